From an optimization exercise on the open Yosys and OpenROAD flow, aimed at small area, a short achievable clock period and few clock cycles; shortcuts taken in it are not production practice.
At most, simulation tests tie the RTL to the original design; equivalence was not proved.
Runs are listed by start time; runs that overlapped did not see each other's results, and the first one shown may already differ from the original design.
Some runs may be left out. An edit can pass the tests and still lose a function that they never use.
No functional check of the RTL was part of runs 3 to 11, 15, 16, 18 to 20, 22 to 24 and 34.
Power is estimated from default activity; no workload was simulated.

[design/flow/design.v]
package rfsc_pkg;
	localparam int DUR_W     = 16;
	localparam int LIM_W     = 16;
	localparam int RN_W      = 15;
	localparam int ELAPSED_W = 17;
	localparam int POS_W     = 5;
	localparam int CNT_W     = 5;
	localparam int STEP_W    = 4;
	localparam logic [LIM_W-1:0] NO_LIMIT = '1;
	localparam logic [RN_W-1:0]  RN_TOP   = '1;
	localparam int QUEUE_DEPTH = 2;
	localparam int QPTR_W      = $clog2(QUEUE_DEPTH);
	localparam int QCNT_W      = $clog2(QUEUE_DEPTH + 1);
	typedef enum logic [1:0] {
		OP_TICK  = 2'd0,
		OP_PLAY  = 2'd1,
		OP_STOP  = 2'd2,
		OP_WRITE = 2'd3
	} op_t;
	typedef enum logic [1:0] {
		EV_ACT        = 2'd0,
		EV_DEACT      = 2'd1,
		EV_NONE_FOUND = 2'd2
	} kind_t;
	typedef struct packed {
		logic [DUR_W-1:0] dur;
		logic [LIM_W-1:0] min_r;
		logic [LIM_W-1:0] exact_r;
		logic [LIM_W-1:0] max_r;
		logic [1:0]       flags;    
	} entry_t;
	typedef struct packed {
		op_t               op;
		logic [STEP_W-1:0] index;
		entry_t            entry;
	} cmd_t;
	typedef struct packed {
		kind_t             kind;
		logic [STEP_W-1:0] step;
		logic [RN_W-1:0]   rnum;
		logic              last;
	} result_t;
endpackage
import rfsc_pkg::*;
module rfsc_front #(
	parameter int MAX_STEPS = 16
) (
	input  logic        clk,
	input  logic        arst_n,
	input  logic        s_tvalid,
	output logic        s_tready,
	input  logic [1:0]  s_tuser,
	input  logic [71:0] s_tdata,
	output logic        cmd_valid,
	input  logic        cmd_ready,
	output rfsc_pkg::cmd_t cmd
);
	logic accept;
	logic drop;
	rfsc_pkg::cmd_t dec;
	logic vld_s1;
	rfsc_pkg::cmd_t cmd_s1;
	always_comb begin
		dec.op            = rfsc_pkg::op_t'(s_tuser);
		dec.index         = s_tdata[3:0];
		dec.entry.dur     = s_tdata[19:4];
		dec.entry.min_r   = s_tdata[35:20];
		dec.entry.exact_r = s_tdata[51:36];
		dec.entry.max_r   = s_tdata[67:52];
		dec.entry.flags   = s_tdata[69:68];
	end
	assign drop = (dec.op == OP_WRITE) && (32'(dec.index) >= 32'(MAX_STEPS));
	assign s_tready = !vld_s1 || cmd_ready;
	assign accept   = s_tvalid && s_tready;
	always_ff @(posedge clk or negedge arst_n) begin
		if (!arst_n) begin
			vld_s1 <= 1'b0;
		end else if (accept) begin
			vld_s1 <= !drop;
		end else if (cmd_ready) begin
			vld_s1 <= 1'b0;
		end
	end
	always_ff @(posedge clk) begin
		if (accept) begin
			cmd_s1 <= dec;
		end
	end
	assign cmd_valid = vld_s1;
	assign cmd       = cmd_s1;
endmodule
import rfsc_pkg::*;
module rfsc_queue (
	input  logic clk,
	input  logic arst_n,
	input  logic in_valid,
	output logic in_ready,
	input  rfsc_pkg::cmd_t in_cmd,
	output logic out_valid,
	input  logic out_pop,
	output rfsc_pkg::cmd_t out_cmd
);
	logic [DUR_W+3*LIM_W+STEP_W+3:0] slots [QUEUE_DEPTH];
	logic [QPTR_W-1:0] wr_ptr_q;
	logic [QPTR_W-1:0] rd_ptr_q;
	logic [QCNT_W-1:0] count_q;
	logic              push;
	logic              pop;
	assign in_ready  = count_q != QCNT_W'(QUEUE_DEPTH);
	assign out_valid = count_q != '0;
	assign push      = in_valid && in_ready;
	assign pop       = out_pop && out_valid;
	assign out_cmd   = slots[rd_ptr_q];
	always_ff @(posedge clk or negedge arst_n) begin
		if (!arst_n) begin
			wr_ptr_q <= '0;
			rd_ptr_q <= '0;
			count_q  <= '0;
		end else begin
			if (push) begin
				wr_ptr_q <= (wr_ptr_q == QPTR_W'(QUEUE_DEPTH - 1)) ? '0 : wr_ptr_q + 1'b1;
			end
			if (pop) begin
				rd_ptr_q <= (rd_ptr_q == QPTR_W'(QUEUE_DEPTH - 1)) ? '0 : rd_ptr_q + 1'b1;
			end
			if (push && !pop) begin
				count_q <= count_q + 1'b1;
			end else if (pop && !push) begin
				count_q <= count_q - 1'b1;
			end
		end
	end
	always_ff @(posedge clk) begin
		if (push) begin
			slots[wr_ptr_q] <= in_cmd;
		end
	end
endmodule
import rfsc_pkg::*;
module rfsc_engine #(
	parameter int MAX_STEPS    = 16,
	parameter int SEARCH_LIMIT = 256
) (
	input  logic             clk,
	input  logic             arst_n,
	input  logic             cfg_we,
	input  logic [CNT_W-1:0] cfg_wdata,
	input  logic             cmd_valid,
	output logic             cmd_pop,
	input  rfsc_pkg::cmd_t             cmd,
	output logic             res_valid,
	input  logic             res_ready,
	output rfsc_pkg::result_t          res
);
	localparam int IDX_W = (MAX_STEPS > 1) ? $clog2(MAX_STEPS) : 1;
	localparam int SL_W  = $clog2(SEARCH_LIMIT);
	typedef enum logic [4:0] {
		S_IDLE    = 5'b00001,
		S_TICK_RD = 5'b00010,
		S_STOP_RD = 5'b00100,
		S_SEARCH  = 5'b01000,
		S_EMIT    = 5'b10000
	} state_t;
	typedef struct packed {
		logic [POS_W-1:0] pos;
		logic [RN_W-1:0]  rn;
	} cand_t;
	function automatic logic [POS_W+RN_W-1:0] next_cand(input logic [POS_W-1:0] pos,
		input logic [RN_W-1:0] rn, input logic [CNT_W-1:0] cnt);
		logic [POS_W-1:0] c_pos;
		logic [RN_W-1:0]  c_rn;
		logic [POS_W:0]   p1;
		p1 = {1'b0, pos} + 1'b1;
		c_pos = (p1 >= {1'b0, cnt}) ? '0 : p1[POS_W-1:0];
		c_rn  = ((c_pos == '0) && (rn != RN_TOP)) ? rn + 1'b1 : rn;
		next_cand = {c_pos, c_rn};
	endfunction
	function automatic logic eligible(input rfsc_pkg::entry_t e, input logic [RN_W-1:0] rn);
		logic signed [LIM_W:0] r;
		logic                  ok_min;
		logic                  ok_exact;
		logic                  ok_max;
		r        = $signed({2'b00, rn});
		ok_min   = (e.min_r == NO_LIMIT) || (r >= $signed({e.min_r[LIM_W-1], e.min_r}));
		ok_exact = (e.exact_r == NO_LIMIT) || (r == $signed({e.exact_r[LIM_W-1], e.exact_r}));
		ok_max   = (e.max_r == NO_LIMIT) || (r <= $signed({e.max_r[LIM_W-1], e.max_r}));
		eligible = ok_min && ok_exact && ok_max;
	endfunction
	logic [DUR_W+3*LIM_W+1:0] mem [MAX_STEPS];
	rfsc_pkg::entry_t rd_q;
	logic [IDX_W-1:0] rd_addr;
	logic             mem_we;
	state_t               state_q;
	logic [CNT_W-1:0]     cnt_q;
	logic                 playing_q;
	logic [POS_W-1:0]     cur_q;
	logic [RN_W-1:0]      rn_q;
	logic [ELAPSED_W-1:0] elapsed_q;
	logic [POS_W-1:0]     pos_iss_q;
	logic [RN_W-1:0]      rn_iss_q;
	logic [SL_W-1:0]      chk_q;
	logic [POS_W-1:0]     old_pos_q;
	logic [DUR_W-1:0]     old_dur_q;
	logic [1:0]           old_flags_q;
	logic                 is_tick_q;
	rfsc_pkg::result_t              pend0_q;
	rfsc_pkg::result_t              pend1_q;
	logic [1:0]           pend_n_q;
	logic                 out_vld_q;
	rfsc_pkg::result_t              out_q;
	cand_t   tick_start;
	cand_t   nxt;
	logic    slot_free;
	logic    emit_load;
	logic    hit;
	logic    act_ev;
	logic    deact_ev;
	assign tick_start = next_cand(cur_q, rn_q, cnt_q);
	assign nxt        = next_cand(pos_iss_q, rn_iss_q, cnt_q);
	assign slot_free  = !out_vld_q || res_ready;
	assign emit_load  = (state_q == S_EMIT) && slot_free;
	assign cmd_pop    = (state_q == S_IDLE) && cmd_valid;
	assign mem_we     = cmd_pop && (cmd.op == OP_WRITE);
	assign hit        = eligible(rd_q, rn_iss_q);
	assign act_ev     = rd_q.flags[0];
	assign deact_ev   = is_tick_q && old_flags_q[1];
	always_comb begin
		rd_addr = IDX_W'(cur_q);
		case (state_q)
			S_IDLE: begin
				if (cmd.op == OP_PLAY) begin
					rd_addr = '0;
				end
			end
			S_TICK_RD: rd_addr = IDX_W'(tick_start.pos);
			S_SEARCH:  rd_addr = IDX_W'(nxt.pos);
			default:   rd_addr = IDX_W'(cur_q);
		endcase
	end
	always_ff @(posedge clk) begin
		if (mem_we) begin
			mem[IDX_W'(cmd.index)] <= cmd.entry;
		end
		rd_q <= mem[rd_addr];
	end
	always_ff @(posedge clk or negedge arst_n) begin
		if (!arst_n) begin
			cnt_q <= CNT_W'(1);
		end else if (cfg_we) begin
			if (cfg_wdata == '0) begin
				cnt_q <= CNT_W'(1);
			end else if (32'(cfg_wdata) > 32'(MAX_STEPS)) begin
				cnt_q <= CNT_W'(MAX_STEPS);
			end else begin
				cnt_q <= cfg_wdata;
			end
		end
	end
	always_ff @(posedge clk or negedge arst_n) begin
		if (!arst_n) begin
			out_vld_q <= 1'b0;
		end else if (emit_load) begin
			out_vld_q <= 1'b1;
		end else if (res_ready) begin
			out_vld_q <= 1'b0;
		end
	end
	always_ff @(posedge clk) begin
		if (emit_load) begin
			out_q <= pend0_q;
		end
	end
	always_ff @(posedge clk or negedge arst_n) begin
		if (!arst_n) begin
			state_q     <= S_IDLE;
			playing_q   <= 1'b0;
			cur_q       <= '0;
			rn_q        <= '0;
			elapsed_q   <= '0;
			pos_iss_q   <= '0;
			rn_iss_q    <= '0;
			chk_q       <= '0;
			old_pos_q   <= '0;
			old_dur_q   <= '0;
			old_flags_q <= '0;
			is_tick_q   <= 1'b0;
			pend0_q     <= '0;
			pend1_q     <= '0;
			pend_n_q    <= '0;
		end else begin
			case (state_q)
				S_IDLE: begin
					if (cmd_valid) begin
						case (cmd.op)
							OP_PLAY: begin
								if (!playing_q) begin
									playing_q <= 1'b1;
									rn_q      <= '0;
									elapsed_q <= '0;
									cur_q     <= '0;
									pos_iss_q <= '0;
									rn_iss_q  <= RN_W'(1);
									chk_q     <= '0;
									is_tick_q <= 1'b0;
									state_q   <= S_SEARCH;
								end
							end
							OP_STOP: begin
								if (playing_q) begin
									playing_q <= 1'b0;
									state_q   <= S_STOP_RD;
								end
							end
							OP_TICK: begin
								if (playing_q) begin
									if (elapsed_q != '1) begin
										elapsed_q <= elapsed_q + 1'b1;
									end
									state_q <= S_TICK_RD;
								end
							end
							default: ;
						endcase
					end
				end
				S_TICK_RD: begin
					if (elapsed_q > {1'b0, rd_q.dur}) begin
						old_pos_q   <= cur_q;
						old_dur_q   <= rd_q.dur;
						old_flags_q <= rd_q.flags;
						is_tick_q   <= 1'b1;
						pos_iss_q   <= tick_start.pos;
						rn_iss_q    <= tick_start.rn;
						chk_q       <= '0;
						state_q     <= S_SEARCH;
					end else begin
						state_q <= S_IDLE;
					end
				end
				S_STOP_RD: begin
					if (rd_q.flags[1]) begin
						pend0_q  <= {EV_DEACT, cur_q[STEP_W-1:0], rn_q, 1'b1};
						pend_n_q <= 2'd1;
						state_q  <= S_EMIT;
					end else begin
						state_q <= S_IDLE;
					end
				end
				S_SEARCH: begin
					if (hit) begin
						cur_q <= pos_iss_q;
						rn_q  <= rn_iss_q;
						if (is_tick_q) begin
							elapsed_q <= elapsed_q - {1'b0, old_dur_q};
						end
						if (act_ev) begin
							pend0_q <= {EV_ACT, pos_iss_q[STEP_W-1:0], rn_iss_q, !deact_ev};
						end else begin
							pend0_q <= {EV_DEACT, old_pos_q[STEP_W-1:0], rn_iss_q, 1'b1};
						end
						pend1_q  <= {EV_DEACT, old_pos_q[STEP_W-1:0], rn_iss_q, 1'b1};
						pend_n_q <= {1'b0, act_ev} + {1'b0, deact_ev};
						state_q  <= (act_ev || deact_ev) ? S_EMIT : S_IDLE;
					end else if (chk_q == SL_W'(SEARCH_LIMIT - 1)) begin
						cur_q     <= pos_iss_q;
						rn_q      <= rn_iss_q;
						playing_q <= 1'b0;
						pend0_q   <= {EV_NONE_FOUND, pos_iss_q[STEP_W-1:0], rn_iss_q, 1'b1};
						pend_n_q  <= 2'd1;
						state_q   <= S_EMIT;
					end else begin
						pos_iss_q <= nxt.pos;
						rn_iss_q  <= nxt.rn;
						chk_q     <= chk_q + 1'b1;
					end
				end
				S_EMIT: begin
					if (slot_free) begin
						pend0_q  <= pend1_q;
						pend_n_q <= pend_n_q - 1'b1;
						if (pend_n_q == 2'd1) begin
							state_q <= S_IDLE;
						end
					end
				end
				default: state_q <= S_IDLE;
			endcase
		end
	end
	assign res_valid = out_vld_q;
	assign res       = out_q;
endmodule
import rfsc_pkg::*;
module round_filtered_step_chaser_core #(
	parameter int MAX_STEPS    = 16,
	parameter int SEARCH_LIMIT = 256
) (
	input  logic             clk,
	input  logic             arst_n,
	input  logic             cfg_we,
	input  logic [CNT_W-1:0] cfg_wdata,       
	input  logic             s_tvalid,
	output logic             s_tready,
	input  logic [1:0]       s_tuser,         
	input  logic [71:0]      s_tdata,
	output logic             m_tvalid,
	input  logic             m_tready,
	output logic [1:0]       m_tuser,         
	output logic [23:0]      m_tdata,         
	output logic             m_tlast
);
	logic    fr_valid;
	logic    fr_ready;
	rfsc_pkg::cmd_t    fr_cmd;
	logic    q_valid;
	logic    q_pop;
	rfsc_pkg::cmd_t    q_cmd;
	rfsc_pkg::result_t res;
	rfsc_front #(
		.MAX_STEPS(MAX_STEPS)
	) u_front (
		.clk       (clk),
		.arst_n    (arst_n),
		.s_tvalid  (s_tvalid),
		.s_tready  (s_tready),
		.s_tuser   (s_tuser),
		.s_tdata   (s_tdata),
		.cmd_valid (fr_valid),
		.cmd_ready (fr_ready),
		.cmd       (fr_cmd)
	);
	rfsc_queue u_queue (
		.clk       (clk),
		.arst_n    (arst_n),
		.in_valid  (fr_valid),
		.in_ready  (fr_ready),
		.in_cmd    (fr_cmd),
		.out_valid (q_valid),
		.out_pop   (q_pop),
		.out_cmd   (q_cmd)
	);
	rfsc_engine #(
		.MAX_STEPS    (MAX_STEPS),
		.SEARCH_LIMIT (SEARCH_LIMIT)
	) u_engine (
		.clk       (clk),
		.arst_n    (arst_n),
		.cfg_we    (cfg_we),
		.cfg_wdata (cfg_wdata),
		.cmd_valid (q_valid),
		.cmd_pop   (q_pop),
		.cmd       (q_cmd),
		.res_valid (m_tvalid),
		.res_ready (m_tready),
		.res       (res)
	);
	assign m_tuser = res.kind;
	assign m_tdata = {5'b0, res.rnum, res.step};
	assign m_tlast = res.last;
endmodule
[design/flow/run.sh]
#!/bin/bash
# synth_recipe.tcl (not shown) runs the flow's synth.tcl, then flattens the netlist and writes it again
# the make line also repeats each setting of config.mk as NAME=value (left out here)
make -C /OpenROAD-flow-scripts/flow DESIGN_CONFIG=/design/flow/config.mk WORK_HOME=/design/flow/orfs CLKGATE_MAP_FILE= SYNTH_SCRIPT=/design/flow/synth_recipe.tcl finish
[design/flow/config.mk]
export PLATFORM = sky130hd
export DESIGN_NAME = round_filtered_step_chaser_core
export DESIGN_NICKNAME = round_filtered_step_chaser_core
export VERILOG_FILES = /design/flow/design.v
export SDC_FILE = /design/flow/constraint.sdc
export NUM_CORES = 4
export LEC_CHECK = 0
export CAP_MARGIN = 20
export CORE_MARGIN = 2
export CORE_UTILIZATION = 40
export SLEW_MARGIN = 20
[design/flow/constraint.sdc]
create_clock -name core_clock -period 5.0 [get_ports {clk}]
set_input_delay 1.0000 -clock core_clock [delete_from_list [all_inputs] [get_ports {clk}]]
set_output_delay 1.0000 -clock core_clock [all_outputs]
set_load 0.01 [all_outputs]
==> summary.txt, run 1 <==
The antenna violation net count after detailed routing came out at 0. The number of max-capacitance violations reported came out at 0. The global-route wire length before repair is 241000 µm. The synthesis-to-layout area growth is 14.8%. The share of the synthesized area in compound gates (AO/OA/AOI/OAI) is 0.0803. The count of distinct cell types in the synthesized netlist came out at 97.

The design draws 37.9 mW. For this configuration, the core starts out at a cell density of 0.404. The final worst-path setup slack came out at 535 ps. Clock skew on the completed layout was measured at 49.6 ps.

After detailed placement, the design holds a cell count of 6343. Measured against the total synthesized area, the mux share comes to 0.0374. In this design, the critical path's most frequently occurring cell is sky130_fd_sc_hd__ha_1. The placement-stage worst setup slack is 719 ps. The clock passes through at most 3 buffers.

Across all hold checks on the routed design, the worst slack comes to 314 ps. The worst setup path is launched from a flop. For the pin with the worst max-slew slack, the measured transition is 1030 ps. Entering global routing, the biggest net connects 219 pins. The fraction of post-synthesis cell area in the top cell type by area came out at 0.632. The switching power total is 12.1 mW. On the worst path, the slowest cell contributes a delay of 490 ps. The core box area came out at 0.152 mm². The clock slew at the register clock pins of the worst setup and hold paths is 60 ps. The worst endpoint required time is 5710 ps. The final max-slew violation count came out at 0.

On the critical path, the stage with the largest delay is an instance of sky130_fd_sc_hd__nand3b_1. The initialized floorplan defines 143 standard-cell rows. TritonCTS built the clock tree. The worst flop-to-flop path endpoint is u_engine.rd_q[60]. The final sum of negative setup slack is 0 ps.

STA classifies the critical path endpoint as a flop. The clock insertion delay at the later pin of the skew report came out at 810 ps. The ratio of cells with drive above 1 in the final layout came out at 0.116.

The final wirelength is 163000 µm. Of the total power, combinational logic draws 0.242. The number of setup violations in the final report is 0.

The depth of the worst register-to-register path came out at 15. The final route contains 38044 vias. The final instance count without filler cells is 6634. The chip width is 396 µm. Averaged over all synthesized cells, the footprint is 14.0 µm².

The cell leakage power is 24.7 nW. The worst slew slack as a fraction of its limit came out at 0.310. The I/O pin total came out at 113. The number of instances in the synthesized netlist came out at 4386. Walking the worst path, the cells encountered are ha_1 -> nand3_1 -> xor2_1 -> inv_1 -> ha_1 -> o21a_1 -> a221oi_4 -> nand3b_1 -> buf_4 -> buf_12 -> buf_16 -> and3_1 -> a211oi_1 -> o21ai_0 -> and4b_1. In the synthesized netlist the dominant register cell turns out to be sky130_fd_sc_hd__edfxtp_1. The arithmetic-cell share of the synthesized area counting full adders, half adders and majority gates is 0.0180.

The final net count came out at 4645. The number of global-route vias before repair came out at 37259. The buffering stage count on the worst path with inverters included is 4. The setup path with the least slack is of type reg -> reg.

The flow ran to the end and the layout has no timing, DRC or antenna violations. Clock tree synthesis found a total of 1508 sinks. Setup repair after global routing left no endpoint under its margin. Data on the critical path arrives at its endpoint at 5170 ps. After detailed routing, the average wire length per cell comes to 24.6 µm. VDD sags by at most 0.405 mV. The area of the die is 0.157 mm².

The cell-internal power came out at 25.8 mW. The number of warnings printed during yosys synthesis came out at 3. From bottom edge to top edge, the die measures 396 µm. The critical path starts at u_engine.pos_iss_q[1].

The number of logic stages on the critical path including buffering is 15. The H-tree was split into 4 levels. The worst register-to-register path begins at u_engine.pos_iss_q[1].

Buffers added to address setup during post-CTS repair amount to 0. The clock root buffer is sky130_fd_sc_hd__clkbuf_16. The biggest area contributor in the post-synthesis netlist is sky130_fd_sc_hd__edfxtp_1. The fraction of the cycle the final worst path needs is 0.893. The half-perimeter wire length after placement is 90000 µm. After synthesis, the largest family of logic cells by area is simple AND/OR/NAND/NOR gates. The library cell used most frequently in the layout, excluding fill and tap cells, is sky130_fd_sc_hd__edfxtp_1. The final critical delay including setup and external delays is 4460 ps. The synthesis-stage register bit count is 1508. The register share of total power came out at 0.451.

The cts-stage hold buffer count is 0. The switching share of power came out at 0.320. The number of antenna violations at the first check in global routing was 2. Of the total synthesized cell area, the portion taken by XOR and XNOR cells is 0.00670.

By area the synthesized netlist is led by sky130_fd_sc_hd__edfxtp_1, sky130_fd_sc_hd__dfrtp_1, sky130_fd_sc_hd__o21ai_0. The peak clock frequency supported by timing came out at 224 MHz. The number of resized instances in the post-cts repair step came out at 0. The overflow left after global routing is 0. The synthesized design contains 1294 enable-type register cells. The congestion estimate from routability-driven global placement came to 0.838.

The hold violation count in the final report was 0. The top cell types in the final layout, fill and taps aside, are sky130_fd_sc_hd__edfxtp_1, sky130_fd_sc_hd__nand2_1, sky130_fd_sc_hd__o21ai_0, sky130_fd_sc_hd__nand3_1, sky130_fd_sc_hd__nand4_1. The sequential cell area fraction in the yosys report came out at 0.714. Counting flops with an async set or reset pin after synthesis yields a share of 0.0981. The area share of and/or/nand/nor cells after synthesis came out at 0.116.

The overall global routing resource usage is 0.206. The tightest min-delay check is of the in -> async type. The first TritonRoute pass finished after 6 iterations. The most critical setup path has its endpoint at u_engine.rd_q[60]. The maximum fanout along the worst path came out at 116. The total CTS buffers is 157. The power density over cell area came out at 537 mW/mm². The first routing iteration left 3941 violations. In the routed design, unresolved DRC markers number 0. The clock group share of total power is 0.308. Among cell families on the critical path, the largest total delay comes from simple AND/OR/NAND/NOR gates. The count of buffers added on input and output ports is 105. The slack of the worst reg-to-reg path came out at 540 ps. The synthesized netlist occupies a cell area of 0.0614 mm². The via density per instance is 5.73.
through the flow:
step	util	cell area [µm²]
2_1_floorplan	-	61500
3_3_place_gp	0.429	65300
3_5_place_dp	0.429	65300
4_1_cts	0.463	70500
5_1_grt	0.463	70500
6_report	0.463	70600
worst min path at each step:
stage,to,cells past startpoint,startpoint
3_3_place_gp,u_queue.slots[0][39],0,u_front.cmd_s1[39]
6_report,u_engine.chk_q[1],1,arst_n
3_5_place_dp,u_queue.slots[1][5],0,u_front.cmd_s1[5]
4_1_cts,u_engine.chk_q[7],1,arst_n
5_1_grt,u_engine.cnt_q[3],1,arst_n
2_1_floorplan,u_queue.slots[0][0],0,u_front.cmd_s1[0]
sequential cells by signal, summed over array words and instances, names as in the netlist, 2 cells and up:
signal / count
u_engine.chk_q: 8
u_engine.cnt_q: 5
u_engine.cur_q: 5
u_engine.elapsed_q: 17
u_engine.mem: 1056
u_engine.old_dur_q: 16
u_engine.old_pos_q: 4
u_engine.out_q: 22
u_engine.pend0_q: 22
u_engine.pend1_q: 20
u_engine.pend_n_q: 2
u_engine.pos_iss_q: 5
u_engine.rd_q: 66
u_engine.rn_iss_q: 15
u_engine.rn_q: 15
u_engine.state_q: 5
u_front.cmd_s1: 72
u_queue.count_q: 2
u_queue.slots: 144
Yosys cell counts (6+ instances only):
| library cell | instances |
|---|---|
| sky130_fd_sc_hd__and3_1 | 101 |
| sky130_fd_sc_hd__o22ai_1 | 7 |
| sky130_fd_sc_hd__and4_1 | 14 |
| sky130_fd_sc_hd__o21a_1 | 9 |
| sky130_fd_sc_hd__nand2_1 | 468 |
| sky130_fd_sc_hd__o21ai_1 | 18 |
| sky130_fd_sc_hd__o31ai_1 | 18 |
| sky130_fd_sc_hd__dfxtp_1 | 66 |
| sky130_fd_sc_hd__a31oi_1 | 7 |
| sky130_fd_sc_hd__ha_1 | 87 |
| sky130_fd_sc_hd__nor3_1 | 29 |
| sky130_fd_sc_hd__clkbuf_1 | 180 |
| sky130_fd_sc_hd__xnor2_1 | 25 |
| sky130_fd_sc_hd__nand3b_1 | 10 |
| sky130_fd_sc_hd__nand3_1 | 293 |
| sky130_fd_sc_hd__mux2i_1 | 98 |
| sky130_fd_sc_hd__nand4_1 | 228 |
| sky130_fd_sc_hd__a211oi_1 | 86 |
| sky130_fd_sc_hd__nor3_2 | 13 |
| sky130_fd_sc_hd__buf_6 | 6 |
| sky130_fd_sc_hd__nor2_1 | 94 |
| sky130_fd_sc_hd__buf_1 | 20 |
| sky130_fd_sc_hd__or4_1 | 6 |
| sky130_fd_sc_hd__o21ai_0 | 351 |
| sky130_fd_sc_hd__a21o_1 | 16 |
| sky130_fd_sc_hd__buf_2 | 72 |
| sky130_fd_sc_hd__buf_4 | 15 |
| sky130_fd_sc_hd__a21oi_1 | 66 |
| sky130_fd_sc_hd__mux2_1 | 10 |
| sky130_fd_sc_hd__o211ai_1 | 8 |
| sky130_fd_sc_hd__mux2_2 | 107 |
| sky130_fd_sc_hd__xor2_1 | 22 |
| sky130_fd_sc_hd__a32oi_1 | 44 |
| sky130_fd_sc_hd__a32o_1 | 39 |
| sky130_fd_sc_hd__nor4_1 | 16 |
| sky130_fd_sc_hd__edfxtp_1 | 1294 |
| sky130_fd_sc_hd__dfrtp_1 | 146 |
| sky130_fd_sc_hd__and2_1 | 14 |
| sky130_fd_sc_hd__o2111ai_1 | 37 |
| sky130_fd_sc_hd__nand2b_1 | 11 |
| sky130_fd_sc_hd__and4b_1 | 37 |
| sky130_fd_sc_hd__inv_1 | 107 |
cell type report:
cell class              instances  area [µm²]
fillers                     13200       81700
flip-flops and latches       1508       43900
multi-input cells            2482       16100
clock buffers                 210        4320
well taps                    2030        2540
repair buffers                217        2410
clock inverters                78         868
inverters                     107         402
diodes                          2        5.00
cell families (layout without fill, tap and decap cells):
logic type | Yosys count | in the layout
AND/OR/NAND/NOR | 1370 | 1370
buffers and inverters | 400 | 612
multiplexers | 215 | 215
AO/OA/AOI/OAI | 757 | 757
XOR/XNOR | 47 | 47
other | 1 | 7
flip-flops | 1508 | 1508
adder cells (fa/ha/maj) | 88 | 88
routing by layer:
metal  vias to the layer above  track usage  routed length, µm
met3                       302       0.0322              12300
met5                         -            0                  0
li1                      17052            -                  -
met4                         0       0.0771               5120
met2                      1554        0.328              76500
met1                     19136        0.284              69300
power groups by stage:
stage / clock network (mW) / logic, mW / registers, mW
6_report: 11.7 / 9.16 / 17.1
3_5_place_dp: 0 / 9.14 / 17.3
2_1_floorplan: 0 / 6.16 / 16.9
4_1_cts: 11.9 / 9.17 / 17.1
3_3_place_gp: 0 / 8.97 / 17.3
5_1_grt: 12.4 / 10.1 / 17.1
Testbench counts, summed over its fixed seeds: cycles 22,773.
==> run 2, diff against run 1 <==
==> design/flow/design.v (replaced) <==
package rfsc_pkg;
	localparam logic [1:0] OP_TICK  = 2'd0;
	localparam logic [1:0] OP_PLAY  = 2'd1;
	localparam logic [1:0] OP_STOP  = 2'd2;
	localparam logic [1:0] OP_WRITE = 2'd3;
	localparam logic [1:0] EV_ACT        = 2'd0;
	localparam logic [1:0] EV_DEACT      = 2'd1;
	localparam logic [1:0] EV_NONE_FOUND = 2'd2;
endpackage
module round_filtered_step_chaser_core (
	input  logic        clk,
	input  logic        arst_n,
	input  logic        cfg_we,
	input  logic [4:0]  cfg_wdata,
	input  logic        s_tvalid,
	output logic        s_tready,
	input  logic [1:0]  s_tuser,
	input  logic [71:0] s_tdata,
	output logic        m_tvalid,
	input  logic        m_tready,
	output logic [1:0]  m_tuser,
	output logic [23:0] m_tdata,
	output logic        m_tlast
);
	localparam logic [14:0] RN_TOP = 15'h7fff;
	logic [15:0] t_dur [16];
	logic [14:0] t_lo  [16];
	logic [14:0] t_hi  [16];
	logic [1:0]  t_fl  [16];
	logic [3:0]  last_q;       
	logic        playing_q;
	logic        srch_q;       
	logic        tick_q;       
	logic [7:0]  cnt_q;        
	logic [3:0]  cur_q;
	logic [14:0] rn_q;
	logic [16:0] el_q;
	logic [15:0] dcur_q;       
	logic        dfl_q;        
	logic [3:0]  cp_q;         
	logic [14:0] cr_q;
	logic        ov_q;         
	logic [1:0]  ok_q;
	logic [3:0]  os_q;
	logic [14:0] or_q;
	logic        ol_q;
	logic        pv_q;         
	logic [3:0]  ps_q;
	logic        accept;
	logic        op_tick, op_play, op_stop, op_write;
	assign s_tready = !srch_q && !pv_q && (!ov_q || m_tready);
	assign accept   = s_tvalid && s_tready;
	assign op_tick  = accept && (s_tuser == rfsc_pkg::OP_TICK);
	assign op_play  = accept && (s_tuser == rfsc_pkg::OP_PLAY);
	assign op_stop  = accept && (s_tuser == rfsc_pkg::OP_STOP);
	assign op_write = accept && (s_tuser == rfsc_pkg::OP_WRITE);
	logic [3:0]  w_idx;
	logic [15:0] w_min, w_ex, w_max;
	logic [14:0] lo_m, hi_m, lo_x, hi_x, w_lo, w_hi;
	logic        ex_on, never;
	assign w_idx = s_tdata[3:0];
	assign w_min = s_tdata[35:20];
	assign w_ex  = s_tdata[51:36];
	assign w_max = s_tdata[67:52];
	assign lo_m  = w_min[15] ? 15'd0 : w_min[14:0];
	assign hi_m  = w_max[15] ? RN_TOP : w_max[14:0];
	assign ex_on = !w_ex[15];
	assign never = (w_max[15] && (w_max != 16'hffff)) || (w_ex[15] && (w_ex != 16'hffff));
	assign lo_x  = (ex_on && (w_ex[14:0] > lo_m)) ? w_ex[14:0] : lo_m;
	assign hi_x  = (ex_on && (w_ex[14:0] < hi_m)) ? w_ex[14:0] : hi_m;
	assign w_lo  = never ? RN_TOP : lo_x;
	assign w_hi  = never ? 15'd0 : hi_x;
	always_ff @(posedge clk) begin
		if (op_write) begin
			t_dur[w_idx] <= s_tdata[19:4];
			t_lo[w_idx]  <= w_lo;
			t_hi[w_idx]  <= w_hi;
			t_fl[w_idx]  <= s_tdata[69:68];
		end
	end
	logic        hit;
	logic        wrap;
	logic [3:0]  np;
	logic [14:0] nr;
	assign hit  = (cr_q >= t_lo[cp_q]) && (cr_q <= t_hi[cp_q]);
	assign wrap = cp_q >= last_q;
	assign np   = wrap ? 4'd0 : cp_q + 4'd1;
	assign nr   = (wrap && (cr_q != RN_TOP)) ? cr_q + 15'd1 : cr_q;
	logic [16:0] el_inc;
	logic        adv;
	logic        try_c;        
	logic        is_tick;
	logic [16:0] el_base;
	assign el_inc  = (el_q == 17'h1ffff) ? el_q : el_q + 17'd1;
	assign adv     = el_q >= {1'b0, dcur_q};
	assign try_c   = srch_q || (op_tick && playing_q && adv) || (op_play && !playing_q);
	assign is_tick = srch_q ? tick_q : op_tick;
	assign el_base = srch_q ? el_q : el_inc;
	logic act_ev, deact_ev;
	assign act_ev   = t_fl[cp_q][0];
	assign deact_ev = is_tick && dfl_q;
	always_ff @(posedge clk or negedge arst_n) begin
		if (!arst_n) begin
			last_q    <= 4'd0;
			playing_q <= 1'b0;
			srch_q    <= 1'b0;
			cp_q      <= 4'd0;
			cr_q      <= 15'd1;
			ov_q      <= 1'b0;
			pv_q      <= 1'b0;
		end else begin
			if (cfg_we) begin
				if (cfg_wdata == 5'd0) last_q <= 4'd0;
				else if (cfg_wdata > 5'd16) last_q <= 4'd15;
				else last_q <= 4'(cfg_wdata - 5'd1);
			end
			if (ov_q && m_tready) begin
				ov_q <= pv_q;
				pv_q <= 1'b0;
			end
			if (op_play && !playing_q) playing_q <= 1'b1;
			if (op_stop && playing_q) begin
				playing_q <= 1'b0;
				cp_q      <= 4'd0;
				cr_q      <= 15'd1;
				if (dfl_q) ov_q <= 1'b1;
			end
			if (try_c) begin
				if (hit) begin
					srch_q <= 1'b0;
					cp_q   <= np;
					cr_q   <= nr;
					if (act_ev || deact_ev) ov_q <= 1'b1;
					pv_q   <= act_ev && deact_ev;
				end else if (srch_q && (cnt_q == 8'd255)) begin
					srch_q    <= 1'b0;
					playing_q <= 1'b0;
					cp_q      <= 4'd0;
					cr_q      <= 15'd1;
					ov_q      <= 1'b1;
				end else begin
					srch_q <= 1'b1;
					cp_q   <= np;
					cr_q   <= nr;
				end
			end
		end
	end
	always_ff @(posedge clk) begin
		if (op_tick && playing_q) el_q <= el_inc;
		if (op_play && !playing_q) begin
			el_q <= 17'd0;
			cur_q <= 4'd0;
			rn_q  <= 15'd0;
		end
		if (op_write && (w_idx == cur_q)) begin
			dcur_q <= s_tdata[19:4];
			dfl_q  <= s_tdata[69];
		end
		if (ov_q && m_tready) begin
			ok_q <= rfsc_pkg::EV_DEACT;
			os_q <= ps_q;
			ol_q <= 1'b1;
		end
		if (op_stop && playing_q) begin
			ok_q <= rfsc_pkg::EV_DEACT;
			os_q <= cur_q;
			or_q <= rn_q;
			ol_q <= 1'b1;
		end
		if (try_c) begin
			if (!srch_q) tick_q <= op_tick;
			if (hit) begin
				cur_q  <= cp_q;
				rn_q   <= cr_q;
				dcur_q <= t_dur[cp_q];
				dfl_q  <= t_fl[cp_q][1];
				if (is_tick) el_q <= el_base - {1'b0, dcur_q};
				ok_q   <= act_ev ? rfsc_pkg::EV_ACT : rfsc_pkg::EV_DEACT;
				os_q   <= act_ev ? cp_q : cur_q;
				or_q   <= cr_q;
				ol_q   <= !(act_ev && deact_ev);
				ps_q   <= cur_q;
			end else if (srch_q && (cnt_q == 8'd255)) begin
				cur_q <= cp_q;
				rn_q  <= cr_q;
				ok_q  <= rfsc_pkg::EV_NONE_FOUND;
				os_q  <= cp_q;
				or_q  <= cr_q;
				ol_q  <= 1'b1;
			end else begin
				cnt_q <= srch_q ? cnt_q + 8'd1 : 8'd1;
			end
		end
	end
	assign m_tvalid = ov_q;
	assign m_tuser  = ok_q;
	assign m_tdata  = {5'd0, or_q, os_q};
	assign m_tlast  = ol_q;
endmodule
==> run 2 against run 1 <==
Compared with the run above:
- wire length is 44% lower
- non-clock buffer count decreased by 27
- critical path type unchanged
- combinational power fell by 38%
- die area decreased by 38%
- utilization grew 0.38 points
==> summary.txt, run 2 <==
The final critical delay including setup and external delays is 4610 ps (+146 ps). The half-perimeter wire length after placement came out at 52200 µm (-42%). The deepest level of the CTS H-tree was 3 (-1). The maximum fanout along the worst path came out at 34 (-71%). The number of sinks on the clock net is 883 (-41%).

The total CTS buffers is 89 (-43%). The mean area per synthesized cell came out at 17.3 µm² (+24%). The post-CTS repair timing setup buffer count is 0 (unchanged). The cell leakage power is 15.0 nW (-39%). The number of filler cells placed in the layout came out at 7951 (-40%). The data arrival time of the critical path is 5100 ps (-70 ps).

The cts-stage hold buffer count came out at 0 (unchanged). The core box area is 0.0947 mm² (-38%). The overall global routing resource usage is 0.186 (-0.0192). The core utilization of the finished layout was 0.467 (+0.00375). The vertical die dimension came out at 313 µm (-21%).

The share of synthesized area spent on multiplexers is 0.164 (+0.127). The overflow left after global routing is 0 (unchanged). The count of distinct cell types in the synthesized netlist came out at 87 (-10%). The total via count in the routed design was 21007 (-45%).

In the final layout, the registers with the most flip-flops are t_dur (256), t_hi (240), t_lo (240). The peak clock frequency supported by timing came to 217 MHz (-3.2%). The number of rows created at floorplan is 113 (-21%). The antenna violation net count after detailed routing was 0 (unchanged). The hold violation count in the final report came out at 0 (unchanged).

The clock insertion delay at the later pin of the skew report is 660 ps (-150 ps). The worst endpoint required time came out at 5490 ps (-220 ps). The worst-path cell with the longest stage delay is sky130_fd_sc_hd__o21ai_0.

The final routed DRC violation total came out at 0 (unchanged). Setup repair after global routing left no endpoint under its margin. The number of DRC markers in iteration 0 is 1846 (-53%). The chip width is 313 µm (-21%). The global-route wire length before repair is 137000 µm (-43%). The number of antenna violations at the first check in global routing is 2 (unchanged). The signal on the critical path passes through buf_12 -> buf_12 -> mux4_2 -> mux4_2 -> inv_1 -> ha_1 -> nand4_1 -> a21oi_1 -> o31a_1 -> o21ai_0 -> o311ai_4 -> buf_4 -> nor2_1 -> a21oi_1.

The worst setup path is launched from a flop. The kind of critical path is reg -> reg. The number of max-capacitance violations reported came out at 0 (unchanged).

The tightest min-delay check is of the reg -> reg type. The run finished with no timing, DRC or antenna violations. The number of resized instances in the post-cts repair step came to 0 (unchanged). The ratio of cells with drive above 1 in the final layout came out at 0.202 (+0.0858).

The fraction of synthesis flops using an asynchronous set or reset pin is 0.0306 (-0.0676). The most frequent standard cell in the layout excluding fill and tap cells is sky130_fd_sc_hd__edfxtp_1. The number of setup violations in the final report came out at 0 (unchanged). The number of flops mapped to enable cells by yosys is 781 (-40%). For this run, the leading register cell type out of synthesis is sky130_fd_sc_hd__edfxtp_1. Counting instances in the post-synthesis netlist gives the leading cell types as sky130_fd_sc_hd__edfxtp_1, sky130_fd_sc_hd__mux4_2, sky130_fd_sc_hd__ha_1. The average wire per standard cell came out at 24.6 µm (about the same). The area share of and/or/nand/nor cells after synthesis came to 0.0501 (-0.0657).

The final max-slew violation count is 0 (unchanged). The worst voltage drop across the vdd grid is 0.274 mV (-32%). The I/O pin total was 113 (unchanged). The xor and xnor fraction of the mapped netlist area is 0.0106 (+0.00386). The biggest cell delay along the critical path came out at 530 ps (+40 ps). The number of iterations in the first detailed-routing pass came out at 7 (+1).

The synthesis-stage register bit count came out at 883 (-41%). The power density over cell area is 470 mW/mm² (-13%). The dominant combinational cell family by area after synthesis is multiplexers.

The number of flip-flops under the largest register name came out at 256 (-76%). The final net count is 2558 (-45%). The initial cell density of the core was 0.403 (-0.000682). After synthesis, the cell types taking the most area are sky130_fd_sc_hd__edfxtp_1, sky130_fd_sc_hd__mux4_2, sky130_fd_sc_hd__dfxtp_1. The worst slew slack as a fraction of its limit came to 0.276 (-0.0343). The area of the mapped netlist came out at 0.0382 mm² (-38%). The number of buffers on the longest clock path is 3 (unchanged). The final estimated routing congestion in global placement is 0.854 (+1.8%). The via density per instance is 5.66 (-1.3%).

The transition time of the tightest slew-check pin is 1090 ps (+54.0 ps). The pin count of the biggest net entering global routing is 69 (-68%). The synthesized design spends more area on one cell type than any other, namely sky130_fd_sc_hd__edfxtp_1. t_dur holds more flip-flops than any other register. Relative to the synthesized area, the layout overhead comes to 15.9%. The fraction of post-synthesis cell area in the top cell type by area came to 0.615 (-0.0179).

The fraction of the cycle the final worst path needs is 0.922 (+0.0292). The worst clock skew on the final layout was 37.7 ps (-11.9 ps). The sequential cell area fraction in the yosys report came out at 0.672 (-0.0426).

By instance count, the leading cell after synthesis is sky130_fd_sc_hd__edfxtp_1. TritonCTS built the clock tree. The share of the synthesized area in compound gates (AO/OA/AOI/OAI) is 0.0477 (-0.0326). The count of input and output buffers is 105 (unchanged).

The area of the die was 0.0979 mm² (-38%). The clock slew at the register clock pins of the worst setup and hold paths was 60 ps (about the same). In the layout the commonest cells are sky130_fd_sc_hd__edfxtp_1, sky130_fd_sc_hd__mux4_2, sky130_fd_sc_hd__clkdlybuf4s50_1, sky130_fd_sc_hd__ha_1, sky130_fd_sc_hd__nand2_1. The number of instances in the synthesized netlist came out at 2201 (-50%).

The cell sitting at the root of the clock tree is a sky130_fd_sc_hd__clkbuf_16. The number of global-route vias before repair is 21505 (-42%). STA classifies the critical path endpoint as a flop. The number of warnings printed during yosys synthesis came out at 1 (-2).

The final sum of negative setup slack is 0 ps (unchanged). The final wirelength is 91300 µm (-44%). The arithmetic-cell share of the synthesized area counting full adders, half adders and majority gates is 0.0338 (+0.0158).
-- run 2: changes by cell type after synthesis, moves of 202 or more --
cell,delta
sky130_fd_sc_hd__mux4_2,+239
sky130_fd_sc_hd__nand4_1,-202
sky130_fd_sc_hd__edfxtp_1,-513
sky130_fd_sc_hd__nand2_1,-374
sky130_fd_sc_hd__o21ai_0,-303
sky130_fd_sc_hd__nand3_1,-237
-- run 2: final timing paths --
check                        start         end  slack, ps  cells past startpoint
setup reg to reg           cp_q[0]  dcur_q[12]        390                     14
min in group asynchronous   arst_n   last_q[0]        750                      2
setup / recovery           cp_q[0]  dcur_q[12]        390                     14
max in group asynchronous   arst_n     cr_q[0]       3930                      2
hold / removal             rn_q[0]     rn_q[0]        460                      2
hold reg to reg            rn_q[0]     rn_q[0]        460                      2
-- run 2: logic make-up after synthesis --
group / after synthesis
XOR/XNOR: 46
AND/OR/NAND/NOR: 374
AO/OA/AOI/OAI: 270
adder cells (fa/ha/maj): 103
buffers and inverters: 197
multiplexers: 327
flip-flops: 883
other: 1
-- run 2: layout make-up --
| cell class | instances | area [µm²] | share of cell area |
|---|---|---|---|
| timing repair buffer | 190 | 1990 | 0.0449 |
| clock buffer | 114 | 2380 | 0.0538 |
| tap | 1265 | 1580 | 0.0358 |
| sequential | 883 | 25600 | 0.579 |
| clock inverter | 49 | 444 | 0.0100 |
| inverter | 84 | 317 | 0.00715 |
| multi-input combinational | 1125 | 11900 | 0.269 |
| antenna | 1 | 2.50 | 0.0000566 |
-- run 2: power by group --
| part | leakage, nW | switching [mW] | internal, mW |
|---|---|---|---|
| sequential | 7.99 | 0.339 | 8.35 |
| combinational | 5.64 | 2.86 | 2.80 |
| clock | 1.37 | 2.79 | 3.65 |
-- run 2: per-stage QoR --
stage                     area, µm²  hold WS [ps]  total power, mW  cells  setup slack (ps)
after floorplan               38200           438             12.9   2205               569
after global placement        41400           445             14.4   3542               363
after detailed placement      41400           455             14.5   3543               304
after CTS                     44200           466             21.0   3706               342
after global routing          44200           484             21.8   3710               156
final                         44200           463             20.8   3711               389
-- run 2: metal layers --
layer / track usage / up-vias / wire [µm]
met5: 0 / - / 0
met4: 0.0457 / 0 / 1490
met3: 0.0263 / 102 / 5640
met2: 0.300 / 679 / 43300
met1: 0.269 / 10981 / 40900
li1: - / 9245 / -
-- run 2: critical path: cells and delay by family (launching register included) --
family | cells | cell delay, ps
flops | 1 | 480
buf+inv | 4 | 1010
simple gates | 2 | 310
fa+ha+maj | 1 | 270
mux | 2 | 1020
compound gates | 5 | 1280
Testbench counts for the RTL of run 2, summed over its fixed seeds: cycles 11,029.
==> run 3, diff against run 2 <==
--- a/design/flow/design.v
+++ b/design/flow/design.v
@@ -32,20 +32,22 @@
 	logic        srch_q;       
 	logic        tick_q;       
 	logic [7:0]  cnt_q;        
-	logic [3:0]  cur_q;
-	logic [14:0] rn_q;
 	logic [16:0] el_q;
 	logic [15:0] dcur_q;       
 	logic        dfl_q;        
 	logic [3:0]  cp_q;         
 	logic [14:0] cr_q;
+	logic        inc_q;        
+	logic [14:0] clo_q;        
+	logic [14:0] chi_q;
+	logic        cact_q;
 	logic        ov_q;         
 	logic [1:0]  ok_q;
 	logic [3:0]  os_q;
 	logic [14:0] or_q;
 	logic        ol_q;
 	logic        pv_q;         
-	logic [3:0]  ps_q;
+	logic [3:0]  ps_q;         
 	logic        accept;
 	logic        op_tick, op_play, op_stop, op_write;
 	assign s_tready = !srch_q && !pv_q && (!ov_q || m_tready);
@@ -82,23 +84,32 @@
 	logic        wrap;
 	logic [3:0]  np;
 	logic [14:0] nr;
-	assign hit  = (cr_q >= t_lo[cp_q]) && (cr_q <= t_hi[cp_q]);
+	logic [3:0]  cur;          
+	logic [14:0] rn;           
+	assign hit  = (cr_q >= clo_q) && (cr_q <= chi_q);
 	assign wrap = cp_q >= last_q;
 	assign np   = wrap ? 4'd0 : cp_q + 4'd1;
 	assign nr   = (wrap && (cr_q != RN_TOP)) ? cr_q + 15'd1 : cr_q;
+	assign cur  = (cp_q == 4'd0) ? last_q : cp_q - 4'd1;
+	assign rn   = inc_q ? cr_q - 15'd1 : cr_q;
 	logic [16:0] el_inc;
 	logic        adv;
 	logic        try_c;        
 	logic        is_tick;
+	logic        nf;           
+	logic        to_first;     
 	logic [16:0] el_base;
-	assign el_inc  = (el_q == 17'h1ffff) ? el_q : el_q + 17'd1;
-	assign adv     = el_q >= {1'b0, dcur_q};
-	assign try_c   = srch_q || (op_tick && playing_q && adv) || (op_play && !playing_q);
-	assign is_tick = srch_q ? tick_q : op_tick;
-	assign el_base = srch_q ? el_q : el_inc;
-	logic act_ev, deact_ev;
-	assign act_ev   = t_fl[cp_q][0];
+	assign el_inc   = (el_q == 17'h1ffff) ? el_q : el_q + 17'd1;
+	assign adv      = el_q >= {1'b0, dcur_q};
+	assign try_c    = srch_q || (op_tick && playing_q && adv) || (op_play && !playing_q);
+	assign is_tick  = srch_q ? tick_q : op_tick;
+	assign nf       = srch_q && !hit && (cnt_q == 8'd255);
+	assign to_first = (op_stop && playing_q) || nf;
+	assign el_base  = srch_q ? el_q : el_inc;
+	logic deact_ev;
+	logic [3:0] old;
 	assign deact_ev = is_tick && dfl_q;
+	assign old      = srch_q ? ps_q : cur;
 	always_ff @(posedge clk or negedge arst_n) begin
 		if (!arst_n) begin
 			last_q    <= 4'd0;
@@ -121,41 +132,47 @@
 			if (op_play && !playing_q) playing_q <= 1'b1;
 			if (op_stop && playing_q) begin
 				playing_q <= 1'b0;
-				cp_q      <= 4'd0;
-				cr_q      <= 15'd1;
 				if (dfl_q) ov_q <= 1'b1;
 			end
 			if (try_c) begin
+				srch_q <= !hit && !nf;
 				if (hit) begin
-					srch_q <= 1'b0;
-					cp_q   <= np;
-					cr_q   <= nr;
-					if (act_ev || deact_ev) ov_q <= 1'b1;
-					pv_q   <= act_ev && deact_ev;
-				end else if (srch_q && (cnt_q == 8'd255)) begin
-					srch_q    <= 1'b0;
+					if (cact_q || deact_ev) ov_q <= 1'b1;
+					pv_q <= cact_q && deact_ev;
+				end else if (nf) begin
 					playing_q <= 1'b0;
-					cp_q      <= 4'd0;
-					cr_q      <= 15'd1;
 					ov_q      <= 1'b1;
-				end else begin
-					srch_q <= 1'b1;
-					cp_q   <= np;
-					cr_q   <= nr;
 				end
+			end
+			if (to_first) begin
+				cp_q <= 4'd0;
+				cr_q <= 15'd1;
+			end else if (try_c) begin
+				cp_q <= np;
+				cr_q <= nr;
 			end
 		end
 	end
 	always_ff @(posedge clk) begin
 		if (op_tick && playing_q) el_q <= el_inc;
-		if (op_play && !playing_q) begin
-			el_q <= 17'd0;
-			cur_q <= 4'd0;
-			rn_q  <= 15'd0;
-		end
-		if (op_write && (w_idx == cur_q)) begin
+		if (op_play && !playing_q) el_q <= 17'd0;
+		if (op_write && (w_idx == cur)) begin
 			dcur_q <= s_tdata[19:4];
 			dfl_q  <= s_tdata[69];
+		end
+		if (to_first) begin
+			clo_q  <= t_lo[0];
+			chi_q  <= t_hi[0];
+			cact_q <= t_fl[0][0];
+		end else if (try_c) begin
+			clo_q  <= t_lo[np];
+			chi_q  <= t_hi[np];
+			cact_q <= t_fl[np][0];
+			inc_q  <= wrap && (cr_q != RN_TOP);
+		end else if (op_write && (w_idx == cp_q)) begin
+			clo_q  <= w_lo;
+			chi_q  <= w_hi;
+			cact_q <= s_tdata[68];
 		end
 		if (ov_q && m_tready) begin
 			ok_q <= rfsc_pkg::EV_DEACT;
@@ -164,32 +181,26 @@
 		end
 		if (op_stop && playing_q) begin
 			ok_q <= rfsc_pkg::EV_DEACT;
-			os_q <= cur_q;
-			or_q <= rn_q;
+			os_q <= cur;
+			or_q <= rn;
 			ol_q <= 1'b1;
 		end
 		if (try_c) begin
-			if (!srch_q) tick_q <= op_tick;
+			if (!srch_q) begin
+				tick_q <= op_tick;
+				ps_q   <= cur;
+				cnt_q  <= 8'd1;
+			end else begin
+				cnt_q  <= cnt_q + 8'd1;
+			end
+			ok_q <= (cact_q || nf) ? {nf, 1'b0} : rfsc_pkg::EV_DEACT;
+			os_q <= (cact_q || nf) ? cp_q : old;
+			or_q <= cr_q;
+			ol_q <= !(cact_q && deact_ev) || nf;
 			if (hit) begin
-				cur_q  <= cp_q;
-				rn_q   <= cr_q;
 				dcur_q <= t_dur[cp_q];
 				dfl_q  <= t_fl[cp_q][1];
 				if (is_tick) el_q <= el_base - {1'b0, dcur_q};
-				ok_q   <= act_ev ? rfsc_pkg::EV_ACT : rfsc_pkg::EV_DEACT;
-				os_q   <= act_ev ? cp_q : cur_q;
-				or_q   <= cr_q;
-				ol_q   <= !(act_ev && deact_ev);
-				ps_q   <= cur_q;
-			end else if (srch_q && (cnt_q == 8'd255)) begin
-				cur_q <= cp_q;
-				rn_q  <= cr_q;
-				ok_q  <= rfsc_pkg::EV_NONE_FOUND;
-				os_q  <= cp_q;
-				or_q  <= cr_q;
-				ol_q  <= 1'b1;
-			end else begin
-				cnt_q <= srch_q ? cnt_q + 8'd1 : 8'd1;
 			end
 		end
 	end
--- a/design/flow/config.mk
+++ b/design/flow/config.mk
@@ -5,7 +5,9 @@
 export SDC_FILE = /design/flow/constraint.sdc
 export NUM_CORES = 4
 export LEC_CHECK = 0
+export ABC_CLOCK_PERIOD_IN_PS = 2400
 export CAP_MARGIN = 20
 export CORE_MARGIN = 2
 export CORE_UTILIZATION = 40
+export SETUP_SLACK_MARGIN = 2.6
 export SLEW_MARGIN = 20
==> run 3 against run 2 <==
Compared with the run above:
- count of clock-buffer cells in the layout up 4
- critical path depth increased by 4
- register-to-register slack improved by 1100 ps
- utilization up 9.7 points
- worst hold slack better by 67 ps
- flip-flop and latch count up 13
- sequential share of layout area shrank 10 points
- final cell count is 27% higher
- clock power increased by 6.4%
- largest cell class unchanged
- largest power group is now combinational logic
==> summary.txt, run 3 <==
The final routed DRC violation total is 0 (unchanged). The number of instances in the synthesized netlist came out at 2688 (+22%). The initial cell density of the core is 0.403 (about the same). The overflow left after global routing came out at 0 (unchanged). Walking the worst path, the cells encountered are ha_4 -> and3_4 -> and3_4 -> and2_4 -> nor2_4 -> and3_4 -> nand2_2 -> xnor2_2 -> ha_4 -> a21o_4 -> nor3_4 -> a211oi_4 -> o41ai_4 -> buf_4 -> nand2b_4 -> a21oi_4 -> xor2_1 -> o21ai_1.

The worst voltage drop across the vdd grid came to 0.312 mV (+14%). The half-perimeter wire length after placement came to 62400 µm (+20%). The multi-input combinational cell area came out at 0.0151 mm² (+27%). The most frequent standard cell in the layout excluding fill and tap cells is sky130_fd_sc_hd__edfxtp_1. The count of input and output buffers is 105 (unchanged). The pin count of the biggest net entering global routing came to 73 (+5.8%).

The number of flops mapped to enable cells by yosys came out at 835 (+6.9%). The transition time of the tightest slew-check pin came out at 733 ps (-353 ps). The count of distinct cell types in the synthesized netlist is 89 (+2.3%). The fraction of the cycle the final worst path needs came to 0.711 (-0.211). The fraction of synthesis flops using an asynchronous set or reset pin is 0.0301 (-0.000444). Among all cell types in the netlist, the one instantiated most often is sky130_fd_sc_hd__edfxtp_1. The deepest level of the CTS H-tree is 3 (unchanged). TritonCTS built the clock tree. The largest registers in the layout are t_dur (256), t_hi (240), t_lo (240). The minimum hold slack is 530 ps (+66.9 ps). Broken down by cell family, the worst path's largest delay share belongs to simple AND/OR/NAND/NOR gates.

The maximum fanout along the worst path is 5 (-85%). The number of DRC markers in iteration 0 is 3273 (+77%). The chip width came out at 318 µm (+1.8%). The sort of element at the end of the critical path is a flop. The average wire per standard cell came out at 28.8 µm (+17%).

The via density per instance was 6.04 (+6.7%). The data arrival time of the critical path came to 4100 ps (-1000 ps). The number of iterations in the first detailed-routing pass is 6 (-1).

The ratio of cells with drive above 1 in the final layout came to 0.392 (+0.191). Setup repair after global routing could not meet its margin everywhere. The number of rows created at floorplan is 115 (+1.8%).

The flow ran to the end and the layout has no timing, DRC or antenna violations. The number of filler cells placed in the layout was 7353 (-7.5%). The commonest cells after synthesis are sky130_fd_sc_hd__edfxtp_1, sky130_fd_sc_hd__nand2_1, sky130_fd_sc_hd__nor2_1. The power density over cell area is 484 mW/mm² (+3.0%). In the post-synthesis netlist, the biggest area contributors are sky130_fd_sc_hd__edfxtp_1, sky130_fd_sc_hd__mux4_2, sky130_fd_sc_hd__ha_1. The number of antenna violations at the first check in global routing came out at 1 (-1). The number of warnings printed during yosys synthesis is 1 (unchanged). The final max-slew violation count came out at 0 (unchanged).

The length of routed met2 wiring came to 63400 µm (+47%). The final wirelength is 136000 µm (+49%). The number of flip-flops under the largest register name is 256 (unchanged). The overall global routing resource usage was 0.253 (+0.0664).

By startpoint and endpoint, the worst setup path is classified as reg -> reg. STA classifies the critical path startpoint as a flop. The worst hold path belongs to the class reg -> reg.

The total via count in the routed design came out at 28575 (+36%). The I/O pin total came out at 113 (unchanged). The amount of wire on met3 after detailed routing is 14300 µm (+150%). The sequential cell area fraction in the yosys report was 0.669 (-0.00306). The buffering stage count on the worst path with inverters included is 1 (-3). The area of the die is 0.101 mm² (+3.5%). The synthesis-stage register bit count is 896 (+1.5%). Routed signal wires occupy layers up through met4. The final estimated routing congestion in global placement is 0.847 (-0.83%). The biggest cell delay along the critical path is 340 ps (-190 ps). The post-layout instance area is 0.0553 mm² (+25%). The instance area after placement came out at 0.0432 mm² (+4.4%). The worst endpoint required time is 5550 ps (+60 ps).

The synthesis-to-layout area growth is 39.9%. In the synthesized netlist the dominant register cell turns out to be sky130_fd_sc_hd__edfxtp_1. For this design, the slowest cell found on the critical path is sky130_fd_sc_hd__dfxtp_2.

The mean area per synthesized cell is 14.7 µm² (-15%). The worst register-to-register path begins at el_q[0]. Counting stages on the worst path, the most repeated cell is sky130_fd_sc_hd__and3_4.

The vertical die dimension was 318 µm (+1.8%). The number of global-route vias before repair came out at 28213 (+31%). The post-layout total power came to 26.8 mW (+29%). The number of buffers on the longest clock path is 3 (unchanged). The global-route wire length before repair was 189000 µm (+38%).

The number of setup violations in the final report came out at 0 (unchanged). The top cell types in the final layout, fill and taps aside, are sky130_fd_sc_hd__edfxtp_1, sky130_fd_sc_hd__buf_4, sky130_fd_sc_hd__nand2_1, sky130_fd_sc_hd__buf_6, sky130_fd_sc_hd__clkbuf_16. Counting flops per register, the top entry is t_dur. The core box area came to 0.0981 mm² (+3.6%). The clock slew at the register clock pins of the worst setup and hold paths is 60 ps (about the same). The final critical delay including setup and external delays is 3560 ps (-1050 ps). The antenna violation net count after detailed routing was 0 (unchanged). The final net count came out at 3550 (+39%). The number of sinks on the clock net came to 896 (+1.5%). The clock insertion delay at the later pin of the skew report came out at 690 ps (+30 ps).

The worst slew slack as a fraction of its limit is 0.511 (+0.235). In this run the most critical hold path is launched from dcur_q[5]. The fraction of post-synthesis cell area in the top cell type by area came out at 0.634 (+0.0197). The met1 routed wirelength after detailed routing came out at 53400 µm (+31%). The final sum of negative setup slack came out at 0 ps (unchanged). The peak clock frequency supported by timing is 281 MHz (+30%). Summed over all instances, the cell type with the most area after synthesis is sky130_fd_sc_hd__edfxtp_1.

The cell leakage power was 19.6 nW (+31%). The flip-flop and latch area came out at 0.0265 mm² (+3.3%). The critical path starts at el_q[0]. The worst clock skew on the final layout came out at 45.4 ps (+7.66 ps). The area of the mapped netlist came out at 0.0395 mm² (+3.6%). The number of max-capacitance violations reported is 0 (unchanged).

The clock root buffer is sky130_fd_sc_hd__clkbuf_16. The hold violation count in the final report came out at 0 (unchanged). The total CTS buffers is 93 (+4.5%).
-- run 3: changes by cell type in the layout (fill, tap and decap cells not counted), sizes merged, moves of 30 or more --
cell,delta
a211oi,+60
buf,+543
clkdlybuf4s50,-79
dfxtp,-41
dlygate4sd2,+36
edfxtp,+54
mux2,+53
mux4,-140
nand2,+121
nand3,+30
nor2b,+31
o21ai,+51
o22ai,+41
-- run 3: power breakdown --
group / leakage, nW / switching [mW] / internal, mW
Combinational: 10.0 / 5.98 / 5.08
Clock: 1.45 / 2.91 / 3.94
Sequential: 8.14 / 0.239 / 8.62
-- run 3: path summary, 6_finish.rpt --
check | cells past startpoint | slack (ps) | end
worst min register to register | 2 | 530 | dcur_q[5]
worst max register to register | 18 | 1440 | el_q[14]
max in group asynchronous | 2 | 3950 | cr_q[0]
min in group asynchronous | 2 | 730 | last_q[0]
worst max-delay path | 18 | 1440 | el_q[14]
worst min-delay path | 2 | 530 | dcur_q[5]
-- run 3: timing repair --
| action | 4_1_cts | 5_1_grt |
|---|---|---|
| pin swaps | 148 | 123 |
| hold buffers | 0 | 0 |
| setup endpoints to repair | 1453 | 960 |
| resized for setup | 787 | 254 |
| setup buffers | 363 | 92 |
| gates cloned | 62 | 14 |
| hold endpoints to repair | 0 | 0 |
-- run 3: cell families (layout without fill, tap and decap cells) --
family | Yosys count | in the layout | share of synthesized area
AND/OR/NAND/NOR | 654 | 658 | 0.0817
adder cells (fa/ha/maj) | 105 | 105 | 0.0333
AO/OA/AOI/OAI | 499 | 502 | 0.0865
other | 1 | 6 | 0.0000949
buffers and inverters | 235 | 977 | 0.0239
multiplexers | 214 | 214 | 0.0874
flip-flops | 896 | 896 | 0.669
XOR/XNOR | 84 | 84 | 0.0186
-- run 3: final cells by class --
class | instances | area share
Sequential cell | 896 | 0.479
Tap cell | 1287 | 0.0291
Timing Repair Buffer | 729 | 0.159
Clock buffer | 118 | 0.0456
Clock inverter | 55 | 0.00848
Inverter | 75 | 0.00534
Antenna cell | 1 | 0.0000452
Multi-Input combinational cell | 1568 | 0.273
-- run 3: metal layers --
metal,up-vias,track usage
met5,-,0
met1,14606,0.350
met4,0,0.0907
met2,1702,0.397
met3,315,0.0502
li1,11952,-
-- run 3: through the flow --
step,worst slack (ps),util,instances
3_3_place_gp,357,0.440,4024
3_5_place_dp,301,0.440,4024
5_1_grt,1270,0.564,4729
4_1_cts,1460,0.544,4622
6_report,1440,0.564,4729
2_1_floorplan,1380,-,2692
-- run 3: tightest hold or removal path, stage by stage (launching register included) --
cell                      delay [ps]
sky130_fd_sc_hd__dfxtp_1         330
sky130_fd_sc_hd__mux2i_1          70
sky130_fd_sc_hd__o21ai_1         100
==> run 4, diff against run 3 <==
--- a/design/flow/config.mk
+++ b/design/flow/config.mk
@@ -5,9 +5,7 @@
 export SDC_FILE = /design/flow/constraint.sdc
 export NUM_CORES = 4
 export LEC_CHECK = 0
-export ABC_CLOCK_PERIOD_IN_PS = 2400
 export CAP_MARGIN = 20
 export CORE_MARGIN = 2
 export CORE_UTILIZATION = 40
-export SETUP_SLACK_MARGIN = 2.6
 export SLEW_MARGIN = 20
==> run 4 against run 3 <==
Compared with the run above:
- still clean on timing, DRC and antenna
- synthesized area is the same
- worst hold slack better by 12 ps
- clock skew down 14 ps
- via count decreased by 14%
- final cell count is 11% lower
- synthesized cell count unchanged
- count of clock-buffer cells in the layout decreased by 1
- sequential power barely moved
- worst setup slack lost 1100 ps
- flip-flop and latch count is the same
- power shrank 14%
- maximum frequency decreased by 23%
==> summary.txt, run 4 <==
The run finished with no timing, DRC or antenna violations. The sequential cell area fraction in the yosys report is 0.669 (unchanged). The number of instances in the synthesized netlist came out at 2688 (unchanged).

The pin count of the biggest net entering global routing came to 70 (-4.1%). The half-perimeter wire length after placement came to 61500 µm (-1.5%). The initial cell density of the core came to 0.403 (unchanged). The share of synthesized area spent on multiplexers came out at 0.0874 (unchanged).

More flip-flops sit in one register than any other, and that register is t_dur. The critical path in this run is classified as reg -> reg. The most instantiated library cell after synthesis is sky130_fd_sc_hd__edfxtp_1. The final routed DRC violation total was 0 (unchanged). The number of flops mapped to enable cells by yosys came out at 835 (unchanged). The clock slew at the register clock pins of the worst setup and hold paths is 60 ps (about the same).

The global-route wire length before repair came out at 158000 µm (-17%). The arithmetic-cell share of the synthesized area counting full adders, half adders and majority gates is 0.0333 (unchanged). The number of global-route vias before repair is 24579 (-13%).

The clock insertion delay at the later pin of the skew report came out at 670 ps (-20 ps). The worst setup path is captured at a flop. The met2 usage in global routing is 0.342 (-0.0552). The data arrival time of the critical path came out at 5160 ps (+1060 ps). The number of sinks on the clock net is 896 (unchanged). The worst setup path is launched from a flop. The worst slew slack as a fraction of its limit is 0.239 (-0.272).

The cell leakage power is 15.4 nW (-21%). The number of resized instances in the post-cts repair step came out at 0 (-100%). Leaving out fill and tap cells, the most frequent cells in the layout are sky130_fd_sc_hd__edfxtp_1, sky130_fd_sc_hd__nand2_1, sky130_fd_sc_hd__clkdlybuf4s50_1, sky130_fd_sc_hd__ha_1, sky130_fd_sc_hd__mux4_2. The chip width is 318 µm (unchanged). TritonCTS built the clock tree.

The antenna violation net count after detailed routing is 0 (unchanged). The hold violation count in the final report is 0 (unchanged). The fraction of synthesis flops using an asynchronous set or reset pin is 0.0301 (unchanged). The area of the die came out at 0.101 mm² (unchanged).

The fraction of the cycle the final worst path needs came out at 0.925 (+0.214). The tightest min-delay check is of the reg -> reg type. The total CTS buffers came out at 92 (-1.1%). The synthesis-stage register bit count is 896 (unchanged). The number of warnings printed during yosys synthesis came out at 1 (unchanged).

The overall global routing resource usage is 0.207 (-0.0460). The maximum fanout along the worst path came to 6 (+1). The library cell used most frequently in the layout, excluding fill and tap cells, is sky130_fd_sc_hd__edfxtp_1. The mean area per synthesized cell is 14.7 µm² (unchanged). The synthesis-to-layout area growth is 16.2%. The final critical delay including setup and external delays is 4630 ps (+1070 ps). The worst endpoint required time was 5530 ps (-20 ps). The vertical die dimension came out at 318 µm (unchanged).

The transition time of the tightest slew-check pin is 1140 ps (+404 ps). The largest registers in the layout are t_dur (256), t_hi (240), t_lo (240). The number of rows created at floorplan came out at 115 (unchanged). The area share of and/or/nand/nor cells after synthesis came out at 0.0817 (unchanged). The I/O pin total is 113 (unchanged). The tree is rooted in a sky130_fd_sc_hd__clkbuf_16. The share of the synthesized area in compound gates (AO/OA/AOI/OAI) is 0.0865 (unchanged).

The total via count in the routed design is 24569 (-14%). The area of the mapped netlist is 0.0395 mm² (unchanged). The number of buffers on the longest clock path was 3 (unchanged).

The worst clock skew on the final layout is 31.3 ps (-14.1 ps). The overflow left after global routing was 0 (unchanged). The cell accounting for the most synthesized area is sky130_fd_sc_hd__edfxtp_1.

In the post-synthesis netlist, the biggest area contributors are sky130_fd_sc_hd__edfxtp_1, sky130_fd_sc_hd__mux4_2, sky130_fd_sc_hd__ha_1. The number of flip-flops under the largest register name was 256 (unchanged). The final sum of negative setup slack was 0 ps (unchanged). The xor and xnor fraction of the mapped netlist area is 0.0186 (unchanged). The post-CTS repair timing setup buffer count is 0 (-100%). The final wirelength came out at 106000 µm (-22%). The ratio of cells with drive above 1 in the final layout is 0.159 (-0.233). The dominant combinational cell family by area after synthesis is multiplexers. The deepest level of the CTS H-tree is 3 (unchanged). The fraction of post-synthesis cell area in the top cell type by area is 0.634 (unchanged). After synthesis, the most frequently instantiated cells are sky130_fd_sc_hd__edfxtp_1, sky130_fd_sc_hd__nand2_1, sky130_fd_sc_hd__nor2_1. The met1 track demand over resource came out at 0.286 (-0.0643). The count of distinct cell types in the synthesized netlist is 89 (unchanged). The cts-stage hold buffer count came out at 0 (unchanged). The worst voltage drop across the vdd grid is 0.361 mV (+16%).

The peak clock frequency supported by timing is 216 MHz (-23%). The power density over cell area was 500 mW/mm² (+3.2%). The core box area is 0.0981 mm² (unchanged). Setup repair after global routing left no endpoint under its margin.

The layer flagged by global routing as most heavily used is met2. The global-route met3 utilization came out at 0.0301 (-0.0201). The average wire per standard cell came to 25.1 µm (-13%). The number of antenna violations at the first check in global routing came out at 2 (+1). The number of DRC markers in iteration 0 came out at 2499 (-24%).

The final max-slew violation count is 0 (unchanged). The number of max-capacitance violations reported is 0 (unchanged). The count of input and output buffers was 105 (unchanged). The final estimated routing congestion in global placement was 0.853 (+0.73%). For this run, the leading register cell type out of synthesis is sky130_fd_sc_hd__edfxtp_1.

The post-layout total power is 23.0 mW (-14%). The number of iterations in the first detailed-routing pass was 5 (-1). The number of setup violations in the final report is 0 (unchanged).

The via density per instance came out at 5.84 (-3.4%). The final net count came out at 3026 (-15%).
==> run 4: cell type report <==
| class | instances | area [µm²] |
|---|---|---|
| multi-input cells | 1561 | 12500 |
| clock inverters | 56 | 482 |
| fillers | 8446 | 52200 |
| well taps | 1287 | 1610 |
| diodes | 3 | 7.51 |
| flip-flops and latches | 896 | 26400 |
| clock buffers | 117 | 2510 |
| repair buffers | 213 | 2110 |
| inverters | 75 | 282 |
==> run 4: worst max-delay path, stage by stage, from the launching register on <==
cell and delay [ps]:
sky130_fd_sc_hd__dfxtp_1 350, sky130_fd_sc_hd__ha_1 240, sky130_fd_sc_hd__and3_1 210, sky130_fd_sc_hd__and3_1 190, sky130_fd_sc_hd__and2_1 200, sky130_fd_sc_hd__nor2_1 350, sky130_fd_sc_hd__and3_1 390, sky130_fd_sc_hd__nand2_1 120
sky130_fd_sc_hd__xnor2_1 130, sky130_fd_sc_hd__ha_1 320, sky130_fd_sc_hd__or2_2 300, sky130_fd_sc_hd__a31oi_1 240, sky130_fd_sc_hd__a211oi_1 110, sky130_fd_sc_hd__o41ai_1 740, sky130_fd_sc_hd__a211oi_1 180, sky130_fd_sc_hd__a21oi_1 220
sky130_fd_sc_hd__xnor2_1 130, sky130_fd_sc_hd__o21ai_0 80
==> run 4: power breakdown <==
| part | internal [mW] | switching, mW | leakage [nW] |
|---|---|---|---|
| combinational | 2.91 | 4.41 | 5.81 |
| sequential | 8.62 | 0.213 | 8.14 |
| clock | 3.93 | 2.86 | 1.47 |
| total | 15.5 | 7.49 | 15.4 |
==> run 4: kinds of logic after synthesis <==
family | Yosys count
other cells | 1
xor+xnor | 84
fa+ha+maj | 105
simple gates | 654
buf+inv | 235
mux | 214
flops | 896
compound gates | 499
==> run 4: worst paths after layout <==
path | from | end | slack [ps] | depth (start not counted)
min in group asynchronous | arst_n | cr_q[10] | 760 | 2
worst min-delay path | dcur_q[15] | dcur_q[15] | 540 | 2
worst max-delay path | el_q[0] | el_q[16] | 370 | 17
worst min register to register | dcur_q[15] | dcur_q[15] | 540 | 2
worst max register to register | el_q[0] | el_q[16] | 370 | 17
max in group asynchronous | arst_n | cp_q[1] | 3910 | 2
==> run 4: stage by stage <==
stage | setup slack (ps) | hold slack, ps | cell area, µm² | instances | util
after floorplan | -1760 | 501 | 39600 | 2692 | -
after global placement | 516 | 526 | 42900 | 4032 | 0.438
after detailed placement | 450 | 534 | 42900 | 4032 | 0.438
after CTS | 452 | 549 | 45900 | 4205 | 0.468
after global routing | 104 | 580 | 45900 | 4206 | 0.468
final | 374 | 542 | 45900 | 4208 | 0.468
==> run 4: metal layers <==
layer	share of wire	vias up	routed length, µm
met5	0	-	0
met2	0.48	999	50700
met4	0.020	0	2110
met3	0.073	156	7660
li1	-	10841	-
met1	0.43	12573	45200
==> run 5, diff against run 4 <==
--- a/design/flow/design.v
+++ b/design/flow/design.v
@@ -23,19 +23,21 @@
 	output logic        m_tlast
 );
 	localparam logic [14:0] RN_TOP = 15'h7fff;
-	logic [15:0] t_dur [16];
+	logic [15:0] t_dm  [16];   
 	logic [14:0] t_lo  [16];
 	logic [14:0] t_hi  [16];
 	logic [1:0]  t_fl  [16];
 	logic [3:0]  last_q;       
+	logic [15:0] below_q;      
 	logic        playing_q;
 	logic        srch_q;       
 	logic        tick_q;       
 	logic [7:0]  cnt_q;        
 	logic [16:0] el_q;
-	logic [15:0] dcur_q;       
+	logic [16:0] dm_q;         
 	logic        dfl_q;        
 	logic [3:0]  cp_q;         
+	logic [15:0] ch_q;
 	logic [14:0] cr_q;
 	logic        inc_q;        
 	logic [14:0] clo_q;        
@@ -57,55 +59,79 @@
 	assign op_stop  = accept && (s_tuser == rfsc_pkg::OP_STOP);
 	assign op_write = accept && (s_tuser == rfsc_pkg::OP_WRITE);
 	logic [3:0]  w_idx;
-	logic [15:0] w_min, w_ex, w_max;
-	logic [14:0] lo_m, hi_m, lo_x, hi_x, w_lo, w_hi;
+	logic [15:0] w_dur, w_min, w_ex, w_max;
+	logic [15:0] w_dm;
+	logic [14:0] lo_m, hi_m, w_lo, w_hi;
 	logic        ex_on, never;
 	assign w_idx = s_tdata[3:0];
+	assign w_dur = s_tdata[19:4];
 	assign w_min = s_tdata[35:20];
 	assign w_ex  = s_tdata[51:36];
 	assign w_max = s_tdata[67:52];
+	assign w_dm  = w_dur - 16'd1;
 	assign lo_m  = w_min[15] ? 15'd0 : w_min[14:0];
 	assign hi_m  = w_max[15] ? RN_TOP : w_max[14:0];
 	assign ex_on = !w_ex[15];
-	assign never = (w_max[15] && (w_max != 16'hffff)) || (w_ex[15] && (w_ex != 16'hffff));
-	assign lo_x  = (ex_on && (w_ex[14:0] > lo_m)) ? w_ex[14:0] : lo_m;
-	assign hi_x  = (ex_on && (w_ex[14:0] < hi_m)) ? w_ex[14:0] : hi_m;
-	assign w_lo  = never ? RN_TOP : lo_x;
-	assign w_hi  = never ? 15'd0 : hi_x;
+	assign never = (w_max[15] && (w_max != 16'hffff)) || (w_ex[15] && (w_ex != 16'hffff)) ||
+		(ex_on && ((w_ex[14:0] < lo_m) || (w_ex[14:0] > hi_m)));
+	assign w_lo  = ex_on ? w_ex[14:0] : lo_m;
+	assign w_hi  = never ? 15'd0 : (ex_on ? w_ex[14:0] : hi_m);
 	always_ff @(posedge clk) begin
-		if (op_write) begin
-			t_dur[w_idx] <= s_tdata[19:4];
-			t_lo[w_idx]  <= w_lo;
-			t_hi[w_idx]  <= w_hi;
-			t_fl[w_idx]  <= s_tdata[69:68];
+		for (int i = 0; i < 16; i++) begin
+			if (op_write && (w_idx == 4'(i))) begin
+				t_dm[i] <= w_dm;
+				t_lo[i] <= w_lo;
+				t_hi[i] <= w_hi;
+				t_fl[i] <= s_tdata[69:68];
+			end
 		end
 	end
 	logic        hit;
 	logic        wrap;
 	logic [3:0]  np;
+	logic [15:0] nh;           
 	logic [14:0] nr;
 	logic [3:0]  cur;          
 	logic [14:0] rn;           
 	assign hit  = (cr_q >= clo_q) && (cr_q <= chi_q);
-	assign wrap = cp_q >= last_q;
+	assign wrap = !(|(ch_q & below_q));
 	assign np   = wrap ? 4'd0 : cp_q + 4'd1;
+	assign nh   = {ch_q[14:0] & below_q[14:0], wrap};
 	assign nr   = (wrap && (cr_q != RN_TOP)) ? cr_q + 15'd1 : cr_q;
 	assign cur  = (cp_q == 4'd0) ? last_q : cp_q - 4'd1;
 	assign rn   = inc_q ? cr_q - 15'd1 : cr_q;
-	logic [16:0] el_inc;
+	logic [14:0] n_lo, n_hi;
+	logic        n_act;
+	logic [15:0] c_dm;
+	logic        c_dfl;
+	always_comb begin
+		n_lo  = '0;
+		n_hi  = '0;
+		n_act = 1'b0;
+		c_dm  = '0;
+		c_dfl = 1'b0;
+		for (int i = 0; i < 16; i++) begin
+			n_lo  = n_lo  | (t_lo[i] & {15{nh[i]}});
+			n_hi  = n_hi  | (t_hi[i] & {15{nh[i]}});
+			n_act = n_act | (t_fl[i][0] & nh[i]);
+			c_dm  = c_dm  | (t_dm[i] & {16{ch_q[i]}});
+			c_dfl = c_dfl | (t_fl[i][1] & ch_q[i]);
+		end
+	end
 	logic        adv;
+	logic        sat;
 	logic        try_c;        
 	logic        is_tick;
 	logic        nf;           
 	logic        to_first;     
-	logic [16:0] el_base;
-	assign el_inc   = (el_q == 17'h1ffff) ? el_q : el_q + 17'd1;
-	assign adv      = el_q >= {1'b0, dcur_q};
+	logic [16:0] el_adv;
+	assign sat      = &el_q;
+	assign adv      = dm_q[16] || (el_q > dm_q);
+	assign el_adv   = el_q + ~dm_q + {16'd0, !sat};
 	assign try_c    = srch_q || (op_tick && playing_q && adv) || (op_play && !playing_q);
 	assign is_tick  = srch_q ? tick_q : op_tick;
-	assign nf       = srch_q && !hit && (cnt_q == 8'd255);
+	assign nf       = srch_q && !hit && (cnt_q == 8'h80);
 	assign to_first = (op_stop && playing_q) || nf;
-	assign el_base  = srch_q ? el_q : el_inc;
 	logic deact_ev;
 	logic [3:0] old;
 	assign deact_ev = is_tick && dfl_q;
@@ -113,17 +139,23 @@
 	always_ff @(posedge clk or negedge arst_n) begin
 		if (!arst_n) begin
 			last_q    <= 4'd0;
+			below_q   <= 16'd0;
 			playing_q <= 1'b0;
 			srch_q    <= 1'b0;
 			cp_q      <= 4'd0;
+			ch_q      <= 16'd1;
 			cr_q      <= 15'd1;
 			ov_q      <= 1'b0;
 			pv_q      <= 1'b0;
 		end else begin
 			if (cfg_we) begin
+				for (int i = 0; i < 16; i++) begin
+					below_q[i] <= (5'(i) < cfg_wdata - 5'd1) && (i < 15);
+				end
 				if (cfg_wdata == 5'd0) last_q <= 4'd0;
 				else if (cfg_wdata > 5'd16) last_q <= 4'd15;
 				else last_q <= 4'(cfg_wdata - 5'd1);
+				if (cfg_wdata == 5'd0) below_q <= 16'd0;
 			end
 			if (ov_q && m_tready) begin
 				ov_q <= pv_q;
@@ -146,28 +178,30 @@
 			end
 			if (to_first) begin
 				cp_q <= 4'd0;
+				ch_q <= 16'd1;
 				cr_q <= 15'd1;
 			end else if (try_c) begin
 				cp_q <= np;
+				ch_q <= nh;
 				cr_q <= nr;
 			end
 		end
 	end
 	always_ff @(posedge clk) begin
-		if (op_tick && playing_q) el_q <= el_inc;
+		if (op_tick && playing_q && !adv) el_q <= el_q + 17'd1;
 		if (op_play && !playing_q) el_q <= 17'd0;
 		if (op_write && (w_idx == cur)) begin
-			dcur_q <= s_tdata[19:4];
-			dfl_q  <= s_tdata[69];
+			dm_q  <= {w_dur == 16'd0, w_dm};
+			dfl_q <= s_tdata[69];
 		end
 		if (to_first) begin
 			clo_q  <= t_lo[0];
 			chi_q  <= t_hi[0];
 			cact_q <= t_fl[0][0];
 		end else if (try_c) begin
-			clo_q  <= t_lo[np];
-			chi_q  <= t_hi[np];
-			cact_q <= t_fl[np][0];
+			clo_q  <= n_lo;
+			chi_q  <= n_hi;
+			cact_q <= n_act;
 			inc_q  <= wrap && (cr_q != RN_TOP);
 		end else if (op_write && (w_idx == cp_q)) begin
 			clo_q  <= w_lo;
@@ -189,18 +223,18 @@
 			if (!srch_q) begin
 				tick_q <= op_tick;
 				ps_q   <= cur;
-				cnt_q  <= 8'd1;
+				cnt_q  <= 8'h01;
 			end else begin
-				cnt_q  <= cnt_q + 8'd1;
+				cnt_q  <= {cnt_q[6:0], cnt_q[7] ^ cnt_q[5] ^ cnt_q[4] ^ cnt_q[3]};
 			end
 			ok_q <= (cact_q || nf) ? {nf, 1'b0} : rfsc_pkg::EV_DEACT;
 			os_q <= (cact_q || nf) ? cp_q : old;
 			or_q <= cr_q;
 			ol_q <= !(cact_q && deact_ev) || nf;
 			if (hit) begin
-				dcur_q <= t_dur[cp_q];
-				dfl_q  <= t_fl[cp_q][1];
-				if (is_tick) el_q <= el_base - {1'b0, dcur_q};
+				dm_q  <= {c_dm == 16'hffff, c_dm};
+				dfl_q <= c_dfl;
+				if (is_tick) el_q <= el_adv;
 			end
 		end
 	end
==> run 5 against run 4 <==
Compared with the run above:
- power down 5.4%
- global-route usage up 2.8 points
- worst hold slack worse by 62 ps
- utilization about the same
- count of clock-buffer cells in the layout down 10
- wire length up 13%
- design area down 1.8%
- synthesized cell count down 1.1%
- critical endpoint is now chi_q[8]
- synthesized area down 1.8%
- largest power group unchanged
- still clean
- critical path depth down 5
==> summary.txt, run 5 <==
The flow ran to the end and the layout has no timing, DRC or antenna violations. The most used flip-flop cell after synthesis is sky130_fd_sc_hd__edfxtp_1. The hold violation count in the final report came out at 0 (unchanged).

The final critical delay including setup and external delays is 3880 ps (-748 ps). The average wire per standard cell is 28.5 µm (+14%). The number of antenna violations at the first check in global routing came out at 4 (+2). The synthesis-stage register bit count came out at 928 (+3.6%). The biggest cell delay along the critical path is 490 ps (-250 ps). The number of DRC markers in iteration 0 is 3377 (+35%). The half-perimeter wire length after placement came to 66300 µm (+7.7%). The clock slew at the register clock pins of the worst setup and hold paths came out at 70 ps (about the same). The number of setup violations in the final report came out at 0 (unchanged). The peak clock frequency supported by timing came out at 258 MHz (+19%). The maximum fanout along the worst path came out at 25 (+19). The vertical die dimension is 315 µm (-0.91%). By area the synthesized netlist is led by sky130_fd_sc_hd__edfxtp_1, sky130_fd_sc_hd__a22oi_1, sky130_fd_sc_hd__dfrtp_1. The fraction of post-synthesis cell area in the top cell type by area is 0.646 (+0.0118).

The cts-stage hold buffer count came out at 0 (unchanged). The pin count of the biggest net entering global routing came out at 59 (-16%). The number of warnings printed during yosys synthesis was 5 (+4). The I/O pin total is 113 (unchanged). In the layout the commonest cells are sky130_fd_sc_hd__edfxtp_1, sky130_fd_sc_hd__a22oi_1, sky130_fd_sc_hd__nor2_1, sky130_fd_sc_hd__inv_1, sky130_fd_sc_hd__buf_4. The via density per instance came to 6.15 (+5.3%). The area of the die is 0.0995 mm² (-1.8%). The post-CTS repair timing setup buffer count came out at 0 (unchanged). The overall global routing resource usage came out at 0.235 (+0.0281). The clock insertion delay at the later pin of the skew report is 670 ps (about the same). The worst endpoint required time came to 5380 ps (-150 ps).

The final routed DRC violation total came out at 0 (unchanged). The final max-slew violation count is 0 (unchanged). The synthesis-to-layout area growth is 16.2% (about the same). The overflow left after global routing came out at 0 (unchanged). The number of rows created at floorplan is 114 (-0.87%).

The final sum of negative setup slack is 0 ps (unchanged). The fraction of synthesis flops using an asynchronous set or reset pin came to 0.0625 (+0.0324). The final worst-path setup slack came to 1120 ps (+748 ps). The worst slew slack as a fraction of its limit came out at 0.273 (+0.0343). The count of distinct cell types in the synthesized netlist is 77 (-13%). The worst setup path is of the reg -> reg kind.

The number of sinks on the clock net was 928 (+3.6%). The largest registers in the layout are t_dm (256), t_hi (240), t_lo (240). The number of iterations in the first detailed-routing pass is 6 (+1). The total via count in the routed design came to 25611 (+4.2%). The path class of the lowest-slack min-delay path is in -> async. The sort of element at the end of the critical path is a flop.

The number of resized instances in the post-cts repair step came out at 0 (unchanged). The mean area per synthesized cell came to 14.6 µm² (-0.76%). The worst voltage drop across the vdd grid came out at 0.279 mV (-23%). The slack of the worst reg-to-reg path is 1120 ps (+750 ps).

The total CTS buffers came to 91 (-1.1%). The final net count is 2979 (-1.6%). The final wirelength came out at 119000 µm (+13%).

The number of instances in the synthesized netlist came out at 2659 (-1.1%). STA classifies the critical path startpoint as a flop. In the post-synthesis netlist, the cell with the most instances is sky130_fd_sc_hd__edfxtp_1. The number of flops mapped to enable cells by yosys came out at 835 (unchanged).

The worst clock skew on the final layout came out at 28.4 ps (-2.83 ps). The number of max-capacitance violations reported came out at 0 (unchanged). The deepest level of the CTS H-tree is 3 (unchanged).

The core box area is 0.0964 mm² (-1.7%). The transition time of the tightest slew-check pin came out at 1090 ps (-47.2 ps). The cell accounting for the most synthesized area is sky130_fd_sc_hd__edfxtp_1. The fraction of the cycle the final worst path needs came out at 0.776 (-0.150).

For this design, the slowest cell found on the critical path is sky130_fd_sc_hd__or4_1. The count of input and output buffers came out at 105 (unchanged). The global-route wire length before repair is 171000 µm (+8.2%). The TritonCTS clock tree is built. The critical path goes through inv_1 -> ha_1 -> nand4_1 -> or4_1 -> nor2_1 -> a211oi_2 -> buf_4 -> a21oi_2 -> inv_2 -> a211oi_2 -> buf_4 -> o221ai_1. The number of flip-flops under the largest register name came out at 256 (unchanged). The number of global-route vias before repair came out at 24770 (+0.78%). Setup repair after global routing left no endpoint under its margin. The most frequent standard cell in the layout excluding fill and tap cells is sky130_fd_sc_hd__edfxtp_1. The chip width came out at 315 µm (-0.91%). By count the netlist is led by sky130_fd_sc_hd__edfxtp_1, sky130_fd_sc_hd__a22oi_1, sky130_fd_sc_hd__clkbuf_1. The sequential cell area fraction in the yosys report was 0.702 (+0.0330). The power density over cell area came out at 481 mW/mm² (-3.7%). The placement-stage worst setup slack is 554 ps (+104 ps).

The antenna violation net count after detailed routing is 0 (unchanged). The area of the mapped netlist is 0.0388 mm² (-1.8%). The number of buffers on the longest clock path is 3 (unchanged). The number of filler cells placed in the layout is 8277 (-2.0%). The final estimated routing congestion in global placement was 0.853 (about the same).

The tree is rooted in a sky130_fd_sc_hd__clkbuf_16. The cell leakage power is 15.5 nW (+0.33%). The data arrival time of the critical path is 4260 ps (-900 ps). The initial cell density of the core came out at 0.403 (about the same). The ratio of cells with drive above 1 in the final layout is 0.114 (-0.0457).

The post-layout total power came out at 21.7 mW (-5.4%). Ranked by flip-flop count, first place goes to t_dm.
-- run 5: worst paths after layout --
kind	start	end	cells after the start
worst min-delay path	arst_n	cr_q[7]	2
max in group asynchronous	arst_n	below_q[12]	2
worst max-delay path	dm_q[5]	chi_q[8]	12
worst max register to register	dm_q[5]	chi_q[8]	12
min in group core_clock	below_q[1]	below_q[1]	2
worst min register to register	below_q[1]	below_q[1]	2
-- run 5: logic make-up after synthesis --
group                    Yosys count  share of synthesized area
adder cells (fa/ha/maj)           87                     0.0284
AO/OA/AOI/OAI                    658                      0.130
other                              1                  0.0000966
AND/OR/NAND/NOR                  567                     0.0775
flip-flops                       928                      0.702
multiplexers                      69                     0.0180
XOR/XNOR                          63                     0.0142
buffers and inverters            286                     0.0300
-- run 5: power by group --
group	switching, mW	internal (mW)
clock network	2.99	4.04
registers	0.356	9.11
logic	3.27	1.94
total	6.62	15.1
-- run 5: per-layer routing --
metal  vias up  track usage  part of all wire
met2      1455        0.381              0.47
met1     13066        0.328              0.41
met4         0       0.0709             0.025
met5         -            0                 0
li1      10914            -                 -
met3       176       0.0349             0.098
-- run 5: layout make-up --
type,instances,area (µm²),share of cell area
Clock buffer,107,2410,0.0534
Sequential cell,928,27200,0.604
Tap cell,1276,1600,0.0354
Timing Repair Buffer,225,2070,0.0458
Clock inverter,63,679,0.0151
Inverter,114,428,0.00949
Multi-Input combinational cell,1449,10700,0.237
Antenna cell,4,10.0,0.000222
-- run 5: worst max-delay path, delay by kind of cell (launching register included) --
kind	cells	cell delay, ps
AOI/OAI and AO/OA	4	830
adders and majority gates	1	410
and+or+nand+nor	3	950
DFF	1	420
buffers and inverters	4	980
-- run 5: per-stage QoR --
step	area (µm²)	hold WS (ps)	cells	util
after floorplan	38800	448	2663	-
after global placement	41900	468	3992	0.435
after detailed placement	42000	467	3992	0.435
after CTS	45000	490	4162	0.467
after global routing	45100	512	4166	0.468
final	45100	479	4166	0.468
==> run 6, diff against run 5 <==
--- a/design/flow/design.v
+++ b/design/flow/design.v
@@ -28,13 +28,12 @@
 	logic [14:0] t_hi  [16];
 	logic [1:0]  t_fl  [16];
 	logic [3:0]  last_q;       
-	logic [15:0] below_q;      
 	logic        playing_q;
 	logic        srch_q;       
 	logic        tick_q;       
 	logic [7:0]  cnt_q;        
 	logic [16:0] el_q;
-	logic [16:0] dm_q;         
+	logic [17:0] rem_q;        
 	logic        dfl_q;        
 	logic [3:0]  cp_q;         
 	logic [15:0] ch_q;
@@ -43,6 +42,8 @@
 	logic [14:0] clo_q;        
 	logic [14:0] chi_q;
 	logic        cact_q;
+	logic [15:0] cdm_q;
+	logic        cdfl_q;
 	logic        ov_q;         
 	logic [1:0]  ok_q;
 	logic [3:0]  os_q;
@@ -86,6 +87,8 @@
 			end
 		end
 	end
+	logic [15:0] below;      
+	always_comb for (int i = 0; i < 16; i++) below[i] = 4'(i) < last_q;
 	logic        hit;
 	logic        wrap;
 	logic [3:0]  np;
@@ -94,28 +97,28 @@
 	logic [3:0]  cur;          
 	logic [14:0] rn;           
 	assign hit  = (cr_q >= clo_q) && (cr_q <= chi_q);
-	assign wrap = !(|(ch_q & below_q));
+	assign wrap = !(|(ch_q & below));
 	assign np   = wrap ? 4'd0 : cp_q + 4'd1;
-	assign nh   = {ch_q[14:0] & below_q[14:0], wrap};
+	assign nh   = {ch_q[14:0] & below[14:0], wrap};
 	assign nr   = (wrap && (cr_q != RN_TOP)) ? cr_q + 15'd1 : cr_q;
 	assign cur  = (cp_q == 4'd0) ? last_q : cp_q - 4'd1;
 	assign rn   = inc_q ? cr_q - 15'd1 : cr_q;
 	logic [14:0] n_lo, n_hi;
 	logic        n_act;
-	logic [15:0] c_dm;
-	logic        c_dfl;
+	logic [15:0] n_dm;
+	logic        n_dfl;
 	always_comb begin
 		n_lo  = '0;
 		n_hi  = '0;
 		n_act = 1'b0;
-		c_dm  = '0;
-		c_dfl = 1'b0;
+		n_dm  = '0;
+		n_dfl = 1'b0;
 		for (int i = 0; i < 16; i++) begin
 			n_lo  = n_lo  | (t_lo[i] & {15{nh[i]}});
 			n_hi  = n_hi  | (t_hi[i] & {15{nh[i]}});
 			n_act = n_act | (t_fl[i][0] & nh[i]);
-			c_dm  = c_dm  | (t_dm[i] & {16{ch_q[i]}});
-			c_dfl = c_dfl | (t_fl[i][1] & ch_q[i]);
+			n_dm  = n_dm  | (t_dm[i] & {16{nh[i]}});
+			n_dfl = n_dfl | (t_fl[i][1] & nh[i]);
 		end
 	end
 	logic        adv;
@@ -125,9 +128,15 @@
 	logic        nf;           
 	logic        to_first;     
 	logic [16:0] el_adv;
+	logic [17:0] rem_adv;
+	logic [17:0] cdm_x;        
+	logic [17:0] wdm_x;
 	assign sat      = &el_q;
-	assign adv      = dm_q[16] || (el_q > dm_q);
-	assign el_adv   = el_q + ~dm_q + {16'd0, !sat};
+	assign adv      = rem_q[17];
+	assign el_adv   = ~rem_q[16:0] + {16'd0, !sat};
+	assign cdm_x    = {{2{cdm_q == 16'hffff}}, cdm_q};
+	assign wdm_x    = {{2{w_dur == 16'd0}}, w_dm};
+	assign rem_adv  = cdm_x + rem_q + {17'd0, sat};
 	assign try_c    = srch_q || (op_tick && playing_q && adv) || (op_play && !playing_q);
 	assign is_tick  = srch_q ? tick_q : op_tick;
 	assign nf       = srch_q && !hit && (cnt_q == 8'h80);
@@ -139,7 +148,6 @@
 	always_ff @(posedge clk or negedge arst_n) begin
 		if (!arst_n) begin
 			last_q    <= 4'd0;
-			below_q   <= 16'd0;
 			playing_q <= 1'b0;
 			srch_q    <= 1'b0;
 			cp_q      <= 4'd0;
@@ -149,13 +157,9 @@
 			pv_q      <= 1'b0;
 		end else begin
 			if (cfg_we) begin
-				for (int i = 0; i < 16; i++) begin
-					below_q[i] <= (5'(i) < cfg_wdata - 5'd1) && (i < 15);
-				end
 				if (cfg_wdata == 5'd0) last_q <= 4'd0;
 				else if (cfg_wdata > 5'd16) last_q <= 4'd15;
 				else last_q <= 4'(cfg_wdata - 5'd1);
-				if (cfg_wdata == 5'd0) below_q <= 16'd0;
 			end
 			if (ov_q && m_tready) begin
 				ov_q <= pv_q;
@@ -188,25 +192,34 @@
 		end
 	end
 	always_ff @(posedge clk) begin
-		if (op_tick && playing_q && !adv) el_q <= el_q + 17'd1;
+		if (op_tick && playing_q && !adv) begin
+			el_q  <= el_q + 17'd1;
+			rem_q <= rem_q - 18'd1;
+		end
 		if (op_play && !playing_q) el_q <= 17'd0;
 		if (op_write && (w_idx == cur)) begin
-			dm_q  <= {w_dur == 16'd0, w_dm};
+			rem_q <= wdm_x - {1'b0, el_q};
 			dfl_q <= s_tdata[69];
 		end
 		if (to_first) begin
 			clo_q  <= t_lo[0];
 			chi_q  <= t_hi[0];
 			cact_q <= t_fl[0][0];
+			cdm_q  <= t_dm[0];
+			cdfl_q <= t_fl[0][1];
 		end else if (try_c) begin
 			clo_q  <= n_lo;
 			chi_q  <= n_hi;
 			cact_q <= n_act;
+			cdm_q  <= n_dm;
+			cdfl_q <= n_dfl;
 			inc_q  <= wrap && (cr_q != RN_TOP);
 		end else if (op_write && (w_idx == cp_q)) begin
 			clo_q  <= w_lo;
 			chi_q  <= w_hi;
 			cact_q <= s_tdata[68];
+			cdm_q  <= w_dm;
+			cdfl_q <= s_tdata[69];
 		end
 		if (ov_q && m_tready) begin
 			ok_q <= rfsc_pkg::EV_DEACT;
@@ -232,9 +245,13 @@
 			or_q <= cr_q;
 			ol_q <= !(cact_q && deact_ev) || nf;
 			if (hit) begin
-				dm_q  <= {c_dm == 16'hffff, c_dm};
-				dfl_q <= c_dfl;
-				if (is_tick) el_q <= el_adv;
+				dfl_q <= cdfl_q;
+				if (is_tick) begin
+					el_q  <= el_adv;
+					rem_q <= rem_adv;
+				end else begin
+					rem_q <= cdm_x;
+				end
 			end
 		end
 	end
--- a/design/flow/config.mk
+++ b/design/flow/config.mk
@@ -8,4 +8,5 @@
 export CAP_MARGIN = 20
 export CORE_MARGIN = 2
 export CORE_UTILIZATION = 40
+export SETUP_SLACK_MARGIN = 2.6
 export SLEW_MARGIN = 20
==> run 6 against run 5 <==
Compared with the run above:
- clock skew is 8.6 ps higher
- synthesized cell count increased by 4.3%
- clock power decreased by 4.8%
- global-route usage rose by 1.1 points
- largest cell class unchanged
==> summary.txt, run 6 <==
The I/O pin total is 113 (unchanged). The number of flip-flops under the largest register name came to 256 (unchanged). The number of rows created at floorplan is 115 (+0.88%). The global-route met3 utilization is 0.0359 (+0.00104). The final sum of negative setup slack is 0 ps (unchanged). The final wirelength came to 130000 µm (+9.3%).

The core box area is 0.0981 mm² (+1.8%). The critical path goes through inv_6 -> nor4_4 -> and3_4 -> nand3_4 -> nor4_4 -> ha_2 -> inv_2 -> fa_2 -> inv_2 -> fa_2 -> a211oi_2 -> o21ai_1 -> a31oi_2 -> o31a_1 -> o2111ai_2 -> o211ai_1 -> mux2i_1 -> o211ai_1. On the critical path the largest part of the delay comes from compound AO/OA/AOI/OAI gates. The cell accounting for the most synthesized area is sky130_fd_sc_hd__edfxtp_1. STA classifies the critical path endpoint as a flop.

The count of input and output buffers is 105 (unchanged). The number of max-capacitance violations reported came out at 0 (unchanged). The buffering stage count on the worst path with inverters included came out at 3 (-1).

The cell leakage power came out at 18.1 nW (+17%). The flip-flop cell with the highest count after synthesis is sky130_fd_sc_hd__edfxtp_1. The synthesis-stage register bit count is 930 (+0.22%). The fraction of synthesis flops using an asynchronous set or reset pin came out at 0.0452 (-0.0173). The fraction of the cycle the final worst path needs came out at 0.747 (-0.0282).

The final estimated routing congestion in global placement came out at 0.896 (+5.0%). The met1 track demand over resource is 0.333 (+0.00533). The area of the mapped netlist came out at 0.0395 mm² (+1.7%). The number of warnings printed during yosys synthesis is 5 (unchanged). The worst setup path is of the reg -> reg kind. The path class of the lowest-slack min-delay path is in -> async.

The met2 usage in global routing is 0.411 (+0.0300). The final routed DRC violation total came out at 0 (unchanged). The number of instances in the synthesized netlist came to 2773 (+4.3%). The run finished with no timing, DRC or antenna violations. The worst endpoint required time is 5520 ps (+140 ps). The library cell used most frequently in the layout, excluding fill and tap cells, is sky130_fd_sc_hd__edfxtp_1. The antenna violation net count after detailed routing is 0 (unchanged). The fraction of post-synthesis cell area in the top cell type by area is 0.648 (+0.00194). The worst clock skew on the final layout is 37.0 ps (+8.58 ps). The number of iterations in the first detailed-routing pass came out at 9 (+3). The transition time of the tightest slew-check pin came out at 900 ps (-191 ps).

By area the synthesized netlist is led by sky130_fd_sc_hd__edfxtp_1, sky130_fd_sc_hd__a222oi_1, sky130_fd_sc_hd__ha_1. The data arrival time of the critical path was 4260 ps (about the same). The number of sinks on the clock net came out at 930 (+0.22%). The hold violation count in the final report is 0 (unchanged).

The TritonCTS clock tree is built. The ratio of cells with drive above 1 in the final layout came to 0.275 (+0.161). The worst slew slack as a fraction of its limit is 0.395 (+0.122). The post-layout instance area is 0.0512 mm² (+14%). The power density over cell area came out at 488 mW/mm² (+1.4%). t_dm holds more flip-flops than any other register.

The average wire per standard cell is 28.5 µm (about the same). The maximum fanout along the worst path came to 3 (-88%). The biggest cell delay along the critical path came out at 380 ps (-110 ps). The via density per instance is 6.13 (-0.30%).

Leaving out fill and tap cells, the most frequent cells in the layout are sky130_fd_sc_hd__edfxtp_1, sky130_fd_sc_hd__buf_4, sky130_fd_sc_hd__nand2_1, sky130_fd_sc_hd__a222oi_1. The final max-slew violation count came out at 0 (unchanged). Among all cell types in the netlist, the one instantiated most often is sky130_fd_sc_hd__edfxtp_1.

STA classifies the critical path startpoint as a flop. The final critical delay including setup and external delays came out at 3740 ps (-141 ps). The global-route wire length before repair came to 185000 µm (+8.1%). Setup repair after global routing could not meet its margin everywhere.

The total via count in the routed design came out at 27925 (+9.0%). The number of buffers on the longest clock path came out at 3 (unchanged). The commonest cells after synthesis are sky130_fd_sc_hd__edfxtp_1, sky130_fd_sc_hd__nand2_1, sky130_fd_sc_hd__nor2_1. The number of setup violations in the final report was 0 (unchanged). The antenna diode count came out at 0 (-4). The largest registers in the layout are t_dm (256), t_hi (240), t_lo (240). The clock slew at the register clock pins of the worst setup and hold paths is 60 ps (about the same). The vertical die dimension is 318 µm (+0.85%). The clock insertion delay at the later pin of the skew report is 680 ps (about the same). The area of the die came to 0.101 mm² (+1.7%). The final net count came to 3390 (+14%).

The number of DRC markers in iteration 0 was 3774 (+12%). The sequential cell area fraction in the yosys report came out at 0.693 (-0.00864). The peak clock frequency supported by timing is 268 MHz (+3.8%). The count of distinct cell types in the synthesized netlist is 84 (+9.1%). The total CTS buffers is 92 (+1.1%). The half-perimeter wire length after placement is 68200 µm (+2.9%). The chip width is 318 µm (+0.85%).

The number of antenna violations at the first check in global routing is 1 (-3). The synthesis-to-layout area growth came out at 29.8%. The most congested layer reported by global routing is met2. The pin count of the biggest net entering global routing is 50 (-15%). The worst voltage drop across the vdd grid came to 0.271 mV (-2.9%). The initial cell density of the core came out at 0.402 (about the same). The deepest level of the CTS H-tree is 3 (unchanged). The tree is rooted in a sky130_fd_sc_hd__clkbuf_16. The overflow left after global routing came to 0 (unchanged).

The number of flops mapped to enable cells by yosys is 852 (+2.0%). The instance area after placement came to 0.0432 mm² (+2.9%). The worst-path cell with the longest stage delay is sky130_fd_sc_hd__dfxtp_4. The number of global-route vias before repair was 27369 (+10%). The overall global routing resource usage came to 0.246 (+0.0108).

The mean area per synthesized cell is 14.2 µm² (-2.5%).
[run 6: path summary, 6_finish.rpt]
| check | from | to | slack, ps | depth (start not counted) |
|---|---|---|---|---|
| worst max-delay path | el_q[8] | rem_q[16] | 1260 | 18 |
| worst min-delay path | arst_n | last_q[0] | 340 | 1 |
| worst max register to register | el_q[8] | rem_q[16] | 1260 | 18 |
| worst min register to register | cdfl_q | dfl_q | 500 | 2 |
| max in group asynchronous | arst_n | srch_q | 4220 | 1 |
| min in group core_clock | cdfl_q | dfl_q | 500 | 2 |
[run 6: final cells by class]
class / instances / area (µm²)
Sequential cell: 930 / 27400
Multi-Input combinational cell: 1587 / 13100
Fill cell: 7938 / 46900
Timing Repair Buffer: 485 / 5840
Clock buffer: 106 / 2350
Clock inverter: 57 / 527
Tap cell: 1287 / 1610
Inverter: 104 / 435
[run 6: cell families (layout without fill, tap and decap cells)]
logic type / after synthesis / count (layout) / share of synthesized area
AND/OR/NAND/NOR: 647 / 647 / 0.0806
multiplexers: 34 / 34 / 0.00881
other: 1 / 5 / 0.0000950
AO/OA/AOI/OAI: 678 / 679 / 0.132
flip-flops: 930 / 930 / 0.693
XOR/XNOR: 114 / 114 / 0.0253
buffers and inverters: 261 / 752 / 0.0260
adder cells (fa/ha/maj): 108 / 108 / 0.0347
[run 6: layer usage]
layer,routed length (µm),vias up
met5,8,-
met4,4110,2
met3,11700,238
met2,62800,1506
met1,51300,14221
li1,-,11958
[run 6: power by group]
part	switching [mW]	internal [mW]	leakage (nW)	total [mW]
Combinational	4.84	3.66	8.05	8.50
Clock	2.99	3.70	1.40	6.69
Sequential	0.512	9.31	8.63	9.82
Total	8.34	16.7	18.1	25.0
[run 6: worst reg2reg max path: cells and delay by family, from the launching register on]
kind / cells / cell delay, ps
AOI/OAI and AO/OA: 7 / 1180
and+or+nand+nor: 4 / 870
buffers and inverters: 3 / 160
adders and majority gates: 3 / 820
muxes: 1 / 200
DFF: 1 / 380
[run 6: repair_timing]
action	4_1_cts	5_1_grt
gates resized for setup	586	165
hold buffers	0	0
pin swaps	165	89
setup buffers	185	46
cloned	29	7
endpoints found under the setup margin	1420	488
[run 6: metrics by stage]
| step | utilization | hold slack [ps] | setup WS, ps | std cells | power (mW) |
|---|---|---|---|---|---|
| finish | 0.522 | 335 | 1260 | 4556 | 25.0 |
| global route | 0.522 | 349 | 1130 | 4556 | 25.9 |
| CTS | 0.510 | 477 | 1320 | 4503 | 24.2 |
| detailed placement | 0.440 | 458 | 234 | 4126 | 16.0 |
| global placement | 0.440 | 428 | 244 | 4126 | 15.9 |
| floorplan | - | 418 | 797 | 2777 | 13.7 |
==> run 7, diff against run 6 <==
--- a/design/flow/config.mk
+++ b/design/flow/config.mk
@@ -7,6 +7,6 @@
 export LEC_CHECK = 0
 export CAP_MARGIN = 20
 export CORE_MARGIN = 2
-export CORE_UTILIZATION = 40
+export CORE_UTILIZATION = 65
 export SETUP_SLACK_MARGIN = 2.6
 export SLEW_MARGIN = 20
==> run 7 against run 6 <==
Compared with the run above:
- still clean on timing, DRC and antenna
- via count is 6.0% higher
- largest cell class unchanged
- die area down 38%
- critical path depth did not move
- critical path type unchanged
- power fell by 0.33%
- design area down 0.27%
- clock skew grew 3.3 ps
- worst hold slack improved by 25 ps
- global-route usage increased by 15 points
- synthesized area unchanged
- first-iteration DRC count grew 33%
==> summary.txt, run 7 <==
The flow ran to the end and the layout has no timing, DRC or antenna violations. The most frequent standard cell in the layout excluding fill and tap cells is sky130_fd_sc_hd__edfxtp_1. The most instantiated library cell after synthesis is sky130_fd_sc_hd__edfxtp_1. The final instance count without filler cells is 4095 (-10%).

The number of antenna violations at the first check in global routing came out at 5 (+4). The number of warnings printed during yosys synthesis is 5 (unchanged). The cell accounting for the most synthesized area is sky130_fd_sc_hd__edfxtp_1.

The I/O pin total was 113 (unchanged). The peak clock frequency supported by timing came out at 268 MHz (+0.26%). The number of max-capacitance violations reported came out at 0 (unchanged).

In the final layout, the registers with the most flip-flops are t_dm (256), t_hi (240), t_lo (240). The area of the mapped netlist was 0.0395 mm² (unchanged). The worst clock skew on the final layout came out at 40.3 ps (+3.27 ps). The multi-input combinational cell area is 0.0133 mm² (+1.6%).

The overall global routing resource usage is 0.394 (+0.148). The final routed DRC violation total is 0 (unchanged). Yosys attributes the largest share of cell area to sky130_fd_sc_hd__edfxtp_1, sky130_fd_sc_hd__a222oi_1, sky130_fd_sc_hd__ha_1.

The flip-flop cell with the highest count after synthesis is sky130_fd_sc_hd__edfxtp_1. The fraction of synthesis flops using an asynchronous set or reset pin is 0.0452 (unchanged). The worst-path cell with the longest stage delay is sky130_fd_sc_hd__dfxtp_1. The worst slew slack as a fraction of its limit came out at 0.256 (-0.139). The total via count in the routed design came out at 29591 (+6.0%). The final max-slew violation count came out at 0 (unchanged). The fraction of the cycle the final worst path needs is 0.745 (-0.00194).

The vertical die dimension came to 250 µm (-21%). The via density per instance came to 7.23 (+18%). The TritonCTS clock tree is built. The number of instances in the synthesized netlist is 2773 (unchanged). The total CTS buffers came to 90 (-2.2%). The core box area was 0.0602 mm² (-39%). The data arrival time of the critical path came out at 4250 ps (about the same).

The flip-flop and latch area is 0.0274 mm² (about the same). The number of DRC markers in iteration 0 is 5004 (+33%). The cell leakage power is 18.3 nW (+1.2%). The number of global-route vias before repair is 28168 (+2.9%). STA classifies the critical path endpoint as a flop. The final net count came out at 3436 (+1.4%). The final sum of negative setup slack came out at 0 ps (unchanged).

The number of filler cells placed in the layout came out at 2728 (-66%). The biggest cell delay along the critical path was 370 ps (about the same). Ranked by flip-flop count, first place goes to t_dm. The count of input and output buffers came to 105 (unchanged). The deepest level of the CTS H-tree is 3 (unchanged). The number of setup violations in the final report is 0 (unchanged). The count of distinct cell types in the synthesized netlist is 84 (unchanged). The number of flops mapped to enable cells by yosys is 852 (unchanged).

The chip width was 250 µm (-21%). The number of iterations in the first detailed-routing pass was 10 (+1). The global-route met3 utilization came out at 0.0976 (+0.0616). The power density over cell area came to 488 mW/mm² (about the same). Setup repair after global routing could not meet its margin everywhere. The worst endpoint required time came out at 5520 ps (about the same). The global-route wire length before repair came out at 180000 µm (-2.2%).

The clock insertion delay at the later pin of the skew report is 660 ps (-20 ps). The setup path with the least slack is of type reg -> reg. The pin count of the biggest net entering global routing came out at 50 (unchanged). The worst voltage drop across the vdd grid came to 0.349 mV (+29%).

The synthesis-stage register bit count is 930 (unchanged). The area of the die came out at 0.0627 mm² (-38%). The worst hold path belongs to the class in -> async.

The instance area after placement is 0.0424 mm² (-1.8%). The final wirelength is 132000 µm (+1.9%). The library cells used most frequently in the layout, excluding fill and tap cells, are sky130_fd_sc_hd__edfxtp_1, sky130_fd_sc_hd__buf_4, sky130_fd_sc_hd__nand2_1, sky130_fd_sc_hd__a222oi_1, sky130_fd_sc_hd__buf_6. Grouping stages by cell kind, the critical path spends the most delay in compound AO/OA/AOI/OAI gates. The maximum fanout along the worst path came to 3 (unchanged). The half-perimeter wire length after placement is 63400 µm (-6.9%). The clock slew at the register clock pins of the worst setup and hold paths came out at 70 ps (about the same). Clock tree synthesis selected as its root buffer the cell sky130_fd_sc_hd__clkbuf_16. The sequential cell area fraction in the yosys report is 0.693 (unchanged). The met2 usage in global routing came out at 0.620 (+0.208). The number of flip-flops under the largest register name came out at 256 (unchanged). The cts-stage hold buffer count is 0 (unchanged). The initial cell density of the core came out at 0.655 (+0.253). The fraction of post-synthesis cell area in the top cell type by area came out at 0.648 (unchanged). The post-layout instance area is 0.0511 mm² (-0.27%). The synthesis-to-layout area growth is 29.4%. After global routing, the most crowded layer is met2.

The number of buffers on the longest clock path came out at 3 (unchanged). The final critical delay including setup and external delays came out at 3730 ps (-9.71 ps). The met1 track demand over resource came out at 0.532 (+0.198). The number of logic stages on the critical path including buffering came out at 18 (unchanged). The depth of the worst register-to-register path is 18 (unchanged). The startpoint type of the worst setup path is a flop. The average wire per standard cell came out at 32.3 µm (+13%).

The post-layout total power was 24.9 mW (-0.33%). The number of placed instances with taps included is 3605 (-13%). The ratio of cells with drive above 1 in the final layout came out at 0.283 (+0.00851). Traced cell by cell, the critical path runs through inv_1 -> nor4_4 -> and3_4 -> nand3_4 -> nor4_4 -> ha_2 -> inv_2 -> fa_2 -> inv_2 -> fa_2 -> a211oi_4 -> o21ai_2 -> a31oi_2 -> o31a_1 -> o2111ai_2 -> o211ai_1 -> mux2i_1 -> o211ai_1. The transition time of the tightest slew-check pin came out at 1110 ps (+213 ps). The mean area per synthesized cell is 14.2 µm² (unchanged). The hold violation count in the final report is 0 (unchanged). The buffering stage count on the worst path with inverters included came out at 3 (unchanged). The antenna violation net count after detailed routing came out at 0 (unchanged).

By count the netlist is led by sky130_fd_sc_hd__edfxtp_1, sky130_fd_sc_hd__nand2_1, sky130_fd_sc_hd__nor2_1. The number of rows created at floorplan is 90 (-22%). The overflow left after global routing was 0 (unchanged). The number of sinks on the clock net is 930 (unchanged). The final estimated routing congestion in global placement was 0.914 (+2.1%).
run 7: cell counts after synthesis:
Identical to the previous run, type by type.
run 7: path summary, 6_finish.rpt:
check,start,to,slack (ps)
worst max register to register,el_q[9],rem_q[16],1270
max in group asynchronous,arst_n,cr_q[11],4180
worst min register to register,cdfl_q,dfl_q,460
min in group core_clock,cdfl_q,dfl_q,460
worst max-delay path,el_q[9],rem_q[16],1270
worst min-delay path,arst_n,ch_q[2],360
run 7: final cells by class:
cell class / count / share of cell area
diodes: 1 / 0.0000490
clock buffers: 119 / 0.0466
clock inverters: 39 / 0.00634
inverters: 104 / 0.00845
multi-input cells: 1589 / 0.260
flip-flops and latches: 930 / 0.536
well taps: 782 / 0.0191
repair buffers: 530 / 0.123
repair inverters: 1 / 0.000122
run 7: layer usage:
metal,vias up,share of wire
met5,-,0.00042
met4,8,0.058
met2,2532,0.46
met1,14442,0.34
li1,12045,-
met3,564,0.14
run 7: what timing repair did:
item / 4_1_cts / 5_1_grt
pin swaps: 179 / 95
setup buffers: 219 / 69
gates cloned: 29 / 14
gates resized for setup: 580 / 230
setup endpoints to repair: 1372 / 718
run 7: stage by stage:
stage	worst slack (ps)	util	hold WS [ps]
2_1_floorplan	797	-	418
3_3_place_gp	254	0.704	428
3_5_place_dp	252	0.704	459
4_1_cts	1380	0.820	475
5_1_grt	1100	0.848	386
6_report	1270	0.848	360
run 7: cell families (layout without fill, tap and decap cells):
kind of cell    after synthesis  count (layout)  share of synthesized area
buf+inv                     261             793                     0.0260
xor+xnor                    114             114                     0.0253
simple gates                647             650                     0.0806
flops                       930             930                      0.693
mux                          34              34                    0.00881
fa+ha+maj                   108             108                     0.0347
other cells                   1               6                  0.0000950
compound gates              678             678                      0.132
run 7: report_power, final:
part	leakage, nW	internal, mW	switching (mW)
clock	1.31	3.47	2.93
sequential	8.62	9.32	0.620
combinational	8.37	3.64	4.96
run 7: worst reg2reg max path: cells and delay by family, from the launching register on:
family,cells,cell delay [ps]
and+or+nand+nor,4,810
AOI/OAI and AO/OA,7,1120
DFF,1,370
adders and majority gates,3,790
buffers and inverters,3,250
muxes,1,250
==> run 8, diff against run 7 <==
--- a/design/flow/design.v
+++ b/design/flow/design.v
@@ -30,7 +30,7 @@
 	logic [3:0]  last_q;       
 	logic        playing_q;
 	logic        srch_q;       
-	logic        tick_q;       
+	logic        dq_q;         
 	logic [7:0]  cnt_q;        
 	logic [16:0] el_q;
 	logic [17:0] rem_q;        
@@ -124,26 +124,22 @@
 	logic        adv;
 	logic        sat;
 	logic        try_c;        
-	logic        is_tick;
 	logic        nf;           
 	logic        to_first;     
 	logic [16:0] el_adv;
 	logic [17:0] rem_adv;
 	logic [17:0] cdm_x;        
-	logic [17:0] wdm_x;
 	assign sat      = &el_q;
 	assign adv      = rem_q[17];
 	assign el_adv   = ~rem_q[16:0] + {16'd0, !sat};
 	assign cdm_x    = {{2{cdm_q == 16'hffff}}, cdm_q};
-	assign wdm_x    = {{2{w_dur == 16'd0}}, w_dm};
 	assign rem_adv  = cdm_x + rem_q + {17'd0, sat};
 	assign try_c    = srch_q || (op_tick && playing_q && adv) || (op_play && !playing_q);
-	assign is_tick  = srch_q ? tick_q : op_tick;
 	assign nf       = srch_q && !hit && (cnt_q == 8'h80);
 	assign to_first = (op_stop && playing_q) || nf;
 	logic deact_ev;
 	logic [3:0] old;
-	assign deact_ev = is_tick && dfl_q;
+	assign deact_ev = srch_q ? dq_q : (op_tick && dfl_q);
 	assign old      = srch_q ? ps_q : cur;
 	always_ff @(posedge clk or negedge arst_n) begin
 		if (!arst_n) begin
@@ -192,13 +188,22 @@
 		end
 	end
 	always_ff @(posedge clk) begin
-		if (op_tick && playing_q && !adv) begin
-			el_q  <= el_q + 17'd1;
-			rem_q <= rem_q - 18'd1;
-		end
-		if (op_play && !playing_q) el_q <= 17'd0;
+		if (op_tick && playing_q) begin
+			if (adv) begin
+				el_q  <= el_adv;
+				rem_q <= rem_adv;
+			end else begin
+				el_q  <= el_q + 17'd1;
+				rem_q <= rem_q - 18'd1;
+			end
+		end
+		if (op_play && !playing_q) begin
+			el_q  <= 17'd0;
+			rem_q <= cdm_x;
+		end
+		if (srch_q) rem_q <= cdm_x - {1'b0, el_q};
 		if (op_write && (w_idx == cur)) begin
-			rem_q <= wdm_x - {1'b0, el_q};
+			rem_q <= {2'b00, w_dur} + ~{1'b0, el_q};
 			dfl_q <= s_tdata[69];
 		end
 		if (to_first) begin
@@ -234,7 +239,7 @@
 		end
 		if (try_c) begin
 			if (!srch_q) begin
-				tick_q <= op_tick;
+				dq_q   <= op_tick && dfl_q;
 				ps_q   <= cur;
 				cnt_q  <= 8'h01;
 			end else begin
@@ -244,15 +249,7 @@
 			os_q <= (cact_q || nf) ? cp_q : old;
 			or_q <= cr_q;
 			ol_q <= !(cact_q && deact_ev) || nf;
-			if (hit) begin
-				dfl_q <= cdfl_q;
-				if (is_tick) begin
-					el_q  <= el_adv;
-					rem_q <= rem_adv;
-				end else begin
-					rem_q <= cdm_x;
-				end
-			end
+			dfl_q <= cdfl_q;
 		end
 	end
 	assign m_tvalid = ov_q;
--- a/design/flow/config.mk
+++ b/design/flow/config.mk
@@ -7,6 +7,6 @@
 export LEC_CHECK = 0
 export CAP_MARGIN = 20
 export CORE_MARGIN = 2
-export CORE_UTILIZATION = 65
+export CORE_UTILIZATION = 40
 export SETUP_SLACK_MARGIN = 2.6
 export SLEW_MARGIN = 20
==> run 8 against run 7 <==
Compared with the run above:
- first-iteration DRC count down 5.4%
- combinational power up 35%
- die area up 66%
- register-to-register slack worse by 570 ps
- flip-flop and latch count unchanged
- still clean on timing, DRC and antenna
==> summary.txt, run 8 <==
The deepest level of the CTS H-tree came out at 3 (unchanged). The vertical die dimension came out at 322 µm (+29%). The area of the mapped netlist is 0.0406 mm² (+2.7%). The overall global routing resource usage is 0.261 (-0.133).

The sequential cell area fraction in the yosys report is 0.679 (-0.0137). The area of the die is 0.104 mm² (+66%). The initial cell density of the core is 0.404 (-0.251).

The fraction of post-synthesis cell area in the top cell type by area is 0.645 (-0.00310). The final critical delay including setup and external delays is 4300 ps (+571 ps). The number of DRC markers in iteration 0 was 4735 (-5.4%). sky130_fd_sc_hd__edfxtp_1 takes more of the synthesized area than any other cell. The number of flops mapped to enable cells by yosys came out at 871 (+2.2%).

In this run the critical register-to-register path is launched from el_q[0]. The cell-internal power came out at 18.4 mW (+12%). The final sum of negative setup slack is 0 ps (unchanged). The pin count of the biggest net entering global routing is 75 (+50%). The number of global-route vias before repair came out at 29107 (+3.3%).

The final estimated routing congestion in global placement is 0.897 (-1.9%). The mean area per synthesized cell is 14.2 µm² (-0.51%). The number of sinks on the clock net came to 930 (unchanged).

The minimum hold slack came out at 327 ps (-32.8 ps). The average wire per standard cell is 29.6 µm (-8.4%). The data arrival time of the critical path came out at 4680 ps (+430 ps).

The placement-stage worst setup slack came out at 242 ps (-10.6 ps). The total via count in the routed design came out at 29795 (+0.69%). The worst voltage drop across the vdd grid came out at 0.293 mV (-16%).

Counting instances in the post-synthesis netlist gives the leading cell types as sky130_fd_sc_hd__edfxtp_1, sky130_fd_sc_hd__nor2_1, sky130_fd_sc_hd__a222oi_1. The register share of total power came to 0.358 (-0.041). The clock insertion delay at the later pin of the skew report is 700 ps (+40 ps).

The path class of the lowest-slack min-delay path is in -> async. The transition time of the tightest slew-check pin is 1200 ps (+87.7 ps). The TritonCTS clock tree is built. The maximum fanout along the worst path is 3 (unchanged). The final max-slew violation count is 0 (unchanged). The synthesis-to-layout area growth is 32.2%. The critical path is of the reg -> reg type.

The final worst-path setup slack was 701 ps (-571 ps). The half-perimeter wire length after placement came out at 70700 µm (+11%). Setup repair after global routing could not meet its margin everywhere. The switching power total is 10.3 mW (+22%). The peak clock frequency supported by timing came out at 233 MHz (-13%). Following the worst setup path forward leads to its endpoint at rem_q[16]. The number of buffers on the longest clock path came to 3 (unchanged). The total CTS buffers is 94 (+4.4%). The antenna violation net count after detailed routing is 0 (unchanged). The overflow left after global routing came out at 0 (unchanged). The final net count came out at 3566 (+3.8%). The power density over cell area is 536 mW/mm² (+9.8%). The final wirelength is 142000 µm (+7.1%). The depth of the worst register-to-register path was 20 (+2). The sort of element at the end of the critical path is a flop.

Counting flops per register, the top entry is t_dm. The number of instances in the synthesized netlist is 2863 (+3.2%). The hold violation count in the final report came out at 0 (unchanged).

The via density per instance is 6.23 (-14%). In the layout the commonest cells are sky130_fd_sc_hd__edfxtp_1, sky130_fd_sc_hd__buf_4, sky130_fd_sc_hd__buf_6, sky130_fd_sc_hd__a222oi_1, sky130_fd_sc_hd__nand2_1. The most critical setup path has its startpoint at el_q[0]. The switching share of power came out at 0.360 (+0.0193). The worst setup path is launched from a flop. The ratio of cells with drive above 1 in the final layout is 0.294 (+0.0112). The I/O pin total came out at 113 (unchanged). The flow ran to the end and the layout has no timing, DRC or antenna violations. The number of iterations in the first detailed-routing pass is 10 (unchanged). The largest registers in the layout are t_dm (256), t_hi (240), t_lo (240).

The clock root buffer is sky130_fd_sc_hd__clkbuf_16. The number of antenna violations at the first check in global routing came out at 4 (-1). The worst clock skew on the final layout came to 43.2 ps (+2.93 ps). The logic gate share of total power came out at 0.402 (+0.057). The count of input and output buffers came out at 105 (unchanged). The number of setup violations in the final report is 0 (unchanged). Among all flip-flop cells after synthesis, the most frequent one is sky130_fd_sc_hd__edfxtp_1.

The number of flip-flops under the largest register name is 256 (unchanged). The endpoint identified for the worst register-to-register timing path is rem_q[16]. The synthesis-stage register bit count is 930 (unchanged). The fraction of the cycle the final worst path needs is 0.860 (+0.114). The worst endpoint required time came out at 5380 ps (-140 ps). The core box area was 0.100 mm² (+66%). The clock group share of total power came out at 0.240 (-0.017). Ranked by total cell area, the synthesized netlist is headed by sky130_fd_sc_hd__edfxtp_1, sky130_fd_sc_hd__ha_1, sky130_fd_sc_hd__a222oi_1.

The library cell used most frequently in the layout, excluding fill and tap cells, is sky130_fd_sc_hd__edfxtp_1. The global-route wire length before repair came out at 198000 µm (+9.6%). The cell leakage power came out at 19.2 nW (+4.9%). The chip width came out at 322 µm (+29%). The slack of the worst reg-to-reg path is 700 ps (-570 ps). sky130_fd_sc_hd__edfxtp_1 is the most common cell in the netlist. The clock slew at the register clock pins of the worst setup and hold paths was 70 ps (about the same). The number of max-capacitance violations reported came out at 0 (unchanged). The worst slew slack as a fraction of its limit was 0.199 (-0.0567). The number of warnings printed during yosys synthesis came out at 5 (unchanged). The number of rows created at floorplan is 116 (+29%). The fraction of synthesis flops using an asynchronous set or reset pin came out at 0.0452 (unchanged).

The count of distinct cell types in the synthesized netlist is 88 (+4.8%). The final routed DRC violation total came out at 0 (unchanged). The number of filler cells placed in the layout is 7887 (+190%).
[run 8: worst min path at each step]
stage	startpoint	end	slack (ps)
6_report	arst_n	cr_q[14]	330
5_1_grt	arst_n	cr_q[11]	360
4_1_cts	el_q[9]	el_q[9]	490
3_5_place_dp	ch_q[12]	ch_q[12]	480
3_3_place_gp	ch_q[12]	ch_q[12]	480
2_1_floorplan	el_q[9]	el_q[9]	460
[run 8: cell type report]
class / instances / area, µm² / area share
antenna: 1 / 2.50 / 0.0000467
clock inverter: 55 / 556 / 0.0104
timing repair buffer: 553 / 6420 / 0.120
sequential: 930 / 27600 / 0.515
tap: 1357 / 1700 / 0.0317
clock buffer: 109 / 2410 / 0.0449
inverter: 105 / 415 / 0.00775
multi-input combinational: 1675 / 14500 / 0.271
[run 8: power by group through the flow]
stage / registers [mW] / clock network, mW / logic [mW]
after detailed placement: 10.4 / 0 / 8.56
after global routing: 10.3 / 7.23 / 12.3
after global placement: 10.3 / 0 / 8.39
after CTS: 10.2 / 6.92 / 10.5
after floorplan: 10.0 / 0 / 5.89
final: 10.3 / 6.88 / 11.6
[run 8: through the flow]
stage / cells / instance area, µm² / power (mW) / util
2_1_floorplan: 2867 / 40800 / 15.9 / -
3_3_place_gp: 4263 / 43900 / 18.7 / 0.438
3_5_place_dp: 4263 / 43900 / 18.9 / 0.438
4_1_cts: 4696 / 51400 / 27.6 / 0.513
5_1_grt: 4785 / 53600 / 29.8 / 0.534
6_report: 4785 / 53600 / 28.7 / 0.534
[run 8: cell families (layout without fill, tap and decap cells)]
kind of cell	Yosys count	in the layout	share of synthesized area
other cells	1	6	0.0000925
xor+xnor	118	118	0.0255
mux	27	27	0.00691
buf+inv	273	822	0.0266
simple gates	663	670	0.0840
flops	930	930	0.679
compound gates	726	730	0.138
fa+ha+maj	125	125	0.0392
[run 8: timing repair]
action                                   CTS  global route
pin swaps                                181           122
gates resized for setup                  671           321
gates cloned                              31            16
setup buffers                            238            72
endpoints found under the setup margin  1486           850
hold buffers                               0             0
[run 8: metal layers]
layer	routed length, µm	share of wire	up-vias	GRT usage
met1	53500	0.38	14960	0.346
met2	64500	0.46	1934	0.414
met3	16900	0.12	368	0.0634
met4	6750	0.048	4	0.0993
met5	23	0.00016	-	0
li1	-	-	12529	-
[run 8: worst max-delay path, cell delays in order (launching register included)]
cell                       delay, ps
sky130_fd_sc_hd__dfxtp_4         370
sky130_fd_sc_hd__ha_4            130
sky130_fd_sc_hd__nand4_1         230
sky130_fd_sc_hd__nor4_4          260
sky130_fd_sc_hd__and3_4          240
sky130_fd_sc_hd__and3_4          170
sky130_fd_sc_hd__and3_4          190
sky130_fd_sc_hd__ha_4            160
sky130_fd_sc_hd__inv_4            40
sky130_fd_sc_hd__fa_2            360
sky130_fd_sc_hd__inv_2            70
sky130_fd_sc_hd__fa_2            230
sky130_fd_sc_hd__a211oi_4         70
sky130_fd_sc_hd__o211ai_1        240
sky130_fd_sc_hd__a41o_1          300
sky130_fd_sc_hd__a31oi_4         130
sky130_fd_sc_hd__buf_6           140
sky130_fd_sc_hd__o211ai_1        210
sky130_fd_sc_hd__xor2_1          110
sky130_fd_sc_hd__a211oi_2        300
sky130_fd_sc_hd__a221oi_2         60
==> run 9, diff against run 8 <==
--- a/design/flow/config.mk
+++ b/design/flow/config.mk
@@ -5,6 +5,7 @@
 export SDC_FILE = /design/flow/constraint.sdc
 export NUM_CORES = 4
 export LEC_CHECK = 0
+export ABC_AREA = 1
 export CAP_MARGIN = 20
 export CORE_MARGIN = 2
 export CORE_UTILIZATION = 40
==> run 9 against run 8 <==
Compared with the run above:
- combinational power rose by 5%
- clock power rose by 2%
- sequential share of layout area fell by 2.0 points
- synthesized area rose by 6.5%
- via count rose by 15%
- count of clock-buffer cells in the layout rose by 19
- worst setup slack improved by 790 ps
- die area rose by 6.4%
- power rose by 2.4%
- utilization fell by 1.3 points
- critical path type unchanged
- highest routed layer unchanged
==> summary.txt, run 9 <==
The flow ran to the end and the layout has no timing, DRC or antenna violations. After synthesis, the most frequently instantiated cells are sky130_fd_sc_hd__nand2_1, sky130_fd_sc_hd__edfxtp_1, sky130_fd_sc_hd__nor2_1. The area of the die is 0.111 mm² (+6.4%). The register with the most flip-flops is t_dm. The number of rows created at floorplan came out at 120 (+3.4%). The core box area was 0.107 mm² (+6.7%). In the final layout, the registers with the most flip-flops are t_dm (256), t_hi (240), t_lo (240). The mean area per synthesized cell is 10.4 µm² (-26%). The worst clock skew on the final layout came to 54.8 ps (+11.6 ps). The final routed DRC violation total came out at 0 (unchanged). The data arrival time of the critical path is 3910 ps (-770 ps). The count of distinct cell types in the synthesized netlist came out at 59 (-33%). Ranked by total cell area, the synthesized netlist is headed by sky130_fd_sc_hd__edfxtp_1, sky130_fd_sc_hd__nand2_1, sky130_fd_sc_hd__ha_1. The maximum fanout along the worst path is 3 (unchanged).

The worst slew slack as a fraction of its limit came out at 0.509 (+0.310). The half-perimeter wire length after placement came to 84200 µm (+19%). The peak clock frequency supported by timing is 285 MHz (+22%). The synthesis-stage register bit count is 930 (unchanged). The number of logic stages on the critical path including buffering came out at 24 (+20%). The core utilization of the finished layout is 0.521 (-0.0134). The deepest level of the CTS H-tree came out at 3 (unchanged). The most frequent standard cell in the layout excluding fill and tap cells is sky130_fd_sc_hd__nand2_1. Counting stages on the worst path, the most repeated cell is sky130_fd_sc_hd__nand2_1.

The final instance count without filler cells came out at 6082 (+27%). The final net count was 4803 (+35%). The number of iterations in the first detailed-routing pass is 6 (-4).

The depth of the worst register-to-register path came out at 24 (+20%). The antenna violation net count after detailed routing is 0 (unchanged). The sequential cell area fraction in the yosys report is 0.638 (-0.0416). The minimum hold slack came out at 335 ps (+7.82 ps).

The worst voltage drop across the vdd grid came to 0.255 mV (-13%). The number of instances in the synthesized netlist came out at 4140 (+45%). The buffering stage count on the worst path with inverters included is 5 (+2). The number of flip-flops under the largest register name came out at 256 (unchanged). The final max-slew violation count is 0 (unchanged). The synthesis-to-layout area growth is 29.1%. The power density over cell area came out at 527 mW/mm² (-1.6%). The vertical die dimension came out at 333 µm (+3.2%). The tightest min-delay check is of the in -> async type. The via density per instance is 5.61 (-9.8%). STA classifies the critical path startpoint as a flop. The average wire per standard cell came out at 24.5 µm (-17%). In this run the clock root is driven by a sky130_fd_sc_hd__clkbuf_16. The fraction of post-synthesis cell area in the top cell type by area came out at 0.605 (-0.0395). The worst setup path is captured at a flop.

The number of global-route vias before repair was 32270 (+11%). Walking the worst path, the cells encountered are inv_4 -> nor4_4 -> nand2_1 -> nor2_2 -> nand3_2 -> nor3_2 -> nand3_1 -> nor2_2 -> ha_2 -> inv_4 -> fa_2 -> inv_2 -> fa_2 -> nand2_2 -> nand3_2 -> and2_4 -> inv_2 -> o21bai_4 -> buf_6 -> nand2_1 -> nand2_1 -> o21ai_2 -> a21oi_1 -> a21oi_1. The number of setup violations in the final report came out at 0 (unchanged). The number of warnings printed during yosys synthesis came out at 5 (unchanged). The total via count in the routed design is 34148 (+15%). The final wirelength came out at 149000 µm (+5.2%). The final sum of negative setup slack is 0 ps (unchanged). The fraction of synthesis flops using an asynchronous set or reset pin is 0.0452 (unchanged).

The flip-flop cell with the highest count after synthesis is sky130_fd_sc_hd__edfxtp_1. The I/O pin total came out at 113 (unchanged). The worst endpoint required time came out at 5390 ps (about the same). The cell leakage power is 21.8 nW (+13%). The slowest stage of the critical path belongs to the cell sky130_fd_sc_hd__dfxtp_2. The number of sinks on the clock net was 930 (unchanged). The hold violation count in the final report came out at 0 (unchanged). The chip width came out at 333 µm (+3.2%).

The number of antenna violations at the first check in global routing came out at 3 (-1). The final worst-path setup slack is 1490 ps (+785 ps). The most instantiated library cell after synthesis is sky130_fd_sc_hd__nand2_1. The transition time of the tightest slew-check pin came out at 728 ps (-473 ps).

The ratio of cells with drive above 1 in the final layout is 0.218 (-0.0766). The setup path with the least slack is of type reg -> reg. In this design, the largest share of critical-path delay is due to simple AND/OR/NAND/NOR gates.

The number of DRC markers in iteration 0 came to 3679 (-22%). The pin count of the biggest net entering global routing came out at 49 (-35%). The number of max-capacitance violations reported is 0 (unchanged).

The final critical delay including setup and external delays came out at 3510 ps (-785 ps). The total CTS buffers is 95 (+1.1%). The initial cell density of the core is 0.404 (-0.000799).

In the layout the commonest cells are sky130_fd_sc_hd__nand2_1, sky130_fd_sc_hd__edfxtp_1, sky130_fd_sc_hd__inv_1, sky130_fd_sc_hd__nor2_1, sky130_fd_sc_hd__buf_4. The number of placed instances with taps included came to 5610 (+32%). The number of flops mapped to enable cells by yosys came out at 871 (unchanged). The clock slew at the register clock pins of the worst setup and hold paths came out at 70 ps (about the same). The placement-stage worst setup slack came out at 691 ps (+450 ps). The clock insertion delay at the later pin of the skew report came out at 700 ps (about the same). The cts-stage hold buffer count came out at 0 (unchanged). Setup repair after global routing could not meet its margin everywhere.

The number of buffers on the longest clock path is 3 (unchanged). The final estimated routing congestion in global placement came out at 0.923 (+2.9%). The area of the mapped netlist came to 0.0432 mm² (+6.5%). The biggest cell delay along the critical path came out at 360 ps (about the same). The overflow left after global routing is 0 (unchanged).

The number of filler cells placed in the layout is 9107 (+15%). The fraction of the cycle the final worst path needs came to 0.703 (-0.157). The count of input and output buffers came out at 105 (unchanged).

The global-route wire length before repair came out at 213000 µm (+7.7%). TritonCTS built the clock tree. The cell accounting for the most synthesized area is sky130_fd_sc_hd__edfxtp_1. The overall global routing resource usage came to 0.260 (-0.000513).
## run 9: cell count changes after synthesis, moves of 55 or more
cell	delta
sky130_fd_sc_hd__a21oi_1	+92
sky130_fd_sc_hd__a222oi_1	-139
sky130_fd_sc_hd__a22oi_1	-100
sky130_fd_sc_hd__clkbuf_1	-65
sky130_fd_sc_hd__inv_1	+165
sky130_fd_sc_hd__nand2_1	+1180
sky130_fd_sc_hd__nand3_1	+187
sky130_fd_sc_hd__nor2_1	+113
sky130_fd_sc_hd__o21ai_0	+55
sky130_fd_sc_hd__xnor2_1	-56
## run 9: where the power goes
group | switching (mW) | total [mW] | internal, mW
Sequential | 0.694 | 10.2 | 9.48
Clock | 3.12 | 7.05 | 3.93
Combinational | 7.49 | 12.2 | 4.67
Total | 11.3 | 29.4 | 18.1
## run 9: stage by stage
step | total power, mW | instance area [µm²]
6_report | 29.4 | 55800
5_1_grt | 30.8 | 55800
4_1_cts | 28.4 | 54100
3_5_place_dp | 19.2 | 46800
3_3_place_gp | 19.1 | 46800
2_1_floorplan | 16.0 | 43600
## run 9: per-layer routing
layer,GRT usage,vias up,part of all wire
met5,0,-,0.00017
met4,0.101,4,0.046
met3,0.0367,365,0.082
met2,0.435,1646,0.48
met1,0.343,16747,0.39
li1,-,15386,-
## run 9: path summary, 6_finish.rpt
path                       slack [ps]  startpoint        end
setup / recovery                 1490     el_q[4]   rem_q[6]
hold / removal                    340      arst_n    ch_q[8]
setup reg to reg                 1490     el_q[4]   rem_q[6]
hold reg to reg                   500     ch_q[0]    ch_q[0]
max in group asynchronous        4190      arst_n  last_q[2]
min in group core_clock           500     ch_q[0]    ch_q[0]
## run 9: layout make-up
class / instances / area (µm²) / area share
well taps: 1403 / 1760 / 0.0315
clock buffers: 128 / 2540 / 0.0456
multi-input cells: 2794 / 16500 / 0.295
repair inverters: 2 / 11.3 / 0.000202
repair buffers: 492 / 5670 / 0.102
inverters: 281 / 1220 / 0.0219
diodes: 2 / 5.00 / 0.0000897
flip-flops and latches: 930 / 27600 / 0.494
clock inverters: 50 / 527 / 0.00944
## run 9: logic make-up after synthesis
logic type	synth area share
simple gates	0.203
flops	0.638
compound gates	0.0680
buf+inv	0.0407
fa+ha+maj	0.0363
xor+xnor	0.0140
other cells	0.0000868
## run 9: timing repair
| item | in CTS | in global routing |
|---|---|---|
| gates resized for setup | 651 | 257 |
| setup buffers | 175 | 73 |
| pin swaps | 163 | 136 |
| gates cloned | 31 | 13 |
| setup endpoints to repair | 1469 | 796 |
==> run 10, diff against run 9 <==
--- a/design/flow/design.v
+++ b/design/flow/design.v
@@ -33,6 +33,7 @@
 	logic        dq_q;         
 	logic [7:0]  cnt_q;        
 	logic [16:0] el_q;
+	logic        sat_q;        
 	logic [17:0] rem_q;        
 	logic        dfl_q;        
 	logic [3:0]  cp_q;         
@@ -129,7 +130,7 @@
 	logic [16:0] el_adv;
 	logic [17:0] rem_adv;
 	logic [17:0] cdm_x;        
-	assign sat      = &el_q;
+	assign sat      = sat_q;
 	assign adv      = rem_q[17];
 	assign el_adv   = ~rem_q[16:0] + {16'd0, !sat};
 	assign cdm_x    = {{2{cdm_q == 16'hffff}}, cdm_q};
@@ -191,14 +192,17 @@
 		if (op_tick && playing_q) begin
 			if (adv) begin
 				el_q  <= el_adv;
+				sat_q <= sat ? (rem_q[16:0] == 17'd0) : (rem_q[16:0] == 17'd1);
 				rem_q <= rem_adv;
 			end else begin
 				el_q  <= el_q + 17'd1;
+				sat_q <= el_q == 17'h1fffe;
 				rem_q <= rem_q - 18'd1;
 			end
 		end
 		if (op_play && !playing_q) begin
 			el_q  <= 17'd0;
+			sat_q <= 1'b0;
 			rem_q <= cdm_x;
 		end
 		if (srch_q) rem_q <= cdm_x - {1'b0, el_q};
--- a/design/flow/config.mk
+++ b/design/flow/config.mk
@@ -5,7 +5,6 @@
 export SDC_FILE = /design/flow/constraint.sdc
 export NUM_CORES = 4
 export LEC_CHECK = 0
-export ABC_AREA = 1
 export CAP_MARGIN = 20
 export CORE_MARGIN = 2
 export CORE_UTILIZATION = 40
==> run 10 against run 9 <==
Compared with the run above:
- flip-flop and latch count rose by 1
- final cell count fell by 20%
- first-iteration DRC count rose by 53%
- power fell by 2.8%
- count of clock-buffer cells in the layout fell by 13
==> summary.txt, run 10 <==
The run finished with no timing, DRC or antenna violations. The clock insertion delay at the later pin of the skew report is 720 ps (+20 ps). The number of max-capacitance violations reported came out at 0 (unchanged).

The average wire per standard cell came out at 33.8 µm (+38%). The transition time of the tightest slew-check pin came to 1140 ps (+416 ps). The final sum of negative setup slack is 0 ps (unchanged). The final wirelength came out at 165000 µm (+11%). The worst hold path belongs to the class in -> async. The number of warnings printed during yosys synthesis came out at 5 (unchanged). The top cell family by delay on the critical path is compound AO/OA/AOI/OAI gates. The worst setup path is of the reg -> reg kind.

The startpoint type of the worst setup path is a flop. The count of input and output buffers came to 105 (unchanged). The fraction of synthesis flops using an asynchronous set or reset pin is 0.0451 (-0.0000485). The worst clock skew on the final layout is 49.1 ps (-5.70 ps).

The worst register-to-register path ends at cdm_q[10]. The number of flops mapped to enable cells by yosys is 871 (unchanged). The commonest cells after synthesis are sky130_fd_sc_hd__edfxtp_1, sky130_fd_sc_hd__nor2_1, sky130_fd_sc_hd__nand2_1.

The vertical die dimension was 321 µm (-3.4%). The clock slew at the register clock pins of the worst setup and hold paths is 60 ps (about the same). Relative to the synthesized area, the layout overhead comes to 41.5%. The initial cell density of the core came out at 0.403 (-0.000780). The number of filler cells placed in the layout is 7291 (-20%). The fraction of the cycle the final worst path needs came to 0.634 (-0.0683). The number of global-route vias before repair is 29238 (-9.4%). The total CTS buffers came out at 91 (-4.2%). The slowest stage of the critical path belongs to the cell sky130_fd_sc_hd__edfxtp_1.

The via density per instance is 6.60 (+18%). The final net count came out at 3715 (-23%). The clock root buffer is sky130_fd_sc_hd__clkbuf_16. The synthesis-stage register bit count is 931 (+0.11%).

The number of setup violations in the final report came out at 0 (unchanged). The core box area came out at 0.100 mm² (-6.6%). The number of buffers on the longest clock path is 3 (unchanged). The maximum fanout along the worst path came to 7 (+4).

The signal on the critical path passes through inv_2 -> ha_1 -> nor2b_1 -> nor3_1 -> o21a_1 -> nor3_4 -> o311ai_4 -> and2_4 -> buf_12 -> nand2_8 -> buf_6 -> a221o_1. The area of the die came out at 0.103 mm² (-6.7%). The number of rows created at floorplan is 116 (-3.3%).

The chip width is 321 µm (-3.4%). The biggest cell delay along the critical path was 420 ps (+60 ps). The number of DRC markers in iteration 0 is 5640 (+53%).

The final critical delay including setup and external delays is 3170 ps (-341 ps). The worst slew slack as a fraction of its limit is 0.237 (-0.272). The flip-flop cell with the highest count after synthesis is sky130_fd_sc_hd__edfxtp_1. The slack of the worst reg-to-reg path came out at 1830 ps (+340 ps). Ranked by flip-flop count, first place goes to t_dm.

The area of the mapped netlist came out at 0.0403 mm² (-6.8%). The final estimated routing congestion in global placement came out at 0.889 (-3.7%). The startpoint identified for the worst register-to-register timing path is chi_q[1]. The number of sinks on the clock net is 931 (+0.11%).

Setup repair after global routing could not meet its margin everywhere. The cell leakage power is 20.5 nW (-5.9%). The final max-slew violation count is 0 (unchanged). TritonCTS built the clock tree. The ratio of cells with drive above 1 in the final layout was 0.328 (+0.110). The depth of the worst register-to-register path came out at 12 (-50%).

The mean area per synthesized cell is 14.2 µm² (+36%). The worst endpoint required time came to 5410 ps (+20 ps). The hold violation count in the final report was 0 (unchanged). The library cells used most frequently in the layout, excluding fill and tap cells, are sky130_fd_sc_hd__edfxtp_1, sky130_fd_sc_hd__buf_4, sky130_fd_sc_hd__buf_6, sky130_fd_sc_hd__a222oi_1, sky130_fd_sc_hd__clkbuf_16.

The worst voltage drop across the vdd grid was 0.308 mV (+21%). In the final layout, the registers with the most flip-flops are t_dm (256), t_hi (240), t_lo (240). The half-perimeter wire length after placement is 69100 µm (-18%). The I/O pin total is 113 (unchanged).

The number of flip-flops under the largest register name was 256 (unchanged). The total via count in the routed design is 32253 (-5.5%). The buffering stage count on the worst path with inverters included is 3 (-2). The sort of element at the end of the critical path is a flop. The core utilization of the finished layout is 0.570 (+0.0488). Leaving out fill and tap cells, the most frequent cell in the layout is sky130_fd_sc_hd__edfxtp_1.

The deepest level of the CTS H-tree came out at 3 (unchanged). The pin count of the biggest net entering global routing is 70 (+43%). The data arrival time of the critical path came to 3590 ps (-320 ps). The number of iterations in the first detailed-routing pass is 8 (+2).

In the post-synthesis netlist, the cell with the most instances is sky130_fd_sc_hd__edfxtp_1. The synthesized design spends more area on one cell type than any other, namely sky130_fd_sc_hd__edfxtp_1. The overflow left after global routing was 0 (unchanged). The sequential cell area fraction in the yosys report came out at 0.684 (+0.0468). The number of antenna violations at the first check in global routing came out at 10 (+7). After synthesis, the cell types taking the most area are sky130_fd_sc_hd__edfxtp_1, sky130_fd_sc_hd__ha_1, sky130_fd_sc_hd__a222oi_1. The overall global routing resource usage is 0.274 (+0.0144). The count of distinct cell types in the synthesized netlist came to 80 (+36%). The final routed DRC violation total is 0 (unchanged). The power density over cell area was 501 mW/mm² (-4.8%). The antenna violation net count after detailed routing was 0 (unchanged). The peak clock frequency supported by timing came out at 315 MHz (+11%). The fraction of post-synthesis cell area in the top cell type by area came out at 0.649 (+0.0439). The number of instances in the synthesized netlist is 2840 (-31%). The global-route wire length before repair came to 206000 µm (-3.5%).
[run 10: per-layer routing]
metal	vias to the layer above	track usage	share of wire
met3	662	0.0538	0.14
li1	12904	-	-
met2	2709	0.438	0.44
met5	-	0	0.00070
met1	15966	0.355	0.34
met4	12	0.147	0.081
[run 10: report_power, final]
part	internal, mW	switching, mW
sequential	9.46	0.645
combinational	5.12	6.37
clock	3.83	3.14
total	18.4	10.2
[run 10: cells by family (layout without fill, tap and decap cells)]
family	count (synthesis)	in the layout	synth area share
muxes	13	13	0.00342
DFF	931	931	0.684
buffers and inverters	253	987	0.0244
AOI/OAI and AO/OA	772	776	0.146
adders and majority gates	124	124	0.0393
xor gates and xnor gates	119	119	0.0259
and+or+nand+nor	627	629	0.0768
other	1	11	0.0000931
[run 10: how the worst max path moves through the flow]
| stage | from | endpoint | slack [ps] | depth (start not counted) |
|---|---|---|---|---|
| after CTS | cdm_q[0] | rem_q[12] | 1930 | 11 |
| final | chi_q[1] | cdm_q[10] | 1830 | 12 |
| after global placement | s_tdata[67] | chi_q[14] | 490 | 14 |
| after floorplan | s_tdata[67] | chi_q[3] | 1420 | 12 |
| after global routing | cdm_q[0] | rem_q[6] | 1780 | 14 |
| after detailed placement | s_tdata[67] | t_hi[4][13] | 340 | 12 |
[run 10: repair_timing]
action,4_1_cts,5_1_grt
cloned,79,74
hold buffers,0,0
pin swaps,212,139
hold endpoints to repair,0,0
endpoints found under the setup margin,1514,1353
setup buffers,257,113
gates resized for setup,793,332
[run 10: area by class of cell]
cell class / count / area, µm² / area share
flip-flops and latches: 931 / 27600 / 0.484
multi-input cells: 1666 / 14300 / 0.251
repair buffers: 730 / 10200 / 0.178
clock buffers: 115 / 2390 / 0.0419
well taps: 1298 / 1620 / 0.0285
clock inverters: 55 / 557 / 0.00977
inverters: 87 / 350 / 0.00615
diodes: 6 / 15.0 / 0.000263
[run 10: through the flow]
| step | instances | total power [mW] | area, µm² | setup WS [ps] | hold WS [ps] |
|---|---|---|---|---|---|
| after CTS | 4695 | 27.1 | 53100 | 1930 | 505 |
| after floorplan | 2844 | 15.3 | 40500 | 1420 | 465 |
| after global placement | 4189 | 17.8 | 43600 | 488 | 486 |
| final | 4888 | 28.6 | 57000 | 1830 | 323 |
| after detailed placement | 4189 | 18.0 | 43600 | 342 | 491 |
| after global routing | 4886 | 29.4 | 57000 | 1780 | 354 |
==> run 11, diff against run 10 <==
--- a/design/flow/config.mk
+++ b/design/flow/config.mk
@@ -7,6 +7,6 @@
 export LEC_CHECK = 0
 export CAP_MARGIN = 20
 export CORE_MARGIN = 2
-export CORE_UTILIZATION = 40
+export CORE_UTILIZATION = 55
 export SETUP_SLACK_MARGIN = 2.6
 export SLEW_MARGIN = 20
==> run 11 against run 10 <==
Compared with the run above:
- final cell count shrank 7.5%
- critical endpoint is now cdm_q[1]
- die area down 27%
- non-clock buffer count shrank 32
- largest power group unchanged
- utilization up 21 points
- maximum frequency is 3.4% lower
- synthesized area did not move
- critical path type unchanged
- combinational power hardly changed
- clock skew rose by 20 ps
==> summary.txt, run 11 <==
The area of the die is 0.0754 mm² (-27%). The data arrival time of the critical path came out at 3710 ps (+120 ps). The TritonCTS clock tree is built. The worst clock skew on the final layout came out at 69.5 ps (+20.4 ps). The vertical die dimension came out at 275 µm (-15%). The global-route wire length before repair is 207000 µm (+0.92%). The maximum fanout along the worst path came to 7 (unchanged). The clock group share of total power is 0.253 (+0.009).

The min-delay analysis places its worst path in the category in -> async. Ranked by total cell area, the synthesized netlist is headed by sky130_fd_sc_hd__edfxtp_1, sky130_fd_sc_hd__ha_1, sky130_fd_sc_hd__a222oi_1. The fraction of synthesis flops using an asynchronous set or reset pin is 0.0451 (unchanged). The worst endpoint required time is 5430 ps (+20 ps). The overflow left after global routing is 0 (unchanged).

The I/O pin total was 113 (unchanged). The number of setup violations in the final report was 0 (unchanged). The synthesis-to-layout area growth came out at 40.9%. Tracing the worst setup path back leads to its startpoint at chi_q[10]. The endpoint identified for the worst register-to-register timing path is cdm_q[1]. The flip-flop cell with the highest count after synthesis is sky130_fd_sc_hd__edfxtp_1. The core box area came out at 0.0727 mm² (-27%). The average wire per standard cell came to 35.1 µm (+3.7%). The power density over cell area is 505 mW/mm² (+0.75%). By count the netlist is led by sky130_fd_sc_hd__edfxtp_1, sky130_fd_sc_hd__nor2_1, sky130_fd_sc_hd__nand2_1. The most instantiated library cell after synthesis is sky130_fd_sc_hd__edfxtp_1.

The number of sinks on the clock net came out at 931 (unchanged). The largest registers in the layout are t_dm (256), t_hi (240), t_lo (240). The number of antenna violations at the first check in global routing was 4 (-6).

The ratio of cells with drive above 1 in the final layout is 0.329 (+0.000434). The initial cell density of the core is 0.554 (+0.151). The final wirelength came out at 159000 µm (-4.1%). The synthesis-stage register bit count was 931 (unchanged). The run finished with no timing, DRC or antenna violations. The number of DRC markers in iteration 0 came to 5735 (+1.7%). The number of instances in the synthesized netlist came to 2840 (unchanged). The clock root buffer is sky130_fd_sc_hd__clkbuf_16. The switching power total was 10.2 mW (about the same). The startpoint of the lowest-slack register-to-register path is chi_q[10]. The number of warnings printed during yosys synthesis is 5 (unchanged). The final sum of negative setup slack came out at 0 ps (unchanged). The final net count came out at 3686 (-0.78%). The placement-stage worst setup slack was 404 ps (+61.7 ps). The sequential cell area fraction in the yosys report is 0.684 (unchanged).

The worst voltage drop across the vdd grid was 0.502 mV (+63%). The number of buffers on the longest clock path is 3 (unchanged). The number of flip-flops under the largest register name is 256 (unchanged).

The peak clock frequency supported by timing is 305 MHz (-3.4%). Setup repair after global routing could not meet its margin everywhere. The total CTS buffers is 97 (+6.6%). The number of global-route vias before repair came out at 29593 (+1.2%). The hold violation count in the final report came out at 0 (unchanged). The switching share of power came out at 0.355 (-0.000898). The final max-slew violation count came out at 0 (unchanged). sky130_fd_sc_hd__edfxtp_1 takes more of the synthesized area than any other cell. The count of input and output buffers is 105 (unchanged). The antenna violation net count after detailed routing came to 0 (unchanged).

The logic gate share of total power was 0.389 (-0.013). The half-perimeter wire length after placement is 67500 µm (-2.2%). The number of max-capacitance violations reported came out at 0 (unchanged). The total via count in the routed design is 32032 (-0.69%). The register with the most flip-flops is t_dm. The worst setup path is launched from a flop. The clock insertion delay at the later pin of the skew report was 700 ps (-20 ps). The final worst-path setup slack was 1720 ps (-111 ps). The count of distinct cell types in the synthesized netlist is 80 (unchanged).

The number of iterations in the first detailed-routing pass came to 9 (+1). The cell-internal power came out at 18.5 mW (+0.47%). The endpoint of the most critical setup path is cdm_q[1]. The fraction of post-synthesis cell area in the top cell type by area came to 0.649 (unchanged). The mean area per synthesized cell is 14.2 µm² (unchanged). The fraction of the cycle the final worst path needs came out at 0.657 (+0.0222).

The worst slew slack as a fraction of its limit is 0.284 (+0.0473). The pin count of the biggest net entering global routing was 70 (unchanged). The number of rows created at floorplan was 99 (-15%). The register share of total power was 0.358 (+0.004). The overall global routing resource usage is 0.385 (+0.111). The cell leakage power came out at 20.4 nW (-0.24%).

The deepest level of the CTS H-tree is 3 (unchanged). The final estimated routing congestion in global placement is 0.894 (+0.56%). The cts-stage hold buffer count came to 0 (unchanged). The final routed DRC violation total is 0 (unchanged).

The number of flops mapped to enable cells by yosys is 871 (unchanged). The via density per instance came out at 7.08 (+7.3%). The area of the mapped netlist came out at 0.0403 mm² (unchanged). The top cell types in the final layout, fill and taps aside, are sky130_fd_sc_hd__edfxtp_1, sky130_fd_sc_hd__buf_4, sky130_fd_sc_hd__buf_6, sky130_fd_sc_hd__a222oi_1, sky130_fd_sc_hd__nand2_1. The final critical delay including setup and external delays is 3280 ps (+111 ps).

The clock slew at the register clock pins of the worst setup and hold paths came out at 70 ps (about the same). The sort of element at the end of the critical path is a flop. The depth of the worst register-to-register path is 11 (-1). The chip width came out at 275 µm (-15%). The library cell used most frequently in the layout, excluding fill and tap cells, is sky130_fd_sc_hd__edfxtp_1. The transition time of the tightest slew-check pin is 1070 ps (-70.9 ps). The slack of the worst reg-to-reg path came out at 1720 ps (-110 ps). The critical path is of the reg -> reg type.
run 11: cell count changes in the layout (fill, tap and decap cells not counted), sizes merged, moves of 2 or more:
cell           previous run  this run
dlygate4sd2              46        41
buf                     590       575
bufbuf                    6         3
clkdlybuf4s15            14        16
inv                      91        85
clkbuf                  172       174
diode                     6         3
clkinv                   36        41
run 11: power by group through the flow:
stage	logic, mW	registers [mW]	clock network, mW
floorplan	5.31	9.97	0
global placement	7.31	10.4	0
detailed placement	7.45	10.4	0
CTS	9.63	10.1	7.14
global route	11.7	10.3	7.53
finish	11.2	10.2	7.26
run 11: cell type report:
class                   instances  area, µm²
multi-input cells            1663      14400
inverters                      87        360
clock inverters                54        561
clock buffers                 128       2580
repair buffers                698      10000
diodes                          3       7.51
flip-flops and latches        931      27600
well taps                     959       1200
fillers                      3955      16000
run 11: through the flow:
stage,cells,util,hold slack (ps),power (mW),instance area [µm²]
6_report,4523,0.780,309,28.7,56700
5_1_grt,4520,0.780,353,29.6,56700
4_1_cts,4382,0.738,514,26.9,53600
3_5_place_dp,3842,0.593,490,17.8,43100
3_3_place_gp,3842,0.593,482,17.7,43100
2_1_floorplan,2844,-,465,15.3,40500
run 11: layer usage:
layer	vias to the layer above	routed length (µm)	track usage
li1	12822	-	-
met1	15856	55000	0.508
met2	2651	71600	0.602
met3	697	20500	0.0945
met4	6	11500	0.189
met5	-	34	0
run 11: cell families after synthesis:
group	synth area share
AOI/OAI and AO/OA	0.146
adders and majority gates	0.0393
xor gates and xnor gates	0.0259
DFF	0.684
other	0.0000931
and+or+nand+nor	0.0768
buffers and inverters	0.0244
muxes	0.00342
run 11: repair_timing:
action,in CTS,in global routing
endpoints found under the hold margin,0,0
resized for setup,766,366
pin swaps,166,126
cloned,99,41
setup buffers,259,97
endpoints found under the setup margin,1498,1328
run 11: worst min-delay path by stage:
stage               endpoint      from
floorplan            ch_q[5]   ch_q[5]
global placement     el_q[9]   el_q[9]
detailed placement  ch_q[14]  ch_q[14]
CTS                  cr_q[5]    arst_n
global route         cr_q[5]    arst_n
finish               cr_q[5]    arst_n
run 11: critical path, cell delays in order, from the launching register on:
cell                       delay, ps
sky130_fd_sc_hd__edfxtp_1        600
sky130_fd_sc_hd__inv_2           110
sky130_fd_sc_hd__ha_4            280
sky130_fd_sc_hd__nand4_1         130
sky130_fd_sc_hd__or2_4           280
sky130_fd_sc_hd__or3_4           370
sky130_fd_sc_hd__o311ai_4        110
sky130_fd_sc_hd__and2_4          300
sky130_fd_sc_hd__nand2_8          90
sky130_fd_sc_hd__buf_12          160
sky130_fd_sc_hd__buf_16          150
sky130_fd_sc_hd__a221o_1         410
==> run 12, diff against run 11 <==
--- a/design/flow/design.v
+++ b/design/flow/design.v
@@ -30,6 +30,7 @@
 	logic [3:0]  last_q;       
 	logic        playing_q;
 	logic        srch_q;       
+	logic        fin_q;        
 	logic        dq_q;         
 	logic [7:0]  cnt_q;        
 	logic [16:0] el_q;
@@ -135,9 +136,9 @@
 	assign el_adv   = ~rem_q[16:0] + {16'd0, !sat};
 	assign cdm_x    = {{2{cdm_q == 16'hffff}}, cdm_q};
 	assign rem_adv  = cdm_x + rem_q + {17'd0, sat};
-	assign try_c    = srch_q || (op_tick && playing_q && adv) || (op_play && !playing_q);
-	assign nf       = srch_q && !hit && (cnt_q == 8'h80);
-	assign to_first = (op_stop && playing_q) || nf;
+	assign try_c    = (srch_q && !fin_q) || (op_tick && playing_q && adv) || (op_play && !playing_q);
+	assign nf       = srch_q && !fin_q && !hit && (cnt_q == 8'h80);
+	assign to_first = (op_stop && playing_q) || fin_q;
 	logic deact_ev;
 	logic [3:0] old;
 	assign deact_ev = srch_q ? dq_q : (op_tick && dfl_q);
@@ -147,6 +148,7 @@
 			last_q    <= 4'd0;
 			playing_q <= 1'b0;
 			srch_q    <= 1'b0;
+			fin_q     <= 1'b0;
 			cp_q      <= 4'd0;
 			ch_q      <= 16'd1;
 			cr_q      <= 15'd1;
@@ -168,7 +170,8 @@
 				if (dfl_q) ov_q <= 1'b1;
 			end
 			if (try_c) begin
-				srch_q <= !hit && !nf;
+				srch_q <= !hit;
+				fin_q  <= nf;
 				if (hit) begin
 					if (cact_q || deact_ev) ov_q <= 1'b1;
 					pv_q <= cact_q && deact_ev;
@@ -176,6 +179,10 @@
 					playing_q <= 1'b0;
 					ov_q      <= 1'b1;
 				end
+			end
+			if (fin_q) begin
+				srch_q <= 1'b0;
+				fin_q  <= 1'b0;
 			end
 			if (to_first) begin
 				cp_q <= 4'd0;
--- a/design/flow/config.mk
+++ b/design/flow/config.mk
@@ -7,6 +7,6 @@
 export LEC_CHECK = 0
 export CAP_MARGIN = 20
 export CORE_MARGIN = 2
-export CORE_UTILIZATION = 55
+export CORE_UTILIZATION = 40
 export SETUP_SLACK_MARGIN = 2.6
 export SLEW_MARGIN = 20
==> run 12 against run 11 <==
Compared with the run above:
- critical path depth rose by 2
- clock skew is 13 ps lower
- register-to-register slack improved by 190 ps
- global-route usage decreased by 11 points
- synthesized cell count fell by 0.25%
- utilization fell by 21 points
- clock power up 2%
- count of clock-buffer cells in the layout fell by 19
- worst hold slack better by 19 ps
- sequential share of layout area decreased by 0.35 points
- power is 6.4% higher
- first-iteration DRC count down 1.8%
- critical path type unchanged
- critical endpoint is now rem_q[10]
- highest routed layer unchanged
==> summary.txt, run 12 <==
The run finished with no timing, DRC or antenna violations. The number of flip-flops under the largest register name is 256 (unchanged). The fraction of the cycle the final worst path needs came out at 0.619 (-0.0376). The number of sinks on the clock net came out at 932 (+0.11%).

In the layout the commonest cells are sky130_fd_sc_hd__edfxtp_1, sky130_fd_sc_hd__buf_4, sky130_fd_sc_hd__clkbuf_16, sky130_fd_sc_hd__a222oi_1, sky130_fd_sc_hd__nand2_1. Traced cell by cell, the critical path runs through inv_2 -> fa_2 -> inv_2 -> fa_2 -> a211o_1 -> buf_4 -> a21o_1 -> a31o_4 -> a41oi_2 -> mux2i_1 -> a211oi_2 -> o21ai_1 -> o221a_2. The number of DRC markers in iteration 0 came out at 5633 (-1.8%). The overall global routing resource usage was 0.276 (-0.109).

The placement-stage worst setup slack came to 239 ps (-166 ps). The via density per instance is 6.58 (-7.1%). The slack of the worst reg-to-reg path was 1900 ps (+190 ps). The synthesis-stage register bit count is 932 (+0.11%). From synthesis to final layout, the design area changed by 41.6%.

t_dm holds more flip-flops than any other register. Among all stages on the critical path, the largest delay is contributed by sky130_fd_sc_hd__edfxtp_1. The number of buffers on the longest clock path came out at 3 (unchanged).

The pin count of the biggest net entering global routing came out at 77 (+10%). The data arrival time of the critical path came to 3650 ps (-60 ps). The library cell used most frequently in the layout, excluding fill and tap cells, is sky130_fd_sc_hd__edfxtp_1. The worst register-to-register path ends at rem_q[10].

The clock slew at the register clock pins of the worst setup and hold paths came out at 90 ps (+20 ps). The total via count in the routed design came out at 31957 (-0.23%). The average wire per standard cell came out at 34.3 µm (-2.1%). Ranked by total cell area, the synthesized netlist is headed by sky130_fd_sc_hd__edfxtp_1, sky130_fd_sc_hd__ha_1, sky130_fd_sc_hd__a222oi_1.

The clock insertion delay at the later pin of the skew report came to 710 ps (about the same). The peak clock frequency supported by timing came to 323 MHz (+6.1%). The area of the die came out at 0.104 mm² (+37%).

The maximum fanout along the worst path is 2 (-5). The fraction of synthesis flops using an asynchronous set or reset pin came out at 0.0461 (+0.00102). The mean area per synthesized cell came out at 14.3 µm² (+0.56%). The commonest cells after synthesis are sky130_fd_sc_hd__edfxtp_1, sky130_fd_sc_hd__nor2_1, sky130_fd_sc_hd__nand2_1. The overflow left after global routing came to 0 (unchanged). The power density over cell area came out at 533 mW/mm² (+5.5%). The number of max-capacitance violations reported is 0 (unchanged). The buffering stage count on the worst path with inverters included came out at 3 (unchanged). The number of iterations in the first detailed-routing pass came out at 13 (+4). The core box area came to 0.100 mm² (+38%). The antenna violation net count after detailed routing came out at 0 (unchanged).

The chip width was 322 µm (+17%). The depth of the worst register-to-register path came out at 13 (+2). The transition time of the tightest slew-check pin is 1030 ps (-42.1 ps). The worst endpoint required time came out at 5560 ps (+130 ps). The worst voltage drop across the vdd grid is 0.455 mV (-9.3%).

The worst setup path is of the reg -> reg kind. STA classifies the critical path startpoint as a flop. The final routed DRC violation total is 0 (unchanged).

The I/O pin total came out at 113 (unchanged). The tree is rooted in a sky130_fd_sc_hd__clkbuf_16. The count of input and output buffers is 105 (unchanged). The minimum hold slack came out at 328 ps (+18.7 ps). The worst slew slack as a fraction of its limit came out at 0.312 (+0.0273).

The cell leakage power is 20.5 nW (+0.30%). The count of distinct cell types in the synthesized netlist is 84 (+5.0%). The number of flops mapped to enable cells by yosys came out at 871 (unchanged). The ratio of cells with drive above 1 in the final layout is 0.332 (+0.00337).

The instance area after placement is 0.0435 mm² (+0.85%). The final wirelength is 167000 µm (+5.1%). The largest registers in the layout are t_dm (256), t_hi (240), t_lo (240). The sequential cell area fraction in the yosys report came to 0.683 (-0.00154).

The number of setup violations in the final report came out at 0 (unchanged). The most used flip-flop cell after synthesis is sky130_fd_sc_hd__edfxtp_1. The number of instances in the synthesized netlist came out at 2833 (-0.25%). The number of warnings printed during yosys synthesis is 5 (unchanged). Setup repair after global routing could not meet its margin everywhere. The final worst-path setup slack came out at 1900 ps (+188 ps).

The initial cell density of the core came out at 0.404 (-0.150). The number of antenna violations at the first check in global routing came out at 2 (-2). The deepest level of the CTS H-tree is 3 (unchanged). The final net count is 3687 (+0.027%).

The vertical die dimension came out at 322 µm (+17%). The global-route wire length before repair came out at 207000 µm (-0.19%). The sort of element at the end of the critical path is a flop. The final estimated routing congestion in global placement came out at 0.888 (-0.66%). The path class of the lowest-slack min-delay path is in -> async.

The final sum of negative setup slack came out at 0 ps (unchanged). The area of the mapped netlist came out at 0.0404 mm² (+0.32%). The hold violation count in the final report is 0 (unchanged). The cts-stage hold buffer count came to 0 (unchanged). The number of global-route vias before repair came out at 29670 (+0.26%). Grouping stages by cell kind, the critical path spends the most delay in compound AO/OA/AOI/OAI gates. The post-layout instance area came to 0.0572 mm² (+0.82%). The number of rows created at floorplan came out at 116 (+17%). TritonCTS built the clock tree. sky130_fd_sc_hd__edfxtp_1 is the most common cell in the netlist. The startpoint of the lowest-slack register-to-register path is cdm_q[0]. Summed over all instances, the cell type with the most area after synthesis is sky130_fd_sc_hd__edfxtp_1. The worst clock skew on the final layout is 56.7 ps (-12.8 ps).

The half-perimeter wire length after placement is 71500 µm (+5.8%). The final critical delay including setup and external delays came out at 3100 ps (-188 ps). The final max-slew violation count came out at 0 (unchanged). The total CTS buffers is 93 (-4.1%). The fraction of post-synthesis cell area in the top cell type by area came out at 0.647 (-0.00205).

The biggest cell delay along the critical path was 490 ps (-110 ps).
run 12: cell count changes after synthesis, sizes merged, moves of 15 or more:
cell / change
mux2i: +16
clkbuf: -19
o31ai: +15
a21oi: -18
a22o: +16
a221oi: +20
a22oi: -34
run 12: area by class of cell:
type | instances | area, µm²
tap | 1298 | 1620
inverter | 98 | 395
clock inverter | 62 | 682
timing repair buffer | 699 | 9980
sequential | 932 | 27600
fill | 7273 | 42900
clock buffer | 109 | 2470
antenna | 3 | 7.51
timing repair inverter | 1 | 6.26
multi-input combinational | 1654 | 14400
run 12: stage by stage:
stage | power [mW] | std cells | utilization
2_1_floorplan | 15.6 | 2837 | -
3_3_place_gp | 18.1 | 4159 | 0.434
3_5_place_dp | 18.3 | 4160 | 0.434
4_1_cts | 28.6 | 4679 | 0.532
5_1_grt | 31.4 | 4854 | 0.571
6_report | 30.5 | 4856 | 0.571
run 12: cell families after synthesis:
kind of cell / Yosys count / share of synthesized area
simple gates: 604 / 0.0733
mux: 27 / 0.00681
flops: 932 / 0.683
xor+xnor: 110 / 0.0238
compound gates: 775 / 0.148
other cells: 1 / 0.0000928
buf+inv: 258 / 0.0251
fa+ha+maj: 126 / 0.0396
run 12: worst max-delay path by stage:
stage                start           end  slack [ps]  cells past startpoint
2_1_floorplan     m_tready    t_dm[0][0]        1490                      5
3_3_place_gp   s_tdata[67]  t_hi[12][13]         310                     12
3_5_place_dp   s_tdata[67]    t_hi[4][3]         240                     12
4_1_cts           cdm_q[0]     rem_q[16]        1980                     12
5_1_grt           cdm_q[0]     rem_q[14]        1810                     14
6_report          cdm_q[0]     rem_q[10]        1900                     13
run 12: layer usage:
metal | vias to the layer above | part of all wire | global-route usage
met5 | - | 0.000078 | 0
met4 | 2 | 0.073 | 0.133
met3 | 674 | 0.14 | 0.0686
met2 | 2617 | 0.44 | 0.443
met1 | 15832 | 0.34 | 0.351
li1 | 12832 | - | -
run 12: power by group:
group          internal [mW]  total (mW)  switching [mW]
logic                   5.79        12.9            7.09
clock network           4.26        7.40            3.14
registers               9.53        10.2           0.695
total                   19.6        30.5            10.9
run 12: timing repair:
action / CTS / global route
endpoints found under the setup margin: 1465 / 1286
resized for setup: 732 / 285
cloned: 71 / 80
pin swaps: 236 / 159
setup buffers: 277 / 94
Testbench counts for the RTL of run 12, summed over its fixed seeds: cycles 11,029.
==> run 13, diff against run 12 <==
--- a/design/flow/config.mk
+++ b/design/flow/config.mk
@@ -8,5 +8,5 @@
 export CAP_MARGIN = 20
 export CORE_MARGIN = 2
 export CORE_UTILIZATION = 40
-export SETUP_SLACK_MARGIN = 2.6
+export SETUP_SLACK_MARGIN = 1.5
 export SLEW_MARGIN = 20
==> run 13 against run 12 <==
Compared with the run above:
- still clean
- synthesized cell count is the same
- synthesized area unchanged
- sequential power about the same
- flip-flop and latch count stayed put
- combinational power decreased by 38%
- die area stayed put
- worst hold slack improved by 40 ps
- count of clock-buffer cells in the layout is 15 higher
- maximum frequency shrank 7.2%
- final cell count shrank 11%
==> summary.txt, run 13 <==
Setup repair after global routing could not meet its margin everywhere. The antenna violation net count after detailed routing came out at 0 (unchanged). The number of rows created at floorplan is 116 (unchanged). The data arrival time of the critical path came out at 3720 ps (+70 ps). The initial cell density of the core was 0.404 (unchanged). The fraction of the cycle the final worst path needs came out at 0.667 (+0.0479).

The placement-stage worst setup slack came to 453 ps (+214 ps). The overflow left after global routing was 0 (unchanged). The cell leakage power came out at 15.9 nW (-22%). Among all cell types in the netlist, the one instantiated most often is sky130_fd_sc_hd__edfxtp_1.

The final max-slew violation count came out at 0 (unchanged). The final worst-path setup slack is 1670 ps (-239 ps). The final routed DRC violation total came to 0 (unchanged). The area of the mapped netlist came out at 0.0404 mm² (unchanged). The count of input and output buffers is 105 (unchanged).

The deepest level of the CTS H-tree came out at 3 (unchanged). The clock insertion delay at the later pin of the skew report came out at 650 ps (-60 ps). The number of flops mapped to enable cells by yosys came out at 871 (unchanged).

The sort of element at the end of the critical path is a flop. The number of iterations in the first detailed-routing pass came out at 8 (-5). Sorting the synthesized cells by how often they occur yields sky130_fd_sc_hd__edfxtp_1, sky130_fd_sc_hd__nor2_1, sky130_fd_sc_hd__nand2_1. The worst voltage drop across the vdd grid came to 0.347 mV (-24%). Among all flip-flop cells after synthesis, the most frequent one is sky130_fd_sc_hd__edfxtp_1. The final sum of negative setup slack is 0 ps (unchanged). Counting flops per register, the top entry is t_dm. The number of flip-flops under the largest register name came out at 256 (unchanged). The synthesis-to-layout area growth came out at 15.6%. sky130_fd_sc_hd__edfxtp_1 takes more of the synthesized area than any other cell. The average wire per standard cell is 26.7 µm (-22%).

The final estimated routing congestion in global placement came out at 0.905 (+1.9%). The worst endpoint required time came out at 5380 ps (-180 ps). The synthesis-stage register bit count came to 932 (unchanged). The power density over cell area came out at 536 mW/mm² (+0.63%). In the final layout, the registers with the most flip-flops are t_dm (256), t_hi (240), t_lo (240).

The run finished with no timing, DRC or antenna violations. The fraction of post-synthesis cell area in the top cell type by area came out at 0.647 (unchanged). The fraction of synthesis flops using an asynchronous set or reset pin was 0.0461 (unchanged).

The number of sinks on the clock net was 932 (unchanged). By area the synthesized netlist is led by sky130_fd_sc_hd__edfxtp_1, sky130_fd_sc_hd__ha_1, sky130_fd_sc_hd__a222oi_1. The final net count came out at 3185 (-14%). The chip width was 322 µm (unchanged).

The number of DRC markers in iteration 0 is 3542 (-37%). The total CTS buffers is 93 (unchanged). The worst setup path is of the in -> reg kind. The clock root buffer is sky130_fd_sc_hd__clkbuf_16. The count of distinct cell types in the synthesized netlist was 84 (unchanged). The area of the die was 0.104 mm² (unchanged). The core box area came out at 0.100 mm² (unchanged).

The number of global-route vias before repair came out at 26168 (-12%). The number of buffers on the longest clock path is 3 (unchanged). The number of antenna violations at the first check in global routing is 3 (+1).

Leaving out fill and tap cells, the most frequent cell in the layout is sky130_fd_sc_hd__edfxtp_1. The worst slew slack as a fraction of its limit is 0.314 (+0.00168). The I/O pin total is 113 (unchanged). The via density per instance came to 6.12 (-7.0%). The path class of the lowest-slack min-delay path is in -> async. The TritonCTS clock tree is built.

The number of instances in the synthesized netlist is 2833 (unchanged). The final wirelength was 116000 µm (-31%). The top cell types in the final layout, fill and taps aside, are sky130_fd_sc_hd__edfxtp_1, sky130_fd_sc_hd__nand2_1, sky130_fd_sc_hd__nor2_1, sky130_fd_sc_hd__a222oi_1, sky130_fd_sc_hd__ha_1. The overall global routing resource usage was 0.219 (-0.0569). The transition time of the tightest slew-check pin came to 1030 ps (-1.41 ps). The number of warnings printed during yosys synthesis is 5 (unchanged).

The vertical die dimension came out at 322 µm (unchanged). The worst clock skew on the final layout came to 23.4 ps (-33.3 ps). The peak clock frequency supported by timing came to 300 MHz (-7.2%). The number of setup violations in the final report is 0 (unchanged).

The total via count in the routed design came out at 26598 (-17%). The pin count of the biggest net entering global routing is 77 (unchanged). The final critical delay including setup and external delays is 3330 ps (+239 ps).

The half-perimeter wire length after placement is 67800 µm (-5.1%). The global-route wire length before repair is 170000 µm (-18%). The ratio of cells with drive above 1 in the final layout is 0.103 (-0.228). The maximum fanout along the worst path is 3 (+1). The clock slew at the register clock pins of the worst setup and hold paths was 60 ps (-30 ps).

The worst setup path is launched from an input port. The hold violation count in the final report is 0 (unchanged). The cts-stage hold buffer count is 0 (unchanged). The sequential cell area fraction in the yosys report came out at 0.683 (unchanged).

The mean area per synthesized cell was 14.3 µm² (unchanged). The number of max-capacitance violations reported was 0 (unchanged).
## run 13: cell types whose count changed in the layout (fill, tap and decap cells not counted), sizes merged, moves of 3 or more
cell / previous run / this run
clkdlybuf4s15: 9 / 0
clkbuf: 172 / 125
bufbuf: 7 / 0
inv: 104 / 101
dlygate4sd2: 57 / 0
clkinv: 37 / 24
bufinv: 14 / 8
buf: 547 / 101
clkdlybuf4s50: 16 / 102
## run 13: per-layer routing
metal  vias to the layer above  part of all wire  track usage
li1                      11724                 -            -
met1                     13319              0.42        0.305
met2                      1351              0.47        0.356
met3                       204             0.087       0.0294
met4                         0             0.026       0.0718
met5                         -                 0            0
## run 13: logic make-up (layout without fill, tap and decap cells)
group / Yosys count / in the layout / synth area share
compound gates: 775 / 775 / 0.148
xor+xnor: 110 / 110 / 0.0238
fa+ha+maj: 126 / 126 / 0.0396
buf+inv: 258 / 466 / 0.0251
flops: 932 / 932 / 0.683
mux: 27 / 27 / 0.00681
other cells: 1 / 6 / 0.0000928
simple gates: 604 / 604 / 0.0733
## run 13: where the power goes
part / leakage (nW) / internal (mW) / switching [mW]
registers: 8.73 / 9.52 / 0.702
logic: 5.77 / 3.16 / 4.83
clock network: 1.44 / 3.95 / 2.90
total: 15.9 / 16.6 / 8.43
## run 13: through the flow
stage | std cells | cell area [µm²] | power (mW) | utilization | hold slack, ps
2_1_floorplan | 2837 | 40500 | 15.6 | - | 458
3_3_place_gp | 4173 | 43600 | 18.0 | 0.435 | 481
3_5_place_dp | 4173 | 43600 | 18.2 | 0.436 | 487
4_1_cts | 4336 | 46600 | 25.0 | 0.465 | 504
5_1_grt | 4344 | 46700 | 26.3 | 0.467 | 404
6_report | 4344 | 46700 | 25.1 | 0.467 | 368
## run 13: final timing paths
| check | end | slack, ps | startpoint | cells after the start |
|---|---|---|---|---|
| max in group asynchronous | last_q[0] | 4190 | arst_n | 1 |
| hold reg to reg | el_q[9] | 510 | el_q[9] | 2 |
| setup reg to reg | rem_q[16] | 1690 | cdm_q[0] | 12 |
| min in group core_clock | el_q[9] | 510 | el_q[9] | 2 |
| hold / removal | cr_q[8] | 370 | arst_n | 1 |
| setup / recovery | rem_q[12] | 1670 | s_tdata[4] | 11 |
## run 13: what timing repair did
action                                  in CTS  in global routing
endpoints found under the setup margin      78                347
endpoints found under the hold margin        0                  0
pin swaps                                    1                  2
gates resized for setup                      3                 14
setup buffers                                0                  7
## run 13: cell type report
class                   count  area, µm²
fillers                  8543      53400
flip-flops and latches    932      27600
multi-input cells        1647      12100
clock buffers             124       2530
repair buffers            205       2050
well taps                1298       1620
clock inverters            39        417
inverters                  98        372
diodes                      1       2.50
## run 13: worst max-delay path, stage by stage
cell and delay [ps]:
sky130_fd_sc_hd__clkdlybuf4s50_1 490, sky130_fd_sc_hd__ha_1 290, sky130_fd_sc_hd__fa_1 410, sky130_fd_sc_hd__a21o_1 180, sky130_fd_sc_hd__a21oi_1 260, sky130_fd_sc_hd__o21ai_0 230, sky130_fd_sc_hd__nand2b_1 220, sky130_fd_sc_hd__o21ai_0 120
sky130_fd_sc_hd__a21oi_1 200, sky130_fd_sc_hd__xor2_1 220, sky130_fd_sc_hd__o211ai_1 100
==> run 14, diff against run 13 <==
--- a/design/flow/config.mk
+++ b/design/flow/config.mk
@@ -8,5 +8,5 @@
 export CAP_MARGIN = 20
 export CORE_MARGIN = 2
 export CORE_UTILIZATION = 40
-export SETUP_SLACK_MARGIN = 1.5
+export SETUP_SLACK_MARGIN = 0.8
 export SLEW_MARGIN = 20
==> run 14 against run 13 <==
Compared with the run above:
- still clean on timing, DRC and antenna
- synthesized cell count did not move
- power rose by 0.63%
- clock skew rose by 1.3 ps
- synthesized area did not move
- sequential share of layout area barely moved
- wire length rose by 0.18%
- design area barely moved
- largest cell class unchanged
- non-clock buffer count fell by 6
- final cell count rose by 0.12%
- clock power rose by 2%
- via count fell by 0.13%
- critical path depth did not move
==> summary.txt, run 14 <==
The path class of the lowest-slack min-delay path is in -> async. The final estimated routing congestion in global placement is 0.905 (about the same). The maximum fanout along the worst path is 25 (+22).

The worst voltage drop across the vdd grid came to 0.297 mV (-14%). The cts-stage hold buffer count came out at 0 (unchanged). The number of DRC markers in iteration 0 was 3806 (+7.5%). Setup repair after global routing left no endpoint under its margin. The number of rows created at floorplan is 116 (unchanged).

The via density per instance came out at 6.11 (-0.24%). The number of global-route vias before repair came out at 26197 (+0.11%). The initial cell density of the core is 0.404 (unchanged). The number of antenna violations at the first check in global routing came out at 2 (-1). The overall global routing resource usage came to 0.221 (+0.00174). The hold violation count in the final report is 0 (unchanged). By area, the combinational part of the netlist is dominated by compound AO/OA/AOI/OAI gates. The synthesis-stage register bit count is 932 (unchanged). The deepest level of the CTS H-tree is 3 (unchanged).

The final routed DRC violation total came out at 0 (unchanged). The half-perimeter wire length after placement was 69300 µm (+2.2%). The placement-stage worst setup slack is 648 ps (+195 ps). The largest total area in the synthesized netlist belongs to sky130_fd_sc_hd__edfxtp_1. The ratio of cells with drive above 1 in the final layout is 0.103 (-0.000464). The largest registers in the layout are t_dm (256), t_hi (240), t_lo (240). The share of the synthesized area in compound gates (AO/OA/AOI/OAI) is 0.148 (unchanged). The global-route wire length before repair came to 171000 µm (+0.92%). The number of flops mapped to enable cells by yosys came out at 871 (unchanged). The most common cell in the synthesized netlist is sky130_fd_sc_hd__edfxtp_1. The final instance count without filler cells is 4349 (+0.12%). The core box area came to 0.100 mm² (unchanged). The sequential cell area fraction in the yosys report is 0.683 (unchanged).

The number of placed instances with taps included came to 4173 (unchanged). The xor and xnor fraction of the mapped netlist area came out at 0.0238 (unchanged). The TritonCTS clock tree is built. The arithmetic-cell share of the synthesized area counting full adders, half adders and majority gates is 0.0396 (unchanged). The worst endpoint required time came to 5390 ps (about the same). The register with the most flip-flops is t_dm. The share of synthesized area spent on multiplexers came out at 0.00681 (unchanged). The final critical delay including setup and external delays is 3760 ps (+429 ps). The cell leakage power is 15.9 nW (unchanged). The mean area per synthesized cell came to 14.3 µm² (unchanged). The count of input and output buffers came out at 105 (unchanged). The overflow left after global routing came out at 0 (unchanged).

The most used flip-flop cell after synthesis is sky130_fd_sc_hd__edfxtp_1. The number of resized instances in the post-cts repair step is 0 (-3). The worst setup path is of the in -> reg kind. The total CTS buffers is 94 (+1.1%). The number of buffers on the longest clock path is 3 (unchanged). The startpoint type of the worst setup path is an input port. The number of flip-flops under the largest register name was 256 (unchanged). The worst slew slack as a fraction of its limit is 0.301 (-0.0124). The area of the die is 0.104 mm² (unchanged). The worst clock skew on the final layout is 24.7 ps (+1.34 ps). The slack of the worst reg-to-reg path came out at 1280 ps (-410 ps). The number of max-capacitance violations reported came out at 0 (unchanged). The power density over cell area came out at 540 mW/mm² (+0.68%). The synthesis-to-layout area growth came out at 15.6% (about the same). The chip width is 322 µm (unchanged). The average wire per standard cell is 26.7 µm (about the same). The final wirelength came to 116000 µm (+0.18%). In the layout the commonest cells are sky130_fd_sc_hd__edfxtp_1, sky130_fd_sc_hd__nor2_1, sky130_fd_sc_hd__nand2_1, sky130_fd_sc_hd__a222oi_1, sky130_fd_sc_hd__ha_1.

The clock insertion delay at the later pin of the skew report came out at 660 ps (about the same). The count of distinct cell types in the synthesized netlist came to 84 (unchanged). The final max-slew violation count was 0 (unchanged). The number of warnings printed during yosys synthesis came out at 5 (unchanged). The area share of and/or/nand/nor cells after synthesis came out at 0.0733 (unchanged).

The tree is rooted in a sky130_fd_sc_hd__clkbuf_16. The fraction of post-synthesis cell area in the top cell type by area is 0.647 (unchanged). In the post-synthesis netlist, the biggest area contributors are sky130_fd_sc_hd__edfxtp_1, sky130_fd_sc_hd__ha_1, sky130_fd_sc_hd__a222oi_1. The clock slew at the register clock pins of the worst setup and hold paths is 60 ps (about the same). The peak clock frequency supported by timing is 266 MHz (-11%).

The I/O pin total came to 113 (unchanged). The area of the mapped netlist is 0.0404 mm² (unchanged). The final net count came out at 3180 (-0.16%). The most frequent standard cell in the layout excluding fill and tap cells is sky130_fd_sc_hd__edfxtp_1.

The number of sinks on the clock net is 932 (unchanged). The number of iterations in the first detailed-routing pass came to 10 (+2). The vertical die dimension is 322 µm (unchanged).

The number of setup violations in the final report is 0 (unchanged). The post-layout total power came out at 25.2 mW (+0.63%). STA classifies the critical path endpoint as a flop. By count the netlist is led by sky130_fd_sc_hd__edfxtp_1, sky130_fd_sc_hd__nor2_1, sky130_fd_sc_hd__nand2_1. The data arrival time of the critical path is 4160 ps (+440 ps). The antenna violation net count after detailed routing is 0 (unchanged). The transition time of the tightest slew-check pin came out at 1050 ps (+18.6 ps).

The flow ran to the end and the layout has no timing, DRC or antenna violations. The total via count in the routed design is 26564 (-0.13%). The final worst-path setup slack came out at 1240 ps (-429 ps). The fraction of synthesis flops using an asynchronous set or reset pin came out at 0.0461 (unchanged). The fraction of the cycle the final worst path needs came to 0.753 (+0.0858).

The post-CTS repair timing setup buffer count came out at 0 (unchanged). The number of instances in the synthesized netlist is 2833 (unchanged). The pin count of the biggest net entering global routing came to 77 (unchanged).

The final sum of negative setup slack is 0 ps (unchanged).
[run 14: cell counts after synthesis]
Identical to the previous run, type by type.
[run 14: final timing paths]
| kind | startpoint | endpoint | depth (start not counted) |
|---|---|---|---|
| min | arst_n | cr_q[10] | 1 |
| min in group core_clock | sat_q | sat_q | 2 |
| max reg2reg | srch_q | clo_q[11] | 11 |
| max | m_tready | clo_q[11] | 11 |
| max in group asynchronous | arst_n | ch_q[12] | 1 |
| min reg2reg | sat_q | sat_q | 2 |
[run 14: cells by family (layout without fill, tap and decap cells)]
logic type,after synthesis,in the layout
and+or+nand+nor,604,604
adders and majority gates,126,126
muxes,27,27
buffers and inverters,258,470
AOI/OAI and AO/OA,775,775
DFF,932,932
other,1,7
xor gates and xnor gates,110,110
[run 14: where the power goes]
| part | switching (mW) | internal (mW) |
|---|---|---|
| clock network | 2.99 | 3.99 |
| logic | 4.89 | 3.14 |
| registers | 0.684 | 9.53 |
[run 14: cell type report]
cell class	instances	area [µm²]
diodes	2	5.00
clock buffers	114	2500
clock inverters	59	564
fillers	8613	53400
inverters	98	368
multi-input cells	1647	12100
flip-flops and latches	932	27600
well taps	1298	1620
repair buffers	199	1940
[run 14: worst max-delay path, stage by stage]
cell	delay, ps
sky130_fd_sc_hd__clkdlybuf4s50_1	500
sky130_fd_sc_hd__nand2b_1	140
sky130_fd_sc_hd__nand4_1	260
sky130_fd_sc_hd__nor2b_1	430
sky130_fd_sc_hd__nor2_1	210
sky130_fd_sc_hd__nand2_2	110
sky130_fd_sc_hd__inv_2	170
sky130_fd_sc_hd__nand2_1	130
sky130_fd_sc_hd__nand2_2	350
sky130_fd_sc_hd__buf_4	430
sky130_fd_sc_hd__a221o_1	390
[run 14: layer usage]
layer  vias to the layer above  share of wire  GRT usage
met3                       158          0.088     0.0313
li1                      11715              -          -
met4                         0          0.020     0.0579
met2                      1358           0.48      0.362
met5                         -              0          0
met1                     13333           0.42      0.310
[run 14: per-stage QoR]
stage	utilization	hold slack (ps)	instance area, µm²
finish	0.466	339	46700
CTS	0.466	502	46600
floorplan	-	458	40500
global placement	0.435	482	43600
detailed placement	0.435	492	43600
global route	0.466	389	46700
==> run 15, diff against run 14 <==
--- a/design/flow/design.v
+++ b/design/flow/design.v
@@ -30,6 +30,7 @@
 	logic [3:0]  last_q;       
 	logic        playing_q;
 	logic        srch_q;       
+	logic        stale_q;      
 	logic        fin_q;        
 	logic        dq_q;         
 	logic [7:0]  cnt_q;        
@@ -55,7 +56,7 @@
 	logic [3:0]  ps_q;         
 	logic        accept;
 	logic        op_tick, op_play, op_stop, op_write;
-	assign s_tready = !srch_q && !pv_q && (!ov_q || m_tready);
+	assign s_tready = !srch_q && !stale_q && !pv_q && (!ov_q || m_tready);
 	assign accept   = s_tvalid && s_tready;
 	assign op_tick  = accept && (s_tuser == rfsc_pkg::OP_TICK);
 	assign op_play  = accept && (s_tuser == rfsc_pkg::OP_PLAY);
@@ -135,7 +136,12 @@
 	assign adv      = rem_q[17];
 	assign el_adv   = ~rem_q[16:0] + {16'd0, !sat};
 	assign cdm_x    = {{2{cdm_q == 16'hffff}}, cdm_q};
-	assign rem_adv  = cdm_x + rem_q + {17'd0, sat};
+	logic [9:0]  ra_lo;
+	logic [8:0]  ra_h0, ra_h1;
+	assign ra_lo    = {1'b0, cdm_x[8:0]} + {1'b0, rem_q[8:0]} + {9'd0, sat};
+	assign ra_h0    = cdm_x[17:9] + rem_q[17:9];
+	assign ra_h1    = cdm_x[17:9] + rem_q[17:9] + 9'd1;
+	assign rem_adv  = {ra_lo[9] ? ra_h1 : ra_h0, ra_lo[8:0]};
 	assign try_c    = (srch_q && !fin_q) || (op_tick && playing_q && adv) || (op_play && !playing_q);
 	assign nf       = srch_q && !fin_q && !hit && (cnt_q == 8'h80);
 	assign to_first = (op_stop && playing_q) || fin_q;
@@ -149,6 +155,7 @@
 			playing_q <= 1'b0;
 			srch_q    <= 1'b0;
 			fin_q     <= 1'b0;
+			stale_q   <= 1'b0;
 			cp_q      <= 4'd0;
 			ch_q      <= 16'd1;
 			cr_q      <= 15'd1;
@@ -180,6 +187,7 @@
 					ov_q      <= 1'b1;
 				end
 			end
+			stale_q <= op_write && (w_idx == cur) && playing_q;
 			if (fin_q) begin
 				srch_q <= 1'b0;
 				fin_q  <= 1'b0;
@@ -213,8 +221,9 @@
 			rem_q <= cdm_x;
 		end
 		if (srch_q) rem_q <= cdm_x - {1'b0, el_q};
+		if (stale_q) rem_q <= rem_q + ~{1'b0, el_q};
 		if (op_write && (w_idx == cur)) begin
-			rem_q <= {2'b00, w_dur} + ~{1'b0, el_q};
+			rem_q <= {2'b00, w_dur};
 			dfl_q <= s_tdata[69];
 		end
 		if (to_first) begin
--- a/design/flow/config.mk
+++ b/design/flow/config.mk
@@ -8,5 +8,5 @@
 export CAP_MARGIN = 20
 export CORE_MARGIN = 2
 export CORE_UTILIZATION = 40
-export SETUP_SLACK_MARGIN = 0.8
+export SETUP_SLACK_MARGIN = 2.1
 export SLEW_MARGIN = 20
==> run 15 against run 14 <==
Compared with the run above:
- flip-flop and latch count rose by 1
- synthesized area rose by 1.1%
- clock skew fell by 0.72 ps
- die area rose by 1.1%
- maximum frequency rose by 20%
- first-iteration DRC count rose by 5.6%
- design area rose by 7.5%
- largest cell class unchanged
==> summary.txt, run 15 <==
The synthesis-to-layout area growth is 22.9%. The final wirelength is 127000 µm (+9.2%). The chip width came out at 324 µm (+0.54%). The ratio of cells with drive above 1 in the final layout came out at 0.221 (+0.118). The most frequent standard cell in the layout excluding fill and tap cells is sky130_fd_sc_hd__edfxtp_1. The half-perimeter wire length after placement is 70700 µm (+1.9%). The arithmetic-cell share of the synthesized area counting full adders, half adders and majority gates came out at 0.0403 (+0.000673).

The sort of element at the end of the critical path is a flop. The core box area came out at 0.102 mm² (+1.4%). The switching power total came to 9.90 mW (+16%). The number of rows created at floorplan is 117 (+0.86%).

The I/O pin total is 113 (unchanged). The number of instances in the synthesized netlist is 2971 (+4.9%). The worst clock skew on the final layout is 24.0 ps (-0.720 ps). The final max-slew violation count is 0 (unchanged). The maximum fanout along the worst path came out at 2 (-92%).

The peak clock frequency supported by timing is 320 MHz (+20%). The overall global routing resource usage came out at 0.233 (+0.0122). The power density over cell area came out at 554 mW/mm² (+2.5%). The final instance count without filler cells came out at 4772 (+9.7%). The worst endpoint required time was 5400 ps (about the same). Yosys attributes the largest share of cell area to sky130_fd_sc_hd__edfxtp_1, sky130_fd_sc_hd__ha_1, sky130_fd_sc_hd__a222oi_1.

Traced cell by cell, the critical path runs through inv_2 -> fa_2 -> inv_2 -> fa_2 -> a21o_1 -> a21oi_2 -> o21bai_2 -> a2111oi_2 -> nor3_2 -> xnor2_1 -> a21oi_1 -> o311ai_2 -> a31oi_1. The path class of the lowest-slack min-delay path is in -> async. The number of max-capacitance violations reported is 0 (unchanged).

The clock insertion delay at the later pin of the skew report came out at 680 ps (+20 ps). The transition time of the tightest slew-check pin is 852 ps (-197 ps). The clock slew at the register clock pins of the worst setup and hold paths is 60 ps (about the same). The number of flops mapped to enable cells by yosys came out at 869 (-0.23%).

The area of the die is 0.105 mm² (+1.1%). The biggest area contributor in the post-synthesis netlist is sky130_fd_sc_hd__edfxtp_1. The largest registers in the layout are t_dm (256), t_hi (240), t_lo (240). The total via count in the routed design is 28451 (+7.1%). In the synthesized netlist, the cells that appear most often are sky130_fd_sc_hd__edfxtp_1, sky130_fd_sc_hd__nand2_1, sky130_fd_sc_hd__nor2_1. The number of DRC markers in iteration 0 came out at 4020 (+5.6%). The data arrival time of the critical path was 3520 ps (-640 ps). The count of distinct cell types in the synthesized netlist is 89 (+6.0%). The initial cell density of the core was 0.402 (-0.00139). The most common cell in the synthesized netlist is sky130_fd_sc_hd__edfxtp_1. The worst slew slack as a fraction of its limit came out at 0.416 (+0.115).

The worst voltage drop across the vdd grid is 0.373 mV (+26%). In the layout the commonest cells are sky130_fd_sc_hd__edfxtp_1, sky130_fd_sc_hd__buf_4, sky130_fd_sc_hd__nand2_1, sky130_fd_sc_hd__a222oi_1, sky130_fd_sc_hd__nor2_1. The final net count came to 3538 (+11%). The startpoint of the lowest-slack register-to-register path is cdm_q[0]. The number of flip-flops under the largest register name is 256 (unchanged). The number of sinks on the clock net came out at 933 (+0.11%). The vertical die dimension came out at 324 µm (+0.54%). The share of synthesized area spent on multiplexers came out at 0.00707 (+0.000263). The slack of the worst reg-to-reg path is 1870 ps (+590 ps). The sequential cell area fraction in the yosys report is 0.676 (-0.00728). The synthesis-stage register bit count came out at 933 (+0.11%). The via density per instance came out at 5.96 (-2.4%). The area of the mapped netlist came out at 0.0409 mm² (+1.1%). The cell-internal power is 17.9 mW (+7.5%). The total CTS buffers came out at 92 (-2.1%).

The biggest cell delay along the critical path came out at 480 ps (-20 ps). The global-route wire length before repair came to 180000 µm (+5.3%). The fraction of the cycle the final worst path needs is 0.625 (-0.127). The clock group share of total power came out at 0.245 (-0.032). The final estimated routing congestion in global placement came out at 0.850 (-6.1%). The count of input and output buffers came out at 105 (unchanged). The area share of and/or/nand/nor cells after synthesis is 0.0866 (+0.0133). The final routed DRC violation total came out at 0 (unchanged).

The share of the synthesized area in compound gates (AO/OA/AOI/OAI) came out at 0.138 (-0.0102). The register share of total power came out at 0.366 (-0.039). The mean area per synthesized cell was 13.8 µm² (-3.6%). The antenna diode count is 0 (-2).

The multi-input combinational cell area came out at 0.0136 mm² (+13%). The depth of the worst register-to-register path is 13 (+2). The deepest level of the CTS H-tree is 3 (unchanged). The number of antenna violations at the first check in global routing is 4 (+2). The flow ran to the end and the layout has no timing, DRC or antenna violations. The endpoint identified for the worst register-to-register timing path is rem_q[8]. After synthesis, the largest family of logic cells by area is compound AO/OA/AOI/OAI gates.

The xor and xnor fraction of the mapped netlist area was 0.0264 (+0.00253). Among all flip-flop cells after synthesis, the most frequent one is sky130_fd_sc_hd__edfxtp_1. The number of warnings printed during yosys synthesis was 5 (unchanged).

The number of filler cells placed in the layout is 8763 (+1.7%). The number of buffers on the longest clock path is 3 (unchanged). The pin count of the biggest net entering global routing came out at 66 (-14%). The cell leakage power is 17.6 nW (+11%). The antenna violation net count after detailed routing came out at 0 (unchanged).

The final sum of negative setup slack came out at 0 ps (unchanged). The flip-flop and latch area is 0.0276 mm² (+0.15%). The kind of critical path is reg -> reg. STA classifies the critical path startpoint as a flop. The number of iterations in the first detailed-routing pass is 8 (-2). The number of setup violations in the final report came to 0 (unchanged).

The TritonCTS clock tree is built. The cell sitting at the root of the clock tree is a sky130_fd_sc_hd__clkbuf_16. The fraction of post-synthesis cell area in the top cell type by area came out at 0.639 (-0.00849). The final critical delay including setup and external delays was 3130 ps (-637 ps). The logic gate share of total power came to 0.389 (+0.070). The number of global-route vias before repair came out at 27167 (+3.7%).

The switching share of power came out at 0.356 (+0.0163). Setup repair after global routing could not meet its margin everywhere. Counting flops per register, the top entry is t_dm. For this design, the slowest cell found on the critical path is sky130_fd_sc_hd__edfxtp_1. The average wire per standard cell came out at 26.5 µm (-0.47%).

The number of placed instances with taps included is 4406 (+5.6%). The overflow left after global routing came out at 0 (unchanged). The fraction of synthesis flops using an asynchronous set or reset pin is 0.0472 (+0.00102). The hold violation count in the final report came to 0 (unchanged).
run 15: per-layer routing:
layer | track usage | up-vias | routed length, µm
met1 | 0.326 | 14343 | 51500
met2 | 0.379 | 1375 | 59800
li1 | - | 12545 | -
met5 | 0 | - | 24
met4 | 0.0569 | 4 | 2480
met3 | 0.0409 | 184 | 12800
run 15: worst max-delay path: cells and delay by family, from the launching register on:
kind                       cells  cell delay [ps]
xor gates and xnor gates       1              160
DFF                            1              480
adders and majority gates      2              590
and+or+nand+nor                1              100
buffers and inverters          2              160
AOI/OAI and AO/OA              7             1370
run 15: cell families (layout without fill, tap and decap cells):
kind of cell    count (synthesis)  count (layout)
simple gates                  723             723
other cells                     1               5
flops                         933             933
mux                            28              28
buf+inv                       272             698
xor+xnor                      123             123
compound gates                762             765
fa+ha+maj                     129             129
run 15: area by class of cell:
class,count,share of cell area
flip-flops and latches,933,0.550
clock buffers,113,0.0478
multi-input cells,1773,0.271
repair buffers,424,0.0774
well taps,1368,0.0341
clock inverters,58,0.0108
inverters,103,0.00807
run 15: worst max path at each step:
stage	from	end	slack, ps	cells past startpoint
after CTS	cdm_q[0]	rem_q[8]	1890	13
after global routing	cdm_q[0]	rem_q[8]	1720	13
after floorplan	m_tready	cact_q	640	4
after detailed placement	s_tdata[7]	cdm_q[13]	630	9
after global placement	s_tdata[6]	cdm_q[13]	640	9
final	cdm_q[0]	rem_q[8]	1870	13
run 15: power by group through the flow:
stage / combinational [mW] / sequential [mW] / clock, mW
2_1_floorplan: 6.18 / 10.1 / 0
3_3_place_gp: 8.86 / 10.4 / 0
3_5_place_dp: 8.93 / 10.4 / 0
4_1_cts: 9.87 / 10.1 / 6.87
5_1_grt: 11.8 / 10.2 / 7.16
6_report: 10.8 / 10.2 / 6.81
run 15: per-stage QoR:
step	worst slack [ps]	utilization	instance area [µm²]	power [mW]	hold slack, ps
floorplan	645	-	41000	16.3	447
global placement	642	0.436	44300	19.2	468
detailed placement	628	0.436	44300	19.3	480
CTS	1890	0.481	48900	26.9	419
global route	1720	0.494	50200	29.1	462
finish	1870	0.494	50200	27.8	409
run 15: repair_timing:
item,CTS,global route
setup buffers,104,74
gates cloned,13,4
resized for setup,299,195
pin swaps,89,88
endpoints found under the setup margin,1097,509
hold buffers,0,0
hold endpoints to repair,0,0
==> run 16, diff against run 15 <==
--- a/design/flow/config.mk
+++ b/design/flow/config.mk
@@ -8,5 +8,5 @@
 export CAP_MARGIN = 20
 export CORE_MARGIN = 2
 export CORE_UTILIZATION = 40
-export SETUP_SLACK_MARGIN = 2.1
+export SETUP_SLACK_MARGIN = 2.4
 export SLEW_MARGIN = 20
==> run 16 against run 15 <==
Compared with the run above:
- die area unchanged
- critical path type unchanged
- still clean
- synthesized cell count did not move
- largest cell class unchanged
- clock skew down 1.4 ps
==> summary.txt, run 16 <==
The hold violation count in the final report is 0 (unchanged). The total CTS buffers is 92 (unchanged). The setup path with the least slack is of type reg -> reg. The clock insertion delay at the later pin of the skew report was 670 ps (about the same). The mean area per synthesized cell came out at 13.8 µm² (unchanged). By area the synthesized netlist is led by sky130_fd_sc_hd__edfxtp_1, sky130_fd_sc_hd__ha_1, sky130_fd_sc_hd__a222oi_1. The fraction of post-synthesis cell area in the top cell type by area was 0.639 (unchanged). The initial cell density of the core came to 0.402 (unchanged). Leaving out fill and tap cells, the most frequent cell in the layout is sky130_fd_sc_hd__edfxtp_1.

The peak clock frequency supported by timing was 318 MHz (-0.60%). The switching share of power came out at 0.361 (+0.00499). The vertical die dimension is 324 µm (unchanged). The worst voltage drop across the vdd grid was 0.353 mV (-5.3%).

The post-layout total power came out at 29.7 mW (+6.7%). The deepest level of the CTS H-tree was 3 (unchanged). STA classifies the critical path endpoint as a flop. The final routed DRC violation total is 0 (unchanged).

The number of global-route vias before repair came to 28143 (+3.6%). The average wire per standard cell is 27.8 µm (+4.7%). The overflow left after global routing came out at 0 (unchanged).

The area of the die came out at 0.105 mm² (unchanged). The post-layout instance area is 0.0530 mm² (+5.5%). The final critical delay including setup and external delays came to 3150 ps (+18.8 ps). The run finished with no timing, DRC or antenna violations.

The logic gate share of total power came out at 0.427 (+0.038). The commonest cells after synthesis are sky130_fd_sc_hd__edfxtp_1, sky130_fd_sc_hd__nand2_1, sky130_fd_sc_hd__nor2_1. The number of setup violations in the final report was 0 (unchanged). The via density per instance is 6.05 (+1.5%). In the layout the commonest cells are sky130_fd_sc_hd__edfxtp_1, sky130_fd_sc_hd__buf_4, sky130_fd_sc_hd__nand2_1, sky130_fd_sc_hd__a222oi_1, sky130_fd_sc_hd__nor2_1. The number of rows created at floorplan is 117 (unchanged). The number of instances in the synthesized netlist is 2971 (unchanged). The count of distinct cell types in the synthesized netlist came to 89 (unchanged). The synthesis-to-layout area growth came out at 29.7%.

The antenna violation net count after detailed routing came out at 0 (unchanged). The largest registers in the layout are t_dm (256), t_hi (240), t_lo (240). The number of warnings printed during yosys synthesis came to 5 (unchanged).

The total via count in the routed design is 29565 (+3.9%). The number of max-capacitance violations reported came out at 0 (unchanged). sky130_fd_sc_hd__edfxtp_1 takes more of the synthesized area than any other cell. The switching power total is 10.7 mW (+8.2%). The half-perimeter wire length after placement is 70700 µm (unchanged). The register share of total power was 0.343 (-0.023).

In this run the worst setup path begins at cdm_q[0]. The fraction of the cycle the final worst path needs was 0.629 (+0.00375). The area of the mapped netlist is 0.0409 mm² (unchanged).

The final net count came to 3650 (+3.2%). The startpoint of the lowest-slack register-to-register path is cdm_q[0]. The final max-slew violation count is 0 (unchanged). The ratio of cells with drive above 1 in the final layout came to 0.282 (+0.0618). TritonCTS built the clock tree. The number of filler cells placed in the layout came out at 8393 (-4.2%). The clock slew at the register clock pins of the worst setup and hold paths came out at 60 ps (about the same). The most common cell in the synthesized netlist is sky130_fd_sc_hd__edfxtp_1. The cts-stage hold buffer count came to 0 (unchanged).

The worst endpoint required time is 5400 ps (about the same). The chip width came out at 324 µm (unchanged). The number of antenna violations at the first check in global routing is 7 (+3). The overall global routing resource usage is 0.250 (+0.0165). The fraction of synthesis flops using an asynchronous set or reset pin is 0.0472 (unchanged). The number of flops mapped to enable cells by yosys came out at 869 (unchanged). The number of DRC markers in iteration 0 is 4504 (+12%). Setup repair after global routing could not meet its margin everywhere.

The cell-internal power came out at 19.0 mW (+5.9%). t_dm holds more flip-flops than any other register. The number of sinks on the clock net came out at 933 (unchanged). The number of iterations in the first detailed-routing pass came out at 10 (+2).

The global-route wire length before repair is 191000 µm (+6.1%). The number of flip-flops under the largest register name came to 256 (unchanged). The count of input and output buffers came out at 105 (unchanged). The core box area is 0.102 mm² (unchanged).

The cell leakage power came out at 18.9 nW (+7.3%). The final sum of negative setup slack came out at 0 ps (unchanged). The final wirelength came to 136000 µm (+7.2%). The I/O pin total came out at 113 (unchanged). The path class of the tightest hold or removal check is in -> async. The synthesis-stage register bit count came out at 933 (unchanged). The worst slew slack as a fraction of its limit came to 0.399 (-0.0175).

The cell sitting at the root of the clock tree is a sky130_fd_sc_hd__clkbuf_16. The number of buffers on the longest clock path came out at 3 (unchanged). The startpoint type of the worst setup path is a flop. The instance area after placement is 0.0443 mm² (unchanged). The sequential cell area fraction in the yosys report was 0.676 (unchanged). The worst clock skew on the final layout is 22.6 ps (-1.37 ps). The power density over cell area came out at 560 mW/mm² (+1.2%).

The clock group share of total power is 0.230 (-0.015). The data arrival time of the critical path is 3540 ps (+20 ps). The transition time of the tightest slew-check pin is 902 ps (+50.6 ps). The pin count of the biggest net entering global routing came out at 66 (unchanged). The maximum fanout along the worst path is 2 (unchanged).

The final estimated routing congestion in global placement was 0.850 (unchanged). Among all flip-flop cells after synthesis, the most frequent one is sky130_fd_sc_hd__edfxtp_1.
## run 16: cell counts after synthesis
Identical to the previous run, type by type.
## run 16: final cells by class
| type | instances | area (µm²) | share of cell area |
|---|---|---|---|
| sequential | 933 | 27600 | 0.522 |
| antenna | 1 | 2.50 | 0.0000472 |
| inverter | 103 | 405 | 0.00765 |
| tap | 1368 | 1710 | 0.0323 |
| timing repair buffer | 534 | 5780 | 0.109 |
| clock buffer | 113 | 2400 | 0.0453 |
| multi-input combinational | 1775 | 14500 | 0.274 |
| clock inverter | 58 | 541 | 0.0102 |
## run 16: path summary, 6_finish.rpt
kind	to	slack (ps)	depth (start not counted)
min reg2reg	el_q[6]	490	2
max in group asynchronous	last_q[1]	4050	2
max reg2reg	rem_q[8]	1850	13
max	rem_q[8]	1850	13
min in group core_clock	el_q[6]	490	2
min	cr_q[2]	410	2
## run 16: per-stage QoR
stage | worst slack, ps | hold slack (ps) | std cells | utilization
CTS | 1910 | 419 | 4796 | 0.504
global placement | 642 | 468 | 4406 | 0.436
floorplan | 645 | 447 | 2975 | -
detailed placement | 628 | 480 | 4406 | 0.436
finish | 1850 | 412 | 4885 | 0.522
global route | 1690 | 460 | 4885 | 0.522
## run 16: timing repair
item	4_1_cts	5_1_grt
setup endpoints to repair	1369	649
gates cloned	36	9
gates resized for setup	641	232
pin swaps	176	152
setup buffers	183	79
## run 16: cells by family (layout without fill, tap and decap cells)
family                   Yosys count  in the layout  share of synthesized area
adder cells (fa/ha/maj)          129            129                     0.0403
flip-flops                       933            933                      0.676
multiplexers                      28             28                    0.00707
XOR/XNOR                         123            123                     0.0264
AND/OR/NAND/NOR                  723            724                     0.0866
other                              1              6                  0.0000918
buffers and inverters            272            808                     0.0259
AO/OA/AOI/OAI                    762            766                      0.138
## run 16: power by group through the flow
stage | Sequential (mW) | Combinational, mW | Clock (mW)
after detailed placement | 10.4 | 8.93 | 0
after CTS | 10.2 | 11.0 | 6.87
after global routing | 10.2 | 13.5 | 7.17
after global placement | 10.4 | 8.86 | 0
after floorplan | 10.1 | 6.18 | 0
final | 10.2 | 12.7 | 6.82
## run 16: routing by layer
layer	part of all wire	GRT usage	up-vias	wire length, µm
met3	0.11	0.0331	249	14300
met4	0.029	0.0701	4	3960
met1	0.40	0.354	14851	54000
li1	-	-	12789	-
met5	0.00018	0	-	25
met2	0.47	0.405	1672	63500
## run 16: critical path, cell delays in order, from the launching register on
cell	delay (ps)
sky130_fd_sc_hd__edfxtp_1	480
sky130_fd_sc_hd__inv_2	110
sky130_fd_sc_hd__fa_2	240
sky130_fd_sc_hd__inv_2	50
sky130_fd_sc_hd__fa_2	340
sky130_fd_sc_hd__a21o_1	200
sky130_fd_sc_hd__a21oi_2	170
sky130_fd_sc_hd__o21bai_2	90
sky130_fd_sc_hd__a2111oi_2	390
sky130_fd_sc_hd__nor3_2	100
sky130_fd_sc_hd__xnor2_1	160
sky130_fd_sc_hd__a21oi_1	90
sky130_fd_sc_hd__o311ai_2	330
sky130_fd_sc_hd__a31oi_1	130
==> run 17, diff against run 16 <==
--- a/design/flow/design.v
+++ b/design/flow/design.v
@@ -30,7 +30,6 @@
 	logic [3:0]  last_q;       
 	logic        playing_q;
 	logic        srch_q;       
-	logic        stale_q;      
 	logic        fin_q;        
 	logic        dq_q;         
 	logic [7:0]  cnt_q;        
@@ -56,7 +55,7 @@
 	logic [3:0]  ps_q;         
 	logic        accept;
 	logic        op_tick, op_play, op_stop, op_write;
-	assign s_tready = !srch_q && !stale_q && !pv_q && (!ov_q || m_tready);
+	assign s_tready = !srch_q && !pv_q && (!ov_q || m_tready);
 	assign accept   = s_tvalid && s_tready;
 	assign op_tick  = accept && (s_tuser == rfsc_pkg::OP_TICK);
 	assign op_play  = accept && (s_tuser == rfsc_pkg::OP_PLAY);
@@ -136,12 +135,7 @@
 	assign adv      = rem_q[17];
 	assign el_adv   = ~rem_q[16:0] + {16'd0, !sat};
 	assign cdm_x    = {{2{cdm_q == 16'hffff}}, cdm_q};
-	logic [9:0]  ra_lo;
-	logic [8:0]  ra_h0, ra_h1;
-	assign ra_lo    = {1'b0, cdm_x[8:0]} + {1'b0, rem_q[8:0]} + {9'd0, sat};
-	assign ra_h0    = cdm_x[17:9] + rem_q[17:9];
-	assign ra_h1    = cdm_x[17:9] + rem_q[17:9] + 9'd1;
-	assign rem_adv  = {ra_lo[9] ? ra_h1 : ra_h0, ra_lo[8:0]};
+	assign rem_adv  = cdm_x + rem_q + {17'd0, sat};
 	assign try_c    = (srch_q && !fin_q) || (op_tick && playing_q && adv) || (op_play && !playing_q);
 	assign nf       = srch_q && !fin_q && !hit && (cnt_q == 8'h80);
 	assign to_first = (op_stop && playing_q) || fin_q;
@@ -155,7 +149,6 @@
 			playing_q <= 1'b0;
 			srch_q    <= 1'b0;
 			fin_q     <= 1'b0;
-			stale_q   <= 1'b0;
 			cp_q      <= 4'd0;
 			ch_q      <= 16'd1;
 			cr_q      <= 15'd1;
@@ -187,7 +180,6 @@
 					ov_q      <= 1'b1;
 				end
 			end
-			stale_q <= op_write && (w_idx == cur) && playing_q;
 			if (fin_q) begin
 				srch_q <= 1'b0;
 				fin_q  <= 1'b0;
@@ -221,9 +213,8 @@
 			rem_q <= cdm_x;
 		end
 		if (srch_q) rem_q <= cdm_x - {1'b0, el_q};
-		if (stale_q) rem_q <= rem_q + ~{1'b0, el_q};
 		if (op_write && (w_idx == cur)) begin
-			rem_q <= {2'b00, w_dur};
+			rem_q <= {2'b00, w_dur} + ~{1'b0, el_q};
 			dfl_q <= s_tdata[69];
 		end
 		if (to_first) begin
--- a/design/flow/config.mk
+++ b/design/flow/config.mk
@@ -8,5 +8,5 @@
 export CAP_MARGIN = 20
 export CORE_MARGIN = 2
 export CORE_UTILIZATION = 40
-export SETUP_SLACK_MARGIN = 2.4
+export SETUP_SLACK_MARGIN = 2.1
 export SLEW_MARGIN = 20
==> run 17 against run 16 <==
Compared with the run above:
- critical path depth is the same
- design area shrank 7.2%
- synthesized cell count shrank 4.6%
- largest cell class unchanged
==> summary.txt, run 17 <==
The area share of and/or/nand/nor cells after synthesis came to 0.0733 (-0.0133). The I/O pin total is 113 (unchanged). The number of rows created at floorplan came out at 116 (-0.85%). The pin count of the biggest net entering global routing is 77 (+17%). The hold violation count in the final report was 0 (unchanged). The arithmetic-cell share of the synthesized area counting full adders, half adders and majority gates was 0.0396 (-0.000673). The final worst-path setup slack is 1880 ps (+27.7 ps). The number of buffers on the longest clock path came out at 3 (unchanged). The worst clock skew on the final layout is 35.8 ps (+13.2 ps). The cts-stage hold buffer count is 0 (unchanged). The data arrival time of the critical path was 3650 ps (+110 ps). In this run the worst hold path is classified as in -> async. The sequential cell area fraction in the yosys report is 0.683 (+0.00728).

Among all stages on the critical path, the largest delay is contributed by sky130_fd_sc_hd__edfxtp_1. The total CTS buffers is 93 (+1.1%). The worst slew slack as a fraction of its limit came out at 0.304 (-0.0941).

The number of placed instances with taps included is 4160 (-5.6%). By area, the combinational part of the netlist is dominated by compound AO/OA/AOI/OAI gates. In this run the clock root is driven by a sky130_fd_sc_hd__clkbuf_16. sky130_fd_sc_hd__edfxtp_1 takes more of the synthesized area than any other cell. The most frequent standard cell in the layout excluding fill and tap cells is sky130_fd_sc_hd__edfxtp_1. The final instance count without filler cells is 4444 (-9.0%). The fraction of the cycle the final worst path needs came to 0.624 (-0.00555). The placement-stage worst setup slack came out at 239 ps (-389 ps). The sort of element at the end of the critical path is a flop.

The core box area came out at 0.100 mm² (-1.4%). Among cell families on the critical path, the largest total delay comes from compound AO/OA/AOI/OAI gates. The transition time of the tightest slew-check pin came out at 1040 ps (+141 ps). The number of instances in the synthesized netlist is 2833 (-4.6%). The cell leakage power came out at 17.1 nW (-9.9%). The via density per instance came out at 6.18 (+2.2%). The most instantiated library cell after synthesis is sky130_fd_sc_hd__edfxtp_1. The fraction of post-synthesis cell area in the top cell type by area was 0.647 (+0.00849).

The mean area per synthesized cell is 14.3 µm² (+3.7%). The global-route wire length before repair came out at 180000 µm (-5.6%). The clock slew at the register clock pins of the worst setup and hold paths came out at 70 ps (about the same). Counting instances in the post-synthesis netlist gives the leading cell types as sky130_fd_sc_hd__edfxtp_1, sky130_fd_sc_hd__nor2_1, sky130_fd_sc_hd__nand2_1. The number of setup violations in the final report came out at 0 (unchanged). The number of flip-flops under the largest register name is 256 (unchanged). The average wire per standard cell came out at 28.1 µm (+1.2%). The clock insertion delay at the later pin of the skew report came out at 670 ps (about the same). t_dm holds more flip-flops than any other register. The number of flops mapped to enable cells by yosys was 871 (+0.23%). The synthesis-stage register bit count came to 932 (-0.11%). The total via count in the routed design came out at 27479 (-7.1%). The maximum fanout along the worst path is 3 (+1). The power density over cell area is 545 mW/mm² (-2.7%). The final sum of negative setup slack came out at 0 ps (unchanged). The fraction of synthesis flops using an asynchronous set or reset pin is 0.0461 (-0.00102). Setup repair after global routing could not meet its margin everywhere. The overflow left after global routing is 0 (unchanged). The run finished with no timing, DRC or antenna violations. Yosys attributes the largest share of cell area to sky130_fd_sc_hd__edfxtp_1, sky130_fd_sc_hd__ha_1, sky130_fd_sc_hd__a222oi_1.

In the final layout, the registers with the most flip-flops are t_dm (256), t_hi (240), t_lo (240). The vertical die dimension came to 322 µm (-0.54%). The critical path goes through inv_2 -> fa_2 -> inv_2 -> fa_2 -> a211o_1 -> buf_4 -> a21o_1 -> a31o_4 -> a41oi_2 -> mux2i_1 -> a211oi_2 -> o21ai_1 -> o221a_2. From synthesis to final layout, the design area changed by 21.7%. The area of the die came out at 0.104 mm² (-1.1%). The initial cell density of the core is 0.404 (+0.00139).

The peak clock frequency supported by timing came out at 321 MHz (+0.89%). The biggest cell delay along the critical path came out at 480 ps (about the same). The area of the mapped netlist came out at 0.0404 mm² (-1.1%). The share of synthesized area spent on multiplexers came out at 0.00681 (-0.000263).

The final wirelength is 125000 µm (-8.0%). Leaving out fill and tap cells, the most frequent cells in the layout are sky130_fd_sc_hd__edfxtp_1, sky130_fd_sc_hd__nand2_1, sky130_fd_sc_hd__a222oi_1, sky130_fd_sc_hd__nor2_1, sky130_fd_sc_hd__buf_4. The number of antenna violations at the first check in global routing came out at 1 (-6).

The number of max-capacitance violations reported is 0 (unchanged). The number of DRC markers in iteration 0 came out at 3722 (-17%). The share of the synthesized area in compound gates (AO/OA/AOI/OAI) was 0.148 (+0.0102). The final max-slew violation count came out at 0 (unchanged).

The overall global routing resource usage came out at 0.236 (-0.0143). The antenna violation net count after detailed routing was 0 (unchanged). The worst setup path is launched from a flop. The final routed DRC violation total came out at 0 (unchanged).

The core utilization of the finished layout came out at 0.491 (-0.0306). The TritonCTS clock tree is built. The deepest level of the CTS H-tree came out at 3 (unchanged).

The final net count came to 3275 (-10%). The final critical delay including setup and external delays came out at 3120 ps (-27.8 ps). The final estimated routing congestion in global placement is 0.888 (+4.5%). The worst voltage drop across the vdd grid was 0.404 mV (+14%).

The number of sinks on the clock net is 932 (-0.11%). The ratio of cells with drive above 1 in the final layout came out at 0.177 (-0.106). The number of global-route vias before repair was 27305 (-3.0%). The number of filler cells placed in the layout came out at 8350 (-0.51%). The half-perimeter wire length after placement is 71500 µm (+1.2%).

The post-layout total power came out at 26.8 mW (-9.7%). The buffering stage count on the worst path with inverters included is 3 (+1). For this run, the leading register cell type out of synthesis is sky130_fd_sc_hd__edfxtp_1. The number of warnings printed during yosys synthesis is 5 (unchanged).

The count of input and output buffers came out at 105 (unchanged). The chip width was 322 µm (-0.54%). The number of iterations in the first detailed-routing pass was 7 (-3). The critical path in this run is classified as reg -> reg.

The worst endpoint required time is 5530 ps (+130 ps). The xor and xnor fraction of the mapped netlist area came out at 0.0238 (-0.00253). The count of distinct cell types in the synthesized netlist came to 84 (-5.6%).
-- run 17: cell types whose count changed after synthesis, moves of 34 or more --
cell	change
sky130_fd_sc_hd__a22oi_1	-86
sky130_fd_sc_hd__a221oi_1	+43
sky130_fd_sc_hd__nand2_1	-55
sky130_fd_sc_hd__a31oi_1	+44
sky130_fd_sc_hd__nand4_1	-34
sky130_fd_sc_hd__o21ai_0	-60
sky130_fd_sc_hd__a22o_1	+42
-- run 17: cells by family after synthesis --
logic type	after synthesis
AO/OA/AOI/OAI	775
AND/OR/NAND/NOR	604
other	1
buffers and inverters	258
adder cells (fa/ha/maj)	126
flip-flops	932
multiplexers	27
XOR/XNOR	110
-- run 17: worst register-to-register path, stage by stage, from the launching register on --
cell and delay [ps]:
sky130_fd_sc_hd__edfxtp_1 480, sky130_fd_sc_hd__inv_2 110, sky130_fd_sc_hd__fa_2 210, sky130_fd_sc_hd__inv_2 60, sky130_fd_sc_hd__fa_2 400, sky130_fd_sc_hd__a211o_1 320
sky130_fd_sc_hd__buf_4 150, sky130_fd_sc_hd__a21o_1 200, sky130_fd_sc_hd__a31o_4 240, sky130_fd_sc_hd__a41oi_2 160, sky130_fd_sc_hd__mux2i_1 230, sky130_fd_sc_hd__a211oi_2 90
sky130_fd_sc_hd__o21ai_1 160, sky130_fd_sc_hd__o221a_2 190
-- run 17: timing repair --
item                       4_1_cts  5_1_grt
pin swaps                       67       33
setup buffers                   66       29
setup endpoints to repair      927      899
gates cloned                    10        5
resized for setup              212      104
-- run 17: layout make-up --
type / count / area [µm²] / area share
flip-flops and latches: 932 / 27600 / 0.561
repair inverters: 1 / 6.26 / 0.000127
clock inverters: 62 / 682 / 0.0139
diodes: 3 / 7.51 / 0.000153
clock buffers: 109 / 2470 / 0.0502
multi-input cells: 1651 / 13100 / 0.267
repair buffers: 290 / 3280 / 0.0668
inverters: 98 / 384 / 0.00781
well taps: 1298 / 1620 / 0.0330
-- run 17: metal layers --
metal  up-vias  track usage  wire [µm]  share of wire
met5         -            0          0              0
met4         0       0.0661       2970          0.024
met3       176       0.0483      12300          0.098
met2      1376        0.389      59700           0.48
met1     13990        0.315      50100           0.40
li1      11937            -          -              -
-- run 17: stage by stage --
step,hold slack [ps],instance area [µm²]
after floorplan,458,40600
after global placement,481,43500
after detailed placement,494,43500
after CTS,510,48400
after global routing,382,49200
final,345,49200
-- run 17: path summary, 6_finish.rpt --
check,startpoint,end,slack (ps),cells past startpoint
min in group core_clock,el_q[9],el_q[9],510,2
min reg2reg,el_q[9],el_q[9],510,2
min,arst_n,cr_q[9],350,1
max reg2reg,cdm_q[0],rem_q[10],1880,13
max in group asynchronous,arst_n,last_q[0],4150,1
max,cdm_q[0],rem_q[10],1880,13
-- run 17: report_power, final --
part           internal (mW)  switching (mW)
Clock                   4.26            2.98
Combinational           3.87            5.46
Sequential              9.53           0.710
Testbench counts for the RTL of run 17, summed over its fixed seeds: cycles 11,029.
==> run 18, diff against run 17 <==
--- a/design/flow/design.v
+++ b/design/flow/design.v
@@ -30,6 +30,7 @@
 	logic [3:0]  last_q;       
 	logic        playing_q;
 	logic        srch_q;       
+	logic        stale_q;      
 	logic        fin_q;        
 	logic        dq_q;         
 	logic [7:0]  cnt_q;        
@@ -55,7 +56,7 @@
 	logic [3:0]  ps_q;         
 	logic        accept;
 	logic        op_tick, op_play, op_stop, op_write;
-	assign s_tready = !srch_q && !pv_q && (!ov_q || m_tready);
+	assign s_tready = !srch_q && !stale_q && !pv_q && (!ov_q || m_tready);
 	assign accept   = s_tvalid && s_tready;
 	assign op_tick  = accept && (s_tuser == rfsc_pkg::OP_TICK);
 	assign op_play  = accept && (s_tuser == rfsc_pkg::OP_PLAY);
@@ -135,7 +136,12 @@
 	assign adv      = rem_q[17];
 	assign el_adv   = ~rem_q[16:0] + {16'd0, !sat};
 	assign cdm_x    = {{2{cdm_q == 16'hffff}}, cdm_q};
-	assign rem_adv  = cdm_x + rem_q + {17'd0, sat};
+	logic [9:0]  ra_lo;
+	logic [8:0]  ra_h0, ra_h1;
+	assign ra_lo    = {1'b0, cdm_x[8:0]} + {1'b0, rem_q[8:0]} + {9'd0, sat};
+	assign ra_h0    = cdm_x[17:9] + rem_q[17:9];
+	assign ra_h1    = cdm_x[17:9] + rem_q[17:9] + 9'd1;
+	assign rem_adv  = {ra_lo[9] ? ra_h1 : ra_h0, ra_lo[8:0]};
 	assign try_c    = (srch_q && !fin_q) || (op_tick && playing_q && adv) || (op_play && !playing_q);
 	assign nf       = srch_q && !fin_q && !hit && (cnt_q == 8'h80);
 	assign to_first = (op_stop && playing_q) || fin_q;
@@ -149,6 +155,7 @@
 			playing_q <= 1'b0;
 			srch_q    <= 1'b0;
 			fin_q     <= 1'b0;
+			stale_q   <= 1'b0;
 			cp_q      <= 4'd0;
 			ch_q      <= 16'd1;
 			cr_q      <= 15'd1;
@@ -180,6 +187,7 @@
 					ov_q      <= 1'b1;
 				end
 			end
+			stale_q <= op_write && (w_idx == cur) && playing_q;
 			if (fin_q) begin
 				srch_q <= 1'b0;
 				fin_q  <= 1'b0;
@@ -213,8 +221,9 @@
 			rem_q <= cdm_x;
 		end
 		if (srch_q) rem_q <= cdm_x - {1'b0, el_q};
+		if (stale_q) rem_q <= rem_q + ~{1'b0, el_q};
 		if (op_write && (w_idx == cur)) begin
-			rem_q <= {2'b00, w_dur} + ~{1'b0, el_q};
+			rem_q <= {2'b00, w_dur};
 			dfl_q <= s_tdata[69];
 		end
 		if (to_first) begin
--- a/design/flow/config.mk
+++ b/design/flow/config.mk
@@ -8,5 +8,6 @@
 export CAP_MARGIN = 20
 export CORE_MARGIN = 2
 export CORE_UTILIZATION = 40
+export CTS_BUF_LIST = sky130_fd_sc_hd__clkbuf_4 sky130_fd_sc_hd__clkbuf_8
 export SETUP_SLACK_MARGIN = 2.1
 export SLEW_MARGIN = 20
==> run 18 against run 17 <==
Compared with the run above:
- maximum frequency shrank 0.28%
- worst setup slack got worse by 8.8 ps
- highest routed layer is now met5
- wire length increased by 1.2%
- register-to-register slack barely moved
==> summary.txt, run 18 <==
The run finished with no timing, DRC or antenna violations. The ratio of cells with drive above 1 in the final layout came out at 0.220 (+0.0433). The number of DRC markers in iteration 0 came to 3855 (+3.6%). The hold violation count in the final report is 0 (unchanged). The fraction of synthesis flops using an asynchronous set or reset pin is 0.0472 (+0.00102). The overall global routing resource usage is 0.234 (-0.00118). The clock insertion delay at the later pin of the skew report came out at 860 ps (+190 ps). The sequential cell area fraction in the yosys report is 0.676 (-0.00728). The number of warnings printed during yosys synthesis came out at 5 (unchanged). The number of buffers on the longest clock path came out at 3 (unchanged). The I/O pin total came out at 113 (unchanged). The cell accounting for the most synthesized area is sky130_fd_sc_hd__edfxtp_1. The core utilization of the finished layout is 0.490 (-0.00127). The final worst-path setup slack is 1870 ps (-8.79 ps). The post-layout instance area is 0.0497 mm² (+1.2%).

The antenna violation net count after detailed routing was 0 (unchanged). The number of rows created at floorplan came to 117 (+0.86%). The number of iterations in the first detailed-routing pass was 7 (unchanged).

The global-route wire length before repair is 180000 µm (-0.26%). The placement-stage worst setup slack is 628 ps (+389 ps). The final estimated routing congestion in global placement is 0.850 (-4.3%).

The worst slew slack as a fraction of its limit is 0.213 (-0.0918). The fraction of the cycle the final worst path needs is 0.625 (+0.00176). The clock slew at the register clock pins of the worst setup and hold paths came to 60 ps (about the same). The number of antenna violations at the first check in global routing came out at 6 (+5). The final instance count without filler cells is 4832 (+8.7%).

The average wire per standard cell came out at 26.2 µm (-6.9%). The library cell used most frequently in the layout, excluding fill and tap cells, is sky130_fd_sc_hd__edfxtp_1. The pin count of the biggest net entering global routing is 66 (-14%). The mean area per synthesized cell came out at 13.8 µm² (-3.6%). Ranked by instance count, the synthesized netlist is headed by sky130_fd_sc_hd__edfxtp_1, sky130_fd_sc_hd__nand2_1, sky130_fd_sc_hd__nor2_1.

The area of the mapped netlist came out at 0.0409 mm² (+1.1%). In the post-synthesis netlist, the biggest area contributors are sky130_fd_sc_hd__edfxtp_1, sky130_fd_sc_hd__ha_1, sky130_fd_sc_hd__a222oi_1. The number of instances in the synthesized netlist came out at 2971 (+4.9%). The biggest cell delay along the critical path is 470 ps (about the same).

In the synthesized netlist the dominant register cell turns out to be sky130_fd_sc_hd__edfxtp_1. The final wirelength came out at 127000 µm (+1.2%). The peak clock frequency supported by timing came to 320 MHz (-0.28%). The worst clock skew on the final layout was 47.7 ps (+11.9 ps). The overflow left after global routing came to 0 (unchanged). Traced cell by cell, the critical path runs through inv_2 -> fa_2 -> inv_2 -> fa_2 -> a21o_1 -> a21oi_2 -> o21bai_2 -> a2111oi_2 -> nor3_2 -> xnor2_1 -> a21oi_1 -> o311ai_2 -> a31oi_1. The final routed DRC violation total came out at 0 (unchanged).

The initial cell density of the core is 0.402 (-0.00139). The final sum of negative setup slack is 0 ps (unchanged). The synthesis-stage register bit count is 933 (+0.11%). The fraction of post-synthesis cell area in the top cell type by area came to 0.639 (-0.00849). The cts-stage hold buffer count is 0 (unchanged). In the layout the commonest cells are sky130_fd_sc_hd__edfxtp_1, sky130_fd_sc_hd__buf_4, sky130_fd_sc_hd__nand2_1, sky130_fd_sc_hd__clkbuf_8, sky130_fd_sc_hd__a222oi_1. The chip width came out at 324 µm (+0.54%). t_dm holds more flip-flops than any other register.

The worst register-to-register path begins at cdm_q[0]. The depth of the worst register-to-register path was 13 (unchanged). For this design, the slowest cell found on the critical path is sky130_fd_sc_hd__edfxtp_1. The maximum fanout along the worst path is 2 (-1). In this run the worst hold path is classified as in -> async. The final critical delay including setup and external delays came out at 3130 ps (+8.79 ps).

Setup repair after global routing could not meet its margin everywhere. The number of max-capacitance violations reported came out at 0 (unchanged). The worst endpoint required time came out at 5560 ps (+30 ps).

The instance area after placement is 0.0443 mm² (+1.9%). The final max-slew violation count is 0 (unchanged). The total CTS buffers came out at 152 (+63%). The clock root buffer is sky130_fd_sc_hd__clkbuf_8. By instance count, the leading cell after synthesis is sky130_fd_sc_hd__edfxtp_1. The data arrival time of the critical path came out at 3690 ps (+40 ps). Tracing the worst setup path back leads to its startpoint at cdm_q[0]. The vertical die dimension came out at 324 µm (+0.54%). The largest registers in the layout are t_dm (256), t_hi (240), t_lo (240). The worst voltage drop across the vdd grid is 0.399 mV (-1.2%). The cell leakage power came out at 17.6 nW (+3.4%).

The area of the die is 0.105 mm² (+1.1%). TritonCTS built the clock tree. The number of flip-flops under the largest register name came out at 256 (unchanged). The core box area came to 0.102 mm² (+1.4%). The number of setup violations in the final report came out at 0 (unchanged).

The kind of critical path is reg -> reg. The synthesis-to-layout area growth came out at 21.8% (about the same). The transition time of the tightest slew-check pin came to 1150 ps (+105 ps). The total via count in the routed design came to 28596 (+4.1%). The final net count is 3556 (+8.6%). STA classifies the critical path startpoint as a flop. The number of placed instances with taps included was 4406 (+5.9%).

The count of input and output buffers came to 105 (unchanged). The worst setup path is captured at a flop. The via density per instance is 5.92 (-4.3%). The power density over cell area is 553 mW/mm² (+1.4%). The half-perimeter wire length after placement is 70700 µm (-1.1%). The count of distinct cell types in the synthesized netlist came out at 89 (+6.0%).

The deepest level of the CTS H-tree came to 4 (+1). The number of sinks on the clock net is 933 (+0.11%). The number of flops mapped to enable cells by yosys came out at 869 (-0.23%). The number of global-route vias before repair is 27517 (+0.78%).
## run 18: kinds of logic (layout without fill, tap and decap cells)
kind of cell / count (synthesis) / after routing / share of synthesized area
flops: 933 / 933 / 0.676
compound gates: 762 / 765 / 0.138
simple gates: 723 / 723 / 0.0866
buf+inv: 272 / 755 / 0.0259
fa+ha+maj: 129 / 129 / 0.0403
xor+xnor: 123 / 123 / 0.0264
mux: 28 / 28 / 0.00707
other cells: 1 / 8 / 0.0000918
## run 18: metal layers
metal / up-vias / track usage / wire [µm]
li1: 12598 / - / -
met1: 14273 / 0.324 / 51200
met2: 1508 / 0.376 / 59500
met3: 213 / 0.0453 / 12800
met4: 4 / 0.0692 / 2970
met5: - / 0 / 25
## run 18: report_power, final
| part | total, mW | internal (mW) | switching (mW) |
|---|---|---|---|
| Combinational | 10.7 | 4.47 | 6.21 |
| Clock | 6.62 | 3.50 | 3.12 |
| Sequential | 10.2 | 9.55 | 0.643 |
| Total | 27.5 | 17.5 | 9.98 |
## run 18: area by class of cell
class / instances / area [µm²]
Antenna cell: 3 / 7.51
Clock buffer: 209 / 2540
Clock inverter: 61 / 479
Fill cell: 8833 / 51800
Inverter: 103 / 399
Multi-Input combinational cell: 1773 / 13400
Sequential cell: 933 / 27600
Tap cell: 1368 / 1710
Timing Repair Buffer: 382 / 3620
## run 18: worst paths after layout
path / slack, ps / end
setup / recovery: 1870 / rem_q[8]
hold / removal: 240 / cr_q[3]
setup reg to reg: 1870 / rem_q[8]
hold reg to reg: 490 / el_q[6]
max in group asynchronous: 4190 / last_q[1]
min in group core_clock: 490 / el_q[6]
## run 18: what timing repair did
item / in CTS / in global routing
setup buffers: 68 / 76
pin swaps: 53 / 71
endpoints found under the setup margin: 712 / 612
gates resized for setup: 209 / 145
gates cloned: 6 / 3
## run 18: per-stage QoR
step                      hold WS, ps  power [mW]
after CTS                         218        26.6
after detailed placement          480        19.3
after floorplan                   447        16.3
after global placement            468        19.2
final                             239        27.5
after global routing              265        28.9
## run 18: worst max-delay path, delay by kind of cell, from the launching register on
family | cells | cell delay [ps]
compound gates | 7 | 1380
fa+ha+maj | 2 | 580
flops | 1 | 470
buf+inv | 2 | 160
xor+xnor | 1 | 160
simple gates | 1 | 100
==> run 19, diff against run 18 <==
--- a/design/flow/design.v
+++ b/design/flow/design.v
@@ -31,6 +31,7 @@
 	logic        playing_q;
 	logic        srch_q;       
 	logic        stale_q;      
+	logic        rdy_q;        
 	logic        fin_q;        
 	logic        dq_q;         
 	logic [7:0]  cnt_q;        
@@ -56,7 +57,7 @@
 	logic [3:0]  ps_q;         
 	logic        accept;
 	logic        op_tick, op_play, op_stop, op_write;
-	assign s_tready = !srch_q && !stale_q && !pv_q && (!ov_q || m_tready);
+	assign s_tready = rdy_q && (!ov_q || m_tready);
 	assign accept   = s_tvalid && s_tready;
 	assign op_tick  = accept && (s_tuser == rfsc_pkg::OP_TICK);
 	assign op_play  = accept && (s_tuser == rfsc_pkg::OP_PLAY);
@@ -155,6 +156,7 @@
 			playing_q <= 1'b0;
 			srch_q    <= 1'b0;
 			fin_q     <= 1'b0;
+			rdy_q     <= 1'b1;
 			stale_q   <= 1'b0;
 			cp_q      <= 4'd0;
 			ch_q      <= 16'd1;
@@ -188,6 +190,9 @@
 				end
 			end
 			stale_q <= op_write && (w_idx == cur) && playing_q;
+			rdy_q   <= !(op_write && (w_idx == cur) && playing_q) &&
+				!(try_c ? !hit : (srch_q && !fin_q)) &&
+				!(try_c && hit ? (cact_q && deact_ev) : (pv_q && !(ov_q && m_tready)));
 			if (fin_q) begin
 				srch_q <= 1'b0;
 				fin_q  <= 1'b0;
@@ -220,8 +225,7 @@
 			sat_q <= 1'b0;
 			rem_q <= cdm_x;
 		end
-		if (srch_q) rem_q <= cdm_x - {1'b0, el_q};
-		if (stale_q) rem_q <= rem_q + ~{1'b0, el_q};
+		if (srch_q || stale_q) rem_q <= (stale_q ? rem_q : cdm_x) + ~{1'b0, el_q} + {17'd0, !stale_q};
 		if (op_write && (w_idx == cur)) begin
 			rem_q <= {2'b00, w_dur};
 			dfl_q <= s_tdata[69];
==> run 19 against run 18 <==
Compared with the run above:
- still clean
- power shrank 5.9%
- global-route usage fell by 0.65 points
- count of clock-buffer cells in the layout rose by 5
- sequential power about the same
- worst hold slack better by 48 ps
- combinational power is 14% lower
- highest routed layer unchanged
==> summary.txt, run 19 <==
The flow ran to the end and the layout has no timing, DRC or antenna violations. The share of synthesized area spent on multiplexers is 0.0125 (+0.00546). The data arrival time of the critical path was 3660 ps (-30 ps). The half-perimeter wire length after placement was 68200 µm (-3.4%). By startpoint and endpoint, the worst setup path is classified as reg -> reg. The number of max-capacitance violations reported is 0 (unchanged).

The area share of and/or/nand/nor cells after synthesis came to 0.0785 (-0.00801). The fraction of post-synthesis cell area in the top cell type by area came to 0.649 (+0.0100). The final max-slew violation count is 0 (unchanged). The final instance count without filler cells was 4580 (-5.2%). The total CTS buffers came out at 149 (-2.0%).

Ranked by total cell area, the synthesized netlist is headed by sky130_fd_sc_hd__edfxtp_1, sky130_fd_sc_hd__a222oi_1, sky130_fd_sc_hd__ha_1. The worst clock skew on the final layout is 29.4 ps (-18.4 ps). The deepest level of the CTS H-tree is 4 (unchanged). The share of the synthesized area in compound gates (AO/OA/AOI/OAI) came out at 0.138 (about the same). The fraction of synthesis flops using an asynchronous set or reset pin was 0.0482 (+0.00102). The worst flop-to-flop path endpoint is rem_q[10]. The chip width came to 321 µm (-0.76%). The hold violation count in the final report is 0 (unchanged). The path class of the tightest hold or removal check is in -> async. The pin count of the biggest net entering global routing is 93 (+41%). Ranked by flip-flop count, first place goes to t_dm. The count of distinct cell types in the synthesized netlist came out at 83 (-6.7%). The worst slew slack as a fraction of its limit is 0.295 (+0.0823). The core box area is 0.0999 mm² (-1.7%). The number of flops mapped to enable cells by yosys came to 869 (unchanged). The vertical die dimension was 321 µm (-0.76%). The area of the mapped netlist came out at 0.0402 mm² (-1.5%). The cts-stage hold buffer count came to 0 (unchanged). The clock root buffer is sky130_fd_sc_hd__clkbuf_8.

The initial cell density of the core is 0.403 (+0.000688). The TritonCTS clock tree is built. The ratio of cells with drive above 1 in the final layout came to 0.198 (-0.0217). The final wirelength is 120000 µm (-4.8%). The number of buffers on the longest clock path is 3 (unchanged). The post-layout instance area came out at 0.0482 mm² (-3.1%). The cell leakage power came out at 17.0 nW (-3.4%).

The multi-input combinational cell area came out at 0.0125 mm² (-6.1%). The number of flip-flops under the largest register name is 256 (unchanged). The depth of the worst register-to-register path came out at 12 (-1). The antenna violation net count after detailed routing is 0 (unchanged).

The total via count in the routed design is 27647 (-3.3%). The sort of element at the end of the critical path is a flop. The clock slew at the register clock pins of the worst setup and hold paths came out at 60 ps (about the same). The number of DRC markers in iteration 0 was 3759 (-2.5%). The number of warnings printed during yosys synthesis is 5 (unchanged).

Setup repair after global routing could not meet its margin everywhere. The sequential cell area fraction in the yosys report came out at 0.687 (+0.0112). The number of antenna violations at the first check in global routing came out at 5 (-1). The most instantiated library cell after synthesis is sky130_fd_sc_hd__edfxtp_1. The largest registers in the layout are t_dm (256), t_hi (240), t_lo (240). The minimum hold slack came out at 287 ps (+48.4 ps). In the layout the commonest cells are sky130_fd_sc_hd__edfxtp_1, sky130_fd_sc_hd__nand2_1, sky130_fd_sc_hd__buf_4, sky130_fd_sc_hd__clkbuf_8, sky130_fd_sc_hd__a222oi_1. The most used flip-flop cell after synthesis is sky130_fd_sc_hd__edfxtp_1. The power density over cell area is 537 mW/mm² (-2.9%). The final critical delay including setup and external delays came to 3100 ps (-25.3 ps). The number of placed instances with taps included came out at 4215 (-4.3%). The transition time of the tightest slew-check pin is 1050 ps (-95.4 ps).

The number of setup violations in the final report is 0 (unchanged). The overflow left after global routing is 0 (unchanged). The flip-flop and latch area came out at 0.0276 mm² (about the same). The worst voltage drop across the vdd grid came to 0.369 mV (-7.4%). The worst endpoint required time is 5550 ps (about the same).

The number of rows created at floorplan was 116 (-0.85%). The area of the die came out at 0.103 mm² (-1.5%). The fraction of the cycle the final worst path needs came out at 0.620 (-0.00506). The number of filler cells placed in the layout is 8496 (-3.8%).

The number of instances in the synthesized netlist is 2858 (-3.8%). The average wire per standard cell came out at 26.3 µm (+0.43%). The final net count is 3363 (-5.4%). The I/O pin total came to 113 (unchanged). The instance area after placement came out at 0.0435 mm² (-1.8%). The dominant combinational cell family by area after synthesis is compound AO/OA/AOI/OAI gates. The number of global-route vias before repair came out at 27287 (-0.84%).

The arithmetic-cell share of the synthesized area counting full adders, half adders and majority gates is 0.0353 (-0.00497). The xor and xnor fraction of the mapped netlist area came out at 0.0229 (-0.00351). The synthesis-stage register bit count came out at 934 (+0.11%).

Leaving out fill and tap cells, the most frequent cell in the layout is sky130_fd_sc_hd__edfxtp_1. The core utilization of the finished layout came out at 0.483 (-0.00706). By count the netlist is led by sky130_fd_sc_hd__edfxtp_1, sky130_fd_sc_hd__nand2_1, sky130_fd_sc_hd__nor2_1. The cell accounting for the most synthesized area is sky130_fd_sc_hd__edfxtp_1. The number of iterations in the first detailed-routing pass came to 6 (-1).

The final sum of negative setup slack was 0 ps (unchanged). The worst setup path is launched from a flop. The final estimated routing congestion in global placement was 0.872 (+2.6%). The number of sinks on the clock net is 934 (+0.11%). The mean area per synthesized cell was 14.1 µm² (+2.3%). The count of input and output buffers came out at 105 (unchanged). The global-route wire length before repair came out at 175000 µm (-2.8%). The maximum fanout along the worst path came out at 5 (+3). The via density per instance is 6.04 (+2.0%). The synthesis-to-layout area growth is 19.8%. The slack of the worst reg-to-reg path is 1900 ps (+30 ps). The peak clock frequency supported by timing was 322 MHz (+0.82%). The clock insertion delay at the later pin of the skew report came out at 810 ps (-50 ps). The overall global routing resource usage came out at 0.228 (-0.00653). The final routed DRC violation total came out at 0 (unchanged). The worst register-to-register path begins at stale_q.
[run 19: cells by family (layout without fill, tap and decap cells)]
kind of cell,Yosys count,in the layout
other,1,7
adder cells (fa/ha/maj),111,111
flip-flops,934,934
buffers and inverters,263,679
XOR/XNOR,105,105
AO/OA/AOI/OAI,746,746
multiplexers,48,48
AND/OR/NAND/NOR,650,652
[run 19: layout make-up]
class | count | share of cell area
Sequential cell | 934 | 0.574
Multi-Input combinational cell | 1667 | 0.260
Timing Repair Buffer | 320 | 0.0640
Clock buffer | 214 | 0.0533
Tap cell | 1298 | 0.0337
Inverter | 97 | 0.00766
Clock inverter | 47 | 0.00714
Timing Repair inverter | 1 | 0.000104
Antenna cell | 2 | 0.000104
[run 19: routing by layer]
layer	track usage	share of wire
met5	0	0.00017
met4	0.0711	0.023
met3	0.0435	0.091
met2	0.377	0.49
met1	0.304	0.40
[run 19: through the flow]
step	setup WS (ps)	power, mW
after floorplan	1470	15.5
after global placement	456	18.0
after detailed placement	440	18.2
after CTS	1910	25.4
after global routing	1780	27.1
final	1900	25.9
[run 19: power by group]
group | leakage [nW] | switching (mW) | internal (mW)
clock network | 1.55 | 2.94 | 3.51
logic | 6.72 | 5.37 | 3.83
registers | 8.76 | 0.690 | 9.54
total | 17.0 | 9.00 | 16.9
[run 19: critical path, cell delays in order, from the launching register on]
cell and delay (ps):
sky130_fd_sc_hd__dfrtp_4 510, sky130_fd_sc_hd__mux2i_2 170, sky130_fd_sc_hd__fa_2 420, sky130_fd_sc_hd__fa_2 360, sky130_fd_sc_hd__nor2b_2 130, sky130_fd_sc_hd__o31a_1 210, sky130_fd_sc_hd__nor2b_2 70, sky130_fd_sc_hd__o31ai_2 190
sky130_fd_sc_hd__buf_4 190, sky130_fd_sc_hd__xnor2_2 120, sky130_fd_sc_hd__nor2_1 70, sky130_fd_sc_hd__a311oi_1 320, sky130_fd_sc_hd__o21ai_1 100
[run 19: timing repair]
item / 4_1_cts / 5_1_grt
setup endpoints to repair: 649 / 796
gates resized for setup: 119 / 116
gates cloned: 5 / 7
setup buffers: 59 / 31
pin swaps: 31 / 30
[run 19: worst max path at each step]
stage | start | end | slack [ps] | depth (start not counted)
after floorplan | s_tvalid | t_dm[0][0] | 1470 | 6
after global placement | s_tdata[67] | chi_q[13] | 460 | 11
after detailed placement | s_tdata[67] | chi_q[10] | 440 | 11
after CTS | rem_q[9] | rem_q[16] | 1910 | 10
after global routing | stale_q | rem_q[10] | 1780 | 12
final | stale_q | rem_q[10] | 1900 | 12
==> run 20, diff against run 19 <==
--- a/design/flow/config.mk
+++ b/design/flow/config.mk
@@ -7,7 +7,7 @@
 export LEC_CHECK = 0
 export CAP_MARGIN = 20
 export CORE_MARGIN = 2
-export CORE_UTILIZATION = 40
+export CORE_UTILIZATION = 55
 export CTS_BUF_LIST = sky130_fd_sc_hd__clkbuf_4 sky130_fd_sc_hd__clkbuf_8
 export SETUP_SLACK_MARGIN = 2.1
 export SLEW_MARGIN = 20
==> run 20 against run 19 <==
Compared with the run above:
- via count grew 1.2%
- worst hold slack got worse by 77 ps
- still clean
- maximum frequency grew 0.31%
- sequential power is essentially flat
- critical path depth decreased by 1
- non-clock buffer count up 32
- flip-flop and latch count did not move
- worst setup slack better by 9.5 ps
- final cell count shrank 6.7%
- register-to-register slack about the same
- sequential share of layout area down 0.057 points
- critical path type unchanged
==> summary.txt, run 20 <==
The cts-stage hold buffer count came out at 0 (unchanged). The synthesis-to-layout area growth is 19.9% (about the same). The xor and xnor fraction of the mapped netlist area came out at 0.0229 (unchanged). The data arrival time of the critical path is 3650 ps (about the same).

The pin count of the biggest net entering global routing is 81 (-13%). The sequential cell area fraction in the yosys report was 0.687 (unchanged). The clock slew at the register clock pins of the worst setup and hold paths is 60 ps (about the same).

The global-route wire length before repair is 175000 µm (-0.21%). The number of iterations in the first detailed-routing pass came out at 9 (+3). The fraction of the cycle the final worst path needs came out at 0.618 (-0.00190). The chip width came to 274 µm (-15%). The TritonCTS clock tree is built. The ratio of cells with drive above 1 in the final layout is 0.207 (+0.00811).

The startpoint type of the worst setup path is a flop. The post-layout total power came out at 26.1 mW (+0.84%). The tree is rooted in a sky130_fd_sc_hd__clkbuf_8. The length of routed met2 wiring was 58400 µm (-0.25%). The number of instances in the synthesized netlist is 2858 (unchanged). The register with the most flip-flops is t_dm.

The worst clock skew on the final layout came out at 33.7 ps (+4.31 ps). The top cell types in the final layout, fill and taps aside, are sky130_fd_sc_hd__edfxtp_1, sky130_fd_sc_hd__nand2_1, sky130_fd_sc_hd__buf_4, sky130_fd_sc_hd__clkbuf_8, sky130_fd_sc_hd__a222oi_1. The hold violation count in the final report came to 0 (unchanged). The final instance count without filler cells is 4271 (-6.7%).

The area of the mapped netlist came out at 0.0402 mm² (unchanged). The highest metal layer carrying signal wires in the routed design is met4. The antenna violation net count after detailed routing is 0 (unchanged). On the critical path, the stage with the largest delay is an instance of sky130_fd_sc_hd__dfrtp_4. The vertical die dimension came out at 274 µm (-15%).

The overall global routing resource usage is 0.319 (+0.0910). The worst slew slack as a fraction of its limit is 0.369 (+0.0743). The worst voltage drop across the vdd grid is 0.542 mV (+47%). The post-layout instance area was 0.0482 mm² (about the same). The number of global-route vias before repair came out at 26729 (-2.0%). The initial cell density of the core came to 0.553 (+0.150). The overflow left after global routing came out at 0 (unchanged). The fraction of synthesis flops using an asynchronous set or reset pin is 0.0482 (unchanged). The number of flip-flops under the largest register name is 256 (unchanged). The worst setup path is captured at a flop. The synthesis-stage register bit count came to 934 (unchanged). The power density over cell area came out at 541 mW/mm² (+0.74%).

The I/O pin total came to 113 (unchanged). Traced cell by cell, the critical path runs through buf_4 -> fa_2 -> fa_2 -> nor2b_2 -> o31a_1 -> nor2b_4 -> o31ai_4 -> a31oi_4 -> o21bai_1 -> xnor2_1 -> o21ai_1. The maximum fanout along the worst path was 4 (-1).

The number of flops mapped to enable cells by yosys is 869 (unchanged). The kind of critical path is reg -> reg. The area of the die came out at 0.0753 mm² (-27%). By count the netlist is led by sky130_fd_sc_hd__edfxtp_1, sky130_fd_sc_hd__nand2_1, sky130_fd_sc_hd__nor2_1. Leaving out fill and tap cells, the most frequent cell in the layout is sky130_fd_sc_hd__edfxtp_1. The most instantiated library cell after synthesis is sky130_fd_sc_hd__edfxtp_1. The deepest level of the CTS H-tree is 4 (unchanged).

By area, the combinational part of the netlist is dominated by compound AO/OA/AOI/OAI gates. The final critical delay including setup and external delays is 3090 ps (-9.49 ps). The number of setup violations in the final report came out at 0 (unchanged).

The cell accounting for the most synthesized area is sky130_fd_sc_hd__edfxtp_1. In this run the worst hold path is classified as in -> async. The number of buffers on the longest clock path is 3 (unchanged). The total CTS buffers came to 151 (+1.3%). The core utilization of the finished layout is 0.663 (+0.181). The number of placed instances with taps included was 3879 (-8.0%).

The run finished with no timing, DRC or antenna violations. The biggest cell delay along the critical path is 520 ps (about the same). Setup repair after global routing could not meet its margin everywhere. The instance area after placement is 0.0432 mm² (-0.70%). The number of warnings printed during yosys synthesis came out at 5 (unchanged). The final max-slew violation count is 0 (unchanged). The mean area per synthesized cell is 14.1 µm² (unchanged). The number of antenna violations at the first check in global routing came out at 3 (-2).

The share of synthesized area spent on multiplexers came out at 0.0125 (unchanged). The placement-stage worst setup slack came out at 718 ps (+277 ps). The number of rows created at floorplan was 99 (-15%). The final wirelength came out at 125000 µm (+3.5%).

The peak clock frequency supported by timing is 323 MHz (+0.31%). The average wire per standard cell was 29.2 µm (+11%). In the synthesized netlist the dominant register cell turns out to be sky130_fd_sc_hd__edfxtp_1. The arithmetic-cell share of the synthesized area counting full adders, half adders and majority gates is 0.0353 (unchanged).

The number of DRC markers in iteration 0 came out at 3823 (+1.7%). The final sum of negative setup slack is 0 ps (unchanged). The clock insertion delay at the later pin of the skew report is 820 ps (about the same). The fraction of post-synthesis cell area in the top cell type by area is 0.649 (unchanged). The final estimated routing congestion in global placement came to 0.879 (+0.75%). The most numerous cell type found on the critical path is sky130_fd_sc_hd__fa_2. The number of max-capacitance violations reported came out at 0 (unchanged). The share of the synthesized area in compound gates (AO/OA/AOI/OAI) came out at 0.138 (unchanged). The minimum hold slack is 210 ps (-77.4 ps). The met1 routed wirelength after detailed routing came out at 50500 µm (+4.8%).

The count of distinct cell types in the synthesized netlist came out at 83 (unchanged). Ranked by total cell area, the synthesized netlist is headed by sky130_fd_sc_hd__edfxtp_1, sky130_fd_sc_hd__a222oi_1, sky130_fd_sc_hd__ha_1. The final net count came out at 3398 (+1.0%). The worst endpoint required time came out at 5560 ps (about the same). The area share of and/or/nand/nor cells after synthesis is 0.0785 (unchanged). The half-perimeter wire length after placement was 69700 µm (+2.2%). The total via count in the routed design is 27987 (+1.2%). The transition time of the tightest slew-check pin is 946 ps (-107 ps). The final worst-path setup slack is 1910 ps (+9.49 ps). The via density per instance came out at 6.55 (+8.6%). The count of input and output buffers was 105 (unchanged). The depth of the worst register-to-register path is 11 (-1). The final routed DRC violation total is 0 (unchanged).

The number of sinks on the clock net is 934 (unchanged). The amount of wire on met3 after detailed routing is 12300 µm (+13%). In the final layout, the registers with the most flip-flops are t_dm (256), t_hi (240), t_lo (240).

The core box area came out at 0.0727 mm² (-27%). The cell leakage power is 17.2 nW (+1.0%).
[run 20: changes by cell type in the layout (fill, tap and decap cells not counted), sizes merged, moves of 2 or more]
cell	delta
dlygate4sd2	-2
inv	+7
bufinv	-2
clkdlybuf4s50	+4
clkinv	+2
clkinvlp	-4
buf	+30
clkbuf	-3
dlymetal6s2s	-2
[run 20: cell families (layout without fill, tap and decap cells)]
| kind of cell | Yosys count | after routing |
|---|---|---|
| simple gates | 650 | 651 |
| compound gates | 746 | 749 |
| fa+ha+maj | 111 | 111 |
| flops | 934 | 934 |
| mux | 48 | 48 |
| other cells | 1 | 6 |
| xor+xnor | 105 | 105 |
| buf+inv | 263 | 708 |
[run 20: worst paths after layout]
kind	startpoint	end	slack (ps)
hold / removal	arst_n	ov_q	210
setup / recovery	stale_q	rem_q[14]	1910
setup reg to reg	stale_q	rem_q[14]	1910
max in group asynchronous	arst_n	last_q[1]	4310
min in group core_clock	el_q[15]	el_q[15]	510
hold reg to reg	el_q[15]	el_q[15]	510
[run 20: where the power goes]
group / internal (mW) / total [mW] / switching (mW)
Combinational: 3.88 / 9.26 / 5.38
Clock: 3.43 / 6.50 / 3.08
Sequential: 9.54 / 10.3 / 0.791
Total: 16.8 / 26.1 / 9.24
[run 20: critical path, delay by kind of cell (launching register included)]
family	cells	cell delay, ps
buffers and inverters	1	160
AOI/OAI and AO/OA	5	1030
and+or+nand+nor	2	210
xor gates and xnor gates	1	150
adders and majority gates	2	790
DFF	1	520
[run 20: area by class of cell]
class	count	area, µm²
fillers	5291	24500
flip-flops and latches	934	27600
repair buffers	352	3410
diodes	1	2.50
clock inverters	51	413
inverters	97	365
well taps	959	1200
multi-input cells	1669	12700
clock buffers	208	2530
[run 20: metal layers]
layer | vias to the layer above | GRT usage
met3 | 208 | 0.0560
met1 | 14100 | 0.449
li1 | 12132 | -
met2 | 1547 | 0.509
met4 | 0 | 0.0991
met5 | - | 0
[run 20: repair_timing]
action / in CTS / in global routing
pin swaps: 33 / 32
setup buffers: 55 / 58
resized for setup: 94 / 149
setup endpoints to repair: 792 / 611
gates cloned: 2 / 17
==> run 21, diff against run 20 <==
--- a/design/flow/design.v
+++ b/design/flow/design.v
@@ -91,8 +91,6 @@
 			end
 		end
 	end
-	logic [15:0] below;      
-	always_comb for (int i = 0; i < 16; i++) below[i] = 4'(i) < last_q;
 	logic        hit;
 	logic        wrap;
 	logic [3:0]  np;
@@ -101,9 +99,9 @@
 	logic [3:0]  cur;          
 	logic [14:0] rn;           
 	assign hit  = (cr_q >= clo_q) && (cr_q <= chi_q);
-	assign wrap = !(|(ch_q & below));
+	assign wrap = cp_q == last_q;     
 	assign np   = wrap ? 4'd0 : cp_q + 4'd1;
-	assign nh   = {ch_q[14:0] & below[14:0], wrap};
+	assign nh   = wrap ? 16'd1 : {ch_q[14:0], 1'b0};
 	assign nr   = (wrap && (cr_q != RN_TOP)) ? cr_q + 15'd1 : cr_q;
 	assign cur  = (cp_q == 4'd0) ? last_q : cp_q - 4'd1;
 	assign rn   = inc_q ? cr_q - 15'd1 : cr_q;
@@ -186,7 +184,6 @@
 					pv_q <= cact_q && deact_ev;
 				end else if (nf) begin
 					playing_q <= 1'b0;
-					ov_q      <= 1'b1;
 				end
 			end
 			stale_q <= op_write && (w_idx == cur) && playing_q;
@@ -194,6 +191,7 @@
 				!(try_c ? !hit : (srch_q && !fin_q)) &&
 				!(try_c && hit ? (cact_q && deact_ev) : (pv_q && !(ov_q && m_tready)));
 			if (fin_q) begin
+				ov_q   <= 1'b1;
 				srch_q <= 1'b0;
 				fin_q  <= 1'b0;
 			end
@@ -255,6 +253,12 @@
 			os_q <= ps_q;
 			ol_q <= 1'b1;
 		end
+		if (fin_q) begin
+			ok_q <= rfsc_pkg::EV_NONE_FOUND;
+			os_q <= cur;
+			or_q <= rn;
+			ol_q <= 1'b1;
+		end
 		if (op_stop && playing_q) begin
 			ok_q <= rfsc_pkg::EV_DEACT;
 			os_q <= cur;
@@ -269,10 +273,10 @@
 			end else begin
 				cnt_q  <= {cnt_q[6:0], cnt_q[7] ^ cnt_q[5] ^ cnt_q[4] ^ cnt_q[3]};
 			end
-			ok_q <= (cact_q || nf) ? {nf, 1'b0} : rfsc_pkg::EV_DEACT;
-			os_q <= (cact_q || nf) ? cp_q : old;
+			ok_q <= cact_q ? rfsc_pkg::EV_ACT : rfsc_pkg::EV_DEACT;
+			os_q <= cact_q ? cp_q : old;
 			or_q <= cr_q;
-			ol_q <= !(cact_q && deact_ev) || nf;
+			ol_q <= !(cact_q && deact_ev);
 			dfl_q <= cdfl_q;
 		end
 	end
--- a/design/flow/config.mk
+++ b/design/flow/config.mk
@@ -7,7 +7,7 @@
 export LEC_CHECK = 0
 export CAP_MARGIN = 20
 export CORE_MARGIN = 2
-export CORE_UTILIZATION = 55
+export CORE_UTILIZATION = 40
 export CTS_BUF_LIST = sky130_fd_sc_hd__clkbuf_4 sky130_fd_sc_hd__clkbuf_8
 export SETUP_SLACK_MARGIN = 2.1
 export SLEW_MARGIN = 20
==> run 21 against run 20 <==
Compared with the run above:
- worst setup slack better by 25 ps
- critical path type unchanged
- synthesized area is 1.2% higher
- highest routed layer unchanged
- still clean on timing, DRC and antenna
- power is 8.7% higher
- register-to-register slack better by 20 ps
- utilization is 18 points lower
- first-iteration DRC count is 14% lower
==> summary.txt, run 21 <==
The number of instances in the synthesized netlist was 2985 (+4.4%). The cts-stage hold buffer count came out at 0 (unchanged). In the post-synthesis netlist, the biggest area contributors are sky130_fd_sc_hd__edfxtp_1, sky130_fd_sc_hd__ha_1, sky130_fd_sc_hd__a22oi_1.

The number of rows created at floorplan came out at 117 (+18%). The maximum fanout along the worst path is 4 (unchanged). The worst endpoint required time was 5650 ps (+90 ps). The final worst-path setup slack is 1930 ps (+24.6 ps). The final estimated routing congestion in global placement is 0.868 (-1.2%). The fraction of post-synthesis cell area in the top cell type by area came out at 0.641 (-0.00784). The worst voltage drop across the vdd grid came out at 0.364 mV (-33%). The deepest level of the CTS H-tree came out at 4 (unchanged). The final wirelength came out at 124000 µm (-0.38%). The peak clock frequency supported by timing came out at 326 MHz (+0.80%). The number of setup violations in the final report was 0 (unchanged). The worst slew slack as a fraction of its limit came out at 0.271 (-0.0987). The half-perimeter wire length after placement came to 70900 µm (+1.7%).

The post-layout total power was 28.4 mW (+8.7%). The area share of and/or/nand/nor cells after synthesis is 0.0861 (+0.00756). The average wire per standard cell is 26.1 µm (-10%).

In the final layout, the registers with the most flip-flops are t_dm (256), t_hi (240), t_lo (240). The area of the mapped netlist came out at 0.0407 mm² (+1.2%). The worst clock skew on the final layout is 28.8 ps (-4.92 ps).

The critical path starts at stale_q. The xor and xnor fraction of the mapped netlist area came to 0.0234 (+0.000554). The run finished with no timing, DRC or antenna violations. In the post-synthesis netlist, the cell with the most instances is sky130_fd_sc_hd__edfxtp_1.

The worst setup path is of the reg -> reg kind. The overflow left after global routing came out at 0 (unchanged). The final routed DRC violation total is 0 (unchanged). The final critical delay including setup and external delays was 3070 ps (-24.6 ps). The count of distinct cell types in the synthesized netlist is 88 (+6.0%).

The core box area came out at 0.101 mm² (+39%). The global-route wire length before repair came to 179000 µm (+2.8%). The final sum of negative setup slack came to 0 ps (unchanged). The library cell used most frequently in the layout, excluding fill and tap cells, is sky130_fd_sc_hd__edfxtp_1. The flip-flop and latch area is 0.0277 mm² (about the same).

The sequential cell area fraction in the yosys report is 0.679 (-0.00829). The final max-slew violation count is 0 (unchanged). The number of flip-flops under the largest register name was 256 (unchanged).

The depth of the worst register-to-register path is 13 (+2). The number of flops mapped to enable cells by yosys is 869 (unchanged). The multi-input combinational cell area was 0.0130 mm² (+2.4%).

The cell leakage power came out at 17.2 nW (-0.19%). The number of filler cells placed in the layout was 8842 (+67%). The fraction of the cycle the final worst path needs is 0.613 (-0.00491).

The flip-flop cell with the highest count after synthesis is sky130_fd_sc_hd__edfxtp_1. The arithmetic-cell share of the synthesized area counting full adders, half adders and majority gates is 0.0349 (-0.000427). Counting flops per register, the top entry is t_dm. The overall global routing resource usage is 0.235 (-0.0841). Of all cell types, the one taking the most synthesized area is sky130_fd_sc_hd__edfxtp_1. The share of the synthesized area in compound gates (AO/OA/AOI/OAI) came out at 0.138 (about the same). The worst flop-to-flop path endpoint is rem_q[12]. The I/O pin total was 113 (unchanged). STA classifies the critical path endpoint as a flop. The share of synthesized area spent on multiplexers is 0.0130 (+0.000432). The fraction of synthesis flops using an asynchronous set or reset pin was 0.0482 (unchanged). The number of global-route vias before repair came out at 26814 (+0.32%). The number of iterations in the first detailed-routing pass came out at 5 (-4). The area of the die is 0.104 mm² (+39%). The hold violation count in the final report is 0 (unchanged). By area, the combinational part of the netlist is dominated by compound AO/OA/AOI/OAI gates. The number of antenna violations at the first check in global routing is 1 (-2). The chip width was 323 µm (+18%).

The startpoint type of the worst setup path is a flop. The commonest cells after synthesis are sky130_fd_sc_hd__edfxtp_1, sky130_fd_sc_hd__nor2_1, sky130_fd_sc_hd__nand2_1. The synthesis-to-layout area growth came out at 20.1%. The path class of the tightest hold or removal check is in -> async. The count of input and output buffers is 105 (unchanged). The antenna violation net count after detailed routing was 0 (unchanged). The worst register-to-register path begins at stale_q. The clock slew at the register clock pins of the worst setup and hold paths is 60 ps (about the same). In the layout the commonest cells are sky130_fd_sc_hd__edfxtp_1, sky130_fd_sc_hd__nand2_1, sky130_fd_sc_hd__nor2_1, sky130_fd_sc_hd__a22oi_1, sky130_fd_sc_hd__clkbuf_8. The power density over cell area is 580 mW/mm² (+7.2%). The data arrival time of the critical path is 3720 ps (+70 ps). The total CTS buffers is 151 (unchanged). The pin count of the biggest net entering global routing is 92 (+14%). The via density per instance is 5.89 (-10%). The slack of the worst reg-to-reg path is 1930 ps (+20 ps).

The total via count in the routed design was 27968 (-0.068%). The clock insertion delay at the later pin of the skew report came out at 820 ps (about the same). The number of buffers on the longest clock path came out at 3 (unchanged).

TritonCTS built the clock tree. The ratio of cells with drive above 1 in the final layout came out at 0.188 (-0.0181). The initial cell density of the core came out at 0.402 (-0.151).

The number of DRC markers in iteration 0 is 3299 (-14%). The transition time of the tightest slew-check pin came out at 1080 ps (+137 ps). The mean area per synthesized cell came out at 13.6 µm² (-3.1%). The final net count came to 3463 (+1.9%). Setup repair after global routing could not meet its margin everywhere. The clock root buffer is sky130_fd_sc_hd__clkbuf_8.

The core utilization of the finished layout is 0.483 (-0.181). The vertical die dimension came out at 323 µm (+18%). The number of max-capacitance violations reported is 0 (unchanged). The placement-stage worst setup slack came out at 558 ps (-160 ps). The synthesis-stage register bit count is 934 (unchanged). The number of sinks on the clock net was 934 (unchanged). The number of warnings printed during yosys synthesis came to 5 (unchanged).
run 21: worst max path at each step:
stage,endpoint
after detailed placement,t_hi[14][2]
final,rem_q[12]
after CTS,rem_q[14]
after global placement,t_hi[14][2]
after floorplan,t_dm[0][0]
after global routing,rem_q[12]
run 21: worst max-delay path, stage by stage, from the launching register on:
cell and delay (ps):
sky130_fd_sc_hd__dfrtp_2 480, sky130_fd_sc_hd__buf_4 160, sky130_fd_sc_hd__buf_6 110, sky130_fd_sc_hd__fa_2 340, sky130_fd_sc_hd__fa_2 350, sky130_fd_sc_hd__nand2b_4 170
sky130_fd_sc_hd__a21oi_4 170, sky130_fd_sc_hd__o41ai_4 90, sky130_fd_sc_hd__o21ai_2 220, sky130_fd_sc_hd__buf_4 160, sky130_fd_sc_hd__nand4_1 90, sky130_fd_sc_hd__a211o_1 320
sky130_fd_sc_hd__and3_4 180, sky130_fd_sc_hd__o22ai_2 80
run 21: cells by family after synthesis:
kind of cell | count (synthesis)
DFF | 934
AOI/OAI and AO/OA | 790
and+or+nand+nor | 722
buffers and inverters | 269
adders and majority gates | 111
xor gates and xnor gates | 108
muxes | 50
other | 1
run 21: routing by layer:
| layer | wire, µm | global-route usage | part of all wire |
|---|---|---|---|
| met2 | 58400 | 0.376 | 0.47 |
| met5 | 0 | 0 | 0 |
| met1 | 51500 | 0.323 | 0.41 |
| met3 | 11700 | 0.0486 | 0.094 |
| met4 | 2620 | 0.0690 | 0.021 |
run 21: final cells by class:
class / instances / area share
sequential: 934 / 0.565
multi-input combinational: 1786 / 0.265
timing repair buffer: 304 / 0.0674
clock buffer: 213 / 0.0528
tap: 1368 / 0.0350
inverter: 93 / 0.00721
clock inverter: 50 / 0.00675
antenna: 2 / 0.000102
run 21: what timing repair did:
action,4_1_cts,5_1_grt
gates resized for setup,109,98
gates cloned,0,3
setup buffers,46,34
pin swaps,47,55
setup endpoints to repair,496,416
run 21: power breakdown:
group	switching (mW)	total [mW]	internal, mW
registers	1.13	10.8	9.63
clock network	3.05	6.49	3.44
logic	6.42	11.1	4.70
run 21: through the flow:
step                cell area, µm²  hold slack [ps]  cells
floorplan                    41000              460   2989
global placement             44200              494   4401
detailed placement           44300              503   4402
CTS                          48200              290   4711
global route                 48900              335   4750
finish                       48900              318   4750
Testbench counts for the RTL of run 21, summed over its fixed seeds: cycles 11,059.
==> run 22, diff against run 21 <==
--- a/design/flow/design.v
+++ b/design/flow/design.v
@@ -55,6 +55,10 @@
 	logic        ol_q;
 	logic        pv_q;         
 	logic [3:0]  ps_q;         
+	logic        def_q;        
+	logic        da_q;         
+	logic        dd_q;         
+	logic        dst_q;        
 	logic        accept;
 	logic        op_tick, op_play, op_stop, op_write;
 	assign s_tready = rdy_q && (!ov_q || m_tready);
@@ -143,9 +147,15 @@
 	assign rem_adv  = {ra_lo[9] ? ra_h1 : ra_h0, ra_lo[8:0]};
 	assign try_c    = (srch_q && !fin_q) || (op_tick && playing_q && adv) || (op_play && !playing_q);
 	assign nf       = srch_q && !fin_q && !hit && (cnt_q == 8'h80);
-	assign to_first = (op_stop && playing_q) || fin_q;
 	logic deact_ev;
 	logic [3:0] old;
+	logic room, st_def, tr_def;
+	logic blk;                 
+	assign blk      = srch_q ? !room : pv_q;
+	assign tr_def   = try_c && hit && blk && (cact_q || deact_ev);
+	assign room     = !ov_q || m_tready;
+	assign st_def   = op_stop && playing_q && dfl_q && pv_q;
+	assign to_first = (op_stop && playing_q && !st_def) || fin_q || (def_q && dst_q && room);
 	assign deact_ev = srch_q ? dq_q : (op_tick && dfl_q);
 	assign old      = srch_q ? ps_q : cur;
 	always_ff @(posedge clk or negedge arst_n) begin
@@ -155,6 +165,7 @@
 			srch_q    <= 1'b0;
 			fin_q     <= 1'b0;
 			rdy_q     <= 1'b1;
+			def_q     <= 1'b0;
 			stale_q   <= 1'b0;
 			cp_q      <= 4'd0;
 			ch_q      <= 16'd1;
@@ -174,12 +185,12 @@
 			if (op_play && !playing_q) playing_q <= 1'b1;
 			if (op_stop && playing_q) begin
 				playing_q <= 1'b0;
-				if (dfl_q) ov_q <= 1'b1;
+				if (dfl_q && !pv_q) ov_q <= 1'b1;
 			end
 			if (try_c) begin
 				srch_q <= !hit;
 				fin_q  <= nf;
-				if (hit) begin
+				if (hit && !blk) begin
 					if (cact_q || deact_ev) ov_q <= 1'b1;
 					pv_q <= cact_q && deact_ev;
 				end else if (nf) begin
@@ -188,8 +199,17 @@
 			end
 			stale_q <= op_write && (w_idx == cur) && playing_q;
 			rdy_q   <= !(op_write && (w_idx == cur) && playing_q) &&
-				!(try_c ? !hit : (srch_q && !fin_q)) &&
-				!(try_c && hit ? (cact_q && deact_ev) : (pv_q && !(ov_q && m_tready)));
+				!(try_c ? !hit : (srch_q && !fin_q)) && !st_def && !tr_def && !(def_q && !room);
+			if (st_def || tr_def) begin
+				def_q <= 1'b1;
+				da_q  <= tr_def && cact_q;
+				dd_q  <= tr_def && deact_ev;
+				dst_q <= st_def;
+			end else if (def_q && room) begin
+				def_q <= 1'b0;
+				ov_q  <= 1'b1;
+				pv_q  <= da_q && dd_q;
+			end
 			if (fin_q) begin
 				ov_q   <= 1'b1;
 				srch_q <= 1'b0;
@@ -259,7 +279,13 @@
 			or_q <= rn;
 			ol_q <= 1'b1;
 		end
-		if (op_stop && playing_q) begin
+		if (def_q && room) begin
+			ok_q <= da_q ? rfsc_pkg::EV_ACT : rfsc_pkg::EV_DEACT;
+			os_q <= da_q ? cur : (dst_q ? cur : ps_q);
+			or_q <= rn;
+			ol_q <= !(da_q && dd_q);
+		end
+		if (op_stop && playing_q && !pv_q) begin
 			ok_q <= rfsc_pkg::EV_DEACT;
 			os_q <= cur;
 			or_q <= rn;
@@ -273,10 +299,12 @@
 			end else begin
 				cnt_q  <= {cnt_q[6:0], cnt_q[7] ^ cnt_q[5] ^ cnt_q[4] ^ cnt_q[3]};
 			end
-			ok_q <= cact_q ? rfsc_pkg::EV_ACT : rfsc_pkg::EV_DEACT;
-			os_q <= cact_q ? cp_q : old;
-			or_q <= cr_q;
-			ol_q <= !(cact_q && deact_ev);
+			if (!blk) begin
+				ok_q <= cact_q ? rfsc_pkg::EV_ACT : rfsc_pkg::EV_DEACT;
+				os_q <= cact_q ? cp_q : old;
+				or_q <= cr_q;
+				ol_q <= !(cact_q && deact_ev);
+			end
 			dfl_q <= cdfl_q;
 		end
 	end
==> run 22 against run 21 <==
Compared with the run above:
- power up 3.8%
- critical path depth decreased by 2
- maximum frequency is 0.72% higher
- clock power up 0.9%
- via count grew 5.1%
- count of clock-buffer cells in the layout down 3
- sequential power about the same
- sequential share of layout area down 1.1 points
- die area rose by 1.0%
- utilization increased by 0.51 points
- non-clock buffer count rose by 61
- critical path type unchanged
- highest routed layer is now met5
==> summary.txt, run 22 <==
The flow ran to the end and the layout has no timing, DRC or antenna violations. The fraction of synthesis flops using an asynchronous set or reset pin is 0.0490 (+0.000861). The number of antenna violations at the first check in global routing is 2 (+1).

The number of global-route vias before repair is 28274 (+5.4%). The overall global routing resource usage was 0.245 (+0.0107). The synthesis-stage register bit count is 938 (+0.43%). The final critical delay including setup and external delays is 3050 ps (-21.9 ps).

The final instance count without filler cells came out at 4863 (+2.4%). The buffering stage count on the worst path with inverters included is 1 (-2). The worst voltage drop across the vdd grid came out at 0.344 mV (-5.4%). The average wire per standard cell is 27.4 µm (+4.9%).

The number of warnings printed during yosys synthesis came to 5 (unchanged). From synthesis to final layout, the design area changed by 20.9%. The transition time of the tightest slew-check pin is 930 ps (-152 ps).

The final net count came to 3576 (+3.3%). The depth of the worst register-to-register path is 11 (-2). Among all stages on the critical path, the largest delay is contributed by sky130_fd_sc_hd__dfrtp_4. The number of placed instances with taps included was 4468 (+1.5%). The count of input and output buffers came out at 105 (unchanged). The pin count of the biggest net entering global routing came out at 62 (-33%).

The final worst-path setup slack came out at 1950 ps (+21.9 ps). Traced cell by cell, the critical path runs through buf_8 -> mux2i_2 -> fa_2 -> fa_2 -> nand2b_4 -> a21oi_4 -> o211ai_1 -> a31oi_1 -> xnor2_1 -> o211ai_1 -> o32a_1. The number of iterations in the first detailed-routing pass is 6 (+1). The number of filler cells placed in the layout came to 8924 (+0.93%). The hold violation count in the final report is 0 (unchanged). The synthesized design spends more area on one cell type than any other, namely sky130_fd_sc_hd__edfxtp_1. The sequential cell area fraction in the yosys report was 0.669 (-0.00949). The final sum of negative setup slack came out at 0 ps (unchanged). The number of instances in the synthesized netlist came out at 3050 (+2.2%). The vertical die dimension came to 325 µm (+0.51%). The antenna violation net count after detailed routing came out at 0 (unchanged). The core box area came to 0.102 mm² (+0.58%). The cell-internal power came out at 18.2 mW (+2.2%).

The power density over cell area was 592 mW/mm² (+2.1%). The peak clock frequency supported by timing was 328 MHz (+0.72%). The number of DRC markers in iteration 0 came out at 4208 (+28%). By area the synthesized netlist is led by sky130_fd_sc_hd__edfxtp_1, sky130_fd_sc_hd__ha_1, sky130_fd_sc_hd__dfrtp_1. The worst setup path is captured at a flop. The register share of total power came out at 0.359 (-0.020). The switching power total is 11.3 mW (+6.4%).

The area of the mapped netlist is 0.0411 mm² (+1.0%). The area of the die was 0.105 mm² (+1.0%). The worst flop-to-flop path endpoint is rem_q[14]. The half-perimeter wire length after placement came out at 74200 µm (+4.8%). The tightest min-delay check is of the in -> async type. The chip width came out at 325 µm (+0.51%). The total via count in the routed design was 29398 (+5.1%).

The largest registers in the layout are t_dm (256), t_hi (240), t_lo (240). In the synthesized netlist, the cells that appear most often are sky130_fd_sc_hd__edfxtp_1, sky130_fd_sc_hd__nor2_1, sky130_fd_sc_hd__nand2_1. By startpoint and endpoint, the worst setup path is classified as reg -> reg. The overflow left after global routing came out at 0 (unchanged). The fraction of post-synthesis cell area in the top cell type by area came to 0.621 (-0.0204). The post-layout total power came out at 29.4 mW (+3.8%). The number of max-capacitance violations reported is 0 (unchanged). The biggest cell delay along the critical path came out at 520 ps (+40 ps). The final max-slew violation count is 0 (unchanged). The top cell family by delay on the critical path is compound AO/OA/AOI/OAI gates.

The total CTS buffers was 153 (+1.3%). The clock slew at the register clock pins of the worst setup and hold paths came out at 60 ps (about the same). The number of flip-flops under the largest register name is 256 (unchanged).

The core utilization of the finished layout is 0.488 (+0.00510). The clock group share of total power came out at 0.222 (-0.007). The logic gate share of total power is 0.419 (+0.027). The I/O pin total came out at 113 (unchanged). The worst slew slack as a fraction of its limit came out at 0.380 (+0.109).

The most used flip-flop cell after synthesis is sky130_fd_sc_hd__edfxtp_1. The mean area per synthesized cell came out at 13.5 µm² (-1.1%). The deepest level of the CTS H-tree is 4 (unchanged). The most frequent standard cell in the layout excluding fill and tap cells is sky130_fd_sc_hd__edfxtp_1. The data arrival time of the critical path was 3630 ps (-90 ps). The number of flops mapped to enable cells by yosys was 850 (-2.2%). The slack of the worst reg-to-reg path is 1950 ps (+20 ps). The initial cell density of the core is 0.404 (+0.00182). The via density per instance came out at 6.05 (+2.7%). The worst clock skew on the final layout is 34.9 ps (+6.18 ps). The clock insertion delay at the later pin of the skew report came out at 840 ps (+20 ps). The TritonCTS clock tree is built.

The final routed DRC violation total is 0 (unchanged). The count of distinct cell types in the synthesized netlist is 86 (-2.3%). Setup repair after global routing could not meet its margin everywhere. t_dm holds more flip-flops than any other register. The fraction of the cycle the final worst path needs came out at 0.609 (-0.00437).

The startpoint identified for the worst register-to-register timing path is stale_q. The number of buffers on the longest clock path was 3 (unchanged). The switching share of power is 0.383 (+0.00942). The number of rows created at floorplan came out at 117 (unchanged). The final estimated routing congestion in global placement is 0.876 (+0.84%).

The cts-stage hold buffer count is 0 (unchanged). The global-route wire length before repair is 192000 µm (+6.8%). The clock root buffer is sky130_fd_sc_hd__clkbuf_8. The number of sinks on the clock net was 938 (+0.43%). The placement-stage worst setup slack is 430 ps (-127 ps). The cell leakage power was 17.1 nW (-0.66%). The ratio of cells with drive above 1 in the final layout came out at 0.212 (+0.0233).

The worst endpoint required time came out at 5590 ps (-60 ps). The number of setup violations in the final report came out at 0 (unchanged). The worst setup path is launched from a flop. The maximum fanout along the worst path is 6 (+2). The final wirelength is 133000 µm (+7.4%).

sky130_fd_sc_hd__edfxtp_1 is the most common cell in the netlist. Leaving out fill and tap cells, the most frequent cells in the layout are sky130_fd_sc_hd__edfxtp_1, sky130_fd_sc_hd__buf_4, sky130_fd_sc_hd__nand2_1, sky130_fd_sc_hd__clkbuf_8, sky130_fd_sc_hd__nor2_1.
[run 22: cell count changes after synthesis, sizes merged, moves of 14 or more]
cell    delta
a22o      +15
a22oi     -44
and2      +15
dfxtp     +22
edfxtp    -19
nand4     +26
nor2      -22
o21ai     +17
o22ai     +14
[run 22: cell type report]
cell class | instances | area [µm²] | share of cell area
Clock buffer | 210 | 2550 | 0.0512
Timing Repair Buffer | 365 | 3620 | 0.0728
Antenna cell | 1 | 2.50 | 0.0000503
Multi-Input combinational cell | 1826 | 13500 | 0.271
Sequential cell | 938 | 27600 | 0.554
Tap cell | 1368 | 1710 | 0.0344
Inverter | 99 | 383 | 0.00770
Clock inverter | 56 | 399 | 0.00803
[run 22: what timing repair did]
item	in CTS	in global routing
setup buffers	83	39
resized for setup	162	117
gates cloned	5	1
setup endpoints to repair	680	384
pin swaps	53	54
[run 22: cells by family (layout without fill, tap and decap cells)]
family,after synthesis,after routing,synth area share
mux,48,48,0.0123
xor+xnor,102,102,0.0217
compound gates,841,842,0.148
other cells,1,6,0.0000912
buf+inv,291,730,0.0284
fa+ha+maj,111,111,0.0346
flops,938,938,0.669
simple gates,718,718,0.0859
[run 22: metal layers]
layer  wire, µm  GRT usage  up-vias  part of all wire
met2      60400      0.381     1561              0.45
met5         15          0        -           0.00011
li1           -          -    12739                 -
met3      13000     0.0485      222             0.097
met1      56700      0.349    14874              0.43
met4       3290     0.0725        2             0.025
[run 22: worst max-delay path by stage]
| stage | end | cells after the start | startpoint |
|---|---|---|---|
| 5_1_grt | rem_q[15] | 11 | stale_q |
| 2_1_floorplan | t_dm[0][0] | 8 | m_tready |
| 6_report | rem_q[14] | 11 | stale_q |
| 3_3_place_gp | chi_q[14] | 11 | s_tdata[35] |
| 3_5_place_dp | chi_q[14] | 11 | s_tdata[35] |
| 4_1_cts | rem_q[14] | 11 | stale_q |
[run 22: power by group through the flow]
| stage | logic, mW | registers, mW | clock network, mW |
|---|---|---|---|
| 2_1_floorplan | 7.57 | 10.1 | 0 |
| 5_1_grt | 13.3 | 10.6 | 6.99 |
| 4_1_cts | 11.6 | 10.6 | 6.64 |
| 3_5_place_dp | 10.9 | 10.8 | 0 |
| 3_3_place_gp | 10.8 | 10.8 | 0 |
| 6_report | 12.3 | 10.6 | 6.55 |
[run 22: stage by stage]
stage / hold WS [ps] / area, µm²
floorplan: 478 / 41500
global placement: 510 / 44800
detailed placement: 518 / 44800
CTS: 254 / 49000
global route: 292 / 49700
finish: 278 / 49700
==> run 23, diff against run 22 <==
--- a/design/flow/config.mk
+++ b/design/flow/config.mk
@@ -8,6 +8,7 @@
 export CAP_MARGIN = 20
 export CORE_MARGIN = 2
 export CORE_UTILIZATION = 40
-export CTS_BUF_LIST = sky130_fd_sc_hd__clkbuf_4 sky130_fd_sc_hd__clkbuf_8
+export CTS_CLUSTER_DIAMETER = 100
+export CTS_CLUSTER_SIZE = 24
 export SETUP_SLACK_MARGIN = 2.1
 export SLEW_MARGIN = 20
==> run 23 against run 22 <==
Compared with the run above:
- worst setup slack worse by 27 ps
- global-route usage is 0.30 points lower
- non-clock buffer count is 91 higher
- clock skew is 2.1 ps lower
- clock power is 33% lower
- largest cell class unchanged
- via count is 0.67% lower
- highest routed layer unchanged
- register-to-register slack hardly changed
- sequential power hardly changed
- die area stayed put
- flip-flop and latch count stayed put
- first-iteration DRC count is 2.3% higher
- design area is 0.68% lower
==> summary.txt, run 23 <==
The worst slew slack as a fraction of its limit came to 0.392 (+0.0122). The half-perimeter wire length after placement came out at 74200 µm (unchanged). The clock insertion delay at the later pin of the skew report came out at 630 ps (-210 ps). The deepest level of the CTS H-tree came out at 2 (-2). The number of warnings printed during yosys synthesis came out at 5 (unchanged).

The transition time of the tightest slew-check pin came out at 887 ps (-43.7 ps). The ratio of cells with drive above 1 in the final layout came out at 0.199 (-0.0132). The maximum fanout along the worst path is 8 (+2).

The number of DRC markers in iteration 0 is 4303 (+2.3%). The final critical delay including setup and external delays is 3070 ps (+27.1 ps). The area of the die came out at 0.105 mm² (unchanged). The minimum hold slack is 467 ps (+189 ps). The number of setup violations in the final report is 0 (unchanged). The instance area after placement came out at 0.0448 mm² (unchanged). The number of rows created at floorplan is 117 (unchanged).

The synthesis-to-layout area growth came out at 20.0%. Setup repair after global routing could not meet its margin everywhere. The sequential cell area fraction in the yosys report came out at 0.669 (unchanged). The antenna diode count is 0 (-1). The number of flops mapped to enable cells by yosys is 850 (unchanged). The run finished with no timing, DRC or antenna violations. The data arrival time of the critical path came to 3580 ps (-50 ps).

The hold violation count in the final report came to 0 (unchanged). The vertical die dimension is 325 µm (unchanged). The average wire per standard cell is 28.0 µm (+2.0%). The number of max-capacitance violations reported is 0 (unchanged). The fraction of the cycle the final worst path needs came out at 0.614 (+0.00542). The synthesis-stage register bit count is 938 (unchanged).

The number of global-route vias before repair came to 27570 (-2.5%). The post-layout instance area was 0.0494 mm² (-0.68%). The clock slew at the register clock pins of the worst setup and hold paths is 100 ps (+40 ps). The number of buffers on the longest clock path is 3 (unchanged).

In this run the critical register-to-register path is launched from stale_q. The number of flip-flops under the largest register name is 256 (unchanged). The count of distinct cell types in the synthesized netlist is 86 (unchanged).

The chip width was 325 µm (unchanged). The total via count in the routed design is 29200 (-0.67%). The I/O pin total came out at 113 (unchanged). The number of instances in the synthesized netlist is 3050 (unchanged). The library cells used most frequently in the layout, excluding fill and tap cells, are sky130_fd_sc_hd__edfxtp_1, sky130_fd_sc_hd__buf_4, sky130_fd_sc_hd__nand2_1, sky130_fd_sc_hd__nor2_1, sky130_fd_sc_hd__o21ai_0. The count of input and output buffers came to 105 (unchanged). The global-route wire length before repair is 191000 µm (-0.51%). The cell leakage power was 16.7 nW (-2.2%). The number of filler cells placed in the layout came out at 8903 (-0.24%). The fraction of synthesis flops using an asynchronous set or reset pin came to 0.0490 (unchanged). The overall global routing resource usage came to 0.242 (-0.00298). The via density per instance came to 6.13 (+1.3%). In this run the clock root is driven by a sky130_fd_sc_hd__clkbuf_16.

Sorting the synthesized cells by area gives the leading types as sky130_fd_sc_hd__edfxtp_1, sky130_fd_sc_hd__ha_1, sky130_fd_sc_hd__dfrtp_1. Leaving out fill and tap cells, the most frequent cell in the layout is sky130_fd_sc_hd__edfxtp_1. The pin count of the biggest net entering global routing came out at 63 (+1.6%).

The final net count came to 3561 (-0.42%). The cts-stage hold buffer count is 0 (unchanged). The final sum of negative setup slack was 0 ps (unchanged). The number of iterations in the first detailed-routing pass is 8 (+2). The number of sinks on the clock net is 938 (unchanged). The area of the mapped netlist is 0.0411 mm² (unchanged).

The setup path with the least slack is of type in -> reg. STA classifies the critical path endpoint as a flop. The overflow left after global routing is 0 (unchanged). The most used flip-flop cell after synthesis is sky130_fd_sc_hd__edfxtp_1. The antenna violation net count after detailed routing is 0 (unchanged).

In this run the critical register-to-register path is captured at rem_q[15]. The depth of the worst register-to-register path came to 11 (unchanged). The worst voltage drop across the vdd grid is 0.345 mV (+0.21%).

The peak clock frequency supported by timing came out at 325 MHz (-0.88%). The fraction of post-synthesis cell area in the top cell type by area is 0.621 (unchanged). The final wirelength came out at 133000 µm (about the same). The final estimated routing congestion in global placement came out at 0.876 (unchanged). The slack of the worst reg-to-reg path came out at 1960 ps (about the same).

The mean area per synthesized cell came to 13.5 µm² (unchanged). The cell accounting for the most synthesized area is sky130_fd_sc_hd__edfxtp_1. The min-delay analysis places its worst path in the category in -> async.

By count the netlist is led by sky130_fd_sc_hd__edfxtp_1, sky130_fd_sc_hd__nor2_1, sky130_fd_sc_hd__nand2_1. The power density over cell area came out at 558 mW/mm² (-5.9%). The worst endpoint required time is 5510 ps (-80 ps).

TritonCTS built the clock tree. The core box area came out at 0.102 mm² (unchanged). The final max-slew violation count came to 0 (unchanged). The post-layout total power is 27.5 mW (-6.5%). The total CTS buffers came to 47 (-69%). The worst clock skew on the final layout is 32.8 ps (-2.13 ps). The largest registers in the layout are t_dm (256), t_hi (240), t_lo (240). t_dm holds more flip-flops than any other register. Among all cell types in the netlist, the one instantiated most often is sky130_fd_sc_hd__edfxtp_1. The startpoint type of the worst setup path is an input port. The initial cell density of the core came out at 0.404 (unchanged).

The final routed DRC violation total was 0 (unchanged). The number of antenna violations at the first check in global routing came to 2 (unchanged).
==> run 23: power by group <==
group | internal (mW) | total [mW] | switching, mW
Clock | 1.88 | 4.38 | 2.50
Combinational | 5.34 | 12.6 | 7.27
Sequential | 9.57 | 10.5 | 0.962
==> run 23: worst max-delay path: stages <==
cell and delay, ps:
sky130_fd_sc_hd__buf_8 100, sky130_fd_sc_hd__buf_12 140, sky130_fd_sc_hd__nor2_4 140, sky130_fd_sc_hd__ha_4 220
sky130_fd_sc_hd__a21o_1 160, sky130_fd_sc_hd__a21o_1 160, sky130_fd_sc_hd__a211oi_2 240, sky130_fd_sc_hd__o221a_2 250
sky130_fd_sc_hd__o2111ai_4 200, sky130_fd_sc_hd__buf_6 220, sky130_fd_sc_hd__buf_16 130, sky130_fd_sc_hd__a211oi_4 260
sky130_fd_sc_hd__buf_12 170, sky130_fd_sc_hd__o221a_4 170
==> run 23: metrics by stage <==
| stage | util | setup WS, ps | std cells |
|---|---|---|---|
| 2_1_floorplan | - | 1290 | 3054 |
| 3_3_place_gp | 0.440 | 412 | 4468 |
| 3_5_place_dp | 0.440 | 430 | 4468 |
| 4_1_cts | 0.475 | 1890 | 4708 |
| 5_1_grt | 0.485 | 1840 | 4767 |
| 6_report | 0.485 | 1930 | 4767 |
==> run 23: worst max-delay path by stage <==
| stage | cells after the start | from | end | slack (ps) |
|---|---|---|---|---|
| 2_1_floorplan | 8 | m_tready | t_dm[0][0] | 1290 |
| 3_3_place_gp | 11 | s_tdata[35] | chi_q[14] | 410 |
| 3_5_place_dp | 11 | s_tdata[35] | chi_q[14] | 430 |
| 4_1_cts | 11 | stale_q | rem_q[14] | 1890 |
| 5_1_grt | 14 | s_tdata[67] | chi_q[11] | 1840 |
| 6_report | 14 | s_tdata[67] | chi_q[11] | 1930 |
==> run 23: cell type report <==
cell class | count | area, µm² | share of cell area
clock inverter | 11 | 140 | 0.00284
tap | 1368 | 1710 | 0.0347
inverter | 99 | 383 | 0.00775
clock buffer | 69 | 1280 | 0.0259
multi-input combinational | 1826 | 13700 | 0.277
timing repair buffer | 456 | 4610 | 0.0934
sequential | 938 | 27600 | 0.558
==> run 23: repair_timing <==
action	CTS	global route
endpoints found under the hold margin	0	0
setup buffers	153	54
setup endpoints to repair	1249	338
gates cloned	7	5
gates resized for setup	286	125
pin swaps	96	45
==> run 23: cells by family (layout without fill, tap and decap cells) <==
group,count (synthesis),count (layout),share of synthesized area
flip-flops,938,938,0.669
multiplexers,48,48,0.0123
buffers and inverters,291,635,0.0284
adder cells (fa/ha/maj),111,111,0.0346
AND/OR/NAND/NOR,718,718,0.0859
AO/OA/AOI/OAI,841,842,0.148
other,1,5,0.0000912
XOR/XNOR,102,102,0.0217
==> run 23: per-layer routing <==
layer,vias up,global-route usage,share of wire
met1,14831,0.352,0.42
met3,189,0.0382,0.096
li1,12656,-,-
met2,1520,0.387,0.46
met5,-,0,0.00022
met4,4,0.0479,0.022
==> run 24, diff against run 23 <==
--- a/design/flow/design.v
+++ b/design/flow/design.v
@@ -139,12 +139,18 @@
 	assign adv      = rem_q[17];
 	assign el_adv   = ~rem_q[16:0] + {16'd0, !sat};
 	assign cdm_x    = {{2{cdm_q == 16'hffff}}, cdm_q};
-	logic [9:0]  ra_lo;
-	logic [8:0]  ra_h0, ra_h1;
-	assign ra_lo    = {1'b0, cdm_x[8:0]} + {1'b0, rem_q[8:0]} + {9'd0, sat};
-	assign ra_h0    = cdm_x[17:9] + rem_q[17:9];
-	assign ra_h1    = cdm_x[17:9] + rem_q[17:9] + 9'd1;
-	assign rem_adv  = {ra_lo[9] ? ra_h1 : ra_h0, ra_lo[8:0]};
+	function automatic logic [17:0] add_cs(input logic [17:0] a, input logic [17:0] b, input logic ci);
+		logic [9:0] lo;
+		logic [8:0] h0, h1;
+		lo = {1'b0, a[8:0]} + {1'b0, b[8:0]} + {9'd0, ci};
+		h0 = a[17:9] + b[17:9];
+		h1 = a[17:9] + b[17:9] + 9'd1;
+		add_cs = {lo[9] ? h1 : h0, lo[8:0]};
+	endfunction
+	logic [17:0] rem_srch, rem_stale;
+	assign rem_adv   = add_cs(cdm_x, rem_q, sat);               
+	assign rem_srch  = add_cs(cdm_x, ~{1'b0, el_q}, 1'b1);      
+	assign rem_stale = add_cs(rem_q, ~{1'b0, el_q}, 1'b0);      
 	assign try_c    = (srch_q && !fin_q) || (op_tick && playing_q && adv) || (op_play && !playing_q);
 	assign nf       = srch_q && !fin_q && !hit && (cnt_q == 8'h80);
 	logic deact_ev;
@@ -243,7 +249,8 @@
 			sat_q <= 1'b0;
 			rem_q <= cdm_x;
 		end
-		if (srch_q || stale_q) rem_q <= (stale_q ? rem_q : cdm_x) + ~{1'b0, el_q} + {17'd0, !stale_q};
+		if (srch_q) rem_q <= rem_srch;
+		if (stale_q) rem_q <= rem_stale;
 		if (op_write && (w_idx == cur)) begin
 			rem_q <= {2'b00, w_dur};
 			dfl_q <= s_tdata[69];
==> run 24 against run 23 <==
Compared with the run above:
- power up 6.8%
- critical path type is now reg -> reg
- final cell count up 3.4%
- highest routed layer is now met4
- worst setup slack better by 40 ps
- still clean
- clock skew down 7.0 ps
- first-iteration DRC count down 4.8%
==> summary.txt, run 24 <==
The run finished with no timing, DRC or antenna violations. The worst endpoint required time is 5530 ps (+20 ps). The number of DRC markers in iteration 0 came to 4098 (-4.8%). The via density per instance is 6.21 (+1.4%). The startpoint type of the worst setup path is a flop. The number of setup violations in the final report came to 0 (unchanged). The ratio of cells with drive above 1 in the final layout came to 0.183 (-0.0153).

The vertical die dimension came out at 330 µm (+1.5%). The maximum fanout along the worst path is 5 (-3). The cell accounting for the most synthesized area is sky130_fd_sc_hd__edfxtp_1. The area of the die is 0.109 mm² (+3.1%). The overall global routing resource usage came out at 0.249 (+0.00676). The half-perimeter wire length after placement is 83500 µm (+12%). The worst slew slack as a fraction of its limit is 0.238 (-0.154).

The pin count of the biggest net entering global routing is 70 (+11%). The clock insertion delay at the later pin of the skew report is 660 ps (+30 ps). The library cell used most frequently in the layout, excluding fill and tap cells, is sky130_fd_sc_hd__edfxtp_1. The total CTS buffers was 46 (-2.1%). The cts-stage hold buffer count is 0 (unchanged). The chip width came out at 330 µm (+1.5%). The setup path with the least slack is of type reg -> reg.

The number of rows created at floorplan is 119 (+1.7%). The synthesis-stage register bit count came to 938 (unchanged). The antenna violation net count after detailed routing came out at 0 (unchanged). The cell leakage power is 17.1 nW (+2.4%). In the synthesized netlist the dominant register cell turns out to be sky130_fd_sc_hd__edfxtp_1. TritonCTS built the clock tree.

The final estimated routing congestion in global placement came to 0.896 (+2.3%). The worst voltage drop across the vdd grid came to 0.460 mV (+33%). Yosys instantiated no cell more often than sky130_fd_sc_hd__edfxtp_1. The number of sinks on the clock net came to 938 (unchanged). The total via count in the routed design was 30635 (+4.9%). The path class of the lowest-slack min-delay path is in -> async. The fraction of the cycle the final worst path needs came out at 0.606 (-0.00808). The initial cell density of the core is 0.403 (-0.000802). The clock slew at the register clock pins of the worst setup and hold paths came out at 110 ps (about the same).

The instance area after placement is 0.0460 mm² (+2.7%). The number of warnings printed during yosys synthesis came to 5 (unchanged). The number of flops mapped to enable cells by yosys came to 850 (unchanged). In the layout the commonest cells are sky130_fd_sc_hd__edfxtp_1, sky130_fd_sc_hd__buf_4, sky130_fd_sc_hd__nand2_1, sky130_fd_sc_hd__nor2_1, sky130_fd_sc_hd__o21ai_0.

The commonest cells after synthesis are sky130_fd_sc_hd__edfxtp_1, sky130_fd_sc_hd__nand2_1, sky130_fd_sc_hd__nor2_1. Compared with the post-synthesis result, the final layout area differs by 18.6%. The peak clock frequency supported by timing was 330 MHz (+1.3%). The final sum of negative setup slack was 0 ps (unchanged). The overflow left after global routing is 0 (unchanged). The number of flip-flops under the largest register name is 256 (unchanged). The average wire per standard cell is 28.4 µm (+1.5%). The final instance count without filler cells came out at 4931 (+3.4%).

By area the synthesized netlist is led by sky130_fd_sc_hd__edfxtp_1, sky130_fd_sc_hd__ha_1, sky130_fd_sc_hd__dfrtp_1. The count of input and output buffers came to 105 (unchanged). The final net count was 3717 (+4.4%). The met1 track demand over resource was 0.339 (-0.0124).

The final max-slew violation count came out at 0 (unchanged). The sequential cell area fraction in the yosys report was 0.649 (-0.0202). The number of instances in the synthesized netlist came out at 3256 (+6.8%). The transition time of the tightest slew-check pin is 1130 ps (+245 ps). The count of distinct cell types in the synthesized netlist is 98 (+14%). The final routed DRC violation total is 0 (unchanged).

The final wirelength was 140000 µm (+5.0%). The power density over cell area is 584 mW/mm² (+4.8%). The area of the mapped netlist came to 0.0424 mm² (+3.1%). The most congested layer reported by global routing is met2. The data arrival time of the critical path is 3560 ps (-20 ps). The final critical delay including setup and external delays came out at 3030 ps (-40.4 ps).

The antenna diode count came out at 0 (unchanged). The mean area per synthesized cell came out at 13.0 µm² (-3.4%). The fraction of post-synthesis cell area in the top cell type by area came out at 0.602 (-0.0187).

The number of global-route vias before repair is 28614 (+3.8%). The number of iterations in the first detailed-routing pass came out at 6 (-2). The global-route met3 utilization came out at 0.0327 (-0.00550). The met2 usage in global routing is 0.414 (+0.0272). The worst clock skew on the final layout was 25.8 ps (-6.96 ps).

The fraction of synthesis flops using an asynchronous set or reset pin is 0.0490 (unchanged). Setup repair after global routing could not meet its margin everywhere. Counting flops per register, the top entry is t_dm. The hold violation count in the final report came out at 0 (unchanged).

The I/O pin total is 113 (unchanged). The deepest level of the CTS H-tree came out at 2 (unchanged). The number of max-capacitance violations reported is 0 (unchanged). The cell sitting at the root of the clock tree is a sky130_fd_sc_hd__clkbuf_16. The post-layout instance area is 0.0503 mm² (+1.9%). The largest registers in the layout are t_dm (256), t_hi (240), t_lo (240).

The core box area was 0.105 mm² (+3.3%). The number of buffers on the longest clock path came out at 3 (unchanged). The number of placed instances with taps included is 4680 (+4.7%). The worst setup path is captured at a flop. The global-route wire length before repair came out at 199000 µm (+4.3%). The number of antenna violations at the first check in global routing is 1 (-1).
[run 24: cell count changes in the layout (fill, tap and decap cells not counted), sizes merged, moves of 17 or more]
cell,before,now
a22o,69,46
ha,104,124
clkdlybuf4s15,19,2
a21oi,113,168
o31ai,3,21
nor2,183,205
buf,352,282
nand2,171,206
o21ai,165,191
[run 24: worst paths after layout]
kind	from	endpoint	slack [ps]	cells after the start
max in group asynchronous	arst_n	ch_q[1]	3880	2
setup / recovery	cdm_q[11]	rem_q[17]	1970	10
hold reg to reg	el_q[14]	el_q[14]	490	2
setup reg to reg	cdm_q[11]	rem_q[17]	1970	10
min in group core_clock	el_q[14]	el_q[14]	490	2
hold / removal	arst_n	pv_q	480	2
[run 24: layout make-up]
class / count / area, µm²
clock buffers: 80 / 1300
clock inverters: 6 / 92.6
fillers: 9088 / 55000
inverters: 105 / 425
multi-input cells: 2023 / 15100
flip-flops and latches: 938 / 27600
well taps: 1391 / 1740
repair buffers: 388 / 4060
[run 24: timing repair]
action,CTS,global route
resized for setup,168,179
pin swaps,58,78
setup endpoints to repair,673,384
cloned,7,5
setup buffers,88,65
endpoints found under the hold margin,0,0
[run 24: stage by stage]
| stage | utilization | setup WS (ps) | power (mW) | hold WS [ps] |
|---|---|---|---|---|
| after floorplan | - | 1670 | 18.7 | 445 |
| after global placement | 0.437 | 744 | 22.9 | 456 |
| after detailed placement | 0.437 | 711 | 23.0 | 476 |
| after CTS | 0.465 | 1870 | 28.1 | 491 |
| after global routing | 0.478 | 1900 | 30.8 | 507 |
| final | 0.478 | 1970 | 29.4 | 484 |
[run 24: per-layer routing]
layer | vias up | part of all wire | wire length [µm]
met5 | - | 0 | 0
met4 | 0 | 0.034 | 4750
met3 | 251 | 0.089 | 12400
met2 | 1623 | 0.48 | 67000
met1 | 15476 | 0.40 | 55900
li1 | 13285 | - | -
[run 24: logic make-up (layout without fill, tap and decap cells)]
logic type	count (synthesis)	in the layout	synth area share
AO/OA/AOI/OAI	945	947	0.157
flip-flops	938	938	0.649
AND/OR/NAND/NOR	784	785	0.0926
buffers and inverters	302	579	0.0284
adder cells (fa/ha/maj)	133	133	0.0404
XOR/XNOR	122	122	0.0252
multiplexers	31	31	0.00755
other	1	5	0.0000884
[run 24: power by group]
part           switching, mW  internal, mW  leakage, nW
clock                   2.55          1.82        0.659
combinational           8.35          6.02         7.71
sequential              1.11          9.54         8.71
[run 24: critical path: stages (launching register included)]
cell	delay [ps]
sky130_fd_sc_hd__edfxtp_1	530
sky130_fd_sc_hd__ha_1	420
sky130_fd_sc_hd__and3_1	180
sky130_fd_sc_hd__a221o_1	370
sky130_fd_sc_hd__buf_4	170
sky130_fd_sc_hd__a41oi_1	200
sky130_fd_sc_hd__nand3_1	180
sky130_fd_sc_hd__nor3_2	230
sky130_fd_sc_hd__xnor2_1	170
sky130_fd_sc_hd__a21oi_2	120
sky130_fd_sc_hd__a211oi_4	370
==> run 25, diff against run 24 <==
==> design/flow/design.v: back to that of run 21 <==
==> run 25 against run 24 <==
Compared with the run above:
- wire length decreased by 11%
- largest power group unchanged
- combinational power down 21%
- maximum frequency grew 0.25%
- power decreased by 10%
- final cell count shrank 6.6%
- synthesized cell count is 8.3% lower
- clock skew increased by 27 ps
- via count down 9.7%
- sequential power hardly changed
- largest cell class unchanged
- utilization shrank 0.28 points
- die area shrank 4.0%
- count of clock-buffer cells in the layout decreased by 9
==> summary.txt, run 25 <==
The number of filler cells placed in the layout came out at 8869 (-2.4%). The fraction of the cycle the final worst path needs came out at 0.605 (-0.00151). The fraction of synthesis flops using an asynchronous set or reset pin came out at 0.0482 (-0.000861). The final worst-path setup slack came out at 1980 ps (+7.53 ps). Leaving out fill and tap cells, the most frequent cells in the layout are sky130_fd_sc_hd__edfxtp_1, sky130_fd_sc_hd__nand2_1, sky130_fd_sc_hd__nor2_1, sky130_fd_sc_hd__a22oi_1, sky130_fd_sc_hd__buf_4. The transition time of the tightest slew-check pin is 1140 ps (+9.75 ps). The average wire per standard cell is 26.9 µm (-5.1%).

The final wirelength was 124000 µm (-11%). The number of sinks on the clock net is 934 (-0.43%). The initial cell density of the core is 0.402 (-0.00101). The cts-stage hold buffer count came out at 0 (unchanged). The deepest level of the CTS H-tree came out at 2 (unchanged).

The number of setup violations in the final report came to 0 (unchanged). The peak clock frequency supported by timing came out at 331 MHz (+0.25%). The via density per instance is 6.01 (-3.3%). The synthesis-to-layout area growth came out at 18.2%. The final routed DRC violation total was 0 (unchanged).

The sort of element at the end of the critical path is a flop. The final critical delay including setup and external delays was 3020 ps (-7.53 ps). The chip width was 323 µm (-2.0%).

The overflow left after global routing is 0 (unchanged). The depth of the worst register-to-register path is 12 (+2). The maximum fanout along the worst path came to 4 (-1). The path class of the lowest-slack min-delay path is in -> async. The global-route wire length before repair is 179000 µm (-10%). The number of buffers on the longest clock path came out at 3 (unchanged). The largest registers in the layout are t_dm (256), t_hi (240), t_lo (240). The ratio of cells with drive above 1 in the final layout is 0.173 (-0.0107). The power density over cell area came to 548 mW/mm² (-6.3%). The cell accounting for the most synthesized area is sky130_fd_sc_hd__edfxtp_1. The count of input and output buffers is 105 (unchanged). The worst setup path is of the reg -> reg kind. The library cell used most frequently in the layout, excluding fill and tap cells, is sky130_fd_sc_hd__edfxtp_1. The placement-stage worst setup slack came out at 558 ps (-153 ps). The synthesis-stage register bit count came out at 934 (-0.43%).

The hold violation count in the final report came to 0 (unchanged). The minimum hold slack is 485 ps (+1.48 ps). The area of the mapped netlist is 0.0407 mm² (-4.0%). In the post-synthesis netlist, the biggest area contributors are sky130_fd_sc_hd__edfxtp_1, sky130_fd_sc_hd__ha_1, sky130_fd_sc_hd__a22oi_1. Setup repair after global routing could not meet its margin everywhere. The worst voltage drop across the vdd grid came out at 0.364 mV (-21%).

The multi-input combinational cell area is 0.0133 mm² (-12%). The overall global routing resource usage came out at 0.232 (-0.0171). The clock insertion delay at the later pin of the skew report came out at 640 ps (-20 ps).

The cell leakage power is 16.4 nW (-3.8%). The total via count in the routed design came out at 27676 (-9.7%). The number of flops mapped to enable cells by yosys came out at 869 (+2.2%). The most instantiated library cell after synthesis is sky130_fd_sc_hd__edfxtp_1. The number of global-route vias before repair came out at 26119 (-8.7%). The core box area came out at 0.101 mm² (-3.8%).

The sequential cell area fraction in the yosys report came out at 0.679 (+0.0297). The number of antenna violations at the first check in global routing is 0 (-1). The final max-slew violation count is 0 (unchanged). The final net count was 3403 (-8.4%).

The clock root buffer is sky130_fd_sc_hd__clkbuf_16. The antenna diode count is 0 (unchanged). The worst slew slack as a fraction of its limit was 0.231 (-0.00657).

The vertical die dimension is 323 µm (-2.0%). The final sum of negative setup slack is 0 ps (unchanged). The worst endpoint required time is 5490 ps (-40 ps). The worst clock skew on the final layout was 52.6 ps (+26.8 ps). The mean area per synthesized cell is 13.6 µm² (+4.7%).

The data arrival time of the critical path is 3520 ps (-40 ps). The final estimated routing congestion in global placement came out at 0.868 (-3.1%). STA classifies the critical path startpoint as a flop. The antenna violation net count after detailed routing is 0 (unchanged).

The number of DRC markers in iteration 0 is 3411 (-17%). The total CTS buffers is 46 (unchanged). The number of instances in the synthesized netlist came to 2985 (-8.3%). The fraction of post-synthesis cell area in the top cell type by area is 0.641 (+0.0391). The number of warnings printed during yosys synthesis is 5 (unchanged). The I/O pin total came to 113 (unchanged).

The number of flip-flops under the largest register name is 256 (unchanged). The number of rows created at floorplan was 117 (-1.7%). The pin count of the biggest net entering global routing was 92 (+31%). The flip-flop and latch area is 0.0277 mm² (+0.29%).

The flow ran to the end and the layout has no timing, DRC or antenna violations. The register with the most flip-flops is t_dm. The most used flip-flop cell after synthesis is sky130_fd_sc_hd__edfxtp_1. The clock slew at the register clock pins of the worst setup and hold paths came to 100 ps (about the same). The area of the die is 0.104 mm² (-4.0%). The number of iterations in the first detailed-routing pass is 9 (+3).

The half-perimeter wire length after placement is 70900 µm (-15%). The number of max-capacitance violations reported is 0 (unchanged). The count of distinct cell types in the synthesized netlist came out at 88 (-10%). By count the netlist is led by sky130_fd_sc_hd__edfxtp_1, sky130_fd_sc_hd__nor2_1, sky130_fd_sc_hd__nand2_1. The TritonCTS clock tree is built.
run 25: cell types whose count changed after synthesis, moves of 17 or more:
cell	previous run	this run
sky130_fd_sc_hd__xnor2_1	72	55
sky130_fd_sc_hd__edfxtp_1	850	869
sky130_fd_sc_hd__o21ai_0	188	146
sky130_fd_sc_hd__a22oi_1	139	167
sky130_fd_sc_hd__nand2_1	206	179
sky130_fd_sc_hd__dfxtp_1	42	20
sky130_fd_sc_hd__ha_1	124	104
sky130_fd_sc_hd__buf_2	33	14
sky130_fd_sc_hd__a21oi_1	167	124
sky130_fd_sc_hd__a222oi_1	65	44
run 25: worst max-delay path, stage by stage (launching register included):
cell,delay [ps]
sky130_fd_sc_hd__dfrtp_2,500
sky130_fd_sc_hd__buf_6,150
sky130_fd_sc_hd__fa_2,400
sky130_fd_sc_hd__fa_2,370
sky130_fd_sc_hd__nand2b_4,170
sky130_fd_sc_hd__a21oi_4,190
sky130_fd_sc_hd__o41ai_4,90
sky130_fd_sc_hd__o21ai_2,200
sky130_fd_sc_hd__buf_4,150
sky130_fd_sc_hd__nand4_1,90
sky130_fd_sc_hd__a211o_1,280
sky130_fd_sc_hd__and3_4,170
sky130_fd_sc_hd__o22ai_1,100
run 25: kinds of logic after synthesis:
logic type / synth area share
AOI/OAI and AO/OA: 0.138
buffers and inverters: 0.0259
DFF: 0.679
other: 0.0000921
and+or+nand+nor: 0.0861
muxes: 0.0130
adders and majority gates: 0.0349
xor gates and xnor gates: 0.0234
run 25: layer usage:
layer  up-vias  track usage  wire, µm
met4         0       0.0470      2400
li1      12138            -         -
met1     14100        0.326     51000
met5         -            0         0
met3       141       0.0378     11600
met2      1297        0.381     59100
run 25: final timing paths:
kind                         start   endpoint  slack, ps
setup / recovery           stale_q  rem_q[12]       1980
hold / removal              arst_n    cr_q[1]        490
setup reg to reg           stale_q  rem_q[12]       1980
hold reg to reg             cdfl_q      dfl_q        520
max in group asynchronous   arst_n    ch_q[3]       3960
min in group core_clock     cdfl_q      dfl_q        520
run 25: area by class of cell:
| class | instances | share of cell area |
|---|---|---|
| inverters | 93 | 0.00741 |
| clock inverters | 6 | 0.00143 |
| multi-input cells | 1786 | 0.276 |
| flip-flops and latches | 934 | 0.575 |
| clock buffers | 71 | 0.0263 |
| well taps | 1368 | 0.0356 |
| repair buffers | 349 | 0.0783 |
run 25: through the flow:
step / area [µm²] / utilization / power (mW) / instances
2_1_floorplan: 41000 / - / 17.1 / 2989
3_3_place_gp: 44200 / 0.437 / 20.6 / 4401
3_5_place_dp: 44300 / 0.437 / 20.8 / 4402
4_1_cts: 47500 / 0.468 / 25.8 / 4577
5_1_grt: 48100 / 0.475 / 27.8 / 4607
6_report: 48100 / 0.475 / 26.4 / 4607
run 25: timing repair:
action                     in CTS  in global routing
gates resized for setup       242                109
pin swaps                      80                 44
setup endpoints to repair     800                425
gates cloned                    6                  3
setup buffers                  92                 27
run 25: where the power goes:
group          switching [mW]  internal (mW)
combinational            6.50           4.87
sequential               1.13           9.61
clock                    2.46           1.79
Testbench counts for the RTL of run 25, summed over its fixed seeds: cycles 11,059.
==> run 26, diff against run 25 <==
--- a/design/flow/config.mk
+++ b/design/flow/config.mk
@@ -10,5 +10,5 @@
 export CORE_UTILIZATION = 40
 export CTS_CLUSTER_DIAMETER = 100
 export CTS_CLUSTER_SIZE = 24
-export SETUP_SLACK_MARGIN = 2.1
+export SETUP_SLACK_MARGIN = 1.8
 export SLEW_MARGIN = 20
==> run 26 against run 25 <==
Compared with the run above:
- maximum frequency decreased by 5.5%
- register-to-register slack worse by 180 ps
- largest power group is now registers
- first-iteration DRC count is 3.6% higher
==> summary.txt, run 26 <==
The critical path is of the reg -> reg type. The final wirelength is 121000 µm (-2.1%). The transition time of the tightest slew-check pin is 1110 ps (-29.7 ps).

The core box area is 0.101 mm² (unchanged). The maximum fanout along the worst path came out at 5 (+1). The antenna diode count was 0 (unchanged). The number of filler cells placed in the layout came out at 8934 (+0.73%). The library cells used most frequently in the layout, excluding fill and tap cells, are sky130_fd_sc_hd__edfxtp_1, sky130_fd_sc_hd__nand2_1, sky130_fd_sc_hd__nor2_1, sky130_fd_sc_hd__a22oi_1, sky130_fd_sc_hd__o21ai_0. The instance area after placement is 0.0443 mm² (about the same).

The overall global routing resource usage was 0.228 (-0.00446). The sequential cell area fraction in the yosys report came out at 0.679 (unchanged). The overflow left after global routing came out at 0 (unchanged). The data arrival time of the critical path is 3600 ps (+80 ps). The mean area per synthesized cell is 13.6 µm² (unchanged). The chip width is 323 µm (unchanged). Setup repair after global routing could not meet its margin everywhere. The average wire per standard cell is 26.9 µm (-0.18%). STA classifies the critical path startpoint as a flop. The number of setup violations in the final report is 0 (unchanged). The count of input and output buffers came out at 105 (unchanged). The final routed DRC violation total is 0 (unchanged).

The worst voltage drop across the vdd grid is 0.309 mV (-15%). The number of flops mapped to enable cells by yosys was 869 (unchanged). The number of warnings printed during yosys synthesis came out at 5 (unchanged). After synthesis, the most frequently instantiated cells are sky130_fd_sc_hd__edfxtp_1, sky130_fd_sc_hd__nor2_1, sky130_fd_sc_hd__nand2_1.

The TritonCTS clock tree is built. The number of max-capacitance violations reported came out at 0 (unchanged). The global-route wire length before repair was 175000 µm (-2.3%).

sky130_fd_sc_hd__edfxtp_1 takes more of the synthesized area than any other cell. The power density over cell area came out at 545 mW/mm² (-0.49%). The cell leakage power came to 15.9 nW (-3.3%). The via density per instance came out at 6.00 (about the same). The number of instances in the synthesized netlist is 2985 (unchanged). The most frequent standard cell in the layout excluding fill and tap cells is sky130_fd_sc_hd__edfxtp_1. The final sum of negative setup slack came out at 0 ps (unchanged). The deepest level of the CTS H-tree came out at 2 (unchanged).

The number of placed instances with taps included was 4393 (-0.20%). The path class of the tightest hold or removal check is in -> async. The antenna violation net count after detailed routing is 0 (unchanged). The final max-slew violation count came to 0 (unchanged). The run finished with no timing, DRC or antenna violations. The half-perimeter wire length after placement was 70200 µm (-0.92%). The flip-flop and latch area came to 0.0276 mm² (about the same).

The number of sinks on the clock net came out at 934 (unchanged). The clock slew at the register clock pins of the worst setup and hold paths is 90 ps (about the same). The final net count came to 3320 (-2.4%). The fraction of synthesis flops using an asynchronous set or reset pin came out at 0.0482 (unchanged). The number of DRC markers in iteration 0 came out at 3535 (+3.6%). The number of global-route vias before repair is 25651 (-1.8%). The number of flip-flops under the largest register name is 256 (unchanged). The hold violation count in the final report came out at 0 (unchanged). The I/O pin total was 113 (unchanged). The number of antenna violations at the first check in global routing is 2 (+2). The largest registers in the layout are t_dm (256), t_hi (240), t_lo (240).

The fraction of the cycle the final worst path needs is 0.640 (+0.0352). The vertical die dimension came out at 323 µm (unchanged). The final instance count without filler cells came out at 4517 (-2.0%). The most common cell in the synthesized netlist is sky130_fd_sc_hd__edfxtp_1. The pin count of the biggest net entering global routing is 77 (-16%).

The ratio of cells with drive above 1 in the final layout is 0.122 (-0.0506). The number of buffers on the longest clock path is 3 (unchanged). The post-layout instance area came to 0.0467 mm² (-2.9%). The area of the die was 0.104 mm² (unchanged). The fraction of post-synthesis cell area in the top cell type by area came out at 0.641 (unchanged). The final critical delay including setup and external delays is 3200 ps (+176 ps). The number of rows created at floorplan is 117 (unchanged). The total CTS buffers came to 48 (+4.3%). The synthesis-stage register bit count is 934 (unchanged). By area the synthesized netlist is led by sky130_fd_sc_hd__edfxtp_1, sky130_fd_sc_hd__ha_1, sky130_fd_sc_hd__a22oi_1. The synthesis-to-layout area growth came out at 14.8%. The worst slew slack as a fraction of its limit came out at 0.251 (+0.0200). The total via count in the routed design came out at 27112 (-2.0%). The worst endpoint required time came out at 5400 ps (-90 ps). The minimum hold slack is 456 ps (-29.9 ps). The multi-input combinational cell area came out at 0.0127 mm² (-4.3%). The cts-stage hold buffer count came to 0 (unchanged). The final estimated routing congestion in global placement is 0.883 (+1.6%). The initial cell density of the core is 0.402 (unchanged). More flip-flops sit in one register than any other, and that register is t_dm. The number of iterations in the first detailed-routing pass came out at 8 (-1).

The count of distinct cell types in the synthesized netlist is 88 (unchanged). In this run the clock root is driven by a sky130_fd_sc_hd__clkbuf_16. The peak clock frequency supported by timing came to 312 MHz (-5.5%).

The post-layout total power is 25.5 mW (-3.3%). The worst clock skew on the final layout is 62.3 ps (+9.62 ps). STA classifies the critical path endpoint as a flop. The clock insertion delay at the later pin of the skew report is 660 ps (+20 ps).

The flip-flop cell with the highest count after synthesis is sky130_fd_sc_hd__edfxtp_1. The area of the mapped netlist came to 0.0407 mm² (unchanged).
[run 26: final timing paths]
check	startpoint	to	slack, ps	cells after the start
max	stale_q	rem_q[14]	1800	13
min	arst_n	cr_q[2]	460	2
max reg2reg	stale_q	rem_q[14]	1800	13
min reg2reg	el_q[6]	el_q[6]	520	2
max in group asynchronous	arst_n	ch_q[4]	4040	2
min in group core_clock	el_q[6]	el_q[6]	520	2
[run 26: layer usage]
metal,vias up,GRT usage,wire (µm)
li1,11965,-,-
met1,13680,0.317,50600
met2,1271,0.372,57400
met3,196,0.0317,10000
met4,0,0.0670,3480
met5,-,0,0
[run 26: repair_timing]
| action | 4_1_cts | 5_1_grt |
|---|---|---|
| pin swaps | 16 | 32 |
| resized for setup | 41 | 62 |
| cloned | 1 | 2 |
| setup buffers | 29 | 19 |
| endpoints found under the hold margin | 0 | 0 |
| endpoints found under the setup margin | 387 | 338 |
[run 26: final cells by class]
class	instances	share of cell area
repair buffers	263	0.0620
well taps	1368	0.0366
clock buffers	61	0.0267
inverters	93	0.00755
flip-flops and latches	934	0.591
clock inverters	11	0.00348
multi-input cells	1787	0.272
[run 26: kinds of logic (layout without fill, tap and decap cells)]
family          count (synthesis)  count (layout)  synth area share
other cells                     1               5         0.0000921
buf+inv                       269             428            0.0259
fa+ha+maj                     111             111            0.0349
simple gates                  722             723            0.0861
compound gates                790             790             0.138
mux                            50              50            0.0130
flops                         934             934             0.679
xor+xnor                      108             108            0.0234
[run 26: power by group]
group | total (mW) | leakage (nW) | internal, mW | switching, mW
registers | 10.8 | 8.81 | 9.60 | 1.18
clock network | 4.39 | 0.685 | 1.83 | 2.55
logic | 10.3 | 6.39 | 4.30 | 6.01
[run 26: worst max-delay path: stages, from the launching register on]
cell                       delay, ps
sky130_fd_sc_hd__dfrtp_2         440
sky130_fd_sc_hd__buf_12          150
sky130_fd_sc_hd__buf_4           140
sky130_fd_sc_hd__fa_2            400
sky130_fd_sc_hd__fa_2            370
sky130_fd_sc_hd__nand2b_4        170
sky130_fd_sc_hd__a21oi_4         190
sky130_fd_sc_hd__o41ai_4          90
sky130_fd_sc_hd__o21ai_1         140
sky130_fd_sc_hd__buf_4           150
sky130_fd_sc_hd__a31oi_2         130
sky130_fd_sc_hd__xnor2_1         150
sky130_fd_sc_hd__a22o_1          180
sky130_fd_sc_hd__a311o_1         270
[run 26: per-stage QoR]
| stage | utilization | setup slack, ps |
|---|---|---|
| global placement | 0.437 | 423 |
| global route | 0.461 | 1700 |
| floorplan | - | 1410 |
| finish | 0.461 | 1800 |
| detailed placement | 0.437 | 462 |
| CTS | 0.457 | 1800 |
==> run 27, diff against run 26 <==
--- a/design/flow/config.mk
+++ b/design/flow/config.mk
@@ -9,6 +9,6 @@
 export CORE_MARGIN = 2
 export CORE_UTILIZATION = 40
 export CTS_CLUSTER_DIAMETER = 100
-export CTS_CLUSTER_SIZE = 24
-export SETUP_SLACK_MARGIN = 1.8
+export CTS_CLUSTER_SIZE = 30
+export SETUP_SLACK_MARGIN = 2.1
 export SLEW_MARGIN = 20
==> run 27 against run 26 <==
Compared with the run above:
- still clean on timing, DRC and antenna
- flip-flop and latch count stayed put
- sequential share of layout area decreased by 1.5 points
- sequential power is essentially flat
- critical path depth down 1
- clock power decreased by 6.6%
- synthesized area unchanged
- via count rose by 1.5%
- non-clock buffer count is 87 higher
- synthesized cell count is the same
- design area rose by 2.7%
- wire length up 1.5%
- maximum frequency rose by 5.1%
- critical path type unchanged
- largest power group is now combinational logic
==> summary.txt, run 27 <==
The final routed DRC violation total is 0 (unchanged). The power density over cell area came out at 547 mW/mm² (+0.27%). The count of input and output buffers came to 105 (unchanged).

The number of warnings printed during yosys synthesis was 5 (unchanged). The chip width is 323 µm (unchanged). The commonest cells after synthesis are sky130_fd_sc_hd__edfxtp_1, sky130_fd_sc_hd__nor2_1, sky130_fd_sc_hd__nand2_1. The path class of the lowest-slack min-delay path is in -> async. The worst endpoint required time was 5460 ps (+60 ps). The worst voltage drop across the vdd grid is 0.373 mV (+21%).

The area of the die is 0.104 mm² (unchanged). The final wirelength is 123000 µm (+1.5%). STA classifies the critical path startpoint as a flop.

The mean area per synthesized cell is 13.6 µm² (unchanged). The cell leakage power came out at 16.4 nW (+3.0%). Ranked by total cell area, the synthesized netlist is headed by sky130_fd_sc_hd__edfxtp_1, sky130_fd_sc_hd__ha_1, sky130_fd_sc_hd__a22oi_1. The overflow left after global routing came out at 0 (unchanged). The fraction of synthesis flops using an asynchronous set or reset pin is 0.0482 (unchanged). The fraction of the cycle the final worst path needs is 0.609 (-0.0311). The most frequent standard cell in the layout excluding fill and tap cells is sky130_fd_sc_hd__edfxtp_1. The number of instances in the synthesized netlist is 2985 (unchanged).

The slack of the worst reg-to-reg path came to 1950 ps (+160 ps). The via density per instance came out at 5.98 (-0.29%). The worst clock skew on the final layout was 34.8 ps (-27.4 ps). Setup repair after global routing could not meet its margin everywhere.

The number of max-capacitance violations reported came out at 0 (unchanged). The synthesis-to-layout area growth is 17.9%. The average wire per standard cell came out at 26.8 µm (-0.28%).

The initial cell density of the core came out at 0.402 (unchanged). The run finished with no timing, DRC or antenna violations. The final max-slew violation count is 0 (unchanged). The worst slew slack as a fraction of its limit is 0.249 (-0.00185). The number of sinks on the clock net is 934 (unchanged). The number of iterations in the first detailed-routing pass was 5 (-3). In this run the critical register-to-register path is captured at rem_q[12]. The antenna violation net count after detailed routing came to 0 (unchanged). The clock insertion delay at the later pin of the skew report is 620 ps (-40 ps). The number of antenna violations at the first check in global routing came out at 0 (-2). The core box area came to 0.101 mm² (unchanged). The maximum fanout along the worst path is 4 (-1). The final sum of negative setup slack was 0 ps (unchanged). The pin count of the biggest net entering global routing came to 92 (+19%). The area of the mapped netlist came out at 0.0407 mm² (unchanged). The number of rows created at floorplan was 117 (unchanged). In this run the critical register-to-register path is launched from stale_q.

The transition time of the tightest slew-check pin came out at 1110 ps (+2.75 ps). The number of global-route vias before repair came out at 26011 (+1.4%). The worst setup path is of the reg -> reg kind. The depth of the worst register-to-register path is 12 (-1). The I/O pin total is 113 (unchanged). The hold violation count in the final report is 0 (unchanged). The total via count in the routed design is 27507 (+1.5%). The final critical delay including setup and external delays is 3050 ps (-155 ps). The total CTS buffers came out at 40 (-17%). The count of distinct cell types in the synthesized netlist came out at 88 (unchanged). The data arrival time of the critical path was 3510 ps (-90 ps). The clock slew at the register clock pins of the worst setup and hold paths came out at 120 ps (+30 ps). The synthesis-stage register bit count came out at 934 (unchanged). The peak clock frequency supported by timing came out at 328 MHz (+5.1%). Ranked by flip-flop count, first place goes to t_dm. The number of DRC markers in iteration 0 came out at 3321 (-6.1%). The overall global routing resource usage came out at 0.231 (+0.00328). The ratio of cells with drive above 1 in the final layout came to 0.175 (+0.0528). The number of buffers on the longest clock path is 3 (unchanged).

The fraction of post-synthesis cell area in the top cell type by area came out at 0.641 (unchanged). The largest registers in the layout are t_dm (256), t_hi (240), t_lo (240). The sequential cell area fraction in the yosys report came out at 0.679 (unchanged). sky130_fd_sc_hd__edfxtp_1 takes more of the synthesized area than any other cell. The number of setup violations in the final report is 0 (unchanged). The half-perimeter wire length after placement was 70900 µm (+0.93%). The final net count is 3398 (+2.3%). The vertical die dimension is 323 µm (unchanged). For this run, the leading register cell type out of synthesis is sky130_fd_sc_hd__edfxtp_1. The number of flops mapped to enable cells by yosys is 869 (unchanged). The most instantiated library cell after synthesis is sky130_fd_sc_hd__edfxtp_1. The deepest level of the CTS H-tree is 2 (unchanged). STA classifies the critical path endpoint as a flop. Leaving out fill and tap cells, the most frequent cells in the layout are sky130_fd_sc_hd__edfxtp_1, sky130_fd_sc_hd__nand2_1, sky130_fd_sc_hd__a22oi_1, sky130_fd_sc_hd__buf_4, sky130_fd_sc_hd__nor2_1. The final estimated routing congestion in global placement is 0.868 (-1.6%). The post-layout total power is 26.2 mW (+3.0%). The clock root buffer is sky130_fd_sc_hd__clkbuf_16.

The number of filler cells placed in the layout was 8883 (-0.57%). TritonCTS built the clock tree. The number of flip-flops under the largest register name came out at 256 (unchanged). The antenna diode count is 0 (unchanged). The global-route wire length before repair is 178000 µm (+2.2%).
[run 27: metal layers]
layer	global-route usage	vias up	part of all wire
li1	-	12112	-
met1	0.328	14073	0.42
met2	0.382	1200	0.48
met3	0.0310	122	0.081
met4	0.0419	0	0.015
met5	0	-	0
[run 27: logic make-up after synthesis]
kind of cell,count (synthesis),synth area share
compound gates,790,0.138
xor+xnor,108,0.0234
fa+ha+maj,111,0.0349
buf+inv,269,0.0259
flops,934,0.679
mux,50,0.0130
other cells,1,0.0000921
simple gates,722,0.0861
[run 27: how the worst max path moves through the flow]
stage,from,end,slack [ps],depth (start not counted)
6_report,stale_q,rem_q[12],1950,12
5_1_grt,stale_q,rem_q[12],1840,12
4_1_cts,stale_q,rem_q[14],1970,11
3_5_place_dp,s_tdata[35],t_hi[14][2],560,12
3_3_place_gp,s_tdata[35],t_hi[14][2],600,12
2_1_floorplan,m_tready,t_dm[0][0],1440,5
[run 27: power by group]
group	total, mW	switching (mW)	leakage [nW]	internal (mW)
Clock	4.10	2.45	0.596	1.65
Combinational	11.4	6.52	6.96	4.89
Sequential	10.7	1.12	8.81	9.61
[run 27: timing repair]
action                     CTS  global route
setup buffers               92            30
pin swaps                   74            57
cloned                       4             3
setup endpoints to repair  819           400
resized for setup          241           121
hold buffers                 0             0
[run 27: area by class of cell]
| type | instances | area [µm²] | share of cell area |
|---|---|---|---|
| clock inverters | 8 | 168 | 0.00349 |
| repair buffers | 350 | 3670 | 0.0764 |
| clock buffers | 57 | 1090 | 0.0226 |
| flip-flops and latches | 934 | 27700 | 0.576 |
| multi-input cells | 1786 | 13400 | 0.278 |
| well taps | 1368 | 1710 | 0.0357 |
| inverters | 93 | 357 | 0.00743 |
[run 27: stage by stage]
step | area [µm²] | worst slack, ps | instances | utilization | hold WS, ps
after floorplan | 41000 | 1440 | 2989 | - | 460
after global placement | 44200 | 602 | 4401 | 0.437 | 494
after detailed placement | 44300 | 558 | 4402 | 0.437 | 503
after CTS | 47300 | 1970 | 4563 | 0.467 | 506
after global routing | 48000 | 1840 | 4596 | 0.474 | 524
final | 48000 | 1950 | 4596 | 0.474 | 497
[run 27: critical path: stages (launching register included)]
cell and delay (ps):
sky130_fd_sc_hd__dfrtp_2 510, sky130_fd_sc_hd__buf_6 150, sky130_fd_sc_hd__fa_2 390, sky130_fd_sc_hd__fa_2 370, sky130_fd_sc_hd__nand2b_4 170, sky130_fd_sc_hd__a21oi_4 170
sky130_fd_sc_hd__o41ai_4 90, sky130_fd_sc_hd__o21ai_2 220, sky130_fd_sc_hd__buf_4 160, sky130_fd_sc_hd__nand4_1 100, sky130_fd_sc_hd__a211o_1 280, sky130_fd_sc_hd__and3_4 170
sky130_fd_sc_hd__o22ai_1 100
==> run 28, diff against run 27 <==
--- a/design/flow/design.v
+++ b/design/flow/design.v
@@ -133,7 +133,9 @@
 	logic [17:0] cdm_x;        
 	assign sat      = sat_q;
 	assign adv      = rem_q[17];
-	assign el_adv   = ~rem_q[16:0] + {16'd0, !sat};
+	logic [17:0] rem_neg;      
+	assign rem_neg  = ~rem_q + 18'd1;
+	assign el_adv   = sat ? ~rem_q[16:0] : rem_neg[16:0];
 	assign cdm_x    = {{2{cdm_q == 16'hffff}}, cdm_q};
 	logic [9:0]  ra_lo;
 	logic [8:0]  ra_h0, ra_h1;
@@ -214,8 +216,8 @@
 				rem_q <= rem_adv;
 			end else begin
 				el_q  <= el_q + 17'd1;
-				sat_q <= el_q == 17'h1fffe;
-				rem_q <= rem_q - 18'd1;
+				sat_q <= 1'b0;         
+				rem_q <= ~rem_neg;
 			end
 		end
 		if (op_play && !playing_q) begin
--- a/design/flow/config.mk
+++ b/design/flow/config.mk
@@ -9,6 +9,6 @@
 export CORE_MARGIN = 2
 export CORE_UTILIZATION = 40
 export CTS_CLUSTER_DIAMETER = 100
-export CTS_CLUSTER_SIZE = 30
+export CTS_CLUSTER_SIZE = 24
 export SETUP_SLACK_MARGIN = 2.1
 export SLEW_MARGIN = 20
==> run 28 against run 27 <==
Compared with the run above:
- utilization down 0.80 points
- count of clock-buffer cells in the layout up 21
- first-iteration DRC count up 25%
- maximum frequency up 1.0%
- final cell count up 0.39%
- worst hold slack worse by 130 ps
- sequential share of layout area up 0.78 points
- worst setup slack better by 31 ps
- combinational power up 5%
- via count up 1.9%
- largest power group unchanged
- highest routed layer is now met5
==> summary.txt, run 28 <==
The number of antenna violations at the first check in global routing is 3 (+3). The power density over cell area came to 572 mW/mm² (+4.6%). The startpoint of the lowest-slack register-to-register path is stale_q. The vertical die dimension is 324 µm (+0.16%).

The post-layout total power is 27.0 mW (+3.1%). The library cells used most frequently in the layout, excluding fill and tap cells, are sky130_fd_sc_hd__edfxtp_1, sky130_fd_sc_hd__a22oi_1, sky130_fd_sc_hd__nand2_1, sky130_fd_sc_hd__nor2_1, sky130_fd_sc_hd__buf_4. The core box area came out at 0.102 mm² (+0.29%). The worst clock skew on the final layout came out at 31.1 ps (-3.76 ps). The depth of the worst register-to-register path is 12 (unchanged). The chip width is 324 µm (+0.16%). The half-perimeter wire length after placement came out at 76500 µm (+7.9%). The pin count of the biggest net entering global routing came out at 60 (-35%). The overflow left after global routing came out at 0 (unchanged). The ratio of cells with drive above 1 in the final layout is 0.145 (-0.0296). The final sum of negative setup slack is 0 ps (unchanged). The number of iterations in the first detailed-routing pass is 8 (+3).

The startpoint type of the worst setup path is a flop. The average wire per standard cell came out at 28.4 µm (+5.8%). TritonCTS built the clock tree.

The register share of total power came out at 0.391 (-0.018). The clock insertion delay at the later pin of the skew report came out at 660 ps (+40 ps). The data arrival time of the critical path is 3410 ps (-100 ps). The antenna violation net count after detailed routing came out at 0 (unchanged).

The cell leakage power is 16.2 nW (-1.3%). The number of DRC markers in iteration 0 came out at 4150 (+25%). In this run the worst hold path is classified as in -> async. In the final layout, the registers with the most flip-flops are t_dm (256), t_hi (240), t_lo (240).

The total via count in the routed design came out at 28027 (+1.9%). The number of flops mapped to enable cells by yosys came out at 869 (unchanged). The flow ran to the end and the layout has no timing, DRC or antenna violations. The number of warnings printed during yosys synthesis is 5 (unchanged). The clock group share of total power is 0.164 (+0.008). The fraction of post-synthesis cell area in the top cell type by area came out at 0.639 (-0.00206). The initial cell density of the core came out at 0.402 (about the same). The number of flip-flops under the largest register name was 256 (unchanged). The hold violation count in the final report was 0 (unchanged). The final estimated routing congestion in global placement came out at 0.852 (-1.8%).

The final wirelength is 131000 µm (+6.2%). The worst slew slack as a fraction of its limit came to 0.317 (+0.0673). The final net count is 3398 (unchanged).

The count of distinct cell types in the synthesized netlist came out at 86 (-2.3%). The via density per instance is 6.07 (+1.5%). The peak clock frequency supported by timing came out at 332 MHz (+1.0%). The worst flop-to-flop path endpoint is rem_q[13]. The mean area per synthesized cell is 13.5 µm² (-0.97%). The final critical delay including setup and external delays came out at 3010 ps (-30.9 ps).

The I/O pin total is 113 (unchanged). In this run the worst setup path terminates at rem_q[13]. The switching power total is 10.5 mW (+4.5%). t_dm holds more flip-flops than any other register. The source of the critical timing path is stale_q. The library cell used most frequently in the layout, excluding fill and tap cells, is sky130_fd_sc_hd__edfxtp_1.

After synthesis, the most frequently instantiated cells are sky130_fd_sc_hd__edfxtp_1, sky130_fd_sc_hd__nor2_1, sky130_fd_sc_hd__a22oi_1. The slack of the worst reg-to-reg path came to 1990 ps (+30 ps). The sort of element at the end of the critical path is a flop.

The worst voltage drop across the vdd grid came out at 0.292 mV (-22%). Clock tree synthesis selected as its root buffer the cell sky130_fd_sc_hd__clkbuf_16. The final routed DRC violation total was 0 (unchanged). The critical path is of the reg -> reg type.

Yosys instantiated no cell more often than sky130_fd_sc_hd__edfxtp_1. The maximum fanout along the worst path came out at 5 (+1). The final max-slew violation count came out at 0 (unchanged).

The count of input and output buffers came out at 105 (unchanged). The number of max-capacitance violations reported is 0 (unchanged). The area of the mapped netlist came to 0.0408 mm² (+0.32%). The fraction of synthesis flops using an asynchronous set or reset pin came out at 0.0482 (unchanged). The most used flip-flop cell after synthesis is sky130_fd_sc_hd__edfxtp_1. In the post-synthesis netlist, the biggest area contributors are sky130_fd_sc_hd__edfxtp_1, sky130_fd_sc_hd__a22oi_1, sky130_fd_sc_hd__ha_1. The overall global routing resource usage is 0.244 (+0.0134). The fraction of the cycle the final worst path needs is 0.603 (-0.00618). The number of rows created at floorplan came out at 117 (unchanged).

The switching share of power came out at 0.390 (+0.00529). The synthesis-to-layout area growth came out at 15.9%. The transition time of the tightest slew-check pin is 996 ps (-118 ps). The number of instances in the synthesized netlist came out at 3024 (+1.3%). The area of the die is 0.105 mm² (+0.32%). The clock slew at the register clock pins of the worst setup and hold paths came to 100 ps (-20 ps).

The number of setup violations in the final report is 0 (unchanged). Setup repair after global routing could not meet its margin everywhere. The worst endpoint required time was 5400 ps (-60 ps). The number of sinks on the clock net was 934 (unchanged). The logic gate share of total power is 0.445 (+0.010). The synthesis-stage register bit count came out at 934 (unchanged). The cell accounting for the most synthesized area is sky130_fd_sc_hd__edfxtp_1. The deepest level of the CTS H-tree is 2 (unchanged). The antenna diode count is 0 (unchanged).

The global-route wire length before repair is 186000 µm (+4.4%). The cell-internal power came to 16.5 mW (+2.2%). The total CTS buffers came to 47 (+18%). The number of global-route vias before repair is 26194 (+0.70%). The sequential cell area fraction in the yosys report is 0.676 (-0.00218). The number of buffers on the longest clock path is 3 (unchanged).
==> run 28: layout make-up <==
type | count | area [µm²]
sequential | 934 | 27600
clock inverter | 10 | 145
timing repair buffer | 315 | 3140
multi-input combinational | 1813 | 13000
clock buffer | 78 | 1310
tap | 1368 | 1710
fill | 8973 | 54300
inverter | 96 | 373
==> run 28: cells by family (layout without fill, tap and decap cells) <==
| family | Yosys count | count (layout) | share of synthesized area |
|---|---|---|---|
| flops | 934 | 934 | 0.676 |
| buf+inv | 293 | 499 | 0.0283 |
| mux | 46 | 46 | 0.0119 |
| compound gates | 829 | 829 | 0.141 |
| xor+xnor | 108 | 108 | 0.0233 |
| simple gates | 705 | 717 | 0.0847 |
| fa+ha+maj | 108 | 108 | 0.0339 |
| other cells | 1 | 5 | 0.0000918 |
==> run 28: worst min path at each step <==
stage | start | to | slack, ps
floorplan | el_q[11] | el_q[11] | 460
global placement | el_q[11] | el_q[11] | 480
detailed placement | el_q[11] | el_q[11] | 500
CTS | arst_n | cr_q[2] | 360
global route | arst_n | cr_q[2] | 390
finish | arst_n | cr_q[12] | 370
==> run 28: what timing repair did <==
action	CTS	global route
pin swaps	34	51
resized for setup	159	117
gates cloned	8	9
endpoints found under the setup margin	554	525
setup buffers	58	18
hold buffers	0	0
==> run 28: per-stage QoR <==
step / utilization / hold WS, ps / worst slack [ps] / instance area (µm²) / std cells
detailed placement: 0.435 / 503 / 634 / 44200 / 4433
global route: 0.466 / 394 / 1870 / 47300 / 4614
global placement: 0.435 / 478 / 653 / 44200 / 4433
floorplan: - / 455 / 837 / 40900 / 3028
CTS: 0.460 / 362 / 1950 / 46700 / 4587
finish: 0.466 / 367 / 1990 / 47300 / 4614
==> run 28: power groups by stage <==
stage,Combinational [mW],Sequential (mW),Clock (mW)
floorplan,7.32,10.2,0
global placement,10.5,10.8,0
detailed placement,10.6,10.8,0
CTS,11.4,10.5,4.47
global route,13.0,10.6,4.72
finish,12.0,10.6,4.44
==> run 28: worst max-delay path, cell delays in order, from the launching register on <==
cell and delay [ps]:
sky130_fd_sc_hd__dfrtp_2 450, sky130_fd_sc_hd__buf_6 130, sky130_fd_sc_hd__buf_8 120, sky130_fd_sc_hd__mux2_4 310
sky130_fd_sc_hd__ha_4 220, sky130_fd_sc_hd__a211o_1 280, sky130_fd_sc_hd__nor3b_2 240, sky130_fd_sc_hd__nand3_2 140
sky130_fd_sc_hd__a2111oi_4 300, sky130_fd_sc_hd__nor2_1 100, sky130_fd_sc_hd__xnor2_1 220, sky130_fd_sc_hd__o21ai_1 100
sky130_fd_sc_hd__o22a_1 160
==> run 28: layer usage <==
metal | share of wire | global-route usage | up-vias | wire (µm)
met2 | 0.46 | 0.390 | 1478 | 60200
met4 | 0.025 | 0.0582 | 2 | 3230
met1 | 0.41 | 0.350 | 14150 | 53200
li1 | - | - | 12223 | -
met5 | 0.000061 | 0 | - | 8
met3 | 0.11 | 0.0401 | 174 | 14300
Testbench counts for the RTL of run 28, summed over its fixed seeds: cycles 11,059.
==> run 29, diff against run 28 <==
--- a/design/flow/config.mk
+++ b/design/flow/config.mk
@@ -12,3 +12,4 @@
 export CTS_CLUSTER_SIZE = 24
 export SETUP_SLACK_MARGIN = 2.1
 export SLEW_MARGIN = 20
+export TNS_END_PERCENT = 5
==> run 29 against run 28 <==
Compared with the run above:
- design area shrank 0.59%
- final cell count shrank 0.26%
- via count grew 0.32%
- clock power shrank 1%
- critical path depth shrank 5
- synthesized area is the same
- largest cell class unchanged
==> summary.txt, run 29 <==
In the post-synthesis netlist, the biggest area contributors are sky130_fd_sc_hd__edfxtp_1, sky130_fd_sc_hd__a22oi_1, sky130_fd_sc_hd__ha_1. Setup repair after global routing could not meet its margin everywhere. The number of flops mapped to enable cells by yosys came to 869 (unchanged).

The power density over cell area is 572 mW/mm² (about the same). The clock root buffer is sky130_fd_sc_hd__clkbuf_16. The number of DRC markers in iteration 0 is 4046 (-2.5%). The area of the die is 0.105 mm² (unchanged). The total CTS buffers is 47 (unchanged).

The vertical die dimension came to 324 µm (unchanged). The sequential cell area fraction in the yosys report was 0.676 (unchanged). The slowest stage of the critical path is the sky130_fd_sc_hd__nor2_4 cell. The buffering stage count on the worst path with inverters included was 2 (unchanged).

The overflow left after global routing is 0 (unchanged). The final routed DRC violation total is 0 (unchanged). The chip width came out at 324 µm (unchanged). The final max-slew violation count is 0 (unchanged). The count of input and output buffers came out at 105 (unchanged). The clock insertion delay at the later pin of the skew report is 650 ps (about the same).

The post-layout total power came out at 26.9 mW (-0.50%). The startpoint type of the worst setup path is an input port. The mean area per synthesized cell came out at 13.5 µm² (unchanged). The deepest level of the CTS H-tree came out at 2 (unchanged). The number of buffers on the longest clock path is 3 (unchanged).

The area of the mapped netlist is 0.0408 mm² (unchanged). From synthesis to final layout, the design area changed by 15.2%. The number of setup violations in the final report came out at 0 (unchanged).

The ratio of cells with drive above 1 in the final layout is 0.131 (-0.0136). The worst slew slack as a fraction of its limit is 0.342 (+0.0249). The kind of critical path is in -> reg. The number of filler cells placed in the layout came out at 9015 (+0.47%). The source of the critical timing path is s_tvalid. The final estimated routing congestion in global placement is 0.858 (+0.69%). The final critical delay including setup and external delays is 3090 ps (+71.4 ps). Ranked by flip-flop count, first place goes to t_dm. The placement-stage worst setup slack is 636 ps (+1.50 ps). The number of iterations in the first detailed-routing pass was 6 (-2). The minimum hold slack is 483 ps (+117 ps). The final net count is 3385 (-0.38%).

The core utilization of the finished layout is 0.463 (-0.00277). Walking the worst path, the cells encountered are clkdlybuf4s50_1 -> nand2_1 -> nor2_2 -> and3_1 -> nand3b_1 -> nor2_4 -> buf_12. The I/O pin total is 113 (unchanged). The data arrival time of the critical path came to 3410 ps (about the same). The core box area came out at 0.102 mm² (unchanged).

The maximum fanout along the worst path was 20 (+15). The overall global routing resource usage came out at 0.241 (-0.00324). On the critical path the largest part of the delay comes from simple AND/OR/NAND/NOR gates.

The worst voltage drop across the vdd grid came out at 0.326 mV (+11%). The flip-flop cell with the highest count after synthesis is sky130_fd_sc_hd__edfxtp_1. The worst endpoint required time came out at 5330 ps (-70 ps).

The fraction of the cycle the final worst path needs is 0.617 (+0.0143). The min-delay analysis places its worst path in the category in -> async. The peak clock frequency supported by timing came to 324 MHz (-2.3%). The cell accounting for the most synthesized area is sky130_fd_sc_hd__edfxtp_1. The run finished with no timing, DRC or antenna violations. The cell leakage power is 15.9 nW (-1.3%).

The half-perimeter wire length after placement is 74900 µm (-2.1%). The average wire per standard cell came out at 28.5 µm (+0.38%). The startpoint identified for the worst register-to-register timing path is stale_q. The most frequent standard cell in the layout excluding fill and tap cells is sky130_fd_sc_hd__edfxtp_1. The via density per instance is 6.11 (+0.58%). The largest registers in the layout are t_dm (256), t_hi (240), t_lo (240).

The global-route wire length before repair is 184000 µm (-1.2%). In the layout the commonest cells are sky130_fd_sc_hd__edfxtp_1, sky130_fd_sc_hd__a22oi_1, sky130_fd_sc_hd__nand2_1, sky130_fd_sc_hd__nor2_1, sky130_fd_sc_hd__buf_4. The antenna violation net count after detailed routing is 0 (unchanged).

The final wirelength is 131000 µm (+0.12%). The clock slew at the register clock pins of the worst setup and hold paths was 90 ps (about the same). The hold violation count in the final report came to 0 (unchanged). The sort of element at the end of the critical path is a flop. The number of instances in the synthesized netlist is 3024 (unchanged). The initial cell density of the core is 0.402 (unchanged). The number of sinks on the clock net came out at 934 (unchanged). The number of warnings printed during yosys synthesis came out at 5 (unchanged). TritonCTS built the clock tree. The fraction of post-synthesis cell area in the top cell type by area is 0.639 (unchanged). The final sum of negative setup slack came out at 0 ps (unchanged). The pin count of the biggest net entering global routing is 60 (unchanged). By count the netlist is led by sky130_fd_sc_hd__edfxtp_1, sky130_fd_sc_hd__nor2_1, sky130_fd_sc_hd__a22oi_1. The total via count in the routed design came out at 28117 (+0.32%). The biggest cell delay along the critical path is 720 ps (+270 ps).

The transition time of the tightest slew-check pin is 960 ps (-36.3 ps). The number of flip-flops under the largest register name came to 256 (unchanged). The final worst-path setup slack is 1910 ps (-71.4 ps). The worst clock skew on the final layout is 31.3 ps (+0.254 ps). The number of max-capacitance violations reported is 0 (unchanged). The number of antenna violations at the first check in global routing came out at 4 (+1). The most instantiated library cell after synthesis is sky130_fd_sc_hd__edfxtp_1. The fraction of synthesis flops using an asynchronous set or reset pin is 0.0482 (unchanged).

The number of rows created at floorplan is 117 (unchanged). The count of distinct cell types in the synthesized netlist is 86 (unchanged). The number of global-route vias before repair is 25988 (-0.79%). The synthesis-stage register bit count is 934 (unchanged).
==> run 29: cell counts after synthesis <==
Identical to the previous run, type by type.
==> run 29: power breakdown <==
group          switching [mW]  internal (mW)
sequential              0.994           9.62
clock                    2.53           1.86
combinational            6.97           4.94
total                    10.5           16.4
==> run 29: cell type report <==
class	instances	area, µm²	share of cell area
sequential	934	27600	0.588
antenna	1	2.50	0.0000532
multi-input combinational	1806	12700	0.271
tap	1368	1710	0.0364
clock inverter	10	121	0.00258
timing repair buffer	309	3140	0.0668
clock buffer	78	1310	0.0279
inverter	96	369	0.00785
==> run 29: what timing repair did <==
item / 4_1_cts / 5_1_grt
gates cloned: 4 / 5
gates resized for setup: 92 / 80
hold buffers: 0 / 0
pin swaps: 12 / 32
setup endpoints to repair: 608 / 819
setup buffers: 21 / 52
==> run 29: final timing paths <==
check | endpoint | slack (ps) | cells past startpoint
worst max-delay path | t_lo[13][14] | 1910 | 7
worst min-delay path | cr_q[4] | 480 | 1
worst max register to register | rem_q[15] | 1960 | 10
worst min register to register | el_q[14] | 510 | 2
max in group asynchronous | ch_q[3] | 3750 | 2
min in group core_clock | el_q[14] | 510 | 2
==> run 29: layer usage <==
layer	vias up	GRT usage	wire, µm
met1	14189	0.347	53400
met4	2	0.0579	2980
met2	1534	0.387	60800
met3	185	0.0332	13900
met5	-	0	13
li1	12207	-	-
==> run 29: through the flow <==
stage / cell area [µm²] / instances
after floorplan: 40900 / 3028
after global placement: 44300 / 4431
after detailed placement: 44300 / 4431
after CTS: 46100 / 4544
after global routing: 47000 / 4601
final: 47000 / 4602
==> run 29: cell families after synthesis <==
group | count (synthesis) | share of synthesized area
adders and majority gates | 108 | 0.0339
AOI/OAI and AO/OA | 829 | 0.141
muxes | 46 | 0.0119
buffers and inverters | 293 | 0.0283
other | 1 | 0.0000918
and+or+nand+nor | 705 | 0.0847
DFF | 934 | 0.676
xor gates and xnor gates | 108 | 0.0233
==> run 30, diff against run 29 <==
--- a/design/flow/config.mk
+++ b/design/flow/config.mk
@@ -10,6 +10,6 @@
 export CORE_UTILIZATION = 40
 export CTS_CLUSTER_DIAMETER = 100
 export CTS_CLUSTER_SIZE = 24
-export SETUP_SLACK_MARGIN = 2.1
+export SETUP_SLACK_MARGIN = 2.4
 export SLEW_MARGIN = 20
 export TNS_END_PERCENT = 5
==> run 30 against run 29 <==
Compared with the run above:
- maximum frequency grew 3.4%
- highest routed layer is now met4
- clock skew shrank 7.5 ps
- sequential power is essentially flat
- synthesized cell count is the same
- final cell count grew 3.2%
- global-route usage grew 0.72 points
==> summary.txt, run 30 <==
The chip width is 324 µm (unchanged). The clock slew at the register clock pins of the worst setup and hold paths is 90 ps (about the same). The vertical die dimension is 324 µm (unchanged). The worst clock skew on the final layout is 23.9 ps (-7.48 ps).

More flip-flops sit in one register than any other, and that register is t_dm. The global-route wire length before repair is 189000 µm (+2.8%). The number of filler cells placed in the layout is 8806 (-2.3%). Leaving out fill and tap cells, the most frequent cells in the layout are sky130_fd_sc_hd__edfxtp_1, sky130_fd_sc_hd__buf_4, sky130_fd_sc_hd__a22oi_1, sky130_fd_sc_hd__nand2_1, sky130_fd_sc_hd__nor2_1. The maximum fanout along the worst path is 11 (-45%). By startpoint and endpoint, the worst setup path is classified as reg -> reg. The hold violation count in the final report is 0 (unchanged). The final max-slew violation count is 0 (unchanged). The pin count of the biggest net entering global routing came to 60 (unchanged).

The clock root buffer is sky130_fd_sc_hd__clkbuf_16. The post-layout total power was 28.2 mW (+4.9%). The number of DRC markers in iteration 0 came out at 4114 (+1.7%).

The data arrival time of the critical path is 3370 ps (-40 ps). The number of flops mapped to enable cells by yosys came to 869 (unchanged). The final estimated routing congestion in global placement came out at 0.858 (unchanged).

The fraction of the cycle the final worst path needs came out at 0.597 (-0.0200). The initial cell density of the core came out at 0.402 (unchanged). The number of instances in the synthesized netlist is 3024 (unchanged). The overall global routing resource usage is 0.248 (+0.00718). The worst slew slack as a fraction of its limit was 0.308 (-0.0337).

The deepest level of the CTS H-tree is 2 (unchanged). The final routed DRC violation total came out at 0 (unchanged). The sequential cell area fraction in the yosys report is 0.676 (unchanged). The number of max-capacitance violations reported came to 0 (unchanged). The number of setup violations in the final report came out at 0 (unchanged).

By area the synthesized netlist is led by sky130_fd_sc_hd__edfxtp_1, sky130_fd_sc_hd__a22oi_1, sky130_fd_sc_hd__ha_1. The worst voltage drop across the vdd grid came out at 0.338 mV (+3.9%). The mean area per synthesized cell was 13.5 µm² (unchanged). The half-perimeter wire length after placement came to 74900 µm (unchanged). The number of global-route vias before repair came out at 26605 (+2.4%). The transition time of the tightest slew-check pin came to 1010 ps (+49.1 ps).

The total via count in the routed design is 29056 (+3.3%). The number of warnings printed during yosys synthesis is 5 (unchanged). The I/O pin total came out at 113 (unchanged). The number of antenna violations at the first check in global routing is 0 (-4). TritonCTS built the clock tree. The via density per instance is 6.12 (+0.18%). The final worst-path setup slack is 2010 ps (+100 ps). The peak clock frequency supported by timing is 335 MHz (+3.4%). The ratio of cells with drive above 1 in the final layout is 0.210 (+0.0784). The fraction of post-synthesis cell area in the top cell type by area came out at 0.639 (unchanged).

The overflow left after global routing is 0 (unchanged). The count of distinct cell types in the synthesized netlist is 86 (unchanged). The average wire per standard cell is 28.7 µm (+0.79%).

The antenna violation net count after detailed routing is 0 (unchanged). STA classifies the critical path startpoint as a flop. The most used flip-flop cell after synthesis is sky130_fd_sc_hd__edfxtp_1. The power density over cell area is 573 mW/mm² (+0.21%). The synthesis-stage register bit count was 934 (unchanged).

The commonest cells after synthesis are sky130_fd_sc_hd__edfxtp_1, sky130_fd_sc_hd__nor2_1, sky130_fd_sc_hd__a22oi_1. The final wirelength is 136000 µm (+4.0%). The area of the die is 0.105 mm² (unchanged). The core box area is 0.102 mm² (unchanged). The number of sinks on the clock net came out at 934 (unchanged).

In this run the worst hold path is classified as in -> async. The most frequent standard cell in the layout excluding fill and tap cells is sky130_fd_sc_hd__edfxtp_1. The run finished with no timing, DRC or antenna violations. The placement-stage worst setup slack came to 636 ps (unchanged). The final sum of negative setup slack is 0 ps (unchanged). Setup repair after global routing could not meet its margin everywhere. The worst endpoint required time came out at 5390 ps (+60 ps). The cell leakage power is 17.0 nW (+6.8%). The final critical delay including setup and external delays came out at 2990 ps (-100 ps). The clock insertion delay at the later pin of the skew report is 650 ps (about the same).

The area of the mapped netlist came out at 0.0408 mm² (unchanged). Relative to the synthesized area, the layout overhead comes to 20.5%. The total CTS buffers is 47 (unchanged). The largest registers in the layout are t_dm (256), t_hi (240), t_lo (240). The antenna diode count was 0 (-1). The number of rows created at floorplan came out at 117 (unchanged). The core utilization of the finished layout is 0.485 (+0.0216).

Yosys instantiated no cell more often than sky130_fd_sc_hd__edfxtp_1. The fraction of synthesis flops using an asynchronous set or reset pin is 0.0482 (unchanged). The count of input and output buffers came to 105 (unchanged). The number of iterations in the first detailed-routing pass is 7 (+1). The final net count is 3531 (+4.3%). The biggest area contributor in the post-synthesis netlist is sky130_fd_sc_hd__edfxtp_1. The number of buffers on the longest clock path was 3 (unchanged). The number of flip-flops under the largest register name came out at 256 (unchanged). The worst setup path is captured at a flop.
## run 30: cell count changes in the layout (fill, tap and decap cells not counted), moves of 14 or more
cell and change:
sky130_fd_sc_hd__o21ai_0 -18, sky130_fd_sc_hd__ha_1 -23, sky130_fd_sc_hd__buf_12 +14, sky130_fd_sc_hd__clkbuf_2 +19, sky130_fd_sc_hd__clkdlybuf4s50_1 -42, sky130_fd_sc_hd__ha_4 +20
sky130_fd_sc_hd__nor2_1 -15, sky130_fd_sc_hd__buf_4 +110
## run 30: metal layers
layer / part of all wire / GRT usage
met5: 0 / 0
met4: 0.030 / 0.0648
met3: 0.11 / 0.0372
met2: 0.46 / 0.397
met1: 0.41 / 0.355
## run 30: final timing paths
path / startpoint / end / slack [ps] / cells after the start
setup / recovery: stale_q / rem_q[15] / 2010 / 11
hold / removal: arst_n / cr_q[4] / 500 / 1
setup reg to reg: stale_q / rem_q[15] / 2010 / 11
hold reg to reg: el_q[14] / el_q[14] / 520 / 2
max in group asynchronous: arst_n / ch_q[7] / 3720 / 2
min in group core_clock: el_q[14] / el_q[14] / 520 / 2
## run 30: repair_timing
item                                    4_1_cts  5_1_grt
endpoints found under the setup margin     1326     1346
pin swaps                                    88       96
resized for setup                           208      286
hold buffers                                  0        0
setup buffers                                95      116
gates cloned                                  8        9
## run 30: per-stage QoR
stage / hold WS (ps) / instances / area (µm²)
floorplan: 455 / 3028 / 40900
global placement: 473 / 4431 / 44300
detailed placement: 502 / 4431 / 44300
CTS: 494 / 4622 / 47200
global route: 531 / 4747 / 49200
finish: 496 / 4747 / 49200
## run 30: logic make-up (layout without fill, tap and decap cells)
logic type / Yosys count / count (layout) / synth area share
and+or+nand+nor: 705 / 709 / 0.0847
DFF: 934 / 934 / 0.676
other: 1 / 5 / 0.0000918
adders and majority gates: 108 / 108 / 0.0339
buffers and inverters: 293 / 640 / 0.0283
xor gates and xnor gates: 108 / 108 / 0.0233
muxes: 46 / 46 / 0.0119
AOI/OAI and AO/OA: 829 / 829 / 0.141
## run 30: area by class of cell
class                      count  area (µm²)  area share
clock inverter                10         121     0.00247
inverter                      96         369     0.00750
multi-input combinational   1805       13500       0.274
clock buffer                  78        1310      0.0267
sequential                   934       27700       0.562
timing repair buffer         456        4570      0.0929
tap                         1368        1710      0.0348
## run 30: power by group
group | switching, mW | leakage (nW) | internal (mW)
clock network | 2.53 | 0.684 | 1.86
logic | 7.49 | 7.64 | 5.73
registers | 0.985 | 8.70 | 9.62
total | 11.0 | 17.0 | 17.2
## run 30: worst max-delay path, stage by stage, from the launching register on
cell and delay [ps]:
sky130_fd_sc_hd__dfrtp_4 510, sky130_fd_sc_hd__buf_8 160, sky130_fd_sc_hd__buf_12 140, sky130_fd_sc_hd__mux2_2 340, sky130_fd_sc_hd__ha_1 320, sky130_fd_sc_hd__a21bo_2 250, sky130_fd_sc_hd__o21bai_1 170, sky130_fd_sc_hd__a31oi_2 140
sky130_fd_sc_hd__o31ai_2 280, sky130_fd_sc_hd__xnor2_1 160, sky130_fd_sc_hd__o22a_1 160, sky130_fd_sc_hd__o21ai_0 80
==> run 31, diff against run 30 <==
--- a/design/flow/config.mk
+++ b/design/flow/config.mk
@@ -10,6 +10,5 @@
 export CORE_UTILIZATION = 40
 export CTS_CLUSTER_DIAMETER = 100
 export CTS_CLUSTER_SIZE = 24
-export SETUP_SLACK_MARGIN = 2.4
+export SETUP_SLACK_MARGIN = 2.3
 export SLEW_MARGIN = 20
-export TNS_END_PERCENT = 5
==> run 31 against run 30 <==
Compared with the run above:
- utilization shrank 0.51 points
- die area is the same
- worst setup slack lost 31 ps
- sequential share of layout area grew 0.57 points
- final cell count shrank 0.99%
- synthesized cell count is the same
- count of clock-buffer cells in the layout is the same
- first-iteration DRC count grew 4.4%
- largest cell class unchanged
- still clean on timing, DRC and antenna
- critical path type unchanged
- highest routed layer is now met5
- global-route usage is essentially flat
- design area shrank 1.0%
- via count shrank 1.1%
==> summary.txt, run 31 <==
The run finished with no timing, DRC or antenna violations. The number of instances in the synthesized netlist came out at 3024 (unchanged). The worst endpoint required time came out at 5400 ps (about the same). The final wirelength is 135000 µm (-1.0%). The half-perimeter wire length after placement is 76500 µm (+2.2%). Setup repair after global routing could not meet its margin everywhere. The global-route met3 utilization is 0.0436 (+0.00643). The cell leakage power came out at 16.8 nW (-1.1%). The most congested layer reported by global routing is met2.

The hold violation count in the final report came out at 0 (unchanged). The global-route wire length before repair came out at 189000 µm (about the same). The worst setup path is launched from a flop. The number of iterations in the first detailed-routing pass came out at 8 (+1). The I/O pin total is 113 (unchanged). The final routed DRC violation total is 0 (unchanged). The area of the die came out at 0.105 mm² (unchanged).

The deepest level of the CTS H-tree came to 2 (unchanged). The number of flops mapped to enable cells by yosys is 869 (unchanged). The flip-flop and latch area is 0.0276 mm² (about the same). The clock root buffer is sky130_fd_sc_hd__clkbuf_16. The final instance count without filler cells came out at 4700 (-0.99%).

The area of the mapped netlist is 0.0408 mm² (unchanged). The number of rows created at floorplan is 117 (unchanged). The count of input and output buffers came out at 105 (unchanged). The total CTS buffers is 47 (unchanged). The cell accounting for the most synthesized area is sky130_fd_sc_hd__edfxtp_1. The worst slew slack as a fraction of its limit came out at 0.271 (-0.0370). The number of warnings printed during yosys synthesis is 5 (unchanged). The number of flip-flops under the largest register name is 256 (unchanged). The power density over cell area came out at 575 mW/mm² (+0.28%).

The clock slew at the register clock pins of the worst setup and hold paths came out at 100 ps (about the same). The transition time of the tightest slew-check pin is 1060 ps (+53.9 ps). The number of placed instances with taps included is 4433 (+0.045%). The number of antenna violations at the first check in global routing is 3 (+3).

The final estimated routing congestion in global placement came to 0.852 (-0.69%). The final worst-path setup slack came out at 1980 ps (-30.7 ps). In the final layout, the registers with the most flip-flops are t_dm (256), t_hi (240), t_lo (240).

In this run the worst setup path begins at stale_q. By area the synthesized netlist is led by sky130_fd_sc_hd__edfxtp_1, sky130_fd_sc_hd__a22oi_1, sky130_fd_sc_hd__ha_1. The maximum fanout along the worst path was 5 (-6).

The initial cell density of the core came out at 0.402 (unchanged). The number of max-capacitance violations reported was 0 (unchanged). The overall global routing resource usage is 0.249 (+0.000370). The overflow left after global routing came to 0 (unchanged). The tightest min-delay check is of the in -> async type. The critical path is of the reg -> reg type. The minimum hold slack is 367 ps (-129 ps). The total via count in the routed design is 28734 (-1.1%). The fraction of synthesis flops using an asynchronous set or reset pin is 0.0482 (unchanged). Counting instances in the post-synthesis netlist gives the leading cell types as sky130_fd_sc_hd__edfxtp_1, sky130_fd_sc_hd__nor2_1, sky130_fd_sc_hd__a22oi_1.

The worst clock skew on the final layout came out at 36.2 ps (+12.3 ps). The placement-stage worst setup slack came to 634 ps (-1.50 ps). The sort of element at the end of the critical path is a flop. The final net count was 3482 (-1.4%). The final max-slew violation count came to 0 (unchanged).

The core box area is 0.102 mm² (unchanged). The peak clock frequency supported by timing is 332 MHz (-1.0%). The number of global-route vias before repair came out at 26430 (-0.66%). TritonCTS built the clock tree. The antenna violation net count after detailed routing is 0 (unchanged). The sequential cell area fraction in the yosys report is 0.676 (unchanged). Ranked by flip-flop count, first place goes to t_dm. The via density per instance came out at 6.11 (-0.12%). The chip width is 324 µm (unchanged).

The synthesis-to-layout area growth came out at 19.3%. The post-layout total power came to 28.0 mW (-0.77%). The met2 usage in global routing is 0.395 (-0.00186). The mean area per synthesized cell was 13.5 µm² (unchanged). In this run the critical register-to-register path is launched from stale_q. The count of distinct cell types in the synthesized netlist came out at 86 (unchanged). The number of setup violations in the final report is 0 (unchanged). The ratio of cells with drive above 1 in the final layout came out at 0.191 (-0.0188).

The number of filler cells placed in the layout came out at 8843 (+0.42%). The final critical delay including setup and external delays came out at 3020 ps (+30.7 ps). The vertical die dimension is 324 µm (unchanged). In the synthesized netlist the dominant register cell turns out to be sky130_fd_sc_hd__edfxtp_1. The final sum of negative setup slack came out at 0 ps (unchanged). The data arrival time of the critical path came to 3420 ps (+50 ps). The pin count of the biggest net entering global routing was 60 (unchanged). The fraction of the cycle the final worst path needs came out at 0.603 (+0.00613). The number of DRC markers in iteration 0 was 4296 (+4.4%). The worst voltage drop across the vdd grid came out at 0.305 mV (-9.9%). The met1 track demand over resource is 0.354 (-0.00135). The clock insertion delay at the later pin of the skew report came out at 650 ps (about the same).

The synthesis-stage register bit count came out at 934 (unchanged). The fraction of post-synthesis cell area in the top cell type by area is 0.639 (unchanged). The most instantiated library cell after synthesis is sky130_fd_sc_hd__edfxtp_1. The number of sinks on the clock net is 934 (unchanged). The library cells used most frequently in the layout, excluding fill and tap cells, are sky130_fd_sc_hd__edfxtp_1, sky130_fd_sc_hd__buf_4, sky130_fd_sc_hd__nand2_1, sky130_fd_sc_hd__a22oi_1, sky130_fd_sc_hd__nor2_1.

The number of buffers on the longest clock path came out at 3 (unchanged). The library cell used most frequently in the layout, excluding fill and tap cells, is sky130_fd_sc_hd__edfxtp_1. The average wire per standard cell came out at 28.7 µm (about the same). The multi-input combinational cell area came out at 0.0134 mm² (-1.0%).
## run 31: cell counts after synthesis
No cell type changed its count.
## run 31: layer usage
| metal | wire length (µm) | share of wire | up-vias |
|---|---|---|---|
| met1 | 54400 | 0.40 | 14472 |
| met2 | 61600 | 0.46 | 1628 |
| li1 | - | - | 12413 |
| met4 | 3790 | 0.028 | 4 |
| met5 | 27 | 0.00020 | - |
| met3 | 15100 | 0.11 | 217 |
## run 31: logic make-up after synthesis
group                    after synthesis  share of synthesized area
other                                  1                  0.0000918
AND/OR/NAND/NOR                      705                     0.0847
adder cells (fa/ha/maj)              108                     0.0339
multiplexers                          46                     0.0119
XOR/XNOR                             108                     0.0233
flip-flops                           934                      0.676
AO/OA/AOI/OAI                        829                      0.141
buffers and inverters                293                     0.0283
## run 31: where the power goes
group / switching, mW / internal [mW] / total (mW) / leakage [nW]
registers: 0.966 / 9.62 / 10.6 / 8.70
clock network: 2.53 / 1.91 / 4.44 / 0.694
logic: 7.44 / 5.55 / 13.0 / 7.44
## run 31: per-stage QoR
step	instance area, µm²	utilization
finish	48700	0.480
global route	48700	0.480
CTS	47400	0.466
detailed placement	44200	0.435
global placement	44200	0.435
floorplan	40900	-
## run 31: layout make-up
class | count | area share
Sequential cell | 934 | 0.567
Timing Repair Buffer | 405 | 0.0857
Clock buffer | 78 | 0.0270
Inverter | 96 | 0.00763
Clock inverter | 10 | 0.00298
Multi-Input combinational cell | 1807 | 0.274
Antenna cell | 2 | 0.000103
Tap cell | 1368 | 0.0351
## run 31: critical path, stage by stage, from the launching register on
cell                        delay [ps]
sky130_fd_sc_hd__dfrtp_2           430
sky130_fd_sc_hd__buf_12            120
sky130_fd_sc_hd__buf_8             100
sky130_fd_sc_hd__mux2_2            360
sky130_fd_sc_hd__ha_4              240
sky130_fd_sc_hd__a211o_1           300
sky130_fd_sc_hd__nor3b_4           210
sky130_fd_sc_hd__nand3_2           120
sky130_fd_sc_hd__a2111oi_2         310
sky130_fd_sc_hd__nor2_1            100
sky130_fd_sc_hd__xnor2_1           220
sky130_fd_sc_hd__o21ai_1           100
sky130_fd_sc_hd__o22a_1            160
## run 31: timing repair
item                                     CTS  global route
gates cloned                               9             9
endpoints found under the setup margin  1146           608
hold buffers                               0             0
pin swaps                                 81            98
setup buffers                             84            75
resized for setup                        284           201
## run 31: worst paths after layout
check / end / slack [ps] / cells past startpoint
max in group asynchronous: ch_q[7] / 3800 / 2
worst max register to register: rem_q[13] / 1980 / 12
worst max-delay path: rem_q[13] / 1980 / 12
worst min-delay path: cr_q[12] / 370 / 1
worst min register to register: el_q[14] / 520 / 2
min in group core_clock: el_q[14] / 520 / 2
==> run 32, diff against run 31 <==
--- a/design/flow/config.mk
+++ b/design/flow/config.mk
@@ -5,10 +5,11 @@
 export SDC_FILE = /design/flow/constraint.sdc
 export NUM_CORES = 4
 export LEC_CHECK = 0
+export ABC_AREA = 1
 export CAP_MARGIN = 20
 export CORE_MARGIN = 2
 export CORE_UTILIZATION = 40
 export CTS_CLUSTER_DIAMETER = 100
 export CTS_CLUSTER_SIZE = 24
-export SETUP_SLACK_MARGIN = 2.3
+export SETUP_SLACK_MARGIN = 1.8
 export SLEW_MARGIN = 20
==> run 32 against run 31 <==
Compared with the run above:
- first-iteration DRC count fell by 12%
- register-to-register slack got worse by 50 ps
- wire length fell by 2.7%
- global-route usage fell by 1.1 points
- largest cell class unchanged
- critical path depth rose by 4
==> summary.txt, run 32 <==
The power density over cell area is 517 mW/mm² (-10%). The chip width came to 331 µm (+2.2%). The transition time of the tightest slew-check pin came out at 1040 ps (-28.1 ps). The area of the die is 0.109 mm² (+4.5%). The share of the synthesized area in compound gates (AO/OA/AOI/OAI) came to 0.0834 (-0.0581). In the synthesized netlist the dominant register cell turns out to be sky130_fd_sc_hd__edfxtp_1. The path class of the tightest hold or removal check is in -> async.

The minimum hold slack is 459 ps (+91.3 ps). The fraction of synthesis flops using an asynchronous set or reset pin came out at 0.0482 (unchanged). The number of max-capacitance violations reported is 0 (unchanged).

The final estimated routing congestion in global placement is 0.883 (+3.5%). The area share of and/or/nand/nor cells after synthesis came out at 0.168 (+0.0838). The final sum of negative setup slack came to 0 ps (unchanged). Sorting the synthesized cells by area gives the leading types as sky130_fd_sc_hd__edfxtp_1, sky130_fd_sc_hd__nand2_1, sky130_fd_sc_hd__nand3_1. The vertical die dimension came out at 331 µm (+2.2%). The biggest cell delay along the critical path is 500 ps (+70 ps). The fraction of post-synthesis cell area in the top cell type by area came out at 0.611 (-0.0278). The ratio of cells with drive above 1 in the final layout is 0.0809 (-0.110). The worst voltage drop across the vdd grid came out at 0.309 mV (+1.5%). The run finished with no timing, DRC or antenna violations. sky130_fd_sc_hd__edfxtp_1 takes more of the synthesized area than any other cell. The number of rows created at floorplan came to 119 (+1.7%).

The post-layout total power came out at 24.9 mW (-11%). The sequential cell area fraction in the yosys report came out at 0.647 (-0.0295). The core box area is 0.106 mm² (+3.9%). The largest registers in the layout are t_dm (256), t_hi (240), t_lo (240). The hold violation count in the final report is 0 (unchanged). The number of flip-flops under the largest register name is 256 (unchanged). The number of sinks on the clock net is 934 (unchanged). The number of instances in the synthesized netlist came out at 3912 (+29%). In the layout the commonest cells are sky130_fd_sc_hd__nand2_1, sky130_fd_sc_hd__edfxtp_1, sky130_fd_sc_hd__inv_1, sky130_fd_sc_hd__nand3_1, sky130_fd_sc_hd__nor2_1. The count of distinct cell types in the synthesized netlist is 65 (-24%). The maximum fanout along the worst path is 16 (+11). The data arrival time of the critical path is 3590 ps (+170 ps). The average wire per standard cell is 23.9 µm (-17%). The worst endpoint required time was 5500 ps (+100 ps). The global-route wire length before repair came to 190000 µm (+0.60%).

The number of setup violations in the final report came out at 0 (unchanged). The half-perimeter wire length after placement came to 80300 µm (+5.0%). The total via count in the routed design is 30514 (+6.2%). After synthesis, the most frequently instantiated cells are sky130_fd_sc_hd__nand2_1, sky130_fd_sc_hd__edfxtp_1, sky130_fd_sc_hd__inv_1. The fraction of the cycle the final worst path needs is 0.618 (+0.0150). The register with the most flip-flops is t_dm. The number of iterations in the first detailed-routing pass came out at 6 (-2). The final wirelength is 131000 µm (-2.7%). The dominant combinational cell family by area after synthesis is simple AND/OR/NAND/NOR gates.

The clock insertion delay at the later pin of the skew report is 660 ps (about the same). The peak clock frequency supported by timing came out at 324 MHz (-2.4%). The mean area per synthesized cell came out at 10.9 µm² (-19%). The count of input and output buffers came to 105 (unchanged). The via density per instance is 5.56 (-9.0%). The flip-flop and latch area is 0.0276 mm² (about the same). The number of DRC markers in iteration 0 came out at 3773 (-12%). TritonCTS built the clock tree.

The synthesis-to-layout area growth is 13.1%. The cts-stage hold buffer count came out at 0 (unchanged). The xor and xnor fraction of the mapped netlist area is 0.0168 (-0.00652). The number of warnings printed during yosys synthesis came out at 5 (unchanged). STA classifies the critical path startpoint as an input port. The number of global-route vias before repair came out at 28862 (+9.2%).

The number of flops mapped to enable cells by yosys is 869 (unchanged). The final routed DRC violation total came to 0 (unchanged). The number of filler cells placed in the layout came out at 9663 (+9.3%). The I/O pin total came out at 113 (unchanged). The worst slew slack as a fraction of its limit is 0.310 (+0.0390).

The overflow left after global routing is 0 (unchanged). The pin count of the biggest net entering global routing is 62 (+3.3%). The cell leakage power is 18.0 nW (+6.9%). The final net count came out at 4257 (+22%). The total CTS buffers is 48 (+2.1%). The antenna violation net count after detailed routing is 0 (unchanged).

The number of antenna violations at the first check in global routing is 2 (-1). The share of synthesized area spent on multiplexers came out at 0 (-0.0119). The clock slew at the register clock pins of the worst setup and hold paths is 100 ps (about the same). The final max-slew violation count came to 0 (unchanged). The overall global routing resource usage was 0.238 (-0.0110). CTS placed an instance of sky130_fd_sc_hd__clkbuf_16 at the clock tree root. Traced cell by cell, the critical path runs through clkdlybuf4s50_1 -> clkinvlp_4 -> buf_4 -> buf_4 -> buf_4 -> nand2_1 -> ha_1 -> a21oi_1 -> o21ai_0 -> o21ai_1 -> nand2_1 -> nand2_1 -> nand2_4 -> nand2_8 -> nor3_4 -> buf_12.

The worst clock skew on the final layout came to 50.8 ps (+14.5 ps). STA classifies the critical path endpoint as a flop. The area of the mapped netlist came to 0.0427 mm² (+4.6%). The final critical delay including setup and external delays is 3090 ps (+74.8 ps). The synthesis-stage register bit count came out at 934 (unchanged). The deepest level of the CTS H-tree was 2 (unchanged).

The number of buffers on the longest clock path is 3 (unchanged). The critical path is of the in -> reg type. Yosys instantiated no cell more often than sky130_fd_sc_hd__nand2_1. The core utilization of the finished layout came to 0.457 (-0.0221). The multi-input combinational cell area is 0.0134 mm² (+0.48%). The slowest stage of the critical path belongs to the cell sky130_fd_sc_hd__clkdlybuf4s50_1. Leaving out fill and tap cells, the most frequent cell in the layout is sky130_fd_sc_hd__nand2_1. Setup repair after global routing could not meet its margin everywhere. The initial cell density of the core came out at 0.405 (+0.00250). The arithmetic-cell share of the synthesized area counting full adders, half adders and majority gates is 0.0322 (-0.00171).
## run 32: cell types whose count changed after synthesis, moves of 30 or more
| cell | before | now |
|---|---|---|
| sky130_fd_sc_hd__a211oi_1 | 19 | 62 |
| sky130_fd_sc_hd__a221oi_1 | 65 | 22 |
| sky130_fd_sc_hd__a222oi_1 | 67 | 0 |
| sky130_fd_sc_hd__a22oi_1 | 176 | 1 |
| sky130_fd_sc_hd__and2_1 | 37 | 3 |
| sky130_fd_sc_hd__buf_2 | 28 | 58 |
| sky130_fd_sc_hd__clkbuf_1 | 149 | 65 |
| sky130_fd_sc_hd__inv_1 | 95 | 359 |
| sky130_fd_sc_hd__nand2_1 | 173 | 933 |
| sky130_fd_sc_hd__nand3_1 | 71 | 280 |
| sky130_fd_sc_hd__nor2_1 | 181 | 244 |
| sky130_fd_sc_hd__o21ai_0 | 150 | 182 |
| sky130_fd_sc_hd__xnor2_1 | 59 | 11 |
## run 32: path summary, 6_finish.rpt
check	start	to	slack [ps]	cells after the start
setup / recovery	s_tdata[35]	t_hi[6][3]	1910	16
hold / removal	arst_n	cr_q[1]	460	2
setup reg to reg	cp_q[0]	cdm_q[5]	1930	13
hold reg to reg	dfl_q	ov_q	530	2
max in group asynchronous	arst_n	stale_q	3980	2
min in group core_clock	dfl_q	ov_q	530	2
## run 32: power by group
group          internal [mW]  switching (mW)
registers               9.55           0.633
logic                   3.39            6.91
clock network           1.89            2.57
total                   14.8            10.1
## run 32: timing repair
action	4_1_cts	5_1_grt
resized for setup	42	31
endpoints found under the setup margin	384	316
setup buffers	23	8
pin swaps	19	6
cloned	2	2
hold endpoints to repair	0	0
## run 32: kinds of logic after synthesis
family | after synthesis
xor gates and xnor gates | 82
other | 1
DFF | 934
and+or+nand+nor | 1678
adders and majority gates | 107
AOI/OAI and AO/OA | 574
buffers and inverters | 536
## run 32: final cells by class
type                       count  share of cell area
timing repair inverter         1            0.000104
clock inverter                13             0.00381
antenna                        1           0.0000518
sequential                   934               0.572
inverter                     381              0.0310
clock buffer                  64              0.0261
tap                         1391              0.0360
timing repair buffer         251              0.0528
multi-input combinational   2449               0.278
## run 32: per-stage QoR
stage	setup WS (ps)	std cells	instance area (µm²)
3_5_place_dp	376	5372	46100
3_3_place_gp	381	5371	46100
2_1_floorplan	1400	3916	43100
5_1_grt	1790	5485	48300
6_report	1910	5485	48300
4_1_cts	1810	5474	48100
## run 32: routing by layer
metal	GRT usage	share of wire	wire length, µm
met1	0.324	0.41	54000
met5	0	0.000099	13
met3	0.0359	0.087	11400
met4	0.0741	0.031	4130
met2	0.392	0.47	61700
## run 32: critical path: cells and delay by family
| family | cells | cell delay [ps] |
|---|---|---|
| buf+inv | 6 | 1220 |
| simple gates | 6 | 820 |
| fa+ha+maj | 1 | 150 |
| compound gates | 3 | 370 |
==> run 33, diff against run 32 <==
--- a/design/flow/config.mk
+++ b/design/flow/config.mk
@@ -11,5 +11,5 @@
 export CORE_UTILIZATION = 40
 export CTS_CLUSTER_DIAMETER = 100
 export CTS_CLUSTER_SIZE = 24
-export SETUP_SLACK_MARGIN = 1.8
+export SETUP_SLACK_MARGIN = 2.4
 export SLEW_MARGIN = 20
==> run 33 against run 32 <==
Compared with the run above:
- first-iteration DRC count grew 12%
- synthesized area is the same
- final cell count grew 5.1%
- critical endpoint is now rem_q[16]
- utilization grew 5.3 points
- maximum frequency grew 8.1%
- sequential power is essentially flat
- synthesized cell count is the same
- critical path depth is the same
- clock power is essentially flat
- clock skew grew 11 ps
- critical path type is now reg -> reg
- count of clock-buffer cells in the layout grew 9
==> summary.txt, run 33 <==
The maximum fanout along the worst path came out at 5 (-11). The hold violation count in the final report came to 0 (unchanged). The final net count came out at 4532 (+6.5%). The final wirelength is 153000 µm (+16%). The number of max-capacitance violations reported was 0 (unchanged). The area of the die came out at 0.109 mm² (unchanged). The number of placed instances with taps included came out at 5371 (-0.019%).

The final worst-path setup slack came out at 2140 ps (+233 ps). The total via count in the routed design came out at 32989 (+8.1%). The number of instances in the synthesized netlist is 3912 (unchanged).

The fraction of post-synthesis cell area in the top cell type by area came to 0.611 (unchanged). The final critical delay including setup and external delays came out at 2860 ps (-233 ps). The number of iterations in the first detailed-routing pass came out at 5 (-1). The peak clock frequency supported by timing came out at 350 MHz (+8.1%).

The placement-stage worst setup slack is 476 ps (+100 ps). The average wire per standard cell came to 26.5 µm (+11%). The number of DRC markers in iteration 0 came out at 4230 (+12%). The count of distinct cell types in the synthesized netlist is 65 (unchanged). The half-perimeter wire length after placement came out at 80000 µm (-0.40%). The number of global-route vias before repair came out at 29978 (+3.9%).

The switching power total came out at 12.1 mW (+19%). The I/O pin total came out at 113 (unchanged). The final routed DRC violation total is 0 (unchanged). The commonest cells after synthesis are sky130_fd_sc_hd__nand2_1, sky130_fd_sc_hd__edfxtp_1, sky130_fd_sc_hd__inv_1. The logic gate share of total power came out at 0.495 (+0.082). The worst slew slack as a fraction of its limit is 0.429 (+0.119). STA classifies the critical path endpoint as a flop.

The final max-slew violation count is 0 (unchanged). TritonCTS built the clock tree. The worst endpoint required time came out at 5570 ps (+70 ps). The cell leakage power is 20.6 nW (+14%).

The chip width is 331 µm (unchanged). The clock group share of total power is 0.155 (-0.024). The deepest level of the CTS H-tree is 2 (unchanged). The fraction of the cycle the final worst path needs is 0.572 (-0.0466). The total CTS buffers came out at 48 (unchanged). The final estimated routing congestion in global placement is 0.910 (+3.1%). The final sum of negative setup slack was 0 ps (unchanged). The largest registers in the layout are t_dm (256), t_hi (240), t_lo (240). The worst setup path is of the reg -> reg kind.

The fraction of synthesis flops using an asynchronous set or reset pin is 0.0482 (unchanged). The worst clock skew on the final layout came out at 61.7 ps (+10.9 ps). The number of warnings printed during yosys synthesis is 5 (unchanged).

The number of flops mapped to enable cells by yosys came out at 869 (unchanged). The via density per instance came out at 5.72 (+2.8%). The register share of total power is 0.350 (-0.058).

The initial cell density of the core is 0.405 (unchanged). The clock insertion delay at the later pin of the skew report came out at 670 ps (about the same). The number of flip-flops under the largest register name is 256 (unchanged). The worst setup path is launched from a flop.

The post-layout instance area is 0.0539 mm² (+12%). The post-layout total power is 29.1 mW (+17%). The area of the mapped netlist came out at 0.0427 mm² (unchanged). The synthesis-to-layout area growth is 26.2%. The number of filler cells placed in the layout came out at 9011 (-6.7%).

The path class of the lowest-slack min-delay path is in -> async. The flip-flop and latch area came out at 0.0276 mm² (about the same). The library cell used most frequently in the layout, excluding fill and tap cells, is sky130_fd_sc_hd__edfxtp_1.

The number of setup violations in the final report came out at 0 (unchanged). The final instance count without filler cells came out at 5766 (+5.1%). The data arrival time of the critical path is 3430 ps (-160 ps).

The depth of the worst register-to-register path was 16 (+3). Sorting the synthesized cells by area gives the leading types as sky130_fd_sc_hd__edfxtp_1, sky130_fd_sc_hd__nand2_1, sky130_fd_sc_hd__nand3_1. The worst voltage drop across the vdd grid came out at 0.302 mV (-2.3%). The transition time of the tightest slew-check pin came to 850 ps (-185 ps). The number of buffers on the longest clock path is 3 (unchanged). The most used flip-flop cell after synthesis is sky130_fd_sc_hd__edfxtp_1.

The core box area was 0.106 mm² (unchanged). The vertical die dimension is 331 µm (unchanged). The library cells used most frequently in the layout, excluding fill and tap cells, are sky130_fd_sc_hd__edfxtp_1, sky130_fd_sc_hd__nand2_1, sky130_fd_sc_hd__inv_1, sky130_fd_sc_hd__nand3_1, sky130_fd_sc_hd__buf_4. The number of sinks on the clock net was 934 (unchanged). In the post-synthesis netlist, the cell with the most instances is sky130_fd_sc_hd__nand2_1.

The ratio of cells with drive above 1 in the final layout is 0.206 (+0.125). The pin count of the biggest net entering global routing came out at 56 (-9.7%). The number of rows created at floorplan is 119 (unchanged).

The count of input and output buffers came to 105 (unchanged). The synthesis-stage register bit count is 934 (unchanged). The power density over cell area is 540 mW/mm² (+4.4%). The instance area after placement was 0.0462 mm² (+0.16%). The number of antenna violations at the first check in global routing was 6 (+4). The register with the most flip-flops in the final layout is t_dm. The overflow left after global routing came out at 0 (unchanged).

The flow ran to the end and the layout has no timing, DRC or antenna violations. The global-route wire length before repair came out at 203000 µm (+6.9%). Setup repair after global routing could not meet its margin everywhere. The mean area per synthesized cell came out at 10.9 µm² (unchanged). The clock slew at the register clock pins of the worst setup and hold paths came out at 100 ps (about the same). The biggest area contributor in the post-synthesis netlist is sky130_fd_sc_hd__edfxtp_1. The switching share of power came out at 0.416 (+0.00996). The overall global routing resource usage is 0.256 (+0.0183).

The sequential cell area fraction in the yosys report was 0.647 (unchanged). The core utilization of the finished layout came out at 0.510 (+0.0529). The multi-input combinational cell area came out at 0.0150 mm² (+12%). The cell-internal power is 17.0 mW (+15%). The antenna violation net count after detailed routing came to 0 (unchanged). The minimum hold slack was 430 ps (-28.9 ps).

The tree is rooted in a sky130_fd_sc_hd__clkbuf_16.
-- run 33: cell counts after synthesis --
Identical to the previous run, type by type.
-- run 33: power groups by stage --
stage / Clock [mW] / Sequential (mW) / Combinational [mW]
after global placement: 0 / 10.3 / 9.84
after CTS: 4.51 / 10.1 / 11.7
after detailed placement: 0 / 10.3 / 9.96
after floorplan: 0 / 10.1 / 6.65
final: 4.49 / 10.2 / 14.4
after global routing: 4.76 / 10.2 / 15.3
-- run 33: cell families after synthesis --
| family | after synthesis | share of synthesized area |
|---|---|---|
| other cells | 1 | 0.0000878 |
| buf+inv | 536 | 0.0521 |
| compound gates | 574 | 0.0834 |
| simple gates | 1678 | 0.168 |
| xor+xnor | 82 | 0.0168 |
| flops | 934 | 0.647 |
| fa+ha+maj | 107 | 0.0322 |
-- run 33: worst paths after layout --
path                          from   endpoint  slack (ps)
setup reg to reg           stale_q  rem_q[16]        2140
setup / recovery           stale_q  rem_q[16]        2140
min in group core_clock       pv_q       ov_q         510
hold reg to reg               pv_q       ov_q         510
max in group asynchronous   arst_n    cp_q[2]        3990
hold / removal              arst_n    cr_q[7]         430
-- run 33: worst max-delay path: stages, from the launching register on --
cell and delay [ps]:
sky130_fd_sc_hd__dfrtp_4 520, sky130_fd_sc_hd__buf_6 140, sky130_fd_sc_hd__fa_2 400, sky130_fd_sc_hd__fa_2 370, sky130_fd_sc_hd__nand3b_1 170, sky130_fd_sc_hd__nand2_2 120, sky130_fd_sc_hd__buf_4 120, sky130_fd_sc_hd__nand3_2 80
sky130_fd_sc_hd__nand3_4 100, sky130_fd_sc_hd__buf_6 120, sky130_fd_sc_hd__nand2_1 50, sky130_fd_sc_hd__o21bai_1 190, sky130_fd_sc_hd__a21oi_1 90, sky130_fd_sc_hd__o21ai_0 90, sky130_fd_sc_hd__nand3_1 90, sky130_fd_sc_hd__nand2_1 60
sky130_fd_sc_hd__inv_1 30
-- run 33: layout make-up --
class | instances | area share
Clock buffer | 73 | 0.0240
Multi-Input combinational cell | 2449 | 0.279
Antenna cell | 2 | 0.0000929
Timing Repair Buffer | 520 | 0.117
Tap cell | 1391 | 0.0323
Clock inverter | 9 | 0.00279
Inverter | 381 | 0.0305
Timing Repair inverter | 7 | 0.00144
Sequential cell | 934 | 0.513
-- run 33: layer usage --
layer / track usage / up-vias / share of wire / wire (µm)
li1: - / 14620 / - / -
met1: 0.347 / 16182 / 0.39 / 59300
met2: 0.418 / 1834 / 0.47 / 71300
met5: 0 / - / 0.00018 / 27
met4: 0.0843 / 4 / 0.043 / 6500
met3: 0.0444 / 349 / 0.10 / 15500
-- run 33: timing repair --
item	CTS	global route
pin swaps	102	182
endpoints found under the setup margin	1262	950
gates resized for setup	391	379
hold buffers	0	0
cloned	19	32
setup buffers	155	105
==> run 34, diff against run 33 <==
--- a/design/flow/design.v
+++ b/design/flow/design.v
@@ -55,6 +55,10 @@
 	logic        ol_q;
 	logic        pv_q;         
 	logic [3:0]  ps_q;         
+	logic        def_q;        
+	logic        da_q;         
+	logic        dd_q;         
+	logic        dst_q;        
 	logic        accept;
 	logic        op_tick, op_play, op_stop, op_write;
 	assign s_tready = rdy_q && (!ov_q || m_tready);
@@ -145,9 +149,15 @@
 	assign rem_adv  = {ra_lo[9] ? ra_h1 : ra_h0, ra_lo[8:0]};
 	assign try_c    = (srch_q && !fin_q) || (op_tick && playing_q && adv) || (op_play && !playing_q);
 	assign nf       = srch_q && !fin_q && !hit && (cnt_q == 8'h80);
-	assign to_first = (op_stop && playing_q) || fin_q;
 	logic deact_ev;
 	logic [3:0] old;
+	logic room, st_def, tr_def;
+	logic blk;                 
+	assign blk      = srch_q ? !room : pv_q;
+	assign tr_def   = try_c && hit && blk && (cact_q || deact_ev);
+	assign room     = !ov_q || m_tready;
+	assign st_def   = op_stop && playing_q && dfl_q && pv_q;
+	assign to_first = (op_stop && playing_q && !st_def) || fin_q || (def_q && dst_q && room);
 	assign deact_ev = srch_q ? dq_q : (op_tick && dfl_q);
 	assign old      = srch_q ? ps_q : cur;
 	always_ff @(posedge clk or negedge arst_n) begin
@@ -157,6 +167,7 @@
 			srch_q    <= 1'b0;
 			fin_q     <= 1'b0;
 			rdy_q     <= 1'b1;
+			def_q     <= 1'b0;
 			stale_q   <= 1'b0;
 			cp_q      <= 4'd0;
 			ch_q      <= 16'd1;
@@ -176,12 +187,12 @@
 			if (op_play && !playing_q) playing_q <= 1'b1;
 			if (op_stop && playing_q) begin
 				playing_q <= 1'b0;
-				if (dfl_q) ov_q <= 1'b1;
+				if (dfl_q && !pv_q) ov_q <= 1'b1;
 			end
 			if (try_c) begin
 				srch_q <= !hit;
 				fin_q  <= nf;
-				if (hit) begin
+				if (hit && !blk) begin
 					if (cact_q || deact_ev) ov_q <= 1'b1;
 					pv_q <= cact_q && deact_ev;
 				end else if (nf) begin
@@ -190,8 +201,17 @@
 			end
 			stale_q <= op_write && (w_idx == cur) && playing_q;
 			rdy_q   <= !(op_write && (w_idx == cur) && playing_q) &&
-				!(try_c ? !hit : (srch_q && !fin_q)) &&
-				!(try_c && hit ? (cact_q && deact_ev) : (pv_q && !(ov_q && m_tready)));
+				!(try_c ? !hit : (srch_q && !fin_q)) && !st_def && !tr_def && !(def_q && !room);
+			if (st_def || tr_def) begin
+				def_q <= 1'b1;
+				da_q  <= tr_def && cact_q;
+				dd_q  <= tr_def && deact_ev;
+				dst_q <= st_def;
+			end else if (def_q && room) begin
+				def_q <= 1'b0;
+				ov_q  <= 1'b1;
+				pv_q  <= da_q && dd_q;
+			end
 			if (fin_q) begin
 				ov_q   <= 1'b1;
 				srch_q <= 1'b0;
@@ -261,7 +281,13 @@
 			or_q <= rn;
 			ol_q <= 1'b1;
 		end
-		if (op_stop && playing_q) begin
+		if (def_q && room) begin
+			ok_q <= da_q ? rfsc_pkg::EV_ACT : rfsc_pkg::EV_DEACT;
+			os_q <= da_q ? cur : (dst_q ? cur : ps_q);
+			or_q <= rn;
+			ol_q <= !(da_q && dd_q);
+		end
+		if (op_stop && playing_q && !pv_q) begin
 			ok_q <= rfsc_pkg::EV_DEACT;
 			os_q <= cur;
 			or_q <= rn;
@@ -275,10 +301,12 @@
 			end else begin
 				cnt_q  <= {cnt_q[6:0], cnt_q[7] ^ cnt_q[5] ^ cnt_q[4] ^ cnt_q[3]};
 			end
-			ok_q <= cact_q ? rfsc_pkg::EV_ACT : rfsc_pkg::EV_DEACT;
-			os_q <= cact_q ? cp_q : old;
-			or_q <= cr_q;
-			ol_q <= !(cact_q && deact_ev);
+			if (!blk) begin
+				ok_q <= cact_q ? rfsc_pkg::EV_ACT : rfsc_pkg::EV_DEACT;
+				os_q <= cact_q ? cp_q : old;
+				or_q <= cr_q;
+				ol_q <= !(cact_q && deact_ev);
+			end
 			dfl_q <= cdfl_q;
 		end
 	end
--- a/design/flow/config.mk
+++ b/design/flow/config.mk
@@ -11,5 +11,5 @@
 export CORE_UTILIZATION = 40
 export CTS_CLUSTER_DIAMETER = 100
 export CTS_CLUSTER_SIZE = 24
-export SETUP_SLACK_MARGIN = 2.4
+export SETUP_SLACK_MARGIN = 2.1
 export SLEW_MARGIN = 20
==> run 34 against run 33 <==
Compared with the run above:
- via count fell by 3.7%
- design area is 8.0% lower
- worst setup slack worse by 84 ps
- still clean
- wire length is 9.7% lower
- critical path depth down 1
- critical endpoint is now rem_q[15]
- combinational power shrank about 20%
- final cell count decreased by 2.1%
- power decreased by 9.5%
- worst hold slack gained 63 ps
- sequential share of layout area grew 4.3 points
- synthesized cell count increased by 2.4%
==> summary.txt, run 34 <==
The initial cell density of the core is 0.403 (-0.00204). The hold violation count in the final report came out at 0 (unchanged). The via density per instance is 5.63 (-1.6%).

The number of instances in the synthesized netlist is 4004 (+2.4%). The fraction of synthesis flops using an asynchronous set or reset pin came out at 0.0490 (+0.000861). The final net count came out at 4390 (-3.1%). The synthesis-stage register bit count came out at 938 (+0.43%). The share of synthesized area spent on multiplexers came out at 0.000466 (+0.000466). The fraction of post-synthesis cell area in the top cell type by area came to 0.594 (-0.0170). The maximum fanout along the worst path is 7 (+2).

The signal on the critical path passes through buf_4 -> buf_4 -> nand2_1 -> o21ai_0 -> ha_1 -> nand2_1 -> o21ai_2 -> nor2_1 -> o21ai_2 -> nand4_1 -> nand2_1 -> nand2_1 -> a31oi_1 -> nand2_1 -> nand2_1. The worst setup path is captured at a flop. The cts-stage hold buffer count was 0 (unchanged). The number of flip-flops under the largest register name came out at 256 (unchanged).

The number of max-capacitance violations reported is 0 (unchanged). STA classifies the critical path startpoint as a flop. The chip width is 332 µm (+0.30%).

The worst register-to-register path begins at stale_q. The TritonCTS clock tree is built. The worst-path cell with the longest stage delay is sky130_fd_sc_hd__dfrtp_4.

The clock slew at the register clock pins of the worst setup and hold paths came out at 100 ps (about the same). The largest registers in the layout are t_dm (256), t_hi (240), t_lo (240). The final wirelength is 138000 µm (-9.7%).

The number of warnings printed during yosys synthesis was 5 (unchanged). The min-delay analysis places its worst path in the category in -> async. The number of placed instances with taps included came out at 5460 (+1.7%). Among all flip-flop cells after synthesis, the most frequent one is sky130_fd_sc_hd__edfxtp_1.

The data arrival time of the critical path is 3480 ps (+50 ps). The xor and xnor fraction of the mapped netlist area came out at 0.0130 (-0.00377). The final sum of negative setup slack came out at 0 ps (unchanged). The global-route wire length before repair came to 199000 µm (-2.1%). In the layout the commonest cells are sky130_fd_sc_hd__nand2_1, sky130_fd_sc_hd__edfxtp_1, sky130_fd_sc_hd__inv_1, sky130_fd_sc_hd__nand3_1, sky130_fd_sc_hd__nor2_1. The worst slew slack as a fraction of its limit came out at 0.476 (+0.0474).

The final max-slew violation count was 0 (unchanged). The overflow left after global routing came to 0 (unchanged). The number of global-route vias before repair is 30050 (+0.24%). The mean area per synthesized cell is 10.7 µm² (-1.7%).

The slack of the worst reg-to-reg path came out at 2060 ps (-80 ps). More flip-flops sit in one register than any other, and that register is t_dm. The I/O pin total is 113 (unchanged). The critical path starts at stale_q. The number of DRC markers in iteration 0 came out at 3866 (-8.6%). The number of rows created at floorplan is 120 (+0.84%). The number of sinks on the clock net came out at 938 (+0.43%). The clock insertion delay at the later pin of the skew report came out at 670 ps (about the same).

The worst voltage drop across the vdd grid is 0.363 mV (+20%). The arithmetic-cell share of the synthesized area counting full adders, half adders and majority gates is 0.0320 (-0.000197). The core utilization of the finished layout came to 0.464 (-0.0462). The worst endpoint required time came to 5540 ps (-30 ps).

The ratio of cells with drive above 1 in the final layout is 0.104 (-0.102). The count of input and output buffers came out at 105 (unchanged). The number of antenna violations at the first check in global routing is 3 (-3). Compared with the post-synthesis result, the final layout area differs by 15.3%. By startpoint and endpoint, the worst setup path is classified as reg -> reg.

After synthesis, the cell types taking the most area are sky130_fd_sc_hd__edfxtp_1, sky130_fd_sc_hd__nand2_1, sky130_fd_sc_hd__nand3_1. After synthesis, the largest family of logic cells by area is simple AND/OR/NAND/NOR gates. The fraction of the cycle the final worst path needs was 0.588 (+0.0167). The deepest level of the CTS H-tree is 2 (unchanged). The minimum hold slack is 493 ps (+63.1 ps). The sequential cell area fraction in the yosys report is 0.640 (-0.00640). The root buffer cell chosen for the clock tree is sky130_fd_sc_hd__clkbuf_16.

The total via count in the routed design came out at 31763 (-3.7%). The worst clock skew on the final layout is 28.2 ps (-33.4 ps). The area of the mapped netlist came out at 0.0430 mm² (+0.62%). The share of the synthesized area in compound gates (AO/OA/AOI/OAI) came out at 0.0932 (+0.00986). The cell leakage power was 18.6 nW (-9.7%). The number of setup violations in the final report came to 0 (unchanged). By instance count, the leading cell after synthesis is sky130_fd_sc_hd__nand2_1. The transition time of the tightest slew-check pin came out at 783 ps (-67.3 ps). sky130_fd_sc_hd__edfxtp_1 takes more of the synthesized area than any other cell. The run finished with no timing, DRC or antenna violations.

The final critical delay including setup and external delays is 2940 ps (+83.5 ps). The half-perimeter wire length after placement was 79600 µm (-0.41%). The final instance count without filler cells is 5643 (-2.1%).

The average wire per standard cell was 24.4 µm (-7.7%). The peak clock frequency supported by timing is 340 MHz (-2.8%). The area share of and/or/nand/nor cells after synthesis is 0.168 (-0.000797).

The number of flops mapped to enable cells by yosys came to 850 (-2.2%). The number of iterations in the first detailed-routing pass is 6 (+1). Counting stages on the worst path, the most repeated cell is sky130_fd_sc_hd__nand2_1. The power density over cell area is 531 mW/mm² (-1.6%). The library cell used most frequently in the layout, excluding fill and tap cells, is sky130_fd_sc_hd__nand2_1.

The final estimated routing congestion in global placement is 0.903 (-0.84%). The count of distinct cell types in the synthesized netlist is 67 (+3.1%). The overall global routing resource usage is 0.242 (-0.0143). The number of buffers on the longest clock path came out at 3 (unchanged).

The antenna violation net count after detailed routing is 0 (unchanged). The vertical die dimension came out at 332 µm (+0.30%). The biggest cell delay along the critical path came out at 490 ps (-30 ps). The pin count of the biggest net entering global routing came out at 63 (+13%).

Setup repair after global routing could not meet its margin everywhere. The area of the die came to 0.110 mm² (+0.61%). The core box area came out at 0.107 mm² (+1.1%). The final routed DRC violation total is 0 (unchanged). The total CTS buffers is 47 (-2.1%).

Sorting the synthesized cells by how often they occur yields sky130_fd_sc_hd__nand2_1, sky130_fd_sc_hd__edfxtp_1, sky130_fd_sc_hd__inv_1.
-- run 34: where the power goes --
group / leakage [nW] / internal, mW / switching [mW]
logic: 9.19 / 3.94 / 7.60
clock network: 0.688 / 1.87 / 2.61
registers: 8.68 / 9.50 / 0.775
total: 18.6 / 15.3 / 11.0
-- run 34: layout make-up --
class                           instances  area [µm²]
Fill cell                            9790       57200
Sequential cell                       938       27500
Multi-Input combinational cell       2513       14100
Timing Repair Buffer                  298        3180
Tap cell                             1403        1760
Inverter                              400        1550
Clock buffer                           78        1310
Clock inverter                         10         135
Timing Repair inverter                  1        7.51
Antenna cell                            2        5.00
-- run 34: timing repair --
action	CTS	global route
pin swaps	31	19
endpoints found under the setup margin	772	538
cloned	4	4
resized for setup	82	119
setup buffers	45	40
-- run 34: final timing paths --
kind / to / cells after the start
min in group core_clock: or_q[1] / 2
hold reg to reg: or_q[1] / 2
setup reg to reg: rem_q[15] / 15
setup / recovery: rem_q[15] / 15
max in group asynchronous: stale_q / 2
hold / removal: cr_q[7] / 2
-- run 34: metrics by stage --
stage / total power [mW] / setup WS [ps] / area [µm²]
3_3_place_gp: 20.7 / 499 / 46400
3_5_place_dp: 20.9 / 504 / 46400
4_1_cts: 25.7 / 1970 / 48700
5_1_grt: 27.7 / 1920 / 49500
6_report: 26.3 / 2060 / 49600
2_1_floorplan: 17.0 / 1350 / 43400
-- run 34: kinds of logic (layout without fill, tap and decap cells) --
kind of cell	Yosys count	in the layout
AOI/OAI and AO/OA	645	645
xor gates and xnor gates	64	64
adders and majority gates	107	107
buffers and inverters	562	787
DFF	938	938
muxes	2	2
other	1	7
and+or+nand+nor	1685	1690
-- run 34: critical path, delay by kind of cell, from the launching register on --
family	cells	cell delay, ps
AND/OR/NAND/NOR	8	830
buffers and inverters	2	380
flip-flops	1	490
AO/OA/AOI/OAI	4	760
adder cells (fa/ha/maj)	1	370
-- run 34: metal layers --
metal,part of all wire,GRT usage,routed length (µm),up-vias
met5,0,0,0,-
li1,-,-,-,14504
met3,0.086,0.0270,11800,190
met1,0.42,0.341,58100,15661
met2,0.47,0.399,64500,1408
met4,0.026,0.0599,3580,0
==> run 35, diff against run 34 <==
==> design/flow/design.v: back to that of run 28 <==
==> run 35 against run 34 <==
Compared with the run above:
- sequential power hardly changed
- global-route usage is 0.41 points lower
- design area is 1.3% lower
- synthesized cell count is 2.3% lower
- utilization is 0.084 points lower
- largest cell class unchanged
- highest routed layer is now met5
==> summary.txt, run 35 <==
The run finished with no timing, DRC or antenna violations. The half-perimeter wire length after placement was 79500 µm (-0.18%). The final sum of negative setup slack is 0 ps (unchanged). The path class of the lowest-slack min-delay path is in -> async. The average wire per standard cell came out at 24.0 µm (-1.9%). The initial cell density of the core came out at 0.405 (+0.00204).

The I/O pin total is 113 (unchanged). The ratio of cells with drive above 1 in the final layout came out at 0.0974 (-0.00640). The register share of total power came out at 0.406 (+0.015). The final net count is 4280 (-2.5%).

The met1 routed wirelength after detailed routing came to 55500 µm (-4.5%). The number of max-capacitance violations reported came out at 0 (unchanged). The length of routed met2 wiring is 62200 µm (-3.6%).

The worst slew slack as a fraction of its limit came out at 0.443 (-0.0329). The area of the die was 0.109 mm² (-0.60%). The pin count of the biggest net entering global routing was 55 (-13%). STA classifies the critical path endpoint as a flop. The fraction of the cycle the final worst path needs is 0.575 (-0.0129). The number of rows created at floorplan came out at 119 (-0.83%). The sequential cell area fraction in the yosys report is 0.647 (+0.00640). The number of warnings printed during yosys synthesis came to 5 (unchanged). The maximum fanout along the worst path was 32 (+25). The final critical delay including setup and external delays came to 2880 ps (-64.5 ps). The worst voltage drop across the vdd grid came out at 0.299 mV (-18%). sky130_fd_sc_hd__nand2_1 is the most common cell in the netlist. The most frequent standard cell in the layout excluding fill and tap cells is sky130_fd_sc_hd__nand2_1. The core box area was 0.106 mm² (-1.1%).

The number of flip-flops under the largest register name came out at 256 (unchanged). The commonest cells after synthesis are sky130_fd_sc_hd__nand2_1, sky130_fd_sc_hd__edfxtp_1, sky130_fd_sc_hd__inv_1. The fraction of synthesis flops using an asynchronous set or reset pin was 0.0482 (-0.000861). The clock slew at the register clock pins of the worst setup and hold paths came out at 110 ps (about the same). The number of antenna violations at the first check in global routing is 3 (unchanged). The global-route wire length before repair is 191000 µm (-3.9%). The worst endpoint required time came out at 5370 ps (-170 ps). The final max-slew violation count came out at 0 (unchanged). The logic gate share of total power is 0.421 (-0.018). The count of input and output buffers is 105 (unchanged). By area the synthesized netlist is led by sky130_fd_sc_hd__edfxtp_1, sky130_fd_sc_hd__nand2_1, sky130_fd_sc_hd__nand3_1. The clock insertion delay at the later pin of the skew report is 650 ps (-20 ps). The clock group share of total power is 0.172 (+0.002). The hold violation count in the final report came to 0 (unchanged). The vertical die dimension came out at 331 µm (-0.30%). The top layer used by detailed routing is met5.

The largest registers in the layout are t_dm (256), t_hi (240), t_lo (240). STA classifies the critical path startpoint as a flop. The final wirelength came out at 132000 µm (-4.2%). The count of distinct cell types in the synthesized netlist is 65 (-3.0%). The number of setup violations in the final report came out at 0 (unchanged). The antenna violation net count after detailed routing is 0 (unchanged). The synthesis-stage register bit count came out at 934 (-0.43%). The number of flops mapped to enable cells by yosys is 869 (+2.2%). The register with the most flip-flops in the final layout is t_dm. The mean area per synthesized cell came to 10.9 µm² (+1.7%).

The cell leakage power came out at 18.3 nW (-1.5%). The kind of critical path is reg -> reg. The worst register-to-register path begins at cp_q[2].

The transition time of the tightest slew-check pin came out at 833 ps (+50.2 ps). The number of DRC markers in iteration 0 is 3885 (+0.49%). The fraction of post-synthesis cell area in the top cell type by area came out at 0.611 (+0.0170). The depth of the worst register-to-register path is 13 (-2). Among all flip-flop cells after synthesis, the most frequent one is sky130_fd_sc_hd__edfxtp_1. The number of instances in the synthesized netlist is 3912 (-2.3%).

The clock root buffer is sky130_fd_sc_hd__clkbuf_16. The data arrival time of the critical path is 3240 ps (-240 ps). The slack of the worst reg-to-reg path is 2120 ps (+60 ps). The amount of wire on met3 after detailed routing is 11100 µm (-6.0%). The chip width came to 331 µm (-0.30%).

The via density per instance came out at 5.57 (-1.1%). The deepest level of the CTS H-tree came out at 2 (unchanged). sky130_fd_sc_hd__edfxtp_1 takes more of the synthesized area than any other cell.

The worst clock skew on the final layout is 41.5 ps (+13.3 ps). The total CTS buffers is 46 (-2.1%). The peak clock frequency supported by timing was 348 MHz (+2.2%). The minimum hold slack is 472 ps (-21.1 ps). The overflow left after global routing is 0 (unchanged). The worst register-to-register path ends at cdfl_q. The final estimated routing congestion in global placement came out at 0.927 (+2.7%).

Relative to the synthesized area, the layout overhead comes to 14.5%. The total via count in the routed design came to 30659 (-3.5%). The final routed DRC violation total came to 0 (unchanged). The switching share of power is 0.404 (-0.0144). The number of iterations in the first detailed-routing pass was 7 (+1). The cts-stage hold buffer count is 0 (unchanged).

The number of filler cells placed in the layout was 9561 (-2.3%). TritonCTS built the clock tree. The instance area after placement came out at 0.0461 mm² (-0.70%). The switching power total is 10.2 mW (-7.5%).

Setup repair after global routing could not meet its margin everywhere. The overall global routing resource usage is 0.238 (-0.00412). The number of buffers on the longest clock path came to 3 (unchanged). The post-layout instance area is 0.0489 mm² (-1.3%). The number of global-route vias before repair came out at 28893 (-3.9%). The cell-internal power came out at 15.0 mW (-1.8%). The power density over cell area is 515 mW/mm² (-2.9%). The library cells used most frequently in the layout, excluding fill and tap cells, are sky130_fd_sc_hd__nand2_1, sky130_fd_sc_hd__edfxtp_1, sky130_fd_sc_hd__inv_1, sky130_fd_sc_hd__nand3_1, sky130_fd_sc_hd__nor2_1. The number of sinks on the clock net is 934 (-0.43%).

The area of the mapped netlist came out at 0.0427 mm² (-0.61%).
run 35: cell count changes after synthesis, sizes merged, moves of 15 or more:
cell and change:
edfxtp +19, o2111ai -45, o21ai -18, a21oi -31, dfxtp -22, nand2 +34, nor2 -21, nand3 -28
xor2 +15, inv -20
run 35: through the flow:
step	setup WS, ps	total power, mW	util	cells
final	2120	25.2	0.463	5508
after floorplan	1400	16.7	-	3916
after detailed placement	700	20.2	0.437	5364
after global placement	703	20.1	0.437	5363
after CTS	2090	24.8	0.458	5481
after global routing	2030	26.6	0.463	5508
run 35: area by class of cell:
class | instances | area (µm²) | share of cell area
clock buffer | 68 | 1250 | 0.0257
antenna | 1 | 2.50 | 0.0000512
multi-input combinational | 2450 | 13700 | 0.280
tap | 1391 | 1740 | 0.0356
clock inverter | 7 | 119 | 0.00243
timing repair inverter | 1 | 5.00 | 0.000102
inverter | 381 | 1520 | 0.0311
sequential | 934 | 27600 | 0.565
timing repair buffer | 275 | 2940 | 0.0600
run 35: layer usage:
layer,track usage,vias to the layer above
met5,0,-
met2,0.393,1345
met4,0.0617,2
met1,0.333,15031
met3,0.0276,189
li1,-,14092
run 35: kinds of logic after synthesis:
kind of cell               after synthesis  synth area share
AOI/OAI and AO/OA                      574            0.0834
xor gates and xnor gates                82            0.0168
adders and majority gates              107            0.0322
buffers and inverters                  536            0.0521
DFF                                    934             0.647
other                                    1         0.0000878
and+or+nand+nor                       1678             0.168
run 35: worst max-delay path, stage by stage, from the launching register on:
cell                       delay [ps]
sky130_fd_sc_hd__dfrtp_2          470
sky130_fd_sc_hd__xor2_1           200
sky130_fd_sc_hd__nor2_4           140
sky130_fd_sc_hd__buf_12           140
sky130_fd_sc_hd__nand2_4          140
sky130_fd_sc_hd__nand2_2          200
sky130_fd_sc_hd__clkinv_4         210
sky130_fd_sc_hd__buf_8            240
sky130_fd_sc_hd__nand2_1          160
sky130_fd_sc_hd__nand4_1           90
sky130_fd_sc_hd__nor3_1           240
sky130_fd_sc_hd__nand3_1          100
sky130_fd_sc_hd__nand2_1          100
sky130_fd_sc_hd__o211ai_1          80
run 35: worst max path at each step:
stage / startpoint / end / slack [ps] / depth (start not counted)
2_1_floorplan: m_tready / cact_q / 1400 / 6
4_1_cts: cp_q[0] / cdm_q[9] / 2090 / 11
3_3_place_gp: m_tready / ch_q[14] / 700 / 14
6_report: cp_q[2] / cdfl_q / 2120 / 13
5_1_grt: stale_q / rem_q[11] / 2030 / 16
3_5_place_dp: m_tready / ch_q[14] / 700 / 14
run 35: power groups by stage:
stage                     registers [mW]  logic (mW)  clock network [mW]
final                               10.2        10.6                4.34
after global routing                10.3        11.7                4.64
after CTS                           10.2        10.2                4.39
after detailed placement            10.4        9.82                   0
after global placement              10.4        9.72                   0
after floorplan                     10.1        6.66                   0
run 35: timing repair:
action,CTS,global route
gates resized for setup,101,80
pin swaps,30,30
setup buffers,39,24
setup endpoints to repair,655,534
cloned,3,2
Testbench counts for the RTL of run 35, summed over its fixed seeds: cycles 11,059.
==> run 36, diff against run 35 <==
--- a/design/flow/config.mk
+++ b/design/flow/config.mk
@@ -8,7 +8,7 @@
 export ABC_AREA = 1
 export CAP_MARGIN = 20
 export CORE_MARGIN = 2
-export CORE_UTILIZATION = 40
+export CORE_UTILIZATION = 50
 export CTS_CLUSTER_DIAMETER = 100
 export CTS_CLUSTER_SIZE = 24
 export SETUP_SLACK_MARGIN = 2.1
==> run 36 against run 35 <==
Compared with the run above:
- still clean
- count of clock-buffer cells in the layout rose by 2
- clock power rose by 3%
- flip-flop and latch count did not move
- global-route usage rose by 5.9 points
- worst setup slack got worse by 1.9 ps
- non-clock buffer count rose by 6
- first-iteration DRC count fell by 19%
- synthesized area did not move
- final cell count fell by 4.2%
- critical path depth fell by 1
- worst hold slack got worse by 17 ps
- synthesized cell count did not move
- critical path type unchanged
- critical endpoint is now cdm_q[11]
- largest cell class unchanged
==> summary.txt, run 36 <==
The count of distinct cell types in the synthesized netlist is 65 (unchanged). The peak clock frequency supported by timing came out at 347 MHz (about the same). The cell sitting at the root of the clock tree is a sky130_fd_sc_hd__clkbuf_16. The fraction of the cycle the final worst path needs came out at 0.576 (about the same).

The ratio of cells with drive above 1 in the final layout is 0.103 (+0.00580). The critical path is of the reg -> reg type. The biggest cell delay along the critical path is 490 ps (+20 ps). The area of the die was 0.0878 mm² (-20%). The final routed DRC violation total is 0 (unchanged). The chip width is 296 µm (-10%). The power density over cell area came to 523 mW/mm² (+1.5%). The biggest area contributor in the post-synthesis netlist is sky130_fd_sc_hd__edfxtp_1. The vertical die dimension came out at 296 µm (-10%). The TritonCTS clock tree is built. The fraction of post-synthesis cell area in the top cell type by area is 0.611 (unchanged). The fraction of synthesis flops using an asynchronous set or reset pin is 0.0482 (unchanged).

The number of iterations in the first detailed-routing pass is 6 (-1). The final estimated routing congestion in global placement came out at 0.920 (-0.70%). The maximum fanout along the worst path is 29 (-9.4%). The number of antenna violations at the first check in global routing is 6 (+3).

The pin count of the biggest net entering global routing came out at 49 (-11%). The number of sinks on the clock net is 934 (unchanged). The average wire per standard cell is 24.8 µm (+3.2%). The initial cell density of the core came out at 0.503 (+0.0986). The total via count in the routed design came to 30458 (-0.66%). The number of buffers on the longest clock path came out at 3 (unchanged). Setup repair after global routing could not meet its margin everywhere. After synthesis, the most frequently instantiated cells are sky130_fd_sc_hd__nand2_1, sky130_fd_sc_hd__edfxtp_1, sky130_fd_sc_hd__inv_1. The final critical delay including setup and external delays came out at 2880 ps (+1.93 ps). By instance count, the leading cell after synthesis is sky130_fd_sc_hd__nand2_1. The path class of the tightest hold or removal check is in -> async. Broken down by cell family, the worst path's largest delay share belongs to buffers and inverters. The post-layout instance area came out at 0.0488 mm² (-0.19%). The final wirelength is 131000 µm (-1.2%). In the final layout, the registers with the most flip-flops are t_dm (256), t_hi (240), t_lo (240). The buffering stage count on the worst path with inverters included came out at 3 (unchanged).

The total CTS buffers is 48 (+4.3%). The most frequent standard cell in the layout excluding fill and tap cells is sky130_fd_sc_hd__nand2_1. The area of the mapped netlist came out at 0.0427 mm² (unchanged). The clock slew at the register clock pins of the worst setup and hold paths came to 100 ps (about the same). t_dm holds more flip-flops than any other register. The number of warnings printed during yosys synthesis is 5 (unchanged). The I/O pin total is 113 (unchanged).

The number of instances in the synthesized netlist is 3912 (unchanged). The number of flops mapped to enable cells by yosys is 869 (unchanged). The final max-slew violation count was 0 (unchanged). The data arrival time of the critical path is 3290 ps (+50 ps).

The critical path goes through xor2_1 -> nor2_4 -> buf_4 -> nand2_8 -> buf_4 -> nand2_2 -> buf_4 -> o21ai_0 -> a211oi_1 -> nand3_1 -> nand2_1 -> nand3_1. Among the stages of the critical path, the cell type that occurs most often is sky130_fd_sc_hd__buf_4. The number of DRC markers in iteration 0 came out at 3158 (-19%).

The cell leakage power came out at 18.4 nW (+0.41%). The minimum hold slack was 454 ps (-17.4 ps). The clock insertion delay at the later pin of the skew report is 660 ps (about the same). The sort of element at the end of the critical path is a flop.

The worst slew slack as a fraction of its limit came to 0.516 (+0.0724). The worst clock skew on the final layout is 22.3 ps (-19.2 ps). The deepest level of the CTS H-tree was 2 (unchanged). The worst endpoint required time came out at 5410 ps (+40 ps). The flip-flop cell with the highest count after synthesis is sky130_fd_sc_hd__edfxtp_1. The synthesis-to-layout area growth is 14.3%. The antenna violation net count after detailed routing is 0 (unchanged).

The hold violation count in the final report was 0 (unchanged). The number of max-capacitance violations reported is 0 (unchanged). The post-layout total power is 25.5 mW (+1.3%). By area the synthesized netlist is led by sky130_fd_sc_hd__edfxtp_1, sky130_fd_sc_hd__nand2_1, sky130_fd_sc_hd__nand3_1. The final net count came out at 4287 (+0.16%). In the layout the commonest cells are sky130_fd_sc_hd__nand2_1, sky130_fd_sc_hd__edfxtp_1, sky130_fd_sc_hd__inv_1, sky130_fd_sc_hd__nand3_1, sky130_fd_sc_hd__nor2_1. The via density per instance is 5.77 (+3.7%).

The sequential cell area fraction in the yosys report came out at 0.647 (unchanged). The transition time of the tightest slew-check pin is 721 ps (-112 ps). The core box area came out at 0.0849 mm² (-20%).

The run finished with no timing, DRC or antenna violations. The startpoint type of the worst setup path is a flop. The number of flip-flops under the largest register name was 256 (unchanged). The final sum of negative setup slack came out at 0 ps (unchanged).

The half-perimeter wire length after placement came out at 78100 µm (-1.8%). The slowest stage of the critical path belongs to the cell sky130_fd_sc_hd__dfrtp_2. The mean area per synthesized cell is 10.9 µm² (unchanged).

The overall global routing resource usage is 0.296 (+0.0589). The worst voltage drop across the vdd grid is 0.345 mV (+15%). The global-route wire length before repair is 187000 µm (-2.0%).

The instance area after placement came out at 0.0458 mm² (-0.57%). The overflow left after global routing was 0 (unchanged). The number of rows created at floorplan is 107 (-10%). The number of global-route vias before repair came out at 28396 (-1.7%). The synthesis-stage register bit count came out at 934 (unchanged).

The number of setup violations in the final report came out at 0 (unchanged). The count of input and output buffers is 105 (unchanged).
run 36: changes by cell type in the layout (fill, tap and decap cells not counted), sizes merged, moves of 2 or more:
cell / before / now
buf: 171 / 176
clkbuf: 68 / 71
clkdlybuf4s50: 93 / 96
diode: 1 / 5
dlymetal6s2s: 7 / 5
inv: 371 / 378
run 36: where the power goes:
part	switching, mW	internal (mW)
Sequential	0.712	9.55
Combinational	7.08	3.71
Clock	2.56	1.90
run 36: metrics by stage:
step                std cells  setup slack (ps)   util
floorplan                3916              1400      -
global placement         5116               714  0.540
detailed placement       5116               713  0.540
CTS                      5245              1970  0.568
global route             5274              1940  0.575
finish                   5276              2120  0.575
run 36: routing by layer:
layer | vias to the layer above | global-route usage | wire length [µm]
met5 | - | 0 | 0
met4 | 0 | 0.0973 | 4440
met3 | 249 | 0.0594 | 12500
met2 | 1330 | 0.474 | 60200
met1 | 14763 | 0.408 | 53400
li1 | 14116 | - | -
run 36: cell type report:
cell class	count	area [µm²]
antenna	5	12.5
clock buffer	70	1280
clock inverter	11	161
fill	7145	36100
inverter	381	1500
multi-input combinational	2449	13700
sequential	934	27600
tap	1144	1430
timing repair buffer	281	3080
timing repair inverter	1	5.00
run 36: final timing paths:
| check | startpoint | endpoint | slack, ps | depth (start not counted) |
|---|---|---|---|---|
| max in group asynchronous | arst_n | stale_q | 4010 | 2 |
| min in group core_clock | fin_q | srch_q | 510 | 1 |
| min | arst_n | cr_q[1] | 450 | 2 |
| max reg2reg | cp_q[2] | cdm_q[11] | 2120 | 12 |
| min reg2reg | fin_q | srch_q | 510 | 1 |
| max | cp_q[2] | cdm_q[11] | 2120 | 12 |
run 36: kinds of logic (layout without fill, tap and decap cells):
| family | after synthesis | in the layout | share of synthesized area |
|---|---|---|---|
| and+or+nand+nor | 1678 | 1681 | 0.168 |
| DFF | 934 | 934 | 0.647 |
| AOI/OAI and AO/OA | 574 | 574 | 0.0834 |
| buffers and inverters | 536 | 744 | 0.0521 |
| adders and majority gates | 107 | 107 | 0.0322 |
| xor gates and xnor gates | 82 | 82 | 0.0168 |
| other | 1 | 10 | 0.0000878 |
run 36: what timing repair did:
| item | in CTS | in global routing |
|---|---|---|
| hold buffers | 0 | 0 |
| hold endpoints to repair | 0 | 0 |
| endpoints found under the setup margin | 682 | 396 |
| pin swaps | 28 | 44 |
| setup buffers | 45 | 24 |
| gates resized for setup | 78 | 112 |
| cloned | 3 | 2 |
==> run 37, diff against run 36 <==
--- a/design/flow/config.mk
+++ b/design/flow/config.mk
@@ -8,8 +8,8 @@
 export ABC_AREA = 1
 export CAP_MARGIN = 20
 export CORE_MARGIN = 2
-export CORE_UTILIZATION = 50
+export CORE_UTILIZATION = 40
 export CTS_CLUSTER_DIAMETER = 100
 export CTS_CLUSTER_SIZE = 24
-export SETUP_SLACK_MARGIN = 2.1
+export SETUP_SLACK_MARGIN = 2.2
 export SLEW_MARGIN = 20
==> run 37 against run 36 <==
Compared with the run above:
- via count is 2.8% higher
- clock skew is 10 ps higher
- utilization is 10 points lower
- worst setup slack better by 100 ps
- non-clock buffer count is 38 higher
- power is 2.6% higher
- flip-flop and latch count stayed put
- sequential power hardly changed
- critical path type is now in -> reg
- largest cell class unchanged
- largest power group unchanged
- highest routed layer unchanged
==> summary.txt, run 37 <==
The final critical delay including setup and external delays is 2780 ps (-101 ps). The signal on the critical path passes through clkdlybuf4s50_1 -> nand2_2 -> ha_4 -> nand2_1 -> o21ai_0 -> a21oi_1 -> nand2_1 -> nand2_2 -> nand2_4 -> nand2_8 -> buf_12 -> buf_12 -> nor3_4 -> buf_12. The number of DRC markers in iteration 0 is 3923 (+24%). The source of the critical timing path is s_tdata[30]. The synthesis-to-layout area growth is 17.1%.

The logic gate share of total power came to 0.439 (+0.016). The initial cell density of the core came to 0.405 (-0.0986). The sequential cell area fraction in the yosys report is 0.647 (unchanged). The core utilization of the finished layout came out at 0.474 (-0.101). The worst register-to-register path begins at last_q[2]. The number of flip-flops under the largest register name is 256 (unchanged). The number of setup violations in the final report was 0 (unchanged). The antenna violation net count after detailed routing came out at 0 (unchanged).

The antenna diode count came to 0 (-5). The number of antenna violations at the first check in global routing is 3 (-3). The critical path ends at t_hi[1][13]. The number of max-capacitance violations reported is 0 (unchanged). The number of instances in the synthesized netlist came out at 3912 (unchanged). The core box area is 0.106 mm² (+24%). The final routed DRC violation total came out at 0 (unchanged). The area of the mapped netlist came out at 0.0427 mm² (unchanged). Ranked by flip-flop count, first place goes to t_dm.

The depth of the worst register-to-register path came out at 12 (unchanged). The post-layout instance area is 0.0500 mm² (+2.4%). The run finished with no timing, DRC or antenna violations. The hold violation count in the final report came out at 0 (unchanged). The global-route wire length before repair is 196000 µm (+4.5%). The top cell types in the final layout, fill and taps aside, are sky130_fd_sc_hd__nand2_1, sky130_fd_sc_hd__edfxtp_1, sky130_fd_sc_hd__inv_1, sky130_fd_sc_hd__nand3_1, sky130_fd_sc_hd__nor2_1. The path class of the tightest hold or removal check is in -> async. The worst clock skew on the final layout is 32.5 ps (+10.2 ps). Ranked by total cell area, the synthesized netlist is headed by sky130_fd_sc_hd__edfxtp_1, sky130_fd_sc_hd__nand2_1, sky130_fd_sc_hd__nand3_1. The count of distinct cell types in the synthesized netlist is 65 (unchanged). The ratio of cells with drive above 1 in the final layout is 0.126 (+0.0223). The overflow left after global routing is 0 (unchanged). The share of synthesized area spent on multiplexers came out at 0 (unchanged). The number of placed instances with taps included came out at 5360 (+4.8%). The data arrival time of the critical path is 3270 ps (-20 ps). The final estimated routing congestion in global placement came out at 0.898 (-2.4%). The total CTS buffers is 48 (unchanged). The met1 track demand over resource came to 0.345 (-0.0630). The worst setup path is captured at a flop. The final worst-path setup slack came out at 2220 ps (+101 ps). The final net count came out at 4330 (+1.0%).

The area of the die came to 0.109 mm² (+25%). The total via count in the routed design came out at 31306 (+2.8%). The deepest level of the CTS H-tree is 2 (unchanged). The number of rows created at floorplan came out at 119 (+11%). The number of sinks on the clock net came out at 934 (unchanged). sky130_fd_sc_hd__nand2_1 is the most common cell in the netlist. The fraction of synthesis flops using an asynchronous set or reset pin was 0.0482 (unchanged). The area share of and/or/nand/nor cells after synthesis came out at 0.168 (unchanged). The vertical die dimension was 331 µm (+12%). The layer flagged by global routing as most heavily used is met2. The switching power total is 10.7 mW (+3.2%). After synthesis, the most frequently instantiated cells are sky130_fd_sc_hd__nand2_1, sky130_fd_sc_hd__edfxtp_1, sky130_fd_sc_hd__inv_1. The fraction of the cycle the final worst path needs is 0.556 (-0.0202).

The cell leakage power came to 18.8 nW (+2.5%). The final sum of negative setup slack is 0 ps (unchanged). The biggest cell delay along the critical path came out at 530 ps (+40 ps). The number of filler cells placed in the layout is 9516 (+33%). The cell-internal power was 15.5 mW (+2.2%). The startpoint type of the worst setup path is an input port. The xor and xnor fraction of the mapped netlist area came out at 0.0168 (unchanged). The synthesis-stage register bit count is 934 (unchanged). The peak clock frequency supported by timing is 360 MHz (+3.6%). The final wirelength is 138000 µm (+6.0%). By area, the combinational part of the netlist is dominated by simple AND/OR/NAND/NOR gates. The maximum fanout along the worst path is 16 (-45%). The clock group share of total power is 0.170 (-0.005). The number of buffers on the longest clock path came out at 3 (unchanged).

The placement-stage worst setup slack was 433 ps (-279 ps). The number of flops mapped to enable cells by yosys is 869 (unchanged). The share of the synthesized area in compound gates (AO/OA/AOI/OAI) came out at 0.0834 (unchanged). The via density per instance came to 5.64 (-2.3%). The overall global routing resource usage is 0.245 (-0.0513).

The flip-flop cell with the highest count after synthesis is sky130_fd_sc_hd__edfxtp_1. The final max-slew violation count was 0 (unchanged). The I/O pin total is 113 (unchanged). The switching share of power is 0.408 (+0.00248).

In this run the clock root is driven by a sky130_fd_sc_hd__clkbuf_16. Leaving out fill and tap cells, the most frequent cell in the layout is sky130_fd_sc_hd__nand2_1. The number of iterations in the first detailed-routing pass was 6 (unchanged).

The average wire per standard cell came to 24.9 µm (+0.79%). The transition time of the tightest slew-check pin came out at 855 ps (+134 ps). The final instance count without filler cells is 5548 (+5.2%). In this run the critical register-to-register path is captured at clo_q[9]. Summed over all instances, the cell type with the most area after synthesis is sky130_fd_sc_hd__edfxtp_1. The worst voltage drop across the vdd grid was 0.295 mV (-14%). The half-perimeter wire length after placement is 80400 µm (+2.9%). By startpoint and endpoint, the worst setup path is classified as in -> reg.

The number of global-route vias before repair came out at 29101 (+2.5%). The most numerous cell type found on the critical path is sky130_fd_sc_hd__buf_12. The slack of the worst reg-to-reg path came to 2230 ps (+110 ps).

The fraction of post-synthesis cell area in the top cell type by area is 0.611 (unchanged). The power density over cell area was 523 mW/mm² (+0.16%). The global-route met3 utilization came to 0.0328 (-0.0265). The arithmetic-cell share of the synthesized area counting full adders, half adders and majority gates came out at 0.0322 (unchanged).

The met2 usage in global routing came out at 0.401 (-0.0724). The chip width is 331 µm (+12%). Setup repair after global routing could not meet its margin everywhere. The pin count of the biggest net entering global routing came out at 49 (unchanged). The TritonCTS clock tree is built. The worst slew slack as a fraction of its limit is 0.426 (-0.0900). The clock slew at the register clock pins of the worst setup and hold paths is 100 ps (about the same). The register share of total power is 0.392 (-0.010). The number of warnings printed during yosys synthesis came out at 5 (unchanged). The count of input and output buffers came out at 105 (unchanged). The worst endpoint required time is 5490 ps (+80 ps).

The worst-path cell with the longest stage delay is sky130_fd_sc_hd__clkdlybuf4s50_1. The largest registers in the layout are t_dm (256), t_hi (240), t_lo (240). The instance area after placement is 0.0460 mm² (+0.30%). The clock insertion delay at the later pin of the skew report was 660 ps (about the same). The mean area per synthesized cell is 10.9 µm² (unchanged).
[run 37: cell counts after synthesis]
No cell type changed its count.
[run 37: per-stage QoR]
step	total power [mW]	hold slack, ps
after floorplan	16.7	445
after global placement	20.1	501
after detailed placement	20.3	499
after CTS	25.3	476
after global routing	27.6	519
final	26.2	458
[run 37: critical path: cells and delay by family]
family,cells,cell delay [ps]
buffers and inverters,4,970
and+or+nand+nor,7,720
AOI/OAI and AO/OA,2,290
adders and majority gates,1,280
[run 37: logic make-up (layout without fill, tap and decap cells)]
| kind of cell | Yosys count | after routing |
|---|---|---|
| AND/OR/NAND/NOR | 1678 | 1683 |
| flip-flops | 934 | 934 |
| AO/OA/AOI/OAI | 574 | 574 |
| buffers and inverters | 536 | 772 |
| adder cells (fa/ha/maj) | 107 | 107 |
| XOR/XNOR | 82 | 82 |
| other | 1 | 5 |
[run 37: power groups by stage]
stage          Sequential, mW  Combinational [mW]  Clock [mW]
3_5_place_dp             10.4                9.86           0
2_1_floorplan            10.1                6.65           0
5_1_grt                  10.3                12.5        4.74
6_report                 10.3                11.5        4.44
3_3_place_gp             10.4                9.74           0
4_1_cts                  10.2                10.6        4.49
[run 37: worst min-delay path by stage]
stage,from,endpoint,depth (start not counted)
floorplan,fin_q,srch_q,1
global placement,cdfl_q,dfl_q,2
detailed placement,fin_q,srch_q,1
CTS,arst_n,cr_q[1],2
global route,arst_n,cr_q[1],2
finish,arst_n,cr_q[1],2
[run 37: layout make-up]
| type | count | area, µm² | share of cell area |
|---|---|---|---|
| well taps | 1391 | 1740 | 0.0348 |
| clock inverters | 10 | 133 | 0.00265 |
| inverters | 381 | 1530 | 0.0306 |
| clock buffers | 58 | 1290 | 0.0258 |
| repair buffers | 319 | 3530 | 0.0706 |
| repair inverters | 4 | 31.3 | 0.000625 |
| multi-input cells | 2451 | 14100 | 0.282 |
| flip-flops and latches | 934 | 27600 | 0.553 |
[run 37: metal layers]
metal,wire length (µm),vias up
li1,-,14201
met1,56100,15412
met2,65400,1501
met3,13600,192
met4,3190,0
met5,0,-
[run 37: timing repair]
| action | CTS | global route |
|---|---|---|
| gates cloned | 10 | 5 |
| hold buffers | 0 | 0 |
| pin swaps | 48 | 59 |
| setup endpoints to repair | 839 | 680 |
| gates resized for setup | 201 | 156 |
| setup buffers | 68 | 37 |
| hold endpoints to repair | 0 | 0 |
==> run 38, diff against run 37 <==
--- a/design/flow/config.mk
+++ b/design/flow/config.mk
@@ -11,5 +11,5 @@
 export CORE_UTILIZATION = 40
 export CTS_CLUSTER_DIAMETER = 100
 export CTS_CLUSTER_SIZE = 24
-export SETUP_SLACK_MARGIN = 2.2
+export SETUP_SLACK_MARGIN = 2.3
 export SLEW_MARGIN = 20
==> run 38 against run 37 <==
Compared with the run above:
- clock skew rose by 26 ps
- maximum frequency is 2.5% lower
- critical endpoint is now rem_q[14]
- sequential power hardly changed
- flip-flop and latch count did not move
- die area unchanged
- largest power group unchanged
- global-route usage grew 0.23 points
==> summary.txt, run 38 <==
The half-perimeter wire length after placement is 80000 µm (-0.53%). The number of sinks on the clock net came out at 934 (unchanged). The final critical delay including setup and external delays is 2850 ps (+72.0 ps).

The placement-stage worst setup slack is 476 ps (+42.9 ps). In this run the critical register-to-register path is launched from stale_q. The final routed DRC violation total is 0 (unchanged).

The flow ran to the end and the layout has no timing, DRC or antenna violations. The sequential cell area fraction in the yosys report was 0.647 (unchanged). The ratio of cells with drive above 1 in the final layout is 0.145 (+0.0196). The final net count is 4408 (+1.8%). The share of the synthesized area in compound gates (AO/OA/AOI/OAI) was 0.0834 (unchanged). The area of the die is 0.109 mm² (unchanged). The maximum fanout along the worst path came to 14 (-2). The overflow left after global routing came out at 0 (unchanged).

The deepest level of the CTS H-tree is 2 (unchanged). Leaving out fill and tap cells, the most frequent cell in the layout is sky130_fd_sc_hd__nand2_1. TritonCTS built the clock tree. The slack of the worst reg-to-reg path came out at 2150 ps (-80 ps).

The fraction of post-synthesis cell area in the top cell type by area came out at 0.611 (unchanged). The area of the mapped netlist came out at 0.0427 mm² (unchanged). The number of DRC markers in iteration 0 is 3703 (-5.6%). The cell accounting for the most synthesized area is sky130_fd_sc_hd__edfxtp_1. The clock slew at the register clock pins of the worst setup and hold paths is 100 ps (about the same).

The global-route wire length before repair is 197000 µm (+0.79%). The data arrival time of the critical path is 3290 ps (+20 ps). The tightest min-delay check is of the in -> async type. The synthesis-to-layout area growth is 19.8%.

The chip width is 331 µm (unchanged). The initial cell density of the core is 0.405 (unchanged). The hold violation count in the final report came to 0 (unchanged).

The cell leakage power came out at 19.4 nW (+2.8%). The area share of and/or/nand/nor cells after synthesis came to 0.168 (unchanged). The I/O pin total is 113 (unchanged). The share of synthesized area spent on multiplexers came out at 0 (unchanged). The final wirelength came out at 142000 µm (+2.9%). The critical path is of the reg -> reg type. The most instantiated library cell after synthesis is sky130_fd_sc_hd__nand2_1. The pin count of the biggest net entering global routing came out at 56 (+14%). The number of instances in the synthesized netlist is 3912 (unchanged). The biggest cell delay along the critical path came out at 520 ps (about the same). The critical path goes through buf_6 -> buf_4 -> nand2_1 -> o21ai_1 -> ha_1 -> nand2_1 -> o21ai_0 -> nand2_1 -> nand3_4 -> a31oi_2 -> and2_1 -> o21ai_2 -> nand3_2 -> nand2_1 -> inv_1. The worst slew slack as a fraction of its limit is 0.482 (+0.0565). The number of max-capacitance violations reported was 0 (unchanged).

The total via count in the routed design is 31598 (+0.93%). The vertical die dimension came out at 331 µm (unchanged). Ranked by instance count, the synthesized netlist is headed by sky130_fd_sc_hd__nand2_1, sky130_fd_sc_hd__edfxtp_1, sky130_fd_sc_hd__inv_1.

The cell repeated most along the worst path is sky130_fd_sc_hd__nand2_1. The arithmetic-cell share of the synthesized area counting full adders, half adders and majority gates came out at 0.0322 (unchanged). The count of input and output buffers is 105 (unchanged). The fraction of synthesis flops using an asynchronous set or reset pin came to 0.0482 (unchanged). The number of flops mapped to enable cells by yosys is 869 (unchanged).

The mean area per synthesized cell was 10.9 µm² (unchanged). The average wire per standard cell came out at 25.2 µm (+1.2%). The number of rows created at floorplan is 119 (unchanged). The worst clock skew on the final layout came out at 58.6 ps (+26.1 ps).

The total CTS buffers came out at 48 (unchanged). The depth of the worst register-to-register path came out at 15 (+3). The number of warnings printed during yosys synthesis came out at 5 (unchanged). The clock insertion delay at the later pin of the skew report came out at 670 ps (about the same). The number of global-route vias before repair is 29282 (+0.62%). The core box area came out at 0.106 mm² (unchanged). The worst-path cell with the longest stage delay is sky130_fd_sc_hd__dfrtp_4. The final sum of negative setup slack is 0 ps (unchanged).

The register with the most flip-flops is t_dm. In the post-synthesis netlist, the biggest area contributors are sky130_fd_sc_hd__edfxtp_1, sky130_fd_sc_hd__nand2_1, sky130_fd_sc_hd__nand3_1. The worst setup path is captured at a flop.

The worst endpoint required time came to 5440 ps (-50 ps). The count of distinct cell types in the synthesized netlist came out at 65 (unchanged). The number of flip-flops under the largest register name is 256 (unchanged). The transition time of the tightest slew-check pin is 771 ps (-84.1 ps). The root buffer cell chosen for the clock tree is sky130_fd_sc_hd__clkbuf_16. In this run the worst setup path terminates at rem_q[14]. The worst flop-to-flop path endpoint is rem_q[14]. The final max-slew violation count was 0 (unchanged).

The minimum hold slack was 429 ps (-28.6 ps). Setup repair after global routing could not meet its margin everywhere. The xor and xnor fraction of the mapped netlist area came out at 0.0168 (unchanged). The number of buffers on the longest clock path came out at 3 (unchanged). The synthesis-stage register bit count is 934 (unchanged). The peak clock frequency supported by timing came out at 351 MHz (-2.5%). The antenna violation net count after detailed routing came out at 0 (unchanged).

The overall global routing resource usage is 0.247 (+0.00233). The number of filler cells placed in the layout came out at 9349 (-1.8%). The flip-flop cell with the highest count after synthesis is sky130_fd_sc_hd__edfxtp_1. The fraction of the cycle the final worst path needs came to 0.570 (+0.0144). The number of antenna violations at the first check in global routing is 6 (+3). The power density over cell area came out at 527 mW/mm² (+0.70%).

The final estimated routing congestion in global placement came out at 0.910 (+1.4%). The core utilization of the finished layout is 0.485 (+0.0111). The startpoint type of the worst setup path is a flop. The number of iterations in the first detailed-routing pass is 6 (unchanged). The worst voltage drop across the vdd grid is 0.302 mV (+2.2%). The final worst-path setup slack came out at 2150 ps (-72.0 ps). The number of setup violations in the final report came out at 0 (unchanged).

By area, the combinational part of the netlist is dominated by simple AND/OR/NAND/NOR gates. Tracing the worst setup path back leads to its startpoint at stale_q. The largest registers in the layout are t_dm (256), t_hi (240), t_lo (240). The post-layout total power is 27.0 mW (+3.1%). The top cell types in the final layout, fill and taps aside, are sky130_fd_sc_hd__nand2_1, sky130_fd_sc_hd__edfxtp_1, sky130_fd_sc_hd__inv_1, sky130_fd_sc_hd__nand3_1, sky130_fd_sc_hd__nor2_1. The cts-stage hold buffer count is 0 (unchanged). The via density per instance was 5.60 (-0.75%).
run 38: metrics by stage:
step	instance area [µm²]	cells
final	51200	5642
after detailed placement	46200	5371
after CTS	49400	5552
after global placement	46200	5370
after floorplan	43100	3916
after global routing	51200	5641
run 38: what timing repair did:
| item | 4_1_cts | 5_1_grt |
|---|---|---|
| resized for setup | 249 | 177 |
| endpoints found under the setup margin | 984 | 408 |
| endpoints found under the hold margin | 0 | 0 |
| pin swaps | 65 | 67 |
| gates cloned | 10 | 16 |
| setup buffers | 89 | 72 |
run 38: layout make-up:
| type | count | area, µm² | share of cell area |
|---|---|---|---|
| clock inverter | 9 | 150 | 0.00293 |
| timing repair inverter | 4 | 32.5 | 0.000636 |
| timing repair buffer | 399 | 4550 | 0.0889 |
| clock buffer | 73 | 1290 | 0.0253 |
| sequential | 934 | 27600 | 0.540 |
| multi-input combinational | 2449 | 14200 | 0.277 |
| inverter | 381 | 1580 | 0.0309 |
| tap | 1391 | 1740 | 0.0340 |
| antenna | 2 | 5.00 | 0.0000978 |
run 38: how the worst min path moves through the flow:
stage	from	end	slack, ps
after detailed placement	cnt_q[0]	cnt_q[1]	510
after global routing	arst_n	cr_q[4]	490
after floorplan	fin_q	srch_q	440
after CTS	arst_n	ov_q	470
after global placement	pv_q	ov_q	500
final	arst_n	cr_q[4]	430
run 38: routing by layer:
metal,wire (µm),up-vias,global-route usage
met5,40,-,0
met4,4960,6,0.0690
met3,13800,263,0.0386
met2,66600,1504,0.406
met1,57000,15453,0.342
li1,-,14372,-
run 38: power breakdown:
group / leakage, nW / internal (mW) / switching [mW] / total (mW)
logic: 9.92 / 4.50 / 7.83 / 12.3
clock network: 0.689 / 1.86 / 2.62 / 4.48
registers: 8.74 / 9.55 / 0.614 / 10.2
run 38: critical path: cells and delay by family (launching register included):
kind | cells | cell delay (ps)
AOI/OAI and AO/OA | 4 | 570
and+or+nand+nor | 7 | 770
DFF | 1 | 520
buffers and inverters | 3 | 350
adders and majority gates | 1 | 370
run 38: kinds of logic (layout without fill, tap and decap cells):
kind of cell	after synthesis	after routing
AOI/OAI and AO/OA	574	574
xor gates and xnor gates	82	82
adders and majority gates	107	107
and+or+nand+nor	1678	1681
buffers and inverters	536	866
other	1	7
DFF	934	934

[afterwards: timing with drivers on the ports]
The flow's constraints put no driver on any port. The routed layouts listed below were extracted and timed again, unchanged, in two steps. Step 1 sets driving cells, clkbuf_16 on the clock port and buf_2 on the other inputs (assumed; they add their load-dependent delay and slew). Step 2 times the ports against the registers' clock, not the clock port: input delays grow and output delays shrink by t, the midpoint of the rising clock arrivals with the driver on. a / b / c = no drivers / after step 1 / after step 2; a / b = the first two.
run | shift t [ns] | slack for setup (ns) | worst register clock-pin slew, ns
run 1 | 0.866 | 0.535 / 0.535 / 0.535 | 0.06 / 0.06
run 2 | 0.701 | 0.389 / 0.389 / 0.389 | 0.06 / 0.06
run 3 | 0.730 | 1.443 / 1.443 / 1.160 | 0.06 / 0.06
run 4 | 0.727 | 0.374 / 0.374 / 0.374 | 0.06 / 0.06
run 5 | 0.724 | 1.122 / 1.122 / 0.480 | 0.07 / 0.07
run 6 | 0.734 | 1.263 / 1.263 / 0.689 | 0.07 / 0.07
run 7 | 0.715 | 1.273 / 1.273 / 0.819 | 0.07 / 0.07
run 8 | 0.743 | 0.701 / 0.701 / 0.701 | 0.07 / 0.07
run 9 | 0.742 | 1.487 / 1.487 / 1.375 | 0.07 / 0.07
run 10 | 0.762 | 1.828 / 1.828 / 1.334 | 0.07 / 0.07
run 11 | 0.738 | 1.717 / 1.717 / 1.323 | 0.07 / 0.07
run 12 | 0.756 | 1.905 / 1.905 / 1.492 | 0.09 / 0.09
run 13 | 0.712 | 1.665 / 1.690 / 1.005 | 0.07 / 0.07
run 14 | 0.726 | 1.236 / 1.281 / 0.556 | 0.07 / 0.07
run 15 | 0.739 | 1.873 / 1.873 / 1.417 | 0.07 / 0.07
run 16 | 0.738 | 1.854 / 1.854 / 1.389 | 0.07 / 0.07
run 17 | 0.727 | 1.882 / 1.882 / 1.228 | 0.07 / 0.07
run 18 | 0.900 | 1.873 / 1.873 / 1.268 | 0.07 / 0.07
run 19 | 0.857 | 1.899 / 1.899 / 1.304 | 0.07 / 0.07
run 20 | 0.861 | 1.908 / 1.908 / 1.300 | 0.07 / 0.07
run 21 | 0.874 | 1.933 / 1.933 / 1.316 | 0.07 / 0.07
run 22 | 0.885 | 1.955 / 1.955 / 1.159 | 0.07 / 0.07
run 23 | 0.684 | 1.928 / 1.948 / 1.264 | 0.10 / 0.10
run 24 | 0.718 | 1.968 / 1.968 / 1.372 | 0.11 / 0.11
run 25 | 0.690 | 1.975 / 1.975 / 1.307 | 0.10 / 0.10
run 26 | 0.701 | 1.799 / 1.799 / 1.173 | 0.10 / 0.10
run 27 | 0.672 | 1.955 / 1.955 / 1.316 | 0.12 / 0.12
run 28 | 0.702 | 1.986 / 1.986 / 1.441 | 0.10 / 0.10
run 29 | 0.701 | 1.914 / 1.925 / 1.255 | 0.10 / 0.10
run 30 | 0.701 | 2.014 / 2.014 / 1.573 | 0.10 / 0.10
run 31 | 0.703 | 1.984 / 1.984 / 1.643 | 0.10 / 0.10
run 32 | 0.711 | 1.909 / 1.928 / 1.243 | 0.11 / 0.11
run 33 | 0.711 | 2.142 / 2.142 / 1.489 | 0.11 / 0.11
run 34 | 0.722 | 2.058 / 2.058 / 1.469 | 0.10 / 0.10
run 35 | 0.706 | 2.123 / 2.123 / 1.508 | 0.11 / 0.11
run 36 | 0.706 | 2.121 / 2.121 / 1.526 | 0.10 / 0.10
run 37 | 0.709 | 2.222 / 2.227 / 1.553 | 0.11 / 0.11
run 38 | 0.711 | 2.150 / 2.150 / 1.569 | 0.11 / 0.11
After both steps setup and hold are still met in every run listed. The setup slack of run 22, which loses most, moves by 0.000 ns with the drivers and by -0.796 ns with both steps.
